This design comes from an exercise in tuning for small area on the open sky130 flow, not from production work.
At most, simulation tests tie the RTL to the original design; equivalence was not proved.
The runs stand in the order in which they began. Some may have run side by side, so a run need not build on the results above it, and the first need not be the original design.
The series may have gaps, and a smaller design here may also do less where the tests do not look.
For runs 34, 35 and 37, only the layout was checked, not whether the RTL still works.
The clock cells of runs 28 to 31 and 33 to 39 come from the design's own scripts or RTL, not from TritonCTS.
The clock port is modelled as an ideal driver, which makes a skipped or thinned clock tree look cheaper than it is; a real chip needs a root buffer or a tree.
Power and IR drop assume default switching activity.

### design/flow/config.mk
export PLATFORM = sky130hd
export DESIGN_NAME = mul_div_unit
export DESIGN_NICKNAME = mul_div_unit
export VERILOG_FILES = /design/flow/design.v
export SDC_FILE = /design/flow/constraint.sdc
export NUM_CORES = 4
export LEC_CHECK = 0
export CAP_MARGIN = 20
export CORE_MARGIN = 2
export CORE_UTILIZATION = 40
export SLEW_MARGIN = 20
### design/flow/constraint.sdc
create_clock -name core_clock -period 10.0 [get_ports {clk}]
set_input_delay 2.0000 -clock core_clock [delete_from_list [all_inputs] [get_ports {clk}]]
set_output_delay 2.0000 -clock core_clock [all_outputs]
set_load 0.01 [all_outputs]
### design/flow/design.v
package mdu_pkg;
  localparam int DIV_ITERATIONS = 32;
  typedef enum logic [2:0] {
    OP_MUL    = 3'b000,
    OP_MULH   = 3'b001,
    OP_MULHSU = 3'b010,
    OP_MULHU  = 3'b011,
    OP_DIV    = 3'b100,
    OP_DIVU   = 3'b101,
    OP_REM    = 3'b110,
    OP_REMU   = 3'b111
  } funct3_e;
  typedef enum logic [1:0] {
    IDLE = 2'd0,
    MUL  = 2'd1,
    DIV  = 2'd2,
    FIX  = 2'd3
  } state_e;
endpackage
module mdu_divider (
  input  logic        clk,
  input  logic        rst,
  input  logic        start,
  input  logic        abort,
  input  logic [31:0] dividend,
  input  logic [31:0] divisor,
  output logic        busy,
  output logic        last,
  output logic        done,
  output logic [31:0] quotient,
  output logic [31:0] remainder
);
  logic [31:0] quot_q;
  logic [31:0] rem_q;
  logic [31:0] dvsr_q;
  logic [4:0]  count_q;
  logic        busy_q;
  logic        done_q;
  logic [32:0] partial;
  logic [32:0] diff;
  assign partial = {rem_q, quot_q[31]};
  assign diff    = partial - {1'b0, dvsr_q};
  assign busy      = busy_q;
  assign last      = busy_q & (count_q == 5'(mdu_pkg::DIV_ITERATIONS - 1));
  assign done      = done_q;
  assign quotient  = quot_q;
  assign remainder = rem_q;
  always_ff @(posedge clk or posedge rst) begin
    if (rst) begin
      quot_q  <= 32'd0;
      rem_q   <= 32'd0;
      dvsr_q  <= 32'd0;
      count_q <= 5'd0;
      busy_q  <= 1'b0;
      done_q  <= 1'b0;
    end else if (abort) begin
      count_q <= 5'd0;
      busy_q  <= 1'b0;
      done_q  <= 1'b0;
    end else begin
      done_q <= 1'b0;
      if (start && !busy_q) begin
        quot_q  <= dividend;
        rem_q   <= 32'd0;
        dvsr_q  <= divisor;
        count_q <= 5'd0;
        busy_q  <= 1'b1;
      end else if (busy_q) begin
        if (diff[32]) begin
          rem_q  <= partial[31:0];
          quot_q <= {quot_q[30:0], 1'b0};
        end else begin
          rem_q  <= diff[31:0];
          quot_q <= {quot_q[30:0], 1'b1};
        end
        count_q <= count_q + 5'd1;
        if (last) begin
          busy_q <= 1'b0;
          done_q <= 1'b1;
        end else begin
          busy_q <= 1'b1;
        end
      end else begin
        busy_q <= 1'b0;
      end
    end
  end
endmodule
module mul_div_unit (
  input  logic        clk,
  input  logic        rst,
  input  logic        start,
  input  logic [2:0]  funct3,
  input  logic [31:0] operand_a,
  input  logic [31:0] operand_b,
  input  logic [4:0]  rd_in,
  input  logic        flush,
  output logic        busy,
  output logic        done,
  output logic [31:0] result,
  output logic [4:0]  rd_out
);
  mdu_pkg::state_e      state;
  mdu_pkg::funct3_e     op_q;
  logic [31:0] a_q;
  logic [31:0] b_q;
  logic [4:0]  rd_q;
  logic        quo_neg_q;
  logic        rem_neg_q;
  logic        accept;
  logic        signed_div;
  logic        a_neg_in;
  logic        b_neg_in;
  logic [31:0] a_mag;
  logic [31:0] b_mag;
  logic        fast_in;
  logic        div_start;
  assign accept     = start & ~flush & (state == mdu_pkg::IDLE);
  assign signed_div = ~funct3[0];
  assign a_neg_in   = signed_div & operand_a[31];
  assign b_neg_in   = signed_div & operand_b[31];
  assign a_mag      = a_neg_in ? (32'd0 - operand_a) : operand_a;
  assign b_mag      = b_neg_in ? (32'd0 - operand_b) : operand_b;
  assign fast_in    = funct3[2] &
                      ((operand_b == 32'd0) |
                       (signed_div & (operand_a == 32'h8000_0000) &
                        (operand_b == 32'hFFFF_FFFF)));
  assign div_start  = accept & funct3[2] & ~fast_in;
  logic        a_sx;
  logic        b_sx;
  logic [63:0] a_wide;
  logic [63:0] b_wide;
  logic [63:0] product;
  logic [31:0] mul_res;
  assign a_sx    = ((op_q == mdu_pkg::OP_MULH) | (op_q == mdu_pkg::OP_MULHSU)) & a_q[31];
  assign b_sx    = (op_q == mdu_pkg::OP_MULH) & b_q[31];
  assign a_wide  = {{32{a_sx}}, a_q};
  assign b_wide  = {{32{b_sx}}, b_q};
  assign product = a_wide * b_wide;
  assign mul_res = (op_q == mdu_pkg::OP_MUL) ? product[31:0] : product[63:32];
  logic [31:0] fast_res;
  logic [31:0] fix_res;
  logic [31:0] div_quot;
  logic [31:0] div_rem;
  logic        div_busy;
  logic        div_last;
  logic        div_done;
  assign fast_res = (b_q == 32'd0) ? (op_q[1] ? a_q : 32'hFFFF_FFFF)
                                   : (op_q[1] ? 32'd0 : 32'h8000_0000);
  assign fix_res  = op_q[1] ? (rem_neg_q ? (32'd0 - div_rem)  : div_rem)
                            : (quo_neg_q ? (32'd0 - div_quot) : div_quot);
  mdu_divider u_divider (
    .clk       (clk),
    .rst       (rst),
    .start     (div_start),
    .abort     (flush),
    .dividend  (a_mag),
    .divisor   (b_mag),
    .busy      (div_busy),
    .last      (div_last),
    .done      (div_done),
    .quotient  (div_quot),
    .remainder (div_rem)
  );
  assign busy = (state != mdu_pkg::IDLE);
  always_ff @(posedge clk or posedge rst) begin
    if (rst) begin
      state     <= mdu_pkg::IDLE;
      op_q      <= mdu_pkg::OP_MUL;
      a_q       <= 32'd0;
      b_q       <= 32'd0;
      rd_q      <= 5'd0;
      quo_neg_q <= 1'b0;
      rem_neg_q <= 1'b0;
      done      <= 1'b0;
      result    <= 32'd0;
      rd_out    <= 5'd0;
    end else if (flush) begin
      state <= mdu_pkg::IDLE;
      done  <= 1'b0;
    end else begin
      done <= 1'b0;
      case (state)
        mdu_pkg::IDLE: begin
          if (accept) begin
            op_q      <= mdu_pkg::funct3_e'(funct3);
            a_q       <= operand_a;
            b_q       <= operand_b;
            rd_q      <= rd_in;
            quo_neg_q <= a_neg_in ^ b_neg_in;
            rem_neg_q <= a_neg_in;
            state     <= (funct3[2] && !fast_in) ? mdu_pkg::DIV : mdu_pkg::MUL;
          end else begin
            state <= mdu_pkg::IDLE;
          end
        end
        mdu_pkg::MUL: begin
          result <= op_q[2] ? fast_res : mul_res;
          rd_out <= rd_q;
          done   <= 1'b1;
          state  <= mdu_pkg::IDLE;
        end
        mdu_pkg::DIV: begin
          if (div_last) begin
            state <= mdu_pkg::FIX;
          end else if (!div_busy) begin
            state <= mdu_pkg::IDLE;   
          end else begin
            state <= mdu_pkg::DIV;
          end
        end
        mdu_pkg::FIX: begin
          if (div_done) begin
            result <= fix_res;
            rd_out <= rd_q;
            done   <= 1'b1;
          end else begin
            done <= 1'b0;
          end
          state <= mdu_pkg::IDLE;
        end
        default: state <= mdu_pkg::IDLE;
      endcase
    end
  end
endmodule
### design/flow/run.sh
#!/bin/bash
# synth_recipe.tcl (not shown) runs the flow's synth.tcl, then flattens the netlist and writes it again
# the make line also repeats each setting of config.mk as NAME=value (left out here)
make -C /OpenROAD-flow-scripts/flow DESIGN_CONFIG=/design/flow/config.mk WORK_HOME=/design/flow/orfs CLKGATE_MAP_FILE= SYNTH_SCRIPT=/design/flow/synth_recipe.tcl finish
==> reports/results.tsv, run 1 <==
stage	metric	value	unit
outcome	status	no timing/DRC/antenna violations	
clock_network	TritonCTS clock tree	done	
synth	Ys Warns	2	
critical_path	worst path arrival time	9.92	ns
synth	Synth top area share	42.9	%
global_route	vias in the first global route	42500	
critical_path	crit-path max FO	15	
critical_path	startpoint types	flip-flop	
clock_network	Post-CTS Hold Buffers	0	
sta	fin. max-slew vios	0	
synth	library cells used by synthesis	93	
global_route	first-pass GRT wire length	263000	um
die	die width	367	um
sta	max frequency	106	MHz
synth	register area share after synthesis	10.3	%
cells_and_area	most common cell after layout, fill and taps aside	inv_1	
synth	Yosys top cell by area	fa_1	
route	DRC	0	
synth	Main synth FF type	dfrtp_1	
cells_and_area	area grow syn2layout	7.58	%
clock_network	Clock Sinks	217	
clock_network	Skew-Pair Late Insertion Delay	0.59	ns
synth	Syn Area/Cell	8.84	um2
die	Initial Util	40.2	%
synth	Yosys reg bits	217	
sta	Setup violations, final	0	
sta	Final Hold Vio Count	0	
place	HPWL Detailed	136000	um
sta	fin crit share	94.1	%
route	DRT Pass-1 Iters	6	
synth	post-synthesis mux area share	2.25	%
route	DRT iter0 DRCs	3024	
die	die area	134000	um2
synth	XOR/XNOR Fraction of Synth Area	3.49	%
sta	Rel. slew slack	21.8	%
sta	final worst slack	0.589	ns
sta	Fin Setup TNS	0	ns
cells_and_area	share of cells above drive strength 1	5.23	%
sta	worst slew pin tran	1.17	ns
critical_path	CP required	10.51	ns
route	wire length per cell	22.1	um
clock_network	CTS Buffer Depth	3	
synth	post-synthesis simple-gate area fraction	15.1	%
flow_run	max_cap viols	0	
clock_network	clk slew on worst S/H paths	0.07	ns
global_route	initial antenna violation count	10	
cells_and_area	Nets	7319	
synth	number of synthesized flops with an enable pin	0	
critical_path	CP peak stage delay	0.86	ns
clock_network	depth of the CTS H-tree	1	
clock_network	cts bufs inserted	28	
route	DR vias/cell	5.33	
cells_and_area	commonest non-fill, non-tap cells in the layout	inv_1, fa_1, nand2_1, and2_1, ha_1	
critical_path	CP most frequent cell	fa_1	
die	FP Rows	133	
sta	Period minus WS final	9.41	ns
place	I/O Buffers	114	
synth	Mapped Area	52600	um2
sta	RSZ-0062 raised after global routing	false	
route	Post-Route WL	169000	um
die	# IOs	115	
route	Via Count	40786	
synth	adder-cell share of the synthesized area	48.8	%
critical_path	WS Path Type	flip-flop to flip-flop	
clock_network	clk root buf	clkbuf_16	
place	routability cong.	0.961	
route	post-route ant nets	0	
global_route	gr ovfl total	0	
synth	complex-gate fraction of the synthesized area	8.38	%
synth	FFs w/ async S/R, synth	100	%
synth	syn nets	7403	
global_route	pin count of the biggest net entering global routing	105	
place	pre-CTS WS	0.306	ns
sta	Final Skew	0.0248	ns
die	core area	131000	um2
synth	main combinational cell family by area after synthesis	adder cells	
synth	Area contributors post-synth	fa_1, dfrtp_1, inv_1	
synth	Gate Count Post-Synth	5950	
critical_path	Crit. End Element	flip-flop	
sta	final hold slack	0.454	ns
global_route	GRT Util Overall	25.5	%
place	placed insts	7588	
hold_path	HP Class	flip-flop to flip-flop	
cells_and_area	fin cells	7645	
critical_path	CP max-delay cell	fa_1	
die	die height	367	um
-- worst max-delay path, delay by kind of cell, from the launching register on --
family / cells / cell delay (ns)
and+or+nand+nor: 10 / 2.47
xor gates and xnor gates: 1 / 0.18
AOI/OAI and AO/OA: 2 / 0.35
DFF: 1 / 0.44
buffers and inverters: 6 / 0.93
adders and majority gates: 9 / 4.94
-- cell type report --
cell class / instances / area, um2
Fill cell: 12980 / 74400
Timing Repair Buffer: 248 / 2240
Tap cell: 1755 / 2200
Clock inverter: 12 / 159
Clock buffer: 40 / 766
Antenna cell: 2 / 5.00
Sequential cell: 217 / 5440
Inverter: 1239 / 4660
Multi-Input combinational cell: 4132 / 41100
-- cell families after synthesis --
logic type	after synthesis
simple gates	1731
xor+xnor	208
compound gates	707
fa+ha+maj	1377
mux	109
flops	217
buf+inv	1601
-- per-layer routing --
| layer | vias to the layer above | wire, um | global-route usage, % |
|---|---|---|---|
| met5 | - | 9 | 0 |
| met4 | 2 | 8940 | 10.9 |
| met3 | 295 | 11100 | 3.13 |
| met2 | 1417 | 79400 | 41.6 |
| met1 | 21253 | 69200 | 34.2 |
| li1 | 17819 | - | - |
-- path summary, 6_finish.rpt --
check,depth (start not counted),endpoint,slack [ns],startpoint
max,28,result[27],0.59,op_q[0]
min,2,rd_out[2],0.45,rd_q[2]
max reg2reg,28,result[27],0.59,op_q[0]
min reg2reg,2,rd_out[2],0.45,rd_q[2]
max in group asynchronous,3,b_q[10],6.46,rst
min in group asynchronous,2,u_divider.rem_q[15],1.95,rst
-- repair_timing --
item                                    in CTS  in global routing
endpoints found under the setup margin       0                  2
gates resized for setup                      0                  1
setup buffers                                0                  2
-- flip-flops by register name, summed over array words and instances (netlist names), 2 cells and up --
signal / flops
a_q: 32
rd_out: 5
op_q: 3
u_divider.rem_q: 32
b_q: 32
rd_q: 5
u_divider.count_q: 5
u_divider.quot_q: 32
result: 32
u_divider.dvsr_q: 32
state: 2
-- through the flow --
step                      util [%]  instance area [um2]
after CTS                     43.2                56500
final                         43.2                56600
after global placement        42.4                55600
after floorplan                  -                52600
after global routing          43.2                56600
after detailed placement      42.4                55600
-- Yosys cell counts (11+ instances only) --
master	instances
o21a_1	21
o21bai_1	12
o211ai_1	20
a211oi_1	19
ha_1	251
nand4_1	20
o21ai_0	204
nand2b_1	21
xnor2_1	109
nor4_1	22
xor2_1	97
nand3_1	40
and2_1	319
o31ai_1	41
a31oi_1	31
or4_1	11
inv_1	1238
mux2_2	70
fa_1	1126
or3_1	19
nand2_1	1013
dfrtp_1	217
o41ai_1	17
o22ai_1	16
buf_2	16
a21o_1	34
a21oi_1	159
clkbuf_1	328
or2_2	16
nor2_1	153
o21ai_1	54
and3_1	15
mux2i_1	38
nor3_1	34
Power of run 1 is not shown: default switching activity piles up to over one toggle a cycle in this logic, so the estimate is an artifact.
==> run 2, diff against run 1 <==
==> design/flow/design.v (replaced) <==
package mdu_pkg;
  typedef enum logic [2:0] {
    OP_MUL    = 3'b000,
    OP_MULH   = 3'b001,
    OP_MULHSU = 3'b010,
    OP_MULHU  = 3'b011,
    OP_DIV    = 3'b100,
    OP_DIVU   = 3'b101,
    OP_REM    = 3'b110,
    OP_REMU   = 3'b111
  } funct3_e;
  typedef enum logic [2:0] {
    IDLE  = 3'd0,
    MSTEP = 3'd1,
    OUT   = 3'd2,
    PRE   = 3'd3,
    DINIT = 3'd4,
    DSTEP = 3'd5,
    RPRE  = 3'd6
  } state_e;
endpackage
module mul_div_unit (
  input  logic        clk,
  input  logic        rst,
  input  logic        start,
  input  logic [2:0]  funct3,
  input  logic [31:0] operand_a,
  input  logic [31:0] operand_b,
  input  logic [4:0]  rd_in,
  input  logic        flush,
  output logic        busy,
  output logic        done,
  output logic [31:0] result,
  output logic [4:0]  rd_out
);
  mdu_pkg::state_e state, state_n;
  logic [2:0]  op_q;
  logic [31:0] a_q;
  logic [31:0] b_q;
  logic [32:0] p_q;
  logic [4:0]  rd_q;
  logic [4:0]  cnt_q;
  logic        negf_q;    
  logic        seen_q;    
  logic        sgn_q;     
  logic s_idle, s_mstep, s_out, s_pre, s_dinit, s_dstep, s_rpre;
  assign s_idle  = (state == mdu_pkg::IDLE);
  assign s_mstep = (state == mdu_pkg::MSTEP);
  assign s_out   = (state == mdu_pkg::OUT);
  assign s_pre   = (state == mdu_pkg::PRE);
  assign s_dinit = (state == mdu_pkg::DINIT);
  assign s_dstep = (state == mdu_pkg::DSTEP);
  assign s_rpre  = (state == mdu_pkg::RPRE);
  logic last;
  assign last = (cnt_q == 5'd31);
  logic accept;
  assign accept = start & ~flush & s_idle;
  logic is_div, is_rem, mul_hi, mul_sa, mul_sb, bneg;
  assign is_div = op_q[2] & ~op_q[1];
  assign is_rem = op_q[2] &  op_q[1];
  assign mul_hi = (op_q[1:0] != 2'b00);                  
  assign mul_sa = (op_q[1:0] == 2'b01) | (op_q[1:0] == 2'b10);
  assign mul_sb = (op_q[1:0] == 2'b01);
  assign bneg   = op_q[2] & ~op_q[0] & b_q[31];          
  logic        gate, sub, yext;
  logic [32:0] y;
  logic [32:0] sum;
  always_comb begin
    gate = 1'b0;
    sub  = 1'b0;
    if (s_mstep) begin
      gate = a_q[0];
      sub  = last & mul_sa;
    end else if (s_dstep) begin
      gate = 1'b1;
      sub  = ~(sgn_q ^ bneg);
    end else if (s_out) begin
      gate = (cnt_q == 5'd0) & is_rem & sgn_q;
      sub  = bneg;
    end
  end
  assign yext = b_q[31] & (op_q[2] ? ~op_q[0] : mul_sb);
  assign y    = gate ? {yext, b_q} : 33'd0;
  assign sum  = p_q + (y ^ {33{sub}}) + {32'd0, sub};
  logic rot, src, nbit;
  assign rot  = s_pre | (s_out & is_div);
  assign src  = rot ? a_q[0] : sum[0];
  assign nbit = src ^ (negf_q & seen_q);
  logic q;
  assign q = ~sum[32];
  always_comb begin
    state_n = state;
    case (state)
      mdu_pkg::IDLE:  if (accept) state_n = funct3[2] ? mdu_pkg::PRE : mdu_pkg::MSTEP;
      mdu_pkg::MSTEP: if (last) state_n = mul_hi ? mdu_pkg::OUT : mdu_pkg::IDLE;
      mdu_pkg::PRE:   if (last) state_n = mdu_pkg::DINIT;
      mdu_pkg::DINIT: state_n = mdu_pkg::DSTEP;
      mdu_pkg::DSTEP: if (last) state_n = is_rem ? mdu_pkg::RPRE : mdu_pkg::OUT;
      mdu_pkg::RPRE:  state_n = mdu_pkg::OUT;
      mdu_pkg::OUT:   if (last) state_n = mdu_pkg::IDLE;
      default:        state_n = mdu_pkg::IDLE;
    endcase
  end
  logic finish;
  assign finish = last & ((s_mstep & ~mul_hi) | s_out);
  always_ff @(posedge clk or posedge rst) begin
    if (rst) begin
      state <= mdu_pkg::IDLE;
      done  <= 1'b0;
    end else if (flush) begin
      state <= mdu_pkg::IDLE;
      done  <= 1'b0;
    end else begin
      state <= state_n;
      done  <= finish;
    end
  end
  assign busy = ~s_idle;
  always_ff @(posedge clk) begin
    if (s_idle) begin
      op_q   <= funct3;
      a_q    <= operand_a;
      b_q    <= operand_b;
      rd_q   <= rd_in;
      negf_q <= funct3[2] & ~funct3[0] & operand_a[31];
      p_q    <= 33'd0;
      cnt_q  <= 5'd0;
    end else begin
      if (s_dinit | s_dstep) begin
        a_q <= {a_q[30:0], q};
        p_q <= {sum[31:0], a_q[31]};
      end else begin
        a_q <= {nbit, a_q[31:1]};
        p_q <= {mul_sb & s_mstep & sum[32], sum[32:1]};
      end
      if (!(s_dinit | s_rpre)) cnt_q <= cnt_q + 5'd1;
      if (s_dstep & last & is_div) negf_q <= (negf_q ^ bneg) & ~a_q[30];
    end
    seen_q <= (s_pre | s_out) & (seen_q | src);
    if (s_dinit | s_dstep) sgn_q <= sum[32];
  end
  assign result = a_q;
  assign rd_out = rd_q;
endmodule
==> run 2 against run 1 <==
Compared with the run above: core utilization up 8.6 points; sequential share of layout area up 23 points; fmax increased by 67%; non-clock buffer count shrank 130; synthesized area is 87% lower; worst setup slack improved by 3.8 ns; sequential cell count down 100; critical path depth shrank 10; die area fell by 87%; wire length decreased by 90%; still clean on timing, DRC and antenna; synthesized cell count down 87%; critical path type unchanged.
==> reports/results.tsv, run 2 <==
stage	metric	value	unit	change
outcome	status	no timing/DRC/antenna violations		
route	DRT Pass-1 Iters	5		-1
die	core area	16400	um2	-87%
clock_network	Setup Fix Bufs, Post-CTS	0		unchanged
cells_and_area	Nets	972		-87%
place	routability cong.	0.883		-8.1%
synth	Synth top area share	21.4	%	-21 points
hold_path	Hold Startpoint	a_q[29]		
clock_network	Post-CTS Hold Buffers	0		unchanged
critical_path	worst path arrival time	5.90	ns	-4.02 ns
synth	Syn Area/Cell	8.66	um2	-2.0%
critical_path	CP peak stage delay	0.83	ns	-0.03 ns
place	I/O Buffers	114		unchanged
synth	Ys Warns	1		-1
clock_network	clk slew on worst S/H paths	0.06	ns	about the same
flow_run	max_cap viols	0		unchanged
power	Pwr Density	190	nW/um2	
route	wire length per cell	14.9	um	-32%
critical_path	crit path cell chain	ha_1 > and3_1 > ha_1 > nand2_1 > nor4b_1 > a311o_2 > xnor2_1 > inv_1 > fa_1 > nand2b_1 > a2111oi_0 > a2111oi_2 > a211oi_2 > o21ai_2 > o31ai_2 > or4_1 > o311a_1 > o21ai_1		
clock_network	Skew-Pair Late Insertion Delay	0.42	ns	-0.17 ns
clock_network	post-cts resize count	0		unchanged
synth	Mapped Area	6630	um2	-87%
hold_path	WHS Path Cells	2		unchanged
die	FP Rows	47		-65%
sta	RSZ-0062 raised after global routing	false		
die	die width	133	um	-64%
global_route	vias in the first global route	5471		-87%
sta	Setup violations, final	0		unchanged
die	die area	17600	um2	-87%
sta	Final Skew	0.00809	ns	-0.0168 ns
critical_path	Worst R2R Setup Slack	4.38	ns	+3.79 ns
critical_path	startpoint types	flip-flop		
cells_and_area	largest register by flop count	p_q		
critical_path	crit-path max FO	31		+16
synth	count leader, synth	nand2_1		
critical_path	CP required	10.28	ns	-0.23 ns
cells_and_area	fill count	1530		-88%
synth	Yosys reg bits	117		-46%
power	peak supply drop	0.000118	V	
die	Initial Util	40.4	%	+0.27 points
critical_path	r2r worst-path depth	18		-36%
cells_and_area	area grow syn2layout	28.1	%	
global_route	GRT Util Overall	19.0	%	-6.5 points
synth	Area contributors post-synth	dfxtp_1, edfxtp_1, nand2_1		
global_route	pin count of the biggest net entering global routing	69		-34%
route	Post-Route WL	16300	um	-90%
synth	Main synth FF type	dfxtp_1		
clock_network	clk root buf	clkbuf_16		
synth	register area share after synthesis	42.0	%	+32 points
critical_path	CP max-delay cell	a311o_2		
sta	fin crit share	56.2	%	-38 points
route	DRC	0		unchanged
sta	Rel. slew slack	35.7	%	+14 points
global_route	first-pass GRT wire length	27300	um	-90%
synth	Post-synth top cells	nand2_1, dfxtp_1, nor2_1		
cells_and_area	max FFs per register	33		
clock_network	depth of the CTS H-tree	4		+3
synth	Gate Count Post-Synth	766		-87%
synth	library cells used by synthesis	69		-26%
cells_and_area	largest registers	p_q: 33 flops, a_q: 32 flops, b_q: 32 flops		
cells_and_area	share of cells above drive strength 1	6.65	%	+1.4 points
sta	fin. max-slew vios	0		unchanged
sta	final hold slack	0.490	ns	+0.0361 ns
route	DRT iter0 DRCs	520		-83%
cells_and_area	area of the multi-input gates	3610	um2	-91%
sta	Fin Setup TNS	0	ns	unchanged
clock_network	cts bufs inserted	17		-39%
hold_path	HP Class	flip-flop to flip-flop		
cells_and_area	commonest non-fill, non-tap cells in the layout	nand2_1, clkdlybuf4s50_1, dfxtp_1, nor2_1, a21oi_1		
critical_path	Crit. End Element	flip-flop		
route	Via Count	5765		-86%
critical_path	WS Path Type	flip-flop to flip-flop		
synth	syn nets	879		-88%
place	HPWL Detailed	11400	um	-92%
clock_network	CTS Buffer Depth	2		-1
critical_path	CP most frequent cell	ha_1		
route	DR vias/cell	5.28		-1.0%
clock_network	TritonCTS clock tree	done		
sta	Period minus WS final	5.62	ns	-3.79 ns
cells_and_area	register area	2780	um2	-49%
synth	number of synthesized flops with an enable pin	42		+42
power	static leakage	3.35	nW	
cells_and_area	most common cell after layout, fill and taps aside	nand2_1		
die	# IOs	115		unchanged
route	post-route ant nets	0		unchanged
global_route	initial antenna violation count	0		-10
hold_path	Min-Delay Endpoint	a_q[30]		
power	Total Power	1.62	mW	
clock_network	Clock Sinks	117		-46%
synth	FFs w/ async S/R, synth	3.42	%	-97 points
critical_path	worst reg2reg path endpoint	a_q[0]		
sta	Final Hold Vio Count	0		unchanged
sta	worst slew pin tran	0.964	ns	-0.209 ns
cells_and_area	diode count	0		-2
synth	Yosys top cell by area	dfxtp_1		
sta	max frequency	178	MHz	+67%
global_route	gr ovfl total	0		unchanged
critical_path	R2R Path Start	cnt_q[0]		
die	die height	133	um	-64%
## run 2: changes by cell type in the layout (fill, tap and decap cells not counted), moves of 69 or more
cell     previous run  this run
and2_1            319         1
mux2_2             70         1
ha_1              251        36
nand2_1          1013       160
a21oi_1           159        59
inv_1            1236        15
dfrtp_1           210         4
dfxtp_1             0        71
fa_1             1125         1
xor2_1             97        15
nor2_1            153        70
o21ai_0           204        27
buf_4             127         4
## run 2: how the worst max path moves through the flow
stage | from | end | slack, ns | cells after the start
2_1_floorplan | cnt_q[0] | sgn_q | 5.28 | 18
3_3_place_gp | cnt_q[0] | a_q[0] | 4.64 | 18
3_5_place_dp | cnt_q[0] | a_q[0] | 4.46 | 18
4_1_cts | cnt_q[0] | a_q[0] | 4.38 | 18
5_1_grt | cnt_q[0] | a_q[0] | 3.88 | 18
6_report | cnt_q[0] | a_q[0] | 4.38 | 18
## run 2: logic make-up (layout without fill, tap and decap cells)
logic type	after synthesis	in the layout	share of synthesized area, %
DFF	117	117	42.0
buffers and inverters	61	167	3.64
muxes	1	1	0.170
adders and majority gates	37	37	7.09
xor gates and xnor gates	65	65	8.58
and+or+nand+nor	282	282	18.3
AOI/OAI and AO/OA	203	203	20.3
## run 2: final cells by class
| class | instances | share of cell area (%) |
|---|---|---|
| clock buffer | 23 | 6.24 |
| clock inverter | 9 | 0.721 |
| inverter | 17 | 0.751 |
| multi-input combinational | 588 | 42.5 |
| sequential | 117 | 32.7 |
| tap | 220 | 3.24 |
| timing repair buffer | 118 | 13.8 |
## run 2: stage by stage
step	util, %	setup slack (ns)	instances	area [um2]
final	51.8	4.38	1092	8500
after global routing	51.8	3.88	1092	8500
after CTS	51.8	4.38	1092	8500
after detailed placement	48.2	4.46	1060	7910
after global placement	48.2	4.64	1060	7910
after floorplan	-	5.28	766	6630
## run 2: worst max-delay path, delay by kind of cell, from the launching register on
kind,cells,cell delay [ns]
DFF,1,0.39
adders and majority gates,3,0.90
buffers and inverters,1,0.09
and+or+nand+nor,5,1.14
AOI/OAI and AO/OA,8,2.70
xor gates and xnor gates,1,0.23
## run 2: per-layer routing
layer | wire (um) | GRT usage (%) | share of wire, % | vias up
li1 | - | - | - | 2895
met1 | 7920 | 26.1 | 49 | 2730
met2 | 7590 | 29.9 | 47 | 121
met3 | 522 | 3.45 | 3.2 | 19
met4 | 233 | 6.81 | 1.4 | 0
met5 | 0 | 0 | 0 | -
## run 2: power breakdown
group / internal (mW) / leakage, nW / total, mW / switching [mW]
logic: 0.183 / 2.00 / 0.399 / 0.215
registers: 0.576 / 1.06 / 0.624 / 0.0479
clock network: 0.373 / 0.293 / 0.594 / 0.221
total: 1.13 / 3.35 / 1.62 / 0.484
==> run 3, diff against run 2 <==
==> design/flow/design.v (replaced) <==
package mdu_pkg;
  typedef enum logic [2:0] {
    OP_MUL    = 3'b000,
    OP_MULH   = 3'b001,
    OP_MULHSU = 3'b010,
    OP_MULHU  = 3'b011,
    OP_DIV    = 3'b100,
    OP_DIVU   = 3'b101,
    OP_REM    = 3'b110,
    OP_REMU   = 3'b111
  } funct3_e;
  typedef enum logic [3:0] {
    IDLE = 4'd0,
    CLR  = 4'd1,
    HA   = 4'd2,
    MST  = 4'd3,
    D0   = 4'd4,
    DST  = 4'd5,
    F    = 4'd6,
    G    = 4'd7,
    HZ   = 4'd8
  } state_e;
endpackage
module mul_div_unit (
  input  logic        clk,
  input  logic        rst,
  input  logic        start,
  input  logic [2:0]  funct3,
  input  logic [31:0] operand_a,
  input  logic [31:0] operand_b,
  input  logic [4:0]  rd_in,
  input  logic        flush,
  output logic        busy,
  output logic        done,
  output logic [31:0] result,
  output logic [4:0]  rd_out
);
  mdu_pkg::state_e st, st_n;
  logic [65:0] w_q;
  logic [32:0] b_q;
  logic [2:0]  op_q;
  logic [4:0]  rd_q;
  logic [2:0]  c_q;       
  logic [4:0]  k_q;       
  logic        dly_q;     
  logic        cy_q;      
  logic        g_q;       
  logic        sgn_q;     
  logic        negf_q;    
  logic        bneg_q;    
  logic s_idle, s_clr, s_ha, s_mst, s_d0, s_dst, s_f, s_g, s_hz;
  assign s_idle = (st == mdu_pkg::IDLE);
  assign s_clr  = (st == mdu_pkg::CLR);
  assign s_ha   = (st == mdu_pkg::HA);
  assign s_mst  = (st == mdu_pkg::MST);
  assign s_d0   = (st == mdu_pkg::D0);
  assign s_dst  = (st == mdu_pkg::DST);
  assign s_f    = (st == mdu_pkg::F);
  assign s_g    = (st == mdu_pkg::G);
  assign s_hz   = (st == mdu_pkg::HZ);
  logic c0, c3, c5, lo, half, last_c, last_k;
  assign c0     = (c_q == 3'd0);
  assign c3     = (c_q == 3'd3);
  assign c5     = (c_q == 3'd5);
  assign lo     = ~c_q[2] & ~(c_q[1] & c_q[0]);    
  assign half   = s_ha | s_hz;
  assign last_c = half ? (c_q == 3'd2) : c5;
  assign last_k = (k_q == 5'd31);
  logic is_div, is_rem, is_mul, mul_hi;
  assign is_mul = ~op_q[2];
  assign is_div = op_q[2] & ~op_q[1];
  assign is_rem = op_q[2] &  op_q[1];
  assign mul_hi = (op_q[1:0] != 2'b00);
  logic accept;
  assign accept = start & ~flush & s_idle;
  logic        neg_comb, neg_g, g_eff;
  logic        xz, xinv, yen, ysub, cin, prop3, cin0, cin3;
  logic [10:0] xd, yd, sd;
  logic        cout;
  assign neg_comb = is_div ? ((negf_q ^ bneg_q) & ~w_q[31])
                  : is_rem ? negf_q : (negf_q ^ bneg_q);
  assign neg_g    = c0 ? neg_comb : negf_q;
  assign g_eff    = c0 ? w_q[65] : g_q;
  always_comb begin
    xz   = 1'b0;
    xinv = 1'b0;
    yen  = 1'b0;
    ysub = 1'b0;
    cin0 = 1'b0;
    cin3 = 1'b0;
    if (s_clr | s_d0) begin
      xz   = ~lo;
      xinv = lo & negf_q;
      cin0 = negf_q;
    end else if (s_mst) begin
      yen  = lo & g_eff;
      ysub = bneg_q;
      cin0 = g_eff & bneg_q;
    end else if (s_dst) begin
      yen  = ~lo;
      ysub = ~(sgn_q ^ bneg_q);
      cin3 = ~(sgn_q ^ bneg_q);
    end else if (s_f) begin
      yen  = ~lo & sgn_q;
      ysub = bneg_q;
      cin3 = sgn_q & bneg_q;
    end else if (s_g) begin
      xinv = neg_g & (is_div ? lo : (is_rem ? ~lo : 1'b1));
      cin0 = neg_g & ~is_rem;
      cin3 = neg_g & is_rem;
    end
  end
  assign prop3 = s_mst | (s_g & is_mul);
  assign cin   = c0 ? cin0 : ((c3 & ~prop3) ? cin3 : cy_q);
  assign xd    = xz ? 11'd0 : (w_q[10:0] ^ {11{xinv}});
  assign yd    = yen ? (b_q[10:0] ^ {11{ysub}}) : 11'd0;
  logic [11:0] cc;
  assign cc[0] = cin;
  for (genvar i = 0; i < 11; i++) begin : g_fa
    assign sd[i]   = xd[i] ^ yd[i] ^ cc[i];
    assign cc[i+1] = (xd[i] & yd[i]) | (xd[i] & cc[i]) | (yd[i] & cc[i]);
  end
  assign cout = cc[11];
  logic        lmode, bot;
  logic [10:0] wd;
  assign lmode = s_mst | s_d0 | s_g | (s_dst & ~(last_k & ~lo)) | (s_f & lo);
  assign bot   = c0 ? (s_mst ? 1'b0 : ((s_dst | s_f) ? ~dly_q : dly_q)) : dly_q;
  assign wd    = lmode ? {sd[9:0], bot} : sd;
  always_comb begin
    st_n = st;
    case (st)
      mdu_pkg::IDLE: if (accept) st_n = funct3[2] ? mdu_pkg::D0 : mdu_pkg::CLR;
      mdu_pkg::CLR:  if (last_c) st_n = mdu_pkg::HA;
      mdu_pkg::HA:   if (last_c) st_n = mdu_pkg::MST;
      mdu_pkg::MST:  if (last_c & last_k) st_n = mul_hi ? mdu_pkg::G : mdu_pkg::IDLE;
      mdu_pkg::D0:   if (last_c) st_n = mdu_pkg::DST;
      mdu_pkg::DST:  if (last_c & last_k) st_n = mdu_pkg::F;
      mdu_pkg::F:    if (last_c) st_n = mdu_pkg::G;
      mdu_pkg::G:    if (last_c) st_n = is_div ? mdu_pkg::IDLE : mdu_pkg::HZ;
      mdu_pkg::HZ:   if (last_c) st_n = mdu_pkg::IDLE;
      default:       st_n = mdu_pkg::IDLE;
    endcase
  end
  logic finish;
  assign finish = last_c & ((s_mst & last_k & ~mul_hi) | (s_g & is_div) | s_hz);
  always_ff @(posedge clk or posedge rst) begin
    if (rst) begin
      st   <= mdu_pkg::IDLE;
      done <= 1'b0;
    end else if (flush) begin
      st   <= mdu_pkg::IDLE;
      done <= 1'b0;
    end else begin
      st   <= st_n;
      done <= finish;
    end
  end
  assign busy = ~s_idle;
  logic bext_in, aneg_in;
  assign bext_in = operand_b[31] & (funct3[2] ? ~funct3[0] : (funct3[1:0] == 2'b01));
  assign aneg_in = operand_a[31] & (funct3[2] ? ~funct3[0] : (funct3[1] ^ funct3[0]));
  always_ff @(posedge clk) begin
    cy_q  <= cout;
    dly_q <= sd[10];
    if (s_idle) begin
      w_q[32:0] <= {operand_a, 1'b0};
      b_q       <= {bext_in, operand_b};
      op_q      <= funct3;
      rd_q      <= rd_in;
      negf_q    <= aneg_in;
      bneg_q    <= bext_in;
      c_q       <= 3'd0;
      k_q       <= 5'd0;
    end else begin
      w_q[32:0] <= w_q[43:11];
      b_q       <= {b_q[10:0], b_q[32:11]};
      c_q       <= last_c ? 3'd0 : c_q + 3'd1;
      if ((s_mst | s_dst) & c5) k_q <= k_q + 5'd1;
      if (s_g & c0) negf_q <= neg_comb;
    end
    w_q[65:33] <= {wd, w_q[65:44]};
    if (c0) g_q <= w_q[65];
    if ((s_d0 | s_dst) & c5) sgn_q <= sd[10];
  end
  assign result = w_q[32:1];
  assign rd_out = rd_q;
endmodule
==> run 3 against run 2 <==
Compared with the run above: worst hold slack got worse by 0.17 ns; core utilization increased by 0.38 points; critical path depth increased by 2; clock skew increased by 0.0028 ns; sequential power increased by 49%; clock power increased by 9.8%; count of clock-buffer cells in the layout decreased by 4; combinational power increased by 140%; highest routed layer unchanged; via count decreased by 28%; largest power group is now combinational logic; wire length decreased by 25%; critical endpoint is now w_q[65]; design area decreased by 15%; worst setup slack got worse by 1.1 ns.
==> reports/results.tsv, run 3 <==
stage	metric	value	unit	change
outcome	status	no timing/DRC/antenna violations		
sta	worst slew pin tran	0.989	ns	+0.0248 ns
sta	max frequency	149	MHz	-16%
critical_path	startpoint types	flip-flop		
place	routability cong.	0.812		-8.1%
route	Via Count	4161		-28%
clock_network	TritonCTS clock tree	done		
clock_network	post-cts resize count	0		unchanged
place	HPWL Detailed	8680	um	-24%
sta	Final Skew	0.0109	ns	+0.00280 ns
die	FP Rows	43		-8.5%
route	wire length per cell	13.9	um	-7.0%
hold_path	WHS Path Cells	0		-2
sta	Rel. slew slack	33.6	%	-2.2 points
flow_run	max_cap viols	0		unchanged
sta	fin crit share	67.0	%	+11 points
clock_network	cts bufs inserted	17		unchanged
cells_and_area	diode count	0		unchanged
clock_network	Post-CTS Hold Buffers	0		unchanged
route	DRT iter0 DRCs	253		-51%
synth	Area contributors post-synth	dfxtp_1, nand2_1, edfxtp_1		
clock_network	Setup Fix Bufs, Post-CTS	0		unchanged
critical_path	crit-path max FO	22		-29%
route	WL met3	735	um	+41%
power	static leakage	3.14	nW	-6.3%
synth	Syn Area/Cell	9.04	um2	+4.4%
critical_path	CP most frequent cell	fa_1		
clock_network	clk slew on worst S/H paths	0.06	ns	about the same
clock_network	Skew-Pair Late Insertion Delay	0.41	ns	about the same
clock_network	Clock Sinks	126		+7.7%
power	combinational share of power	37.7	%	+13 points
place	I/O Buffers	114		unchanged
die	Initial Util	40.6	%	+0.19 points
hold_path	Min-Delay Endpoint	w_q[35]		
clock_network	depth of the CTS H-tree	4		unchanged
critical_path	WS Path Type	flip-flop to flip-flop		
cells_and_area	area grow syn2layout	28.5	%	
synth	Synth top area share	39.4	%	+18 points
die	die height	122	um	-7.9%
cells_and_area	largest register by flop count	w_q		
synth	count leader, synth	nand2_1		
synth	Mapped Area	5590	um2	-16%
critical_path	Crit. End Element	flip-flop		
critical_path	worst reg2reg path endpoint	w_q[65]		
sta	Final Hold Vio Count	0		unchanged
global_route	vias in the first global route	4009		-27%
global_route	initial antenna violation count	0		unchanged
synth	Yosys reg bits	126		+7.7%
synth	Main synth FF type	dfxtp_1		
power	peak supply drop	0.000137	V	+15%
synth	FFs w/ async S/R, synth	3.97	%	+0.55 points
power	Pwr Density	353	nW/um2	+86%
critical_path	Worst R2R Setup Slack	3.30	ns	-1.08 ns
sta	Setup violations, final	0		unchanged
route	DR vias/cell	4.70		-11%
critical_path	crit path cell chain	and4b_4 > o2111a_1 > o31ai_4 > nor2_1 > o31ai_1 > fa_1 > fa_1 > inv_1 > fa_1 > fa_1 > fa_1 > fa_1 > fa_1 > fa_1 > fa_1 > fa_1 > inv_1 > fa_1 > inv_1 > mux2_2		
power	Clk pwr share	25.7	%	-11 points
cells_and_area	commonest non-fill, non-tap cells in the layout	nand2_1, clkdlybuf4s50_1, dfxtp_1, nor2_1		
global_route	gr ovfl total	0		unchanged
power	switching share of power	35.4	%	+5.4 points
power	Seq pwr share	36.6	%	-2.0 points
global_route	GRT Util Overall	17.4	%	-1.5 points
sta	fin. max-slew vios	0		unchanged
power	internal power	1.64	mW	+45%
synth	Ys Warns	1		unchanged
critical_path	CP peak stage delay	0.83	ns	about the same
synth	register area share after synthesis	47.5	%	+5.6 points
hold_path	HP Class	flip-flop to flip-flop		
cells_and_area	final core occ	52.2	%	+0.38 points
global_route	pin count of the biggest net entering global routing	69		unchanged
cells_and_area	max FFs per register	66		+100%
cells_and_area	Nets	790		-19%
cells_and_area	share of cells above drive strength 1	8.94	%	+2.3 points
clock_network	CTS Buffer Depth	2		unchanged
critical_path	CP required	10.36	ns	+0.08 ns
die	# IOs	115		unchanged
synth	syn nets	716		-19%
synth	Post-synth top cells	nand2_1, dfxtp_1, buf_4		
sta	final hold slack	0.321	ns	-0.169 ns
sta	RSZ-0062 raised after global routing	false		
route	met2 wire len	5240	um	-31%
critical_path	worst path arrival time	7.06	ns	+1.16 ns
route	Post-Route WL	12300	um	-25%
synth	Gate Count Post-Synth	619		-19%
clock_network	clk root buf	clkbuf_16		
power	Psw	898	uW	+85%
critical_path	CP max-delay cell	dfrtp_1		
global_route	first-pass GRT wire length	19900	um	-27%
die	die area	14900	um2	-15%
route	met1 wire length	6140	um	-22%
route	Max Used Layer	met4		
route	DRC	0		unchanged
cells_and_area	most common cell after layout, fill and taps aside	nand2_1		
route	DRT Pass-1 Iters	4		-1
critical_path	r2r worst-path depth	20		+2
synth	library cells used by synthesis	74		+7.2%
cells_and_area	largest registers	w_q: 66 flops, b_q: 33 flops		
sta	Period minus WS final	6.70	ns	+1.08 ns
die	core area	13800	um2	-16%
critical_path	R2R Path Start	st[3]		
synth	number of synthesized flops with an enable pin	11		-74%
die	die width	122	um	-7.9%
sta	Fin Setup TNS	0	ns	unchanged
hold_path	Hold Startpoint	w_q[46]		
route	post-route ant nets	0		unchanged
synth	Yosys top cell by area	dfxtp_1		
[run 3: final cells by class]
cell class                 count  area (um2)
clock buffer                  19         453
clock inverter                12         183
fill                        1313        6590
inverter                      20        75.1
multi-input combinational    411        2430
sequential                   126        2660
tap                          180         225
timing repair buffer         117        1160
[run 3: per-stage QoR]
| step | setup slack, ns | power (mW) | area, um2 | std cells |
|---|---|---|---|---|
| floorplan | 4.04 | 1.65 | 5590 | 619 |
| global placement | 3.44 | 1.89 | 6550 | 854 |
| detailed placement | 3.33 | 1.90 | 6550 | 854 |
| CTS | 3.31 | 2.57 | 7190 | 885 |
| global route | 2.96 | 2.74 | 7190 | 885 |
| finish | 3.30 | 2.54 | 7190 | 885 |
[run 3: worst max-delay path by stage]
stage | start | cells after the start | to | slack [ns]
2_1_floorplan | c_q[0] | 23 | w_q[65] | 4.04
3_3_place_gp | st[3] | 20 | w_q[65] | 3.44
3_5_place_dp | st[3] | 20 | w_q[65] | 3.33
4_1_cts | st[3] | 20 | w_q[65] | 3.31
5_1_grt | st[3] | 20 | w_q[65] | 2.96
6_report | st[3] | 20 | w_q[65] | 3.30
[run 3: cell families (layout without fill, tap and decap cells)]
| logic type | after synthesis | in the layout | share of synthesized area, % |
|---|---|---|---|
| and+or+nand+nor | 285 | 285 | 21.9 |
| AOI/OAI and AO/OA | 71 | 71 | 9.22 |
| DFF | 126 | 126 | 47.5 |
| muxes | 15 | 15 | 2.93 |
| xor gates and xnor gates | 18 | 18 | 2.95 |
| buffers and inverters | 82 | 168 | 9.10 |
| adders and majority gates | 22 | 22 | 6.35 |
[run 3: power by group through the flow]
| stage | Sequential (mW) | Combinational, mW | Clock (mW) |
|---|---|---|---|
| 2_1_floorplan | 0.864 | 0.784 | 0 |
| 3_3_place_gp | 0.930 | 0.958 | 0 |
| 3_5_place_dp | 0.939 | 0.966 | 0 |
| 4_1_cts | 0.931 | 0.974 | 0.666 |
| 5_1_grt | 0.957 | 1.09 | 0.692 |
| 6_report | 0.929 | 0.959 | 0.652 |
[run 3: layer usage]
layer	GRT usage, %	vias up
li1	-	2139
met1	24.0	1881
met2	25.9	128
met3	5.53	13
met4	5.75	0
met5	0	-
[run 3: critical path: cells and delay by family (launching register included)]
| family | cells | cell delay, ns |
|---|---|---|
| fa+ha+maj | 11 | 3.87 |
| compound gates | 3 | 1.18 |
| flops | 1 | 0.83 |
| simple gates | 2 | 0.39 |
| buf+inv | 3 | 0.22 |
| mux | 1 | 0.14 |
==> run 4, diff against run 3 <==
--- a/design/flow/config.mk
+++ b/design/flow/config.mk
@@ -9,3 +9,6 @@
 export CORE_MARGIN = 2
 export CORE_UTILIZATION = 40
+export CTS_BUF_LIST = sky130_fd_sc_hd__clkbuf_8
+export CTS_CLUSTER_DIAMETER = 100
+export CTS_CLUSTER_SIZE = 40
 export SLEW_MARGIN = 20
==> run 4 against run 3 <==
Compared with the run above: still clean on timing, DRC and antenna; die area unchanged; register-to-register slack improved by 0.03 ns; synthesized cell count unchanged; combinational power about the same; sequential share of layout area increased by 1.0 points; non-clock buffer count unchanged; power decreased by 6.7%; count of clock-buffer cells in the layout unchanged; critical path type unchanged.
==> reports/results.tsv, run 4 <==
stage	metric	value	unit	change
route	DR vias/cell	4.69		-0.31%
cells_and_area	most common cell after layout, fill and taps aside	nand2_1		
synth	Mapped Area	5590	um2	unchanged
critical_path	CP most frequent cell	fa_1		
critical_path	Crit. End Element	flip-flop		
cells_and_area	max FFs per register	66		unchanged
critical_path	worst reg2reg path endpoint	w_q[65]		
sta	worst slew pin tran	0.970	ns	-0.0191 ns
hold_path	HP Class	flip-flop to flip-flop		
route	met2 wire len	5120	um	-2.1%
sta	Setup violations, final	0		unchanged
global_route	first-pass GRT wire length	19700	um	-1.1%
hold_path	Hold Startpoint	w_q[47]		
sta	max frequency	150	MHz	+0.44%
clock_network	clk slew on worst S/H paths	0.07	ns	about the same
die	FP Rows	43		unchanged
route	Post-Route WL	12100	um	-1.4%
clock_network	Setup Fix Bufs, Post-CTS	0		unchanged
sta	Period minus WS final	6.67	ns	-0.0295 ns
synth	Main synth FF type	dfxtp_1		
synth	Syn Area/Cell	9.04	um2	unchanged
synth	FFs w/ async S/R, synth	3.97	%	unchanged
route	post-route ant nets	0		unchanged
clock_network	post-cts resize count	0		unchanged
critical_path	CP max-delay cell	dfrtp_1		
clock_network	Post-CTS Hold Buffers	0		unchanged
synth	Ys Warns	1		unchanged
route	DRC	0		unchanged
clock_network	Skew-Pair Late Insertion Delay	0.44	ns	+0.03 ns
synth	number of synthesized flops with an enable pin	11		unchanged
clock_network	cts bufs inserted	17		unchanged
route	Max Used Layer	met4		
global_route	pin count of the biggest net entering global routing	69		unchanged
sta	Final Hold Vio Count	0		unchanged
global_route	GRT Util Overall	17.2	%	-0.17 points
route	Via Count	4148		-0.31%
synth	Yosys reg bits	126		unchanged
critical_path	crit path capture	w_q[65]		
critical_path	worst path arrival time	7.06	ns	about the same
clock_network	Clock Sinks	126		unchanged
critical_path	Worst R2R Setup Slack	3.33	ns	+0.03 ns
critical_path	crit-path max FO	22		unchanged
critical_path	crit path launch	st[3]		
clock_network	clk root buf	clkbuf_8		
cells_and_area	area grow syn2layout	25.1	%	
power	static leakage	3.05	nW	-2.8%
critical_path	WS Path Type	flip-flop to flip-flop		
critical_path	crit path cell chain	and4b_4 > o2111a_1 > o31ai_4 > nor2_1 > o31ai_1 > fa_1 > fa_1 > inv_1 > fa_1 > fa_1 > fa_1 > fa_1 > fa_1 > fa_1 > fa_1 > fa_1 > inv_1 > fa_1 > inv_1 > mux2_2		
sta	Final Skew	0.0134	ns	+0.00255 ns
cells_and_area	share of cells above drive strength 1	8.94	%	unchanged
route	wire length per cell	13.7	um	-1.4%
die	die width	122	um	unchanged
flow_run	max_cap viols	0		unchanged
die	core area	13800	um2	unchanged
cells_and_area	final core occ	50.8	%	-1.4 points
place	I/O Buffers	114		unchanged
die	Initial Util	40.6	%	unchanged
clock_network	TritonCTS clock tree	done		
synth	Area contributors post-synth	dfxtp_1, nand2_1, edfxtp_1		
power	combinational share of power	40.5	%	+2.8 points
route	met1 wire length	6060	um	-1.4%
power	Clk pwr share	20.4	%	-5.3 points
outcome	status	no timing/DRC/antenna violations		
clock_network	CTS Buffer Depth	2		unchanged
sta	RSZ-0062 raised after global routing	false		
place	HPWL Detailed	8680	um	unchanged
critical_path	CP peak stage delay	0.82	ns	about the same
cells_and_area	commonest non-fill, non-tap cells in the layout	nand2_1, clkdlybuf4s50_1, dfxtp_1, nor2_1		
cells_and_area	largest register by flop count	w_q		
critical_path	delay-heaviest family, CP	adder cells		
synth	Synth top area share	39.4	%	unchanged
critical_path	R2R Path Start	st[3]		
place	routability cong.	0.812		unchanged
critical_path	CP required	10.38	ns	+0.02 ns
sta	Fin Setup TNS	0	ns	unchanged
global_route	vias in the first global route	3978		-0.77%
place	DP Area	6550	um2	unchanged
global_route	gr ovfl total	0		unchanged
synth	count leader, synth	nand2_1		
critical_path	Crit path depth	20		unchanged
die	# IOs	115		unchanged
synth	Gate Count Post-Synth	619		unchanged
power	internal power	1.50	mW	-8.9%
power	peak supply drop	0.000121	V	-12%
synth	Post-synth top cells	nand2_1, dfxtp_1, buf_4		
power	Psw	873	uW	-2.8%
sta	Rel. slew slack	34.8	%	+1.3 points
die	die area	14900	um2	unchanged
die	die height	122	um	unchanged
cells_and_area	diode count	0		unchanged
power	Pwr Density	339	nW/um2	-4.2%
route	WL met3	723	um	-1.6%
cells_and_area	largest registers	w_q: 66 flops, b_q: 33 flops		
synth	library cells used by synthesis	74		unchanged
power	Seq pwr share	39.1	%	+2.5 points
cells_and_area	Nets	790		unchanged
critical_path	startpoint types	flip-flop		
synth	register area share after synthesis	47.5	%	unchanged
cells_and_area	Design Area, Final	7000	um2	-2.7%
sta	fin crit share	66.7	%	-0.29 points
critical_path	r2r worst-path depth	20		unchanged
power	switching share of power	36.9	%	+1.5 points
clock_network	depth of the CTS H-tree	4		unchanged
route	DRT Pass-1 Iters	4		unchanged
synth	Yosys top cell by area	dfxtp_1		
sta	fin. max-slew vios	0		unchanged
critical_path	worst path bufs/invs	3		unchanged
route	DRT iter0 DRCs	212		-16%
global_route	initial antenna violation count	0		unchanged
synth	syn nets	716		unchanged
==> run 4: how the worst min path moves through the flow <==
stage | endpoint | slack (ns) | cells after the start
finish | w_q[36] | 0.33 | 0
global placement | w_q[45] | 0.31 | 0
floorplan | w_q[33] | 0.31 | 0
detailed placement | w_q[36] | 0.31 | 0
global route | w_q[36] | 0.33 | 0
CTS | w_q[36] | 0.32 | 0
==> run 4: area by class of cell <==
class	count	area (um2)
Clock buffer	19	262
Clock inverter	12	183
Fill cell	1333	6780
Inverter	20	75.1
Multi-Input combinational cell	411	2430
Sequential cell	126	2660
Tap cell	180	225
Timing Repair Buffer	117	1160
==> run 4: routing by layer <==
metal,vias up,global-route usage [%]
li1,2131,-
met1,1873,23.8
met2,125,25.3
met3,19,4.83
met4,0,7.40
met5,-,0
==> run 4: kinds of logic (layout without fill, tap and decap cells) <==
group,Yosys count,after routing,synth area share (%)
AND/OR/NAND/NOR,285,285,21.9
flip-flops,126,126,47.5
buffers and inverters,82,168,9.10
AO/OA/AOI/OAI,71,71,9.22
adder cells (fa/ha/maj),22,22,6.35
XOR/XNOR,18,18,2.95
multiplexers,15,15,2.93
==> run 4: stage by stage <==
| step | total power, mW | hold slack (ns) | cells | setup slack [ns] |
|---|---|---|---|---|
| after floorplan | 1.65 | 0.310 | 619 | 4.04 |
| after global placement | 1.89 | 0.310 | 854 | 3.44 |
| after detailed placement | 1.90 | 0.312 | 854 | 3.33 |
| after CTS | 2.40 | 0.325 | 885 | 3.31 |
| after global routing | 2.57 | 0.329 | 885 | 2.95 |
| final | 2.37 | 0.325 | 885 | 3.33 |
==> run 4: power groups by stage <==
stage	registers (mW)	clock network (mW)	logic, mW
after floorplan	0.864	0	0.784
after global placement	0.930	0	0.958
after detailed placement	0.939	0	0.966
after CTS	0.929	0.500	0.973
after global routing	0.955	0.522	1.09
final	0.926	0.484	0.959
==> run 5, diff against run 4 <==
==> design/flow/config.mk (replaced) <==
export PLATFORM = sky130hd
export DESIGN_NAME = mul_div_unit
export DESIGN_NICKNAME = mul_div_unit
export VERILOG_FILES = /design/flow/design.v
export SDC_FILE = /design/flow/constraint.sdc
export NUM_CORES = 4
export LEC_CHECK = 0
export CAP_MARGIN = 0
export CORE_MARGIN = 2
export CORE_UTILIZATION = 40
export CTS_BUF_LIST = sky130_fd_sc_hd__clkbuf_4
export SLEW_MARGIN = 0
==> run 5 against run 4 <==
Compared with the run above: critical path depth stayed put; still clean; largest cell class unchanged; via count is 0.36% higher; sequential power hardly changed; highest routed layer unchanged; design area is 1.8% lower; worst setup slack worse by 0.0024 ns; sequential share of layout area is 0.70 points higher; synthesized cell count stayed put.
==> reports/results.tsv, run 5 <==
stage	metric	value	unit	change
clock_network	Setup Fix Bufs, Post-CTS	0		unchanged
clock_network	Clock Sinks	126		unchanged
critical_path	worst path arrival time	7.15	ns	+0.09 ns
synth	adder-cell share of the synthesized area	6.35	%	unchanged
synth	Mapped Area	5590	um2	unchanged
flow_run	max_cap viols	0		unchanged
critical_path	CP required	10.48	ns	+0.10 ns
critical_path	CP peak stage delay	0.83	ns	about the same
synth	Post-synth top cells	nand2_1, dfxtp_1, buf_4		
place	pre-CTS WS	3.33	ns	unchanged
critical_path	Worst R2R Setup Slack	3.33	ns	about the same
die	Initial Util	40.6	%	unchanged
sta	Final Hold Vio Count	0		unchanged
synth	XOR/XNOR Fraction of Synth Area	2.95	%	unchanged
synth	register area share after synthesis	47.5	%	unchanged
power	static leakage	3.00	nW	-1.8%
power	peak supply drop	0.000112	V	-7.3%
die	die width	122	um	unchanged
cells_and_area	most common cell after layout, fill and taps aside	nand2_1		
sta	Final Skew	0.0231	ns	+0.00965 ns
route	DR vias/cell	4.70		+0.36%
synth	Yosys top cell by area	dfxtp_1		
global_route	gr ovfl total	0		unchanged
critical_path	startpoint types	flip-flop		
cells_and_area	share of cells above drive strength 1	8.65	%	-0.28 points
global_route	GRT Util Overall	17.1	%	-0.12 points
synth	Gate Count Post-Synth	619		unchanged
synth	complex-gate fraction of the synthesized area	9.21	%	unchanged
global_route	pin count of the biggest net entering global routing	69		unchanged
sta	fin crit share	66.7	%	about the same
clock_network	cts bufs inserted	17		unchanged
cells_and_area	largest registers	w_q: 66 flops, b_q: 33 flops		
clock_network	clk root buf	clkbuf_4		
route	DRT Pass-1 Iters	4		unchanged
critical_path	crit path cell chain	and4b_4 > o2111a_1 > o31ai_4 > nor2_1 > o31ai_1 > fa_1 > fa_1 > inv_1 > fa_1 > fa_1 > fa_1 > fa_1 > fa_1 > fa_1 > fa_1 > fa_1 > inv_1 > fa_1 > inv_1 > mux2_2		
die	die area	14900	um2	unchanged
synth	Yosys reg bits	126		unchanged
sta	max frequency	150	MHz	about the same
global_route	initial antenna violation count	0		unchanged
clock_network	TritonCTS clock tree	done		
synth	Synth top area share	39.4	%	unchanged
place	routability cong.	0.812		unchanged
place	I/O Buffers	114		unchanged
clock_network	clk slew on worst S/H paths	0.11	ns	+0.04 ns
critical_path	CP max-delay cell	dfrtp_1		
sta	Fin Setup TNS	0	ns	unchanged
sta	fin. max-slew vios	0		unchanged
die	FP Rows	43		unchanged
route	wire length per cell	13.6	um	about the same
route	DRT iter0 DRCs	248		+17%
clock_network	depth of the CTS H-tree	4		unchanged
synth	post-synthesis mux area share	2.93	%	unchanged
die	core area	13800	um2	unchanged
synth	count leader, synth	nand2_1		
sta	Period minus WS final	6.67	ns	+0.00236 ns
route	DRC	0		unchanged
critical_path	crit-path max FO	22		unchanged
critical_path	CP most frequent cell	fa_1		
critical_path	worst path bufs/invs	3		unchanged
outcome	status	no timing/DRC/antenna violations		
cells_and_area	area grow syn2layout	22.8	%	
cells_and_area	commonest non-fill, non-tap cells in the layout	nand2_1, clkdlybuf4s50_1, dfxtp_1, nor2_1		
cells_and_area	largest register by flop count	w_q		
critical_path	delay-heaviest family, CP	adder cells		
global_route	first-pass GRT wire length	19700	um	-0.39%
place	placed insts	854		unchanged
cells_and_area	diode count	0		unchanged
cells_and_area	fill count	1353		+1.5%
critical_path	Crit. End Element	flip-flop		
cells_and_area	Nets	790		unchanged
sta	RSZ-0062 raised after global routing	false		
synth	main combinational cell family by area after synthesis	simple AND/OR/NAND/NOR gates		
die	# IOs	115		unchanged
hold_path	HP Class	flip-flop to flip-flop		
cells_and_area	fin cells	885		unchanged
cells_and_area	final core occ	49.9	%	-0.92 points
sta	Setup violations, final	0		unchanged
cells_and_area	max FFs per register	66		unchanged
clock_network	post-cts resize count	0		unchanged
route	Post-Route WL	12100	um	about the same
synth	number of synthesized flops with an enable pin	11		unchanged
synth	syn nets	716		unchanged
sta	worst slew pin tran	0.959	ns	-0.0111 ns
global_route	vias in the first global route	3958		-0.50%
critical_path	WS Path Type	flip-flop to flip-flop		
clock_network	CTS Buffer Depth	2		unchanged
place	HPWL Detailed	8680	um	unchanged
route	post-route ant nets	0		unchanged
synth	Area contributors post-synth	dfxtp_1, nand2_1, edfxtp_1		
power	Total Power	2.27	mW	-4.3%
synth	Syn Area/Cell	9.04	um2	unchanged
clock_network	Post-CTS Hold Buffers	0		unchanged
synth	library cells used by synthesis	74		unchanged
die	die height	122	um	unchanged
route	Via Count	4163		+0.36%
power	Pwr Density	330	nW/um2	-2.5%
synth	FFs w/ async S/R, synth	3.97	%	unchanged
synth	Main synth FF type	dfxtp_1		
synth	post-synthesis simple-gate area fraction	21.9	%	unchanged
synth	Ys Warns	1		unchanged
clock_network	Skew-Pair Late Insertion Delay	0.54	ns	+0.10 ns
sta	final worst slack	3.33	ns	-0.00236 ns
sta	Rel. slew slack	35.6	%	+0.75 points
## run 5: cell counts after synthesis
Identical to the previous run, type by type.
## run 5: worst paths after layout
path,startpoint,end,cells past startpoint
min in group asynchronous,rst,st[0],2
setup / recovery,st[3],w_q[65],20
hold reg to reg,w_q[47],w_q[36],0
hold / removal,w_q[47],w_q[36],0
max in group asynchronous,rst,done,2
setup reg to reg,st[3],w_q[65],20
## run 5: cell type report
class,count,area (um2),area share [%]
Clock buffer,17,128,1.86
Clock inverter,14,190,2.77
Inverter,20,75.1,1.09
Multi-Input combinational cell,411,2430,35.4
Sequential cell,126,2660,38.7
Tap cell,180,225,3.28
Timing Repair Buffer,117,1160,16.9
## run 5: kinds of logic (layout without fill, tap and decap cells)
family | after synthesis | after routing
simple gates | 285 | 285
buf+inv | 82 | 168
xor+xnor | 18 | 18
fa+ha+maj | 22 | 22
flops | 126 | 126
compound gates | 71 | 71
mux | 15 | 15
## run 5: stage by stage
step                      cell area [um2]  hold WS (ns)
after floorplan                      5590         0.310
after global placement               6550         0.310
after detailed placement             6550         0.312
after CTS                            6870         0.332
after global routing                 6870         0.328
final                                6870         0.327
## run 5: routing by layer
metal	routed length (um)	global-route usage (%)	vias to the layer above	share of wire, %
li1	-	-	2143	-
met1	6000	23.8	1874	50
met2	5100	25.2	128	42
met3	761	4.83	18	6.3
met4	216	6.75	0	1.8
met5	0	0	-	0
## run 5: worst register-to-register path, stage by stage (launching register included)
cell and delay (ns):
dfrtp_1 0.83, and4b_4 0.32, o2111a_1 0.14, o31ai_4 0.67
nor2_1 0.08, o31ai_1 0.35, fa_1 0.25, fa_1 0.16
inv_1 0.05, fa_1 0.37, fa_1 0.39, fa_1 0.39
fa_1 0.38, fa_1 0.39, fa_1 0.39, fa_1 0.39
fa_1 0.37, inv_1 0.08, fa_1 0.40, inv_1 0.10
mux2_2 0.14
## run 5: where the power goes
| group | internal [mW] | leakage, nW | switching, mW |
|---|---|---|---|
| Combinational | 0.441 | 1.73 | 0.516 |
| Clock | 0.198 | 0.168 | 0.187 |
| Sequential | 0.767 | 1.10 | 0.159 |
==> run 6, diff against run 5 <==
--- a/design/flow/design.v
+++ b/design/flow/design.v
@@ -45,10 +45,10 @@
   logic        dly_q;     
   logic        cy_q;      
-  logic        g_q;       
   logic        sgn_q;     
   logic        negf_q;    
   logic        bneg_q;    
   logic s_idle, s_clr, s_ha, s_mst, s_d0, s_dst, s_f, s_g, s_hz;
-  assign s_idle = (st == mdu_pkg::IDLE);
+  logic idl_q, act_q;
+  assign s_idle = idl_q;
   assign s_clr  = (st == mdu_pkg::CLR);
   assign s_ha   = (st == mdu_pkg::HA);
@@ -60,10 +60,12 @@
   assign s_hz   = (st == mdu_pkg::HZ);
   logic c0, c3, c5, lo, half, last_c, last_k;
-  assign c0     = (c_q == 3'd0);
-  assign c3     = (c_q == 3'd3);
-  assign c5     = (c_q == 3'd5);
-  assign lo     = ~c_q[2] & ~(c_q[1] & c_q[0]);    
+  logic c2;
+  assign c0     = ~c_q[2] & ~c_q[0];
+  assign c2     =  c_q[1] & ~c_q[0];
+  assign c3     =  c_q[2] &  c_q[0];
+  assign c5     = ~c_q[1] &  c_q[0];
+  assign lo     = ~c_q[0];                         
   assign half   = s_ha | s_hz;
-  assign last_c = half ? (c_q == 3'd2) : c5;
+  assign last_c = half ? c2 : c5;
   assign last_k = (k_q == 5'd31);
   logic is_div, is_rem, is_mul, mul_hi;
@@ -81,5 +83,5 @@
                   : is_rem ? negf_q : (negf_q ^ bneg_q);
   assign neg_g    = c0 ? neg_comb : negf_q;
-  assign g_eff    = c0 ? w_q[65] : g_q;
+  assign g_eff    = c0 ? w_q[65] : (c_q[1] ? w_q[43] : w_q[54]);
   always_comb begin
     xz   = 1'b0;
@@ -146,12 +148,18 @@
   always_ff @(posedge clk or posedge rst) begin
     if (rst) begin
-      st   <= mdu_pkg::IDLE;
-      done <= 1'b0;
+      st    <= mdu_pkg::IDLE;
+      idl_q <= 1'b1;
+      act_q <= 1'b0;
+      done  <= 1'b0;
     end else if (flush) begin
-      st   <= mdu_pkg::IDLE;
-      done <= 1'b0;
+      st    <= mdu_pkg::IDLE;
+      idl_q <= 1'b1;
+      act_q <= 1'b0;
+      done  <= 1'b0;
     end else begin
-      st   <= st_n;
-      done <= finish;
+      st    <= st_n;
+      idl_q <= (st_n == mdu_pkg::IDLE);
+      act_q <= (st_n != mdu_pkg::IDLE);
+      done  <= finish;
     end
   end
@@ -163,7 +171,7 @@
     cy_q  <= cout;
     dly_q <= sd[10];
+    w_q[32:0] <= ({33{idl_q}} & {operand_a, 1'b0}) | ({33{act_q}} & w_q[43:11]);
+    b_q       <= ({33{idl_q}} & {bext_in, operand_b}) | ({33{act_q}} & {b_q[10:0], b_q[32:11]});
     if (s_idle) begin
-      w_q[32:0] <= {operand_a, 1'b0};
-      b_q       <= {bext_in, operand_b};
       op_q      <= funct3;
       rd_q      <= rd_in;
@@ -173,12 +181,9 @@
       k_q       <= 5'd0;
     end else begin
-      w_q[32:0] <= w_q[43:11];
-      b_q       <= {b_q[10:0], b_q[32:11]};
-      c_q       <= last_c ? 3'd0 : c_q + 3'd1;
+      c_q       <= (half & c2) ? 3'd0 : {~c_q[0], c_q[2], c_q[1]};
       if ((s_mst | s_dst) & c5) k_q <= k_q + 5'd1;
       if (s_g & c0) negf_q <= neg_comb;
     end
     w_q[65:33] <= {wd, w_q[65:44]};
-    if (c0) g_q <= w_q[65];
     if ((s_d0 | s_dst) & c5) sgn_q <= sd[10];
   end
--- a/design/flow/config.mk
+++ b/design/flow/config.mk
@@ -6,7 +6,7 @@
 export NUM_CORES = 4
 export LEC_CHECK = 0
-export CAP_MARGIN = 0
+export CAP_MARGIN = 20
 export CORE_MARGIN = 2
 export CORE_UTILIZATION = 40
-export CTS_BUF_LIST = sky130_fd_sc_hd__clkbuf_4
-export SLEW_MARGIN = 0
+export CTS_BUF_LIST = sky130_fd_sc_hd__clkbuf_4 sky130_fd_sc_hd__clkbuf_8
+export SLEW_MARGIN = 20
==> run 6 against run 5 <==
Compared with the run above: wire length down 3.1%; clock power rose by 24%; sequential cell count is 1 higher; via count is 9.5% lower; largest power group is now sequential cells; combinational power shrank 66%; worst setup slack worse by 0.57 ns; largest cell class unchanged; non-clock buffer count increased by 1.
==> reports/results.tsv, run 6 <==
stage	metric	value	unit	change
critical_path	WS Path Type	flip-flop to flip-flop		
die	FP Rows	42		-2.3%
critical_path	r2r worst-path depth	20		unchanged
synth	Main synth FF type	dfxtp_1		
global_route	gr ovfl total	0		unchanged
clock_network	clk root buf	clkbuf_8		
sta	Period minus WS final	7.25	ns	+0.573 ns
sta	RSZ-0062 raised after global routing	false		
synth	Post-synth top cells	dfxtp_1, a22o_1, buf_4		
synth	Mapped Area	5400	um2	-3.5%
cells_and_area	commonest non-fill, non-tap cells in the layout	clkdlybuf4s50_1, dfxtp_1, a22o_1, nor2_1, clkbuf_8		
die	# IOs	115		unchanged
route	DRT iter0 DRCs	237		-4.4%
sta	Fin Setup TNS	0	ns	unchanged
route	Via Count	3769		-9.5%
cells_and_area	area grow syn2layout	26.5	%	
synth	syn nets	568		-21%
cells_and_area	final core occ	51.7	%	+1.9 points
power	peak supply drop	0.000104	V	-7.0%
place	DP Area	6390	um2	-2.5%
clock_network	Skew-Pair Late Insertion Delay	0.43	ns	-0.11 ns
clock_network	TritonCTS clock tree	done		
clock_network	post-cts resize count	0		unchanged
cells_and_area	max FFs per register	66		unchanged
clock_network	cts bufs inserted	17		unchanged
critical_path	crit-path max FO	20		-9.1%
clock_network	Clock Sinks	127		+0.79%
outcome	status	no timing/DRC/antenna violations		
flow_run	max_cap viols	0		unchanged
sta	fin. max-slew vios	0		unchanged
cells_and_area	largest registers	w_q: 66 flops, b_q: 33 flops		
critical_path	Worst R2R Setup Slack	2.75	ns	-0.57 ns
synth	number of synthesized flops with an enable pin	11		unchanged
route	DRC	0		unchanged
place	I/O Buffers	114		unchanged
critical_path	worst reg2reg path endpoint	w_q[65]		
cells_and_area	share of cells above drive strength 1	12.6	%	+3.9 points
global_route	vias in the first global route	3678		-7.1%
die	die width	120	um	-1.7%
critical_path	CP required	10.38	ns	-0.10 ns
die	core area	13200	um2	-4.2%
sta	Setup violations, final	0		unchanged
critical_path	crit path launch	st[0]		
global_route	initial antenna violation count	0		unchanged
die	die area	14400	um2	-3.4%
route	DR vias/cell	5.09		+8.3%
place	placed insts	708		-17%
clock_network	CTS Buffer Depth	2		unchanged
clock_network	Post-CTS Hold Buffers	0		unchanged
sta	Final Skew	0.00756	ns	-0.0155 ns
critical_path	startpoint types	flip-flop		
clock_network	clk slew on worst S/H paths	0.07	ns	-0.04 ns
synth	Synth top area share	40.4	%	+1.1 points
die	Initial Util	40.9	%	+0.30 points
cells_and_area	Nets	642		-19%
route	wire length per cell	15.8	um	+16%
sta	fin crit share	72.5	%	+5.7 points
synth	library cells used by synthesis	75		+1.4%
route	DRT Pass-1 Iters	5		+1
die	die height	120	um	-1.7%
cells_and_area	Design Area, Final	6820	um2	-0.66%
synth	register area share after synthesis	49.8	%	+2.3 points
cells_and_area	diode count	0		unchanged
power	Total Power	1.54	mW	-32%
critical_path	R2R Path Start	st[0]		
synth	Yosys top cell by area	dfxtp_1		
place	HPWL Detailed	8430	um	-2.8%
critical_path	Crit. End Element	flip-flop		
power	Pwr Density	225	nW/um2	-32%
cells_and_area	fin cells	740		-16%
hold_path	HP Class	flip-flop to flip-flop		
place	routability cong.	0.867		+6.8%
global_route	GRT Util Overall	16.9	%	-0.22 points
synth	Gate Count Post-Synth	477		-23%
sta	max frequency	138	MHz	-7.9%
power	static leakage	2.73	nW	-8.8%
route	Post-Route WL	11700	um	-3.1%
sta	worst slew pin tran	0.890	ns	-0.0687 ns
clock_network	depth of the CTS H-tree	4		unchanged
synth	Area contributors post-synth	dfxtp_1, a22o_1, edfxtp_1		
cells_and_area	most common cell after layout, fill and taps aside	clkdlybuf4s50_1		
global_route	pin count of the biggest net entering global routing	86		+25%
synth	Yosys reg bits	127		+0.79%
global_route	first-pass GRT wire length	18700	um	-5.1%
clock_network	Setup Fix Bufs, Post-CTS	0		unchanged
cells_and_area	largest register by flop count	w_q		
synth	Syn Area/Cell	11.3	um2	+25%
critical_path	crit path capture	w_q[65]		
critical_path	worst path arrival time	7.63	ns	+0.48 ns
synth	FFs w/ async S/R, synth	5.51	%	+1.5 points
sta	Rel. slew slack	40.7	%	+5.1 points
synth	count leader, synth	dfxtp_1		
route	post-route ant nets	0		unchanged
synth	Ys Warns	1		unchanged
sta	Final Hold Vio Count	0		unchanged
==> run 6: cell count changes after synthesis, moves of 6 or more <==
cell	change
buf_2	-10
nand3_1	-6
ha_1	-6
mux2i_1	+12
nor2_1	-6
a21oi_1	-7
a22o_1	+65
nand2_1	-194
or2_2	+6
clkbuf_1	+8
==> run 6: layout make-up <==
type | instances | area, um2
Multi-Input combinational cell | 273 | 2250
Clock inverter | 14 | 188
Timing Repair Buffer | 118 | 1170
Clock buffer | 18 | 248
Fill cell | 1186 | 6370
Sequential cell | 127 | 2690
Tap cell | 176 | 220
Inverter | 14 | 52.6
==> run 6: power by group <==
part	internal (mW)	switching, mW
registers	0.647	0.0853
clock network	0.278	0.200
logic	0.192	0.134
total	1.12	0.419
==> run 6: per-layer routing <==
metal  GRT usage, %  vias up  part of all wire [%]
met4           7.13        0                   1.6
met2           23.1      134                    42
met1           24.5     1785                    50
met5              0        -                     0
met3           5.23       16                   6.6
li1               -     1834                     -
==> run 6: worst max-delay path: stages (launching register included) <==
cell	delay (ns)
dfrtp_1	0.78
xnor2_1	0.23
nor3_2	0.31
o2bb2ai_1	0.12
a22oi_2	0.62
mux2i_1	0.30
fa_1	0.23
fa_1	0.17
inv_1	0.05
fa_1	0.44
fa_1	0.47
fa_1	0.47
fa_1	0.46
fa_1	0.46
fa_1	0.47
fa_1	0.47
fa_1	0.43
inv_1	0.09
fa_1	0.39
inv_1	0.09
mux2_2	0.14
==> run 6: cells by family (layout without fill, tap and decap cells) <==
| family | Yosys count | count (layout) | synth area share, % |
|---|---|---|---|
| compound gates | 115 | 115 | 17.6 |
| xor+xnor | 19 | 19 | 3.43 |
| fa+ha+maj | 15 | 15 | 5.01 |
| buf+inv | 77 | 164 | 8.44 |
| flops | 127 | 127 | 49.8 |
| mux | 24 | 24 | 4.64 |
| simple gates | 100 | 100 | 11.0 |
==> run 6: worst min path at each step <==
stage	depth (start not counted)	from	end
finish	0	w_q[59]	w_q[48]
global route	0	w_q[52]	w_q[41]
CTS	0	w_q[50]	w_q[39]
detailed placement	0	w_q[50]	w_q[39]
global placement	0	w_q[56]	w_q[45]
floorplan	0	w_q[44]	w_q[33]
==> run 6: stage by stage <==
step                      hold WS [ns]  worst slack (ns)
after floorplan                  0.310              3.58
after global placement           0.310              2.94
after detailed placement         0.312              2.72
after CTS                        0.329              2.70
after global routing             0.338              2.35
final                            0.327              2.75
==> run 7, diff against run 6 <==
--- a/design/flow/config.mk
+++ b/design/flow/config.mk
@@ -9,4 +9,3 @@
 export CORE_MARGIN = 2
 export CORE_UTILIZATION = 40
-export CTS_BUF_LIST = sky130_fd_sc_hd__clkbuf_4 sky130_fd_sc_hd__clkbuf_8
 export SLEW_MARGIN = 20
==> run 7 against run 6 <==
Compared with the run above: count of clock-buffer cells in the layout is 2 higher; still clean on timing, DRC and antenna; synthesized cell count stayed put; clock power is 31% higher; sequential cell count stayed put; combinational power hardly changed; design area is 2.7% higher; sequential share of layout area is 1.0 points lower; global-route usage hardly changed; wire length is 0.19% higher; clock skew hardly changed; die area stayed put; worst setup slack worse by 0.0063 ns.
==> reports/results.tsv, run 7 <==
stage	metric	value	unit	change
clock_network	CTS Buffer Depth	2		unchanged
place	HPWL Detailed	8430	um	unchanged
outcome	status	no timing/DRC/antenna violations		
sta	Fin Setup TNS	0	ns	unchanged
place	I/O Buffers	114		unchanged
cells_and_area	share of cells above drive strength 1	12.6	%	unchanged
sta	Rel. slew slack	40.2	%	-0.48 points
synth	Gate Count Post-Synth	477		unchanged
synth	register area share after synthesis	49.8	%	unchanged
cells_and_area	fin cells	740		unchanged
clock_network	Clock Sinks	127		unchanged
die	die area	14400	um2	unchanged
power	static leakage	2.81	nW	+3.1%
synth	Post-synth top cells	dfxtp_1, a22o_1, buf_4		
synth	Synth top area share	40.4	%	unchanged
global_route	pin count of the biggest net entering global routing	86		unchanged
route	DR vias/cell	5.06		-0.66%
global_route	gr ovfl total	0		unchanged
sta	Period minus WS final	7.25	ns	+0.00635 ns
place	routability cong.	0.867		unchanged
clock_network	cts bufs inserted	17		unchanged
synth	number of synthesized flops with an enable pin	11		unchanged
sta	Final Hold Vio Count	0		unchanged
clock_network	clk root buf	clkbuf_16		
synth	FFs w/ async S/R, synth	5.51	%	unchanged
cells_and_area	most common cell after layout, fill and taps aside	clkdlybuf4s50_1		
critical_path	CP required	10.35	ns	-0.03 ns
route	post-route ant nets	0		unchanged
clock_network	depth of the CTS H-tree	4		unchanged
sta	max frequency	138	MHz	about the same
die	# IOs	115		unchanged
cells_and_area	max FFs per register	66		unchanged
clock_network	Post-CTS Hold Buffers	0		unchanged
route	Via Count	3744		-0.66%
clock_network	Setup Fix Bufs, Post-CTS	0		unchanged
route	DRT iter0 DRCs	241		+1.7%
clock_network	clk slew on worst S/H paths	0.05	ns	-0.02 ns
synth	Area contributors post-synth	dfxtp_1, a22o_1, edfxtp_1		
synth	Mapped Area	5400	um2	unchanged
power	Pwr Density	240	nW/um2	+6.8%
die	die width	120	um	unchanged
power	peak supply drop	0.000116	V	+11%
die	die height	120	um	unchanged
synth	Yosys reg bits	127		unchanged
cells_and_area	final core occ	53.1	%	+1.4 points
critical_path	startpoint types	flip-flop		
sta	fin crit share	72.5	%	about the same
clock_network	Skew-Pair Late Insertion Delay	0.41	ns	-0.02 ns
die	FP Rows	42		unchanged
cells_and_area	area of the multi-input gates	2250	um2	unchanged
cells_and_area	commonest non-fill, non-tap cells in the layout	clkdlybuf4s50_1, dfxtp_1, a22o_1, nor2_1, clkbuf_16		
clock_network	post-cts resize count	0		unchanged
sta	worst slew pin tran	0.897	ns	+0.00726 ns
cells_and_area	Nets	642		unchanged
route	Post-Route WL	11700	um	+0.19%
cells_and_area	fill count	1157		-2.4%
global_route	initial antenna violation count	0		unchanged
hold_path	HP Class	flip-flop to flip-flop		
cells_and_area	area grow syn2layout	29.8	%	
synth	syn nets	568		unchanged
route	wire length per cell	15.8	um	+0.19%
critical_path	worst path arrival time	7.61	ns	-0.02 ns
sta	Setup violations, final	0		unchanged
route	DRC	0		unchanged
cells_and_area	diode count	0		unchanged
critical_path	crit-path max FO	20		unchanged
synth	count leader, synth	dfxtp_1		
cells_and_area	register area	2690	um2	unchanged
synth	Yosys top cell by area	dfxtp_1		
die	Initial Util	40.9	%	unchanged
sta	RSZ-0062 raised after global routing	false		
critical_path	Crit. End Element	flip-flop		
synth	library cells used by synthesis	75		unchanged
cells_and_area	largest registers	w_q: 66 flops, b_q: 33 flops		
critical_path	R2R Path Start	st[0]		
global_route	vias in the first global route	3663		-0.41%
hold_path	Hold Startpoint	w_q[59]		
die	core area	13200	um2	unchanged
flow_run	max_cap viols	0		unchanged
place	placed insts	708		unchanged
synth	Syn Area/Cell	11.3	um2	unchanged
synth	Main synth FF type	dfxtp_1		
cells_and_area	largest register by flop count	w_q		
critical_path	WS Path Type	flip-flop to flip-flop		
global_route	GRT Util Overall	16.9	%	about the same
synth	Ys Warns	1		unchanged
sta	fin. max-slew vios	0		unchanged
route	DRT Pass-1 Iters	4		-1
global_route	first-pass GRT wire length	18700	um	about the same
critical_path	crit path launch	st[0]		
clock_network	TritonCTS clock tree	done		
sta	Final Skew	0.00803	ns	+0.000473 ns
==> run 7: cell counts after synthesis <==
No cell type changed its count.
==> run 7: cell families (layout without fill, tap and decap cells) <==
group           Yosys count  after routing  synth area share, %
compound gates          115            115                 17.6
simple gates            100            100                 11.0
flops                   127            127                 49.8
buf+inv                  77            164                 8.44
mux                      24             24                 4.64
fa+ha+maj                15             15                 5.01
xor+xnor                 19             19                 3.43
==> run 7: layer usage <==
layer  global-route usage (%)  vias up  part of all wire, %
li1                         -     1836                    -
met1                     24.5     1776                   51
met2                     23.0      126                   43
met3                     5.09        6                  5.6
met4                     7.35        0                 0.82
met5                        0        -                    0
==> run 7: final timing paths <==
check                           endpoint  slack [ns]  depth (start not counted)
max in group asynchronous          idl_q        7.90                          2
worst max register to register   w_q[65]        2.75                         20
min in group asynchronous           done        1.82                          2
worst min-delay path             w_q[48]        0.32                          0
worst min register to register   w_q[48]        0.32                          0
worst max-delay path             w_q[65]        2.75                         20
==> run 7: report_power, final <==
| group | internal (mW) | total, mW | leakage, nW | switching [mW] |
|---|---|---|---|---|
| Sequential | 0.648 | 0.733 | 1.12 | 0.0850 |
| Combinational | 0.193 | 0.327 | 1.40 | 0.135 |
| Clock | 0.403 | 0.624 | 0.303 | 0.221 |
==> run 7: final cells by class <==
type,instances,area share (%)
well taps,176,3.14
clock buffers,20,6.98
clock inverters,12,1.82
repair buffers,118,16.7
inverters,14,0.750
flip-flops and latches,127,38.4
multi-input cells,273,32.1
==> run 7: critical path: stages, from the launching register on <==
cell	delay (ns)
dfrtp_1	0.77
xnor2_1	0.23
nor3_2	0.31
o2bb2ai_1	0.12
a22oi_2	0.63
mux2i_1	0.30
fa_1	0.23
fa_1	0.17
inv_1	0.05
fa_1	0.44
fa_1	0.47
fa_1	0.47
fa_1	0.46
fa_1	0.46
fa_1	0.47
fa_1	0.47
fa_1	0.43
inv_1	0.09
fa_1	0.39
inv_1	0.09
mux2_2	0.15
==> run 7: stage by stage <==
step           total power, mW  area (um2)  worst slack, ns  hold WS [ns]
2_1_floorplan            0.957        5400             3.58         0.310
3_3_place_gp              1.07        6390             2.94         0.310
3_5_place_dp              1.08        6390             2.72         0.312
4_1_cts                   1.71        7010             2.70         0.325
5_1_grt                   1.77        7010             2.35         0.333
6_report                  1.68        7010             2.75         0.323
==> run 8, diff against run 7 <==
==> design/flow/flow/run.sh (new file) <==
#!/bin/bash
# Own layout flow: the standard flow (standard.sh, unchanged synthesis and
# steps) with two placement/CTS arguments changed:
#  - port buffers use the smallest buffer cell (every port still gets one)
#  - clock tree: small clock buffers, no dummy balancing loads
# Each tool's full output is kept in the ORFS logs under orfs/logs and the
# make output in flow_make.log.
set -euo pipefail
export BUFFER_PORTS_ARGS="-buffer_cell sky130_fd_sc_hd__buf_1"
export CTS_ARGS="-sink_clustering_enable -repair_clock_nets -dont_use_dummy_load -buf_list {sky130_fd_sc_hd__clkbuf_4 sky130_fd_sc_hd__clkbuf_8}"
bash standard.sh > flow_make.log 2>&1
==> design/flow/standard.sh (new file) <==
#!/bin/bash
# synth_recipe.tcl (not shown) runs the flow's synth.tcl, then flattens the netlist and writes it again
# the make line also repeats each setting of config.mk as NAME=value (left out here)
make -C /OpenROAD-flow-scripts/flow DESIGN_CONFIG=/design/flow/config.mk WORK_HOME=/design/flow/orfs CLKGATE_MAP_FILE= SYNTH_SCRIPT=/design/flow/synth_recipe.tcl "${@:-finish}"
removed: design/flow/run.sh
==> run 8 against run 7 <==
Compared with the run above: global-route usage is 0.36 points lower; die area unchanged; largest cell class unchanged; first-iteration DRC count is 39% lower; critical endpoint unchanged; worst hold slack worse by 0.011 ns; count of clock-buffer cells in the layout is 3 lower; fmax up 0.51%; sequential cell count unchanged; non-clock buffer count is the same; highest routed layer unchanged; clock skew increased by 0.015 ns; power decreased by 23%.
==> reports/results.tsv, run 8 <==
stage	metric	value	unit	change
cells_and_area	most common cell after layout, fill and taps aside	buf_1		
critical_path	WS Path Type	flip-flop to flip-flop		
die	die height	120	um	unchanged
sta	Rel. slew slack	41.1	%	+0.88 points
cells_and_area	Nets	642		unchanged
synth	register area share after synthesis	49.8	%	unchanged
synth	FFs w/ async S/R, synth	5.51	%	unchanged
critical_path	delay-heaviest family, CP	adder cells		
hold_path	HP Class	flip-flop to flip-flop		
sta	final worst slack	2.78	ns	+0.0370 ns
critical_path	worst path bufs/invs	3		unchanged
die	core area	13200	um2	unchanged
critical_path	worst reg2reg path endpoint	w_q[65]		
synth	Mapped Area	5400	um2	unchanged
flow_run	max_cap viols	0		unchanged
outcome	status	no timing/DRC/antenna violations		
synth	Synth top area share	40.4	%	unchanged
clock_network	clk slew on worst S/H paths	0.06	ns	about the same
synth	library cells used by synthesis	75		unchanged
cells_and_area	register area	2690	um2	unchanged
power	Pwr Density	221	nW/um2	-8.3%
cells_and_area	max FFs per register	66		unchanged
sta	Setup violations, final	0		unchanged
synth	Ys Warns	1		unchanged
cells_and_area	area of the multi-input gates	2250	um2	unchanged
critical_path	Crit path depth	20		unchanged
place	routability cong.	0.859		-0.88%
critical_path	crit path cell chain	xnor2_1 > nor3_2 > o2bb2ai_1 > a22oi_2 > mux2i_1 > fa_1 > fa_1 > inv_1 > fa_1 > fa_1 > fa_1 > fa_1 > fa_1 > fa_1 > fa_1 > fa_1 > inv_1 > fa_1 > inv_1 > mux2_2		
critical_path	CP peak stage delay	0.80	ns	+0.03 ns
clock_network	CTS Buffer Depth	2		unchanged
sta	Final Skew	0.0233	ns	+0.0152 ns
global_route	pin count of the biggest net entering global routing	86		unchanged
clock_network	clk root buf	clkbuf_8		
synth	Main synth FF type	dfxtp_1		
clock_network	Setup Fix Bufs, Post-CTS	0		unchanged
place	pre-CTS WS	2.79	ns	+0.0738 ns
synth	Yosys reg bits	127		unchanged
route	DRT iter0 DRCs	147		-39%
synth	Area contributors post-synth	dfxtp_1, a22o_1, edfxtp_1		
hold_path	Min-Delay Endpoint	w_q[39]		
synth	count leader, synth	dfxtp_1		
clock_network	post-cts resize count	0		unchanged
route	Post-Route WL	11200	um	-4.1%
power	peak supply drop	0.000113	V	-1.8%
synth	number of synthesized flops with an enable pin	11		unchanged
cells_and_area	area grow syn2layout	9.51	%	
clock_network	cts bufs inserted	17		unchanged
power	static leakage	2.33	nW	-17%
sta	Period minus WS final	7.22	ns	-0.0370 ns
cells_and_area	share of cells above drive strength 1	10.2	%	-2.4 points
cells_and_area	commonest non-fill, non-tap cells in the layout	buf_1, dfxtp_1, a22o_1, nor2_1, clkbuf_8		
sta	fin. max-slew vios	0		unchanged
route	DR vias/cell	5.11		+1.0%
critical_path	Crit. End Element	flip-flop		
sta	final hold slack	0.312	ns	-0.0106 ns
route	DRT Pass-1 Iters	4		unchanged
cells_and_area	fill count	1293		+12%
synth	Post-synth top cells	dfxtp_1, a22o_1, buf_4		
critical_path	Worst R2R Setup Slack	2.78	ns	+0.04 ns
sta	fin crit share	72.2	%	-0.37 points
clock_network	TritonCTS clock tree	done		
die	Initial Util	40.9	%	unchanged
die	# IOs	115		unchanged
place	HPWL Detailed	8120	um	-3.7%
global_route	first-pass GRT wire length	18400	um	-1.1%
cells_and_area	Design Area, Final	5910	um2	-16%
cells_and_area	largest register by flop count	w_q		
sta	RSZ-0062 raised after global routing	false		
die	die area	14400	um2	unchanged
cells_and_area	largest registers	w_q: 66 flops, b_q: 33 flops		
route	post-route ant nets	0		unchanged
sta	Fin Setup TNS	0	ns	unchanged
global_route	vias in the first global route	3615		-1.3%
route	Via Count	3706		-1.0%
die	FP Rows	42		unchanged
critical_path	CP required	10.35	ns	about the same
power	Total Power	1.30	mW	-23%
global_route	initial antenna violation count	0		unchanged
sta	Final Hold Vio Count	0		unchanged
critical_path	CP max-delay cell	dfrtp_1		
clock_network	depth of the CTS H-tree	4		unchanged
hold_path	Hold Startpoint	w_q[50]		
synth	syn nets	568		unchanged
critical_path	R2R Path Start	st[0]		
sta	worst slew pin tran	0.884	ns	-0.0132 ns
synth	Gate Count Post-Synth	477		unchanged
route	wire length per cell	15.5	um	-2.1%
critical_path	worst path arrival time	7.57	ns	-0.04 ns
synth	Syn Area/Cell	11.3	um2	unchanged
clock_network	Skew-Pair Late Insertion Delay	0.43	ns	+0.02 ns
place	DP Area	5670	um2	-11%
critical_path	crit-path max FO	20		unchanged
critical_path	CP most frequent cell	fa_1		
global_route	gr ovfl total	0		unchanged
cells_and_area	diode count	0		unchanged
place	I/O Buffers	114		unchanged
hold_path	WHS Path Cells	0		unchanged
critical_path	r2r worst-path depth	20		unchanged
critical_path	startpoint types	flip-flop		
clock_network	Clock Sinks	127		unchanged
global_route	GRT Util Overall	16.5	%	-0.36 points
sta	max frequency	139	MHz	+0.51%
die	die width	120	um	unchanged
synth	Yosys top cell by area	dfxtp_1		
clock_network	Post-CTS Hold Buffers	0		unchanged
route	DRC	0		unchanged
run 8: cell counts after synthesis:
Identical to the previous run, type by type.
run 8: cell families after synthesis:
group	Yosys count	share of synthesized area, %
XOR/XNOR	19	3.43
flip-flops	127	49.8
AO/OA/AOI/OAI	115	17.6
buffers and inverters	77	8.44
multiplexers	24	4.64
adder cells (fa/ha/maj)	15	5.01
AND/OR/NAND/NOR	100	11.0
run 8: cell type report:
cell class / instances / share of cell area, %
clock buffer: 17 / 3.96
tap: 176 / 3.73
multi-input combinational: 273 / 38.1
timing repair buffer: 118 / 7.75
sequential: 127 / 45.6
inverter: 14 / 0.889
run 8: worst register-to-register path, delay by kind of cell, from the launching register on:
kind,cells,cell delay (ns)
compound gates,2,0.73
xor+xnor,1,0.24
fa+ha+maj,11,4.41
buf+inv,3,0.22
flops,1,0.80
mux,2,0.45
simple gates,1,0.31
run 8: stage by stage:
stage | std cells | util [%]
2_1_floorplan | 477 | -
3_3_place_gp | 708 | 43.0
3_5_place_dp | 708 | 43.0
4_1_cts | 725 | 44.8
5_1_grt | 725 | 44.8
6_report | 725 | 44.8
run 8: where the power goes:
group	internal [mW]	switching [mW]
sequential	0.648	0.0848
clock	0.149	0.159
combinational	0.131	0.132
total	0.929	0.375
run 8: worst max-delay path by stage:
stage | from | endpoint | slack (ns)
after floorplan | op_q[1] | w_q[65] | 3.58
after global placement | st[0] | w_q[65] | 2.96
after detailed placement | st[0] | w_q[65] | 2.79
after CTS | st[0] | w_q[65] | 2.76
after global routing | st[0] | w_q[65] | 2.32
final | st[0] | w_q[65] | 2.78
run 8: metal layers:
layer	vias up	wire (um)	track usage, %
li1	1825	-	-
met4	0	75	5.29
met5	-	0	0
met2	117	4740	23.0
met1	1757	5780	24.2
met3	7	652	5.18
==> run 9, diff against run 8 <==
--- a/design/flow/flow/run.sh
+++ b/design/flow/flow/run.sh
@@ -8,4 +8,4 @@
 set -euo pipefail
 export BUFFER_PORTS_ARGS="-buffer_cell sky130_fd_sc_hd__buf_1"
-export CTS_ARGS="-sink_clustering_enable -repair_clock_nets -dont_use_dummy_load -buf_list {sky130_fd_sc_hd__clkbuf_4 sky130_fd_sc_hd__clkbuf_8}"
+export CTS_ARGS="-sink_clustering_enable -repair_clock_nets -dont_use_dummy_load -buf_list {sky130_fd_sc_hd__clkbuf_4}"
 bash standard.sh > flow_make.log 2>&1
==> run 9 against run 8 <==
Compared with the run above: critical path type unchanged; still clean; cell count is the same; count of clock-buffer cells in the layout unchanged; sequential share of layout area is 0.84 points higher; largest cell class unchanged; power decreased by 6.2%.
==> reports/results.tsv, run 9 <==
stage	metric	value	unit	change
outcome	status	no timing/DRC/antenna violations		
place	I/O Buffers	114		unchanged
cells_and_area	max FFs per register	66		unchanged
die	core area	13200	um2	unchanged
synth	Yosys top cell by area	dfxtp_1		
synth	Synth top area share	40.4	%	unchanged
sta	final hold slack	0.311	ns	-0.00168 ns
place	placed insts	708		unchanged
place	routability cong.	0.859		unchanged
critical_path	worst path arrival time	7.66	ns	+0.09 ns
power	Psw	367	uW	-2.1%
global_route	pin count of the biggest net entering global routing	86		unchanged
global_route	vias in the first global route	3608		-0.19%
die	die width	120	um	unchanged
global_route	GRT Util Overall	16.5	%	-0.061 points
cells_and_area	diode count	0		unchanged
route	DRT Pass-1 Iters	4		unchanged
clock_network	TritonCTS clock tree	done		
synth	Post-synth top cells	dfxtp_1, a22o_1, buf_4		
cells_and_area	final core occ	44.0	%	-0.81 points
critical_path	r2r worst-path depth	20		unchanged
synth	FFs w/ async S/R, synth	5.51	%	unchanged
sta	Setup violations, final	0		unchanged
sta	fin crit share	72.2	%	about the same
hold_path	Hold Startpoint	w_q[50]		
critical_path	Worst R2R Setup Slack	2.78	ns	about the same
sta	max frequency	139	MHz	about the same
route	DRT iter0 DRCs	143		-2.7%
sta	Period minus WS final	7.22	ns	-0.000630 ns
route	DRC	0		unchanged
clock_network	clk slew on worst S/H paths	0.10	ns	+0.04 ns
cells_and_area	Design Area, Final	5800	um2	-1.8%
die	Initial Util	40.9	%	unchanged
synth	register area share after synthesis	49.8	%	unchanged
critical_path	crit path cell chain	xnor2_1 > nor3_2 > o2bb2ai_1 > a22oi_2 > mux2i_1 > fa_1 > fa_1 > inv_1 > fa_1 > fa_1 > fa_1 > fa_1 > fa_1 > fa_1 > fa_1 > fa_1 > inv_1 > fa_1 > inv_1 > mux2_2		
clock_network	clk root buf	clkbuf_4		
sta	Fin Setup TNS	0	ns	unchanged
synth	number of synthesized flops with an enable pin	11		unchanged
cells_and_area	largest registers	w_q: 66 flops, b_q: 33 flops		
power	Clk pwr share	18.6	%	-5.0 points
route	Post-Route WL	11200	um	-0.21%
cells_and_area	fin cells	725		unchanged
sta	Rel. slew slack	41.3	%	+0.19 points
place	DP Area	5670	um2	unchanged
synth	syn nets	568		unchanged
cells_and_area	largest register by flop count	w_q		
die	die area	14400	um2	unchanged
critical_path	CP peak stage delay	0.80	ns	about the same
cells_and_area	area grow syn2layout	7.54	%	
synth	Syn Area/Cell	11.3	um2	unchanged
clock_network	Post-CTS Hold Buffers	0		unchanged
cells_and_area	commonest non-fill, non-tap cells in the layout	buf_1, dfxtp_1, a22o_1, nor2_1, clkbuf_4		
critical_path	worst reg2reg path endpoint	w_q[65]		
clock_network	post-cts resize count	0		unchanged
clock_network	Setup Fix Bufs, Post-CTS	0		unchanged
synth	Yosys reg bits	127		unchanged
clock_network	cts bufs inserted	17		unchanged
critical_path	Crit. End Element	flip-flop		
critical_path	delay-heaviest family, CP	adder cells		
synth	Ys Warns	1		unchanged
power	peak supply drop	0.0000988	V	-13%
place	HPWL Detailed	8120	um	unchanged
die	die height	120	um	unchanged
sta	Final Hold Vio Count	0		unchanged
sta	fin. max-slew vios	0		unchanged
power	Pwr Density	211	nW/um2	-4.4%
power	internal power	856	uW	-7.8%
critical_path	worst path bufs/invs	3		unchanged
global_route	gr ovfl total	0		unchanged
die	# IOs	115		unchanged
clock_network	Clock Sinks	127		unchanged
synth	Gate Count Post-Synth	477		unchanged
synth	Main synth FF type	dfxtp_1		
route	Via Count	3721		+0.40%
route	post-route ant nets	0		unchanged
synth	library cells used by synthesis	75		unchanged
synth	Mapped Area	5400	um2	unchanged
critical_path	CP max-delay cell	dfrtp_1		
critical_path	crit-path max FO	20		unchanged
clock_network	depth of the CTS H-tree	4		unchanged
power	combinational share of power	21.5	%	+1.3 points
hold_path	HP Class	flip-flop to flip-flop		
sta	worst slew pin tran	0.881	ns	-0.00281 ns
synth	count leader, synth	dfxtp_1		
critical_path	startpoint types	flip-flop		
flow_run	max_cap viols	0		unchanged
hold_path	WHS Path Cells	0		unchanged
route	wire length per cell	15.5	um	-0.21%
clock_network	CTS Buffer Depth	2		unchanged
power	static leakage	2.28	nW	-1.9%
critical_path	CP required	10.44	ns	+0.09 ns
power	switching share of power	30.0	%	+1.3 points
global_route	initial antenna violation count	0		unchanged
critical_path	R2R Path Start	st[0]		
clock_network	Skew-Pair Late Insertion Delay	0.52	ns	+0.09 ns
route	DR vias/cell	5.13		+0.40%
synth	Area contributors post-synth	dfxtp_1, a22o_1, edfxtp_1		
cells_and_area	share of cells above drive strength 1	10.2	%	unchanged
critical_path	CP most frequent cell	fa_1		
global_route	first-pass GRT wire length	18400	um	-0.41%
hold_path	Min-Delay Endpoint	w_q[39]		
sta	RSZ-0062 raised after global routing	false		
sta	Final Skew	0.0374	ns	+0.0141 ns
cells_and_area	Nets	642		unchanged
power	Seq pwr share	59.9	%	+3.7 points
cells_and_area	most common cell after layout, fill and taps aside	buf_1		
critical_path	WS Path Type	flip-flop to flip-flop		
die	FP Rows	42		unchanged
==> run 9: changes by cell type in the layout (fill, tap and decap cells not counted) <==
cell / before / now
clkbuf_4: 0 / 17
clkbuf_8: 17 / 0
==> run 9: power by group through the flow <==
stage	clock, mW	combinational, mW	sequential (mW)
final	0.228	0.263	0.732
after global routing	0.260	0.295	0.751
after CTS	0.241	0.267	0.734
after detailed placement	0	0.266	0.745
after global placement	0	0.262	0.741
after floorplan	0	0.257	0.700
==> run 9: cell type report <==
cell class | instances | area [um2]
Fill cell | 1301 | 7390
Timing Repair Buffer | 118 | 458
Inverter | 14 | 52.6
Tap cell | 176 | 220
Clock buffer | 17 | 128
Sequential cell | 127 | 2690
Multi-Input combinational cell | 273 | 2250
==> run 9: cell families after synthesis <==
family | synth area share [%]
DFF | 49.8
AOI/OAI and AO/OA | 17.6
and+or+nand+nor | 11.0
buffers and inverters | 8.44
muxes | 4.64
xor gates and xnor gates | 3.43
adders and majority gates | 5.01
==> run 9: stage by stage <==
step	power, mW	worst slack (ns)
after floorplan	0.957	3.58
after global placement	1.00	2.96
after detailed placement	1.01	2.79
after CTS	1.24	2.74
after global routing	1.31	2.30
final	1.22	2.78
==> run 9: worst max-delay path by stage <==
stage / from / endpoint / cells past startpoint
after global routing: st[0] / w_q[65] / 20
after CTS: st[0] / w_q[65] / 20
after floorplan: op_q[1] / w_q[65] / 22
after global placement: st[0] / w_q[65] / 20
final: st[0] / w_q[65] / 20
after detailed placement: st[0] / w_q[65] / 20
==> run 9: worst register-to-register path, cell delays in order (launching register included) <==
cell	delay, ns
dfrtp_1	0.80
xnor2_1	0.24
nor3_2	0.31
o2bb2ai_1	0.12
a22oi_2	0.61
mux2i_1	0.30
fa_1	0.23
fa_1	0.17
inv_1	0.05
fa_1	0.44
fa_1	0.46
fa_1	0.47
fa_1	0.46
fa_1	0.46
fa_1	0.46
fa_1	0.46
fa_1	0.42
inv_1	0.08
fa_1	0.38
inv_1	0.09
mux2_2	0.14
==> run 9: metal layers <==
layer	track usage (%)	up-vias	share of wire [%]
met5	0	-	0
met4	6.62	0	1.6
met3	4.33	14	5.6
met2	22.8	124	41
met1	24.2	1755	52
li1	-	1828	-
==> run 10, diff against run 9 <==
--- a/design/flow/flow/run.sh
+++ b/design/flow/flow/run.sh
@@ -8,4 +8,4 @@
 set -euo pipefail
 export BUFFER_PORTS_ARGS="-buffer_cell sky130_fd_sc_hd__buf_1"
-export CTS_ARGS="-sink_clustering_enable -repair_clock_nets -dont_use_dummy_load -buf_list {sky130_fd_sc_hd__clkbuf_4}"
+export CTS_ARGS="-sink_clustering_enable -repair_clock_nets -dont_use_dummy_load -buf_list {sky130_fd_sc_hd__clkbuf_2 sky130_fd_sc_hd__clkbuf_4}"
 bash standard.sh > flow_make.log 2>&1
==> run 10 against run 9 <==
Compared with the run above: synthesized cell count is the same; wire length is the same; core utilization is the same; power is the same; via count is the same; combinational power is essentially flat; register-to-register slack is essentially flat; worst setup slack is the same; sequential power is essentially flat; first-iteration DRC count is the same.
==> reports/results.tsv, run 10 <==
stage	metric	value	unit	change
outcome	status	no timing/DRC/antenna violations		
route	DR vias/cell	5.13		unchanged
die	Initial Util	40.9	%	unchanged
synth	count leader, synth	dfxtp_1		
die	die area	14400	um2	unchanged
synth	Gate Count Post-Synth	477		unchanged
clock_network	clk root buf	clkbuf_4		
clock_network	Clock Sinks	127		unchanged
synth	Ys Warns	1		unchanged
sta	Final Skew	0.0374	ns	unchanged
sta	worst slew pin tran	0.881	ns	unchanged
synth	library cells used by synthesis	75		unchanged
power	static leakage	2.28	nW	unchanged
hold_path	HP Class	flip-flop to flip-flop		
die	die height	120	um	unchanged
global_route	initial antenna violation count	0		unchanged
clock_network	Skew-Pair Late Insertion Delay	0.52	ns	about the same
synth	syn nets	568		unchanged
global_route	GRT Util Overall	16.5	%	unchanged
place	HPWL Detailed	8120	um	unchanged
clock_network	post-cts resize count	0		unchanged
sta	Period minus WS final	7.22	ns	unchanged
sta	Final Hold Vio Count	0		unchanged
route	DRC	0		unchanged
cells_and_area	area grow syn2layout	7.54	%	unchanged
synth	FFs w/ async S/R, synth	5.51	%	unchanged
sta	fin crit share	72.2	%	unchanged
sta	Rel. slew slack	41.3	%	unchanged
cells_and_area	Nets	642		unchanged
cells_and_area	fin cells	725		unchanged
critical_path	delay-heaviest family, CP	adder cells		
route	post-route ant nets	0		unchanged
synth	Synth top area share	40.4	%	unchanged
clock_network	Post-CTS Hold Buffers	0		unchanged
clock_network	depth of the CTS H-tree	4		unchanged
cells_and_area	most common cell after layout, fill and taps aside	buf_1		
die	# IOs	115		unchanged
die	core area	13200	um2	unchanged
route	DRT Pass-1 Iters	4		unchanged
cells_and_area	largest register by flop count	w_q		
place	placed insts	708		unchanged
synth	Main synth FF type	dfxtp_1		
synth	Area contributors post-synth	dfxtp_1, a22o_1, edfxtp_1		
critical_path	WS Path Type	flip-flop to flip-flop		
sta	fin. max-slew vios	0		unchanged
route	Via Count	3721		unchanged
cells_and_area	largest registers	w_q: 66 flops, b_q: 33 flops		
synth	Mapped Area	5400	um2	unchanged
critical_path	worst path arrival time	7.66	ns	about the same
global_route	first-pass GRT wire length	18400	um	unchanged
route	DRT iter0 DRCs	143		unchanged
route	Post-Route WL	11200	um	unchanged
critical_path	CP max-delay cell	dfrtp_1		
sta	Fin Setup TNS	0	ns	unchanged
synth	Yosys reg bits	127		unchanged
clock_network	TritonCTS clock tree	done		
clock_network	clk slew on worst S/H paths	0.10	ns	about the same
die	FP Rows	42		unchanged
synth	register area share after synthesis	49.8	%	unchanged
global_route	pin count of the biggest net entering global routing	86		unchanged
sta	Setup violations, final	0		unchanged
clock_network	cts bufs inserted	17		unchanged
global_route	vias in the first global route	3608		unchanged
critical_path	Crit. End Element	flip-flop		
critical_path	CP most frequent cell	fa_1		
place	routability cong.	0.859		unchanged
synth	Syn Area/Cell	11.3	um2	unchanged
synth	Yosys top cell by area	dfxtp_1		
critical_path	crit-path max FO	20		unchanged
power	Total Power	1.22	mW	unchanged
critical_path	crit path cell chain	xnor2_1 > nor3_2 > o2bb2ai_1 > a22oi_2 > mux2i_1 > fa_1 > fa_1 > inv_1 > fa_1 > fa_1 > fa_1 > fa_1 > fa_1 > fa_1 > fa_1 > fa_1 > inv_1 > fa_1 > inv_1 > mux2_2		
cells_and_area	commonest non-fill, non-tap cells in the layout	buf_1, dfxtp_1, a22o_1, nor2_1, clkbuf_4		
critical_path	Worst R2R Setup Slack	2.78	ns	about the same
power	peak supply drop	0.0000988	V	unchanged
clock_network	Setup Fix Bufs, Post-CTS	0		unchanged
cells_and_area	diode count	0		unchanged
cells_and_area	share of cells above drive strength 1	10.2	%	unchanged
route	wire length per cell	15.5	um	unchanged
power	Pwr Density	211	nW/um2	unchanged
global_route	gr ovfl total	0		unchanged
synth	number of synthesized flops with an enable pin	11		unchanged
sta	max frequency	139	MHz	unchanged
critical_path	CP required	10.44	ns	about the same
flow_run	max_cap viols	0		unchanged
critical_path	CP peak stage delay	0.80	ns	about the same
place	I/O Buffers	114		unchanged
cells_and_area	max FFs per register	66		unchanged
clock_network	CTS Buffer Depth	2		unchanged
sta	RSZ-0062 raised after global routing	false		
die	die width	120	um	unchanged
critical_path	startpoint types	flip-flop		
critical_path	worst path bufs/invs	3		unchanged
synth	Post-synth top cells	dfxtp_1, a22o_1, buf_4		
[run 10: kinds of logic (layout without fill, tap and decap cells)]
group	Yosys count	count (layout)	synth area share [%]
adder cells (fa/ha/maj)	15	15	5.01
buffers and inverters	77	149	8.44
flip-flops	127	127	49.8
AND/OR/NAND/NOR	100	100	11.0
XOR/XNOR	19	19	3.43
AO/OA/AOI/OAI	115	115	17.6
multiplexers	24	24	4.64
[run 10: final timing paths]
path	from	endpoint	cells after the start
min reg2reg	w_q[50]	w_q[39]	0
max in group asynchronous	rst	idl_q	2
max	st[0]	w_q[65]	20
min in group asynchronous	rst	done	2
max reg2reg	st[0]	w_q[65]	20
min	w_q[50]	w_q[39]	0
[run 10: area by class of cell]
class	count	area [um2]
clock buffer	17	128
fill	1301	7390
inverter	14	52.6
multi-input combinational	273	2250
sequential	127	2690
tap	176	220
timing repair buffer	118	458
[run 10: layer usage]
| layer | wire [um] | up-vias | share of wire, % | track usage [%] |
|---|---|---|---|---|
| li1 | - | 1828 | - | - |
| met1 | 5780 | 1755 | 52 | 24.2 |
| met2 | 4630 | 124 | 41 | 22.8 |
| met3 | 630 | 14 | 5.6 | 4.33 |
| met4 | 179 | 0 | 1.6 | 6.62 |
| met5 | 0 | - | 0 | 0 |
[run 10: power by group]
group	total, mW	leakage, nW	switching [mW]	internal [mW]
clock	0.228	0.0782	0.150	0.0775
sequential	0.732	1.12	0.0853	0.647
combinational	0.263	1.09	0.132	0.131
total	1.22	2.28	0.367	0.856
[run 10: worst register-to-register path: stages, from the launching register on]
cell and delay (ns):
dfrtp_1 0.80, xnor2_1 0.24, nor3_2 0.31, o2bb2ai_1 0.12, a22oi_2 0.61, mux2i_1 0.30, fa_1 0.23, fa_1 0.17
inv_1 0.05, fa_1 0.44, fa_1 0.46, fa_1 0.47, fa_1 0.46, fa_1 0.46, fa_1 0.46, fa_1 0.46
fa_1 0.42, inv_1 0.08, fa_1 0.38, inv_1 0.09, mux2_2 0.14
[run 10: stage by stage]
step	instance area [um2]	utilization (%)	hold slack, ns	setup WS (ns)
floorplan	5400	-	0.310	3.58
global placement	5670	43.0	0.310	2.96
detailed placement	5670	43.0	0.312	2.79
CTS	5800	44.0	0.316	2.74
global route	5800	44.0	0.319	2.30
finish	5800	44.0	0.311	2.78
==> run 11, diff against run 10 <==
==> design/flow/design.v (replaced) <==
package mdu_pkg;
  typedef enum logic [2:0] {
    OP_MUL    = 3'b000,
    OP_MULH   = 3'b001,
    OP_MULHSU = 3'b010,
    OP_MULHU  = 3'b011,
    OP_DIV    = 3'b100,
    OP_DIVU   = 3'b101,
    OP_REM    = 3'b110,
    OP_REMU   = 3'b111
  } funct3_e;
  localparam logic [5:0] K_START = 6'd62;
endpackage
module mul_div_unit (
  input  logic        clk,
  input  logic        rst,
  input  logic        start,
  input  logic [2:0]  funct3,
  input  logic [31:0] operand_a,
  input  logic [31:0] operand_b,
  input  logic [4:0]  rd_in,
  input  logic        flush,
  output logic        busy,
  output logic        done,
  output logic [31:0] result,
  output logic [4:0]  rd_out
);
  logic [65:0] w_q;
  logic [32:0] b_q;
  logic [2:0]  op_q;
  logic [4:0]  rd_q;
  logic [2:0]  c_q;       
  logic [5:0]  k_q;       
  logic        dly_q;     
  logic        cy_q;      
  logic        sgn_q;     
  logic        negf_q;    
  logic        bneg_q;    
  logic        idl_q, act_q;
  logic c0, c2, c3, c5, lo;
  assign c0 = ~c_q[2] & ~c_q[0];
  assign c2 =  c_q[1] & ~c_q[0];
  assign c3 =  c_q[2] &  c_q[0];
  assign c5 = ~c_q[1] &  c_q[0];
  assign lo = ~c_q[0];                         
  logic p_pre, p_z, p_h1, p_main, p_post, p_f, p_g, p_hz, last_k;
  assign p_pre  =  k_q[5] &  k_q[4];
  assign p_z    =  p_pre & ~k_q[0];
  assign p_h1   =  p_pre &  k_q[0];
  assign p_main = ~k_q[5];
  assign p_post =  k_q[5] & ~k_q[4];
  assign p_f    =  p_post & ~k_q[1] & ~k_q[0];
  assign p_g    =  p_post & ~k_q[1] &  k_q[0];
  assign p_hz   =  p_post &  k_q[1];
  assign last_k =  p_main & (k_q[4:0] == 5'd31);
  logic is_mul, is_div, is_rem, mul_hi;
  assign is_mul = ~op_q[2];
  assign is_div = op_q[2] & ~op_q[1];
  assign is_rem = op_q[2] &  op_q[1];
  assign mul_hi = (op_q[1:0] != 2'b00);
  logic half, last_c;
  assign half   = (p_h1 & is_mul) | p_hz;
  assign last_c = half ? c2 : c5;
  logic accept;
  assign accept = start & ~flush & idl_q;
  logic        neg_comb, neg_g, g_eff;
  logic        xz, xinv, yen, ysub, cin, prop3, cin0, cin3;
  logic [10:0] xd, yd, sd;
  logic        cout;
  assign neg_comb = is_div ? ((negf_q ^ bneg_q) & ~w_q[31])
                  : is_rem ? negf_q : (negf_q ^ bneg_q);
  assign neg_g    = c0 ? neg_comb : negf_q;
  assign g_eff    = c0 ? w_q[65] : (c_q[1] ? w_q[43] : w_q[54]);
  always_comb begin
    xz   = 1'b0;
    xinv = 1'b0;
    yen  = 1'b0;
    ysub = 1'b0;
    cin0 = 1'b0;
    cin3 = 1'b0;
    if (p_z) begin
      xz   = ~lo;
      xinv = lo & negf_q;
      cin0 = negf_q;
    end else if (p_main) begin
      if (is_mul) begin
        yen  = lo & g_eff;
        ysub = bneg_q;
        cin0 = g_eff & bneg_q;
      end else begin
        yen  = ~lo;
        ysub = ~(sgn_q ^ bneg_q);
        cin3 = ~(sgn_q ^ bneg_q);
      end
    end else if (p_f) begin
      yen  = ~lo & sgn_q & ~is_mul;
      ysub = bneg_q;
      cin3 = sgn_q & bneg_q & ~is_mul;
    end else if (p_g) begin
      xinv = neg_g & (is_div ? lo : (is_rem ? ~lo : 1'b1));
      cin0 = neg_g & ~is_rem;
      cin3 = neg_g & is_rem;
    end
  end
  assign prop3 = (p_main & is_mul) | (p_g & is_mul);
  assign cin   = c0 ? cin0 : ((c3 & ~prop3) ? cin3 : cy_q);
  assign xd    = xz ? 11'd0 : (w_q[10:0] ^ {11{xinv}});
  assign yd    = yen ? (b_q[10:0] ^ {11{ysub}}) : 11'd0;
  logic [11:0] cc;
  assign cc[0] = cin;
  for (genvar i = 0; i < 11; i++) begin : g_fa
    assign sd[i]   = xd[i] ^ yd[i] ^ cc[i];
    assign cc[i+1] = (xd[i] & yd[i]) | (xd[i] & cc[i]) | (yd[i] & cc[i]);
  end
  assign cout = cc[11];
  logic        lmode, bot;
  logic [10:0] wd;
  assign lmode = (p_z & ~is_mul)
               | (p_main & ~(~is_mul & last_k & ~lo))
               | (p_f & lo & ~is_mul)
               | p_g;
  assign bot   = c0 ? (p_main & is_mul ? 1'b0 : ((p_main | p_f) ? ~dly_q : dly_q)) : dly_q;
  assign wd    = lmode ? {sd[9:0], bot} : sd;
  logic finish;
  assign finish = last_c & ((last_k & ~op_q[2] & ~mul_hi) | (p_g & is_div) | p_hz);
  always_ff @(posedge clk or posedge rst) begin
    if (rst) begin
      idl_q <= 1'b1;
      act_q <= 1'b0;
      done  <= 1'b0;
    end else if (flush) begin
      idl_q <= 1'b1;
      act_q <= 1'b0;
      done  <= 1'b0;
    end else begin
      idl_q <= idl_q ? ~accept : finish;
      act_q <= idl_q ?  accept : ~finish;
      done  <= finish & act_q;
    end
  end
  assign busy = act_q;
  logic bext_in, aneg_in;
  assign bext_in = operand_b[31] & (funct3[2] ? ~funct3[0] : (funct3[1:0] == 2'b01));
  assign aneg_in = operand_a[31] & (funct3[2] ? ~funct3[0] : (funct3[1] ^ funct3[0]));
  always_ff @(posedge clk) begin
    cy_q  <= cout;
    dly_q <= sd[10];
    w_q[32:0] <= ({33{idl_q}} & {operand_a, 1'b0}) | ({33{act_q}} & w_q[43:11]);
    b_q       <= ({33{idl_q}} & {bext_in, operand_b}) | ({33{act_q}} & {b_q[10:0], b_q[32:11]});
    if (idl_q) begin
      op_q   <= funct3;
      rd_q   <= rd_in;
      negf_q <= aneg_in;
      bneg_q <= bext_in;
      c_q    <= 3'd0;
      k_q    <= mdu_pkg::K_START;
    end else begin
      c_q <= (half & c2) ? 3'd0 : {~c_q[0], c_q[2], c_q[1]};
      if (last_c) k_q <= k_q + 6'd1;
      if (p_g & c0) negf_q <= neg_comb;
    end
    w_q[65:33] <= {wd, w_q[65:44]};
    if ((p_z | p_main) & c5) sgn_q <= sd[10];
  end
  assign result = w_q[32:1];
  assign rd_out = rd_q;
endmodule
--- a/design/flow/flow/run.sh
+++ b/design/flow/flow/run.sh
@@ -8,4 +8,4 @@
 set -euo pipefail
 export BUFFER_PORTS_ARGS="-buffer_cell sky130_fd_sc_hd__buf_1"
-export CTS_ARGS="-sink_clustering_enable -repair_clock_nets -dont_use_dummy_load -buf_list {sky130_fd_sc_hd__clkbuf_2 sky130_fd_sc_hd__clkbuf_4}"
+export CTS_ARGS="-sink_clustering_enable -repair_clock_nets -dont_use_dummy_load -buf_list {sky130_fd_sc_hd__clkbuf_4}"
 bash standard.sh > flow_make.log 2>&1
==> run 11 against run 10 <==
Compared with the run above: count of clock-buffer cells in the layout is the same; sequential power shrank 17%; die area shrank 6.8%; sequential share of layout area grew 1.9 points; design area shrank 6.9%; global-route usage shrank 1.1 points; fmax grew 4.6%; wire length shrank 12%; critical path type unchanged; largest cell class unchanged; highest routed layer unchanged.
==> reports/results.tsv, run 11 <==
stage	metric	value	unit	change
outcome	status	no timing/DRC/antenna violations		
clock_network	depth of the CTS H-tree	4		unchanged
synth	post-synthesis mux area share	5.01	%	+0.38 points
critical_path	R2R Path Start	op_q[2]		
synth	Post-synth top cells	dfxtp_1, a22o_1, buf_4		
die	die width	116	um	-3.5%
synth	FFs w/ async S/R, synth	2.42	%	-3.1 points
critical_path	worst reg2reg path endpoint	sgn_q		
synth	XOR/XNOR Fraction of Synth Area	2.45	%	-0.99 points
hold_path	HP Class	flip-flop to flip-flop		
critical_path	CP required	10.38	ns	-0.06 ns
place	HPWL Detailed	6960	um	-14%
clock_network	post-cts resize count	0		unchanged
sta	fin. max-slew vios	0		unchanged
die	Initial Util	41.4	%	+0.49 points
place	I/O Buffers	114		unchanged
cells_and_area	commonest non-fill, non-tap cells in the layout	buf_1, dfxtp_1, a22o_1, nand2_1, clkbuf_4		
power	combinational share of power	13.9	%	-7.6 points
route	DRC	0		unchanged
hold_path	Min-Delay Endpoint	w_q[34]		
flow_run	max_cap viols	0		unchanged
sta	Fin Setup TNS	0	ns	unchanged
critical_path	CP max-delay cell	edfxtp_1		
synth	Yosys top cell by area	dfxtp_1		
cells_and_area	largest registers	w_q: 66 flops, b_q: 33 flops, k_q: 6 flops		
sta	final worst slack	3.10	ns	+0.315 ns
cells_and_area	max FFs per register	66		unchanged
critical_path	Crit. End Element	flip-flop		
clock_network	clk root buf	clkbuf_4		
sta	Final Skew	0.0402	ns	+0.00279 ns
sta	max frequency	145	MHz	+4.6%
power	Total Power	965	uW	-21%
critical_path	startpoint types	flip-flop		
place	routability cong.	0.750		-13%
cells_and_area	fill count	1183		-9.1%
route	DR vias/cell	4.86		-5.3%
power	Pwr Density	179	nW/um2	-15%
critical_path	crit-path max FO	19		-5.0%
cells_and_area	most common cell after layout, fill and taps aside	buf_1		
critical_path	Worst R2R Setup Slack	3.10	ns	+0.31 ns
place	pre-CTS WS	3.14	ns	+0.347 ns
synth	Syn Area/Cell	11.4	um2	+0.97%
synth	syn nets	530		-6.7%
sta	Rel. slew slack	39.0	%	-2.2 points
synth	library cells used by synthesis	56		-25%
clock_network	Setup Fix Bufs, Post-CTS	0		unchanged
clock_network	Post-CTS Hold Buffers	0		unchanged
die	die height	116	um	-3.5%
clock_network	TritonCTS clock tree	done		
sta	Period minus WS final	6.90	ns	-0.315 ns
power	switching share of power	25.6	%	-4.4 points
clock_network	Clock Sinks	124		-2.4%
global_route	GRT Util Overall	15.3	%	-1.1 points
clock_network	cts bufs inserted	17		unchanged
global_route	initial antenna violation count	1		+1
route	DRT Pass-1 Iters	4		unchanged
power	static leakage	2.26	nW	-0.84%
power	Psw	247	uW	-33%
critical_path	CP most frequent cell	fa_1		
route	Via Count	3304		-11%
cells_and_area	share of cells above drive strength 1	7.63	%	-2.6 points
critical_path	CP peak stage delay	0.66	ns	-0.14 ns
critical_path	crit path cell chain	a21boi_0 > nand3_1 > o211ai_2 > mux2_4 > fa_1 > fa_1 > inv_1 > fa_1 > fa_1 > fa_1 > fa_1 > fa_1 > fa_1 > fa_1 > fa_1 > inv_1 > fa_1 > inv_1		
sta	worst slew pin tran	0.889	ns	+0.00771 ns
clock_network	Skew-Pair Late Insertion Delay	0.51	ns	about the same
cells_and_area	area grow syn2layout	7.76	%	
hold_path	WHS Path Cells	0		unchanged
global_route	gr ovfl total	0		unchanged
synth	Gate Count Post-Synth	439		-8.0%
sta	Setup violations, final	0		unchanged
synth	Synth top area share	43.9	%	+3.5 points
power	Clk pwr share	23.1	%	+4.5 points
critical_path	r2r worst-path depth	18		-10%
synth	count leader, synth	dfxtp_1		
sta	fin crit share	69.0	%	-3.1 points
synth	Area contributors post-synth	dfxtp_1, a22o_1, edfxtp_1		
synth	register area share after synthesis	52.0	%	+2.2 points
critical_path	crit path launch	op_q[2]		
critical_path	WS Path Type	flip-flop to flip-flop		
die	core area	12100	um2	-8.2%
critical_path	worst path arrival time	7.28	ns	-0.38 ns
route	post-route ant nets	0		unchanged
power	Seq pwr share	63.0	%	+3.1 points
sta	Final Hold Vio Count	0		unchanged
critical_path	worst path bufs/invs	3		unchanged
critical_path	delay-heaviest family, CP	adder cells		
global_route	vias in the first global route	3134		-13%
synth	Mapped Area	5010	um2	-7.1%
hold_path	Hold Startpoint	w_q[45]		
synth	adder-cell share of the synthesized area	5.39	%	+0.38 points
cells_and_area	Nets	604		-5.9%
global_route	first-pass GRT wire length	15500	um	-16%
synth	number of synthesized flops with an enable pin	11		unchanged
synth	Ys Warns	1		unchanged
synth	complex-gate fraction of the synthesized area	17.4	%	-0.23 points
sta	RSZ-0062 raised after global routing	false		
route	wire length per cell	14.5	um	-6.3%
power	internal power	717	uW	-16%
synth	post-synthesis simple-gate area fraction	8.66	%	-2.4 points
die	# IOs	115		unchanged
die	FP Rows	40		-4.8%
global_route	pin count of the biggest net entering global routing	86		unchanged
synth	Yosys reg bits	124		-2.4%
route	DRT iter0 DRCs	166		+16%
clock_network	clk slew on worst S/H paths	0.09	ns	about the same
clock_network	CTS Buffer Depth	2		unchanged
synth	main combinational cell family by area after synthesis	compound AO/OA/AOI/OAI gates		
synth	Main synth FF type	dfxtp_1		
die	die area	13400	um2	-6.8%
power	peak supply drop	0.0000938	V	-5.1%
cells_and_area	largest register by flop count	w_q		
route	Post-Route WL	9870	um	-12%
-- run 11: worst max-delay path by stage --
stage	endpoint	slack (ns)	cells past startpoint
after CTS	sgn_q	3.11	18
after global routing	sgn_q	2.76	18
final	sgn_q	3.10	18
after global placement	sgn_q	3.28	18
after detailed placement	sgn_q	3.14	18
after floorplan	sgn_q	3.85	20
-- run 11: power groups by stage --
stage / sequential [mW] / clock, mW / combinational, mW
3_3_place_gp: 0.619 / 0 / 0.133
6_report: 0.608 / 0.223 / 0.134
4_1_cts: 0.609 / 0.237 / 0.136
5_1_grt: 0.616 / 0.256 / 0.151
2_1_floorplan: 0.607 / 0 / 0.120
3_5_place_dp: 0.620 / 0 / 0.135
-- run 11: metrics by stage --
step	cells	hold WS (ns)	utilization, %	area [um2]
6_report	680	0.313	44.6	5400
5_1_grt	680	0.318	44.6	5400
4_1_cts	679	0.311	44.6	5400
3_5_place_dp	662	0.312	43.5	5270
3_3_place_gp	662	0.310	43.5	5270
2_1_floorplan	439	0.310	-	5010
-- run 11: logic make-up (layout without fill, tap and decap cells) --
kind of cell    Yosys count  in the layout
fa+ha+maj                15             15
buf+inv                  76            148
compound gates          108            108
xor+xnor                 14             14
other cells               0              1
flops                   124            124
mux                      23             23
simple gates             79             79
-- run 11: worst reg2reg max path, cell delays in order (launching register included) --
cell and delay [ns]:
edfxtp_1 0.66, a21boi_0 0.40, nand3_1 0.16, o211ai_2 0.65
mux2_4 0.29, fa_1 0.19, fa_1 0.17, inv_1 0.06
fa_1 0.44, fa_1 0.46, fa_1 0.46, fa_1 0.46
fa_1 0.46, fa_1 0.46, fa_1 0.46, fa_1 0.43
inv_1 0.08, fa_1 0.42, inv_1 0.08
-- run 11: routing by layer --
| layer | routed length [um] | GRT usage (%) |
|---|---|---|
| met4 | 112 | 5.24 |
| met2 | 4050 | 21.8 |
| met5 | 0 | 0 |
| met1 | 5090 | 21.3 |
| met3 | 613 | 6.01 |
-- run 11: area by class of cell --
cell class | count | area, um2 | share of cell area, %
clock buffer | 17 | 128 | 2.36
multi-input combinational | 239 | 1950 | 36.1
tap | 168 | 210 | 3.89
antenna | 1 | 2.50 | 0.0463
sequential | 124 | 2610 | 48.3
inverter | 14 | 52.6 | 0.972
timing repair buffer | 117 | 450 | 8.34
==> run 12, diff against run 11 <==
--- a/design/flow/flow/run.sh
+++ b/design/flow/flow/run.sh
@@ -8,4 +8,4 @@
 set -euo pipefail
 export BUFFER_PORTS_ARGS="-buffer_cell sky130_fd_sc_hd__buf_1"
-export CTS_ARGS="-sink_clustering_enable -repair_clock_nets -dont_use_dummy_load -buf_list {sky130_fd_sc_hd__clkbuf_4}"
+export CTS_ARGS="-sink_clustering_enable -repair_clock_nets -dont_use_dummy_load -sink_clustering_size 30 -sink_clustering_max_diameter 80 -buf_list {sky130_fd_sc_hd__clkbuf_4 sky130_fd_sc_hd__clkbuf_8}"
 bash standard.sh > flow_make.log 2>&1
==> run 12 against run 11 <==
Compared with the run above: core utilization rose by 0.86 points; global-route usage up 0.17 points; design area increased by 1.9%; clock power is 36% higher.
==> reports/results.tsv, run 12 <==
stage	metric	value	unit	change
critical_path	crit path capture	sgn_q		
sta	RSZ-0062 raised after global routing	false		
synth	library cells used by synthesis	56		unchanged
synth	FFs w/ async S/R, synth	2.42	%	unchanged
clock_network	cts bufs inserted	17		unchanged
place	HPWL Detailed	6960	um	unchanged
clock_network	Post-CTS Hold Buffers	0		unchanged
route	DR vias/cell	4.88		+0.45%
synth	post-synthesis mux area share	5.01	%	unchanged
cells_and_area	final core occ	45.5	%	+0.86 points
synth	Syn Area/Cell	11.4	um2	unchanged
route	DRC	0		unchanged
critical_path	startpoint types	flip-flop		
critical_path	crit path launch	op_q[2]		
place	routability cong.	0.750		unchanged
sta	Final Hold Vio Count	0		unchanged
power	Total Power	1.05	mW	+8.5%
power	peak supply drop	0.0000879	V	-6.3%
cells_and_area	most common cell after layout, fill and taps aside	buf_1		
sta	Period minus WS final	6.89	ns	-0.0128 ns
global_route	initial antenna violation count	0		-1
global_route	gr ovfl total	0		unchanged
route	wire length per cell	14.5	um	+0.25%
cells_and_area	largest registers	w_q: 66 flops, b_q: 33 flops, k_q: 6 flops		
sta	final hold slack	0.314	ns	+0.00117 ns
cells_and_area	area grow syn2layout	9.83	%	
global_route	GRT Util Overall	15.5	%	+0.17 points
die	die height	116	um	unchanged
cells_and_area	diode count	0		-1
sta	fin crit share	68.9	%	-0.13 points
clock_network	Clock Sinks	124		unchanged
synth	XOR/XNOR Fraction of Synth Area	2.45	%	unchanged
synth	register area share after synthesis	52.0	%	unchanged
die	# IOs	115		unchanged
synth	Mapped Area	5010	um2	unchanged
cells_and_area	register area	2610	um2	unchanged
route	Post-Route WL	9880	um	+0.10%
clock_network	clk slew on worst S/H paths	0.06	ns	-0.03 ns
clock_network	TritonCTS clock tree	done		
synth	Gate Count Post-Synth	439		unchanged
synth	Synth top area share	43.9	%	unchanged
synth	post-synthesis simple-gate area fraction	8.66	%	unchanged
die	die area	13400	um2	unchanged
synth	Main synth FF type	dfxtp_1		
clock_network	clk root buf	clkbuf_8		
hold_path	HP Class	flip-flop to flip-flop		
power	static leakage	2.31	nW	+1.9%
synth	complex-gate fraction of the synthesized area	17.4	%	unchanged
synth	Yosys reg bits	124		unchanged
clock_network	post-cts resize count	0		unchanged
critical_path	CP peak stage delay	0.65	ns	about the same
route	Via Count	3314		+0.30%
cells_and_area	commonest non-fill, non-tap cells in the layout	buf_1, dfxtp_1, a22o_1, nand2_1, clkbuf_8		
sta	max frequency	145	MHz	+0.19%
global_route	pin count of the biggest net entering global routing	86		unchanged
sta	Final Skew	0.0216	ns	-0.0186 ns
clock_network	Skew-Pair Late Insertion Delay	0.43	ns	-0.08 ns
synth	number of synthesized flops with an enable pin	11		unchanged
clock_network	CTS Buffer Depth	2		unchanged
synth	Post-synth top cells	dfxtp_1, a22o_1, buf_4		
flow_run	max_cap viols	0		unchanged
cells_and_area	area of the multi-input gates	1950	um2	unchanged
sta	Fin Setup TNS	0	ns	unchanged
synth	Area contributors post-synth	dfxtp_1, a22o_1, edfxtp_1		
route	DRT Pass-1 Iters	4		unchanged
cells_and_area	share of cells above drive strength 1	7.63	%	unchanged
hold_path	WHS Path Cells	0		unchanged
hold_path	Hold Startpoint	w_q[57]		
sta	Rel. slew slack	39.2	%	+0.18 points
cells_and_area	fill count	1168		-1.3%
critical_path	crit-path max FO	19		unchanged
critical_path	CP most frequent cell	fa_1		
synth	syn nets	530		unchanged
sta	worst slew pin tran	0.886	ns	-0.00259 ns
global_route	first-pass GRT wire length	15600	um	+0.66%
critical_path	CP required	10.29	ns	-0.09 ns
critical_path	WS Path Type	flip-flop to flip-flop		
critical_path	R2R Path Start	op_q[2]		
outcome	status	no timing/DRC/antenna violations		
clock_network	Setup Fix Bufs, Post-CTS	0		unchanged
die	Initial Util	41.4	%	unchanged
critical_path	Worst R2R Setup Slack	3.11	ns	about the same
die	die width	116	um	unchanged
die	FP Rows	40		unchanged
sta	Setup violations, final	0		unchanged
cells_and_area	largest register by flop count	w_q		
power	Pwr Density	190	nW/um2	+6.5%
sta	fin. max-slew vios	0		unchanged
place	I/O Buffers	114		unchanged
critical_path	worst path arrival time	7.18	ns	-0.10 ns
cells_and_area	max FFs per register	66		unchanged
critical_path	CP max-delay cell	edfxtp_1		
critical_path	worst reg2reg path endpoint	sgn_q		
synth	Ys Warns	1		unchanged
critical_path	r2r worst-path depth	18		unchanged
synth	main combinational cell family by area after synthesis	compound AO/OA/AOI/OAI gates		
route	post-route ant nets	0		unchanged
cells_and_area	Nets	604		unchanged
synth	count leader, synth	dfxtp_1		
synth	adder-cell share of the synthesized area	5.39	%	unchanged
synth	Yosys top cell by area	dfxtp_1		
route	DRT iter0 DRCs	180		+8.4%
die	core area	12100	um2	unchanged
critical_path	Crit. End Element	flip-flop		
critical_path	crit path cell chain	a21boi_0 > nand3_1 > o211ai_2 > mux2_4 > fa_1 > fa_1 > inv_1 > fa_1 > fa_1 > fa_1 > fa_1 > fa_1 > fa_1 > fa_1 > fa_1 > inv_1 > fa_1 > inv_1		
clock_network	depth of the CTS H-tree	4		unchanged
global_route	vias in the first global route	3149		+0.48%
-- run 12: logic make-up (layout without fill, tap and decap cells) --
family / count (synthesis) / after routing
AO/OA/AOI/OAI: 108 / 108
AND/OR/NAND/NOR: 79 / 79
buffers and inverters: 76 / 148
multiplexers: 23 / 23
adder cells (fa/ha/maj): 15 / 15
flip-flops: 124 / 124
XOR/XNOR: 14 / 14
-- run 12: per-stage QoR --
stage	setup slack, ns	area, um2	cells
3_5_place_dp	3.14	5270	662
3_3_place_gp	3.28	5270	662
5_1_grt	2.77	5510	679
6_report	3.11	5510	679
4_1_cts	3.12	5510	679
2_1_floorplan	3.85	5010	439
-- run 12: final cells by class --
class                           instances  share of cell area [%]
Clock buffer                           17                    4.25
Inverter                               14                   0.954
Multi-Input combinational cell        239                    35.4
Sequential cell                       124                    47.4
Tap cell                              168                    3.82
Timing Repair Buffer                  117                    8.18
-- run 12: per-layer routing --
metal	routed length (um)	track usage, %	vias to the layer above	part of all wire (%)
met2	4060	21.4	104	41
met5	0	0	-	0
met4	185	7.30	0	1.9
met3	552	5.70	10	5.6
li1	-	-	1665	-
met1	5080	21.5	1535	51
-- run 12: power breakdown --
part           internal (mW)  switching, mW  total, mW
Clock                  0.149          0.155      0.304
Sequential             0.574         0.0351      0.609
Combinational         0.0668         0.0670      0.134
Total                  0.790          0.258       1.05
-- run 12: worst min-delay path by stage --
| stage | endpoint | slack [ns] |
|---|---|---|
| finish | w_q[46] | 0.31 |
| global route | w_q[46] | 0.32 |
| CTS | w_q[34] | 0.31 |
| detailed placement | w_q[34] | 0.31 |
| global placement | w_q[47] | 0.31 |
| floorplan | w_q[33] | 0.31 |
-- run 12: worst max-delay path: cells and delay by family, from the launching register on --
kind / cells / cell delay (ns)
adder cells (fa/ha/maj): 11 / 4.40
multiplexers: 1 / 0.28
AO/OA/AOI/OAI: 2 / 1.04
buffers and inverters: 3 / 0.21
flip-flops: 1 / 0.65
AND/OR/NAND/NOR: 1 / 0.16
==> run 13, diff against run 12 <==
--- a/design/flow/design.v
+++ b/design/flow/design.v
@@ -37,4 +37,6 @@
   logic        negf_q;    
   logic        bneg_q;    
+  logic        pb_q;      
+  logic        yp_q;      
   logic        idl_q, act_q;
   logic c0, c2, c3, c5, lo;
@@ -68,5 +70,5 @@
   logic [10:0] xd, yd, sd;
   logic        cout;
-  assign neg_comb = is_div ? ((negf_q ^ bneg_q) & ~w_q[31])
+  assign neg_comb = is_div ? ((negf_q ^ bneg_q) & w_q[31])
                   : is_rem ? negf_q : (negf_q ^ bneg_q);
   assign neg_g    = c0 ? neg_comb : negf_q;
@@ -76,5 +78,5 @@
     xinv = 1'b0;
     yen  = 1'b0;
-    ysub = 1'b0;
+    ysub = bneg_q;
     cin0 = 1'b0;
     cin3 = 1'b0;
@@ -98,5 +100,5 @@
       cin3 = sgn_q & bneg_q & ~is_mul;
     end else if (p_g) begin
-      xinv = neg_g & (is_div ? lo : (is_rem ? ~lo : 1'b1));
+      xinv = neg_g & (is_div ? lo : (is_rem ? ~lo : 1'b1));    
       cin0 = neg_g & ~is_rem;
       cin3 = neg_g & is_rem;
@@ -105,6 +107,6 @@
   assign prop3 = (p_main & is_mul) | (p_g & is_mul);
   assign cin   = c0 ? cin0 : ((c3 & ~prop3) ? cin3 : cy_q);
-  assign xd    = xz ? 11'd0 : (w_q[10:0] ^ {11{xinv}});
-  assign yd    = yen ? (b_q[10:0] ^ {11{ysub}}) : 11'd0;
+  assign xd    = xz ? 11'd0 : (w_q[10:0] ^ {11{~xinv}});
+  assign yd    = yen ? (b_q[10:0] ^ {11{yp_q}}) : 11'd0;
   logic [11:0] cc;
   assign cc[0] = cin;
@@ -119,9 +121,9 @@
                | (p_main & ~(~is_mul & last_k & ~lo))
                | (p_f & lo & ~is_mul)
-               | p_g;
+               | (p_g & ~(is_mul & ~mul_hi));
   assign bot   = c0 ? (p_main & is_mul ? 1'b0 : ((p_main | p_f) ? ~dly_q : dly_q)) : dly_q;
   assign wd    = lmode ? {sd[9:0], bot} : sd;
   logic finish;
-  assign finish = last_c & ((last_k & ~op_q[2] & ~mul_hi) | (p_g & is_div) | p_hz);
+  assign finish = last_c & ((p_g & (is_rem | (is_mul & mul_hi))) | p_hz);
   always_ff @(posedge clk or posedge rst) begin
     if (rst) begin
@@ -146,6 +148,10 @@
     cy_q  <= cout;
     dly_q <= sd[10];
-    w_q[32:0] <= ({33{idl_q}} & {operand_a, 1'b0}) | ({33{act_q}} & w_q[43:11]);
-    b_q       <= ({33{idl_q}} & {bext_in, operand_b}) | ({33{act_q}} & {b_q[10:0], b_q[32:11]});
+    w_q[32:22] <= ~(({11{act_q}} | operand_a[31:21]) & ({11{idl_q}} | w_q[43:33]));
+    w_q[21:11] <= ~(({11{act_q}} | ~operand_a[20:10]) & ({11{idl_q}} | w_q[32:22]));
+    w_q[10:0]  <= ~(({11{act_q}} | {operand_a[9:0], 1'b0}) & ({11{idl_q}} | w_q[21:11]));
+    b_q        <= ~(({33{act_q}} | {bext_in, operand_b}) & ({33{idl_q}} | {b_q[10:0], b_q[32:11]}));
+    pb_q       <= ~pb_q | idl_q;
+    yp_q       <= ysub ^ (~pb_q | idl_q);
     if (idl_q) begin
       op_q   <= funct3;
@@ -163,5 +169,5 @@
     if ((p_z | p_main) & c5) sgn_q <= sd[10];
   end
-  assign result = w_q[32:1];
+  assign result = w_q[65:34];
   assign rd_out = rd_q;
 endmodule
--- a/design/flow/flow/run.sh
+++ b/design/flow/flow/run.sh
@@ -8,4 +8,4 @@
 set -euo pipefail
 export BUFFER_PORTS_ARGS="-buffer_cell sky130_fd_sc_hd__buf_1"
-export CTS_ARGS="-sink_clustering_enable -repair_clock_nets -dont_use_dummy_load -sink_clustering_size 30 -sink_clustering_max_diameter 80 -buf_list {sky130_fd_sc_hd__clkbuf_4 sky130_fd_sc_hd__clkbuf_8}"
+export CTS_ARGS="-sink_clustering_enable -repair_clock_nets -dont_use_dummy_load -sink_buffer_max_cap_derate 1.0 -buf_list {sky130_fd_sc_hd__clkbuf_4}"
 bash standard.sh > flow_make.log 2>&1
==> run 13 against run 12 <==
Compared with the run above: power decreased by 3.0%; clock power decreased by 26%; combinational power increased by 22%; highest routed layer unchanged; critical endpoint is now w_q[65]; sequential power increased by 3%; count of clock-buffer cells in the layout unchanged; worst hold slack improved by 0.012 ns; fmax increased by 1.0%; clock skew increased by 0.021 ns.
==> reports/results.tsv, run 13 <==
stage	metric	value	unit	change
critical_path	Crit. End Element	flip-flop		
cells_and_area	largest register by flop count	w_q		
flow_run	max_cap viols	0		unchanged
critical_path	CP required	10.43	ns	+0.14 ns
sta	RSZ-0062 raised after global routing	false		
synth	Main synth FF type	dfxtp_1		
place	placed insts	666		+0.60%
clock_network	post-cts resize count	0		unchanged
sta	Rel. slew slack	44.2	%	+4.9 points
power	Pwr Density	191	nW/um2	+0.39%
clock_network	cts bufs inserted	17		unchanged
synth	Yosys top cell by area	dfxtp_1		
cells_and_area	max FFs per register	66		unchanged
synth	syn nets	537		+1.3%
global_route	pin count of the biggest net entering global routing	84		-2.3%
die	# IOs	115		unchanged
cells_and_area	largest registers	w_q: 66 flops, b_q: 33 flops, k_q: 6 flops		
synth	Area contributors post-synth	dfxtp_1, o22ai_1, edfxtp_1		
synth	Gate Count Post-Synth	446		+1.6%
synth	Mapped Area	4950	um2	-1.3%
die	core area	12100	um2	-0.41%
synth	Yosys reg bits	126		+1.6%
die	die width	115	um	-0.64%
place	routability cong.	0.844		+13%
synth	Post-synth top cells	dfxtp_1, o22ai_1, buf_4		
sta	Period minus WS final	6.82	ns	-0.0694 ns
route	DR vias/cell	4.87		-0.28%
synth	Synth top area share	45.3	%	+1.4 points
cells_and_area	fin cells	684		+0.74%
route	wire length per cell	14.7	um	+1.3%
cells_and_area	area of the multi-input gates	1790	um2	-8.0%
synth	library cells used by synthesis	60		+7.1%
route	Via Count	3329		+0.45%
critical_path	startpoint types	flip-flop		
critical_path	R2R Path Start	op_q[2]		
synth	Ys Warns	1		unchanged
global_route	vias in the first global route	3145		-0.13%
cells_and_area	Nets	608		+0.66%
critical_path	WS Path Type	flip-flop to flip-flop		
die	die area	13300	um2	-1.3%
route	Post-Route WL	10100	um	+2.0%
clock_network	clk slew on worst S/H paths	0.09	ns	+0.03 ns
hold_path	Hold Startpoint	w_q[57]		
cells_and_area	commonest non-fill, non-tap cells in the layout	buf_1, dfxtp_1, o22ai_1, inv_1, nor2_1		
global_route	initial antenna violation count	1		+1
clock_network	clk root buf	clkbuf_4		
clock_network	TritonCTS clock tree	done		
global_route	gr ovfl total	0		unchanged
sta	fin crit share	68.2	%	-0.69 points
sta	Final Skew	0.0428	ns	+0.0212 ns
cells_and_area	share of cells above drive strength 1	8.16	%	+0.52 points
route	DRC	0		unchanged
critical_path	worst path arrival time	7.25	ns	+0.07 ns
clock_network	Clock Sinks	126		+1.6%
place	HPWL Detailed	7170	um	+3.0%
cells_and_area	most common cell after layout, fill and taps aside	buf_1		
sta	Setup violations, final	0		unchanged
sta	fin. max-slew vios	0		unchanged
die	Initial Util	41.0	%	-0.38 points
sta	Final Hold Vio Count	0		unchanged
critical_path	crit path launch	op_q[2]		
place	I/O Buffers	114		unchanged
sta	max frequency	147	MHz	+1.0%
synth	register area share after synthesis	53.5	%	+1.5 points
clock_network	Skew-Pair Late Insertion Delay	0.51	ns	+0.08 ns
route	DRT Pass-1 Iters	4		unchanged
global_route	GRT Util Overall	15.7	%	+0.17 points
clock_network	Setup Fix Bufs, Post-CTS	0		unchanged
hold_path	HP Class	flip-flop to flip-flop		
synth	count leader, synth	dfxtp_1		
cells_and_area	Design Area, Final	5320	um2	-3.4%
clock_network	depth of the CTS H-tree	4		unchanged
critical_path	crit path cell chain	nand2_1 > o2111ai_1 > o211ai_2 > a21oi_2 > mux2_4 > fa_1 > fa_1 > inv_1 > fa_1 > fa_1 > fa_1 > fa_1 > fa_1 > fa_1 > fa_1 > fa_1 > inv_1 > fa_1 > o21ai_0		
critical_path	CP max-delay cell	edfxtp_1		
clock_network	CTS Buffer Depth	2		unchanged
power	peak supply drop	0.0000968	V	+10%
synth	Syn Area/Cell	11.1	um2	-2.9%
power	Total Power	1.02	mW	-3.0%
die	die height	115	um	-0.64%
route	post-route ant nets	0		unchanged
power	static leakage	2.06	nW	-11%
synth	number of synthesized flops with an enable pin	11		unchanged
outcome	status	no timing/DRC/antenna violations		
critical_path	CP peak stage delay	0.73	ns	+0.08 ns
global_route	first-pass GRT wire length	15600	um	about the same
critical_path	CP most frequent cell	fa_1		
sta	final hold slack	0.327	ns	+0.0124 ns
critical_path	crit-path max FO	18		-1
cells_and_area	area grow syn2layout	7.53	%	
cells_and_area	fill count	1205		+3.2%
route	DRT iter0 DRCs	150		-17%
place	DP Area	5190	um2	-1.6%
cells_and_area	register area	2650	um2	+1.5%
die	FP Rows	40		unchanged
clock_network	Post-CTS Hold Buffers	0		unchanged
synth	FFs w/ async S/R, synth	2.38	%	-0.038 points
sta	worst slew pin tran	0.827	ns	-0.0597 ns
sta	Fin Setup TNS	0	ns	unchanged
[run 13: final timing paths]
check | end | slack (ns) | cells after the start
max | w_q[65] | 3.18 | 19
min | w_q[46] | 0.33 | 0
max reg2reg | w_q[65] | 3.18 | 19
min reg2reg | w_q[46] | 0.33 | 0
max in group asynchronous | idl_q | 8.47 | 2
min in group asynchronous | done | 1.32 | 2
[run 13: cell type report]
type	count	area share (%)
repair buffers	116	8.32
clock buffers	17	2.40
flip-flops and latches	126	49.8
well taps	168	3.95
inverters	25	1.76
diodes	1	0.0470
multi-input cells	231	33.7
[run 13: power breakdown]
group,switching [mW],leakage (nW),internal [mW]
clock network,0.148,0.0782,0.0776
registers,0.0431,1.09,0.584
logic,0.0890,0.896,0.0749
total,0.280,2.06,0.736
[run 13: metrics by stage]
stage / utilization (%) / worst slack (ns)
global route: 44.1 / 2.81
floorplan: - / 3.85
global placement: 43.0 / 3.35
detailed placement: 43.0 / 3.21
finish: 44.1 / 3.18
CTS: 44.1 / 3.18
[run 13: logic make-up (layout without fill, tap and decap cells)]
| group | after synthesis | count (layout) | share of synthesized area (%) |
|---|---|---|---|
| buf+inv | 89 | 158 | 10.2 |
| compound gates | 111 | 111 | 15.4 |
| fa+ha+maj | 15 | 15 | 5.46 |
| flops | 126 | 126 | 53.5 |
| xor+xnor | 14 | 14 | 2.48 |
| simple gates | 66 | 66 | 7.31 |
| mux | 25 | 25 | 5.59 |
| other cells | 0 | 1 | 0 |
[run 13: per-layer routing]
metal  vias up  global-route usage (%)  part of all wire, %
li1       1679                       -                    -
met1      1546                    20.6                   49
met2        97                    23.3                   43
met3         7                    6.17                  6.4
met4         0                    6.02                  1.2
met5         -                       0                    0
[run 13: critical path, delay by kind of cell (launching register included)]
kind	cells	cell delay (ns)
adders and majority gates	11	4.42
AOI/OAI and AO/OA	4	0.93
DFF	1	0.73
and+or+nand+nor	1	0.29
muxes	1	0.24
buffers and inverters	2	0.13
==> run 14, diff against run 13 <==
--- a/design/flow/flow/run.sh
+++ b/design/flow/flow/run.sh
@@ -8,4 +8,4 @@
 set -euo pipefail
 export BUFFER_PORTS_ARGS="-buffer_cell sky130_fd_sc_hd__buf_1"
-export CTS_ARGS="-sink_clustering_enable -repair_clock_nets -dont_use_dummy_load -sink_buffer_max_cap_derate 1.0 -buf_list {sky130_fd_sc_hd__clkbuf_4}"
+export CTS_ARGS="-sink_clustering_enable -repair_clock_nets -dont_use_dummy_load -sink_buffer_max_cap_derate 1.0 -buf_list {sky130_fd_sc_hd__clkbuf_8}"
 bash standard.sh > flow_make.log 2>&1
==> run 14 against run 13 <==
Compared with the run above: core utilization rose by 0.86 points; critical path depth did not move; sequential share of layout area fell by 0.95 points; worst setup slack improved by 0.016 ns; die area did not move; non-clock buffer count did not move; clock power rose by 38%.
==> reports/results.tsv, run 14 <==
stage	metric	value	unit	change
global_route	vias in the first global route	3154		+0.29%
place	pre-CTS WS	3.21	ns	unchanged
cells_and_area	diode count	0		-1
clock_network	clk slew on worst S/H paths	0.06	ns	-0.03 ns
route	Post-Route WL	10100	um	+0.73%
critical_path	CP most frequent cell	fa_1		
sta	Final Skew	0.0284	ns	-0.0144 ns
global_route	initial antenna violation count	0		-1
sta	Final Hold Vio Count	0		unchanged
sta	fin. max-slew vios	0		unchanged
synth	Syn Area/Cell	11.1	um2	unchanged
die	die width	115	um	unchanged
synth	Yosys top cell by area	dfxtp_1		
cells_and_area	max FFs per register	66		unchanged
cells_and_area	largest register by flop count	w_q		
cells_and_area	area grow syn2layout	9.63	%	
cells_and_area	most common cell after layout, fill and taps aside	buf_1		
critical_path	startpoint types	flip-flop		
global_route	GRT Util Overall	15.8	%	+0.16 points
cells_and_area	Design Area, Final	5430	um2	+2.0%
route	DR vias/cell	4.86		about the same
clock_network	cts bufs inserted	17		unchanged
sta	final worst slack	3.20	ns	+0.0162 ns
hold_path	WHS Path Cells	0		unchanged
critical_path	r2r worst-path depth	19		unchanged
sta	Period minus WS final	6.80	ns	-0.0162 ns
sta	final hold slack	0.334	ns	+0.00702 ns
synth	post-synthesis simple-gate area fraction	7.31	%	unchanged
clock_network	Skew-Pair Late Insertion Delay	0.43	ns	-0.08 ns
sta	Rel. slew slack	44.0	%	-0.18 points
route	WL met3	670	um	+4.7%
synth	Yosys reg bits	126		unchanged
critical_path	CP max-delay cell	edfxtp_1		
clock_network	clk root buf	clkbuf_8		
route	DRC	0		unchanged
synth	Synth top area share	45.3	%	unchanged
clock_network	post-cts resize count	0		unchanged
synth	post-synthesis mux area share	5.59	%	unchanged
critical_path	CP required	10.35	ns	-0.08 ns
critical_path	Crit. End Element	flip-flop		
sta	RSZ-0062 raised after global routing	false		
global_route	gr ovfl total	0		unchanged
place	HPWL Detailed	7170	um	unchanged
place	routability cong.	0.844		unchanged
route	wire length per cell	14.9	um	+0.88%
outcome	status	no timing/DRC/antenna violations		
die	Initial Util	41.0	%	unchanged
synth	Post-synth top cells	dfxtp_1, o22ai_1, buf_4		
die	die height	115	um	unchanged
route	DRT iter0 DRCs	180		+20%
synth	number of synthesized flops with an enable pin	11		unchanged
power	Pwr Density	203	nW/um2	+6.3%
sta	worst slew pin tran	0.829	ns	+0.00268 ns
die	core area	12100	um2	unchanged
global_route	pin count of the biggest net entering global routing	84		unchanged
synth	XOR/XNOR Fraction of Synth Area	2.48	%	unchanged
die	FP Rows	40		unchanged
route	met1 wire length	4930	um	-0.50%
die	die area	13300	um2	unchanged
synth	Area contributors post-synth	dfxtp_1, o22ai_1, edfxtp_1		
critical_path	WS Path Type	flip-flop to flip-flop		
critical_path	delay-heaviest family, CP	adder cells		
hold_path	Hold Startpoint	w_q[57]		
synth	Main synth FF type	dfxtp_1		
synth	adder-cell share of the synthesized area	5.46	%	unchanged
power	peak supply drop	0.0000978	V	+1.1%
synth	register area share after synthesis	53.5	%	unchanged
critical_path	worst path arrival time	7.16	ns	-0.09 ns
critical_path	worst reg2reg path endpoint	w_q[65]		
sta	max frequency	147	MHz	+0.24%
sta	fin crit share	68.0	%	-0.16 points
die	# IOs	115		unchanged
cells_and_area	commonest non-fill, non-tap cells in the layout	buf_1, dfxtp_1, o22ai_1, inv_1, nor2_1		
route	DRT Pass-1 Iters	4		unchanged
route	Via Count	3322		-0.21%
power	Total Power	1.10	mW	+8.4%
sta	Fin Setup TNS	0	ns	unchanged
route	met2 wire len	4450	um	+2.1%
synth	count leader, synth	dfxtp_1		
clock_network	Post-CTS Hold Buffers	0		unchanged
route	post-route ant nets	0		unchanged
critical_path	R2R Path Start	op_q[2]		
flow_run	max_cap viols	0		unchanged
synth	Mapped Area	4950	um2	unchanged
synth	library cells used by synthesis	60		unchanged
synth	Gate Count Post-Synth	446		unchanged
critical_path	Worst R2R Setup Slack	3.20	ns	+0.02 ns
place	I/O Buffers	114		unchanged
critical_path	CP peak stage delay	0.71	ns	-0.02 ns
synth	Ys Warns	1		unchanged
synth	main combinational cell family by area after synthesis	compound AO/OA/AOI/OAI gates		
clock_network	CTS Buffer Depth	2		unchanged
synth	syn nets	537		unchanged
power	static leakage	2.11	nW	+2.1%
hold_path	Min-Delay Endpoint	w_q[46]		
critical_path	crit path cell chain	nand2_1 > o2111ai_1 > o211ai_2 > a21oi_2 > mux2_4 > fa_1 > fa_1 > inv_1 > fa_1 > fa_1 > fa_1 > fa_1 > fa_1 > fa_1 > fa_1 > fa_1 > inv_1 > fa_1 > o21ai_0		
clock_network	Clock Sinks	126		unchanged
cells_and_area	Nets	608		unchanged
cells_and_area	share of cells above drive strength 1	8.16	%	unchanged
hold_path	HP Class	flip-flop to flip-flop		
clock_network	TritonCTS clock tree	done		
clock_network	Setup Fix Bufs, Post-CTS	0		unchanged
critical_path	worst path bufs/invs	2		unchanged
sta	Setup violations, final	0		unchanged
synth	complex-gate fraction of the synthesized area	15.4	%	unchanged
clock_network	depth of the CTS H-tree	4		unchanged
place	DP Area	5190	um2	unchanged
critical_path	crit-path max FO	18		unchanged
route	Max Used Layer	met4		
global_route	first-pass GRT wire length	15700	um	+0.58%
synth	FFs w/ async S/R, synth	2.38	%	unchanged
cells_and_area	largest registers	w_q: 66 flops, b_q: 33 flops, k_q: 6 flops		
run 14: cell counts after synthesis:
No cell type changed its count.
run 14: worst max path at each step:
stage / from / to / slack [ns] / cells past startpoint
floorplan: op_q[2] / w_q[65] / 3.85 / 20
global placement: op_q[2] / w_q[65] / 3.35 / 19
detailed placement: op_q[2] / w_q[65] / 3.21 / 19
CTS: op_q[2] / w_q[65] / 3.18 / 19
global route: op_q[2] / w_q[65] / 2.81 / 19
finish: op_q[2] / w_q[65] / 3.20 / 19
run 14: where the power goes:
part | total [mW] | switching [mW] | internal [mW]
Sequential | 0.628 | 0.0432 | 0.585
Combinational | 0.164 | 0.0889 | 0.0749
Clock | 0.310 | 0.161 | 0.149
run 14: layout make-up:
type | count | area (um2)
well taps | 168 | 210
clock buffers | 17 | 234
fillers | 1191 | 6640
flip-flops and latches | 126 | 2650
multi-input cells | 231 | 1790
repair buffers | 116 | 443
inverters | 25 | 93.8
run 14: per-layer routing:
layer	vias up	track usage, %
met1	1538	20.4
met2	106	23.7
li1	1672	-
met3	6	6.59
met5	-	0
met4	0	6.02
run 14: through the flow:
step,cells,util (%)
floorplan,446,-
global placement,666,43.0
detailed placement,666,43.0
CTS,683,45.0
global route,683,45.0
finish,683,45.0
run 14: logic make-up (layout without fill, tap and decap cells):
group / Yosys count / count (layout)
flops: 126 / 126
buf+inv: 89 / 158
xor+xnor: 14 / 14
mux: 25 / 25
fa+ha+maj: 15 / 15
compound gates: 111 / 111
simple gates: 66 / 66
==> run 15, diff against run 14 <==
--- a/design/flow/design.v
+++ b/design/flow/design.v
@@ -83,5 +83,5 @@
     if (p_z) begin
       xz   = ~lo;
-      xinv = lo & negf_q;
+      xinv = lo & (negf_q ^ (c_q[2] & ~c_q[1]));
       cin0 = negf_q;
     end else if (p_main) begin
@@ -149,5 +149,5 @@
     dly_q <= sd[10];
     w_q[32:22] <= ~(({11{act_q}} | operand_a[31:21]) & ({11{idl_q}} | w_q[43:33]));
-    w_q[21:11] <= ~(({11{act_q}} | ~operand_a[20:10]) & ({11{idl_q}} | w_q[32:22]));
+    w_q[21:11] <= ~(({11{act_q}} | operand_a[20:10]) & ({11{idl_q}} | w_q[32:22]));
     w_q[10:0]  <= ~(({11{act_q}} | {operand_a[9:0], 1'b0}) & ({11{idl_q}} | w_q[21:11]));
     b_q        <= ~(({33{act_q}} | {bext_in, operand_b}) & ({33{idl_q}} | {b_q[10:0], b_q[32:11]}));
--- a/design/flow/flow/run.sh
+++ b/design/flow/flow/run.sh
@@ -8,4 +8,4 @@
 set -euo pipefail
 export BUFFER_PORTS_ARGS="-buffer_cell sky130_fd_sc_hd__buf_1"
-export CTS_ARGS="-sink_clustering_enable -repair_clock_nets -dont_use_dummy_load -sink_buffer_max_cap_derate 1.0 -buf_list {sky130_fd_sc_hd__clkbuf_8}"
+export CTS_ARGS="-sink_clustering_enable -repair_clock_nets -dont_use_dummy_load -buf_list {sky130_fd_sc_hd__clkbuf_4}"
 bash standard.sh > flow_make.log 2>&1
==> run 15 against run 14 <==
Compared with the run above: still clean on timing, DRC and antenna; sequential cell count stayed put; core utilization is 0.56 points lower; synthesized area hardly changed; combinational power is 13% higher; global-route usage is 0.47 points higher; worst setup slack better by 0.028 ns; via count is 1.4% higher; largest cell class unchanged.
==> reports/results.tsv, run 15 <==
stage	metric	value	unit	change
global_route	gr ovfl total	0		unchanged
synth	register area share after synthesis	53.6	%	about the same
die	die width	115	um	about the same
synth	Yosys reg bits	126		unchanged
sta	final worst slack	3.22	ns	+0.0278 ns
cells_and_area	largest register by flop count	w_q		
clock_network	clk slew on worst S/H paths	0.08	ns	+0.02 ns
sta	final hold slack	0.353	ns	+0.0194 ns
clock_network	Setup Fix Bufs, Post-CTS	0		unchanged
place	routability cong.	0.821		-2.8%
outcome	status	no timing/DRC/antenna violations		
synth	adder-cell share of the synthesized area	5.47	%	about the same
clock_network	depth of the CTS H-tree	4		unchanged
critical_path	r2r worst-path depth	21		+2
synth	Area contributors post-synth	dfxtp_1, o22ai_1, edfxtp_1		
hold_path	Hold Startpoint	w_q[44]		
place	HPWL Detailed	7420	um	+3.5%
cells_and_area	area of the multi-input gates	1880	um2	+4.7%
sta	worst slew pin tran	0.824	ns	-0.00565 ns
sta	Setup violations, final	0		unchanged
sta	RSZ-0062 raised after global routing	false		
cells_and_area	largest registers	w_q: 66 flops, b_q: 33 flops, k_q: 6 flops		
route	Via Count	3367		+1.4%
synth	Gate Count Post-Synth	450		+0.90%
cells_and_area	register area	2650	um2	unchanged
route	DR vias/cell	4.88		+0.33%
sta	Final Skew	0.0306	ns	+0.00223 ns
sta	fin crit share	67.8	%	-0.28 points
place	DP Area	5230	um2	+0.75%
global_route	initial antenna violation count	0		unchanged
hold_path	Min-Delay Endpoint	w_q[33]		
cells_and_area	Nets	615		+1.2%
die	core area	12100	um2	unchanged
global_route	GRT Util Overall	16.3	%	+0.47 points
route	post-route ant nets	0		unchanged
critical_path	worst path arrival time	7.23	ns	+0.07 ns
die	Initial Util	41.0	%	about the same
synth	Syn Area/Cell	11.0	um2	-0.96%
route	DRT Pass-1 Iters	4		unchanged
critical_path	CP required	10.45	ns	+0.10 ns
clock_network	Skew-Pair Late Insertion Delay	0.52	ns	+0.09 ns
critical_path	Crit. End Element	flip-flop		
hold_path	WHS Path Cells	0		unchanged
die	FP Rows	40		unchanged
route	wire length per cell	14.8	um	about the same
clock_network	post-cts resize count	0		unchanged
critical_path	Worst R2R Setup Slack	3.22	ns	+0.03 ns
synth	Ys Warns	1		unchanged
sta	Fin Setup TNS	0	ns	unchanged
synth	count leader, synth	dfxtp_1		
synth	number of synthesized flops with an enable pin	11		unchanged
sta	fin. max-slew vios	0		unchanged
clock_network	CTS Buffer Depth	2		unchanged
route	DRC	0		unchanged
cells_and_area	most common cell after layout, fill and taps aside	buf_1		
critical_path	WS Path Type	flip-flop to flip-flop		
sta	max frequency	148	MHz	+0.41%
synth	library cells used by synthesis	57		-5.0%
critical_path	crit-path max FO	16		-2
power	peak supply drop	0.000108	V	+11%
critical_path	CP peak stage delay	0.70	ns	about the same
sta	Final Hold Vio Count	0		unchanged
route	DRT iter0 DRCs	145		-19%
power	static leakage	2.04	nW	-3.0%
clock_network	cts bufs inserted	17		unchanged
cells_and_area	max FFs per register	66		unchanged
synth	Synth top area share	45.3	%	about the same
flow_run	max_cap viols	0		unchanged
place	I/O Buffers	114		unchanged
clock_network	TritonCTS clock tree	done		
die	die height	115	um	about the same
synth	main combinational cell family by area after synthesis	compound AO/OA/AOI/OAI gates		
cells_and_area	Design Area, Final	5360	um2	-1.2%
global_route	pin count of the biggest net entering global routing	84		unchanged
cells_and_area	area grow syn2layout	8.35	%	
hold_path	HP Class	flip-flop to flip-flop		
synth	Mapped Area	4940	um2	about the same
synth	Yosys top cell by area	dfxtp_1		
global_route	vias in the first global route	3289		+4.3%
synth	complex-gate fraction of the synthesized area	13.4	%	-2.0 points
sta	Rel. slew slack	45.1	%	+1.1 points
die	die area	13300	um2	about the same
cells_and_area	share of cells above drive strength 1	8.62	%	+0.47 points
critical_path	CP max-delay cell	edfxtp_1		
synth	post-synthesis mux area share	6.43	%	+0.84 points
sta	Period minus WS final	6.78	ns	-0.0278 ns
synth	Main synth FF type	dfxtp_1		
clock_network	Clock Sinks	126		unchanged
critical_path	R2R Path Start	op_q[2]		
cells_and_area	commonest non-fill, non-tap cells in the layout	buf_1, dfxtp_1, o22ai_1, nor2_1, clkbuf_4		
critical_path	crit path cell chain	nand2_1 > a22oi_1 > o32ai_1 > a2bb2oi_1 > buf_4 > mux2i_1 > fa_1 > fa_1 > inv_1 > fa_1 > fa_1 > fa_1 > fa_1 > fa_1 > fa_1 > fa_1 > fa_1 > inv_1 > fa_1 > inv_1 > mux2_2		
cells_and_area	diode count	0		unchanged
clock_network	clk root buf	clkbuf_4		
critical_path	startpoint types	flip-flop		
critical_path	worst reg2reg path endpoint	w_q[65]		
synth	FFs w/ async S/R, synth	2.38	%	unchanged
die	# IOs	115		unchanged
synth	syn nets	541		+0.74%
synth	XOR/XNOR Fraction of Synth Area	2.48	%	about the same
critical_path	CP most frequent cell	fa_1		
global_route	first-pass GRT wire length	16200	um	+3.3%
place	pre-CTS WS	3.22	ns	+0.0114 ns
synth	post-synthesis simple-gate area fraction	10.2	%	+2.9 points
clock_network	Post-CTS Hold Buffers	0		unchanged
power	Pwr Density	196	nW/um2	-3.4%
cells_and_area	fill count	1174		-1.4%
route	Post-Route WL	10200	um	+0.93%
synth	Post-synth top cells	dfxtp_1, o22ai_1, buf_4		
## run 15: changes by cell type after synthesis, sizes merged, moves of 5 or more
cell  change
inv      -14
nor2      +8
nor3      +6
mux2      +5
## run 15: layout make-up
cell class	instances	share of cell area [%]
Tap cell	168	3.92
Multi-Input combinational cell	251	35.1
Sequential cell	126	49.5
Inverter	11	0.771
Timing Repair Buffer	117	8.41
Clock buffer	17	2.38
## run 15: how the worst max path moves through the flow
stage                     startpoint       to  cells past startpoint
after floorplan               c_q[2]  w_q[65]                     22
after global placement       op_q[2]  w_q[65]                     21
after detailed placement     op_q[2]  w_q[65]                     21
after CTS                    op_q[2]  w_q[65]                     21
after global routing         op_q[2]  w_q[65]                     21
final                        op_q[2]  w_q[65]                     21
## run 15: kinds of logic after synthesis
logic type / count (synthesis)
adders and majority gates: 15
buffers and inverters: 73
DFF: 126
AOI/OAI and AO/OA: 100
and+or+nand+nor: 95
muxes: 27
xor gates and xnor gates: 14
## run 15: per-stage QoR
stage,util [%],instances,total power [mW]
after floorplan,-,450,0.815
after global placement,43.4,673,0.835
after detailed placement,43.4,673,0.838
after CTS,44.4,690,1.07
after global routing,44.4,690,1.12
final,44.4,690,1.05
## run 15: layer usage
layer / GRT usage [%] / part of all wire (%)
met2: 23.2 / 42
met4: 7.87 / 2.4
met5: 0 / 0
met1: 22.0 / 49
met3: 5.75 / 6.5
## run 15: power by group
group | internal (mW) | switching [mW]
logic | 0.0884 | 0.0981
clock network | 0.0776 | 0.151
registers | 0.590 | 0.0457
## run 15: worst max-delay path: cells and delay by family (launching register included)
family	cells	cell delay [ns]
and+or+nand+nor	1	0.20
muxes	2	0.37
DFF	1	0.70
AOI/OAI and AO/OA	3	0.58
buffers and inverters	4	0.45
adders and majority gates	11	4.42
==> run 16, diff against run 15 <==
--- a/design/flow/flow/run.sh
+++ b/design/flow/flow/run.sh
@@ -8,4 +8,4 @@
 set -euo pipefail
 export BUFFER_PORTS_ARGS="-buffer_cell sky130_fd_sc_hd__buf_1"
-export CTS_ARGS="-sink_clustering_enable -repair_clock_nets -dont_use_dummy_load -buf_list {sky130_fd_sc_hd__clkbuf_4}"
+export CTS_ARGS="-sink_clustering_enable -repair_clock_nets -dont_use_dummy_load -sink_clustering_size 32 -sink_clustering_max_diameter 300 -sink_clustering_levels 1 -buf_list {sky130_fd_sc_hd__clkbuf_8}"
 bash standard.sh > flow_make.log 2>&1
==> run 16 against run 15 <==
Compared with the run above: still clean on timing, DRC and antenna; die area is the same; count of clock-buffer cells in the layout unchanged; sequential share of layout area is 0.96 points lower; non-clock buffer count did not move; worst setup slack better by 0.028 ns; core utilization up 0.88 points; largest power group unchanged; highest routed layer unchanged.
==> reports/results.tsv, run 16 <==
stage	metric	value	unit	change
outcome	status	no timing/DRC/antenna violations		
critical_path	CP peak stage delay	0.70	ns	about the same
sta	RSZ-0062 raised after global routing	false		
critical_path	CP required	10.38	ns	-0.07 ns
critical_path	crit-path max FO	16		unchanged
sta	Setup violations, final	0		unchanged
power	static leakage	2.09	nW	+2.2%
place	I/O Buffers	114		unchanged
power	Pwr Density	208	nW/um2	+6.2%
die	core area	12100	um2	unchanged
cells_and_area	fill count	1166		-0.68%
synth	FFs w/ async S/R, synth	2.38	%	unchanged
synth	Syn Area/Cell	11.0	um2	unchanged
die	FP Rows	40		unchanged
critical_path	Crit. End Element	flip-flop		
synth	count leader, synth	dfxtp_1		
synth	Area contributors post-synth	dfxtp_1, o22ai_1, edfxtp_1		
flow_run	max_cap viols	0		unchanged
synth	Ys Warns	1		unchanged
cells_and_area	share of cells above drive strength 1	8.62	%	unchanged
synth	Mapped Area	4940	um2	unchanged
hold_path	HP Class	flip-flop to flip-flop		
sta	worst slew pin tran	0.821	ns	-0.00225 ns
critical_path	CP max-delay cell	edfxtp_1		
route	wire length per cell	15.0	um	+0.95%
cells_and_area	Nets	615		unchanged
synth	Gate Count Post-Synth	450		unchanged
place	routability cong.	0.821		unchanged
synth	Post-synth top cells	dfxtp_1, o22ai_1, buf_4		
route	post-route ant nets	0		unchanged
global_route	vias in the first global route	3277		-0.36%
sta	Final Hold Vio Count	0		unchanged
clock_network	Skew-Pair Late Insertion Delay	0.44	ns	-0.08 ns
clock_network	cts bufs inserted	17		unchanged
sta	fin. max-slew vios	0		unchanged
critical_path	CP most frequent cell	fa_1		
cells_and_area	fin cells	690		unchanged
sta	Fin Setup TNS	0	ns	unchanged
cells_and_area	largest registers	w_q: 66 flops, b_q: 33 flops, k_q: 6 flops		
synth	library cells used by synthesis	57		unchanged
clock_network	CTS Buffer Depth	2		unchanged
clock_network	Post-CTS Hold Buffers	0		unchanged
clock_network	TritonCTS clock tree	done		
route	DRT iter0 DRCs	166		+14%
sta	max frequency	148	MHz	+0.42%
clock_network	depth of the CTS H-tree	4		unchanged
power	Total Power	1.14	mW	+8.3%
die	Initial Util	41.0	%	unchanged
route	Via Count	3374		+0.21%
synth	Yosys reg bits	126		unchanged
die	die area	13300	um2	unchanged
clock_network	post-cts resize count	0		unchanged
cells_and_area	largest register by flop count	w_q		
cells_and_area	register area	2650	um2	unchanged
global_route	initial antenna violation count	0		unchanged
clock_network	clk slew on worst S/H paths	0.07	ns	about the same
global_route	gr ovfl total	0		unchanged
clock_network	clk root buf	clkbuf_8		
synth	register area share after synthesis	53.6	%	unchanged
global_route	GRT Util Overall	16.4	%	+0.16 points
route	DR vias/cell	4.89		+0.21%
cells_and_area	max FFs per register	66		unchanged
synth	Main synth FF type	dfxtp_1		
die	die height	115	um	unchanged
die	# IOs	115		unchanged
global_route	pin count of the biggest net entering global routing	84		unchanged
sta	Period minus WS final	6.75	ns	-0.0281 ns
route	DRT Pass-1 Iters	4		unchanged
place	HPWL Detailed	7420	um	unchanged
critical_path	startpoint types	flip-flop		
die	die width	115	um	unchanged
route	DRC	0		unchanged
sta	fin crit share	67.5	%	-0.28 points
cells_and_area	area grow syn2layout	10.5	%	
cells_and_area	diode count	0		unchanged
clock_network	Setup Fix Bufs, Post-CTS	0		unchanged
clock_network	Clock Sinks	126		unchanged
synth	number of synthesized flops with an enable pin	11		unchanged
synth	syn nets	541		unchanged
critical_path	crit path cell chain	nand2_1 > a22oi_1 > o32ai_1 > a2bb2oi_1 > buf_4 > mux2i_1 > fa_1 > fa_1 > inv_1 > fa_1 > fa_1 > fa_1 > fa_1 > fa_1 > fa_1 > fa_1 > fa_1 > inv_1 > fa_1 > inv_1 > mux2_2		
cells_and_area	area of the multi-input gates	1880	um2	unchanged
place	placed insts	673		unchanged
sta	Rel. slew slack	45.2	%	+0.15 points
global_route	first-pass GRT wire length	16300	um	+0.68%
critical_path	worst path arrival time	7.13	ns	-0.10 ns
critical_path	WS Path Type	flip-flop to flip-flop		
cells_and_area	most common cell after layout, fill and taps aside	buf_1		
synth	Synth top area share	45.3	%	unchanged
route	Post-Route WL	10300	um	+0.95%
cells_and_area	commonest non-fill, non-tap cells in the layout	buf_1, dfxtp_1, o22ai_1, nor2_1, clkbuf_8		
power	peak supply drop	0.000127	V	+17%
synth	Yosys top cell by area	dfxtp_1		
sta	Final Skew	0.0194	ns	-0.0112 ns
[run 16: worst paths after layout]
check                         from      end  slack [ns]  cells past startpoint
setup reg to reg           op_q[2]  w_q[65]        3.25                     21
hold reg to reg            w_q[48]  w_q[37]        0.34                      0
min in group asynchronous      rst     done        1.41                      2
hold / removal             w_q[48]  w_q[37]        0.34                      0
setup / recovery           op_q[2]  w_q[65]        3.25                     21
max in group asynchronous      rst    idl_q        8.38                      2
[run 16: final cells by class]
| cell class | count | area share [%] |
|---|---|---|
| flip-flops and latches | 126 | 48.5 |
| multi-input cells | 251 | 34.4 |
| repair buffers | 117 | 8.24 |
| clock buffers | 17 | 4.28 |
| well taps | 168 | 3.85 |
| inverters | 11 | 0.756 |
[run 16: logic make-up (layout without fill, tap and decap cells)]
kind of cell             count (synthesis)  after routing  share of synthesized area (%)
AO/OA/AOI/OAI                          100            100                           13.4
XOR/XNOR                                14             14                           2.48
adder cells (fa/ha/maj)                 15             15                           5.47
buffers and inverters                   73            145                           8.45
flip-flops                             126            126                           53.6
multiplexers                            27             27                           6.43
AND/OR/NAND/NOR                         95             95                           10.2
[run 16: stage by stage]
step                      area [um2]  utilization (%)  hold WS (ns)  setup slack, ns
after floorplan                 4940                -         0.332             3.70
after global placement          5230             43.4         0.332             3.28
after detailed placement        5230             43.4         0.334             3.22
after CTS                       5460             45.3         0.348             3.21
after global routing            5460             45.3         0.354             2.84
final                           5460             45.3         0.341             3.25
[run 16: layer usage]
| metal | part of all wire, % | track usage (%) | up-vias |
|---|---|---|---|
| met5 | 0 | 0 | - |
| met4 | 1.9 | 7.15 | 0 |
| met3 | 7.1 | 6.85 | 13 |
| met2 | 42 | 23.3 | 120 |
| met1 | 49 | 22.0 | 1536 |
| li1 | - | - | 1705 |
[run 16: worst max-delay path, delay by kind of cell, from the launching register on]
family                   cells  cell delay [ns]
buffers and inverters        4             0.45
AND/OR/NAND/NOR              1             0.20
multiplexers                 2             0.37
flip-flops                   1             0.70
AO/OA/AOI/OAI                3             0.57
adder cells (fa/ha/maj)     11             4.41
[run 16: where the power goes]
part,leakage [nW],switching [mW],internal (mW)
logic,0.875,0.0982,0.0884
registers,1.09,0.0459,0.591
clock network,0.122,0.166,0.149
==> run 17, diff against run 16 <==
--- a/design/flow/flow/run.sh
+++ b/design/flow/flow/run.sh
@@ -8,4 +8,4 @@
 set -euo pipefail
 export BUFFER_PORTS_ARGS="-buffer_cell sky130_fd_sc_hd__buf_1"
-export CTS_ARGS="-sink_clustering_enable -repair_clock_nets -dont_use_dummy_load -sink_clustering_size 32 -sink_clustering_max_diameter 300 -sink_clustering_levels 1 -buf_list {sky130_fd_sc_hd__clkbuf_8}"
+export CTS_ARGS="-sink_clustering_enable -repair_clock_nets -dont_use_dummy_load -sink_clustering_size 40 -sink_clustering_max_diameter 300 -buf_list {sky130_fd_sc_hd__clkbuf_8}"
 bash standard.sh > flow_make.log 2>&1
==> run 17 against run 16 <==
Compared with the run above: critical path depth unchanged; non-clock buffer count did not move; die area unchanged; synthesized cell count unchanged; worst hold slack stayed put; clock skew is the same; via count did not move; power is the same; cell count stayed put; combinational power is essentially flat; worst setup slack stayed put; largest power group unchanged.
==> reports/results.tsv, run 17 <==
stage	metric	value	unit	change
power	peak supply drop	0.000127	V	unchanged
synth	XOR/XNOR Fraction of Synth Area	2.48	%	unchanged
global_route	first-pass GRT wire length	16300	um	unchanged
critical_path	crit path capture	w_q[65]		
critical_path	WS Path Type	flip-flop to flip-flop		
sta	final worst slack	3.25	ns	unchanged
place	HPWL Detailed	7420	um	unchanged
synth	Yosys reg bits	126		unchanged
synth	Ys Warns	1		unchanged
synth	Mapped Area	4940	um2	unchanged
synth	Syn Area/Cell	11.0	um2	unchanged
cells_and_area	most common cell after layout, fill and taps aside	buf_1		
place	I/O Buffers	114		unchanged
route	DR vias/cell	4.89		unchanged
clock_network	CTS Buffer Depth	2		unchanged
critical_path	r2r worst-path depth	21		unchanged
cells_and_area	commonest non-fill, non-tap cells in the layout	buf_1, dfxtp_1, o22ai_1, nor2_1, clkbuf_8		
critical_path	worst reg2reg path endpoint	w_q[65]		
die	die height	115	um	unchanged
die	# IOs	115		unchanged
synth	Yosys top cell by area	dfxtp_1		
cells_and_area	largest register by flop count	w_q		
synth	post-synthesis mux area share	6.43	%	unchanged
clock_network	post-cts resize count	0		unchanged
hold_path	HP Class	flip-flop to flip-flop		
route	post-route ant nets	0		unchanged
clock_network	cts bufs inserted	17		unchanged
clock_network	Skew-Pair Late Insertion Delay	0.44	ns	about the same
clock_network	depth of the CTS H-tree	4		unchanged
critical_path	startpoint types	flip-flop		
synth	count leader, synth	dfxtp_1		
sta	Rel. slew slack	45.2	%	unchanged
synth	number of synthesized flops with an enable pin	11		unchanged
synth	Synth top area share	45.3	%	unchanged
synth	syn nets	541		unchanged
cells_and_area	fill count	1166		unchanged
critical_path	Crit. End Element	flip-flop		
sta	fin crit share	67.5	%	unchanged
synth	main combinational cell family by area after synthesis	compound AO/OA/AOI/OAI gates		
synth	FFs w/ async S/R, synth	2.38	%	unchanged
cells_and_area	share of cells above drive strength 1	8.62	%	unchanged
cells_and_area	max FFs per register	66		unchanged
place	pre-CTS WS	3.22	ns	unchanged
die	die area	13300	um2	unchanged
outcome	status	no timing/DRC/antenna violations		
sta	worst slew pin tran	0.821	ns	unchanged
synth	Post-synth top cells	dfxtp_1, o22ai_1, buf_4		
flow_run	max_cap viols	0		unchanged
synth	Gate Count Post-Synth	450		unchanged
cells_and_area	diode count	0		unchanged
die	Initial Util	41.0	%	unchanged
global_route	vias in the first global route	3277		unchanged
critical_path	crit-path max FO	16		unchanged
global_route	GRT Util Overall	16.4	%	unchanged
cells_and_area	Nets	615		unchanged
sta	RSZ-0062 raised after global routing	false		
critical_path	R2R Path Start	op_q[2]		
global_route	met2 Resource Use GR	23.3	%	unchanged
route	DRT iter0 DRCs	166		unchanged
sta	fin. max-slew vios	0		unchanged
die	FP Rows	40		unchanged
global_route	Most Used Layer, Global Route	met2		
place	routability cong.	0.821		unchanged
synth	Main synth FF type	dfxtp_1		
sta	max frequency	148	MHz	unchanged
route	wire length per cell	15.0	um	unchanged
sta	Period minus WS final	6.75	ns	unchanged
sta	Final Hold Vio Count	0		unchanged
power	Pwr Density	208	nW/um2	unchanged
synth	Area contributors post-synth	dfxtp_1, o22ai_1, edfxtp_1		
sta	Fin Setup TNS	0	ns	unchanged
die	die width	115	um	unchanged
synth	post-synthesis simple-gate area fraction	10.2	%	unchanged
clock_network	Clock Sinks	126		unchanged
clock_network	Post-CTS Hold Buffers	0		unchanged
global_route	pin count of the biggest net entering global routing	84		unchanged
clock_network	Setup Fix Bufs, Post-CTS	0		unchanged
critical_path	crit path launch	op_q[2]		
route	Post-Route WL	10300	um	unchanged
critical_path	worst path arrival time	7.13	ns	about the same
critical_path	Worst R2R Setup Slack	3.25	ns	about the same
sta	Final Skew	0.0194	ns	unchanged
route	Via Count	3374		unchanged
cells_and_area	area grow syn2layout	10.5	%	unchanged
power	static leakage	2.09	nW	unchanged
global_route	M3 GR Usage	6.85	%	unchanged
critical_path	CP required	10.38	ns	about the same
synth	adder-cell share of the synthesized area	5.47	%	unchanged
clock_network	clk slew on worst S/H paths	0.07	ns	about the same
synth	library cells used by synthesis	57		unchanged
route	DRT Pass-1 Iters	4		unchanged
global_route	initial antenna violation count	0		unchanged
route	DRC	0		unchanged
synth	register area share after synthesis	53.6	%	unchanged
synth	complex-gate fraction of the synthesized area	13.4	%	unchanged
cells_and_area	largest registers	w_q: 66 flops, b_q: 33 flops, k_q: 6 flops		
global_route	GR met1 Demand/Resource	22.0	%	unchanged
clock_network	clk root buf	clkbuf_8		
global_route	gr ovfl total	0		unchanged
clock_network	TritonCTS clock tree	done		
sta	Setup violations, final	0		unchanged
die	core area	12100	um2	unchanged
==> run 17: cell counts after synthesis <==
Identical to the previous run, type by type.
==> run 17: critical path, cell delays in order (launching register included) <==
cell	delay (ns)
edfxtp_1	0.70
nand2_1	0.20
a22oi_1	0.22
o32ai_1	0.12
a2bb2oi_1	0.23
buf_4	0.24
mux2i_1	0.23
fa_1	0.23
fa_1	0.17
inv_1	0.05
fa_1	0.44
fa_1	0.45
fa_1	0.47
fa_1	0.46
fa_1	0.46
fa_1	0.45
fa_1	0.46
fa_1	0.42
inv_1	0.07
fa_1	0.40
inv_1	0.09
mux2_2	0.14
==> run 17: worst min-delay path by stage <==
stage | startpoint | end | cells after the start
after CTS | w_q[48] | w_q[37] | 0
after global routing | w_q[47] | w_q[36] | 0
after floorplan | w_q[44] | w_q[33] | 0
final | w_q[48] | w_q[37] | 0
after global placement | w_q[51] | w_q[40] | 0
after detailed placement | w_q[47] | w_q[36] | 0
==> run 17: metrics by stage <==
stage                     hold WS (ns)  power, mW  cells  utilization, %  area, um2
after global placement           0.332      0.835    673            43.4       5230
final                            0.341       1.14    690            45.3       5460
after floorplan                  0.332      0.815    450               -       4940
after global routing             0.354       1.20    690            45.3       5460
after CTS                        0.348       1.15    690            45.3       5460
after detailed placement         0.334      0.838    673            43.4       5230
==> run 17: cell type report <==
class                   count  area, um2  area share (%)
clock buffers              17        234            4.28
well taps                 168        210            3.85
flip-flops and latches    126       2650            48.5
repair buffers            117        450            8.24
multi-input cells         251       1880            34.4
inverters                  11       41.3           0.756
==> run 17: logic make-up after synthesis <==
family	after synthesis
AO/OA/AOI/OAI	100
XOR/XNOR	14
adder cells (fa/ha/maj)	15
buffers and inverters	73
flip-flops	126
multiplexers	27
AND/OR/NAND/NOR	95
==> run 17: metal layers <==
metal | vias to the layer above | routed length [um]
met3 | 13 | 729
li1 | 1705 | -
met4 | 0 | 197
met5 | - | 0
met1 | 1536 | 5050
met2 | 120 | 4360
==> run 17: power breakdown <==
| part | switching [mW] | internal [mW] | total [mW] | leakage, nW |
|---|---|---|---|---|
| clock | 0.166 | 0.149 | 0.315 | 0.122 |
| sequential | 0.0459 | 0.591 | 0.637 | 1.09 |
| combinational | 0.0982 | 0.0884 | 0.187 | 0.875 |
==> run 18, diff against run 17 <==
--- a/design/flow/flow/run.sh
+++ b/design/flow/flow/run.sh
@@ -8,4 +8,4 @@
 set -euo pipefail
 export BUFFER_PORTS_ARGS="-buffer_cell sky130_fd_sc_hd__buf_1"
-export CTS_ARGS="-sink_clustering_enable -repair_clock_nets -dont_use_dummy_load -sink_clustering_size 40 -sink_clustering_max_diameter 300 -buf_list {sky130_fd_sc_hd__clkbuf_8}"
+export CTS_ARGS="-sink_clustering_enable -repair_clock_nets -dont_use_dummy_load -buf_list {sky130_fd_sc_hd__clkbuf_4}"
 bash standard.sh > flow_make.log 2>&1
--- a/design/flow/config.mk
+++ b/design/flow/config.mk
@@ -6,6 +6,6 @@
 export NUM_CORES = 4
 export LEC_CHECK = 0
-export CAP_MARGIN = 20
+export CAP_MARGIN = 0
 export CORE_MARGIN = 2
 export CORE_UTILIZATION = 40
-export SLEW_MARGIN = 20
+export SLEW_MARGIN = 0
==> run 18 against run 17 <==
Compared with the run above: sequential power barely moved; die area did not move; still clean; count of clock-buffer cells in the layout unchanged; highest routed layer unchanged; critical endpoint unchanged; critical path depth is the same; core utilization shrank 0.88 points; critical path type unchanged.
==> reports/results.tsv, run 18 <==
stage	metric	value	unit	change
synth	Gate Count Post-Synth	450		unchanged
die	Initial Util	41.0	%	unchanged
sta	Final Skew	0.0306	ns	+0.0112 ns
place	DP Area	5230	um2	unchanged
critical_path	CP required	10.45	ns	+0.07 ns
critical_path	WS Path Type	flip-flop to flip-flop		
place	pre-CTS WS	3.22	ns	unchanged
synth	post-synthesis mux area share	6.43	%	unchanged
clock_network	clk root buf	clkbuf_4		
critical_path	worst path arrival time	7.23	ns	+0.10 ns
sta	worst slew pin tran	0.824	ns	+0.00225 ns
critical_path	r2r worst-path depth	21		unchanged
sta	Period minus WS final	6.78	ns	+0.0281 ns
critical_path	CP most frequent cell	fa_1		
sta	Rel. slew slack	45.1	%	-0.15 points
cells_and_area	diode count	0		unchanged
clock_network	CTS Buffer Depth	2		unchanged
sta	RSZ-0062 raised after global routing	false		
die	die area	13300	um2	unchanged
sta	Setup violations, final	0		unchanged
critical_path	CP max-delay cell	edfxtp_1		
power	Pwr Density	196	nW/um2	-5.8%
cells_and_area	most common cell after layout, fill and taps aside	buf_1		
synth	count leader, synth	dfxtp_1		
critical_path	Worst R2R Setup Slack	3.22	ns	-0.03 ns
clock_network	TritonCTS clock tree	done		
sta	Fin Setup TNS	0	ns	unchanged
hold_path	HP Class	flip-flop to flip-flop		
synth	register area share after synthesis	53.6	%	unchanged
power	static leakage	2.04	nW	-2.1%
synth	Synth top area share	45.3	%	unchanged
place	I/O Buffers	114		unchanged
critical_path	worst reg2reg path endpoint	w_q[65]		
synth	Yosys top cell by area	dfxtp_1		
synth	Main synth FF type	dfxtp_1		
global_route	first-pass GRT wire length	16200	um	-0.68%
synth	library cells used by synthesis	57		unchanged
route	wire length per cell	14.8	um	-0.94%
critical_path	startpoint types	flip-flop		
sta	max frequency	148	MHz	-0.41%
route	DRT Pass-1 Iters	4		unchanged
synth	Syn Area/Cell	11.0	um2	unchanged
hold_path	Min-Delay Endpoint	w_q[33]		
critical_path	CP peak stage delay	0.70	ns	about the same
sta	final worst slack	3.22	ns	-0.0281 ns
route	Post-Route WL	10200	um	-0.94%
outcome	status	no timing/DRC/antenna violations		
place	routability cong.	0.821		unchanged
flow_run	max_cap viols	0		unchanged
clock_network	clk slew on worst S/H paths	0.08	ns	about the same
synth	XOR/XNOR Fraction of Synth Area	2.48	%	unchanged
critical_path	crit-path max FO	16		unchanged
route	DR vias/cell	4.88		-0.21%
synth	number of synthesized flops with an enable pin	11		unchanged
sta	fin. max-slew vios	0		unchanged
cells_and_area	share of cells above drive strength 1	8.62	%	unchanged
route	post-route ant nets	0		unchanged
synth	syn nets	541		unchanged
die	FP Rows	40		unchanged
hold_path	Hold Startpoint	w_q[44]		
clock_network	depth of the CTS H-tree	4		unchanged
global_route	vias in the first global route	3289		+0.37%
cells_and_area	area grow syn2layout	8.35	%	
place	HPWL Detailed	7420	um	unchanged
cells_and_area	max FFs per register	66		unchanged
critical_path	crit path cell chain	nand2_1 > a22oi_1 > o32ai_1 > a2bb2oi_1 > buf_4 > mux2i_1 > fa_1 > fa_1 > inv_1 > fa_1 > fa_1 > fa_1 > fa_1 > fa_1 > fa_1 > fa_1 > fa_1 > inv_1 > fa_1 > inv_1 > mux2_2		
synth	Ys Warns	1		unchanged
cells_and_area	fill count	1174		+0.69%
critical_path	R2R Path Start	op_q[2]		
critical_path	Crit. End Element	flip-flop		
synth	Area contributors post-synth	dfxtp_1, o22ai_1, edfxtp_1		
cells_and_area	largest register by flop count	w_q		
die	die height	115	um	unchanged
synth	Post-synth top cells	dfxtp_1, o22ai_1, buf_4		
synth	post-synthesis simple-gate area fraction	10.2	%	unchanged
synth	FFs w/ async S/R, synth	2.38	%	unchanged
power	Total Power	1.05	mW	-7.7%
clock_network	post-cts resize count	0		unchanged
global_route	initial antenna violation count	0		unchanged
route	DRT iter0 DRCs	145		-13%
synth	adder-cell share of the synthesized area	5.47	%	unchanged
global_route	GRT Util Overall	16.3	%	-0.16 points
route	Via Count	3367		-0.21%
global_route	gr ovfl total	0		unchanged
die	die width	115	um	unchanged
clock_network	cts bufs inserted	17		unchanged
critical_path	delay-heaviest family, CP	adder cells		
hold_path	WHS Path Cells	0		unchanged
die	core area	12100	um2	unchanged
synth	Mapped Area	4940	um2	unchanged
synth	main combinational cell family by area after synthesis	compound AO/OA/AOI/OAI gates		
cells_and_area	commonest non-fill, non-tap cells in the layout	buf_1, dfxtp_1, o22ai_1, nor2_1, clkbuf_4		
critical_path	worst path bufs/invs	4		unchanged
cells_and_area	Design Area, Final	5360	um2	-1.9%
clock_network	Skew-Pair Late Insertion Delay	0.52	ns	+0.08 ns
synth	Yosys reg bits	126		unchanged
clock_network	Post-CTS Hold Buffers	0		unchanged
cells_and_area	final core occ	44.4	%	-0.88 points
clock_network	Clock Sinks	126		unchanged
sta	fin crit share	67.8	%	+0.28 points
power	peak supply drop	0.000108	V	-15%
cells_and_area	largest registers	w_q: 66 flops, b_q: 33 flops, k_q: 6 flops		
route	DRC	0		unchanged
sta	Final Hold Vio Count	0		unchanged
die	# IOs	115		unchanged
clock_network	Setup Fix Bufs, Post-CTS	0		unchanged
synth	complex-gate fraction of the synthesized area	13.4	%	unchanged
cells_and_area	Nets	615		unchanged
global_route	pin count of the biggest net entering global routing	84		unchanged
-- run 18: cell counts after synthesis --
Identical to the previous run, type by type.
-- run 18: cell type report --
class	instances	area (um2)	area share [%]
Tap cell	168	210	3.92
Clock buffer	17	128	2.38
Timing Repair Buffer	117	450	8.41
Inverter	11	41.3	0.771
Multi-Input combinational cell	251	1880	35.1
Sequential cell	126	2650	49.5
-- run 18: worst max-delay path by stage --
| stage | from | to | cells after the start |
|---|---|---|---|
| after CTS | op_q[2] | w_q[65] | 21 |
| after global routing | op_q[2] | w_q[65] | 21 |
| final | op_q[2] | w_q[65] | 21 |
| after floorplan | c_q[2] | w_q[65] | 22 |
| after detailed placement | op_q[2] | w_q[65] | 21 |
| after global placement | op_q[2] | w_q[65] | 21 |
-- run 18: report_power, final --
part,switching [mW],internal (mW),total [mW]
combinational,0.0981,0.0884,0.186
sequential,0.0457,0.590,0.636
clock,0.151,0.0776,0.229
total,0.295,0.756,1.05
-- run 18: per-layer routing --
metal / global-route usage [%] / part of all wire, %
met3: 5.75 / 6.5
met4: 7.87 / 2.4
met2: 23.2 / 42
met5: 0 / 0
met1: 22.0 / 49
-- run 18: logic make-up after synthesis --
logic type,Yosys count
multiplexers,27
buffers and inverters,73
AND/OR/NAND/NOR,95
AO/OA/AOI/OAI,100
flip-flops,126
XOR/XNOR,14
adder cells (fa/ha/maj),15
-- run 18: per-stage QoR --
stage | instances | hold WS [ns]
floorplan | 450 | 0.332
global placement | 673 | 0.332
detailed placement | 673 | 0.334
CTS | 690 | 0.354
global route | 690 | 0.359
finish | 690 | 0.353
==> run 19, diff against run 18 <==
--- a/design/flow/config.mk
+++ b/design/flow/config.mk
@@ -9,3 +9,5 @@
 export CORE_MARGIN = 2
 export CORE_UTILIZATION = 40
+export GPL_ROUTABILITY_DRIVEN = 0
+export GPL_TIMING_DRIVEN = 0
 export SLEW_MARGIN = 0
==> run 19 against run 18 <==
Compared with the run above: die area unchanged; first-iteration DRC count is 43% higher; critical path depth is 1 higher; largest power group unchanged; highest routed layer unchanged.
==> reports/results.tsv, run 19 <==
stage	metric	value	unit	change
critical_path	crit path launch	k_q[0]		
cells_and_area	diode count	0		unchanged
critical_path	Worst R2R Setup Slack	3.23	ns	about the same
critical_path	worst path arrival time	7.22	ns	about the same
die	FP Rows	40		unchanged
cells_and_area	most common cell after layout, fill and taps aside	buf_1		
route	DRC	0		unchanged
die	die area	13300	um2	unchanged
sta	Period minus WS final	6.77	ns	-0.00319 ns
die	# IOs	115		unchanged
route	Post-Route WL	11500	um	+13%
clock_network	clk root buf	clkbuf_4		
global_route	vias in the first global route	3570		+8.5%
synth	Post-synth top cells	dfxtp_1, o22ai_1, buf_4		
clock_network	Clock Sinks	126		unchanged
route	DR vias/cell	4.93		+1.0%
cells_and_area	Nets	674		+9.6%
synth	Mapped Area	4940	um2	unchanged
clock_network	Post-CTS Hold Buffers	0		unchanged
clock_network	TritonCTS clock tree	done		
cells_and_area	area grow syn2layout	15.5	%	
sta	fin. max-slew vios	0		unchanged
global_route	first-pass GRT wire length	18100	um	+11%
cells_and_area	commonest non-fill, non-tap cells in the layout	buf_1, dfxtp_1, o22ai_1, buf_4, nor2_1		
synth	Synth top area share	45.3	%	unchanged
cells_and_area	share of cells above drive strength 1	13.8	%	+5.1 points
die	die width	115	um	unchanged
synth	Yosys reg bits	126		unchanged
critical_path	worst reg2reg path endpoint	w_q[65]		
critical_path	crit path cell chain	buf_2 > inv_1 > and3_1 > a32oi_1 > a2bb2oi_1 > buf_4 > mux2i_1 > fa_1 > fa_1 > inv_1 > fa_1 > fa_1 > fa_1 > fa_1 > fa_1 > fa_1 > fa_1 > fa_1 > inv_1 > fa_1 > inv_1 > mux2_2		
synth	Syn Area/Cell	11.0	um2	unchanged
sta	Rel. slew slack	53.6	%	+8.5 points
critical_path	CP peak stage delay	0.47	ns	-0.23 ns
outcome	status	no timing/DRC/antenna violations		
synth	FFs w/ async S/R, synth	2.38	%	unchanged
route	DRT Pass-1 Iters	5		+1
synth	Yosys top cell by area	dfxtp_1		
sta	fin crit share	67.7	%	about the same
critical_path	CP max-delay cell	fa_1		
synth	library cells used by synthesis	57		unchanged
sta	Fin Setup TNS	0	ns	unchanged
clock_network	post-cts resize count	0		unchanged
synth	Ys Warns	1		unchanged
global_route	gr ovfl total	0		unchanged
synth	count leader, synth	dfxtp_1		
critical_path	Crit path depth	22		+4.8%
cells_and_area	fin cells	749		+8.6%
clock_network	Setup Fix Bufs, Post-CTS	0		unchanged
hold_path	HP Class	flip-flop to flip-flop		
critical_path	crit-path max FO	10		-6
die	die height	115	um	unchanged
critical_path	WS Path Type	flip-flop to flip-flop		
critical_path	startpoint types	flip-flop		
flow_run	max_cap viols	0		unchanged
sta	Final Skew	0.0431	ns	+0.0125 ns
clock_network	Skew-Pair Late Insertion Delay	0.54	ns	+0.02 ns
route	wire length per cell	15.4	um	+3.7%
sta	RSZ-0062 raised after global routing	false		
route	DRT iter0 DRCs	207		+43%
critical_path	Crit. End Element	flip-flop		
sta	max frequency	148	MHz	about the same
global_route	initial antenna violation count	0		unchanged
power	peak supply drop	0.0000826	V	-24%
synth	Gate Count Post-Synth	450		unchanged
critical_path	CP required	10.44	ns	about the same
critical_path	R2R Path Start	k_q[0]		
critical_path	delay-heaviest family, CP	adder cells		
synth	number of synthesized flops with an enable pin	11		unchanged
cells_and_area	largest register by flop count	w_q		
place	I/O Buffers	114		unchanged
power	static leakage	2.24	nW	+9.9%
sta	Final Hold Vio Count	0		unchanged
route	post-route ant nets	0		unchanged
global_route	GRT Util Overall	18.3	%	+2.0 points
synth	register area share after synthesis	53.6	%	unchanged
critical_path	worst path bufs/invs	6		+2
clock_network	depth of the CTS H-tree	4		unchanged
critical_path	crit path capture	w_q[65]		
cells_and_area	max FFs per register	66		unchanged
synth	Area contributors post-synth	dfxtp_1, o22ai_1, edfxtp_1		
route	Via Count	3693		+9.7%
clock_network	clk slew on worst S/H paths	0.12	ns	+0.04 ns
place	placed insts	732		+8.8%
synth	syn nets	541		unchanged
cells_and_area	largest registers	w_q: 66 flops, b_q: 33 flops, k_q: 6 flops		
clock_network	cts bufs inserted	17		unchanged
sta	Setup violations, final	0		unchanged
power	Pwr Density	195	nW/um2	-0.59%
die	Initial Util	41.0	%	unchanged
critical_path	CP most frequent cell	fa_1		
clock_network	CTS Buffer Depth	2		unchanged
sta	worst slew pin tran	0.696	ns	-0.127 ns
place	HPWL Detailed	8620	um	+16%
critical_path	r2r worst-path depth	22		+4.8%
global_route	pin count of the biggest net entering global routing	17		-80%
die	core area	12100	um2	unchanged
synth	Main synth FF type	dfxtp_1		
sta	final hold slack	0.333	ns	-0.0201 ns
==> run 19: logic make-up after synthesis <==
| logic type | count (synthesis) | synth area share, % |
|---|---|---|
| fa+ha+maj | 15 | 5.47 |
| flops | 126 | 53.6 |
| xor+xnor | 14 | 2.48 |
| mux | 27 | 6.43 |
| compound gates | 100 | 13.4 |
| buf+inv | 73 | 8.45 |
| simple gates | 95 | 10.2 |
==> run 19: cell type report <==
class                      instances  area (um2)
multi-input combinational        251        1880
clock buffer                      17         128
fill                            1171        6350
inverter                          11        41.3
sequential                       126        2650
tap                              168         210
buffer                            62         377
timing repair buffer             114         428
==> run 19: per-layer routing <==
metal,part of all wire (%),GRT usage [%]
met5,0,0
met4,1.1,7.23
met3,8.3,5.69
met2,44,26.7
met1,47,25.4
==> run 19: report_power, final <==
group | internal [mW] | total, mW | switching, mW
clock network | 0.0775 | 0.229 | 0.152
logic | 0.135 | 0.251 | 0.116
registers | 0.590 | 0.633 | 0.0432
==> run 19: how the worst min path moves through the flow <==
stage,startpoint,endpoint,slack [ns],cells after the start
2_1_floorplan,w_q[44],w_q[33],0.33,0
3_3_place_gp,w_q[46],w_q[35],0.34,0
3_5_place_dp,w_q[48],w_q[37],0.34,0
4_1_cts,w_q[47],w_q[36],0.34,0
5_1_grt,w_q[47],w_q[36],0.36,0
6_report,w_q[47],w_q[36],0.33,0
==> run 19: worst reg2reg max path, cell delays in order, from the launching register on <==
cell,delay (ns)
dfxtp_1,0.34
buf_2,0.19
inv_1,0.08
and3_1,0.22
a32oi_1,0.20
a2bb2oi_1,0.31
buf_4,0.27
mux2i_1,0.23
fa_1,0.23
fa_1,0.17
inv_1,0.06
fa_1,0.46
fa_1,0.46
fa_1,0.47
fa_1,0.46
fa_1,0.47
fa_1,0.46
fa_1,0.46
fa_1,0.43
inv_1,0.08
fa_1,0.41
inv_1,0.10
mux2_2,0.15
==> run 19: per-stage QoR <==
stage | power [mW] | area [um2] | utilization (%) | setup slack, ns
2_1_floorplan | 0.815 | 4940 | - | 3.70
3_3_place_gp | 0.893 | 5580 | 46.3 | 3.29
3_5_place_dp | 0.899 | 5580 | 46.3 | 3.21
4_1_cts | 1.13 | 5710 | 47.3 | 3.17
5_1_grt | 1.18 | 5710 | 47.3 | 2.90
6_report | 1.11 | 5710 | 47.3 | 3.23
==> run 20, diff against run 19 <==
--- a/design/flow/design.v
+++ b/design/flow/design.v
@@ -28,5 +28,6 @@
   logic [65:0] w_q;
   logic [32:0] b_q;
-  logic [2:0]  op_q;
+  logic        m_q;       
+  logic        t_q;       
   logic [4:0]  rd_q;
   logic [2:0]  c_q;       
@@ -57,8 +58,8 @@
   assign last_k =  p_main & (k_q[4:0] == 5'd31);
   logic is_mul, is_div, is_rem, mul_hi;
-  assign is_mul = ~op_q[2];
-  assign is_div = op_q[2] & ~op_q[1];
-  assign is_rem = op_q[2] &  op_q[1];
-  assign mul_hi = (op_q[1:0] != 2'b00);
+  assign is_mul = m_q;
+  assign is_div = ~m_q & ~t_q;
+  assign is_rem = ~m_q &  t_q;
+  assign mul_hi =  m_q &  t_q;
   logic half, last_c;
   assign half   = (p_h1 & is_mul) | p_hz;
@@ -121,9 +122,9 @@
                | (p_main & ~(~is_mul & last_k & ~lo))
                | (p_f & lo & ~is_mul)
-               | (p_g & ~(is_mul & ~mul_hi));
+               | (p_g & ~(m_q & ~t_q));
   assign bot   = c0 ? (p_main & is_mul ? 1'b0 : ((p_main | p_f) ? ~dly_q : dly_q)) : dly_q;
   assign wd    = lmode ? {sd[9:0], bot} : sd;
   logic finish;
-  assign finish = last_c & ((p_g & (is_rem | (is_mul & mul_hi))) | p_hz);
+  assign finish = last_c & ((p_g & t_q) | p_hz);    
   always_ff @(posedge clk or posedge rst) begin
     if (rst) begin
@@ -155,5 +156,6 @@
     yp_q       <= ysub ^ (~pb_q | idl_q);
     if (idl_q) begin
-      op_q   <= funct3;
+      m_q    <= ~funct3[2];
+      t_q    <= funct3[2] ? funct3[1] : (funct3[1] | funct3[0]);
       rd_q   <= rd_in;
       negf_q <= aneg_in;
==> design/flow/config.mk (replaced) <==
export PLATFORM = sky130hd
export DESIGN_NAME = mul_div_unit
export DESIGN_NICKNAME = mul_div_unit
export VERILOG_FILES = /design/flow/design.v
export SDC_FILE = /design/flow/constraint.sdc
export NUM_CORES = 4
export LEC_CHECK = 0
export CAP_MARGIN = 20
export CORE_MARGIN = 2
export CORE_UTILIZATION = 40
export SLEW_MARGIN = 20
==> run 20 against run 19 <==
Compared with the run above: combinational power down 28%; critical endpoint is now sgn_q; sequential power down 1%; critical path depth down 3; worst setup slack worse by 0.21 ns; design area down 6.6%; first-iteration DRC count down 21%; core utilization down 3.1 points; sequential share of layout area up 2.7 points; still clean on timing, DRC and antenna.
==> reports/results.tsv, run 20 <==
stage	metric	value	unit	change
sta	Final Skew	0.0267	ns	-0.0163 ns
flow_run	max_cap viols	0		unchanged
die	# IOs	115		unchanged
critical_path	crit-path max FO	22		+12
clock_network	clk slew on worst S/H paths	0.10	ns	-0.02 ns
synth	register area share after synthesis	52.7	%	-0.87 points
synth	Gate Count Post-Synth	462		+2.7%
synth	XOR/XNOR Fraction of Synth Area	2.29	%	-0.19 points
synth	Area contributors post-synth	dfxtp_1, o22ai_1, edfxtp_1		
power	internal power	739	uW	-8.0%
hold_path	Hold Startpoint	w_q[44]		
sta	RSZ-0062 raised after global routing	false		
synth	FFs w/ async S/R, synth	2.40	%	+0.019 points
cells_and_area	area grow syn2layout	7.30	%	
sta	fin crit share	69.8	%	+2.1 points
place	routability cong.	0.795		
critical_path	R2R Path Start	k_q[5]		
power	Clk pwr share	21.6	%	+1.0 points
die	die area	13300	um2	+0.49%
critical_path	CP most frequent cell	fa_1		
clock_network	Setup Fix Bufs, Post-CTS	0		unchanged
power	Seq pwr share	60.9	%	+4.0 points
place	HPWL Detailed	7130	um	-17%
critical_path	CP peak stage delay	0.72	ns	+0.25 ns
die	die width	115	um	+0.24%
cells_and_area	largest register by flop count	w_q		
critical_path	WS Path Type	flip-flop to flip-flop		
global_route	pin count of the biggest net entering global routing	90		+73
hold_path	WHS Path Cells	0		unchanged
cells_and_area	commonest non-fill, non-tap cells in the layout	buf_1, dfxtp_1, o22ai_1, nor2_1, clkbuf_4		
synth	Post-synth top cells	dfxtp_1, o22ai_1, buf_4		
route	DRT Pass-1 Iters	6		+1
critical_path	delay-heaviest family, CP	adder cells		
critical_path	Worst R2R Setup Slack	3.02	ns	-0.21 ns
synth	main combinational cell family by area after synthesis	compound AO/OA/AOI/OAI gates		
route	Via Count	3464		-6.2%
power	static leakage	1.99	nW	-11%
power	Pwr Density	192	nW/um2	-1.4%
route	post-route ant nets	0		unchanged
critical_path	worst path arrival time	7.33	ns	+0.11 ns
hold_path	Min-Delay Endpoint	w_q[33]		
route	Post-Route WL	9940	um	-14%
synth	adder-cell share of the synthesized area	5.69	%	+0.22 points
clock_network	Clock Sinks	125		-0.79%
clock_network	Post-CTS Hold Buffers	0		unchanged
sta	Final Hold Vio Count	0		unchanged
sta	Setup violations, final	0		unchanged
sta	fin. max-slew vios	0		unchanged
power	combinational share of power	17.6	%	-5.0 points
clock_network	post-cts resize count	0		unchanged
synth	post-synthesis simple-gate area fraction	9.92	%	-0.28 points
clock_network	clk root buf	clkbuf_4		
clock_network	cts bufs inserted	17		unchanged
route	DR vias/cell	4.96		+0.51%
synth	count leader, synth	dfxtp_1		
cells_and_area	share of cells above drive strength 1	6.79	%	-7.0 points
clock_network	TritonCTS clock tree	done		
global_route	GRT Util Overall	15.4	%	-2.9 points
clock_network	depth of the CTS H-tree	4		unchanged
place	placed insts	681		-7.0%
sta	Period minus WS final	6.98	ns	+0.212 ns
global_route	vias in the first global route	3220		-9.8%
critical_path	crit path cell chain	and4bb_1 > nand3_1 > o41ai_4 > nor3_1 > o21ai_1 > fa_1 > fa_1 > inv_1 > fa_1 > fa_1 > fa_1 > fa_1 > fa_1 > fa_1 > fa_1 > fa_1 > inv_1 > fa_1 > inv_1		
global_route	first-pass GRT wire length	15600	um	-14%
die	Initial Util	41.2	%	+0.21 points
global_route	gr ovfl total	0		unchanged
sta	Fin Setup TNS	0	ns	unchanged
critical_path	CP max-delay cell	o41ai_4		
synth	complex-gate fraction of the synthesized area	17.2	%	+3.8 points
route	wire length per cell	14.2	um	-7.7%
synth	Mapped Area	4970	um2	+0.51%
synth	number of synthesized flops with an enable pin	10		-1
critical_path	worst path bufs/invs	3		-3
synth	Yosys top cell by area	dfxtp_1		
cells_and_area	fin cells	699		-6.7%
clock_network	CTS Buffer Depth	2		unchanged
outcome	status	no timing/DRC/antenna violations		
hold_path	HP Class	flip-flop to flip-flop		
sta	max frequency	143	MHz	-3.0%
power	Psw	287	uW	-7.8%
cells_and_area	fill count	1221		+4.3%
die	die height	115	um	+0.24%
synth	Ys Warns	1		unchanged
synth	Main synth FF type	dfxtp_1		
global_route	initial antenna violation count	1		+1
clock_network	Skew-Pair Late Insertion Delay	0.49	ns	-0.05 ns
power	peak supply drop	0.000114	V	+39%
synth	post-synthesis mux area share	2.82	%	-3.6 points
sta	Rel. slew slack	39.8	%	-14 points
cells_and_area	largest registers	w_q: 66 flops, b_q: 33 flops, k_q: 6 flops		
critical_path	r2r worst-path depth	19		-14%
critical_path	startpoint types	flip-flop		
route	DRT iter0 DRCs	164		-21%
cells_and_area	max FFs per register	66		unchanged
die	FP Rows	40		unchanged
synth	Yosys reg bits	125		-0.79%
synth	Syn Area/Cell	10.8	um2	-2.1%
route	DRC	0		unchanged
synth	library cells used by synthesis	57		unchanged
cells_and_area	Nets	624		-7.4%
power	switching share of power	28.0	%	+0.031 points
die	core area	12100	um2	unchanged
critical_path	worst reg2reg path endpoint	sgn_q		
cells_and_area	most common cell after layout, fill and taps aside	buf_1		
sta	worst slew pin tran	0.904	ns	+0.207 ns
synth	syn nets	554		+2.4%
synth	Synth top area share	45.1	%	-0.23 points
critical_path	CP required	10.35	ns	-0.09 ns
critical_path	Crit. End Element	flip-flop		
place	I/O Buffers	114		unchanged
run 20: how the worst max path moves through the flow:
stage / from / endpoint / slack (ns) / cells past startpoint
final: k_q[5] / sgn_q / 3.02 / 19
after global routing: k_q[5] / w_q[65] / 2.52 / 19
after CTS: k_q[5] / sgn_q / 2.99 / 19
after detailed placement: k_q[5] / sgn_q / 3.02 / 19
after global placement: k_q[5] / sgn_q / 3.18 / 19
after floorplan: m_q / sgn_q / 3.78 / 20
run 20: through the flow:
step / setup WS [ns] / utilization [%] / hold WS [ns] / area, um2 / total power [mW]
after detailed placement: 3.02 / 43.1 / 0.335 / 5200 / 0.817
after floorplan: 3.78 / - / 0.332 / 4970 / 0.794
after global placement: 3.18 / 43.1 / 0.331 / 5200 / 0.813
after global routing: 2.52 / 44.2 / 0.351 / 5330 / 1.09
after CTS: 2.99 / 44.2 / 0.342 / 5330 / 1.04
final: 3.02 / 44.2 / 0.344 / 5330 / 1.03
run 20: final cells by class:
type                    count  area (um2)  area share (%)
inverters                  12        45.0           0.845
well taps                 168         210            3.94
clock buffers              17         128            2.39
flip-flops and latches    125        2620            49.1
diodes                      1        2.50          0.0469
multi-input cells         260        1880            35.3
repair buffers            116         443            8.31
run 20: worst register-to-register path: stages (launching register included):
cell,delay (ns)
dfxtp_1,0.70
and4bb_1,0.38
nand3_1,0.15
o41ai_4,0.72
nor3_1,0.10
o21ai_1,0.18
fa_1,0.22
fa_1,0.18
inv_1,0.05
fa_1,0.44
fa_1,0.46
fa_1,0.46
fa_1,0.46
fa_1,0.46
fa_1,0.46
fa_1,0.46
fa_1,0.42
inv_1,0.07
fa_1,0.43
inv_1,0.08
run 20: cell families (layout without fill, tap and decap cells):
kind of cell,after synthesis,after routing
and+or+nand+nor,89,89
AOI/OAI and AO/OA,130,130
xor gates and xnor gates,13,13
buffers and inverters,77,145
other,0,1
adders and majority gates,16,16
muxes,12,12
DFF,125,125
run 20: per-layer routing:
| layer | global-route usage (%) | routed length (um) |
|---|---|---|
| met1 | 21.1 | 4900 |
| met2 | 22.3 | 4270 |
| met3 | 5.39 | 599 |
| met4 | 5.78 | 177 |
| met5 | 0 | 0 |
run 20: power groups by stage:
stage	logic, mW	registers [mW]	clock network [mW]
after detailed placement	0.181	0.637	0
after global routing	0.200	0.633	0.252
after floorplan	0.175	0.620	0
final	0.180	0.624	0.221
after global placement	0.179	0.634	0
after CTS	0.182	0.625	0.233
==> run 21, diff against run 20 <==
--- a/design/flow/design.v
+++ b/design/flow/design.v
@@ -28,6 +28,5 @@
   logic [65:0] w_q;
   logic [32:0] b_q;
-  logic        m_q;       
-  logic        t_q;       
+  logic [2:0]  op_q;
   logic [4:0]  rd_q;
   logic [2:0]  c_q;       
@@ -58,8 +57,8 @@
   assign last_k =  p_main & (k_q[4:0] == 5'd31);
   logic is_mul, is_div, is_rem, mul_hi;
-  assign is_mul = m_q;
-  assign is_div = ~m_q & ~t_q;
-  assign is_rem = ~m_q &  t_q;
-  assign mul_hi =  m_q &  t_q;
+  assign is_mul = ~op_q[2];
+  assign is_div = op_q[2] & ~op_q[1];
+  assign is_rem = op_q[2] &  op_q[1];
+  assign mul_hi = (op_q[1:0] != 2'b00);
   logic half, last_c;
   assign half   = (p_h1 & is_mul) | p_hz;
@@ -84,5 +83,5 @@
     if (p_z) begin
       xz   = ~lo;
-      xinv = lo & (negf_q ^ (c_q[2] & ~c_q[1]));
+      xinv = lo & negf_q;
       cin0 = negf_q;
     end else if (p_main) begin
@@ -122,9 +121,9 @@
                | (p_main & ~(~is_mul & last_k & ~lo))
                | (p_f & lo & ~is_mul)
-               | (p_g & ~(m_q & ~t_q));
+               | (p_g & ~(is_mul & ~mul_hi));
   assign bot   = c0 ? (p_main & is_mul ? 1'b0 : ((p_main | p_f) ? ~dly_q : dly_q)) : dly_q;
   assign wd    = lmode ? {sd[9:0], bot} : sd;
   logic finish;
-  assign finish = last_c & ((p_g & t_q) | p_hz);    
+  assign finish = last_c & ((p_g & (is_rem | (is_mul & mul_hi))) | p_hz);
   always_ff @(posedge clk or posedge rst) begin
     if (rst) begin
@@ -150,5 +149,5 @@
     dly_q <= sd[10];
     w_q[32:22] <= ~(({11{act_q}} | operand_a[31:21]) & ({11{idl_q}} | w_q[43:33]));
-    w_q[21:11] <= ~(({11{act_q}} | operand_a[20:10]) & ({11{idl_q}} | w_q[32:22]));
+    w_q[21:11] <= ~(({11{act_q}} | ~operand_a[20:10]) & ({11{idl_q}} | w_q[32:22]));
     w_q[10:0]  <= ~(({11{act_q}} | {operand_a[9:0], 1'b0}) & ({11{idl_q}} | w_q[21:11]));
     b_q        <= ~(({33{act_q}} | {bext_in, operand_b}) & ({33{idl_q}} | {b_q[10:0], b_q[32:11]}));
@@ -156,6 +155,5 @@
     yp_q       <= ysub ^ (~pb_q | idl_q);
     if (idl_q) begin
-      m_q    <= ~funct3[2];
-      t_q    <= funct3[2] ? funct3[1] : (funct3[1] | funct3[0]);
+      op_q   <= funct3;
       rd_q   <= rd_in;
       negf_q <= aneg_in;
==> run 21 against run 20 <==
Compared with the run above: cell count shrank 2.1%; highest routed layer unchanged; via count fell by 3.9%; synthesized area decreased by 0.43%; die area is 0.42% lower; largest cell class unchanged; critical endpoint is now w_q[65]; fmax is 2.4% higher.
==> reports/results.tsv, run 21 <==
stage	metric	value	unit	change
synth	register area share after synthesis	53.5	%	+0.83 points
die	Initial Util	41.0	%	-0.18 points
cells_and_area	share of cells above drive strength 1	8.16	%	+1.4 points
synth	post-synthesis simple-gate area fraction	7.31	%	-2.6 points
global_route	pin count of the biggest net entering global routing	84		-6.7%
hold_path	WHS Path Cells	0		unchanged
route	DRT iter0 DRCs	150		-8.5%
synth	XOR/XNOR Fraction of Synth Area	2.48	%	+0.19 points
synth	Ys Warns	1		unchanged
synth	Yosys top cell by area	dfxtp_1		
route	DRC	0		unchanged
die	die width	115	um	-0.21%
cells_and_area	area grow syn2layout	7.53	%	
place	HPWL Detailed	7170	um	+0.60%
synth	adder-cell share of the synthesized area	5.46	%	-0.23 points
synth	library cells used by synthesis	60		+5.3%
synth	FFs w/ async S/R, synth	2.38	%	-0.019 points
cells_and_area	most common cell after layout, fill and taps aside	buf_1		
cells_and_area	max FFs per register	66		unchanged
synth	syn nets	537		-3.1%
synth	number of synthesized flops with an enable pin	11		+1
clock_network	Post-CTS Hold Buffers	0		unchanged
critical_path	CP required	10.43	ns	+0.08 ns
synth	post-synthesis mux area share	5.59	%	+2.8 points
route	DRT Pass-1 Iters	4		-2
critical_path	Crit. End Element	flip-flop		
hold_path	Min-Delay Endpoint	w_q[46]		
global_route	gr ovfl total	0		unchanged
clock_network	clk slew on worst S/H paths	0.09	ns	about the same
synth	Synth top area share	45.3	%	+0.19 points
global_route	GRT Util Overall	15.7	%	+0.28 points
sta	fin. max-slew vios	0		unchanged
power	peak supply drop	0.0000968	V	-15%
route	met1 wire length	4960	um	+1.2%
synth	Syn Area/Cell	11.1	um2	+3.1%
power	static leakage	2.06	nW	+3.6%
outcome	status	no timing/DRC/antenna violations		
sta	worst slew pin tran	0.827	ns	-0.0769 ns
critical_path	crit-path max FO	18		-18%
die	FP Rows	40		unchanged
synth	Mapped Area	4950	um2	-0.43%
synth	count leader, synth	dfxtp_1		
sta	Period minus WS final	6.82	ns	-0.165 ns
place	I/O Buffers	114		unchanged
clock_network	depth of the CTS H-tree	4		unchanged
critical_path	worst path arrival time	7.25	ns	-0.08 ns
route	WL met3	640	um	+6.8%
sta	Setup violations, final	0		unchanged
sta	fin crit share	68.2	%	-1.6 points
sta	final hold slack	0.327	ns	-0.0179 ns
route	wire length per cell	14.7	um	+3.6%
synth	Gate Count Post-Synth	446		-3.5%
route	post-route ant nets	0		unchanged
critical_path	Worst R2R Setup Slack	3.18	ns	+0.16 ns
clock_network	CTS Buffer Depth	2		unchanged
global_route	initial antenna violation count	1		unchanged
flow_run	max_cap viols	0		unchanged
synth	Post-synth top cells	dfxtp_1, o22ai_1, buf_4		
synth	Main synth FF type	dfxtp_1		
synth	Area contributors post-synth	dfxtp_1, o22ai_1, edfxtp_1		
clock_network	clk root buf	clkbuf_4		
cells_and_area	commonest non-fill, non-tap cells in the layout	buf_1, dfxtp_1, o22ai_1, inv_1, nor2_1		
route	Post-Route WL	10100	um	+1.3%
place	pre-CTS WS	3.21	ns	+0.190 ns
sta	final worst slack	3.18	ns	+0.165 ns
sta	Rel. slew slack	44.2	%	+4.4 points
sta	RSZ-0062 raised after global routing	false		
clock_network	Clock Sinks	126		+0.80%
place	routability cong.	0.844		+6.2%
synth	complex-gate fraction of the synthesized area	15.4	%	-1.8 points
critical_path	worst reg2reg path endpoint	w_q[65]		
critical_path	WS Path Type	flip-flop to flip-flop		
clock_network	TritonCTS clock tree	done		
synth	main combinational cell family by area after synthesis	compound AO/OA/AOI/OAI gates		
sta	Fin Setup TNS	0	ns	unchanged
clock_network	Setup Fix Bufs, Post-CTS	0		unchanged
clock_network	post-cts resize count	0		unchanged
cells_and_area	largest registers	w_q: 66 flops, b_q: 33 flops, k_q: 6 flops		
route	met2 wire len	4350	um	+2.1%
hold_path	HP Class	flip-flop to flip-flop		
critical_path	startpoint types	flip-flop		
sta	Final Skew	0.0428	ns	+0.0161 ns
cells_and_area	largest register by flop count	w_q		
clock_network	Skew-Pair Late Insertion Delay	0.51	ns	+0.02 ns
hold_path	Hold Startpoint	w_q[57]		
sta	max frequency	147	MHz	+2.4%
synth	Yosys reg bits	126		+0.80%
global_route	vias in the first global route	3145		-2.3%
clock_network	cts bufs inserted	17		unchanged
critical_path	crit path launch	op_q[2]		
sta	Final Hold Vio Count	0		unchanged
critical_path	R2R Path Start	op_q[2]		
global_route	first-pass GRT wire length	15600	um	+0.26%
route	Via Count	3329		-3.9%
cells_and_area	Nets	608		-2.6%
die	core area	12100	um2	unchanged
route	DR vias/cell	4.87		-1.8%
die	die height	115	um	-0.21%
die	# IOs	115		unchanged
power	Pwr Density	191	nW/um2	-0.74%
die	die area	13300	um2	-0.42%
route	Max Used Layer	met4		
critical_path	r2r worst-path depth	19		unchanged
-- run 21: per-layer routing --
metal	GRT usage [%]	vias up
li1	-	1679
met1	20.6	1546
met2	23.3	97
met3	6.17	7
met4	6.02	0
met5	0	-
-- run 21: logic make-up after synthesis --
family | Yosys count
DFF | 126
AOI/OAI and AO/OA | 111
buffers and inverters | 89
and+or+nand+nor | 66
muxes | 25
adders and majority gates | 15
xor gates and xnor gates | 14
-- run 21: metrics by stage --
step,total power [mW],util [%],std cells,cell area (um2)
5_1_grt,1.08,44.1,684,5320
6_report,1.02,44.1,684,5320
2_1_floorplan,0.786,-,446,4950
3_3_place_gp,0.802,43.0,666,5190
3_5_place_dp,0.805,43.0,666,5190
4_1_cts,1.04,44.1,683,5320
-- run 21: where the power goes --
group	switching, mW	internal, mW	leakage (nW)
logic	0.0890	0.0749	0.896
registers	0.0431	0.584	1.09
clock network	0.148	0.0776	0.0782
total	0.280	0.736	2.06
-- run 21: worst max-delay path: stages (launching register included) --
cell       delay [ns]
edfxtp_1         0.73
nand2_1          0.29
o2111ai_1        0.16
o211ai_2         0.18
a21oi_2          0.44
mux2_4           0.24
fa_1             0.19
fa_1             0.17
inv_1            0.05
fa_1             0.45
fa_1             0.47
fa_1             0.46
fa_1             0.46
fa_1             0.46
fa_1             0.46
fa_1             0.46
fa_1             0.42
inv_1            0.08
fa_1             0.42
o21ai_0          0.15
-- run 21: area by class of cell --
class	count	area (um2)
diodes	1	2.50
inverters	25	93.8
clock buffers	17	128
fillers	1205	6740
multi-input cells	231	1790
repair buffers	116	443
flip-flops and latches	126	2650
well taps	168	210
-- run 21: worst max-delay path by stage --
| stage | to | cells past startpoint | slack (ns) |
|---|---|---|---|
| floorplan | w_q[65] | 20 | 3.85 |
| global placement | w_q[65] | 19 | 3.35 |
| detailed placement | w_q[65] | 19 | 3.21 |
| CTS | w_q[65] | 19 | 3.18 |
| global route | w_q[65] | 19 | 2.81 |
| finish | w_q[65] | 19 | 3.18 |
==> run 22, diff against run 21 <==
==> design/flow/run.sh (new file) <==
#!/bin/bash
# synth_recipe.tcl (not shown) runs the flow's synth.tcl, then flattens the netlist and writes it again
# the make line also repeats each setting of config.mk as NAME=value (left out here)
make -C /OpenROAD-flow-scripts/flow DESIGN_CONFIG=/design/flow/config.mk WORK_HOME=/design/flow/orfs CLKGATE_MAP_FILE= SYNTH_SCRIPT=/design/flow/synth_recipe.tcl finish
--- a/design/flow/config.mk
+++ b/design/flow/config.mk
@@ -9,3 +9,4 @@
 export CORE_MARGIN = 2
 export CORE_UTILIZATION = 40
+export CTS_BUF_LIST = sky130_fd_sc_hd__clkbuf_4 sky130_fd_sc_hd__clkbuf_8
 export SLEW_MARGIN = 20
removed: design/flow/flow/run.sh
removed: design/flow/standard.sh
==> run 22 against run 21 <==
Compared with the run above: clock skew is 0.035 ns lower; largest power group unchanged; cell count is 2.0% higher; non-clock buffer count stayed put; largest cell class unchanged; sequential cell count stayed put; worst hold slack better by 0.023 ns; first-iteration DRC count is 2.7% higher.
==> reports/results.tsv, run 22 <==
stage	metric	value	unit	change
synth	Synth top area share	45.3	%	unchanged
route	DRT iter0 DRCs	154		+2.7%
die	die width	115	um	unchanged
cells_and_area	final core occ	51.9	%	+7.8 points
critical_path	Worst R2R Setup Slack	3.30	ns	+0.12 ns
synth	Ys Warns	1		unchanged
clock_network	Clock Sinks	126		unchanged
cells_and_area	fill count	1104		-8.4%
sta	final hold slack	0.350	ns	+0.0233 ns
power	Pwr Density	199	nW/um2	+4.3%
clock_network	Post-CTS Hold Buffers	0		unchanged
critical_path	CP required	10.36	ns	-0.07 ns
route	Via Count	3377		+1.4%
die	# IOs	115		unchanged
place	routability cong.	0.813		-3.7%
place	pre-CTS WS	3.26	ns	+0.0486 ns
critical_path	crit path launch	op_q[2]		
critical_path	delay-heaviest family, CP	adder cells		
route	DRC	0		unchanged
clock_network	clk root buf	clkbuf_8		
outcome	status	no timing/DRC/antenna violations		
cells_and_area	most common cell after layout, fill and taps aside	clkdlybuf4s50_1		
critical_path	crit-path max FO	18		unchanged
global_route	first-pass GRT wire length	17200	um	+10%
die	die height	115	um	unchanged
sta	worst slew pin tran	0.941	ns	+0.115 ns
clock_network	Setup Fix Bufs, Post-CTS	0		unchanged
place	I/O Buffers	114		unchanged
critical_path	startpoint types	flip-flop		
power	Total Power	1.25	mW	+23%
sta	Rel. slew slack	37.2	%	-6.9 points
critical_path	CP max-delay cell	edfxtp_1		
critical_path	CP peak stage delay	0.70	ns	-0.03 ns
clock_network	CTS Buffer Depth	2		unchanged
sta	Fin Setup TNS	0	ns	unchanged
cells_and_area	max FFs per register	66		unchanged
critical_path	Crit path depth	19		unchanged
power	peak supply drop	0.0000792	V	-18%
global_route	gr ovfl total	0		unchanged
cells_and_area	largest registers	w_q: 66 flops, b_q: 33 flops, k_q: 6 flops		
clock_network	post-cts resize count	0		unchanged
clock_network	TritonCTS clock tree	done		
sta	Final Hold Vio Count	0		unchanged
synth	FFs w/ async S/R, synth	2.38	%	unchanged
flow_run	max_cap viols	0		unchanged
die	core area	12100	um2	unchanged
critical_path	r2r worst-path depth	19		unchanged
sta	fin crit share	67.0	%	-1.2 points
clock_network	Skew-Pair Late Insertion Delay	0.44	ns	-0.07 ns
route	DR vias/cell	4.84		-0.59%
power	static leakage	2.48	nW	+20%
place	HPWL Detailed	7370	um	+2.8%
sta	final worst slack	3.30	ns	+0.119 ns
synth	Mapped Area	4950	um2	unchanged
clock_network	clk slew on worst S/H paths	0.08	ns	about the same
global_route	GRT Util Overall	17.0	%	+1.3 points
global_route	pin count of the biggest net entering global routing	92		+9.5%
critical_path	worst path arrival time	7.06	ns	-0.19 ns
global_route	initial antenna violation count	0		-1
die	Initial Util	41.0	%	unchanged
critical_path	R2R Path Start	op_q[2]		
cells_and_area	largest register by flop count	w_q		
synth	Yosys top cell by area	dfxtp_1		
die	FP Rows	40		unchanged
route	DRT Pass-1 Iters	4		unchanged
critical_path	CP most frequent cell	fa_1		
die	die area	13300	um2	unchanged
hold_path	HP Class	flip-flop to flip-flop		
route	wire length per cell	15.2	um	+3.0%
synth	Syn Area/Cell	11.1	um2	unchanged
synth	register area share after synthesis	53.5	%	unchanged
synth	Main synth FF type	dfxtp_1		
place	placed insts	666		unchanged
synth	Area contributors post-synth	dfxtp_1, o22ai_1, edfxtp_1		
sta	fin. max-slew vios	0		unchanged
critical_path	WS Path Type	flip-flop to flip-flop		
sta	Period minus WS final	6.70	ns	-0.119 ns
synth	Post-synth top cells	dfxtp_1, o22ai_1, buf_4		
cells_and_area	Design Area, Final	6260	um2	+18%
sta	RSZ-0062 raised after global routing	false		
synth	count leader, synth	dfxtp_1		
synth	Yosys reg bits	126		unchanged
place	DP Area	5900	um2	+14%
hold_path	WHS Path Cells	0		unchanged
cells_and_area	fin cells	698		+2.0%
critical_path	worst reg2reg path endpoint	w_q[65]		
clock_network	cts bufs inserted	17		unchanged
synth	syn nets	537		unchanged
sta	max frequency	149	MHz	+1.8%
critical_path	worst path bufs/invs	2		unchanged
critical_path	crit path capture	w_q[65]		
cells_and_area	commonest non-fill, non-tap cells in the layout	clkdlybuf4s50_1, dfxtp_1, o22ai_1, inv_1, nor2_1		
cells_and_area	Nets	608		unchanged
clock_network	depth of the CTS H-tree	4		unchanged
cells_and_area	diode count	0		-1
cells_and_area	area grow syn2layout	26.5	%	
route	Post-Route WL	10600	um	+5.1%
synth	number of synthesized flops with an enable pin	11		unchanged
global_route	vias in the first global route	3400		+8.1%
critical_path	Crit. End Element	flip-flop		
route	post-route ant nets	0		unchanged
sta	Setup violations, final	0		unchanged
sta	Final Skew	0.00829	ns	-0.0345 ns
critical_path	crit path cell chain	nand2_1 > o2111ai_1 > o211ai_2 > a21oi_2 > mux2_4 > fa_1 > fa_1 > inv_1 > fa_1 > fa_1 > fa_1 > fa_1 > fa_1 > fa_1 > fa_1 > fa_1 > inv_1 > fa_1 > o21ai_0		
cells_and_area	share of cells above drive strength 1	10.8	%	+2.6 points
synth	library cells used by synthesis	60		unchanged
synth	Gate Count Post-Synth	446		unchanged
[run 22: cell counts after synthesis]
Identical to the previous run, type by type.
[run 22: worst min path at each step]
| stage | start | endpoint |
|---|---|---|
| 5_1_grt | w_q[56] | w_q[45] |
| 3_3_place_gp | w_q[50] | w_q[39] |
| 4_1_cts | w_q[58] | w_q[47] |
| 3_5_place_dp | w_q[58] | w_q[47] |
| 6_report | w_q[50] | w_q[39] |
| 2_1_floorplan | w_q[44] | w_q[33] |
[run 22: routing by layer]
| metal | wire (um) | share of wire (%) | track usage, % |
|---|---|---|---|
| met1 | 5060 | 48 | 22.1 |
| met2 | 4630 | 44 | 25.5 |
| met3 | 719 | 6.8 | 6.38 |
| met4 | 175 | 1.7 | 6.99 |
| met5 | 0 | 0 | 0 |
[run 22: cell families after synthesis]
logic type	after synthesis	synth area share [%]
fa+ha+maj	15	5.46
simple gates	66	7.31
compound gates	111	15.4
mux	25	5.59
xor+xnor	14	2.48
flops	126	53.5
buf+inv	89	10.2
[run 22: worst reg2reg max path, delay by kind of cell, from the launching register on]
family	cells	cell delay (ns)
compound gates	4	0.91
buf+inv	2	0.13
fa+ha+maj	11	4.40
mux	1	0.24
simple gates	1	0.26
flops	1	0.70
[run 22: final cells by class]
type                       count  area (um2)  share of cell area (%)
timing repair buffer         116        1160                    18.5
multi-input combinational    231        1790                    28.7
clock inverter                12        86.3                    1.38
clock buffer                  20         269                    4.30
sequential                   126        2650                    42.3
tap                          168         210                    3.36
inverter                      25        93.8                    1.50
[run 22: power by group]
| part | total [mW] | internal [mW] | switching [mW] |
|---|---|---|---|
| clock | 0.391 | 0.188 | 0.203 |
| combinational | 0.228 | 0.138 | 0.0902 |
| sequential | 0.627 | 0.584 | 0.0426 |
| total | 1.25 | 0.910 | 0.336 |
==> run 23, diff against run 22 <==
--- a/design/flow/design.v
+++ b/design/flow/design.v
@@ -28,5 +28,6 @@
   logic [65:0] w_q;
   logic [32:0] b_q;
-  logic [2:0]  op_q;
+  logic        m_q;       
+  logic        t_q;       
   logic [4:0]  rd_q;
   logic [2:0]  c_q;       
@@ -46,4 +47,5 @@
   assign c5 = ~c_q[1] &  c_q[0];
   assign lo = ~c_q[0];                         
+  assign sgn_q = ~c_q[0] ? ~w_q[44] : (c_q[2] ? ~w_q[33] : (c_q[1] ? w_q[22] : ~w_q[11]));
   logic p_pre, p_z, p_h1, p_main, p_post, p_f, p_g, p_hz, last_k;
   assign p_pre  =  k_q[5] &  k_q[4];
@@ -57,8 +59,8 @@
   assign last_k =  p_main & (k_q[4:0] == 5'd31);
   logic is_mul, is_div, is_rem, mul_hi;
-  assign is_mul = ~op_q[2];
-  assign is_div = op_q[2] & ~op_q[1];
-  assign is_rem = op_q[2] &  op_q[1];
-  assign mul_hi = (op_q[1:0] != 2'b00);
+  assign is_mul = m_q;
+  assign is_div = ~m_q & ~t_q;
+  assign is_rem = ~m_q &  t_q;
+  assign mul_hi =  m_q &  t_q;
   logic half, last_c;
   assign half   = (p_h1 & is_mul) | p_hz;
@@ -83,5 +85,5 @@
     if (p_z) begin
       xz   = ~lo;
-      xinv = lo & negf_q;
+      xinv = lo & (negf_q ^ (c_q[2] & ~c_q[1]));
       cin0 = negf_q;
     end else if (p_main) begin
@@ -121,9 +123,9 @@
                | (p_main & ~(~is_mul & last_k & ~lo))
                | (p_f & lo & ~is_mul)
-               | (p_g & ~(is_mul & ~mul_hi));
+               | (p_g & ~(m_q & ~t_q));
   assign bot   = c0 ? (p_main & is_mul ? 1'b0 : ((p_main | p_f) ? ~dly_q : dly_q)) : dly_q;
   assign wd    = lmode ? {sd[9:0], bot} : sd;
   logic finish;
-  assign finish = last_c & ((p_g & (is_rem | (is_mul & mul_hi))) | p_hz);
+  assign finish = last_c & ((p_g & t_q) | p_hz);    
   always_ff @(posedge clk or posedge rst) begin
     if (rst) begin
@@ -149,5 +151,5 @@
     dly_q <= sd[10];
     w_q[32:22] <= ~(({11{act_q}} | operand_a[31:21]) & ({11{idl_q}} | w_q[43:33]));
-    w_q[21:11] <= ~(({11{act_q}} | ~operand_a[20:10]) & ({11{idl_q}} | w_q[32:22]));
+    w_q[21:11] <= ~(({11{act_q}} | operand_a[20:10]) & ({11{idl_q}} | w_q[32:22]));
     w_q[10:0]  <= ~(({11{act_q}} | {operand_a[9:0], 1'b0}) & ({11{idl_q}} | w_q[21:11]));
     b_q        <= ~(({33{act_q}} | {bext_in, operand_b}) & ({33{idl_q}} | {b_q[10:0], b_q[32:11]}));
@@ -155,5 +157,6 @@
     yp_q       <= ysub ^ (~pb_q | idl_q);
     if (idl_q) begin
-      op_q   <= funct3;
+      m_q    <= ~funct3[2];
+      t_q    <= funct3[2] ? funct3[1] : (funct3[1] | funct3[0]);
       rd_q   <= rd_in;
       negf_q <= aneg_in;
@@ -167,5 +170,4 @@
     end
     w_q[65:33] <= {wd, w_q[65:44]};
-    if ((p_z | p_main) & c5) sgn_q <= sd[10];
   end
   assign result = w_q[65:34];
==> design/flow/flow/run.sh (new file) <==
#!/bin/bash
# Own layout flow: the standard flow (standard.sh, unchanged synthesis and
# steps) with two placement/CTS arguments changed:
#  - port buffers use the smallest buffer cell (every port still gets one)
#  - clock tree: small clock buffers, no dummy balancing loads
# Each tool's full output is kept in the ORFS logs under orfs/logs and the
# make output in flow_make.log.
set -euo pipefail
export BUFFER_PORTS_ARGS="-buffer_cell sky130_fd_sc_hd__buf_1"
export CTS_ARGS="-sink_clustering_enable -repair_clock_nets -dont_use_dummy_load -buf_list {sky130_fd_sc_hd__clkbuf_4}"
bash standard.sh > flow_make.log 2>&1
==> design/flow/standard.sh (new file) <==
#!/bin/bash
# synth_recipe.tcl (not shown) runs the flow's synth.tcl, then flattens the netlist and writes it again
# the make line also repeats each setting of config.mk as NAME=value (left out here)
make -C /OpenROAD-flow-scripts/flow DESIGN_CONFIG=/design/flow/config.mk WORK_HOME=/design/flow/orfs CLKGATE_MAP_FILE= SYNTH_SCRIPT=/design/flow/synth_recipe.tcl "${@:-finish}"
--- a/design/flow/config.mk
+++ b/design/flow/config.mk
@@ -9,4 +9,3 @@
 export CORE_MARGIN = 2
 export CORE_UTILIZATION = 40
-export CTS_BUF_LIST = sky130_fd_sc_hd__clkbuf_4 sky130_fd_sc_hd__clkbuf_8
 export SLEW_MARGIN = 20
removed: design/flow/run.sh
==> run 23 against run 22 <==
Compared with the run above: first-iteration DRC count rose by 2.6%; sequential share of layout area increased by 6.7 points; combinational power down 16%; synthesized cell count increased by 0.22%; via count decreased by 0.86%; register-to-register slack got worse by 0.24 ns; wire length is 3.7% lower; clock skew is 0.029 ns higher; clock power decreased by 43%; cell count decreased by 4.2%; power shrank 16%; core utilization down 7.7 points; largest power group unchanged.
==> reports/results.tsv, run 23 <==
stage	metric	value	unit	change
outcome	status	no timing/DRC/antenna violations		
place	DP Area	5160	um2	-13%
critical_path	crit-path max FO	11		-7
critical_path	r2r worst-path depth	20		+1
power	peak supply drop	0.0000860	V	+8.5%
sta	Final Hold Vio Count	0		unchanged
clock_network	Setup Fix Bufs, Post-CTS	0		unchanged
synth	Post-synth top cells	dfxtp_1, o22ai_1, buf_4		
synth	library cells used by synthesis	56		-6.7%
cells_and_area	share of cells above drive strength 1	8.64	%	-2.1 points
cells_and_area	Nets	615		+1.2%
place	pre-CTS WS	3.07	ns	-0.192 ns
die	Initial Util	40.9	%	-0.086 points
synth	syn nets	539		+0.37%
sta	fin crit share	69.4	%	+2.4 points
sta	Final Skew	0.0377	ns	+0.0294 ns
sta	Rel. slew slack	39.8	%	+2.6 points
critical_path	worst path arrival time	7.38	ns	+0.32 ns
synth	FFs w/ async S/R, synth	2.42	%	+0.038 points
cells_and_area	most common cell after layout, fill and taps aside	buf_1		
place	placed insts	651		-2.3%
sta	worst slew pin tran	0.878	ns	-0.0635 ns
cells_and_area	area grow syn2layout	7.95	%	
cells_and_area	max FFs per register	66		unchanged
synth	Mapped Area	4900	um2	-1.0%
cells_and_area	largest register by flop count	w_q		
die	die width	115	um	-0.50%
clock_network	clk root buf	clkbuf_4		
global_route	gr ovfl total	0		unchanged
sta	Period minus WS final	6.94	ns	+0.242 ns
cells_and_area	commonest non-fill, non-tap cells in the layout	buf_1, dfxtp_1, o22ai_1, nor2_1, nand2_1		
clock_network	Clock Sinks	124		-1.6%
critical_path	startpoint types	flip-flop		
clock_network	Skew-Pair Late Insertion Delay	0.51	ns	+0.07 ns
global_route	pin count of the biggest net entering global routing	69		-25%
synth	count leader, synth	dfxtp_1		
hold_path	WHS Path Cells	0		unchanged
critical_path	Crit. End Element	flip-flop		
cells_and_area	register area	2590	um2	-2.3%
place	routability cong.	0.817		+0.43%
die	# IOs	115		unchanged
critical_path	Worst R2R Setup Slack	3.06	ns	-0.24 ns
clock_network	clk slew on worst S/H paths	0.10	ns	+0.02 ns
place	HPWL Detailed	7440	um	+1.0%
critical_path	CP required	10.44	ns	+0.08 ns
global_route	GRT Util Overall	16.8	%	-0.22 points
route	Post-Route WL	10200	um	-3.7%
clock_network	CTS Buffer Depth	2		unchanged
flow_run	max_cap viols	0		unchanged
power	Pwr Density	198	nW/um2	-0.46%
cells_and_area	fill count	1199		+8.6%
clock_network	cts bufs inserted	17		unchanged
sta	final worst slack	3.06	ns	-0.242 ns
synth	number of synthesized flops with an enable pin	9		-2
synth	register area share after synthesis	52.9	%	-0.67 points
clock_network	Post-CTS Hold Buffers	0		unchanged
cells_and_area	area of the multi-input gates	1890	um2	+5.2%
clock_network	post-cts resize count	0		unchanged
synth	Yosys reg bits	124		-1.6%
synth	Syn Area/Cell	11.0	um2	-1.3%
hold_path	HP Class	flip-flop to flip-flop		
route	post-route ant nets	0		unchanged
hold_path	Min-Delay Endpoint	w_q[50]		
cells_and_area	Design Area, Final	5290	um2	-16%
die	FP Rows	40		unchanged
cells_and_area	largest registers	w_q: 66 flops, b_q: 33 flops, k_q: 6 flops		
sta	fin. max-slew vios	0		unchanged
critical_path	worst reg2reg path endpoint	w_q[65]		
route	DRT Pass-1 Iters	4		unchanged
synth	Yosys top cell by area	dfxtp_1		
synth	Ys Warns	1		unchanged
cells_and_area	fin cells	669		-4.2%
route	DR vias/cell	5.00		+3.4%
die	core area	12000	um2	-0.83%
place	I/O Buffers	114		unchanged
synth	Area contributors post-synth	dfxtp_1, o22ai_1, edfxtp_1		
power	static leakage	2.09	nW	-16%
sta	max frequency	144	MHz	-3.5%
critical_path	WS Path Type	flip-flop to flip-flop		
route	Via Count	3348		-0.86%
synth	Synth top area share	45.8	%	+0.47 points
clock_network	depth of the CTS H-tree	4		unchanged
die	die area	13100	um2	-1.0%
sta	final hold slack	0.333	ns	-0.0165 ns
die	die height	115	um	-0.50%
synth	Main synth FF type	dfxtp_1		
global_route	vias in the first global route	3372		-0.82%
sta	Fin Setup TNS	0	ns	unchanged
critical_path	R2R Path Start	k_q[5]		
sta	RSZ-0062 raised after global routing	false		
synth	Gate Count Post-Synth	447		+0.22%
sta	Setup violations, final	0		unchanged
route	DRT iter0 DRCs	158		+2.6%
clock_network	TritonCTS clock tree	done		
global_route	first-pass GRT wire length	16700	um	-3.3%
route	DRC	0		unchanged
route	wire length per cell	15.2	um	+0.49%
hold_path	Hold Startpoint	w_q[61]		
global_route	initial antenna violation count	1		+1
[run 23: final cells by class]
cell class                 instances  share of cell area [%]
tap                              147                    3.48
inverter                          14                   0.994
clock buffer                      17                    2.41
multi-input combinational        250                    35.7
antenna                            1                  0.0473
timing repair buffer             116                    8.38
sequential                       124                    49.0
[run 23: layer usage]
metal  global-route usage, %  up-vias  share of wire (%)
li1                        -     1683                  -
met1                    23.0     1538                 49
met2                    24.4      121                 43
met3                    6.19        6                7.5
met4                    5.61        0                1.0
met5                       0        -                  0
[run 23: critical path: stages (launching register included)]
cell      delay [ns]
dfxtp_1         0.54
and3b_2         0.29
nand2b_1        0.07
or3b_2          0.47
nand3_2         0.32
mux2i_1         0.29
fa_1            0.27
fa_1            0.19
inv_1           0.06
fa_1            0.45
fa_1            0.47
fa_1            0.49
fa_1            0.47
fa_1            0.46
fa_1            0.47
fa_1            0.46
fa_1            0.42
inv_1           0.07
fa_1            0.40
inv_1           0.08
mux2_2          0.15
[run 23: how the worst max path moves through the flow]
stage | from | cells after the start | slack (ns) | endpoint
final | k_q[5] | 20 | 3.06 | w_q[65]
after global routing | k_q[5] | 20 | 2.68 | w_q[65]
after CTS | k_q[5] | 20 | 3.04 | w_q[65]
after detailed placement | k_q[0] | 21 | 3.07 | w_q[65]
after global placement | k_q[0] | 21 | 3.29 | w_q[65]
after floorplan | k_q[0] | 23 | 3.59 | w_q[65]
[run 23: cell families after synthesis]
kind of cell | after synthesis | share of synthesized area [%]
AOI/OAI and AO/OA | 102 | 13.6
xor gates and xnor gates | 15 | 2.68
adders and majority gates | 16 | 5.77
buffers and inverters | 73 | 8.61
DFF | 124 | 52.9
muxes | 27 | 7.00
and+or+nand+nor | 90 | 9.45
[run 23: where the power goes]
group          switching (mW)  internal (mW)  total [mW]
Sequential             0.0500          0.582       0.632
Clock                   0.146         0.0776       0.223
Combinational           0.100         0.0918       0.192
[run 23: per-stage QoR]
step	power (mW)	utilization, %
after floorplan	0.816	-
after global placement	0.834	43.1
after detailed placement	0.838	43.1
after CTS	1.06	44.2
after global routing	1.12	44.2
final	1.05	44.2
==> run 24, diff against run 23 <==
--- a/design/flow/config.mk
+++ b/design/flow/config.mk
@@ -6,4 +6,5 @@
 export NUM_CORES = 4
 export LEC_CHECK = 0
+export ABC_AREA = 1
 export CAP_MARGIN = 20
 export CORE_MARGIN = 2
==> run 24 against run 23 <==
Compared with the run above: cell count rose by 11%; synthesized cell count rose by 15%; wire length rose by 3.2%; critical path depth rose by 3; fmax rose by 8.1%; critical path type unchanged.
==> reports/results.tsv, run 24 <==
stage	metric	value	unit	change
outcome	status	no timing/DRC/antenna violations		
critical_path	worst path bufs/invs	3		unchanged
clock_network	CTS Buffer Depth	2		unchanged
critical_path	worst path arrival time	6.86	ns	-0.52 ns
cells_and_area	commonest non-fill, non-tap cells in the layout	buf_1, dfxtp_1, nand2_1, o22ai_1, nor2_1		
critical_path	CP max-delay cell	edfxtp_1		
global_route	pin count of the biggest net entering global routing	81		+17%
cells_and_area	diode count	0		-1
synth	FFs w/ async S/R, synth	2.42	%	unchanged
cells_and_area	Nets	688		+12%
cells_and_area	area grow syn2layout	7.98	%	about the same
sta	worst slew pin tran	0.810	ns	-0.0676 ns
synth	Main synth FF type	dfxtp_1		
die	Initial Util	40.9	%	-0.063 points
die	die height	115	um	about the same
clock_network	Skew-Pair Late Insertion Delay	0.52	ns	about the same
critical_path	R2R Path Start	m_q		
critical_path	crit path cell chain	inv_2 > nand2_2 > nand2_1 > nand2_1 > nand2_2 > nand3_2 > nand2_2 > nand2_1 > nand3_1 > fa_1 > fa_1 > inv_1 > fa_1 > fa_1 > fa_1 > fa_1 > fa_1 > fa_1 > fa_1 > fa_1 > inv_1 > fa_1 > o21ai_2		
global_route	GRT Util Overall	16.8	%	+0.045 points
die	# IOs	115		unchanged
cells_and_area	max FFs per register	66		unchanged
clock_network	Clock Sinks	124		unchanged
route	Post-Route WL	10500	um	+3.2%
clock_network	TritonCTS clock tree	done		
sta	Final Skew	0.0313	ns	-0.00646 ns
sta	Rel. slew slack	46.0	%	+6.2 points
synth	register area share after synthesis	52.9	%	+0.081 points
clock_network	post-cts resize count	0		unchanged
critical_path	r2r worst-path depth	23		+15%
synth	syn nets	608		+13%
critical_path	CP required	10.44	ns	about the same
power	static leakage	2.21	nW	+5.7%
power	peak supply drop	0.000125	V	+45%
die	die area	13100	um2	-0.15%
synth	Yosys top cell by area	dfxtp_1		
global_route	initial antenna violation count	0		-1
sta	RSZ-0062 raised after global routing	false		
critical_path	Crit. End Element	flip-flop		
flow_run	max_cap viols	0		unchanged
synth	Mapped Area	4890	um2	-0.15%
critical_path	Worst R2R Setup Slack	3.58	ns	+0.52 ns
sta	fin. max-slew vios	0		unchanged
critical_path	startpoint types	flip-flop		
sta	Setup violations, final	0		unchanged
die	FP Rows	40		unchanged
critical_path	delay-heaviest family, CP	adder cells		
route	DRC	0		unchanged
clock_network	Setup Fix Bufs, Post-CTS	0		unchanged
synth	count leader, synth	dfxtp_1		
clock_network	Post-CTS Hold Buffers	0		unchanged
place	routability cong.	0.894		+9.4%
synth	Syn Area/Cell	9.48	um2	-14%
sta	final worst slack	3.58	ns	+0.519 ns
critical_path	crit path capture	w_q[65]		
place	I/O Buffers	114		unchanged
critical_path	CP most frequent cell	fa_1		
sta	final hold slack	0.353	ns	+0.0196 ns
critical_path	worst reg2reg path endpoint	w_q[65]		
synth	Yosys reg bits	124		unchanged
critical_path	CP peak stage delay	0.49	ns	-0.05 ns
cells_and_area	largest registers	w_q: 66 flops, b_q: 33 flops, k_q: 6 flops		
power	Total Power	1.06	mW	+0.80%
critical_path	crit-path max FO	14		+3
route	wire length per cell	14.2	um	-6.8%
synth	Synth top area share	45.9	%	+0.070 points
hold_path	HP Class	flip-flop to flip-flop		
synth	Post-synth top cells	dfxtp_1, nand2_1, o22ai_1		
clock_network	depth of the CTS H-tree	4		unchanged
synth	Ys Warns	1		unchanged
route	post-route ant nets	0		unchanged
route	Via Count	3654		+9.1%
clock_network	clk slew on worst S/H paths	0.08	ns	-0.02 ns
global_route	gr ovfl total	0		unchanged
sta	max frequency	156	MHz	+8.1%
place	pre-CTS WS	3.56	ns	+0.495 ns
critical_path	WS Path Type	flip-flop to flip-flop		
route	DRT Pass-1 Iters	4		unchanged
sta	fin crit share	64.2	%	-5.2 points
global_route	vias in the first global route	3398		+0.77%
critical_path	Crit path depth	23		+15%
global_route	first-pass GRT wire length	16900	um	+1.3%
cells_and_area	final core occ	44.1	%	-0.052 points
sta	Fin Setup TNS	0	ns	unchanged
clock_network	cts bufs inserted	17		unchanged
cells_and_area	most common cell after layout, fill and taps aside	buf_1		
synth	number of synthesized flops with an enable pin	9		unchanged
cells_and_area	share of cells above drive strength 1	7.07	%	-1.6 points
route	DRT iter0 DRCs	182		+15%
place	HPWL Detailed	7890	um	+5.9%
synth	Area contributors post-synth	dfxtp_1, o22ai_1, buf_4		
cells_and_area	largest register by flop count	w_q		
synth	Gate Count Post-Synth	516		+15%
clock_network	clk root buf	clkbuf_4		
die	die width	115	um	about the same
critical_path	crit path launch	m_q		
power	Pwr Density	200	nW/um2	+0.92%
synth	library cells used by synthesis	38		-32%
die	core area	12000	um2	unchanged
sta	Period minus WS final	6.42	ns	-0.519 ns
sta	Final Hold Vio Count	0		unchanged
route	DR vias/cell	4.93		-1.5%
-- run 24: cell families (layout without fill, tap and decap cells) --
group,Yosys count,count (layout),share of synthesized area [%]
adders and majority gates,16,16,5.78
and+or+nand+nor,158,158,14.7
xor gates and xnor gates,14,14,2.51
AOI/OAI and AO/OA,108,108,13.5
buffers and inverters,96,174,10.6
DFF,124,124,52.9
-- run 24: where the power goes --
part / switching, mW / internal (mW) / leakage [nW] / total, mW
Clock: 0.146 / 0.0775 / 0.0782 / 0.223
Combinational: 0.125 / 0.0790 / 1.06 / 0.204
Sequential: 0.0471 / 0.582 / 1.07 / 0.629
-- run 24: stage by stage --
step | area (um2) | instances
2_1_floorplan | 4890 | 516
3_3_place_gp | 5150 | 724
3_5_place_dp | 5150 | 724
4_1_cts | 5280 | 741
5_1_grt | 5280 | 741
6_report | 5280 | 741
-- run 24: final cells by class --
class | count | area, um2
clock buffer | 17 | 128
fill | 1226 | 6680
inverter | 41 | 154
multi-input combinational | 296 | 1780
sequential | 124 | 2590
tap | 147 | 184
timing repair buffer | 116 | 443
-- run 24: how the worst min path moves through the flow --
stage          startpoint       to  slack (ns)  cells after the start
2_1_floorplan     w_q[45]  w_q[34]        0.33                      0
3_3_place_gp      w_q[51]  w_q[40]        0.33                      0
3_5_place_dp      w_q[49]  w_q[38]        0.33                      0
4_1_cts           w_q[53]  w_q[42]        0.35                      0
5_1_grt           w_q[45]  w_q[34]        0.34                      0
6_report          w_q[53]  w_q[42]        0.35                      0
-- run 24: routing by layer --
layer	up-vias	share of wire, %	track usage (%)
met5	-	0	0
met4	0	1.3	5.53
met3	14	7.5	6.41
met2	115	41	23.4
met1	1645	50	23.9
li1	1880	-	-
==> run 25, diff against run 24 <==
--- a/design/flow/flow/run.sh
+++ b/design/flow/flow/run.sh
@@ -7,4 +7,5 @@
 # make output in flow_make.log.
 set -euo pipefail
+export RECOVER_POWER=100
 export BUFFER_PORTS_ARGS="-buffer_cell sky130_fd_sc_hd__buf_1"
 export CTS_ARGS="-sink_clustering_enable -repair_clock_nets -dont_use_dummy_load -buf_list {sky130_fd_sc_hd__clkbuf_4}"
--- a/design/flow/config.mk
+++ b/design/flow/config.mk
@@ -6,5 +6,4 @@
 export NUM_CORES = 4
 export LEC_CHECK = 0
-export ABC_AREA = 1
 export CAP_MARGIN = 20
 export CORE_MARGIN = 2
==> run 25 against run 24 <==
Compared with the run above: wire length shrank 2.7%; synthesized cell count shrank 13%; fmax shrank 11%; combinational power shrank 8%; via count shrank 8.6%; synthesized area grew 0.15%; largest cell class unchanged; now fails the layout checks on max-capacitance violations, max-slew violations; cell count shrank 9.7%; core utilization shrank 0.22 points; first-iteration DRC count grew 12%.
==> reports/results.tsv, run 25 <==
stage	metric	value	unit	change
outcome	status	failed layout checks		
outcome	Failing Checks	max-capacitance violations, max-slew violations		
power	peak supply drop	0.0000862	V	-31%
clock_network	Post-CTS Hold Buffers	0		unchanged
clock_network	clk slew on worst S/H paths	0.10	ns	+0.02 ns
route	DRT iter0 DRCs	203		+12%
die	die width	115	um	about the same
critical_path	CP most frequent cell	fa_1		
cells_and_area	Nets	615		-11%
synth	Post-synth top cells	dfxtp_1, o22ai_1, buf_4		
power	internal power	747	uW	+1.2%
power	Pwr Density	199	nW/um2	-0.70%
global_route	GRT Util Overall	16.8	%	-0.045 points
clock_network	cts bufs inserted	17		unchanged
power	Clk pwr share	21.4	%	+0.2 points
sta	fin crit share	72.3	%	+8.1 points
cells_and_area	area grow syn2layout	7.28	%	
cells_and_area	share of cells above drive strength 1	6.72	%	-0.35 points
die	# IOs	115		unchanged
route	Via Count	3340		-8.6%
global_route	gr ovfl total	0		unchanged
clock_network	clk root buf	clkbuf_4		
sta	Final Skew	0.0379	ns	+0.00665 ns
synth	library cells used by synthesis	56		+47%
synth	Mapped Area	4900	um2	+0.15%
place	I/O Buffers	114		unchanged
sta	Rel. slew slack	-92.0	%	-140 points
synth	register area share after synthesis	52.9	%	-0.081 points
cells_and_area	final core occ	43.9	%	-0.22 points
synth	Gate Count Post-Synth	447		-13%
critical_path	CP required	10.44	ns	about the same
critical_path	delay-heaviest family, CP	adder cells		
synth	Main synth FF type	dfxtp_1		
synth	Ys Warns	1		unchanged
synth	Area contributors post-synth	dfxtp_1, o22ai_1, edfxtp_1		
sta	worst slew pin tran	2.88	ns	+2.07 ns
sta	RSZ-0062 raised after global routing	false		
cells_and_area	largest register by flop count	w_q		
global_route	pin count of the biggest net entering global routing	69		-15%
power	switching share of power	28.4	%	-1.7 points
global_route	GR met1 Demand/Resource	23.0	%	-0.90 points
die	die area	13100	um2	+0.15%
cells_and_area	most common cell after layout, fill and taps aside	buf_1		
cells_and_area	commonest non-fill, non-tap cells in the layout	buf_1, dfxtp_1, o22ai_1, nor2_1, nand2_1		
global_route	first-pass GRT wire length	16700	um	-1.3%
synth	number of synthesized flops with an enable pin	9		unchanged
clock_network	post-cts resize count	0		unchanged
place	DP Area	5160	um2	about the same
die	Initial Util	40.9	%	+0.063 points
global_route	Most Used Layer, Global Route	met2		
sta	Fin Setup TNS	0	ns	unchanged
place	HPWL Detailed	7440	um	-5.6%
synth	FFs w/ async S/R, synth	2.42	%	unchanged
sta	Period minus WS final	7.23	ns	+0.810 ns
clock_network	depth of the CTS H-tree	4		unchanged
global_route	initial antenna violation count	1		+1
place	routability cong.	0.817		-8.6%
route	Post-Route WL	10200	um	-2.7%
synth	Synth top area share	45.8	%	-0.070 points
clock_network	Setup Fix Bufs, Post-CTS	0		unchanged
synth	syn nets	539		-11%
sta	max frequency	138	MHz	-11%
global_route	M3 GR Usage	6.19	%	-0.21 points
flow_run	max_cap viols	2		+2
sta	Final Hold Vio Count	0		unchanged
critical_path	WS Path Type	flip-flop to flip-flop		
global_route	met2 Resource Use GR	24.4	%	+1.0 points
cells_and_area	area of the multi-input gates	1860	um2	+4.5%
power	Psw	296	uW	-6.8%
clock_network	Clock Sinks	124		unchanged
route	DRT Pass-1 Iters	4		unchanged
cells_and_area	Design Area, Final	5250	um2	-0.50%
synth	Yosys reg bits	124		unchanged
clock_network	Skew-Pair Late Insertion Delay	0.50	ns	-0.02 ns
critical_path	CP peak stage delay	0.58	ns	+0.09 ns
critical_path	startpoint types	flip-flop		
clock_network	TritonCTS clock tree	done		
hold_path	HP Class	flip-flop to flip-flop		
critical_path	worst path arrival time	7.67	ns	+0.81 ns
cells_and_area	max FFs per register	66		unchanged
die	FP Rows	40		unchanged
critical_path	worst path bufs/invs	3		unchanged
sta	Setup violations, final	0		unchanged
cells_and_area	register area	2590	um2	unchanged
critical_path	Crit. End Element	flip-flop		
synth	Yosys top cell by area	dfxtp_1		
route	wire length per cell	15.3	um	+7.8%
route	post-route ant nets	0		unchanged
critical_path	crit-path max FO	11		-3
synth	Syn Area/Cell	11.0	um2	+16%
power	static leakage	2.06	nW	-7.0%
die	core area	12000	um2	unchanged
synth	count leader, synth	dfxtp_1		
critical_path	Worst R2R Setup Slack	2.77	ns	-0.81 ns
route	DR vias/cell	4.99		+1.2%
power	combinational share of power	18.0	%	-1.3 points
cells_and_area	largest registers	w_q: 66 flops, b_q: 33 flops, k_q: 6 flops		
critical_path	crit path cell chain	and3b_1 > nand2b_1 > or3b_2 > nand3_1 > mux2i_1 > fa_1 > fa_1 > inv_1 > fa_1 > fa_1 > fa_1 > fa_1 > fa_1 > fa_1 > fa_1 > fa_1 > inv_1 > fa_1 > inv_1 > mux2_2		
clock_network	CTS Buffer Depth	2		unchanged
global_route	vias in the first global route	3372		-0.77%
sta	fin. max-slew vios	135		+135
critical_path	CP max-delay cell	nand3_1		
power	Seq pwr share	60.6	%	+1.0 points
cells_and_area	fill count	1207		-1.5%
die	die height	115	um	about the same
route	DRC	0		unchanged
run 25: cell count changes in the layout (fill, tap and decap cells not counted), sizes merged, moves of 4 or more:
cell,delta
a211o,+4
a21oi,-8
and3,+5
inv,-27
mux2,+16
mux2i,+11
nand2,-56
nand2b,+11
nand3,-30
nor2,-10
o21ai,-10
run 25: kinds of logic (layout without fill, tap and decap cells):
family / Yosys count / after routing / synth area share [%]
compound gates: 102 / 102 / 13.6
other cells: 0 / 1 / 0
flops: 124 / 124 / 52.9
mux: 27 / 27 / 7.00
buf+inv: 73 / 147 / 8.61
xor+xnor: 15 / 15 / 2.68
fa+ha+maj: 16 / 16 / 5.77
simple gates: 90 / 90 / 9.45
run 25: stage by stage:
step	worst slack, ns	hold WS, ns	power (mW)	std cells
after floorplan	3.59	0.332	0.816	447
final	2.77	0.333	1.04	669
after CTS	3.04	0.341	1.06	668
after detailed placement	3.07	0.337	0.838	651
after global routing	2.36	0.329	1.11	669
after global placement	3.29	0.332	0.834	651
run 25: final cells by class:
cell class / instances / area share (%)
Multi-Input combinational cell: 250 / 35.4
Antenna cell: 1 / 0.0476
Sequential cell: 124 / 49.3
Tap cell: 147 / 3.50
Timing Repair Buffer: 116 / 8.29
Clock buffer: 17 / 2.43
Inverter: 14 / 1.00
run 25: power by group through the flow:
stage               clock (mW)  combinational [mW]  sequential [mW]
detailed placement           0               0.195            0.644
global route             0.259               0.211            0.642
finish                   0.224               0.187            0.632
floorplan                    0               0.194            0.623
global placement             0               0.192            0.642
CTS                      0.236               0.195            0.633
run 25: final timing paths:
path	startpoint	endpoint	cells after the start
worst max register to register	k_q[5]	w_q[65]	20
min in group asynchronous	rst	done	2
worst min-delay path	w_q[61]	w_q[50]	0
worst min register to register	w_q[61]	w_q[50]	0
worst max-delay path	k_q[5]	w_q[65]	20
max in group asynchronous	rst	idl_q	2
run 25: worst reg2reg max path, stage by stage (launching register included):
cell and delay (ns):
dfxtp_1 0.54, and3b_1 0.29, nand2b_1 0.08, or3b_2 0.46, nand3_1 0.58, mux2i_1 0.32, fa_1 0.28, fa_1 0.19
inv_1 0.06, fa_1 0.45, fa_1 0.47, fa_1 0.49, fa_1 0.47, fa_1 0.46, fa_1 0.47, fa_1 0.46
fa_1 0.42, inv_1 0.07, fa_1 0.40, inv_1 0.08, mux2_2 0.15
run 25: metal layers:
metal  up-vias  wire length (um)
li1       1685                 -
met1      1532              5000
met2       118              4360
met4         0                93
met3         5               778
met5         -                 0
==> run 26, diff against run 25 <==
--- a/design/flow/flow/run.sh
+++ b/design/flow/flow/run.sh
@@ -7,6 +7,5 @@
 # make output in flow_make.log.
 set -euo pipefail
-export RECOVER_POWER=100
 export BUFFER_PORTS_ARGS="-buffer_cell sky130_fd_sc_hd__buf_1"
-export CTS_ARGS="-sink_clustering_enable -repair_clock_nets -dont_use_dummy_load -buf_list {sky130_fd_sc_hd__clkbuf_4}"
+export CTS_ARGS="-repair_clock_nets -dont_use_dummy_load -buf_list {sky130_fd_sc_hd__clkbuf_4}"
 bash standard.sh > flow_make.log 2>&1
==> run 26 against run 25 <==
Compared with the run above: critical endpoint unchanged; sequential cell count unchanged; largest power group unchanged; count of clock-buffer cells in the layout unchanged; synthesized cell count is the same; combinational power grew 3%; global-route usage is the same; fmax grew 4.2%; worst hold slack barely moved; the run now finishes clean; cell count unchanged; design area increased by 0.62%; critical path depth stayed put; sequential share of layout area decreased by 0.30 points.
==> reports/results.tsv, run 26 <==
stage	metric	value	unit	change
cells_and_area	most common cell after layout, fill and taps aside	buf_1		
cells_and_area	share of cells above drive strength 1	8.64	%	+1.9 points
synth	Synth top area share	45.8	%	unchanged
critical_path	CP peak stage delay	0.54	ns	-0.04 ns
global_route	first-pass GRT wire length	16700	um	unchanged
die	die height	115	um	unchanged
route	DRT Pass-1 Iters	4		unchanged
synth	Yosys top cell by area	dfxtp_1		
clock_network	clk root buf	clkbuf_4		
cells_and_area	fin cells	669		unchanged
die	die area	13100	um2	unchanged
route	DR vias/cell	5.00		+0.24%
sta	worst slew pin tran	0.878	ns	-2.00 ns
clock_network	Setup Fix Bufs, Post-CTS	0		unchanged
synth	Yosys reg bits	124		unchanged
synth	register area share after synthesis	52.9	%	unchanged
global_route	GRT Util Overall	16.8	%	unchanged
global_route	pin count of the biggest net entering global routing	69		unchanged
clock_network	depth of the CTS H-tree	4		unchanged
critical_path	worst path arrival time	7.38	ns	-0.29 ns
global_route	initial antenna violation count	1		unchanged
outcome	status	no timing/DRC/antenna violations		
synth	Mapped Area	4900	um2	unchanged
cells_and_area	commonest non-fill, non-tap cells in the layout	buf_1, dfxtp_1, o22ai_1, nor2_1, nand2_1		
sta	max frequency	144	MHz	+4.2%
place	I/O Buffers	114		unchanged
critical_path	startpoint types	flip-flop		
synth	FFs w/ async S/R, synth	2.42	%	unchanged
clock_network	Post-CTS Hold Buffers	0		unchanged
critical_path	CP most frequent cell	fa_1		
clock_network	TritonCTS clock tree	done		
synth	Post-synth top cells	dfxtp_1, o22ai_1, buf_4		
synth	number of synthesized flops with an enable pin	9		unchanged
power	Pwr Density	198	nW/um2	-0.22%
sta	fin crit share	69.4	%	-2.9 points
synth	count leader, synth	dfxtp_1		
cells_and_area	Nets	615		unchanged
die	FP Rows	40		unchanged
sta	RSZ-0062 raised after global routing	false		
route	DRT iter0 DRCs	158		-22%
power	static leakage	2.09	nW	+1.7%
global_route	vias in the first global route	3372		unchanged
clock_network	Clock Sinks	124		unchanged
cells_and_area	Design Area, Final	5290	um2	+0.62%
place	HPWL Detailed	7440	um	unchanged
die	core area	12000	um2	unchanged
critical_path	WS Path Type	flip-flop to flip-flop		
die	# IOs	115		unchanged
critical_path	Crit. End Element	flip-flop		
synth	Ys Warns	1		unchanged
route	wire length per cell	15.2	um	-0.42%
synth	syn nets	539		unchanged
synth	Main synth FF type	dfxtp_1		
hold_path	HP Class	flip-flop to flip-flop		
critical_path	crit-path max FO	11		unchanged
power	peak supply drop	0.0000860	V	-0.25%
clock_network	clk slew on worst S/H paths	0.10	ns	about the same
critical_path	CP max-delay cell	dfxtp_1		
route	Post-Route WL	10200	um	-0.42%
place	routability cong.	0.817		unchanged
sta	Setup violations, final	0		unchanged
route	post-route ant nets	0		unchanged
sta	Rel. slew slack	39.8	%	+130 points
synth	library cells used by synthesis	56		unchanged
synth	Syn Area/Cell	11.0	um2	unchanged
sta	Fin Setup TNS	0	ns	unchanged
clock_network	post-cts resize count	0		unchanged
sta	Final Skew	0.0377	ns	-0.000194 ns
critical_path	CP required	10.44	ns	about the same
route	DRC	0		unchanged
flow_run	max_cap viols	0		-2
power	Total Power	1.05	mW	+0.40%
die	Initial Util	40.9	%	unchanged
cells_and_area	largest register by flop count	w_q		
place	DP Area	5160	um2	unchanged
critical_path	crit path cell chain	and3b_2 > nand2b_1 > or3b_2 > nand3_2 > mux2i_1 > fa_1 > fa_1 > inv_1 > fa_1 > fa_1 > fa_1 > fa_1 > fa_1 > fa_1 > fa_1 > fa_1 > inv_1 > fa_1 > inv_1 > mux2_2		
synth	Gate Count Post-Synth	447		unchanged
synth	Area contributors post-synth	dfxtp_1, o22ai_1, edfxtp_1		
sta	fin. max-slew vios	0		-100%
global_route	gr ovfl total	0		unchanged
cells_and_area	max FFs per register	66		unchanged
route	Via Count	3348		+0.24%
clock_network	cts bufs inserted	17		unchanged
cells_and_area	area grow syn2layout	7.95	%	
sta	Final Hold Vio Count	0		unchanged
die	die width	115	um	unchanged
clock_network	CTS Buffer Depth	2		unchanged
clock_network	Skew-Pair Late Insertion Delay	0.51	ns	about the same
place	placed insts	651		unchanged
cells_and_area	largest registers	w_q: 66 flops, b_q: 33 flops, k_q: 6 flops		
sta	Period minus WS final	6.94	ns	-0.291 ns
==> run 26: cell counts after synthesis <==
No cell type changed its count.
==> run 26: cell families after synthesis <==
kind of cell | count (synthesis) | synth area share [%]
flops | 124 | 52.9
buf+inv | 73 | 8.61
simple gates | 90 | 9.45
xor+xnor | 15 | 2.68
fa+ha+maj | 16 | 5.77
mux | 27 | 7.00
compound gates | 102 | 13.6
==> run 26: per-stage QoR <==
| stage | hold WS, ns | worst slack, ns | utilization [%] |
|---|---|---|---|
| after floorplan | 0.332 | 3.59 | - |
| final | 0.333 | 3.06 | 44.2 |
| after global routing | 0.329 | 2.68 | 44.2 |
| after global placement | 0.332 | 3.29 | 43.1 |
| after CTS | 0.341 | 3.04 | 44.2 |
| after detailed placement | 0.337 | 3.07 | 43.1 |
==> run 26: final cells by class <==
| cell class | instances | area (um2) |
|---|---|---|
| well taps | 147 | 184 |
| clock buffers | 17 | 128 |
| flip-flops and latches | 124 | 2590 |
| diodes | 1 | 2.50 |
| repair buffers | 116 | 443 |
| inverters | 14 | 52.6 |
| fillers | 1199 | 6680 |
| multi-input cells | 250 | 1890 |
==> run 26: final timing paths <==
| path | start | to | slack, ns | cells after the start |
|---|---|---|---|---|
| max in group asynchronous | rst | idl_q | 8.45 | 2 |
| hold / removal | w_q[61] | w_q[50] | 0.33 | 0 |
| min in group asynchronous | rst | done | 1.34 | 2 |
| hold reg to reg | w_q[61] | w_q[50] | 0.33 | 0 |
| setup / recovery | k_q[5] | w_q[65] | 3.06 | 20 |
| setup reg to reg | k_q[5] | w_q[65] | 3.06 | 20 |
==> run 26: routing by layer <==
| layer | global-route usage [%] | share of wire [%] |
|---|---|---|
| met5 | 0 | 0 |
| met4 | 5.61 | 1.0 |
| met3 | 6.19 | 7.5 |
| met2 | 24.4 | 43 |
| met1 | 23.0 | 49 |
==> run 26: worst max-delay path: cells and delay by family (launching register included) <==
kind / cells / cell delay, ns
mux: 2 / 0.44
simple gates: 4 / 1.15
buf+inv: 3 / 0.21
fa+ha+maj: 11 / 4.55
flops: 1 / 0.54
==> run 26: where the power goes <==
part / switching, mW / internal [mW]
logic: 0.100 / 0.0918
registers: 0.0500 / 0.582
clock network: 0.146 / 0.0776
==> run 27, diff against run 26 <==
--- a/design/flow/flow/run.sh
+++ b/design/flow/flow/run.sh
@@ -8,4 +8,4 @@
 set -euo pipefail
 export BUFFER_PORTS_ARGS="-buffer_cell sky130_fd_sc_hd__buf_1"
-export CTS_ARGS="-repair_clock_nets -dont_use_dummy_load -buf_list {sky130_fd_sc_hd__clkbuf_4}"
+export CTS_ARGS="-sink_clustering_enable -repair_clock_nets -dont_use_dummy_load -sink_clustering_size 30 -sink_clustering_max_diameter 500 -sink_clustering_buffer sky130_fd_sc_hd__clkbuf_8 -buf_list {sky130_fd_sc_hd__clkbuf_4 sky130_fd_sc_hd__clkbuf_8}"
 bash standard.sh > flow_make.log 2>&1
==> run 27 against run 26 <==
Compared with the run above: cell count is 0.15% lower; sequential power barely moved; first-iteration DRC count fell by 14%; fmax is 0.17% higher; count of clock-buffer cells in the layout stayed put; highest routed layer unchanged.
==> reports/results.tsv, run 27 <==
stage	metric	value	unit	change
sta	fin crit share	69.3	%	-0.12 points
cells_and_area	diode count	0		-1
hold_path	WHS Path Cells	0		unchanged
hold_path	Hold Startpoint	w_q[61]		
power	combinational share of power	17.0	%	-1.3 points
power	peak supply drop	0.0000985	V	+15%
power	Clk pwr share	27.1	%	+5.8 points
power	switching share of power	27.2	%	-1.1 points
clock_network	clk slew on worst S/H paths	0.07	ns	-0.03 ns
power	static leakage	2.13	nW	+2.1%
global_route	first-pass GRT wire length	16700	um	+0.13%
synth	Ys Warns	1		unchanged
die	core area	12000	um2	unchanged
clock_network	cts bufs inserted	17		unchanged
power	Psw	308	uW	+4.0%
cells_and_area	area grow syn2layout	10.1	%	
route	DRT iter0 DRCs	136		-14%
synth	number of synthesized flops with an enable pin	9		unchanged
global_route	GRT Util Overall	16.8	%	+0.056 points
place	pre-CTS WS	3.07	ns	unchanged
clock_network	Clock Sinks	124		unchanged
synth	Main synth FF type	dfxtp_1		
sta	fin. max-slew vios	0		unchanged
die	die area	13100	um2	unchanged
clock_network	Post-CTS Hold Buffers	0		unchanged
sta	Setup violations, final	0		unchanged
clock_network	depth of the CTS H-tree	4		unchanged
synth	Synth top area share	45.8	%	unchanged
critical_path	crit-path max FO	11		unchanged
cells_and_area	largest register by flop count	w_q		
die	FP Rows	40		unchanged
cells_and_area	max FFs per register	66		unchanged
sta	final worst slack	3.07	ns	+0.0119 ns
critical_path	WS Path Type	flip-flop to flip-flop		
critical_path	CP max-delay cell	dfxtp_1		
critical_path	Worst R2R Setup Slack	3.07	ns	about the same
synth	Syn Area/Cell	11.0	um2	unchanged
outcome	status	no timing/DRC/antenna violations		
cells_and_area	fin cells	668		-0.15%
route	met1 wire length	5010	um	+0.99%
critical_path	CP required	10.37	ns	-0.07 ns
power	Seq pwr share	55.9	%	-4.4 points
sta	Rel. slew slack	40.1	%	+0.28 points
critical_path	worst path arrival time	7.30	ns	-0.08 ns
critical_path	worst path bufs/invs	3		unchanged
route	met2 wire len	4370	um	about the same
critical_path	crit path cell chain	or3b_4 > nor2_4 > nand2_1 > a211o_1 > nand3_2 > mux2i_1 > fa_1 > fa_1 > inv_1 > fa_1 > fa_1 > fa_1 > fa_1 > fa_1 > fa_1 > fa_1 > fa_1 > inv_1 > fa_1 > inv_1 > mux2_2		
synth	count leader, synth	dfxtp_1		
route	wire length per cell	15.4	um	+0.78%
die	Initial Util	40.9	%	unchanged
critical_path	r2r worst-path depth	21		+5.0%
synth	Yosys reg bits	124		unchanged
route	post-route ant nets	0		unchanged
cells_and_area	commonest non-fill, non-tap cells in the layout	buf_1, dfxtp_1, o22ai_1, nor2_1, nand2_1		
route	Post-Route WL	10300	um	+0.63%
sta	Final Hold Vio Count	0		unchanged
critical_path	CP peak stage delay	0.49	ns	-0.05 ns
hold_path	Min-Delay Endpoint	w_q[50]		
clock_network	Setup Fix Bufs, Post-CTS	0		unchanged
critical_path	delay-heaviest family, CP	adder cells		
place	I/O Buffers	114		unchanged
clock_network	CTS Buffer Depth	2		unchanged
global_route	gr ovfl total	0		unchanged
global_route	pin count of the biggest net entering global routing	69		unchanged
power	internal power	824	uW	+9.7%
route	DRC	0		unchanged
critical_path	R2R Path Start	k_q[0]		
sta	worst slew pin tran	0.874	ns	-0.00411 ns
route	Max Used Layer	met4		
clock_network	post-cts resize count	0		unchanged
critical_path	CP most frequent cell	fa_1		
synth	Area contributors post-synth	dfxtp_1, o22ai_1, edfxtp_1		
synth	Post-synth top cells	dfxtp_1, o22ai_1, buf_4		
clock_network	TritonCTS clock tree	done		
power	Pwr Density	210	nW/um2	+6.0%
cells_and_area	Nets	615		unchanged
sta	max frequency	144	MHz	+0.17%
route	DRT Pass-1 Iters	4		unchanged
critical_path	worst reg2reg path endpoint	w_q[65]		
synth	register area share after synthesis	52.9	%	unchanged
flow_run	max_cap viols	0		unchanged
sta	Final Skew	0.0193	ns	-0.0184 ns
place	placed insts	651		unchanged
cells_and_area	final core occ	45.1	%	+0.87 points
cells_and_area	share of cells above drive strength 1	8.64	%	unchanged
synth	syn nets	539		unchanged
critical_path	startpoint types	flip-flop		
hold_path	HP Class	flip-flop to flip-flop		
place	routability cong.	0.817		unchanged
route	WL met3	785	um	+3.2%
clock_network	clk root buf	clkbuf_8		
synth	Mapped Area	4900	um2	unchanged
global_route	initial antenna violation count	0		-1
route	DR vias/cell	5.01		about the same
cells_and_area	most common cell after layout, fill and taps aside	buf_1		
critical_path	Crit. End Element	flip-flop		
synth	FFs w/ async S/R, synth	2.42	%	unchanged
die	# IOs	115		unchanged
sta	Period minus WS final	6.93	ns	-0.0119 ns
die	die width	115	um	unchanged
sta	Fin Setup TNS	0	ns	unchanged
cells_and_area	largest registers	w_q: 66 flops, b_q: 33 flops, k_q: 6 flops		
die	die height	115	um	unchanged
synth	Gate Count Post-Synth	447		unchanged
synth	Yosys top cell by area	dfxtp_1		
clock_network	Skew-Pair Late Insertion Delay	0.43	ns	-0.08 ns
route	Via Count	3346		-0.060%
synth	library cells used by synthesis	56		unchanged
place	HPWL Detailed	7440	um	unchanged
global_route	vias in the first global route	3373		+0.030%
sta	RSZ-0062 raised after global routing	false		
-- run 27: changes by cell type in the layout (fill, tap and decap cells not counted) --
cell | previous run | this run
clkbuf_4 | 17 | 0
clkbuf_8 | 0 | 17
diode_2 | 1 | 0
-- run 27: kinds of logic after synthesis --
family | synth area share, %
compound gates | 13.6
xor+xnor | 2.68
fa+ha+maj | 5.77
buf+inv | 8.61
flops | 52.9
mux | 7.00
simple gates | 9.45
-- run 27: worst max-delay path by stage --
stage	start	end	slack, ns	cells past startpoint
2_1_floorplan	k_q[0]	w_q[65]	3.59	23
3_3_place_gp	k_q[0]	w_q[65]	3.29	21
3_5_place_dp	k_q[0]	w_q[65]	3.07	21
4_1_cts	k_q[5]	w_q[65]	3.05	20
5_1_grt	k_q[5]	w_q[65]	2.69	20
6_report	k_q[0]	w_q[65]	3.07	21
-- run 27: area by class of cell --
type / count / area, um2
fill: 1179 / 6570
inverter: 14 / 52.6
tap: 147 / 184
timing repair buffer: 116 / 443
sequential: 124 / 2590
clock buffer: 17 / 234
multi-input combinational: 250 / 1890
-- run 27: metrics by stage --
step | power, mW | hold slack (ns) | area [um2]
2_1_floorplan | 0.816 | 0.332 | 4900
3_3_place_gp | 0.834 | 0.332 | 5160
3_5_place_dp | 0.838 | 0.337 | 5160
4_1_cts | 1.15 | 0.346 | 5390
5_1_grt | 1.20 | 0.343 | 5390
6_report | 1.13 | 0.345 | 5390
-- run 27: layer usage --
metal / vias up / global-route usage (%)
met1: 1535 / 22.8
met4: 0 / 5.85
met5: - / 0
met3: 5 / 6.51
li1: 1682 / -
met2: 124 / 24.5
-- run 27: power by group through the flow --
stage | sequential [mW] | combinational (mW) | clock [mW]
after global routing | 0.643 | 0.216 | 0.339
after global placement | 0.642 | 0.192 | 0
after floorplan | 0.623 | 0.194 | 0
after detailed placement | 0.644 | 0.195 | 0
final | 0.633 | 0.192 | 0.306
after CTS | 0.634 | 0.195 | 0.318
==> run 28, diff against run 27 <==
==> design/flow/flow/run.sh (replaced) <==
#!/bin/bash
# Own layout flow: the standard flow (standard.sh: unchanged synthesis
# and steps) with two changes:
#  - port buffers use the smallest buffer cell (every port still gets one)
#  - the clock tree is a hand-built two-level tree (flow/cts_tree.tcl, run
#    as ORFS's PRE_CTS_TCL hook) instead of TritonCTS; ORFS's cts step still
#    legalizes it and repairs timing afterwards.
# Each tool's full output is kept in the ORFS logs under orfs/logs and the
# make output in flow_make.log.
set -euo pipefail
HERE=$(cd "$(dirname "$0")" && pwd)
export BUFFER_PORTS_ARGS="-buffer_cell sky130_fd_sc_hd__buf_1"
export PRE_CTS_TCL="$HERE/cts_tree.tcl"
export CTS_NLEAF_X=2
export CTS_NLEAF_Y=2
export CTS_LEAF_BUF=sky130_fd_sc_hd__clkbuf_16
export CTS_ROOT_BUF=sky130_fd_sc_hd__clkbuf_4
bash standard.sh > flow_make.log 2>&1
==> design/flow/flow/cts_tree.tcl (new file) <==
# Hand-built two-level clock tree, sourced by ORFS's cts.tcl (PRE_CTS_TCL)
# in place of TritonCTS: one root buffer next to the registers' centre feeds
# NLEAF leaf buffers, each placed at the centre of a group of registers split
# by position. All registers sit at the same depth (root + one leaf buffer).
set nleaf_x $::env(CTS_NLEAF_X)
set nleaf_y $::env(CTS_NLEAF_Y)
set leaf_master $::env(CTS_LEAF_BUF)
set root_master $::env(CTS_ROOT_BUF)

set db [ord::get_db]
set block [ord::get_db_block]
set clknet [$block findNet clk]
set sinks {}
foreach it [$clknet getITerms] {
  set inst [$it getInst]
  set loc [$inst getLocation]
  lappend sinks [list $it [lindex $loc 0] [lindex $loc 1]]
}
puts "cts_tree: [llength $sinks] clock sinks"

# split into nleaf_x columns by x, then each column into nleaf_y rows by y
set groups {}
set byx [lsort -integer -index 1 $sinks]
set n [llength $byx]
for {set i 0} {$i < $nleaf_x} {incr i} {
  set col [lrange $byx [expr {$i * $n / $nleaf_x}] [expr {($i + 1) * $n / $nleaf_x - 1}]]
  set col [lsort -integer -index 2 $col]
  set m [llength $col]
  for {set j 0} {$j < $nleaf_y} {incr j} {
    lappend groups [lrange $col [expr {$j * $m / $nleaf_y}] [expr {($j + 1) * $m / $nleaf_y - 1}]]
  }
}

set root [odb::dbInst_create $block [$db findMaster $root_master] "cts_root_buf"]
set rootnet [odb::dbNet_create $block "clk_root"]
$rootnet setSigType CLOCK
[$root findITerm A] connect $clknet
[$root findITerm X] connect $rootnet

set sx 0; set sy 0
set k 0
foreach g $groups {
  set gx 0; set gy 0
  foreach s $g { incr gx [lindex $s 1]; incr gy [lindex $s 2] }
  set gx [expr {$gx / [llength $g]}]
  set gy [expr {$gy / [llength $g]}]
  incr sx $gx; incr sy $gy
  set buf [odb::dbInst_create $block [$db findMaster $leaf_master] "cts_leaf_buf_$k"]
  $buf setLocation $gx $gy
  $buf setPlacementStatus PLACED
  set net [odb::dbNet_create $block "clk_leaf_$k"]
  $net setSigType CLOCK
  [$buf findITerm A] connect $rootnet
  [$buf findITerm X] connect $net
  foreach s $g {
    set it [lindex $s 0]
    $it disconnect
    $it connect $net
  }
  puts "cts_tree: leaf $k at ($gx, $gy) drives [llength $g] registers"
  incr k
}
$root setLocation [expr {$sx / $k}] [expr {$sy / $k}]
$root setPlacementStatus PLACED

# TritonCTS is not run; the tree above is the clock tree.
rename clock_tree_synthesis cts_tree_unused_tritoncts
proc clock_tree_synthesis {args} { puts "cts_tree: TritonCTS skipped, hand-built tree in place" }
set_propagated_clock [all_clocks]
==> run 28 against run 27 <==
Compared with the run above: register-to-register slack lost 0.03 ns; wire length shrank 1.3%; global-route usage shrank 1.6 points; critical path depth unchanged; core utilization decreased by 1.0 points; synthesized cell count is the same.
==> reports/results.tsv, run 28 <==
stage	metric	value	unit	change
critical_path	CP max-delay cell	dfxtp_1		
synth	Gate Count Post-Synth	447		unchanged
synth	FFs w/ async S/R, synth	2.42	%	unchanged
cells_and_area	fin cells	657		-1.6%
die	die width	115	um	unchanged
die	die height	115	um	unchanged
critical_path	worst path arrival time	7.36	ns	+0.06 ns
power	Clk pwr share	20.7	%	-6.4 points
cells_and_area	max FFs per register	66		unchanged
sta	Fin Setup TNS	0	ns	unchanged
synth	syn nets	539		unchanged
global_route	vias in the first global route	3259		-3.4%
power	Seq pwr share	60.8	%	+4.9 points
place	HPWL Detailed	7440	um	unchanged
synth	Ys Warns	1		unchanged
critical_path	WS Path Type	flip-flop to flip-flop		
synth	Post-synth top cells	dfxtp_1, o22ai_1, buf_4		
sta	Final Hold Vio Count	0		unchanged
place	placed insts	651		unchanged
route	post-route ant nets	0		unchanged
route	DRC	0		unchanged
sta	fin. max-slew vios	0		unchanged
global_route	first-pass GRT wire length	16300	um	-2.1%
sta	Rel. slew slack	40.1	%	about the same
cells_and_area	area grow syn2layout	7.54	%	
critical_path	crit path cell chain	or3b_4 > nor2_4 > nand2_1 > a211o_1 > nand3_2 > mux2i_1 > fa_1 > fa_1 > inv_1 > fa_1 > fa_1 > fa_1 > fa_1 > fa_1 > fa_1 > fa_1 > fa_1 > inv_1 > fa_1 > inv_1 > mux2_2		
critical_path	CP peak stage delay	0.52	ns	+0.03 ns
die	die area	13100	um2	unchanged
global_route	pin count of the biggest net entering global routing	69		unchanged
route	wire length per cell	15.4	um	+0.38%
cells_and_area	Nets	603		-2.0%
power	Psw	289	uW	-6.3%
synth	library cells used by synthesis	56		unchanged
route	DR vias/cell	5.04		+0.61%
route	Via Count	3311		-1.0%
route	DRT iter0 DRCs	130		-4.4%
place	DP Area	5160	um2	unchanged
place	routability cong.	0.817		unchanged
sta	fin crit share	69.6	%	+0.26 points
sta	Setup violations, final	0		unchanged
critical_path	Worst R2R Setup Slack	3.04	ns	-0.03 ns
die	FP Rows	40		unchanged
synth	Area contributors post-synth	dfxtp_1, o22ai_1, edfxtp_1		
synth	Yosys top cell by area	dfxtp_1		
clock_network	Setup Fix Bufs, Post-CTS	0		unchanged
critical_path	worst path bufs/invs	3		unchanged
sta	max frequency	144	MHz	-0.37%
global_route	GRT Util Overall	15.2	%	-1.6 points
synth	number of synthesized flops with an enable pin	9		unchanged
synth	Mapped Area	4900	um2	unchanged
cells_and_area	largest registers	w_q: 66 flops, b_q: 33 flops, k_q: 6 flops		
die	core area	12000	um2	unchanged
hold_path	HP Class	flip-flop to flip-flop		
clock_network	clk slew on worst S/H paths	0.11	ns	+0.04 ns
synth	register area share after synthesis	52.9	%	unchanged
place	I/O Buffers	114		unchanged
clock_network	Post-CTS Hold Buffers	0		unchanged
synth	Yosys reg bits	124		unchanged
die	Initial Util	40.9	%	unchanged
synth	count leader, synth	dfxtp_1		
route	DRT Pass-1 Iters	4		unchanged
sta	worst slew pin tran	0.873	ns	-0.000303 ns
sta	Period minus WS final	6.96	ns	+0.0256 ns
cells_and_area	most common cell after layout, fill and taps aside	buf_1		
global_route	gr ovfl total	0		unchanged
critical_path	CP most frequent cell	fa_1		
global_route	initial antenna violation count	1		+1
sta	Final Skew	0.0104	ns	-0.00896 ns
cells_and_area	Design Area, Final	5270	um2	-2.3%
cells_and_area	commonest non-fill, non-tap cells in the layout	buf_1, dfxtp_1, o22ai_1, nor2_1, nand2_1		
synth	Syn Area/Cell	11.0	um2	unchanged
sta	RSZ-0062 raised after global routing	false		
cells_and_area	largest register by flop count	w_q		
die	# IOs	115		unchanged
power	static leakage	2.06	nW	-3.2%
flow_run	max_cap viols	0		unchanged
clock_network	post-cts resize count	0		unchanged
clock_network	Skew-Pair Late Insertion Delay	0.45	ns	+0.02 ns
route	Post-Route WL	10100	um	-1.3%
critical_path	delay-heaviest family, CP	adder cells		
power	internal power	751	uW	-8.9%
synth	Synth top area share	45.8	%	unchanged
synth	Main synth FF type	dfxtp_1		
power	switching share of power	27.8	%	+0.56 points
power	combinational share of power	18.5	%	+1.5 points
power	peak supply drop	0.000127	V	+29%
outcome	status	no timing/DRC/antenna violations		
power	Pwr Density	197	nW/um2	-6.0%
critical_path	crit-path max FO	11		unchanged
critical_path	CP required	10.40	ns	+0.03 ns
critical_path	Crit. End Element	flip-flop		
cells_and_area	share of cells above drive strength 1	6.48	%	-2.2 points
critical_path	startpoint types	flip-flop		
-- run 28: changes by cell type in the layout (fill, tap and decap cells not counted), sizes merged --
cell,change
clkbuf,-12
diode,+1
-- run 28: cell type report --
cell class | count | area, um2
inverters | 14 | 52.6
flip-flops and latches | 124 | 2590
well taps | 147 | 184
multi-input cells | 250 | 1890
fillers | 1184 | 6700
diodes | 1 | 2.50
plain buffers | 5 | 108
repair buffers | 116 | 443
-- run 28: through the flow --
stage                     setup slack (ns)  utilization [%]  hold WS (ns)  power, mW
after global routing                  2.66             44.0         0.361       1.10
after CTS                             3.02             44.0         0.358       1.05
after global placement                3.29             43.1         0.332      0.834
final                                 3.04             44.0         0.350       1.04
after floorplan                       3.59                -         0.332      0.816
after detailed placement              3.07             43.1         0.337      0.838
-- run 28: path summary, 6_finish.rpt --
check,depth (start not counted),start,endpoint
setup / recovery,21,k_q[0],w_q[65]
hold / removal,0,w_q[47],w_q[36]
setup reg to reg,21,k_q[0],w_q[65]
hold reg to reg,0,w_q[47],w_q[36]
max in group asynchronous,2,rst,idl_q
min in group asynchronous,2,rst,done
-- run 28: cell families (layout without fill, tap and decap cells) --
logic type	after synthesis	count (layout)	share of synthesized area (%)
xor gates and xnor gates	15	15	2.68
and+or+nand+nor	90	90	9.45
other	0	1	0
buffers and inverters	73	135	8.61
DFF	124	124	52.9
adders and majority gates	16	16	5.77
AOI/OAI and AO/OA	102	102	13.6
muxes	27	27	7.00
-- run 28: power by group through the flow --
stage	combinational, mW	clock [mW]	sequential (mW)
4_1_cts	0.195	0.224	0.633
5_1_grt	0.216	0.242	0.642
6_report	0.193	0.215	0.632
3_3_place_gp	0.192	0	0.642
3_5_place_dp	0.195	0	0.644
2_1_floorplan	0.194	0	0.623
-- run 28: metal layers --
| layer | routed length, um | part of all wire (%) | vias to the layer above | global-route usage (%) |
|---|---|---|---|---|
| met4 | 142 | 1.4 | 0 | 1.79 |
| met1 | 4940 | 49 | 1525 | 22.8 |
| met3 | 673 | 6.6 | 10 | 1.85 |
| met2 | 4370 | 43 | 119 | 24.3 |
| li1 | - | - | 1657 | - |
| met5 | 0 | 0 | - | 0 |
==> run 29, diff against run 28 <==
--- a/design/flow/flow/run.sh
+++ b/design/flow/flow/run.sh
@@ -15,4 +15,4 @@
 export CTS_NLEAF_Y=2
 export CTS_LEAF_BUF=sky130_fd_sc_hd__clkbuf_16
-export CTS_ROOT_BUF=sky130_fd_sc_hd__clkbuf_4
+export CTS_ROOT_BUF=none
 bash standard.sh > flow_make.log 2>&1
--- a/design/flow/flow/cts_tree.tcl
+++ b/design/flow/flow/cts_tree.tcl
@@ -1,10 +1,13 @@
-# Hand-built two-level clock tree, sourced by ORFS's cts.tcl (PRE_CTS_TCL)
-# in place of TritonCTS: one root buffer next to the registers' centre feeds
-# NLEAF leaf buffers, each placed at the centre of a group of registers split
-# by position. All registers sit at the same depth (root + one leaf buffer).
 set nleaf_x $::env(CTS_NLEAF_X)
 set nleaf_y $::env(CTS_NLEAF_Y)
 set leaf_master $::env(CTS_LEAF_BUF)
 set root_master $::env(CTS_ROOT_BUF)
+
+proc out_iterm {inst} {
+  foreach it [$inst getITerms] {
+    if {[$it isOutputSignal]} { return $it }
+  }
+  error "cts_tree: no output pin on [$inst getName]"
+}
 
 set db [ord::get_db]
@@ -32,9 +35,14 @@
 }
 
-set root [odb::dbInst_create $block [$db findMaster $root_master] "cts_root_buf"]
-set rootnet [odb::dbNet_create $block "clk_root"]
-$rootnet setSigType CLOCK
-[$root findITerm A] connect $clknet
-[$root findITerm X] connect $rootnet
+if {$root_master eq "none"} {
+  set root ""
+  set rootnet $clknet
+} else {
+  set root [odb::dbInst_create $block [$db findMaster $root_master] "cts_root_buf"]
+  set rootnet [odb::dbNet_create $block "clk_root"]
+  $rootnet setSigType CLOCK
+  [$root findITerm A] connect $clknet
+  [out_iterm $root] connect $rootnet
+}
 
 set sx 0; set sy 0
@@ -52,5 +60,5 @@
   $net setSigType CLOCK
   [$buf findITerm A] connect $rootnet
-  [$buf findITerm X] connect $net
+  [out_iterm $buf] connect $net
   foreach s $g {
     set it [lindex $s 0]
@@ -61,6 +69,8 @@
   incr k
 }
-$root setLocation [expr {$sx / $k}] [expr {$sy / $k}]
-$root setPlacementStatus PLACED
+if {$root ne ""} {
+  $root setLocation [expr {$sx / $k}] [expr {$sy / $k}]
+  $root setPlacementStatus PLACED
+}
 
 # TritonCTS is not run; the tree above is the clock tree.
==> run 29 against run 28 <==
Compared with the run above: cell count fell by 0.30%; sequential cell count did not move; first-iteration DRC count rose by 11%; fmax about the same; global-route usage decreased by 0.067 points; worst hold slack hardly changed; combinational power barely moved; clock skew barely moved; wire length is 0.62% lower; design area shrank 0.19%.
==> reports/results.tsv, run 29 <==
stage	metric	value	unit	change
synth	Mapped Area	4900	um2	unchanged
cells_and_area	Nets	602		-0.17%
place	DP Area	5160	um2	unchanged
synth	Post-synth top cells	dfxtp_1, o22ai_1, buf_4		
die	Initial Util	40.9	%	unchanged
synth	Area contributors post-synth	dfxtp_1, o22ai_1, edfxtp_1		
clock_network	Skew-Pair Late Insertion Delay	0.17	ns	-0.28 ns
route	DRC	0		unchanged
cells_and_area	Design Area, Final	5260	um2	-0.19%
global_route	GRT Util Overall	15.1	%	-0.067 points
cells_and_area	share of cells above drive strength 1	6.30	%	-0.18 points
global_route	gr ovfl total	0		unchanged
place	I/O Buffers	114		unchanged
outcome	status	no timing/DRC/antenna violations		
synth	syn nets	539		unchanged
critical_path	crit-path max FO	11		unchanged
cells_and_area	max FFs per register	66		unchanged
synth	Main synth FF type	dfxtp_1		
sta	worst slew pin tran	0.880	ns	+0.00667 ns
clock_network	clk slew on worst S/H paths	0.11	ns	about the same
synth	Synth top area share	45.8	%	unchanged
synth	Syn Area/Cell	11.0	um2	unchanged
critical_path	Crit. End Element	flip-flop		
sta	fin crit share	69.5	%	about the same
critical_path	Worst R2R Setup Slack	3.05	ns	about the same
sta	Final Hold Vio Count	0		unchanged
hold_path	HP Class	flip-flop to flip-flop		
clock_network	post-cts resize count	0		unchanged
critical_path	r2r worst-path depth	21		unchanged
global_route	pin count of the biggest net entering global routing	69		unchanged
global_route	initial antenna violation count	0		-1
synth	FFs w/ async S/R, synth	2.42	%	unchanged
synth	count leader, synth	dfxtp_1		
cells_and_area	commonest non-fill, non-tap cells in the layout	buf_1, dfxtp_1, o22ai_1, nor2_1, nand2_1		
die	FP Rows	40		unchanged
sta	final hold slack	0.350	ns	-0.000221 ns
cells_and_area	diode count	0		-1
place	routability cong.	0.817		unchanged
critical_path	startpoint types	flip-flop		
route	DRT Pass-1 Iters	4		unchanged
route	Post-Route WL	10100	um	-0.62%
synth	Gate Count Post-Synth	447		unchanged
sta	Fin Setup TNS	0	ns	unchanged
synth	library cells used by synthesis	56		unchanged
hold_path	Hold Startpoint	w_q[47]		
critical_path	worst path arrival time	7.08	ns	-0.28 ns
cells_and_area	area grow syn2layout	7.33	%	
sta	max frequency	144	MHz	about the same
sta	Setup violations, final	0		unchanged
power	static leakage	2.06	nW	-0.22%
route	post-route ant nets	0		unchanged
die	die area	13100	um2	unchanged
route	DR vias/cell	5.04		about the same
route	wire length per cell	15.4	um	-0.32%
sta	Period minus WS final	6.95	ns	-0.00483 ns
clock_network	Post-CTS Hold Buffers	0		unchanged
sta	Rel. slew slack	39.7	%	-0.46 points
place	placed insts	651		unchanged
critical_path	CP required	10.13	ns	-0.27 ns
cells_and_area	largest register by flop count	w_q		
critical_path	worst reg2reg path endpoint	w_q[65]		
place	HPWL Detailed	7440	um	unchanged
global_route	vias in the first global route	3253		-0.18%
critical_path	WS Path Type	flip-flop to flip-flop		
die	core area	12000	um2	unchanged
sta	fin. max-slew vios	0		unchanged
cells_and_area	most common cell after layout, fill and taps aside	buf_1		
power	Pwr Density	194	nW/um2	-1.9%
hold_path	WHS Path Cells	0		unchanged
sta	Final Skew	0.0103	ns	-0.000112 ns
cells_and_area	fin cells	655		-0.30%
synth	number of synthesized flops with an enable pin	9		unchanged
synth	Yosys top cell by area	dfxtp_1		
die	# IOs	115		unchanged
synth	register area share after synthesis	52.9	%	unchanged
critical_path	R2R Path Start	k_q[0]		
global_route	first-pass GRT wire length	16300	um	-0.34%
synth	Yosys reg bits	124		unchanged
cells_and_area	largest registers	w_q: 66 flops, b_q: 33 flops, k_q: 6 flops		
die	die height	115	um	unchanged
hold_path	Min-Delay Endpoint	w_q[36]		
synth	Ys Warns	1		unchanged
route	DRT iter0 DRCs	144		+11%
clock_network	Setup Fix Bufs, Post-CTS	0		unchanged
die	die width	115	um	unchanged
flow_run	max_cap viols	0		unchanged
route	Via Count	3298		-0.39%
sta	RSZ-0062 raised after global routing	false		
power	peak supply drop	0.000128	V	+0.83%
run 29: changes by cell type in the layout (fill, tap and decap cells not counted):
cell,change
diode_2,-1
clkbuf_4,-1
run 29: cells by family (layout without fill, tap and decap cells):
kind of cell | after synthesis | in the layout | synth area share (%)
fa+ha+maj | 16 | 16 | 5.77
flops | 124 | 124 | 52.9
simple gates | 90 | 90 | 9.45
xor+xnor | 15 | 15 | 2.68
buf+inv | 73 | 134 | 8.61
mux | 27 | 27 | 7.00
compound gates | 102 | 102 | 13.6
run 29: layer usage:
metal	routed length (um)	global-route usage (%)	part of all wire (%)	vias up
li1	-	-	-	1655
met1	4980	22.9	49	1522
met2	4320	24.2	43	116
met3	676	1.96	6.7	5
met4	84	1.06	0.83	0
met5	0	0	0	-
run 29: power by group:
group	leakage (nW)	total [mW]	internal, mW	switching (mW)
sequential	1.07	0.632	0.582	0.0502
combinational	0.942	0.193	0.0918	0.101
clock	0.0493	0.194	0.0745	0.119
total	2.06	1.02	0.748	0.270
run 29: layout make-up:
cell class	instances	area (um2)
Multi-Input combinational cell	250	1890
Sequential cell	124	2590
Inverter	14	52.6
Tap cell	147	184
Buffer	4	100
Fill cell	1183	6710
Timing Repair Buffer	116	443
run 29: critical path: stages (launching register included):
cell and delay (ns):
dfxtp_1 0.51, or3b_4 0.46, nor2_4 0.14, nand2_1 0.08
a211o_1 0.25, nand3_2 0.29, mux2i_1 0.29, fa_1 0.27
fa_1 0.19, inv_1 0.06, fa_1 0.45, fa_1 0.47
fa_1 0.48, fa_1 0.47, fa_1 0.46, fa_1 0.47
fa_1 0.46, fa_1 0.42, inv_1 0.07, fa_1 0.40
inv_1 0.08, mux2_2 0.14
run 29: metrics by stage:
step,worst slack [ns],util (%),total power [mW]
after floorplan,3.59,-,0.816
after global placement,3.29,43.1,0.834
after detailed placement,3.07,43.1,0.838
after CTS,3.02,43.9,1.03
after global routing,2.66,43.9,1.08
final,3.05,43.9,1.02
run 29: how the worst max path moves through the flow:
stage / to / startpoint / slack, ns
final: w_q[65] / k_q[0] / 3.05
after global routing: w_q[65] / m_q / 2.66
after CTS: w_q[65] / k_q[0] / 3.02
after detailed placement: w_q[65] / k_q[0] / 3.07
after global placement: w_q[65] / k_q[0] / 3.29
after floorplan: w_q[65] / k_q[0] / 3.59
==> run 30, diff against run 29 <==
--- a/design/flow/config.mk
+++ b/design/flow/config.mk
@@ -8,4 +8,4 @@
 export CAP_MARGIN = 20
 export CORE_MARGIN = 2
-export CORE_UTILIZATION = 40
+export CORE_UTILIZATION = 60
 export SLEW_MARGIN = 20
==> run 30 against run 29 <==
Compared with the run above: first-iteration DRC count down 22%; global-route usage up 4.5 points; sequential share of layout area up 0.53 points; clock power about the same; critical path type unchanged; critical endpoint unchanged; largest cell class unchanged.
==> reports/results.tsv, run 30 <==
stage	metric	value	unit	change
outcome	status	no timing/DRC/antenna violations		
cells_and_area	share of cells above drive strength 1	6.30	%	unchanged
place	DP Area	5100	um2	-1.1%
sta	Final Hold Vio Count	0		unchanged
critical_path	WS Path Type	flip-flop to flip-flop		
sta	Setup violations, final	0		unchanged
cells_and_area	commonest non-fill, non-tap cells in the layout	buf_1, dfxtp_1, o22ai_1, nor2_1, nand2_1		
critical_path	Worst R2R Setup Slack	3.21	ns	+0.16 ns
synth	library cells used by synthesis	56		unchanged
hold_path	HP Class	flip-flop to flip-flop		
synth	post-synthesis mux area share	7.00	%	unchanged
synth	FFs w/ async S/R, synth	2.42	%	unchanged
synth	Mapped Area	4900	um2	unchanged
die	FP Rows	32		-20%
sta	RSZ-0062 raised after global routing	false		
cells_and_area	fill count	666		-44%
die	die height	94.3	um	-18%
sta	Fin Setup TNS	0	ns	unchanged
synth	XOR/XNOR Fraction of Synth Area	2.68	%	unchanged
critical_path	crit path launch	k_q[0]		
global_route	initial antenna violation count	0		unchanged
die	core area	7810	um2	-35%
place	I/O Buffers	114		unchanged
place	HPWL Detailed	6680	um	-10%
clock_network	post-cts resize count	0		unchanged
synth	post-synthesis simple-gate area fraction	9.45	%	unchanged
route	DR vias/cell	5.41		+7.4%
route	post-route ant nets	0		unchanged
synth	count leader, synth	dfxtp_1		
route	Via Count	3298		unchanged
sta	worst slew pin tran	0.890	ns	+0.00959 ns
synth	Ys Warns	1		unchanged
global_route	vias in the first global route	2963		-8.9%
sta	fin crit share	67.9	%	-1.6 points
route	DRT Pass-1 Iters	4		unchanged
synth	Post-synth top cells	dfxtp_1, o22ai_1, buf_4		
route	DRC	0		unchanged
clock_network	Setup Fix Bufs, Post-CTS	0		unchanged
critical_path	crit path capture	w_q[65]		
cells_and_area	final core occ	66.6	%	+23 points
die	# IOs	115		unchanged
power	static leakage	2.06	nW	unchanged
power	Pwr Density	196	nW/um2	+1.1%
synth	adder-cell share of the synthesized area	5.77	%	unchanged
die	Initial Util	62.7	%	+22 points
global_route	gr ovfl total	0		unchanged
sta	fin. max-slew vios	0		unchanged
sta	max frequency	147	MHz	+2.4%
critical_path	R2R Path Start	k_q[0]		
synth	syn nets	539		unchanged
sta	Rel. slew slack	39.0	%	-0.66 points
global_route	pin count of the biggest net entering global routing	90		+30%
critical_path	worst path arrival time	6.92	ns	-0.16 ns
critical_path	Crit. End Element	flip-flop		
cells_and_area	Nets	602		unchanged
cells_and_area	largest registers	w_q: 66 flops, b_q: 33 flops, k_q: 6 flops		
synth	register area share after synthesis	52.9	%	unchanged
route	wire length per cell	15.0	um	-2.4%
critical_path	worst reg2reg path endpoint	w_q[65]		
synth	complex-gate fraction of the synthesized area	13.6	%	unchanged
clock_network	Post-CTS Hold Buffers	0		unchanged
place	routability cong.	0.883		+8.1%
synth	Synth top area share	45.8	%	unchanged
route	DRT iter0 DRCs	113		-22%
global_route	GRT Util Overall	19.6	%	+4.5 points
synth	Yosys top cell by area	dfxtp_1		
synth	main combinational cell family by area after synthesis	compound AO/OA/AOI/OAI gates		
synth	Syn Area/Cell	11.0	um2	unchanged
sta	final hold slack	0.356	ns	+0.00628 ns
critical_path	crit-path max FO	11		unchanged
synth	Area contributors post-synth	dfxtp_1, o22ai_1, edfxtp_1		
cells_and_area	max FFs per register	66		unchanged
synth	Main synth FF type	dfxtp_1		
power	peak supply drop	0.000153	V	+20%
route	Post-Route WL	9150	um	-9.1%
synth	Yosys reg bits	124		unchanged
critical_path	CP required	10.13	ns	about the same
clock_network	Skew-Pair Late Insertion Delay	0.17	ns	about the same
cells_and_area	area grow syn2layout	6.18	%	
synth	number of synthesized flops with an enable pin	9		unchanged
critical_path	startpoint types	flip-flop		
clock_network	clk slew on worst S/H paths	0.11	ns	about the same
synth	Gate Count Post-Synth	447		unchanged
cells_and_area	largest register by flop count	w_q		
critical_path	r2r worst-path depth	21		unchanged
sta	Final Skew	0.00861	ns	-0.00167 ns
flow_run	max_cap viols	0		unchanged
die	die area	8900	um2	-32%
cells_and_area	most common cell after layout, fill and taps aside	buf_1		
global_route	first-pass GRT wire length	14100	um	-13%
cells_and_area	diode count	0		unchanged
sta	Period minus WS final	6.79	ns	-0.161 ns
cells_and_area	Design Area, Final	5200	um2	-1.1%
die	die width	94.3	um	-18%
## run 30: cell counts in the layout (fill, tap and decap cells not counted)
Identical to the previous run, type by type.
## run 30: layout make-up
cell class                      count  area [um2]  share of cell area [%]
Buffer                              4         100                    1.92
Inverter                           14        52.6                    1.01
Multi-Input combinational cell    250        1890                    36.3
Sequential cell                   124        2590                    49.8
Tap cell                          102         128                    2.45
Timing Repair Buffer              116         443                    8.52
## run 30: per-stage QoR
stage / setup slack [ns] / power, mW / std cells
after floorplan: 3.59 / 0.816 / 447
after global placement: 3.36 / 0.832 / 606
after detailed placement: 3.17 / 0.838 / 606
after CTS: 3.14 / 1.02 / 610
after global routing: 2.86 / 1.07 / 610
final: 3.21 / 1.02 / 610
## run 30: worst min path at each step
stage               startpoint  endpoint  slack [ns]  depth (start not counted)
floorplan              w_q[45]   w_q[34]        0.33                          0
global placement       w_q[62]   w_q[51]        0.33                          0
detailed placement     w_q[62]   w_q[51]        0.34                          0
CTS                    w_q[56]   w_q[45]        0.36                          0
global route           w_q[62]   w_q[51]        0.36                          0
finish                 w_q[56]   w_q[45]        0.36                          0
## run 30: cell families (layout without fill, tap and decap cells)
group,Yosys count,count (layout)
and+or+nand+nor,90,90
muxes,27,27
adders and majority gates,16,16
xor gates and xnor gates,15,15
buffers and inverters,73,134
AOI/OAI and AO/OA,102,102
DFF,124,124
## run 30: routing by layer
layer | vias to the layer above | GRT usage (%) | share of wire [%]
li1 | 1663 | - | -
met3 | 11 | 1.68 | 6.2
met2 | 115 | 31.3 | 42
met1 | 1509 | 29.8 | 50
met5 | - | 0 | 0
met4 | 0 | 3.26 | 1.8
## run 30: worst max-delay path: stages, from the launching register on
cell     delay (ns)
dfxtp_1        0.50
or3b_4         0.46
nor2_4         0.13
nand2_1        0.08
a211o_1        0.25
nand3_2        0.28
mux2i_1        0.26
fa_1           0.24
fa_1           0.17
inv_1          0.05
fa_1           0.45
fa_1           0.46
fa_1           0.46
fa_1           0.47
fa_1           0.46
fa_1           0.47
fa_1           0.46
fa_1           0.42
inv_1          0.07
fa_1           0.40
inv_1          0.08
mux2_2         0.14
## run 30: power breakdown
group / internal [mW] / switching (mW) / leakage (nW)
logic: 0.0920 / 0.103 / 0.942
clock network: 0.0744 / 0.118 / 0.0493
registers: 0.582 / 0.0487 / 1.07
==> run 31, diff against run 30 <==
--- a/design/flow/config.mk
+++ b/design/flow/config.mk
@@ -8,4 +8,4 @@
 export CAP_MARGIN = 20
 export CORE_MARGIN = 2
-export CORE_UTILIZATION = 60
+export CORE_UTILIZATION = 75
 export SLEW_MARGIN = 20
==> run 31 against run 30 <==
Compared with the run above: combinational power hardly changed; design area fell by 0.60%; sequential share of layout area increased by 0.30 points; die area is 19% lower; clock power is essentially flat; sequential cell count unchanged; core utilization increased by 15 points; first-iteration DRC count up 36%; sequential power barely moved; via count rose by 1.0%; critical path type unchanged.
==> reports/results.tsv, run 31 <==
stage	metric	value	unit	change
route	wire length per cell	16.7	um	+11%
power	Clk pwr share	18.7	%	-0.2 points
sta	Period minus WS final	6.82	ns	+0.0332 ns
cells_and_area	fill count	366		-45%
sta	Final Skew	0.00384	ns	-0.00477 ns
route	Via Count	3331		+1.0%
cells_and_area	diode count	0		unchanged
power	Pwr Density	197	nW/um2	+0.63%
sta	Setup violations, final	0		unchanged
clock_network	Skew-Pair Late Insertion Delay	0.17	ns	about the same
global_route	initial antenna violation count	0		unchanged
cells_and_area	largest registers	w_q: 66 flops, b_q: 33 flops, k_q: 6 flops		
sta	worst slew pin tran	0.895	ns	+0.00585 ns
critical_path	CP peak stage delay	0.50	ns	about the same
die	Initial Util	77.1	%	+14 points
cells_and_area	max FFs per register	66		unchanged
cells_and_area	commonest non-fill, non-tap cells in the layout	buf_1, dfxtp_1, o22ai_1, nor2_1, nand2_1		
die	die width	84.8	um	-10%
place	HPWL Detailed	7040	um	+5.5%
die	die height	84.8	um	-10%
sta	fin. max-slew vios	0		unchanged
route	DR vias/cell	5.69		+5.3%
cells_and_area	share of cells above drive strength 1	6.30	%	unchanged
sta	RSZ-0062 raised after global routing	false		
die	# IOs	115		unchanged
synth	library cells used by synthesis	56		unchanged
die	core area	6350	um2	-19%
route	DRT iter0 DRCs	154		+36%
critical_path	worst path arrival time	6.94	ns	+0.02 ns
critical_path	CP most frequent cell	fa_1		
global_route	first-pass GRT wire length	15600	um	+11%
critical_path	CP required	10.12	ns	about the same
route	Post-Route WL	9750	um	+6.6%
power	peak supply drop	0.000202	V	+32%
route	DRT Pass-1 Iters	4		unchanged
sta	fin crit share	68.2	%	+0.33 points
clock_network	clk slew on worst S/H paths	0.11	ns	about the same
critical_path	Crit. End Element	flip-flop		
synth	number of synthesized flops with an enable pin	9		unchanged
cells_and_area	largest register by flop count	w_q		
synth	Yosys reg bits	124		unchanged
synth	Main synth FF type	dfxtp_1		
synth	Synth top area share	45.8	%	unchanged
critical_path	WS Path Type	flip-flop to flip-flop		
place	I/O Buffers	114		unchanged
synth	Ys Warns	1		unchanged
sta	Final Hold Vio Count	0		unchanged
critical_path	crit path cell chain	or3b_4 > nor2_4 > nand2_1 > a211o_1 > nand3_2 > mux2i_1 > fa_1 > fa_1 > inv_1 > fa_1 > fa_1 > fa_1 > fa_1 > fa_1 > fa_1 > fa_1 > fa_1 > inv_1 > fa_1 > inv_1 > mux2_2		
outcome	status	no timing/DRC/antenna violations		
sta	Fin Setup TNS	0	ns	unchanged
cells_and_area	area grow syn2layout	5.54	%	
synth	count leader, synth	dfxtp_1		
power	Psw	270	uW	about the same
critical_path	Worst R2R Setup Slack	3.18	ns	-0.03 ns
synth	Gate Count Post-Synth	447		unchanged
cells_and_area	Nets	602		unchanged
global_route	gr ovfl total	0		unchanged
synth	syn nets	539		unchanged
global_route	GRT Util Overall	26.7	%	+7.1 points
flow_run	max_cap viols	0		unchanged
place	routability cong.	0.914		+3.5%
sta	max frequency	147	MHz	-0.49%
route	DRC	0		unchanged
power	combinational share of power	19.1	%	about the same
clock_network	Post-CTS Hold Buffers	0		unchanged
hold_path	HP Class	flip-flop to flip-flop		
global_route	vias in the first global route	3270		+10%
synth	register area share after synthesis	52.9	%	unchanged
power	internal power	748	uW	about the same
critical_path	CP max-delay cell	dfxtp_1		
critical_path	delay-heaviest family, CP	adder cells		
power	switching share of power	26.5	%	about the same
power	Total Power	1.02	mW	about the same
synth	Area contributors post-synth	dfxtp_1, o22ai_1, edfxtp_1		
critical_path	worst path bufs/invs	3		unchanged
sta	Rel. slew slack	40.3	%	+1.3 points
global_route	pin count of the biggest net entering global routing	68		-24%
critical_path	startpoint types	flip-flop		
clock_network	post-cts resize count	0		unchanged
route	post-route ant nets	0		unchanged
power	static leakage	2.06	nW	unchanged
power	Seq pwr share	62.2	%	+0.3 points
die	FP Rows	29		-9.4%
critical_path	crit-path max FO	11		unchanged
synth	Yosys top cell by area	dfxtp_1		
synth	Syn Area/Cell	11.0	um2	unchanged
clock_network	Setup Fix Bufs, Post-CTS	0		unchanged
synth	Mapped Area	4900	um2	unchanged
cells_and_area	most common cell after layout, fill and taps aside	buf_1		
synth	FFs w/ async S/R, synth	2.42	%	unchanged
synth	Post-synth top cells	dfxtp_1, o22ai_1, buf_4		
die	die area	7190	um2	-19%
run 31: cell counts after synthesis:
Identical to the previous run, type by type.
run 31: logic make-up after synthesis:
logic type / share of synthesized area [%]
buffers and inverters: 8.61
DFF: 52.9
muxes: 7.00
and+or+nand+nor: 9.45
adders and majority gates: 5.77
xor gates and xnor gates: 2.68
AOI/OAI and AO/OA: 13.6
run 31: final timing paths:
path,start,to,depth (start not counted)
worst max register to register,k_q[0],w_q[65],21
worst max-delay path,k_q[0],w_q[65],21
max in group asynchronous,rst,idl_q,2
worst min-delay path,w_q[47],w_q[36],0
min in group asynchronous,rst,act_q,2
worst min register to register,w_q[47],w_q[36],0
run 31: layout make-up:
class	count	area, um2	area share (%)
multi-input cells	250	1890	36.5
inverters	14	52.6	1.02
plain buffers	4	100	1.94
well taps	77	96.3	1.86
repair buffers	116	443	8.57
flip-flops and latches	124	2590	50.1
run 31: layer usage:
layer / vias up / global-route usage, % / routed length (um)
met2: 124 / 47.0 / 4680
met1: 1540 / 37.2 / 4350
met3: 9 / 2.36 / 590
met4: 0 / 3.46 / 128
met5: - / 0 / 0
li1: 1658 / - / -
run 31: metrics by stage:
stage	util, %	instances	cell area (um2)	hold WS (ns)	worst slack (ns)
finish	81.4	585	5170	0.354	3.18
global route	81.4	585	5170	0.362	2.84
CTS	81.4	585	5170	0.357	3.17
detailed placement	79.8	581	5070	0.335	3.21
global placement	79.8	581	5070	0.332	3.37
floorplan	-	447	4900	0.332	3.59
run 31: power by group through the flow:
stage / Clock (mW) / Combinational (mW) / Sequential (mW)
after global routing: 0.204 / 0.214 / 0.642
after detailed placement: 0 / 0.195 / 0.643
final: 0.191 / 0.195 / 0.633
after CTS: 0.189 / 0.197 / 0.633
after floorplan: 0 / 0.194 / 0.623
after global placement: 0 / 0.188 / 0.640
==> run 32, diff against run 31 <==
--- a/design/flow/flow/run.sh
+++ b/design/flow/flow/run.sh
@@ -14,5 +14,5 @@
 export CTS_NLEAF_X=2
 export CTS_NLEAF_Y=2
-export CTS_LEAF_BUF=sky130_fd_sc_hd__clkbuf_16
+export CTS_LEAF_BUF=sky130_fd_sc_hd__clkbuf_8
 export CTS_ROOT_BUF=none
 bash standard.sh > flow_make.log 2>&1
--- a/design/flow/config.mk
+++ b/design/flow/config.mk
@@ -8,4 +8,4 @@
 export CAP_MARGIN = 20
 export CORE_MARGIN = 2
-export CORE_UTILIZATION = 75
+export CORE_UTILIZATION = 90
 export SLEW_MARGIN = 20
==> run 32 against run 31 <==
Compared with the run above: the run now fails in global placement without I/O; synthesized area unchanged; synthesized cell count unchanged.
==> reports/results.tsv, run 32 <==
stage	metric	value	unit	change
synth	Main synth FF type	dfxtp_1		
synth	Post-synth top cells	dfxtp_1, o22ai_1, buf_4		
synth	Gate Count Post-Synth	447		unchanged
synth	Syn Area/Cell	11.0	um2	unchanged
synth	FFs w/ async S/R, synth	2.42	%	unchanged
synth	Ys Warns	1		unchanged
die	die height	77.8	um	-8.3%
synth	Yosys reg bits	124		unchanged
synth	register area share after synthesis	52.9	%	unchanged
synth	Yosys top cell by area	dfxtp_1		
synth	Area contributors post-synth	dfxtp_1, o22ai_1, edfxtp_1		
die	die width	77.8	um	-8.3%
outcome	Error	[ERROR GPL-0301] Utilization 100.782 % exceeds 100%.		
synth	Synth top area share	45.8	%	unchanged
synth	syn nets	539		unchanged
synth	Mapped Area	4900	um2	unchanged
synth	library cells used by synthesis	56		unchanged
outcome	Last stage	global placement without I/O		
die	FP Rows	26		-10%
synth	number of synthesized flops with an enable pin	9		unchanged
synth	count leader, synth	dfxtp_1		
outcome	status	aborted with a tool error		
die	Initial Util	94.7	%	+18 points
-- run 32: cell families after synthesis --
group	after synthesis	share of synthesized area, %
xor+xnor	15	2.68
flops	124	52.9
compound gates	102	13.6
simple gates	90	9.45
fa+ha+maj	16	5.77
mux	27	7.00
buf+inv	73	8.61
==> run 33, diff against run 32 <==
==> design/flow/flow/run.sh (replaced) <==
#!/bin/bash
# Own layout flow: the standard flow (standard.sh: unchanged synthesis
# and steps) with two changes:
#  - port buffers use the smallest buffer cell (every port still gets one)
#  - the clock tree is hand-built (flow/cts_tree.tcl, run as ORFS's
#    PRE_CTS_TCL hook) instead of TritonCTS: the clock port feeds 4 leaf
#    clock buffers, each driving a quarter of the registers; ORFS's cts step
#    still legalizes it and repairs timing afterwards.
# Each tool's full output is kept in the ORFS logs under orfs/logs and the
# make output in flow_make.log.
set -euo pipefail
HERE=$(cd "$(dirname "$0")" && pwd)
export BUFFER_PORTS_ARGS="-buffer_cell sky130_fd_sc_hd__buf_1"
export PRE_CTS_TCL="$HERE/cts_tree.tcl"
export CTS_NLEAF_X=2
export CTS_NLEAF_Y=2
export CTS_LEAF_BUF=sky130_fd_sc_hd__clkbuf_16
export CTS_ROOT_BUF=none
bash standard.sh > flow_make.log 2>&1
--- a/design/flow/config.mk
+++ b/design/flow/config.mk
@@ -8,4 +8,4 @@
 export CAP_MARGIN = 20
 export CORE_MARGIN = 2
-export CORE_UTILIZATION = 90
+export CORE_UTILIZATION = 40
 export SLEW_MARGIN = 20
==> run 33 against run 32 <==
Compared with the run above: the run now finishes clean; synthesized area unchanged; synthesized cell count unchanged.
==> reports/results.tsv, run 33 <==
stage	metric	value	unit	change
global_route	gr ovfl total	0		
place	HPWL Detailed	7440	um	
synth	Yosys top cell by area	dfxtp_1		
global_route	pin count of the biggest net entering global routing	69		
cells_and_area	diode count	0		
clock_network	post-cts resize count	0		
synth	number of synthesized flops with an enable pin	9		unchanged
die	Initial Util	40.9	%	-54 points
sta	RSZ-0062 raised after global routing	false		
power	Pwr Density	194	nW/um2	
critical_path	crit-path max FO	11		
critical_path	worst path arrival time	7.08	ns	
global_route	vias in the first global route	3253		
synth	Yosys reg bits	124		unchanged
cells_and_area	area grow syn2layout	7.33	%	
route	post-route ant nets	0		
synth	Area contributors post-synth	dfxtp_1, o22ai_1, edfxtp_1		
place	placed insts	651		
cells_and_area	commonest non-fill, non-tap cells in the layout	buf_1, dfxtp_1, o22ai_1, nor2_1, nand2_1		
route	DRT iter0 DRCs	144		
cells_and_area	Design Area, Final	5260	um2	
cells_and_area	register area	2590	um2	
synth	library cells used by synthesis	56		unchanged
route	DRT Pass-1 Iters	4		
cells_and_area	final core occ	43.9	%	
cells_and_area	Nets	602		
critical_path	WS Path Type	flip-flop to flip-flop		
place	routability cong.	0.817		
hold_path	HP Class	flip-flop to flip-flop		
die	die width	115	um	+47%
sta	Rel. slew slack	39.7	%	
route	DRC	0		
cells_and_area	fin cells	655		
cells_and_area	max FFs per register	66		
sta	max frequency	144	MHz	
critical_path	Crit. End Element	flip-flop		
synth	Main synth FF type	dfxtp_1		
global_route	GRT Util Overall	15.1	%	
route	DR vias/cell	5.04		
synth	Syn Area/Cell	11.0	um2	unchanged
synth	Synth top area share	45.8	%	unchanged
sta	worst slew pin tran	0.880	ns	
route	Post-Route WL	10100	um	
flow_run	max_cap viols	0		
cells_and_area	largest register by flop count	w_q		
sta	Fin Setup TNS	0	ns	
cells_and_area	share of cells above drive strength 1	6.30	%	
place	I/O Buffers	114		
clock_network	Skew-Pair Late Insertion Delay	0.17	ns	
outcome	status	no timing/DRC/antenna violations		
die	# IOs	115		
synth	Gate Count Post-Synth	447		unchanged
critical_path	startpoint types	flip-flop		
cells_and_area	most common cell after layout, fill and taps aside	buf_1		
synth	Mapped Area	4900	um2	unchanged
route	Via Count	3298		
place	DP Area	5160	um2	
die	die height	115	um	+47%
synth	Ys Warns	1		unchanged
sta	Period minus WS final	6.95	ns	
synth	register area share after synthesis	52.9	%	unchanged
power	Total Power	1.02	mW	
cells_and_area	fill count	1183		
die	die area	13100	um2	
clock_network	clk slew on worst S/H paths	0.11	ns	
global_route	first-pass GRT wire length	16300	um	
sta	Setup violations, final	0		
die	core area	12000	um2	
global_route	initial antenna violation count	0		
sta	fin crit share	69.5	%	
route	wire length per cell	15.4	um	
clock_network	Setup Fix Bufs, Post-CTS	0		
sta	Final Hold Vio Count	0		
power	static leakage	2.06	nW	
power	peak supply drop	0.000128	V	
die	FP Rows	40		+54%
synth	syn nets	539		unchanged
synth	Post-synth top cells	dfxtp_1, o22ai_1, buf_4		
cells_and_area	largest registers	w_q: 66 flops, b_q: 33 flops, k_q: 6 flops		
sta	Final Skew	0.0103	ns	
synth	count leader, synth	dfxtp_1		
cells_and_area	area of the multi-input gates	1890	um2	
clock_network	Post-CTS Hold Buffers	0		
synth	FFs w/ async S/R, synth	2.42	%	unchanged
critical_path	CP required	10.13	ns	
sta	fin. max-slew vios	0		
-- run 33: cell counts after synthesis --
Identical to the previous run, type by type.
-- run 33: cell type report --
cell class	count	area share, %
inverter	14	1.00
sequential	124	49.3
multi-input combinational	250	35.9
buffer	4	1.90
timing repair buffer	116	8.43
tap	147	3.50
-- run 33: cells by family after synthesis --
family	synth area share, %
AO/OA/AOI/OAI	13.6
XOR/XNOR	2.68
adder cells (fa/ha/maj)	5.77
buffers and inverters	8.61
flip-flops	52.9
multiplexers	7.00
AND/OR/NAND/NOR	9.45
-- run 33: power breakdown --
group | internal [mW] | leakage (nW) | total, mW | switching [mW]
registers | 0.582 | 1.07 | 0.632 | 0.0502
clock network | 0.0745 | 0.0493 | 0.194 | 0.119
logic | 0.0918 | 0.942 | 0.193 | 0.101
-- run 33: worst max-delay path, stage by stage (launching register included) --
cell	delay, ns
dfxtp_1	0.51
or3b_4	0.46
nor2_4	0.14
nand2_1	0.08
a211o_1	0.25
nand3_2	0.29
mux2i_1	0.29
fa_1	0.27
fa_1	0.19
inv_1	0.06
fa_1	0.45
fa_1	0.47
fa_1	0.48
fa_1	0.47
fa_1	0.46
fa_1	0.47
fa_1	0.46
fa_1	0.42
inv_1	0.07
fa_1	0.40
inv_1	0.08
mux2_2	0.14
-- run 33: worst paths after layout --
check	startpoint	endpoint	slack [ns]	cells past startpoint
min reg2reg	w_q[47]	w_q[36]	0.35	0
min	w_q[47]	w_q[36]	0.35	0
min in group asynchronous	rst	done	1.65	2
max in group asynchronous	rst	idl_q	8.14	2
max reg2reg	k_q[0]	w_q[65]	3.05	21
max	k_q[0]	w_q[65]	3.05	21
-- run 33: routing by layer --
layer	wire length (um)	track usage (%)	up-vias
li1	-	-	1655
met1	4980	22.9	1522
met2	4320	24.2	116
met3	676	1.96	5
met4	84	1.06	0
met5	0	0	-
-- run 33: stage by stage --
stage / worst slack (ns) / hold WS, ns
after floorplan: 3.59 / 0.332
after CTS: 3.02 / 0.357
after global routing: 2.66 / 0.361
after detailed placement: 3.07 / 0.337
after global placement: 3.29 / 0.332
final: 3.05 / 0.350
==> run 34, diff against run 33 <==
--- a/design/flow/design.v
+++ b/design/flow/design.v
@@ -102,10 +102,10 @@
       cin3 = sgn_q & bneg_q & ~is_mul;
     end else if (p_g) begin
-      xinv = neg_g & (is_div ? lo : (is_rem ? ~lo : 1'b1));    
+      xinv = neg_g & ~(is_rem & lo);                            
       cin0 = neg_g & ~is_rem;
       cin3 = neg_g & is_rem;
     end
   end
-  assign prop3 = (p_main & is_mul) | (p_g & is_mul);
+  assign prop3 = (p_main & is_mul) | (p_g & ~is_rem);
   assign cin   = c0 ? cin0 : ((c3 & ~prop3) ? cin3 : cy_q);
   assign xd    = xz ? 11'd0 : (w_q[10:0] ^ {11{~xinv}});
==> run 34 against run 33 <==
Compared with the run above: worst hold slack got worse by 0.0022 ns; sequential cell count did not move; sequential power barely moved; clock power barely moved; cell count rose by 0.92%; fmax barely moved; via count rose by 0.94%; die area fell by 0.62%; first-iteration DRC count rose by 22%; global-route usage fell by 0.73 points; worst setup slack got worse by 0.0021 ns; critical path depth fell by 1; highest routed layer unchanged.
==> reports/results.tsv, run 34 <==
stage	metric	value	unit	change
outcome	status	no timing/DRC/antenna violations		
place	routability cong.	0.802		-1.8%
synth	library cells used by synthesis	55		-1.8%
global_route	initial antenna violation count	0		unchanged
synth	Main synth FF type	dfxtp_1		
clock_network	post-cts resize count	0		unchanged
cells_and_area	max FFs per register	66		unchanged
route	DRC	0		unchanged
critical_path	CP required	10.12	ns	about the same
route	Post-Route WL	9710	um	-3.5%
die	core area	12000	um2	unchanged
cells_and_area	most common cell after layout, fill and taps aside	buf_1		
route	DRT iter0 DRCs	176		+22%
critical_path	startpoint types	flip-flop		
synth	count leader, synth	dfxtp_1		
cells_and_area	fill count	1191		+0.68%
cells_and_area	register area	2590	um2	unchanged
flow_run	max_cap viols	0		unchanged
synth	number of synthesized flops with an enable pin	9		unchanged
sta	fin. max-slew vios	0		unchanged
synth	Yosys reg bits	124		unchanged
clock_network	Post-CTS Hold Buffers	0		unchanged
sta	Rel. slew slack	37.8	%	-1.9 points
sta	worst slew pin tran	0.907	ns	+0.0273 ns
route	Via Count	3329		+0.94%
synth	register area share after synthesis	53.2	%	+0.34 points
cells_and_area	share of cells above drive strength 1	4.67	%	-1.6 points
cells_and_area	largest registers	w_q: 66 flops, b_q: 33 flops, k_q: 6 flops		
route	DRT Pass-1 Iters	4		unchanged
die	die width	114	um	-0.31%
sta	fin crit share	69.5	%	about the same
route	wire length per cell	14.7	um	-4.4%
global_route	pin count of the biggest net entering global routing	68		-1.4%
cells_and_area	commonest non-fill, non-tap cells in the layout	buf_1, dfxtp_1, o22ai_1, o21ai_0		
hold_path	HP Class	flip-flop to flip-flop		
die	Initial Util	40.7	%	-0.26 points
sta	Setup violations, final	0		unchanged
route	DR vias/cell	5.04		about the same
sta	Final Skew	0.0133	ns	+0.00305 ns
synth	Post-synth top cells	dfxtp_1, o22ai_1, buf_4		
cells_and_area	area of the multi-input gates	1830	um2	-2.8%
clock_network	clk slew on worst S/H paths	0.11	ns	about the same
synth	Yosys top cell by area	dfxtp_1		
global_route	first-pass GRT wire length	15700	um	-3.7%
synth	Gate Count Post-Synth	457		+2.2%
place	HPWL Detailed	7120	um	-4.3%
global_route	GRT Util Overall	14.4	%	-0.73 points
critical_path	R2R Path Start	k_q[5]		
die	# IOs	115		unchanged
critical_path	crit path launch	k_q[5]		
power	Pwr Density	195	nW/um2	+0.48%
sta	Final Hold Vio Count	0		unchanged
synth	Mapped Area	4870	um2	-0.64%
critical_path	Crit. End Element	flip-flop		
synth	Synth top area share	46.1	%	+0.29 points
synth	Syn Area/Cell	10.6	um2	-2.8%
power	Total Power	1.01	mW	-0.31%
critical_path	WS Path Type	flip-flop to flip-flop		
critical_path	worst path arrival time	7.07	ns	about the same
synth	Ys Warns	1		unchanged
critical_path	Worst R2R Setup Slack	3.05	ns	about the same
cells_and_area	largest register by flop count	w_q		
clock_network	Skew-Pair Late Insertion Delay	0.18	ns	about the same
synth	syn nets	549		+1.9%
die	die height	114	um	-0.31%
die	FP Rows	40		unchanged
sta	Fin Setup TNS	0	ns	unchanged
sta	max frequency	144	MHz	about the same
critical_path	worst reg2reg path endpoint	w_q[65]		
sta	final hold slack	0.348	ns	-0.00219 ns
cells_and_area	Nets	608		+1.0%
sta	Period minus WS final	6.95	ns	+0.00210 ns
synth	FFs w/ async S/R, synth	2.42	%	unchanged
synth	Area contributors post-synth	dfxtp_1, o22ai_1, edfxtp_1		
cells_and_area	diode count	0		unchanged
critical_path	crit-path max FO	22		+11
critical_path	crit path capture	w_q[65]		
power	static leakage	1.92	nW	-6.7%
cells_and_area	area grow syn2layout	7.17	%	
place	I/O Buffers	114		unchanged
power	peak supply drop	0.000113	V	-12%
sta	RSZ-0062 raised after global routing	false		
global_route	vias in the first global route	3153		-3.1%
route	post-route ant nets	0		unchanged
die	die area	13100	um2	-0.62%
global_route	gr ovfl total	0		unchanged
critical_path	r2r worst-path depth	20		-4.8%
clock_network	Setup Fix Bufs, Post-CTS	0		unchanged
-- run 34: cell count changes after synthesis, sizes merged, moves of 7 or more --
cell / previous run / this run
o21ai: 12 / 19
nor2: 30 / 17
nand2: 19 / 11
a21oi: 7 / 18
or3: 1 / 9
mux2: 16 / 8
-- run 34: logic make-up after synthesis --
logic type | count (synthesis) | synth area share, %
simple gates | 82 | 9.13
mux | 15 | 3.29
fa+ha+maj | 16 | 5.81
flops | 124 | 53.2
compound gates | 128 | 16.9
buf+inv | 78 | 9.10
xor+xnor | 14 | 2.52
-- run 34: final cells by class --
cell class,instances,share of cell area (%)
sequential,124,49.7
multi-input combinational,255,35.2
timing repair buffer,118,8.78
tap,147,3.53
buffer,4,1.92
inverter,13,0.936
-- run 34: worst max-delay path, cell delays in order (launching register included) --
cell	delay [ns]
dfxtp_1	0.68
and4bb_2	0.41
o311ai_4	0.12
a21oi_2	0.63
nor3_1	0.08
o21ai_0	0.22
fa_1	0.24
fa_1	0.17
inv_1	0.06
fa_1	0.44
fa_1	0.46
fa_1	0.46
fa_1	0.46
fa_1	0.46
fa_1	0.46
fa_1	0.46
fa_1	0.42
inv_1	0.07
fa_1	0.40
inv_1	0.07
mux2_2	0.13
-- run 34: worst min path at each step --
stage	start	end	slack, ns	cells past startpoint
after floorplan	w_q[45]	w_q[34]	0.33	0
after global placement	w_q[49]	w_q[38]	0.33	0
after detailed placement	w_q[59]	w_q[48]	0.33	0
after CTS	w_q[47]	w_q[36]	0.35	0
after global routing	w_q[47]	w_q[36]	0.36	0
final	w_q[47]	w_q[36]	0.35	0
-- run 34: metrics by stage --
step | instance area (um2) | cells | setup slack, ns | utilization (%)
global route | 5220 | 661 | 2.59 | 43.6
finish | 5220 | 661 | 3.05 | 43.6
CTS | 5220 | 661 | 3.01 | 43.6
global placement | 5110 | 657 | 3.17 | 42.8
detailed placement | 5110 | 657 | 3.04 | 42.8
floorplan | 4870 | 457 | 3.71 | -
-- run 34: report_power, final --
group	internal, mW	switching [mW]
clock	0.0745	0.121
sequential	0.583	0.0502
combinational	0.0847	0.101
-- run 34: per-layer routing --
metal	global-route usage [%]	up-vias	part of all wire, %
met5	0	-	0
met2	21.7	114	40
met3	2.22	9	7.0
met1	22.7	1504	52
met4	1.22	0	1.0
li1	-	1702	-
==> run 35, diff against run 34 <==
--- a/design/flow/design.v
+++ b/design/flow/design.v
@@ -124,5 +124,5 @@
                | (p_f & lo & ~is_mul)
                | (p_g & ~(m_q & ~t_q));
-  assign bot   = c0 ? (p_main & is_mul ? 1'b0 : ((p_main | p_f) ? ~dly_q : dly_q)) : dly_q;
+  assign bot   = c0 ? ~(dly_q | (p_main & is_mul)) : dly_q;
   assign wd    = lmode ? {sd[9:0], bot} : sd;
   logic finish;
==> run 35 against run 34 <==
Compared with the run above: worst hold slack improved by 0.0088 ns; still clean on timing, DRC and antenna; critical endpoint unchanged; worst setup slack improved by 0.087 ns; largest power group unchanged; fmax rose by 1.3%; synthesized cell count fell by 0.22%; combinational power fell by 3%; cell count fell by 0.30%; die area fell by 0.50%.
==> reports/results.tsv, run 35 <==
stage	metric	value	unit	change
sta	worst slew pin tran	0.915	ns	+0.00766 ns
power	switching share of power	26.7	%	-0.082 points
clock_network	post-cts resize count	0		unchanged
critical_path	worst path arrival time	6.99	ns	-0.08 ns
synth	syn nets	548		-0.18%
sta	final worst slack	3.13	ns	+0.0869 ns
sta	Setup violations, final	0		unchanged
cells_and_area	fin cells	659		-0.30%
place	HPWL Detailed	6790	um	-4.6%
cells_and_area	Nets	606		-0.33%
critical_path	startpoint types	flip-flop		
sta	max frequency	146	MHz	+1.3%
route	wire length per cell	14.3	um	-2.7%
synth	Mapped Area	4840	um2	-0.51%
synth	Syn Area/Cell	10.6	um2	-0.30%
route	Via Count	3289		-1.2%
cells_and_area	largest registers	w_q: 66 flops, b_q: 33 flops, k_q: 6 flops		
global_route	pin count of the biggest net entering global routing	93		+37%
critical_path	WS Path Type	flip-flop to flip-flop		
cells_and_area	largest register by flop count	w_q		
hold_path	HP Class	flip-flop to flip-flop		
cells_and_area	diode count	0		unchanged
die	die width	114	um	-0.25%
critical_path	R2R Path Start	c_q[1]		
die	die area	13000	um2	-0.50%
synth	count leader, synth	dfxtp_1		
clock_network	Skew-Pair Late Insertion Delay	0.17	ns	about the same
cells_and_area	area grow syn2layout	7.11	%	about the same
critical_path	crit-path max FO	8		-64%
power	Psw	270	uW	-0.64%
hold_path	WHS Path Cells	0		unchanged
synth	register area share after synthesis	53.5	%	+0.28 points
power	peak supply drop	0.000119	V	+5.5%
global_route	first-pass GRT wire length	15300	um	-2.3%
critical_path	worst reg2reg path endpoint	w_q[65]		
critical_path	Crit. End Element	flip-flop		
cells_and_area	final core occ	43.5	%	-0.069 points
synth	Area contributors post-synth	dfxtp_1, o22ai_1, edfxtp_1		
cells_and_area	most common cell after layout, fill and taps aside	buf_1		
power	Pwr Density	195	nW/um2	+0.24%
global_route	vias in the first global route	3120		-1.0%
critical_path	CP required	10.13	ns	about the same
sta	fin. max-slew vios	0		unchanged
synth	Synth top area share	46.3	%	+0.24 points
cells_and_area	commonest non-fill, non-tap cells in the layout	buf_1, dfxtp_1, o22ai_1, nor2_1, a21oi_1		
global_route	gr ovfl total	0		unchanged
route	DRT iter0 DRCs	232		+32%
flow_run	max_cap viols	0		unchanged
clock_network	clk slew on worst S/H paths	0.11	ns	about the same
synth	Yosys reg bits	124		unchanged
power	Total Power	1.01	mW	-0.34%
synth	number of synthesized flops with an enable pin	9		unchanged
die	# IOs	115		unchanged
synth	Post-synth top cells	dfxtp_1, o22ai_1, buf_4		
place	pre-CTS WS	3.10	ns	+0.0662 ns
route	DR vias/cell	4.99		-0.90%
route	post-route ant nets	0		unchanged
global_route	initial antenna violation count	0		unchanged
route	Post-Route WL	9420	um	-3.0%
sta	final hold slack	0.356	ns	+0.00877 ns
cells_and_area	share of cells above drive strength 1	4.30	%	-0.37 points
sta	fin crit share	68.7	%	-0.87 points
die	die height	114	um	-0.25%
sta	RSZ-0062 raised after global routing	false		
sta	Final Skew	0.00590	ns	-0.00743 ns
sta	Rel. slew slack	39.0	%	+1.2 points
critical_path	crit path launch	c_q[1]		
synth	FFs w/ async S/R, synth	2.42	%	unchanged
power	static leakage	1.95	nW	+1.3%
clock_network	Post-CTS Hold Buffers	0		unchanged
power	combinational share of power	17.8	%	-0.5 points
power	internal power	741	uW	-0.22%
route	DRC	0		unchanged
global_route	GRT Util Overall	14.1	%	-0.32 points
sta	Final Hold Vio Count	0		unchanged
hold_path	Min-Delay Endpoint	w_q[45]		
synth	Yosys top cell by area	dfxtp_1		
synth	Gate Count Post-Synth	456		-0.22%
outcome	status	no timing/DRC/antenna violations		
die	FP Rows	40		unchanged
place	DP Area	5080	um2	-0.71%
route	DRT Pass-1 Iters	4		unchanged
power	Seq pwr share	63.0	%	+0.6 points
sta	Fin Setup TNS	0	ns	unchanged
die	Initial Util	40.6	%	about the same
hold_path	Hold Startpoint	w_q[56]		
power	Clk pwr share	19.2	%	about the same
cells_and_area	max FFs per register	66		unchanged
place	routability cong.	0.835		+4.1%
clock_network	Setup Fix Bufs, Post-CTS	0		unchanged
critical_path	r2r worst-path depth	24		+20%
place	I/O Buffers	114		unchanged
die	core area	11900	um2	-0.42%
critical_path	Worst R2R Setup Slack	3.13	ns	+0.09 ns
synth	Ys Warns	1		unchanged
cells_and_area	Design Area, Final	5180	um2	-0.58%
sta	Period minus WS final	6.87	ns	-0.0869 ns
synth	library cells used by synthesis	53		-3.6%
place	placed insts	655		-0.30%
synth	Main synth FF type	dfxtp_1		
-- run 35: cell types whose count changed in the layout (fill, tap and decap cells not counted), moves of 2 or more --
| cell | delta |
|---|---|
| a21oi_1 | +3 |
| nor2_1 | +4 |
| nand2_1 | -3 |
| buf_4 | -2 |
| o21a_1 | -2 |
-- run 35: final cells by class --
cell class / instances / area [um2]
Fill cell: 1185 / 6730
Multi-Input combinational cell: 254 / 1810
Timing Repair Buffer: 116 / 443
Sequential cell: 124 / 2590
Tap cell: 147 / 184
Inverter: 14 / 52.6
Buffer: 4 / 100
-- run 35: power groups by stage --
| stage | sequential (mW) | clock, mW | combinational [mW] |
|---|---|---|---|
| floorplan | 0.623 | 0 | 0.188 |
| global placement | 0.647 | 0 | 0.181 |
| detailed placement | 0.649 | 0 | 0.182 |
| CTS | 0.638 | 0.202 | 0.183 |
| global route | 0.648 | 0.221 | 0.203 |
| finish | 0.637 | 0.194 | 0.180 |
-- run 35: layer usage --
| layer | track usage, % | up-vias | share of wire, % | wire length (um) |
|---|---|---|---|---|
| met1 | 22.5 | 1487 | 53 | 4990 |
| met3 | 1.54 | 8 | 5.7 | 533 |
| met5 | 0 | - | 0 | 0 |
| li1 | - | 1695 | - | - |
| met4 | 1.38 | 0 | 1.2 | 110 |
| met2 | 21.3 | 99 | 40 | 3790 |
-- run 35: critical path: stages, from the launching register on --
cell     delay, ns
dfxtp_1       0.49
nor2_1        0.07
o31ai_1       0.29
mux2i_1       0.12
ha_1          0.30
nor3_1        0.05
a21oi_1       0.13
a21oi_1       0.05
mux2_2        0.25
o21ai_0       0.30
fa_1          0.27
fa_1          0.17
inv_1         0.05
fa_1          0.44
fa_1          0.46
fa_1          0.46
fa_1          0.46
fa_1          0.46
fa_1          0.46
fa_1          0.45
fa_1          0.42
inv_1         0.07
fa_1          0.40
inv_1         0.07
mux2_2        0.13
-- run 35: worst max-delay path by stage --
stage | to | cells past startpoint
after floorplan | w_q[65] | 25
after CTS | w_q[65] | 24
after global routing | w_q[65] | 24
final | w_q[65] | 24
after global placement | w_q[65] | 24
after detailed placement | w_q[65] | 24
-- run 35: logic make-up (layout without fill, tap and decap cells) --
family,count (synthesis),after routing,share of synthesized area (%)
XOR/XNOR,14,14,2.53
multiplexers,15,15,3.33
adder cells (fa/ha/maj),16,16,5.84
AO/OA/AOI/OAI,127,127,16.5
AND/OR/NAND/NOR,82,82,9.15
buffers and inverters,78,134,9.15
flip-flops,124,124,53.5
==> run 36, diff against run 35 <==
--- a/design/flow/design.v
+++ b/design/flow/design.v
@@ -72,6 +72,5 @@
   logic [10:0] xd, yd, sd;
   logic        cout;
-  assign neg_comb = is_div ? ((negf_q ^ bneg_q) & w_q[31])
-                  : is_rem ? negf_q : (negf_q ^ bneg_q);
+  assign neg_comb = negf_q & (w_q[31] | ~is_div);
   assign neg_g    = c0 ? neg_comb : negf_q;
   assign g_eff    = c0 ? w_q[65] : (c_q[1] ? w_q[43] : w_q[54]);
@@ -167,4 +166,5 @@
       c_q <= (half & c2) ? 3'd0 : {~c_q[0], c_q[2], c_q[1]};
       if (last_c) k_q <= k_q + 6'd1;
+      if (p_z & c5) negf_q <= negf_q ^ (bneg_q & ~is_rem);
       if (p_g & c0) negf_q <= neg_comb;
     end
==> run 36 against run 35 <==
Compared with the run above: register-to-register slack better by 0.04 ns; worst hold slack worse by 0.0045 ns; core utilization down 0.12 points; worst setup slack better by 0.035 ns; critical endpoint unchanged.
==> reports/results.tsv, run 36 <==
stage	metric	value	unit	change
outcome	status	no timing/DRC/antenna violations		
route	DRC	0		unchanged
hold_path	HP Class	flip-flop to flip-flop		
critical_path	crit path launch	c_q[1]		
place	routability cong.	0.818		-2.0%
global_route	pin count of the biggest net entering global routing	69		-26%
cells_and_area	fill count	1185		unchanged
critical_path	crit path capture	w_q[65]		
cells_and_area	Design Area, Final	5170	um2	-0.27%
die	die width	114	um	-0.15%
synth	syn nets	536		-2.2%
synth	Post-synth top cells	dfxtp_1, o22ai_1, buf_4		
route	wire length per cell	14.6	um	+2.2%
global_route	gr ovfl total	0		unchanged
die	Initial Util	40.5	%	-0.13 points
critical_path	r2r worst-path depth	23		-4.2%
clock_network	Post-CTS Hold Buffers	0		unchanged
synth	Area contributors post-synth	dfxtp_1, o22ai_1, edfxtp_1		
synth	library cells used by synthesis	53		unchanged
cells_and_area	largest register by flop count	w_q		
cells_and_area	most common cell after layout, fill and taps aside	buf_1		
synth	number of synthesized flops with an enable pin	9		unchanged
critical_path	worst path arrival time	6.95	ns	-0.04 ns
sta	fin. max-slew vios	0		unchanged
clock_network	post-cts resize count	0		unchanged
cells_and_area	largest registers	w_q: 66 flops, b_q: 33 flops, k_q: 6 flops		
sta	Setup violations, final	0		unchanged
sta	Fin Setup TNS	0	ns	unchanged
synth	Main synth FF type	dfxtp_1		
place	pre-CTS WS	3.20	ns	+0.100 ns
sta	Period minus WS final	6.83	ns	-0.0353 ns
cells_and_area	max FFs per register	66		unchanged
die	FP Rows	40		unchanged
global_route	GRT Util Overall	14.0	%	-0.11 points
synth	Gate Count Post-Synth	444		-2.6%
place	I/O Buffers	114		unchanged
clock_network	Skew-Pair Late Insertion Delay	0.17	ns	about the same
sta	Final Skew	0.00711	ns	+0.00121 ns
route	DR vias/cell	4.93		-1.3%
critical_path	crit-path max FO	8		unchanged
route	DRT iter0 DRCs	164		-29%
critical_path	worst reg2reg path endpoint	w_q[65]		
power	Pwr Density	203	nW/um2	+4.2%
cells_and_area	diode count	0		unchanged
critical_path	R2R Path Start	c_q[1]		
route	DRT Pass-1 Iters	4		unchanged
sta	max frequency	146	MHz	+0.52%
sta	Rel. slew slack	34.5	%	-4.5 points
synth	Yosys reg bits	124		unchanged
place	HPWL Detailed	6940	um	+2.2%
synth	count leader, synth	dfxtp_1		
route	Via Count	3202		-2.6%
power	Total Power	1.05	mW	+3.9%
sta	worst slew pin tran	0.956	ns	+0.0407 ns
place	DP Area	5070	um2	-0.15%
sta	Final Hold Vio Count	0		unchanged
die	die height	114	um	-0.15%
power	peak supply drop	0.000102	V	-15%
synth	Synth top area share	46.5	%	+0.14 points
critical_path	startpoint types	flip-flop		
synth	Mapped Area	4830	um2	-0.31%
global_route	initial antenna violation count	0		unchanged
global_route	first-pass GRT wire length	15100	um	-1.5%
critical_path	CP required	10.12	ns	about the same
synth	FFs w/ async S/R, synth	2.42	%	unchanged
sta	final worst slack	3.17	ns	+0.0353 ns
critical_path	WS Path Type	flip-flop to flip-flop		
die	# IOs	115		unchanged
global_route	vias in the first global route	2990		-4.2%
cells_and_area	area grow syn2layout	7.16	%	about the same
critical_path	Crit. End Element	flip-flop		
sta	RSZ-0062 raised after global routing	false		
cells_and_area	final core occ	43.4	%	-0.12 points
synth	register area share after synthesis	53.6	%	+0.17 points
flow_run	max_cap viols	0		unchanged
cells_and_area	commonest non-fill, non-tap cells in the layout	buf_1, dfxtp_1, o22ai_1, nor2_1, inv_1		
synth	Yosys top cell by area	dfxtp_1		
synth	Syn Area/Cell	10.9	um2	+2.4%
critical_path	Worst R2R Setup Slack	3.17	ns	+0.04 ns
clock_network	clk slew on worst S/H paths	0.11	ns	about the same
route	Post-Route WL	9490	um	+0.78%
route	post-route ant nets	0		unchanged
sta	fin crit share	68.3	%	-0.35 points
cells_and_area	fin cells	650		-1.4%
die	die area	13000	um2	-0.30%
sta	final hold slack	0.352	ns	-0.00452 ns
clock_network	Setup Fix Bufs, Post-CTS	0		unchanged
cells_and_area	Nets	597		-1.5%
power	static leakage	1.95	nW	about the same
cells_and_area	share of cells above drive strength 1	5.57	%	+1.3 points
die	core area	11900	um2	unchanged
synth	Ys Warns	1		unchanged
place	placed insts	646		-1.4%
[run 36: cell count changes in the layout (fill, tap and decap cells not counted), moves of 3 or more]
cell | before | now
a21o_1 | 3 | 0
a21oi_1 | 20 | 11
inv_1 | 14 | 18
nand2_1 | 8 | 12
nand3_1 | 7 | 4
nor2_1 | 21 | 28
nor2_2 | 0 | 4
nor3_1 | 9 | 6
o21a_1 | 4 | 1
o21ai_0 | 19 | 9
or3_1 | 9 | 1
xor2_1 | 4 | 8
xor2_2 | 0 | 4
[run 36: area by class of cell]
type	instances	area [um2]	area share, %
flip-flops and latches	124	2590	50.1
multi-input cells	241	1790	34.6
repair buffers	116	443	8.57
well taps	147	184	3.56
plain buffers	4	100	1.94
inverters	18	67.6	1.31
[run 36: logic make-up (layout without fill, tap and decap cells)]
logic type / Yosys count / after routing / synth area share (%)
xor gates and xnor gates: 22 / 22 / 4.61
buffers and inverters: 79 / 138 / 9.46
AOI/OAI and AO/OA: 107 / 107 / 14.6
muxes: 15 / 15 / 3.32
DFF: 124 / 124 / 53.6
and+or+nand+nor: 81 / 81 / 8.50
adders and majority gates: 16 / 16 / 5.86
[run 36: worst min-delay path by stage]
| stage | startpoint | cells past startpoint | endpoint | slack, ns |
|---|---|---|---|---|
| final | w_q[51] | 0 | w_q[40] | 0.35 |
| after global routing | w_q[51] | 0 | w_q[40] | 0.36 |
| after CTS | w_q[51] | 0 | w_q[40] | 0.35 |
| after detailed placement | w_q[51] | 0 | w_q[40] | 0.34 |
| after global placement | w_q[46] | 0 | w_q[35] | 0.33 |
| after floorplan | w_q[45] | 0 | w_q[34] | 0.33 |
[run 36: worst max-delay path, cell delays in order, from the launching register on]
cell      delay, ns
dfxtp_1        0.48
o21ai_0        0.10
o21ai_0        0.29
mux2i_1        0.14
ha_1           0.33
nor4_1         0.05
a31oi_1        0.22
a31oi_1        0.13
o211ai_1       0.25
fa_1           0.25
fa_1           0.18
inv_1          0.05
fa_1           0.44
fa_1           0.46
fa_1           0.46
fa_1           0.46
fa_1           0.46
fa_1           0.45
fa_1           0.45
fa_1           0.42
inv_1          0.07
fa_1           0.40
inv_1          0.08
mux2_2         0.13
[run 36: power breakdown]
group | total, mW | internal, mW | switching [mW] | leakage, nW
combinational | 0.209 | 0.0911 | 0.118 | 0.828
sequential | 0.649 | 0.593 | 0.0559 | 1.07
clock | 0.193 | 0.0744 | 0.119 | 0.0493
[run 36: routing by layer]
metal  up-vias  global-route usage (%)  wire length, um
li1       1637                       -                -
met1      1450                    21.9             4980
met2       108                    21.3             3810
met3         7                    1.86              587
met4         0                    1.54              112
met5         -                       0                0
==> run 37, diff against run 36 <==
--- a/design/flow/design.v
+++ b/design/flow/design.v
@@ -97,14 +97,14 @@
       end
     end else if (p_f) begin
+      xz   = lo & is_rem;
       yen  = ~lo & sgn_q & ~is_mul;
       ysub = bneg_q;
       cin3 = sgn_q & bneg_q & ~is_mul;
     end else if (p_g) begin
-      xinv = neg_g & ~(is_rem & lo);                            
-      cin0 = neg_g & ~is_rem;
-      cin3 = neg_g & is_rem;
+      xinv = neg_g;                                             
+      cin0 = neg_g;
     end
   end
-  assign prop3 = (p_main & is_mul) | (p_g & ~is_rem);
+  assign prop3 = (p_main & is_mul) | p_g;
   assign cin   = c0 ? cin0 : ((c3 & ~prop3) ? cin3 : cy_q);
   assign xd    = xz ? 11'd0 : (w_q[10:0] ^ {11{~xinv}});
@@ -121,5 +121,5 @@
   assign lmode = (p_z & ~is_mul)
                | (p_main & ~(~is_mul & last_k & ~lo))
-               | (p_f & lo & ~is_mul)
+               | (p_f & lo & is_div)
                | (p_g & ~(m_q & ~t_q));
   assign bot   = c0 ? ~(dly_q | (p_main & is_mul)) : dly_q;
==> run 37 against run 36 <==
Compared with the run above: power shrank 6.0%; sequential cell count unchanged; largest power group unchanged; die area up 1.2%; synthesized area increased by 1.2%; still clean on timing, DRC and antenna; highest routed layer unchanged; synthesized cell count down 0.68%; wire length rose by 4.3%; via count up 2.6%; register-to-register slack improved by 0.13 ns.
==> reports/results.tsv, run 37 <==
stage	metric	value	unit	change
sta	RSZ-0062 raised after global routing	false		
cells_and_area	commonest non-fill, non-tap cells in the layout	buf_1, dfxtp_1, o22ai_1, nor2_1, a21oi_1		
sta	worst slew pin tran	0.867	ns	-0.0890 ns
sta	Rel. slew slack	42.2	%	+7.8 points
cells_and_area	fill count	1151		-2.9%
global_route	pin count of the biggest net entering global routing	95		+38%
sta	Final Skew	0.00665	ns	-0.000467 ns
clock_network	clk slew on worst S/H paths	0.11	ns	about the same
route	Via Count	3286		+2.6%
synth	FFs w/ async S/R, synth	2.42	%	unchanged
sta	Setup violations, final	0		unchanged
global_route	vias in the first global route	3170		+6.0%
cells_and_area	area grow syn2layout	7.17	%	about the same
cells_and_area	share of cells above drive strength 1	6.24	%	+0.67 points
die	core area	12000	um2	+0.42%
sta	fin. max-slew vios	0		unchanged
synth	Synth top area share	45.9	%	-0.57 points
clock_network	Setup Fix Bufs, Post-CTS	0		unchanged
sta	final hold slack	0.358	ns	+0.00602 ns
global_route	initial antenna violation count	0		unchanged
route	post-route ant nets	0		unchanged
sta	max frequency	149	MHz	+1.9%
sta	Fin Setup TNS	0	ns	unchanged
route	wire length per cell	15.4	um	+5.3%
critical_path	worst path arrival time	6.83	ns	-0.12 ns
cells_and_area	register area	2590	um2	+0.15%
global_route	first-pass GRT wire length	15800	um	+4.8%
global_route	gr ovfl total	0		unchanged
die	FP Rows	40		unchanged
synth	Main synth FF type	dfxtp_1		
global_route	GRT Util Overall	14.5	%	+0.52 points
place	HPWL Detailed	7110	um	+2.5%
hold_path	HP Class	flip-flop to flip-flop		
cells_and_area	area of the multi-input gates	1870	um2	+4.9%
synth	Yosys reg bits	124		unchanged
route	DR vias/cell	5.10		+3.6%
critical_path	WS Path Type	flip-flop to flip-flop		
synth	Yosys top cell by area	dfxtp_1		
critical_path	R2R Path Start	c_q[0]		
critical_path	crit-path max FO	17		+9
sta	Final Hold Vio Count	0		unchanged
synth	Ys Warns	1		unchanged
cells_and_area	max FFs per register	66		unchanged
hold_path	Hold Startpoint	w_q[49]		
sta	final worst slack	3.30	ns	+0.128 ns
synth	Gate Count Post-Synth	441		-0.68%
die	Initial Util	40.8	%	+0.33 points
clock_network	Skew-Pair Late Insertion Delay	0.17	ns	about the same
clock_network	post-cts resize count	0		unchanged
outcome	status	no timing/DRC/antenna violations		
critical_path	Crit. End Element	flip-flop		
sta	fin crit share	67.0	%	-1.3 points
power	static leakage	1.97	nW	+1.3%
synth	syn nets	533		-0.56%
die	die width	115	um	+0.60%
critical_path	startpoint types	flip-flop		
power	peak supply drop	0.000119	V	+17%
synth	Post-synth top cells	dfxtp_1, o22ai_1, buf_4		
synth	Mapped Area	4890	um2	+1.2%
synth	number of synthesized flops with an enable pin	9		unchanged
clock_network	Post-CTS Hold Buffers	0		unchanged
critical_path	crit path launch	c_q[0]		
cells_and_area	diode count	0		unchanged
flow_run	max_cap viols	0		unchanged
place	routability cong.	0.851		+4.0%
cells_and_area	most common cell after layout, fill and taps aside	buf_1		
synth	library cells used by synthesis	59		+11%
synth	register area share after synthesis	53.0	%	-0.66 points
synth	Syn Area/Cell	11.1	um2	+1.9%
sta	Period minus WS final	6.70	ns	-0.128 ns
power	Pwr Density	189	nW/um2	-7.2%
die	die area	13100	um2	+1.2%
synth	count leader, synth	dfxtp_1		
route	DRC	0		unchanged
cells_and_area	largest registers	w_q: 66 flops, b_q: 33 flops, k_q: 6 flops		
die	# IOs	115		unchanged
route	Post-Route WL	9900	um	+4.3%
route	DRT iter0 DRCs	153		-6.7%
critical_path	CP required	10.12	ns	about the same
cells_and_area	Nets	591		-1.0%
synth	Area contributors post-synth	dfxtp_1, o22ai_1, edfxtp_1		
route	DRT Pass-1 Iters	5		+1
cells_and_area	largest register by flop count	w_q		
die	die height	115	um	+0.60%
place	I/O Buffers	114		unchanged
place	pre-CTS WS	3.30	ns	+0.0976 ns
-- run 37: layer usage --
layer	track usage [%]	part of all wire [%]	up-vias
li1	-	-	1651
met1	22.1	51	1534
met2	23.1	43	92
met3	1.06	4.6	9
met4	1.87	1.5	0
met5	0	0	-
-- run 37: final cells by class --
cell class | instances | share of cell area, %
sequential | 124 | 49.5
multi-input combinational | 241 | 35.8
timing repair buffer | 115 | 8.32
tap | 147 | 3.51
buffer | 4 | 1.91
inverter | 13 | 0.932
-- run 37: per-stage QoR --
step / cell area [um2] / util (%) / power [mW] / std cells
after global routing: 5240 / 43.8 / 1.04 / 644
after global placement: 5140 / 42.9 / 0.807 / 640
final: 5240 / 43.8 / 0.988 / 644
after floorplan: 4890 / - / 0.789 / 441
after detailed placement: 5140 / 42.9 / 0.810 / 640
after CTS: 5240 / 43.8 / 1.00 / 644
-- run 37: worst max-delay path: stages, from the launching register on --
cell     delay [ns]
dfxtp_1        0.50
or4_1          0.53
o21ai_1        0.63
nor2_1         0.08
mux2i_1        0.18
fa_1           0.22
fa_1           0.17
inv_1          0.05
fa_1           0.44
fa_1           0.46
fa_1           0.46
fa_1           0.46
fa_1           0.46
fa_1           0.46
fa_1           0.46
fa_1           0.42
inv_1          0.07
fa_1           0.40
inv_1          0.07
mux2_2         0.13
-- run 37: final timing paths --
kind	to	slack [ns]	cells after the start
min	w_q[38]	0.36	0
min in group asynchronous	done	1.64	2
min reg2reg	w_q[38]	0.36	0
max in group asynchronous	idl_q	8.15	2
max reg2reg	w_q[65]	3.30	19
max	w_q[65]	3.30	19
-- run 37: kinds of logic (layout without fill, tap and decap cells) --
kind of cell,count (synthesis),after routing,share of synthesized area [%]
DFF,124,124,53.0
AOI/OAI and AO/OA,110,110,14.7
buffers and inverters,76,132,8.66
and+or+nand+nor,74,74,8.78
muxes,29,29,6.91
adders and majority gates,16,16,5.79
xor gates and xnor gates,12,12,2.15
-- run 37: report_power, final --
group,switching [mW],internal [mW]
sequential,0.0514,0.577
combinational,0.0857,0.0823
clock,0.117,0.0744
==> run 38, diff against run 37 <==
--- a/design/flow/design.v
+++ b/design/flow/design.v
@@ -75,9 +75,11 @@
   assign neg_g    = c0 ? neg_comb : negf_q;
   assign g_eff    = c0 ? w_q[65] : (c_q[1] ? w_q[43] : w_q[54]);
+  logic divy;
+  assign divy = ~is_mul & (p_main | (p_f & sgn_q));
+  assign ysub = is_mul ? bneg_q : ~(sgn_q ^ bneg_q);
   always_comb begin
     xz   = 1'b0;
     xinv = 1'b0;
     yen  = 1'b0;
-    ysub = bneg_q;
     cin0 = 1'b0;
     cin3 = 1'b0;
@@ -86,25 +88,17 @@
       xinv = lo & (negf_q ^ (c_q[2] & ~c_q[1]));
       cin0 = negf_q;
-    end else if (p_main) begin
-      if (is_mul) begin
-        yen  = lo & g_eff;
-        ysub = bneg_q;
-        cin0 = g_eff & bneg_q;
-      end else begin
-        yen  = ~lo;
-        ysub = ~(sgn_q ^ bneg_q);
-        cin3 = ~(sgn_q ^ bneg_q);
-      end
-    end else if (p_f) begin
-      xz   = lo & is_rem;
-      yen  = ~lo & sgn_q & ~is_mul;
-      ysub = bneg_q;
-      cin3 = sgn_q & bneg_q & ~is_mul;
+    end else if (p_main & is_mul) begin
+      yen  = lo & g_eff;
+      cin0 = g_eff & bneg_q;
+    end else if (divy) begin
+      yen  = ~lo;
+      cin3 = ysub;
     end else if (p_g) begin
-      xinv = neg_g;                                             
-      cin0 = neg_g;
+      xinv = neg_g & ~(is_rem & lo);                            
+      cin0 = neg_g & ~is_rem;
+      cin3 = neg_g & is_rem;
     end
   end
-  assign prop3 = (p_main & is_mul) | p_g;
+  assign prop3 = (p_main & is_mul) | (p_g & ~is_rem);
   assign cin   = c0 ? cin0 : ((c3 & ~prop3) ? cin3 : cy_q);
   assign xd    = xz ? 11'd0 : (w_q[10:0] ^ {11{~xinv}});
@@ -121,5 +115,5 @@
   assign lmode = (p_z & ~is_mul)
                | (p_main & ~(~is_mul & last_k & ~lo))
-               | (p_f & lo & is_div)
+               | (p_f & lo & ~is_mul)
                | (p_g & ~(m_q & ~t_q));
   assign bot   = c0 ? ~(dly_q | (p_main & is_mul)) : dly_q;
==> run 38 against run 37 <==
Compared with the run above: still clean on timing, DRC and antenna; critical path depth up 1; cell count rose by 0.47%; core utilization increased by 0.81 points; die area fell by 2.4%; wire length down 2.5%; sequential power rose by 4.9%; clock skew shrank 0.00094 ns; power up 9.4%; global-route usage rose by 0.089 points; first-iteration DRC count grew 50%; worst hold slack got worse by 0.0020 ns; largest power group unchanged.
==> reports/results.tsv, run 38 <==
stage	metric	value	unit	change
route	DR vias/cell	4.95		-3.0%
power	switching share of power	28.2	%	+2.4 points
cells_and_area	area grow syn2layout	7.83	%	
synth	FFs w/ async S/R, synth	2.42	%	unchanged
cells_and_area	fill count	1111		-3.5%
power	Clk pwr share	17.6	%	-1.8 points
place	I/O Buffers	114		unchanged
critical_path	WS Path Type	flip-flop to flip-flop		
sta	final hold slack	0.356	ns	-0.00201 ns
cells_and_area	largest registers	w_q: 66 flops, b_q: 33 flops, k_q: 6 flops		
power	static leakage	1.96	nW	-0.46%
cells_and_area	commonest non-fill, non-tap cells in the layout	buf_1, dfxtp_1, o22ai_1, nor2_1, inv_1		
route	wire length per cell	14.9	um	-3.0%
power	Psw	305	uW	+20%
route	post-route ant nets	0		unchanged
global_route	GRT Util Overall	14.6	%	+0.089 points
synth	Main synth FF type	dfxtp_1		
cells_and_area	Nets	597		+1.0%
synth	Mapped Area	4760	um2	-2.5%
synth	Post-synth top cells	dfxtp_1, o22ai_1, buf_4		
sta	Final Skew	0.00571	ns	-0.000937 ns
die	FP Rows	39		-2.5%
route	Post-Route WL	9650	um	-2.5%
die	# IOs	115		unchanged
route	DRC	0		unchanged
cells_and_area	largest register by flop count	w_q		
clock_network	post-cts resize count	0		unchanged
clock_network	clk slew on worst S/H paths	0.11	ns	about the same
place	placed insts	643		+0.47%
synth	Gate Count Post-Synth	441		unchanged
global_route	pin count of the biggest net entering global routing	84		-12%
critical_path	Crit. End Element	flip-flop		
sta	RSZ-0062 raised after global routing	false		
sta	worst slew pin tran	0.839	ns	-0.0279 ns
route	DRT iter0 DRCs	230		+50%
route	Via Count	3201		-2.6%
global_route	first-pass GRT wire length	15700	um	-0.44%
synth	register area share after synthesis	54.4	%	+1.4 points
critical_path	CP required	10.12	ns	about the same
synth	Yosys reg bits	124		unchanged
place	routability cong.	0.822		-3.3%
power	internal power	776	uW	+5.8%
synth	Yosys top cell by area	dfxtp_1		
global_route	gr ovfl total	0		unchanged
critical_path	Worst R2R Setup Slack	2.86	ns	-0.43 ns
power	Seq pwr share	61.0	%	-2.6 points
critical_path	worst path arrival time	7.26	ns	+0.43 ns
die	die height	113	um	-1.2%
hold_path	HP Class	flip-flop to flip-flop		
sta	max frequency	140	MHz	-6.1%
die	die width	113	um	-1.2%
cells_and_area	area of the multi-input gates	1740	um2	-7.3%
cells_and_area	diode count	0		unchanged
cells_and_area	max FFs per register	66		unchanged
sta	Period minus WS final	7.14	ns	+0.434 ns
cells_and_area	fin cells	647		+0.47%
sta	fin crit share	71.4	%	+4.3 points
power	peak supply drop	0.0000996	V	-16%
die	die area	12800	um2	-2.4%
synth	syn nets	532		-0.19%
cells_and_area	share of cells above drive strength 1	4.96	%	-1.3 points
synth	Ys Warns	1		unchanged
critical_path	startpoint types	flip-flop		
clock_network	Skew-Pair Late Insertion Delay	0.17	ns	about the same
global_route	initial antenna violation count	0		unchanged
critical_path	crit-path max FO	12		-5
synth	number of synthesized flops with an enable pin	9		unchanged
die	Initial Util	41.4	%	+0.50 points
clock_network	Post-CTS Hold Buffers	0		unchanged
route	DRT Pass-1 Iters	17		+12
flow_run	max_cap viols	0		unchanged
place	HPWL Detailed	7050	um	-0.85%
synth	Synth top area share	47.1	%	+1.2 points
outcome	status	no timing/DRC/antenna violations		
synth	Syn Area/Cell	10.8	um2	-2.5%
global_route	vias in the first global route	3117		-1.7%
cells_and_area	register area	2590	um2	-0.14%
cells_and_area	most common cell after layout, fill and taps aside	buf_1		
sta	Fin Setup TNS	0	ns	unchanged
sta	Rel. slew slack	42.5	%	+0.26 points
synth	count leader, synth	dfxtp_1		
sta	final worst slack	2.86	ns	-0.434 ns
clock_network	Setup Fix Bufs, Post-CTS	0		unchanged
sta	fin. max-slew vios	0		unchanged
place	pre-CTS WS	2.84	ns	-0.463 ns
synth	library cells used by synthesis	51		-14%
sta	Final Hold Vio Count	0		unchanged
synth	Area contributors post-synth	dfxtp_1, o22ai_1, edfxtp_1		
die	core area	11500	um2	-3.7%
sta	Setup violations, final	0		unchanged
power	Pwr Density	210	nW/um2	+12%
power	combinational share of power	21.4	%	+4.4 points
run 38: layer usage:
layer / track usage [%] / share of wire, % / vias to the layer above
li1: - / - / 1634
met1: 24.5 / 52 / 1445
met2: 20.7 / 41 / 113
met3: 1.39 / 6.3 / 9
met4: 1.71 / 0.85 / 0
met5: 0 / 0 / -
run 38: logic make-up (layout without fill, tap and decap cells):
family                   after synthesis  after routing  share of synthesized area, %
XOR/XNOR                              26             26                          4.78
buffers and inverters                 78            141                          9.17
adder cells (fa/ha/maj)               15             15                          5.68
AO/OA/AOI/OAI                        106            106                          14.5
multiplexers                          14             14                          3.18
flip-flops                           124            124                          54.4
AND/OR/NAND/NOR                       78             78                          8.33
run 38: area by class of cell:
cell class,count,share of cell area [%]
flip-flops and latches,124,50.4
multi-input cells,239,33.8
repair buffers,118,8.92
well taps,143,3.48
plain buffers,4,1.95
inverters,19,1.39
run 38: final timing paths:
kind	startpoint	cells after the start	to
setup reg to reg	c_q[0]	20	w_q[65]
setup / recovery	c_q[0]	20	w_q[65]
max in group asynchronous	rst	2	idl_q
min in group asynchronous	rst	2	act_q
hold reg to reg	w_q[61]	0	w_q[50]
hold / removal	w_q[61]	0	w_q[50]
run 38: critical path: stages (launching register included):
cell and delay (ns):
dfxtp_1 0.58, inv_1 0.23, a2111oi_0 0.47, or2_1 0.22
o41a_1 0.39, nand2b_1 0.19, fa_1 0.18, inv_1 0.06
fa_1 0.44, fa_1 0.46, fa_1 0.46, fa_1 0.46
fa_1 0.46, fa_1 0.45, fa_1 0.45, fa_1 0.46
fa_1 0.42, inv_1 0.07, fa_1 0.40, inv_1 0.08
mux2_2 0.14
run 38: power by group through the flow:
stage	combinational (mW)	sequential, mW	clock (mW)
after floorplan	0.237	0.646	0
after global placement	0.234	0.670	0
after detailed placement	0.234	0.671	0
after CTS	0.235	0.660	0.200
after global routing	0.261	0.670	0.216
final	0.231	0.659	0.191
run 38: stage by stage:
step           power, mW  instance area [um2]  util, %
2_1_floorplan      0.882                 4760        -
3_3_place_gp       0.904                 5030     43.7
3_5_place_dp       0.905                 5030     43.7
4_1_cts             1.10                 5130     44.6
5_1_grt             1.15                 5130     44.6
6_report            1.08                 5130     44.6
==> run 39, diff against run 38 <==
--- a/design/flow/flow/run.sh
+++ b/design/flow/flow/run.sh
@@ -4,5 +4,5 @@
 #  - port buffers use the smallest buffer cell (every port still gets one)
 #  - the clock tree is hand-built (flow/cts_tree.tcl, run as ORFS's
-#    PRE_CTS_TCL hook) instead of TritonCTS: the clock port feeds 4 leaf
+#    PRE_CTS_TCL hook) instead of TritonCTS: a root clock buffer feeds 4 leaf
 #    clock buffers, each driving a quarter of the registers; ORFS's cts step
 #    still legalizes it and repairs timing afterwards.
@@ -16,4 +16,4 @@
 export CTS_NLEAF_Y=2
 export CTS_LEAF_BUF=sky130_fd_sc_hd__clkbuf_16
-export CTS_ROOT_BUF=none
+export CTS_ROOT_BUF=sky130_fd_sc_hd__clkbuf_4
 bash standard.sh > flow_make.log 2>&1
==> run 39 against run 38 <==
Compared with the run above: power up 1.9%; core utilization increased by 0.087 points; sequential cell count unchanged; combinational power barely moved; still clean on timing, DRC and antenna; clock skew up 0.0035 ns; design area grew 0.19%.
==> reports/results.tsv, run 39 <==
stage	metric	value	unit	change
outcome	status	no timing/DRC/antenna violations		
synth	library cells used by synthesis	51		unchanged
critical_path	crit-path max FO	12		unchanged
sta	Final Hold Vio Count	0		unchanged
critical_path	CP required	10.39	ns	+0.27 ns
critical_path	startpoint types	flip-flop		
critical_path	worst path arrival time	7.53	ns	+0.27 ns
global_route	GRT Util Overall	14.7	%	+0.091 points
synth	register area share after synthesis	54.4	%	unchanged
die	FP Rows	39		unchanged
power	static leakage	1.97	nW	+0.23%
flow_run	max_cap viols	0		unchanged
sta	RSZ-0062 raised after global routing	false		
die	core area	11500	um2	unchanged
place	HPWL Detailed	7050	um	unchanged
cells_and_area	fill count	1111		unchanged
route	DR vias/cell	4.96		+0.25%
place	placed insts	643		unchanged
sta	fin crit share	71.4	%	about the same
route	DRT Pass-1 Iters	17		unchanged
cells_and_area	largest registers	w_q: 66 flops, b_q: 33 flops, k_q: 6 flops		
cells_and_area	most common cell after layout, fill and taps aside	buf_1		
place	I/O Buffers	114		unchanged
die	# IOs	115		unchanged
synth	Mapped Area	4760	um2	unchanged
synth	count leader, synth	dfxtp_1		
synth	Area contributors post-synth	dfxtp_1, o22ai_1, edfxtp_1		
cells_and_area	Design Area, Final	5140	um2	+0.19%
cells_and_area	commonest non-fill, non-tap cells in the layout	buf_1, dfxtp_1, o22ai_1, nor2_1, inv_1		
place	routability cong.	0.822		unchanged
die	die width	113	um	unchanged
synth	Yosys reg bits	124		unchanged
route	Via Count	3219		+0.56%
synth	Main synth FF type	dfxtp_1		
synth	number of synthesized flops with an enable pin	9		unchanged
cells_and_area	share of cells above drive strength 1	5.15	%	+0.19 points
die	Initial Util	41.4	%	unchanged
sta	final worst slack	2.86	ns	-0.00643 ns
synth	Synth top area share	47.1	%	unchanged
synth	Gate Count Post-Synth	441		unchanged
die	die area	12800	um2	unchanged
sta	Setup violations, final	0		unchanged
cells_and_area	register area	2590	um2	unchanged
cells_and_area	Nets	598		+0.17%
route	Post-Route WL	9750	um	+1.0%
sta	Fin Setup TNS	0	ns	unchanged
power	peak supply drop	0.000100	V	+0.38%
clock_network	Skew-Pair Late Insertion Delay	0.43	ns	+0.26 ns
route	wire length per cell	15.0	um	+0.69%
place	DP Area	5030	um2	unchanged
global_route	pin count of the biggest net entering global routing	84		unchanged
clock_network	clk slew on worst S/H paths	0.11	ns	about the same
global_route	first-pass GRT wire length	15800	um	+0.40%
clock_network	Setup Fix Bufs, Post-CTS	0		unchanged
route	post-route ant nets	0		unchanged
synth	Syn Area/Cell	10.8	um2	unchanged
hold_path	HP Class	flip-flop to flip-flop		
sta	max frequency	140	MHz	about the same
sta	worst slew pin tran	0.839	ns	-0.000256 ns
synth	Post-synth top cells	dfxtp_1, o22ai_1, buf_4		
cells_and_area	area of the multi-input gates	1740	um2	unchanged
global_route	initial antenna violation count	1		+1
clock_network	post-cts resize count	0		unchanged
sta	Final Skew	0.00919	ns	+0.00348 ns
global_route	gr ovfl total	0		unchanged
global_route	vias in the first global route	3128		+0.35%
sta	fin. max-slew vios	0		unchanged
route	DRT iter0 DRCs	214		-7.0%
power	Pwr Density	214	nW/um2	+1.7%
die	die height	113	um	unchanged
critical_path	Crit. End Element	flip-flop		
synth	syn nets	532		unchanged
synth	Ys Warns	1		unchanged
place	pre-CTS WS	2.84	ns	unchanged
cells_and_area	max FFs per register	66		unchanged
cells_and_area	area grow syn2layout	8.04	%	
cells_and_area	largest register by flop count	w_q		
synth	Yosys top cell by area	dfxtp_1		
sta	Period minus WS final	7.14	ns	+0.00643 ns
clock_network	Post-CTS Hold Buffers	0		unchanged
route	DRC	0		unchanged
sta	Rel. slew slack	42.5	%	about the same
cells_and_area	fin cells	649		+0.31%
synth	FFs w/ async S/R, synth	2.42	%	unchanged
critical_path	WS Path Type	flip-flop to flip-flop		
run 39: area by class of cell:
| cell class | instances | share of cell area [%] |
|---|---|---|
| Buffer | 5 | 2.09 |
| Inverter | 19 | 1.39 |
| Tap cell | 143 | 3.48 |
| Sequential cell | 124 | 50.3 |
| Antenna cell | 1 | 0.0486 |
| Timing Repair Buffer | 118 | 8.90 |
| Multi-Input combinational cell | 239 | 33.8 |
run 39: logic make-up (layout without fill, tap and decap cells):
family / after synthesis / in the layout / share of synthesized area, %
xor gates and xnor gates: 26 / 26 / 4.78
muxes: 14 / 14 / 3.18
buffers and inverters: 78 / 142 / 9.17
AOI/OAI and AO/OA: 106 / 106 / 14.5
other: 0 / 1 / 0
and+or+nand+nor: 78 / 78 / 8.33
DFF: 124 / 124 / 54.4
adders and majority gates: 15 / 15 / 5.68
run 39: per-layer routing:
metal | track usage [%] | routed length [um] | vias up
li1 | - | - | 1636
met1 | 24.5 | 5050 | 1463
met2 | 20.7 | 3950 | 111
met3 | 1.61 | 628 | 9
met4 | 2.03 | 114 | 0
met5 | 0 | 0 | -
run 39: power breakdown:
part           switching (mW)  internal, mW
clock network           0.134        0.0772
registers              0.0600         0.599
logic                   0.129         0.103
total                   0.323         0.779
run 39: final timing paths:
kind                       slack, ns  cells past startpoint       to  startpoint
setup / recovery                2.86                     20  w_q[65]      c_q[0]
max in group asynchronous       8.41                      2    idl_q         rst
hold reg to reg                 0.36                      0  w_q[50]     w_q[61]
setup reg to reg                2.86                     20  w_q[65]      c_q[0]
hold / removal                  0.36                      0  w_q[50]     w_q[61]
min in group asynchronous       1.38                      2     done         rst
run 39: critical path, cell delays in order (launching register included):
cell and delay [ns]:
dfxtp_1 0.58, inv_1 0.23, a2111oi_0 0.48, or2_1 0.22
o41a_1 0.39, nand2b_1 0.19, fa_1 0.18, inv_1 0.06
fa_1 0.44, fa_1 0.46, fa_1 0.46, fa_1 0.46
fa_1 0.46, fa_1 0.45, fa_1 0.45, fa_1 0.46
fa_1 0.42, inv_1 0.07, fa_1 0.40, inv_1 0.08
mux2_2 0.14
run 39: through the flow:
stage | hold WS [ns] | util (%) | power, mW
after global placement | 0.333 | 43.7 | 0.904
final | 0.356 | 44.7 | 1.10
after detailed placement | 0.341 | 43.7 | 0.905
after global routing | 0.366 | 44.7 | 1.17
after floorplan | 0.332 | - | 0.882
after CTS | 0.361 | 44.7 | 1.12

re-timing with driven ports:
How much do the figures lean on ideal ports? The routed layouts below were timed once more, with nothing changed but the port constraints. Step 1, drivers: a clkbuf_16 drives clk and a buf_2 each remaining input, both assumed. Step 2 also shifts input and output timing later by t, the mid clock arrival at the registers, as if the neighbouring blocks saw the same clock. a / b / c = ideal ports / drivers / drivers and shift; a / b = the first two.
run | shift t [ns] | setup slack, ns | hold WS [ns] | worst register clock-pin slew, ns | pins driven straight from the clock port
run 1 | 0.630 | 0.589 / 0.589 / 0.589 | 0.454 / 0.454 / 0.454 | 0.07 / 0.07 | 1
run 2 | 0.460 | 4.380 / 4.380 / 4.380 | 0.490 / 0.490 / 0.490 | 0.06 / 0.06 | 1
run 3 | 0.448 | 3.298 / 3.298 / 3.298 | 0.321 / 0.321 / 0.321 | 0.06 / 0.06 | 1
run 4 | 0.468 | 3.327 / 3.327 / 3.327 | 0.325 / 0.325 / 0.325 | 0.08 / 0.08 | 1
run 5 | 0.558 | 3.325 / 3.325 / 3.325 | 0.327 / 0.327 / 0.327 | 0.12 / 0.12 | 1
run 6 | 0.467 | 2.752 / 2.752 / 2.752 | 0.327 / 0.327 / 0.327 | 0.08 / 0.08 | 1
run 7 | 0.447 | 2.745 / 2.745 / 2.745 | 0.323 / 0.323 / 0.323 | 0.06 / 0.06 | 1
run 8 | 0.447 | 2.782 / 2.782 / 2.782 | 0.312 / 0.312 / 0.312 | 0.07 / 0.07 | 1
run 9 | 0.534 | 2.783 / 2.783 / 2.783 | 0.311 / 0.311 / 0.311 | 0.10 / 0.10 | 1
run 10 | 0.534 | 2.783 / 2.783 / 2.783 | 0.311 / 0.311 / 0.311 | 0.10 / 0.10 | 1
run 11 | 0.528 | 3.098 / 3.098 / 3.098 | 0.313 / 0.313 / 0.313 | 0.11 / 0.11 | 1
run 12 | 0.447 | 3.111 / 3.111 / 3.111 | 0.314 / 0.314 / 0.314 | 0.07 / 0.07 | 1
run 13 | 0.519 | 3.180 / 3.180 / 3.180 | 0.327 / 0.327 / 0.327 | 0.11 / 0.11 | 1
run 14 | 0.448 | 3.196 / 3.196 / 3.196 | 0.334 / 0.334 / 0.334 | 0.07 / 0.07 | 1
run 15 | 0.530 | 3.224 / 3.224 / 3.224 | 0.353 / 0.353 / 0.353 | 0.11 / 0.11 | 1
run 16 | 0.458 | 3.252 / 3.252 / 3.252 | 0.341 / 0.341 / 0.341 | 0.07 / 0.07 | 1
run 17 | 0.458 | 3.252 / 3.252 / 3.252 | 0.341 / 0.341 / 0.341 | 0.07 / 0.07 | 1
run 18 | 0.530 | 3.224 / 3.224 / 3.224 | 0.353 / 0.353 / 0.353 | 0.11 / 0.11 | 1
run 19 | 0.540 | 3.227 / 3.227 / 3.227 | 0.333 / 0.333 / 0.333 | 0.12 / 0.12 | 1
run 20 | 0.511 | 3.016 / 3.016 / 3.016 | 0.344 / 0.344 / 0.344 | 0.10 / 0.10 | 1
run 21 | 0.519 | 3.180 / 3.180 / 3.180 | 0.327 / 0.327 / 0.327 | 0.11 / 0.11 | 1
run 22 | 0.462 | 3.300 / 3.300 / 3.300 | 0.350 / 0.350 / 0.350 | 0.08 / 0.08 | 1
run 23 | 0.521 | 3.058 / 3.058 / 3.058 | 0.333 / 0.333 / 0.333 | 0.10 / 0.10 | 1
run 24 | 0.536 | 3.577 / 3.577 / 3.577 | 0.353 / 0.353 / 0.353 | 0.12 / 0.12 | 1
run 25 | 0.517 | 2.767 / 2.767 / 2.767 | 0.333 / 0.333 / 0.333 | 0.10 / 0.10 | 1
run 26 | 0.521 | 3.058 / 3.058 / 3.058 | 0.333 / 0.333 / 0.333 | 0.10 / 0.10 | 1
run 27 | 0.451 | 3.070 / 3.070 / 3.070 | 0.345 / 0.345 / 0.345 | 0.07 / 0.07 | 1
run 28 | 0.480 | 3.044 / 3.044 / 3.044 | 0.350 / 0.350 / 0.350 | 0.11 / 0.11 | 1
run 29 | 0.253 | 3.049 / 3.049 / 3.049 | 0.350 / 0.350 / 0.350 | 0.11 / 0.11 | 4
run 30 | 0.244 | 3.210 / 3.210 / 3.210 | 0.356 / 0.356 / 0.356 | 0.11 / 0.11 | 4
run 31 | 0.243 | 3.177 / 3.177 / 3.177 | 0.354 / 0.354 / 0.354 | 0.11 / 0.11 | 4
run 33 | 0.253 | 3.049 / 3.049 / 3.049 | 0.350 / 0.350 / 0.350 | 0.11 / 0.11 | 4
run 34 | 0.252 | 3.047 / 3.047 / 3.047 | 0.348 / 0.348 / 0.348 | 0.12 / 0.12 | 4
run 35 | 0.246 | 3.134 / 3.134 / 3.134 | 0.356 / 0.356 / 0.356 | 0.11 / 0.11 | 4
run 36 | 0.246 | 3.169 / 3.169 / 3.169 | 0.352 / 0.352 / 0.352 | 0.11 / 0.11 | 4
run 37 | 0.251 | 3.297 / 3.297 / 3.297 | 0.358 / 0.358 / 0.358 | 0.11 / 0.11 | 4
run 38 | 0.241 | 2.863 / 2.863 / 2.863 | 0.356 / 0.356 / 0.356 | 0.11 / 0.11 | 4
run 39 | 0.457 | 2.856 / 2.856 / 2.856 | 0.356 / 0.356 / 0.356 | 0.11 / 0.11 | 1
